From an optimization exercise on the open Yosys and OpenROAD flow, aimed at small area, a short achievable clock period and few clock cycles; shortcuts taken in it are not production practice. At most, simulation tests tie the RTL to the original design; equivalence was not proved. Order is by start time. A run may have started before the one above it ended, and the first run may already hold edits. Some runs may be left out. An edit can pass the tests and still lose a function that they never use. Function not checked in runs 2, 4 to 8, 15, 17 to 19, 21, 24 and 28 to 32: the RTL went through the layout flow alone.

**design.v**
```verilog
module matmul_sequencer (
  input  logic       clk,
  input  logic       rst,
  input  logic       rx_valid,
  input  logic [7:0] rx_data,
  output logic [7:0] tx_data,
  output logic       tx_valid,
  input  logic       tx_ready,
  output logic       busy,
  output logic       done,
  output logic       err
);
  localparam logic [1:0] S_HDR = 2'd0, S_A = 2'd1, S_B = 2'd2, S_RUN = 2'd3;
  logic [1:0]  st_q, bcnt_q, hcnt_q, lph_q;
  logic [1:0]  mm1_q, nm1_q, pm1_q, ci_q, ck_q;
  logic [23:0] word_q;
  logic        nz_q, busy_q, done_q, err_q;
  logic [31:0] hw_q;
  logic [1:0]  tk_q, tr_q, tj_q;
  logic        tfirst_q, tfinal_q, apend_q;
  logic [2:0]  pc_q;
  logic [31:0] ar [0:3][0:3];
  logic [31:0] cr [0:3][0:3];
  logic [31:0] ains [0:3];
  logic [31:0] cins [0:3];
  logic [31:0] aop_q, s2s_q, s2c_q;
  logic        s2v_q, s2fin_q, s2last_q;
  logic [1:0]  s2j_q;
  logic        wfin_q;
  logic [1:0]  wfj_q;
  logic [2:0]  fcol_q;
  logic [31:0] w_q;
  logic        wv_q, wlast_q;
  logic [1:0]  wb_q, oi_q, oj_q;
  logic        oall_q;
  logic [7:0]  tx_data_q;
  logic        tx_valid_q, tx_last_q;
  logic        rxv, wend, hdr_ok, bload, going_busy, awe;
  logic [31:0] word_d;
  assign rxv    = rx_valid & ~busy_q;
  assign wend   = rxv & (bcnt_q == 2'd3);
  assign word_d = {word_q, rx_data};
  assign hdr_ok = ~nz_q & (rx_data[7:3] == 5'd0) & (rx_data[2:0] != 3'd0) &
                  ~(rx_data[2] & (rx_data[1:0] != 2'd0));
  assign bload  = wend & (st_q == S_B);
  assign going_busy = bload & (ci_q == nm1_q) & (ck_q == pm1_q);
  assign awe    = apend_q & ((lph_q + 2'd1) == tr_q);
  always_ff @(posedge clk) begin
    if (rxv) word_q <= word_d[23:0];
    if (wend) hw_q <= word_d;
  end
  always_comb begin
    for (int k = 0; k < 4; k++) begin
      ains[k] = (awe && tk_q == 2'(k)) ? hw_q : ar[k][3];
    end
  end
  logic [31:0] sum2;
  assign sum2 = s2s_q + s2c_q;
  always_comb begin
    for (int j = 0; j < 4; j++) begin
      cins[j] = (s2v_q && s2j_q == 2'(j)) ? sum2 : cr[j][3];
    end
  end
  always_ff @(posedge clk) begin
    for (int k = 0; k < 4; k++) begin
      ar[k][0] <= ains[k];
      ar[k][1] <= ar[k][0];
      ar[k][2] <= ar[k][1];
      ar[k][3] <= ar[k][2];
      cr[k][0] <= cins[k];
      cr[k][1] <= cr[k][0];
      cr[k][2] <= cr[k][1];
      cr[k][3] <= cr[k][2];
    end
  end
  logic [1:0] ksel;
  assign ksel = (bcnt_q == 2'd3 && st_q == S_B) ? ci_q : tk_q;
  always_ff @(posedge clk) aop_q <= ains[ksel];
  logic [32:0] bx;
  logic [31:0] pp [0:16];
  logic [31:0] cadd;
  assign bx   = {hw_q, 1'b0};
  assign cadd = tfirst_q ? 32'd0 : cr[tj_q][2];
  always_comb begin
    pp[16] = '0;
    for (int i = 0; i < 16; i++) begin
      logic one, two, neg;
      logic [31:0] sel;
      one = bx[2*i] ^ bx[2*i+1];
      two = (bx[2*i+2] & ~bx[2*i+1] & ~bx[2*i]) |
            (~bx[2*i+2] & bx[2*i+1] & bx[2*i]);
      neg = bx[2*i+2];
      sel = ({32{one}} & aop_q) | ({32{two}} & {aop_q[30:0], 1'b0});
      pp[i] = (sel ^ {32{neg}}) << (2*i);
      pp[16][2*i] = neg;
    end
  end
  function automatic logic [31:0] fs(input logic [31:0] x, input logic [31:0] y,
                                     input logic [31:0] z);
    fs = x ^ y ^ z;
  endfunction
  function automatic logic [31:0] fc(input logic [31:0] x, input logic [31:0] y,
                                     input logic [31:0] z);
    logic [31:0] m;
    m  = (x & y) | (x & z) | (y & z);
    fc = {m[30:0], 1'b0};
  endfunction
  logic [11:0][31:0] l1;
  logic [7:0][31:0]  l2;
  logic [5:0][31:0]  l3;
  logic [3:0][31:0]  l4;
  logic [2:0][31:0]  l5;
  logic [1:0][31:0]  l6;
  for (genvar g = 0; g < 5; g++) begin : g_l1
    assign l1[2*g]   = fs(pp[3*g], pp[3*g+1], pp[3*g+2]);
    assign l1[2*g+1] = fc(pp[3*g], pp[3*g+1], pp[3*g+2]);
  end
  assign l1[10] = pp[15];
  assign l1[11] = pp[16];
  for (genvar g = 0; g < 4; g++) begin : g_l2
    assign l2[2*g]   = fs(l1[3*g], l1[3*g+1], l1[3*g+2]);
    assign l2[2*g+1] = fc(l1[3*g], l1[3*g+1], l1[3*g+2]);
  end
  assign l3[0] = fs(l2[0], l2[1], l2[2]);
  assign l3[1] = fc(l2[0], l2[1], l2[2]);
  assign l3[2] = fs(l2[3], l2[4], l2[5]);
  assign l3[3] = fc(l2[3], l2[4], l2[5]);
  assign l3[4] = fs(l2[6], l2[7], cadd);
  assign l3[5] = fc(l2[6], l2[7], cadd);
  assign l4[0] = fs(l3[0], l3[1], l3[2]);
  assign l4[1] = fc(l3[0], l3[1], l3[2]);
  assign l4[2] = fs(l3[3], l3[4], l3[5]);
  assign l4[3] = fc(l3[3], l3[4], l3[5]);
  assign l5[0] = fs(l4[0], l4[1], l4[2]);
  assign l5[1] = fc(l4[0], l4[1], l4[2]);
  assign l5[2] = l4[3];
  assign l6[0] = fs(l5[0], l5[1], l5[2]);
  assign l6[1] = fc(l5[0], l5[1], l5[2]);
  always_ff @(posedge clk) begin
    s2s_q <= l6[0];
    s2c_q <= l6[1];
  end
  logic        take, txfree, busy_eff, tx_go, w_to_tx, wfree, avail, load, direct;
  logic [31:0] src;
  logic [7:0]  wbyte;
  assign take     = tx_valid_q & tx_ready;
  assign txfree   = ~tx_valid_q | tx_ready;
  assign busy_eff = busy_q | going_busy;
  assign tx_go    = txfree & busy_eff;
  assign w_to_tx  = tx_go & wv_q;
  assign wfree    = ~wv_q | (w_to_tx & (wb_q == 2'd3));
  assign src      = cr[oj_q][0];
  assign avail    = st_q[1] & ~oall_q & ((lph_q + 2'd2) == oi_q) &
                    (({1'b0, oj_q} < fcol_q) | (wfin_q & (wfj_q == oj_q)));
  assign load     = avail & wfree;
  assign direct   = load & tx_go & ~wv_q;
  always_comb begin
    unique case (wb_q)
      2'd0:    wbyte = w_q[31:24];
      2'd1:    wbyte = w_q[23:16];
      2'd2:    wbyte = w_q[15:8];
      default: wbyte = w_q[7:0];
    endcase
  end
  always_ff @(posedge clk) begin
    if (load) w_q <= src;
    if (tx_go) tx_data_q <= wv_q ? wbyte : src[31:24];
  end
  always_ff @(posedge clk or posedge rst) begin
    if (rst) begin
      st_q      <= S_HDR;
      bcnt_q    <= '0;
      hcnt_q    <= '0;
      lph_q     <= '0;
      mm1_q     <= '0;
      nm1_q     <= '0;
      pm1_q     <= '0;
      ci_q      <= '0;
      ck_q      <= '0;
      nz_q      <= 1'b0;
      busy_q    <= 1'b0;
      done_q    <= 1'b0;
      err_q     <= 1'b0;
      tk_q      <= '0;
      tr_q      <= '0;
      tj_q      <= '0;
      tfirst_q  <= 1'b0;
      tfinal_q  <= 1'b0;
      apend_q   <= 1'b0;
      pc_q      <= '0;
      s2v_q     <= 1'b0;
      s2fin_q   <= 1'b0;
      s2last_q  <= 1'b0;
      s2j_q     <= '0;
      wfin_q    <= 1'b0;
      wfj_q     <= '0;
      fcol_q    <= '0;
      wv_q      <= 1'b0;
      wlast_q   <= 1'b0;
      wb_q      <= '0;
      oi_q      <= '0;
      oj_q      <= '0;
      oall_q    <= 1'b0;
      tx_valid_q <= 1'b0;
      tx_last_q <= 1'b0;
    end else begin
      done_q <= 1'b0;
      err_q  <= 1'b0;
      lph_q  <= lph_q + 2'd1;
      if (rxv) begin
        bcnt_q <= bcnt_q + 2'd1;
        nz_q   <= (bcnt_q == 2'd3) ? 1'b0 : (nz_q | (rx_data != 8'd0));
      end
      unique case (st_q)
        S_HDR: begin
          if (rxv) lph_q <= 2'd0;
          if (wend) begin
            if (!hdr_ok) begin
              err_q  <= 1'b1;
              hcnt_q <= '0;
            end else begin
              unique case (hcnt_q)
                2'd0:    mm1_q <= rx_data[1:0] - 2'd1;
                2'd1:    nm1_q <= rx_data[1:0] - 2'd1;
                default: pm1_q <= rx_data[1:0] - 2'd1;
              endcase
              hcnt_q <= hcnt_q + 2'd1;
              if (hcnt_q == 2'd2) begin
                hcnt_q <= '0;
                st_q   <= S_A;
                ci_q   <= '0;
                ck_q   <= '0;
              end
            end
          end
        end
        S_A: if (wend) begin
          tk_q    <= ck_q;
          tr_q    <= ci_q;
          apend_q <= 1'b1;
          if (ck_q == nm1_q) begin
            ck_q <= '0;
            if (ci_q == mm1_q) begin
              ci_q <= '0;
              st_q <= S_B;
            end else begin
              ci_q <= ci_q + 2'd1;
            end
          end else begin
            ck_q <= ck_q + 2'd1;
          end
        end
        S_B: if (wend) begin
          tk_q     <= ci_q;
          tj_q     <= ck_q;
          tfirst_q <= (ci_q == 2'd0);
          tfinal_q <= (ci_q == nm1_q);
          if (ck_q == pm1_q) begin
            ck_q <= '0;
            if (ci_q == nm1_q) begin
              ci_q   <= '0;
              st_q   <= S_RUN;
              busy_q <= 1'b1;
            end else begin
              ci_q <= ci_q + 2'd1;
            end
          end else begin
            ck_q <= ck_q + 2'd1;
          end
        end
        default: ;
      endcase
      if (awe && !(st_q == S_A && wend)) apend_q <= 1'b0;
      if (bload) pc_q <= 3'd4;
      else if (pc_q != 3'd0) pc_q <= pc_q - 3'd1;
      s2v_q    <= (pc_q != 3'd0);
      s2j_q    <= tj_q;
      s2fin_q  <= tfinal_q;
      s2last_q <= (pc_q == 3'd1);
      wfin_q   <= s2v_q & s2fin_q;
      wfj_q    <= s2j_q;
      if (st_q == S_HDR) fcol_q <= '0;
      else if (s2v_q && s2fin_q && s2last_q) fcol_q <= fcol_q + 3'd1;
      if (load) begin
        wv_q    <= 1'b1;
        wb_q    <= direct ? 2'd1 : 2'd0;
        wlast_q <= (oi_q == mm1_q) && (oj_q == pm1_q);
        if (oj_q == pm1_q) begin
          oj_q <= '0;
          if (oi_q == mm1_q) oall_q <= 1'b1;
          else oi_q <= oi_q + 2'd1;
        end else begin
          oj_q <= oj_q + 2'd1;
        end
      end else if (w_to_tx) begin
        wb_q <= wb_q + 2'd1;
        if (wb_q == 2'd3) wv_q <= 1'b0;
      end
      if (tx_go) begin
        tx_valid_q <= wv_q | direct;
        tx_last_q  <= wv_q & wlast_q & (wb_q == 2'd3);
      end
      if (take && tx_last_q) begin
        done_q <= 1'b1;
        busy_q <= 1'b0;
        st_q   <= S_HDR;
        oi_q   <= '0;
        oj_q   <= '0;
        oall_q <= 1'b0;
      end
    end
  end
  assign tx_data  = tx_data_q;
  assign tx_valid = tx_valid_q;
  assign busy     = busy_q;
  assign done     = done_q;
  assign err      = err_q;
endmodule
```
**run.sh**
```bash
#!/bin/bash
# synth_recipe.tcl (not shown) runs the flow's synth.tcl, then flattens the netlist and writes it again
# the make line also repeats each setting of config.mk as NAME=value (left out here)
make -C /OpenROAD-flow-scripts/flow DESIGN_CONFIG=/design/flow/config.mk WORK_HOME=/design/flow/orfs CLKGATE_MAP_FILE= SYNTH_SCRIPT=/design/flow/synth_recipe.tcl finish
```
**config.mk**
```make
export PLATFORM = sky130hd
export DESIGN_NAME = matmul_sequencer
export DESIGN_NICKNAME = matmul_sequencer
export VERILOG_FILES = /design/flow/design.v
export SDC_FILE = /design/flow/constraint.sdc
export NUM_CORES = 4
export LEC_CHECK = 0
export CAP_MARGIN = 20
export CORE_MARGIN = 2
export CORE_UTILIZATION = 40
export PLACE_DENSITY = 0.6
export SLEW_MARGIN = 20
```
**constraint.sdc**
```tcl
create_clock -name core_clock -period 11.0 [get_ports {clk}]
set_input_delay 2.2000 -clock core_clock [delete_from_list [all_inputs] [get_ports {clk}]]
set_output_delay 2.2000 -clock core_clock [all_outputs]
set_load 0.01 [all_outputs]
```
==> results of run 1 <==
metal layers:
metal / wire (um) / vias up
met2: 60800 / 1133
met4: 4050 / 0
met1: 60100 / 17449
met3: 7450 / 232
li1: - / 16967
met5: 0 / -
Yosys cell counts, types with 40 or more instances:
library cell  instances  area, um2
nand2_1             474       1780
a211oi_1             40        300
o21ai_0             400       2000
xnor2_1              86        753
clkbuf_1            349       1310
a21oi_1             348       1740
dfrtp_1              56       1400
maj3_1              108       1080
inv_1               308       1160
a222oi_1             40        400
xor2_1               60        526
dfxtp_1            1118      22400
nor2b_1              69        432
fa_1                227       4540
mux2i_1             137       1370
buf_1                88        330
a22oi_1              41        308
nor2_1              222        833
o22ai_1             123        769
ha_1                133       1660
mux2_2              154       1730
edfxtp_1             96       2880
final cells by class:
cell class | instances | area, um2 | area share, %
inverter | 316 | 1190 | 2.02
clock buffer | 162 | 3390 | 5.77
sequential | 1270 | 26700 | 45.4
tap | 1755 | 2200 | 3.73
clock inverter | 52 | 647 | 1.10
timing repair buffer | 110 | 896 | 1.52
multi-input combinational | 3055 | 23800 | 40.5
path summary, 6_finish.rpt:
path	to	slack [ps]	depth (start not counted)
max in group asynchronous	tj_q[1]	8520	3
min reg2reg	ar[9][17]	280	0
min	ar[9][17]	280	0
max	s2s_q[31]	4870	19
min in group asynchronous	tr_q[0]	1950	3
max reg2reg	s2s_q[31]	4870	19
worst register-to-register path: stages, from the launching register on:
cell	delay, ps
edfxtp_1	330
buf_4	690
nand2_1	660
a211oi_1	400
nor2_1	60
a221oi_1	330
fa_1	490
inv_1	100
fa_1	440
fa_1	550
inv_1	50
fa_1	380
fa_1	420
xnor2_1	200
xnor2_1	150
xnor2_1	170
xnor2_1	160
xnor2_1	150
xnor2_1	160
xnor2_1	130
placed cells by master, fill, tap and decap left out, types with 15 or more instances in the layout:
cell type and n:
a2bb2oi_1 15, edfxtp_1 96, o22ai_1 123, a21oi_1 348
mux2i_1 135, nor2b_1 68, o221ai_1 26, nand2_1 473
maj3_1 108, a221oi_1 31, xor2_1 60, a222oi_1 40
a211oi_1 40, inv_1 307, clkbuf_16 120, mux2_2 154
clkbuf_1 19, fa_1 227, clkbuf_8 23, clkdlybuf4s50_1 23
dfxtp_1 1112, nor2_1 220, ha_1 132, o211ai_1 39
dfrtp_1 54, a31oi_1 19, nand2b_1 25, a22oi_1 41
o21ai_0 399, nand3_1 21, xnor2_1 86, o31ai_1 36
clkinv_2 20, mux4_2 32, buf_4 86
registers in the layout, indices dropped and copies added, names as in the netlist, 3 cells and up:
register	count
aop_q	32
ar	512
cr	512
fcol_q	3
hw_q	32
pc_q	3
s2c_q	30
s2s_q	32
tx_data_q	8
w_q	32
word_q	24
metrics by stage:
stage | std cells | worst slack (ps) | hold WS [ps] | area, um2
6_report | 6720 | 4870 | 282 | 58800
4_1_cts | 6720 | 4870 | 282 | 58800
2_1_floorplan | 5081 | 5780 | 310 | 53200
3_3_place_gp | 6506 | 4910 | 310 | 54800
5_1_grt | 6720 | 4400 | 296 | 58800
3_5_place_dp | 6506 | 4970 | 312 | 54800
logic make-up (layout without fill, tap and decap cells):
kind of cell               after synthesis  after routing
adders and majority gates              468            468
xor gates and xnor gates               150            150
AOI/OAI and AO/OA                     1219           1219
and+or+nand+nor                        895            895
buffers and inverters                  756            640
muxes                                  323            323
DFF                                   1270           1270
==> impl_results.md, run 1 <==
- Mux cell area share after synthesis: 7.19%
- First-pass GRT wire length: 205000 um
- Max transition margin: 23.4%
- Post-Syn Nets: about 5500
- Skew final: 90.6 ps
- TritonRoute pass-1 iters: 9
- Area of the core: 132000 um2
- Met1 GRT Util: between 20% and 30%
- GRT Max-Usage Layer: met2
- Yosys warnings: 6
- Crit-path leading delay family: adder cells
- Final Hold Violating Endpoints: 0
- RSZ-0062 raised after global routing: no
- Synth Instances: 5081
- Average vias per placed instance: about 5.3
- Setup violators final: 0
- Vias in the first global route: 34584
- Fill cells: 12353
- Post-DP HPWL: ~87000 um
- Critical path endpoint category: register
- F_max: 163 MHz
- GRT Residual Overflow: 0
- Gpl congestion: 0.871
- Adder-Cell Fraction of Synth Area: 13.7%
- Post-CTS resize count: 0
- Postcts setup bufs: 0
- Worst setup path startpoint: hw_q[11]
- Clock slew at reported path FFs: 60 ps
- Measured slew at the worst slew-check pin: roughly 1100 ps
- CP required: around 12000 ps
- Unique masters post-synth: 72
- Detail-routed net length per standard cell: 19.7 um
- Num CTS Buffers: approximately 120
- Num ports: 24
- DRC violations left: 0
- Worst reg2reg startpoint: hw_q[11]
- Max Buffers Root-to-Sink: 3
- CP Max Fanout: 81
- Crit start category: register
- Iteration-0 DRC Markers: 3012
- Hold path startpoint: ar[8][17]
- CTS Sinks: between 1000 and 1500
- Post-synthesis simple-gate area fraction: 7.28%
- CTS Hold Buffers Added: 0
- Bufs and invs on worst path: 3
- Min Tclk post-route: 6130 ps
- DIE HEIGHT: approximately 370 um
- GRT Overall Usage: 19.3%
- Antenna Cells: 0
- Clk root buf: clkbuf_16
- GR Layer Usage met3: 2.76%
- Status: complete, no violations
- Xor/xnor cell area share of the yosys netlist: under 10%
- H-tree levels: 3
- Setup CP Type: register to register
- Largest family of logic cells by synthesized area: compound AO/OA/AOI/OAI gates
- Synth Register Bits: 1270
- Die width: 369 um
- CP cell instances: buf_4 > nand2_1 > a211oi_1 > nor2_1 > a221oi_1 > fa_1 > inv_1 > fa_1 > fa_1 > inv_1 > fa_1 > fa_1 > xnor2_1 > xnor2_1 > xnor2_1 > xnor2_1 > xnor2_1 > xnor2_1 > xnor2_1
- Met2 Use GR: 30.8%
- Via Count: 35781
- Complex-gate fraction of the synthesized area: 13.8%
- Final core utilization: 44.6%
- Top FF cell, synth: dfxtp_1
- Number of buffers added on ports: 23
- Largest net degree at the start of global routing: 152
- Initial Util: about two fifths
- Crit path DAT: 6770 ps
- CTS tree: built
- Post-synth EDFFs: 96
- Area growth from synthesis to final layout: 10.4%
- Slowest CP cell: buf_4
- Period utilization: a little under three fifths
- Setup_tns: 0 ps
- Initial antenna violation count: 2
- Skew-Pair Late Insertion Delay: 790 ps
- Die area: approximately 140000 um2
- Max cap viols: 0
- Hold/Removal Path Class: register to register
- CP peak stage delay: between 600 and 700 ps
- Max-slew violation count: 0
- Most frequent CP cell: xnor2_1
- Post-synthesis average cell area: 10.5 um2
- Rows: 133
- Antenna Nets Post-Route: 0
- Async SR Flop Fraction: 4.41%
- Final wirelength: 132000 um
- Nets: 5240
- Synthesized area: 53200 um2
- Seq/Total Area, Yosys: 50.1%
- Ratio of cells with drive above 1 in the final layout: roughly 10%
Testbench counts, summed over its fixed seeds: cycles 26,589.
Power of run 1 is not shown: default switching activity piles up to over one toggle a cycle in this logic, so the estimate is an artifact.
==> run 2, diff against run 1 <==
--- a/design.v
+++ b/design.v
@@ -78,21 +78,4 @@
   always_ff @(posedge clk) aop_q <= ains[ksel];
-  logic [32:0] bx;
-  logic [31:0] pp [0:16];
   logic [31:0] cadd;
-  assign bx   = {hw_q, 1'b0};
   assign cadd = tfirst_q ? 32'd0 : cr[tj_q][2];
-  always_comb begin
-    pp[16] = '0;
-    for (int i = 0; i < 16; i++) begin
-      logic one, two, neg;
-      logic [31:0] sel;
-      one = bx[2*i] ^ bx[2*i+1];
-      two = (bx[2*i+2] & ~bx[2*i+1] & ~bx[2*i]) |
-            (~bx[2*i+2] & bx[2*i+1] & bx[2*i]);
-      neg = bx[2*i+2];
-      sel = ({32{one}} & aop_q) | ({32{two}} & {aop_q[30:0], 1'b0});
-      pp[i] = (sel ^ {32{neg}}) << (2*i);
-      pp[16][2*i] = neg;
-    end
-  end
   function automatic logic [31:0] fs(input logic [31:0] x, input logic [31:0] y,
@@ -107,33 +90,42 @@
   endfunction
-  logic [11:0][31:0] l1;
-  logic [7:0][31:0]  l2;
-  logic [5:0][31:0]  l3;
-  logic [3:0][31:0]  l4;
-  logic [2:0][31:0]  l5;
-  logic [1:0][31:0]  l6;
-  for (genvar g = 0; g < 5; g++) begin : g_l1
-    assign l1[2*g]   = fs(pp[3*g], pp[3*g+1], pp[3*g+2]);
-    assign l1[2*g+1] = fc(pp[3*g], pp[3*g+1], pp[3*g+2]);
-  end
-  assign l1[10] = pp[15];
-  assign l1[11] = pp[16];
-  for (genvar g = 0; g < 4; g++) begin : g_l2
-    assign l2[2*g]   = fs(l1[3*g], l1[3*g+1], l1[3*g+2]);
-    assign l2[2*g+1] = fc(l1[3*g], l1[3*g+1], l1[3*g+2]);
-  end
-  assign l3[0] = fs(l2[0], l2[1], l2[2]);
-  assign l3[1] = fc(l2[0], l2[1], l2[2]);
-  assign l3[2] = fs(l2[3], l2[4], l2[5]);
-  assign l3[3] = fc(l2[3], l2[4], l2[5]);
-  assign l3[4] = fs(l2[6], l2[7], cadd);
-  assign l3[5] = fc(l2[6], l2[7], cadd);
-  assign l4[0] = fs(l3[0], l3[1], l3[2]);
-  assign l4[1] = fc(l3[0], l3[1], l3[2]);
-  assign l4[2] = fs(l3[3], l3[4], l3[5]);
-  assign l4[3] = fc(l3[3], l3[4], l3[5]);
-  assign l5[0] = fs(l4[0], l4[1], l4[2]);
-  assign l5[1] = fc(l4[0], l4[1], l4[2]);
-  assign l5[2] = l4[3];
-  assign l6[0] = fs(l5[0], l5[1], l5[2]);
-  assign l6[1] = fc(l5[0], l5[1], l5[2]);
+  logic [32:0][31:0] r0;
+  for (genvar i = 0; i < 32; i++) begin : g_pp
+    assign r0[i] = ({32{hw_q[i]}} & aop_q) << i;
+  end
+  assign r0[32] = cadd;
+  logic [21:0][31:0] q1; logic [14:0][31:0] q2; logic [9:0][31:0] q3;
+  logic [6:0][31:0] q4; logic [4:0][31:0] q5; logic [3:0][31:0] q6;
+  logic [2:0][31:0] q7; logic [1:0][31:0] l6;
+  for (genvar g = 0; g < 11; g++) begin : g1
+    assign q1[2*g] = fs(r0[3*g], r0[3*g+1], r0[3*g+2]);
+    assign q1[2*g+1] = fc(r0[3*g], r0[3*g+1], r0[3*g+2]);
+  end
+  for (genvar g = 0; g < 7; g++) begin : g2
+    assign q2[2*g] = fs(q1[3*g], q1[3*g+1], q1[3*g+2]);
+    assign q2[2*g+1] = fc(q1[3*g], q1[3*g+1], q1[3*g+2]);
+  end
+  assign q2[14] = q1[21];
+  for (genvar g = 0; g < 5; g++) begin : g3
+    assign q3[2*g] = fs(q2[3*g], q2[3*g+1], q2[3*g+2]);
+    assign q3[2*g+1] = fc(q2[3*g], q2[3*g+1], q2[3*g+2]);
+  end
+  for (genvar g = 0; g < 3; g++) begin : g4
+    assign q4[2*g] = fs(q3[3*g], q3[3*g+1], q3[3*g+2]);
+    assign q4[2*g+1] = fc(q3[3*g], q3[3*g+1], q3[3*g+2]);
+  end
+  assign q4[6] = q3[9];
+  for (genvar g = 0; g < 2; g++) begin : g5
+    assign q5[2*g] = fs(q4[3*g], q4[3*g+1], q4[3*g+2]);
+    assign q5[2*g+1] = fc(q4[3*g], q4[3*g+1], q4[3*g+2]);
+  end
+  assign q5[4] = q4[6];
+  assign q6[0] = fs(q5[0], q5[1], q5[2]);
+  assign q6[1] = fc(q5[0], q5[1], q5[2]);
+  assign q6[2] = q5[3];
+  assign q6[3] = q5[4];
+  assign q7[0] = fs(q6[0], q6[1], q6[2]);
+  assign q7[1] = fc(q6[0], q6[1], q6[2]);
+  assign q7[2] = q6[3];
+  assign l6[0] = fs(q7[0], q7[1], q7[2]);
+  assign l6[1] = fc(q7[0], q7[1], q7[2]);
   always_ff @(posedge clk) begin
--- a/config.mk
+++ b/config.mk
@@ -7,2 +7,3 @@
 export LEC_CHECK = 0
+export ABC_CLOCK_PERIOD_IN_PS = 3500
 export CAP_MARGIN = 20
==> run 2 against run 1 <==
Register-to-register slack better by 120 ps. Global-route usage fell by 2.1 points. Clock skew decreased by 22 ps. Setup slack better by 120 ps. Critical path depth grew 1. Synthesized area down 5.5%. Die area fell by 5.4%. Cell count fell by 13%. Design area shrank 4.2%. Fmax up 2.1%. Critical path type unchanged. Critical endpoint unchanged. Largest cell class unchanged. Highest routed layer is now met5.
==> impl_results.md, run 2 <==
- Synth Instances: 4071
- Crit start category: register
- Postcts setup bufs: 0
- Gpl congestion: 0.822
- Worst reg2reg startpoint: hw_q[11]
- H-tree levels: 3
- Max-slew violation count: 0
- Hold endpoint: ar[13][7]
- Ratio of cells with drive above 1 in the final layout: 8.72%
- Most frequent CP cell: fa_1
- Post-synth top cells: dfxtp_1 (1117), fa_1 (438), inv_1 (424)
- Skew final: 68.3 ps
- Clock slew at reported path FFs: 70 ps
- Async SR Flop Fraction: 4.41%
- Post-DP HPWL: 72300 um
- Die width: around 360 um
- Final wirelength: 107000 um
- CTS Hold Buffers Added: 0
- Largest net degree at the start of global routing: 65
- Nets: 4661
- Synth Register Bits: 1269
- Final core utilization: 45.0%
- Area of the core: 125000 um2
- Setup violators final: 0
- Die area: roughly 130000 um2
- Max transition margin: around 30%
- Critical path endpoint category: register
- Crit path DAT: 6650 ps
- Initial Util: about two fifths
- GRT Residual Overflow: 0
- Max cap viols: 0
- Setup CP Type: register to register
- CTS tree: built
- Most frequent cells in the layout: dfxtp_1 (1116), fa_1 (438), inv_1 (423)
- Antenna Nets Post-Route: 0
- Average vias per placed instance: 4.73
- Hold path startpoint: ar[12][7]
- Most common cell in the netlist: dfxtp_1
- Hold Path Cell Cnt: 0
- Post-synthesis average cell area: 12.4 um2
- Seq/Total Area, Yosys: a little over half
- R2r worst-path depth: 20
- DRC violations left: 0
- Period utilization: 54.6%
- Fill cells: 11392
- Status: complete, no violations
- Rows: 130
- Setup_tns: 0 ps
- Area leader, netlist: dfxtp_1
- Leading cell type in the layout, fill and taps excluded: dfxtp_1
- Slowest CP cell: edfxtp_1
- Max Buffers Root-to-Sink: 3
- Final Hold Violating Endpoints: 0
- F_max: 166 MHz
- Post-CTS resize count: 0
- Via Count: 27485
- Synth top area share: 44.4%
- DIE HEIGHT: 359 um
- Num CTS Buffers: around 120
- Vias in the first global route: 29282
- Detail-routed net length per standard cell: 18.4 um
- Unique masters post-synth: 58
- Top FF cell, synth: dfxtp_1
- Iteration-0 DRC Markers: roughly 1700
- Initial antenna violation count: 6
- RR Endpoint: s2s_q[31]
- Yosys warnings: 5
- TritonRoute pass-1 iters: 7
- Number of buffers added on ports: 23
- Num ports: 24
- RSZ-0062 raised after global routing: no
- CP cell instances: and2_1 > fa_1 > inv_1 > fa_1 > inv_1 > fa_1 > inv_1 > fa_1 > fa_1 > inv_1 > fa_1 > inv_1 > fa_1 > xor2_1 > xnor2_1 > xnor2_1 > xnor2_1 > xnor2_1 > xnor2_1 > xnor2_1
- Skew-Pair Late Insertion Delay: around 730 ps
- CP required: ~12000 ps
- GRT Overall Usage: between 15 and 20%
- Min Tclk post-route: 6010 ps
- CP peak stage delay: 810 ps
- Measured slew at the worst slew-check pin: between 1000 and 1500 ps
- Post-synth EDFFs: between 90 and 100
- Hold/Removal Path Class: register to register
- Clk root buf: clkbuf_16
- Worst R2R Setup Slack: 4990 ps
- Area growth from synthesis to final layout: 11.9%
- Hold Slack: 278 ps
- Ranking of synthesized cells by area: dfxtp_1 (44%), fa_1 (17%), edfxtp_1 (5.7%), and2_1 (3.9%), ha_1 (3.8%)
- CTS Sinks: 1269
- CP Max Fanout: 25
- First-pass GRT wire length: 169000 um
- Synthesized area: slightly above 50000 um2
- Post-Syn Nets: 4673
- Largest registers: ar x512, cr x512
run 2: cell count changes after synthesis, sizes merged, moves of 73 or more:
cell    before  now
maj3       108    0
inv        308  424
o21ai      404  176
fa         227  438
and2        15  317
buf         91   18
a21oi      349   43
nor2       222   46
o22ai      123    2
clkbuf     349  177
run 2: through the flow:
stage	setup slack, ps	cell area, um2	std cells
finish	4990	56300	5815
global route	4710	56300	5813
CTS	4980	56300	5813
detailed placement	5050	52200	5588
global placement	5050	52200	5588
floorplan	4980	50300	4071
run 2: cell type report:
| cell class | instances | area, um2 | share of cell area (%) |
|---|---|---|---|
| Antenna cell | 2 | 5.00 | 0.00888 |
| Inverter | 424 | 1590 | 2.82 |
| Clock inverter | 46 | 513 | 0.910 |
| Tap cell | 1650 | 2060 | 3.66 |
| Sequential cell | 1269 | 26600 | 47.3 |
| Multi-Input combinational cell | 2183 | 21400 | 38.0 |
| Timing Repair Buffer | 62 | 523 | 0.928 |
| Clock buffer | 179 | 3590 | 6.38 |
run 2: logic make-up after synthesis:
logic type	share of synthesized area, %
DFF	52.9
and+or+nand+nor	8.65
buffers and inverters	4.64
adders and majority gates	21.2
AOI/OAI and AO/OA	4.18
muxes	6.42
xor gates and xnor gates	1.98
run 2: how the worst max path moves through the flow:
stage          slack, ps  startpoint        end
6_report            4990    hw_q[11]  s2s_q[31]
5_1_grt             4710    hw_q[11]  s2s_q[31]
4_1_cts             4980    hw_q[11]  s2s_q[31]
3_5_place_dp        5050    hw_q[11]  s2s_q[31]
3_3_place_gp        5050    hw_q[11]  s2s_q[31]
2_1_floorplan       4980     tj_q[0]  s2s_q[31]
run 2: layer usage:
metal	routed length, um	up-vias	GRT usage (%)
met5	11	-	0
li1	-	12956	-
met2	50300	539	27.9
met4	3470	2	6.48
met1	48000	13800	23.0
met3	5400	188	2.95
run 2: critical path: cells and delay by family, from the launching register on:
| family | cells | cell delay, ps |
|---|---|---|
| flops | 1 | 810 |
| fa+ha+maj | 7 | 3350 |
| simple gates | 1 | 380 |
| buf+inv | 5 | 280 |
| xor+xnor | 7 | 1110 |
Power of run 2 is left out for the same reason.
==> run 3, diff against run 2 <==
==> design.v: back to that of run 1 <==
==> run 3 against run 2 <==
Setup slack got worse by 120 ps. Non-clock buffer count grew 48. Routed wire length increased by 24%. Clock skew grew 22 ps. Hold slack improved by 4.1 ps. Sequential share of layout area decreased by 1.9 points. First-iteration DRC count increased by 73%. Synthesized area grew 5.8%. Critical path depth fell by 1. Utilization shrank 0.38 points. Via count rose by 30%. Cell count increased by 16%. Largest cell class unchanged.
==> impl_results.md, run 3 <==
- Status: complete, no violations
- Clk root buf: clkbuf_16
- Top FF cell, synth: dfxtp_1
- Skew final: approximately 90 ps
- Die width: around 370 um
- Largest net degree at the start of global routing: 152
- Iteration-0 DRC Markers: ~3000
- First-pass GRT wire length: 205000 um
- Footprint of the multi-input gates: between 20000 and 25000 um2
- DIE HEIGHT: approximately 370 um
- Ratio of cells with drive above 1 in the final layout: 10.3%
- Critical path endpoint category: register
- Max Buffers Root-to-Sink: 3
- Most common cell in the netlist: dfxtp_1
- H-tree levels: 3
- Seq/Total Area, Yosys: 50.1%
- Post-synth EDFFs: 96
- Setup violators final: 0
- Unique masters post-synth: 72
- CTS tree: built
- Placed cells: 6506
- Async SR Flop Fraction: 4.41%
- Synthesized area: 53200 um2
- Area growth from synthesis to final layout: 10.4%
- Crit path DAT: about 6800 ps
- Place WS: 4970 ps
- Num ports: 24
- Most frequent cells in the layout: dfxtp_1 (1112), nand2_1 (473), o21ai_0 (399)
- F_max: about 160 MHz
- Max cap viols: 0
- Setup CP Type: register to register
- Antenna Cells: 0
- Measured slew at the worst slew-check pin: 1150 ps
- Min Tclk post-route: between 6000 and 7000 ps
- Num CTS Buffers: 115
- Hold/Removal Path Class: register to register
- Detail-routed net length per standard cell: between 15 and 20 um
- Gpl congestion: 0.871
- Antenna Nets Post-Route: 0
- Ranking of synthesized cells by area: dfxtp_1 (42%), fa_1 (8.5%), edfxtp_1 (5.4%), o21ai_0 (3.8%), nand2_1 (3.3%)
- Largest registers: ar x512, cr x512
- Via Count: 35781
- Initial antenna violation count: 2
- Average vias per placed instance: 5.32
- Max transition margin: 23.4%
- Rows: 133
- RSZ-0062 raised after global routing: no
- Period utilization: 55.7%
- Number of buffers added on ports: 23
- Crit start category: register
- Cell Count, Final, Fillers Out: ~6700
- Nets: 5240
- Area leader, netlist: dfxtp_1
- Synth top area share: 42.0%
- Hold Slack: 282 ps
- Post-synthesis average cell area: 10.5 um2
- GRT Overall Usage: 19.3%
- Final wirelength: 132000 um
- Synth Instances: 5081
- TritonRoute pass-1 iters: 9
- CTS Hold Buffers Added: 0
- DRC violations left: 0
- Initial Util: 40.4%
- Leading cell type in the layout, fill and taps excluded: dfxtp_1
- Setup_tns: 0 ps
- CP required: 11630 ps
- Storage element area: 26700 um2
- Yosys warnings: 6
- Postcts setup bufs: 0
- Skew-Pair Late Insertion Delay: 790 ps
- Vias in the first global route: 34584
- Final Hold Violating Endpoints: 0
- Clock slew at reported path FFs: 60 ps
- CP Max Fanout: between 80 and 90
- Post-synth top cells: dfxtp_1 (1118), nand2_1 (474), o21ai_0 (400)
- Max-slew violation count: 0
- Post-DP HPWL: 86600 um
- Post-Syn Nets: 5453
- GRT Residual Overflow: 0
- Synth Register Bits: 1270
- Area of the core: 132000 um2
- Post-CTS resize count: 0
- Final Worst Setup Slack: between 4000 and 5000 ps
- CTS Sinks: 1270
- Fill cells: 12353
- Die area: 136000 um2
[run 3: final cells by class]
type	count	area share [%]
Sequential cell	1270	45.4
Multi-Input combinational cell	3055	40.5
Clock buffer	162	5.77
Tap cell	1755	3.73
Inverter	316	2.02
Timing Repair Buffer	110	1.52
Clock inverter	52	1.10
[run 3: cells by family (layout without fill, tap and decap cells)]
| group | Yosys count | in the layout | share of synthesized area [%] |
|---|---|---|---|
| DFF | 1270 | 1270 | 50.1 |
| adders and majority gates | 468 | 468 | 13.7 |
| xor gates and xnor gates | 150 | 150 | 2.57 |
| AOI/OAI and AO/OA | 1219 | 1219 | 13.8 |
| muxes | 323 | 323 | 7.19 |
| buffers and inverters | 756 | 640 | 5.34 |
| and+or+nand+nor | 895 | 895 | 7.28 |
[run 3: metal layers]
| layer | track usage, % | vias up | share of wire, % |
|---|---|---|---|
| met5 | 0 | - | 0 |
| met4 | 6.84 | 0 | 3.1 |
| met3 | 2.76 | 232 | 5.6 |
| met2 | 30.8 | 1133 | 46 |
| met1 | 26.8 | 17449 | 45 |
| li1 | - | 16967 | - |
[run 3: worst paths after layout]
kind,from,to,slack (ps),cells after the start
setup reg to reg,hw_q[11],s2s_q[31],4870,19
max in group asynchronous,rst,tj_q[1],8520,3
setup / recovery,hw_q[11],s2s_q[31],4870,19
hold reg to reg,ar[8][17],ar[9][17],280,0
hold / removal,ar[8][17],ar[9][17],280,0
min in group asynchronous,rst,tr_q[0],1950,3
[run 3: critical path, stage by stage (launching register included)]
cell,delay (ps)
edfxtp_1,330
buf_4,690
nand2_1,620
a211oi_1,390
nor2_1,60
a221oi_1,330
fa_1,490
inv_1,90
fa_1,440
fa_1,550
inv_1,50
fa_1,380
fa_1,420
xnor2_1,200
xnor2_1,150
xnor2_1,170
xnor2_1,160
xnor2_1,150
xnor2_1,160
xnor2_1,130
[run 3: metrics by stage]
step                cell area, um2  utilization [%]
finish                       58800             44.6
detailed placement           54800             41.5
floorplan                    53200                -
CTS                          58800             44.6
global placement             54800             41.5
global route                 58800             44.6
Testbench counts for the RTL of run 3, summed over its fixed seeds: cycles 26,589.
Power of run 3 is left out for the same reason.
==> run 4, diff against run 3 <==
--- a/design.v
+++ b/design.v
@@ -25,3 +25,3 @@
   logic [31:0] cins [0:3];
-  logic [31:0] aop_q, s2s_q, s2c_q;
+  logic [31:0] s2s_q, s2c_q;
   logic        s2v_q, s2fin_q, s2last_q;
@@ -75,9 +75,21 @@
   end
-  logic [1:0] ksel;
-  assign ksel = (bcnt_q == 2'd3 && st_q == S_B) ? ci_q : tk_q;
-  always_ff @(posedge clk) aop_q <= ains[ksel];
-  logic [32:0] bx;
+  logic [1:0]  ksel;
+  logic [31:0] anext;
+  logic [32:0] ax;
+  logic [15:0] bone_q, btwo_q, bneg_q;
+  assign ksel  = (bcnt_q == 2'd3 && st_q == S_B) ? ci_q : tk_q;
+  assign anext = ains[ksel];
+  assign ax    = {anext, 1'b0};
+  always_ff @(posedge clk) begin
+    for (int i = 0; i < 16; i++) begin
+      bone_q[i] <= ax[2*i] ^ ax[2*i+1];
+      btwo_q[i] <= (ax[2*i+2] & ~ax[2*i+1] & ~ax[2*i]) |
+                   (~ax[2*i+2] & ax[2*i+1] & ax[2*i]);
+      bneg_q[i] <= ax[2*i+2];
+    end
+  end
   logic [31:0] pp [0:16];
   logic [31:0] cadd;
-  assign bx   = {hw_q, 1'b0};
+  logic [32:0] hx;
+  assign hx   = {hw_q, 1'b0};
   assign cadd = tfirst_q ? 32'd0 : cr[tj_q][2];
@@ -86,11 +98,6 @@
     for (int i = 0; i < 16; i++) begin
-      logic one, two, neg;
       logic [31:0] sel;
-      one = bx[2*i] ^ bx[2*i+1];
-      two = (bx[2*i+2] & ~bx[2*i+1] & ~bx[2*i]) |
-            (~bx[2*i+2] & bx[2*i+1] & bx[2*i]);
-      neg = bx[2*i+2];
-      sel = ({32{one}} & aop_q) | ({32{two}} & {aop_q[30:0], 1'b0});
-      pp[i] = (sel ^ {32{neg}}) << (2*i);
-      pp[16][2*i] = neg;
+      sel = ({32{bone_q[i]}} & hw_q) | ({32{btwo_q[i]}} & hx[31:0]);
+      pp[i] = (sel ^ {32{bneg_q[i]}}) << (2*i);
+      pp[16][2*i] = bneg_q[i];
     end
==> run 4 against run 3 <==
Register-to-register slack improved by 870 ps. Clock skew decreased by 40 ps. Critical path type unchanged. Largest cell class unchanged. Non-clock buffer count shrank 42. Synthesized cell count down 22%. Fmax increased by 16%. Utilization is 0.37 points higher. Still clean.
==> impl_results.md, run 4 <==
- Setup_tns: 0 ps
- Synth Register Bits: 1286
- Post-synth top cells: dfxtp_1 (1134), inv_1 (304), nand2_1 (271)
- Detail-routed net length per standard cell: 19.8 um
- CP required: about 12000 ps
- Max-slew violation count: 0
- Die area: 123000 um2
- Die width: roughly 350 um
- Post-synth EDFFs: 96
- Ranking of synthesized cells by area: dfxtp_1 (47%), fa_1 (9.5%), edfxtp_1 (6.0%), xnor2_1 (4.1%), a22oi_1 (4.0%)
- CP Max Fanout: 25
- Setup violators final: 0
- Area growth from synthesis to final layout: 11.9%
- Post-CTS resize count: 0
- RSZ-0062 raised after global routing: no
- Max cap viols: 0
- Post-layout instance area: 53800 um2
- Most common cell in the netlist: dfxtp_1
- Nets: 4274
- Number of buffers added on ports: 23
- Iteration-0 DRC Markers: 1983
- H-tree levels: 3
- Initial Util: 40.2%
- Final Hold Violating Endpoints: 0
- Largest net degree at the start of global routing: 65
- Vias in the first global route: 29207
- CTS Hold Buffers Added: 0
- TritonRoute pass-1 iters: 8
- Measured slew at the worst slew-check pin: 1160 ps
- Final core utilization: approximately 45%
- Skew final: 50.7 ps
- Post-DP HPWL: around 74000 um
- Antenna Cells: 0
- Synth top area share: a little under half
- Hold/Removal Path Class: register to register
- Max Buffers Root-to-Sink: 3
- Clock slew at reported path FFs: 70 ps
- DP Area: 49800 um2
- Post-Syn Nets: 4334
- Min Tclk post-route: 5260 ps
- Status: complete, no violations
- Crit start category: register
- Yosys warnings: 6
- GRT Overall Usage: a little under a fifth
- Antenna Nets Post-Route: 0
- Average vias per placed instance: between 5 and 6
- Period utilization: a little under half
- Num ports: 24
- Critical path endpoint category: register
- Synth Instances: 3962
- Num CTS Buffers: 117
- First-pass GRT wire length: 172000 um
- Initial antenna violation count: 1
- Largest registers: ar x512, cr x512
- DRC violations left: 0
- CTS tree: built
- Hold Slack: 290 ps
- CTS Sinks: 1286
- Clk root buf: clkbuf_16
- Setup CP Type: register to register
- DIE HEIGHT: 351 um
- Max transition margin: between 20% and 30%
- Postcts setup bufs: 0
- Fill cells: 10845
- Leading cell type in the layout, fill and taps excluded: dfxtp_1
- Rows: 127
- Post-synthesis average cell area: 12.1 um2
- F_max: 190 MHz
- Seq/Total Area, Yosys: between 50% and 60%
- Skew-Pair Late Insertion Delay: 720 ps
- Final wirelength: about 110000 um
- Unique masters post-synth: 70
- Ratio of cells with drive above 1 in the final layout: 10.6%
- Crit path DAT: 5910 ps
- Most frequent cells in the layout: dfxtp_1 (1126), inv_1 (303), nand2_1 (271)
- Via Count: roughly 28000
- Area of the core: 120000 um2
- Async SR Flop Fraction: 4.35%
- Area leader, netlist: dfxtp_1
- Top FF cell, synth: dfxtp_1
- Synthesized area: 48100 um2
- Gpl congestion: 0.842
- GRT Residual Overflow: 0
-- run 4: per-layer routing --
| metal | vias to the layer above | share of wire, % | track usage [%] |
|---|---|---|---|
| met5 | - | 0 | 0 |
| met4 | 0 | 2.9 | 5.97 |
| met3 | 214 | 4.5 | 2.41 |
| met2 | 743 | 48 | 30.2 |
| met1 | 13990 | 45 | 24.3 |
| li1 | 13151 | - | - |
-- run 4: area by class of cell --
type                    count  area (um2)  area share, %
flip-flops and latches   1286       27000           50.2
multi-input cells        2125       19100           35.5
clock buffers             165        3400           6.32
well taps                1612        2020           3.75
inverters                 304        1140           2.12
clock inverters            49         591           1.10
repair buffers             68         568           1.06
-- run 4: per-stage QoR --
step / std cells / worst slack, ps
2_1_floorplan: 3962 / 6090
3_3_place_gp: 5395 / 5430
3_5_place_dp: 5395 / 5420
4_1_cts: 5609 / 5780
5_1_grt: 5609 / 5460
6_report: 5609 / 5740
-- run 4: cell families after synthesis --
group | share of synthesized area [%]
flops | 56.1
xor+xnor | 6.63
mux | 5.98
simple gates | 5.09
fa+ha+maj | 12.9
buf+inv | 4.34
compound gates | 8.93
-- run 4: worst paths after layout --
path	startpoint	end	slack [ps]	cells after the start
min in group asynchronous	rst	done_q	2010	3
worst min register to register	ar[1][12]	ar[2][12]	290	0
worst min-delay path	ar[1][12]	ar[2][12]	290	0
worst max register to register	hw_q[12]	s2s_q[31]	5740	16
max in group asynchronous	rst	tj_q[0]	8450	3
worst max-delay path	hw_q[12]	s2s_q[31]	5740	16
-- run 4: critical path, stage by stage (launching register included) --
cell	delay, ps
edfxtp_1	1120
a22oi_1	190
xnor2_1	210
fa_1	590
inv_1	70
fa_1	490
fa_1	570
inv_1	50
fa_1	380
fa_1	410
xnor2_1	190
xnor2_1	160
xnor2_1	150
xnor2_1	150
xnor2_1	160
xnor2_1	160
xnor2_1	140
Power of run 4 is left out for the same reason.
==> run 5, diff against run 4 <==
==> flow/run.sh (new file) <==
#!/bin/bash
# The standard layout, with repair_timing asked for a larger setup margin.
set -euo pipefail
bash standard.sh SETUP_SLACK_MARGIN=7 finish > standard.log 2>&1
==> standard.sh (new file) <==
#!/bin/bash
# synth_recipe.tcl (not shown) runs the flow's synth.tcl, then flattens the netlist and writes it again
# the make line also repeats each setting of config.mk as NAME=value (left out here)
make -C /OpenROAD-flow-scripts/flow DESIGN_CONFIG=/design/flow/config.mk WORK_HOME=/design/flow/orfs CLKGATE_MAP_FILE= SYNTH_SCRIPT=/design/flow/synth_recipe.tcl "${@:-finish}"
--- a/config.mk
+++ b/config.mk
@@ -7,3 +7,2 @@
 export LEC_CHECK = 0
-export ABC_CLOCK_PERIOD_IN_PS = 3500
 export CAP_MARGIN = 20
removed: run.sh
==> run 5 against run 4 <==
Fmax increased by 12%. First-iteration DRC count increased by 11%. Critical endpoint is now s2s_q[22]. Setup slack improved by 570 ps. Register-to-register slack improved by 570 ps. Still clean. Flip-flop and latch count unchanged. Synthesized area unchanged. Count of clock-buffer cells in the layout increased by 1.
==> impl_results.md, run 5 <==
- Clk root buf: clkbuf_16
- Hold Path Cell Cnt: 0
- CTS Sinks: 1286
- Die area: 123000 um2
- Initial Util: 40.2%
- Gpl congestion: 0.862
- Async SR Flop Fraction: 4.35%
- Crit start category: register
- Most frequent cells in the layout: dfxtp_1 (1108), inv_1 (273), nand2_1 (264)
- Synth Instances: 3962
- Max transition margin: 26.2%
- Iteration-0 DRC Markers: between 2000 and 2500
- Nets: roughly 4400
- Hold endpoint: cr[2][8]
- DIE HEIGHT: between 300 and 400 um
- Post-Syn Nets: 4334
- Area leader, netlist: dfxtp_1
- R2r worst-path depth: 14
- CP Max Fanout: 5
- Initial antenna violation count: 0
- Synth top area share: 47.2%
- Top FF cell, synth: dfxtp_1
- Area of the core: 120000 um2
- Skew-Pair Late Insertion Delay: 730 ps
- Setup CP Type: register to register
- RR Endpoint: s2s_q[22]
- Unique masters post-synth: 70
- Via Count: 28827
- Clock slew at reported path FFs: ~70 ps
- RSZ-0062 raised after global routing: yes
- Min Tclk post-route: 4700 ps
- Crit path DAT: around 5300 ps
- First-pass GRT wire length: 178000 um
- GRT Overall Usage: 19.0%
- Max-slew violation count: 0
- DRC violations left: 0
- Rows: approximately 130
- Largest net degree at the start of global routing: 65
- Final wirelength: 117000 um
- Yosys warnings: 6
- Post-synth EDFFs: 96
- Ratio of cells with drive above 1 in the final layout: 20.2%
- Hold path startpoint: cr[1][8]
- Antenna Nets Post-Route: 0
- Most common cell in the netlist: dfxtp_1
- Max Buffers Root-to-Sink: 3
- Synthesized area: 48100 um2
- F_max: 213 MHz
- Worst R2R Setup Slack: about 6300 ps
- CTS tree: built
- Area growth from synthesis to final layout: 18.3%
- Worst reg2reg startpoint: hw_q[14]
- Average vias per placed instance: 5.02
- H-tree levels: 3
- Hold/Removal Path Class: register to register
- Max cap viols: 0
- Critical path endpoint category: register
- Final Hold Violating Endpoints: 0
- Number of buffers added on ports: 23
- Setup violators final: 0
- Place WS: 5650 ps
- CP required: 11570 ps
- DP Area: 50200 um2
- Post-synthesis average cell area: 12.1 um2
- Synth Register Bits: between 1000 and 1500
- TritonRoute pass-1 iters: 6
- Vias in the first global route: 29266
- GRT Residual Overflow: 0
- Final Worst Setup Slack: 6300 ps
- Antenna Cells: 0
- Post-layout instance area: 56900 um2
- Measured slew at the worst slew-check pin: 1100 ps
- Post-DP HPWL: about 74000 um
- Period utilization: 42.7%
- Die width: about 350 um
- Num ports: 24
- Status: complete, no violations
- Post-synth top cells: dfxtp_1 (1134), inv_1 (304), nand2_1 (271)
- Ranking of synthesized cells by area: dfxtp_1 (47%), fa_1 (9.5%), edfxtp_1 (6.0%), xnor2_1 (4.1%), a22oi_1 (4.0%)
- Detail-routed net length per standard cell: 20.4 um
- Setup_tns: 0 ps
- Largest registers: ar x512, cr x512
- Fill cells: 10599
- Leading cell type in the layout, fill and taps excluded: dfxtp_1
- Seq/Total Area, Yosys: 56.1%
- Skew final: a little under 50 ps
- Num CTS Buffers: ~120
-- run 5: cell counts after synthesis --
No cell type changed its count.
-- run 5: kinds of logic after synthesis --
group                      after synthesis  synth area share, %
muxes                                  231                 5.98
AOI/OAI and AO/OA                      629                 8.93
and+or+nand+nor                        541                 5.09
buffers and inverters                  551                 4.34
xor gates and xnor gates               364                 6.63
DFF                                   1286                 56.1
adders and majority gates              360                 12.9
-- run 5: stage by stage --
| step | hold WS, ps | util, % | instances |
|---|---|---|---|
| 2_1_floorplan | 310 | - | 3962 |
| 3_3_place_gp | 310 | 41.9 | 5403 |
| 3_5_place_dp | 312 | 41.9 | 5403 |
| 4_1_cts | 290 | 47.1 | 5729 |
| 5_1_grt | 298 | 47.6 | 5748 |
| 6_report | 289 | 47.6 | 5748 |
-- run 5: cell type report --
class | instances | area [um2] | share of cell area [%]
clock buffer | 166 | 3500 | 6.16
tap | 1612 | 2020 | 3.54
timing repair buffer | 197 | 2220 | 3.90
sequential | 1286 | 27100 | 47.5
multi-input combinational | 2125 | 20200 | 35.4
inverter | 304 | 1150 | 2.02
clock inverter | 57 | 797 | 1.40
timing repair inverter | 1 | 7.51 | 0.0132
-- run 5: critical path, stage by stage (launching register included) --
cell	delay, ps
edfxtp_1	520
buf_6	180
buf_6	110
buf_8	130
buf_6	110
a22oi_2	230
xnor2_2	140
fa_2	560
inv_2	40
fa_2	570
fa_2	450
fa_2	540
inv_2	40
fa_2	520
fa_2	420
-- run 5: repair_timing --
item / in CTS / in global routing
cloned: 10 / 1
pin swaps: 84 / 43
hold buffers: 0 / 0
endpoints found under the setup margin: 100 / 85
gates resized for setup: 228 / 101
setup buffers: 93 / 18
-- run 5: worst max-delay path by stage --
stage	depth (start not counted)	from	end	slack, ps
after global placement	11	rx_valid	oi_q[1]	5720
after detailed placement	11	rx_valid	oi_q[1]	5650
final	14	hw_q[14]	s2s_q[22]	6300
after global routing	16	hw_q[7]	s2s_q[31]	6180
after CTS	16	hw_q[5]	s2s_q[31]	6420
after floorplan	17	hw_q[19]	s2s_q[31]	6540
-- run 5: layer usage --
metal	global-route usage (%)	routed length, um	vias up
met3	2.88	6610	217
li1	-	-	13439
met1	25.9	52400	14400
met5	0	0	-
met4	5.91	3290	0
met2	31.1	54900	771
Power of run 5 is left out for the same reason.
==> run 6, diff against run 5 <==
--- a/design.v
+++ b/design.v
@@ -104,46 +104,870 @@
   end
-  function automatic logic [31:0] fs(input logic [31:0] x, input logic [31:0] y,
-                                     input logic [31:0] z);
-    fs = x ^ y ^ z;
-  endfunction
-  function automatic logic [31:0] fc(input logic [31:0] x, input logic [31:0] y,
-                                     input logic [31:0] z);
-    logic [31:0] m;
-    m  = (x & y) | (x & z) | (y & z);
-    fc = {m[30:0], 1'b0};
-  endfunction
-  logic [11:0][31:0] l1;
-  logic [7:0][31:0]  l2;
-  logic [5:0][31:0]  l3;
-  logic [3:0][31:0]  l4;
-  logic [2:0][31:0]  l5;
-  logic [1:0][31:0]  l6;
-  for (genvar g = 0; g < 5; g++) begin : g_l1
-    assign l1[2*g]   = fs(pp[3*g], pp[3*g+1], pp[3*g+2]);
-    assign l1[2*g+1] = fc(pp[3*g], pp[3*g+1], pp[3*g+2]);
-  end
-  assign l1[10] = pp[15];
-  assign l1[11] = pp[16];
-  for (genvar g = 0; g < 4; g++) begin : g_l2
-    assign l2[2*g]   = fs(l1[3*g], l1[3*g+1], l1[3*g+2]);
-    assign l2[2*g+1] = fc(l1[3*g], l1[3*g+1], l1[3*g+2]);
-  end
-  assign l3[0] = fs(l2[0], l2[1], l2[2]);
-  assign l3[1] = fc(l2[0], l2[1], l2[2]);
-  assign l3[2] = fs(l2[3], l2[4], l2[5]);
-  assign l3[3] = fc(l2[3], l2[4], l2[5]);
-  assign l3[4] = fs(l2[6], l2[7], cadd);
-  assign l3[5] = fc(l2[6], l2[7], cadd);
-  assign l4[0] = fs(l3[0], l3[1], l3[2]);
-  assign l4[1] = fc(l3[0], l3[1], l3[2]);
-  assign l4[2] = fs(l3[3], l3[4], l3[5]);
-  assign l4[3] = fc(l3[3], l3[4], l3[5]);
-  assign l5[0] = fs(l4[0], l4[1], l4[2]);
-  assign l5[1] = fc(l4[0], l4[1], l4[2]);
-  assign l5[2] = l4[3];
-  assign l6[0] = fs(l5[0], l5[1], l5[2]);
-  assign l6[1] = fc(l5[0], l5[1], l5[2]);
+  logic [31:0] t_s, t_c;
+  logic s1, c2;
+  logic s3, c4;
+  logic s5, c6;
+  logic s7, c8;
+  logic s9, c10;
+  logic s11, c12;
+  logic s13, c14;
+  logic s15, c16;
+  logic s17, c18;
+  logic s19, c20;
+  logic s21, c22;
+  logic s23, c24;
+  logic s25, c26;
+  logic s27, c28;
+  logic s29, c30;
+  logic s31, c32;
+  logic s33, c34;
+  logic s35, c36;
+  logic s37, c38;
+  logic s39, c40;
+  logic s41, c42;
+  logic s43, c44;
+  logic s45, c46;
+  logic s47, c48;
+  logic s49, c50;
+  logic x51;
+  logic x52;
+  logic x53;
+  logic x54;
+  logic x55;
+  logic s56, c57;
+  logic s58, c59;
+  logic s60, c61;
+  logic s62, c63;
+  logic s64, c65;
+  logic s66, c67;
+  logic s68, c69;
+  logic s70, c71;
+  logic s72, c73;
+  logic s74, c75;
+  logic s76, c77;
+  logic s78, c79;
+  logic s80, c81;
+  logic s82, c83;
+  logic s84, c85;
+  logic s86, c87;
+  logic s88, c89;
+  logic s90, c91;
+  logic s92, c93;
+  logic s94, c95;
+  logic s96, c97;
+  logic s98, c99;
+  logic s100, c101;
+  logic s102, c103;
+  logic s104, c105;
+  logic s106, c107;
+  logic s108, c109;
+  logic s110, c111;
+  logic s112, c113;
+  logic s114, c115;
+  logic s116, c117;
+  logic s118, c119;
+  logic s120, c121;
+  logic s122, c123;
+  logic s124, c125;
+  logic s126, c127;
+  logic s128, c129;
+  logic s130, c131;
+  logic s132, c133;
+  logic s134, c135;
+  logic s136, c137;
+  logic s138, c139;
+  logic s140, c141;
+  logic s142, c143;
+  logic s144, c145;
+  logic s146, c147;
+  logic s148, c149;
+  logic s150, c151;
+  logic s152, c153;
+  logic s154, c155;
+  logic s156, c157;
+  logic s158, c159;
+  logic s160, c161;
+  logic s162, c163;
+  logic s164, c165;
+  logic s166, c167;
+  logic x168;
+  logic x169;
+  logic x170;
+  logic x171;
+  logic s172, c173;
+  logic s174, c175;
+  logic s176, c177;
+  logic s178, c179;
+  logic s180, c181;
+  logic s182, c183;
+  logic s184, c185;
+  logic s186, c187;
+  logic s188, c189;
+  logic s190, c191;
+  logic s192, c193;
+  logic s194, c195;
+  logic s196, c197;
+  logic s198, c199;
+  logic s200, c201;
+  logic s202, c203;
+  logic s204, c205;
+  logic s206, c207;
+  logic s208, c209;
+  logic s210, c211;
+  logic s212, c213;
+  logic s214, c215;
+  logic s216, c217;
+  logic s218, c219;
+  logic s220, c221;
+  logic s222, c223;
+  logic s224, c225;
+  logic s226, c227;
+  logic s228, c229;
+  logic s230, c231;
+  logic s232, c233;
+  logic s234, c235;
+  logic s236, c237;
+  logic s238, c239;
+  logic s240, c241;
+  logic s242, c243;
+  logic s244, c245;
+  logic s246, c247;
+  logic s248, c249;
+  logic s250, c251;
+  logic s252, c253;
+  logic s254, c255;
+  logic s256, c257;
+  logic s258, c259;
+  logic s260, c261;
+  logic s262, c263;
+  logic s264, c265;
+  logic s266, c267;
+  logic s268, c269;
+  logic s270, c271;
+  logic s272, c273;
+  logic s274, c275;
+  logic s276, c277;
+  logic s278, c279;
+  logic s280, c281;
+  logic s282, c283;
+  logic s284, c285;
+  logic s286, c287;
+  logic s288, c289;
+  logic s290, c291;
+  logic s292, c293;
+  logic s294, c295;
+  logic s296, c297;
+  logic x298;
+  logic x299;
+  logic x300;
+  logic s301, c302;
+  logic s303, c304;
+  logic s305, c306;
+  logic s307, c308;
+  logic s309, c310;
+  logic s311, c312;
+  logic s313, c314;
+  logic s315, c316;
+  logic s317, c318;
+  logic s319, c320;
+  logic s321, c322;
+  logic s323, c324;
+  logic s325, c326;
+  logic s327, c328;
+  logic s329, c330;
+  logic s331, c332;
+  logic s333, c334;
+  logic s335, c336;
+  logic s337, c338;
+  logic s339, c340;
+  logic s341, c342;
+  logic s343, c344;
+  logic s345, c346;
+  logic s347, c348;
+  logic s349, c350;
+  logic s351, c352;
+  logic s353, c354;
+  logic s355, c356;
+  logic s357, c358;
+  logic s359, c360;
+  logic s361, c362;
+  logic s363, c364;
+  logic s365, c366;
+  logic s367, c368;
+  logic s369, c370;
+  logic s371, c372;
+  logic s373, c374;
+  logic s375, c376;
+  logic s377, c378;
+  logic s379, c380;
+  logic s381, c382;
+  logic s383, c384;
+  logic s385, c386;
+  logic s387, c388;
+  logic s389, c390;
+  logic s391, c392;
+  logic s393, c394;
+  logic s395, c396;
+  logic s397, c398;
+  logic s399, c400;
+  logic s401, c402;
+  logic s403, c404;
+  logic x405;
+  logic x406;
+  logic s407, c408;
+  logic s409, c410;
+  logic s411, c412;
+  logic s413, c414;
+  logic s415, c416;
+  logic s417, c418;
+  logic s419, c420;
+  logic s421, c422;
+  logic s423, c424;
+  logic s425, c426;
+  logic s427, c428;
+  logic s429, c430;
+  logic s431, c432;
+  logic s433, c434;
+  logic s435, c436;
+  logic s437, c438;
+  logic s439, c440;
+  logic s441, c442;
+  logic s443, c444;
+  logic s445, c446;
+  logic s447, c448;
+  logic s449, c450;
+  logic s451, c452;
+  logic s453, c454;
+  logic s455, c456;
+  logic s457, c458;
+  logic s459, c460;
+  logic s461, c462;
+  logic s463, c464;
+  logic x465;
+  logic s466, c467;
+  logic s468, c469;
+  logic s470, c471;
+  logic s472, c473;
+  logic s474, c475;
+  logic s476, c477;
+  logic s478, c479;
+  logic s480, c481;
+  logic s482, c483;
+  logic s484, c485;
+  logic s486, c487;
+  logic s488, c489;
+  logic s490, c491;
+  logic s492, c493;
+  logic s494, c495;
+  logic s496, c497;
+  logic s498, c499;
+  logic s500, c501;
+  logic s502, c503;
+  logic s504, c505;
+  logic s506, c507;
+  logic s508, c509;
+  logic s510, c511;
+  logic s512, c513;
+  logic s514, c515;
+  logic s516, c517;
+  logic s518, c519;
+  logic s520, c521;
+  logic s522, c523;
+  logic s524, c525;
+  logic s526, c527;
+  logic x528;
+  assign s1 = bneg_q[11] ^ pp[0][22];
+  assign c2 = bneg_q[11] & pp[0][22];
+  assign s3 = pp[0][23] ^ pp[1][23];
+  assign c4 = pp[0][23] & pp[1][23];
+  assign s5 = bneg_q[12] ^ pp[0][24] ^ pp[1][24];
+  assign c6 = (bneg_q[12] & pp[0][24]) | (bneg_q[12] & pp[1][24]) | (pp[0][24] & pp[1][24]);
+  assign s7 = pp[2][24] ^ pp[3][24];
+  assign c8 = pp[2][24] & pp[3][24];
+  assign s9 = pp[0][25] ^ pp[1][25] ^ pp[2][25];
+  assign c10 = (pp[0][25] & pp[1][25]) | (pp[0][25] & pp[2][25]) | (pp[1][25] & pp[2][25]);
+  assign s11 = pp[3][25] ^ pp[4][25];
+  assign c12 = pp[3][25] & pp[4][25];
+  assign s13 = bneg_q[13] ^ pp[0][26] ^ pp[1][26];
+  assign c14 = (bneg_q[13] & pp[0][26]) | (bneg_q[13] & pp[1][26]) | (pp[0][26] & pp[1][26]);
+  assign s15 = pp[2][26] ^ pp[3][26] ^ pp[4][26];
+  assign c16 = (pp[2][26] & pp[3][26]) | (pp[2][26] & pp[4][26]) | (pp[3][26] & pp[4][26]);
+  assign s17 = pp[5][26] ^ pp[6][26];
+  assign c18 = pp[5][26] & pp[6][26];
+  assign s19 = pp[0][27] ^ pp[1][27] ^ pp[2][27];
+  assign c20 = (pp[0][27] & pp[1][27]) | (pp[0][27] & pp[2][27]) | (pp[1][27] & pp[2][27]);
+  assign s21 = pp[3][27] ^ pp[4][27] ^ pp[5][27];
+  assign c22 = (pp[3][27] & pp[4][27]) | (pp[3][27] & pp[5][27]) | (pp[4][27] & pp[5][27]);
+  assign s23 = pp[6][27] ^ pp[7][27];
+  assign c24 = pp[6][27] & pp[7][27];
+  assign s25 = bneg_q[14] ^ pp[0][28] ^ pp[1][28];
+  assign c26 = (bneg_q[14] & pp[0][28]) | (bneg_q[14] & pp[1][28]) | (pp[0][28] & pp[1][28]);
+  assign s27 = pp[2][28] ^ pp[3][28] ^ pp[4][28];
+  assign c28 = (pp[2][28] & pp[3][28]) | (pp[2][28] & pp[4][28]) | (pp[3][28] & pp[4][28]);
+  assign s29 = pp[5][28] ^ pp[6][28] ^ pp[7][28];
+  assign c30 = (pp[5][28] & pp[6][28]) | (pp[5][28] & pp[7][28]) | (pp[6][28] & pp[7][28]);
+  assign s31 = pp[8][28] ^ pp[9][28];
+  assign c32 = pp[8][28] & pp[9][28];
+  assign s33 = pp[0][29] ^ pp[1][29] ^ pp[2][29];
+  assign c34 = (pp[0][29] & pp[1][29]) | (pp[0][29] & pp[2][29]) | (pp[1][29] & pp[2][29]);
+  assign s35 = pp[3][29] ^ pp[4][29] ^ pp[5][29];
+  assign c36 = (pp[3][29] & pp[4][29]) | (pp[3][29] & pp[5][29]) | (pp[4][29] & pp[5][29]);
+  assign s37 = pp[6][29] ^ pp[7][29] ^ pp[8][29];
+  assign c38 = (pp[6][29] & pp[7][29]) | (pp[6][29] & pp[8][29]) | (pp[7][29] & pp[8][29]);
+  assign s39 = pp[9][29] ^ pp[10][29];
+  assign c40 = pp[9][29] & pp[10][29];
+  assign s41 = bneg_q[15] ^ pp[0][30] ^ pp[1][30];
+  assign c42 = (bneg_q[15] & pp[0][30]) | (bneg_q[15] & pp[1][30]) | (pp[0][30] & pp[1][30]);
+  assign s43 = pp[2][30] ^ pp[3][30] ^ pp[4][30];
+  assign c44 = (pp[2][30] & pp[3][30]) | (pp[2][30] & pp[4][30]) | (pp[3][30] & pp[4][30]);
+  assign s45 = pp[5][30] ^ pp[6][30] ^ pp[7][30];
+  assign c46 = (pp[5][30] & pp[6][30]) | (pp[5][30] & pp[7][30]) | (pp[6][30] & pp[7][30]);
+  assign s47 = pp[8][30] ^ pp[9][30] ^ pp[10][30];
+  assign c48 = (pp[8][30] & pp[9][30]) | (pp[8][30] & pp[10][30]) | (pp[9][30] & pp[10][30]);
+  assign s49 = pp[11][30] ^ pp[12][30];
+  assign c50 = pp[11][30] & pp[12][30];
+  assign x51 = pp[0][31] ^ pp[1][31] ^ pp[2][31];
+  assign x52 = pp[3][31] ^ pp[4][31] ^ pp[5][31];
+  assign x53 = pp[6][31] ^ pp[7][31] ^ pp[8][31];
+  assign x54 = pp[9][31] ^ pp[10][31] ^ pp[11][31];
+  assign x55 = pp[12][31] ^ pp[13][31];
+  assign s56 = bneg_q[7] ^ pp[0][14];
+  assign c57 = bneg_q[7] & pp[0][14];
+  assign s58 = pp[0][15] ^ pp[1][15];
+  assign c59 = pp[0][15] & pp[1][15];
+  assign s60 = bneg_q[8] ^ pp[0][16] ^ pp[1][16];
+  assign c61 = (bneg_q[8] & pp[0][16]) | (bneg_q[8] & pp[1][16]) | (pp[0][16] & pp[1][16]);
+  assign s62 = pp[2][16] ^ pp[3][16];
+  assign c63 = pp[2][16] & pp[3][16];
+  assign s64 = pp[0][17] ^ pp[1][17] ^ pp[2][17];
+  assign c65 = (pp[0][17] & pp[1][17]) | (pp[0][17] & pp[2][17]) | (pp[1][17] & pp[2][17]);
+  assign s66 = pp[3][17] ^ pp[4][17];
+  assign c67 = pp[3][17] & pp[4][17];
+  assign s68 = bneg_q[9] ^ pp[0][18] ^ pp[1][18];
+  assign c69 = (bneg_q[9] & pp[0][18]) | (bneg_q[9] & pp[1][18]) | (pp[0][18] & pp[1][18]);
+  assign s70 = pp[2][18] ^ pp[3][18] ^ pp[4][18];
+  assign c71 = (pp[2][18] & pp[3][18]) | (pp[2][18] & pp[4][18]) | (pp[3][18] & pp[4][18]);
+  assign s72 = pp[5][18] ^ pp[6][18];
+  assign c73 = pp[5][18] & pp[6][18];
+  assign s74 = pp[0][19] ^ pp[1][19] ^ pp[2][19];
+  assign c75 = (pp[0][19] & pp[1][19]) | (pp[0][19] & pp[2][19]) | (pp[1][19] & pp[2][19]);
+  assign s76 = pp[3][19] ^ pp[4][19] ^ pp[5][19];
+  assign c77 = (pp[3][19] & pp[4][19]) | (pp[3][19] & pp[5][19]) | (pp[4][19] & pp[5][19]);
+  assign s78 = pp[6][19] ^ pp[7][19];
+  assign c79 = pp[6][19] & pp[7][19];
+  assign s80 = bneg_q[10] ^ pp[0][20] ^ pp[1][20];
+  assign c81 = (bneg_q[10] & pp[0][20]) | (bneg_q[10] & pp[1][20]) | (pp[0][20] & pp[1][20]);
+  assign s82 = pp[2][20] ^ pp[3][20] ^ pp[4][20];
+  assign c83 = (pp[2][20] & pp[3][20]) | (pp[2][20] & pp[4][20]) | (pp[3][20] & pp[4][20]);
+  assign s84 = pp[5][20] ^ pp[6][20] ^ pp[7][20];
+  assign c85 = (pp[5][20] & pp[6][20]) | (pp[5][20] & pp[7][20]) | (pp[6][20] & pp[7][20]);
+  assign s86 = pp[8][20] ^ pp[9][20];
+  assign c87 = pp[8][20] & pp[9][20];
+  assign s88 = pp[0][21] ^ pp[1][21] ^ pp[2][21];
+  assign c89 = (pp[0][21] & pp[1][21]) | (pp[0][21] & pp[2][21]) | (pp[1][21] & pp[2][21]);
+  assign s90 = pp[3][21] ^ pp[4][21] ^ pp[5][21];
+  assign c91 = (pp[3][21] & pp[4][21]) | (pp[3][21] & pp[5][21]) | (pp[4][21] & pp[5][21]);
+  assign s92 = pp[6][21] ^ pp[7][21] ^ pp[8][21];
+  assign c93 = (pp[6][21] & pp[7][21]) | (pp[6][21] & pp[8][21]) | (pp[7][21] & pp[8][21]);
+  assign s94 = pp[9][21] ^ pp[10][21];
+  assign c95 = pp[9][21] & pp[10][21];
+  assign s96 = pp[1][22] ^ pp[2][22] ^ pp[3][22];
+  assign c97 = (pp[1][22] & pp[2][22]) | (pp[1][22] & pp[3][22]) | (pp[2][22] & pp[3][22]);
+  assign s98 = pp[4][22] ^ pp[5][22] ^ pp[6][22];
+  assign c99 = (pp[4][22] & pp[5][22]) | (pp[4][22] & pp[6][22]) | (pp[5][22] & pp[6][22]);
+  assign s100 = pp[7][22] ^ pp[8][22] ^ pp[9][22];
+  assign c101 = (pp[7][22] & pp[8][22]) | (pp[7][22] & pp[9][22]) | (pp[8][22] & pp[9][22]);
+  assign s102 = pp[10][22] ^ pp[11][22] ^ s1;
+  assign c103 = (pp[10][22] & pp[11][22]) | (pp[10][22] & s1) | (pp[11][22] & s1);
+  assign s104 = pp[2][23] ^ pp[3][23] ^ pp[4][23];
+  assign c105 = (pp[2][23] & pp[3][23]) | (pp[2][23] & pp[4][23]) | (pp[3][23] & pp[4][23]);
+  assign s106 = pp[5][23] ^ pp[6][23] ^ pp[7][23];
+  assign c107 = (pp[5][23] & pp[6][23]) | (pp[5][23] & pp[7][23]) | (pp[6][23] & pp[7][23]);
+  assign s108 = pp[8][23] ^ pp[9][23] ^ pp[10][23];
+  assign c109 = (pp[8][23] & pp[9][23]) | (pp[8][23] & pp[10][23]) | (pp[9][23] & pp[10][23]);
+  assign s110 = pp[11][23] ^ c2 ^ s3;
+  assign c111 = (pp[11][23] & c2) | (pp[11][23] & s3) | (c2 & s3);
+  assign s112 = pp[4][24] ^ pp[5][24] ^ pp[6][24];
+  assign c113 = (pp[4][24] & pp[5][24]) | (pp[4][24] & pp[6][24]) | (pp[5][24] & pp[6][24]);
+  assign s114 = pp[7][24] ^ pp[8][24] ^ pp[9][24];
+  assign c115 = (pp[7][24] & pp[8][24]) | (pp[7][24] & pp[9][24]) | (pp[8][24] & pp[9][24]);
+  assign s116 = pp[10][24] ^ pp[11][24] ^ pp[12][24];
+  assign c117 = (pp[10][24] & pp[11][24]) | (pp[10][24] & pp[12][24]) | (pp[11][24] & pp[12][24]);
+  assign s118 = c4 ^ s7 ^ cadd[24];
+  assign c119 = (c4 & s7) | (c4 & cadd[24]) | (s7 & cadd[24]);
+  assign s120 = pp[5][25] ^ pp[6][25] ^ pp[7][25];
+  assign c121 = (pp[5][25] & pp[6][25]) | (pp[5][25] & pp[7][25]) | (pp[6][25] & pp[7][25]);
+  assign s122 = pp[8][25] ^ pp[9][25] ^ pp[10][25];
+  assign c123 = (pp[8][25] & pp[9][25]) | (pp[8][25] & pp[10][25]) | (pp[9][25] & pp[10][25]);
+  assign s124 = pp[11][25] ^ pp[12][25] ^ c8;
+  assign c125 = (pp[11][25] & pp[12][25]) | (pp[11][25] & c8) | (pp[12][25] & c8);
+  assign s126 = s11 ^ cadd[25] ^ c6;
+  assign c127 = (s11 & cadd[25]) | (s11 & c6) | (cadd[25] & c6);
+  assign s128 = pp[7][26] ^ pp[8][26] ^ pp[9][26];
+  assign c129 = (pp[7][26] & pp[8][26]) | (pp[7][26] & pp[9][26]) | (pp[8][26] & pp[9][26]);
+  assign s130 = pp[10][26] ^ pp[11][26] ^ pp[12][26];
+  assign c131 = (pp[10][26] & pp[11][26]) | (pp[10][26] & pp[12][26]) | (pp[11][26] & pp[12][26]);
+  assign s132 = pp[13][26] ^ c12 ^ s17;
+  assign c133 = (pp[13][26] & c12) | (pp[13][26] & s17) | (c12 & s17);
+  assign s134 = cadd[26] ^ c10 ^ s13;
+  assign c135 = (cadd[26] & c10) | (cadd[26] & s13) | (c10 & s13);
+  assign s136 = pp[8][27] ^ pp[9][27] ^ pp[10][27];
+  assign c137 = (pp[8][27] & pp[9][27]) | (pp[8][27] & pp[10][27]) | (pp[9][27] & pp[10][27]);
+  assign s138 = pp[11][27] ^ pp[12][27] ^ pp[13][27];
+  assign c139 = (pp[11][27] & pp[12][27]) | (pp[11][27] & pp[13][27]) | (pp[12][27] & pp[13][27]);
+  assign s140 = c18 ^ s23 ^ cadd[27];
+  assign c141 = (c18 & s23) | (c18 & cadd[27]) | (s23 & cadd[27]);
+  assign s142 = c14 ^ c16 ^ s19;
+  assign c143 = (c14 & c16) | (c14 & s19) | (c16 & s19);
+  assign s144 = pp[10][28] ^ pp[11][28] ^ pp[12][28];
+  assign c145 = (pp[10][28] & pp[11][28]) | (pp[10][28] & pp[12][28]) | (pp[11][28] & pp[12][28]);
+  assign s146 = pp[13][28] ^ pp[14][28] ^ c24;
+  assign c147 = (pp[13][28] & pp[14][28]) | (pp[13][28] & c24) | (pp[14][28] & c24);
+  assign s148 = s31 ^ cadd[28] ^ c20;
+  assign c149 = (s31 & cadd[28]) | (s31 & c20) | (cadd[28] & c20);
+  assign s150 = c22 ^ s25 ^ s27;
+  assign c151 = (c22 & s25) | (c22 & s27) | (s25 & s27);
+  assign s152 = pp[11][29] ^ pp[12][29] ^ pp[13][29];
+  assign c153 = (pp[11][29] & pp[12][29]) | (pp[11][29] & pp[13][29]) | (pp[12][29] & pp[13][29]);
+  assign s154 = pp[14][29] ^ c32 ^ s39;
+  assign c155 = (pp[14][29] & c32) | (pp[14][29] & s39) | (c32 & s39);
+  assign s156 = cadd[29] ^ c26 ^ c28;
+  assign c157 = (cadd[29] & c26) | (cadd[29] & c28) | (c26 & c28);
+  assign s158 = c30 ^ s33 ^ s35;
+  assign c159 = (c30 & s33) | (c30 & s35) | (s33 & s35);
+  assign s160 = pp[13][30] ^ pp[14][30] ^ pp[15][30];
+  assign c161 = (pp[13][30] & pp[14][30]) | (pp[13][30] & pp[15][30]) | (pp[14][30] & pp[15][30]);
+  assign s162 = c40 ^ s49 ^ cadd[30];
+  assign c163 = (c40 & s49) | (c40 & cadd[30]) | (s49 & cadd[30]);
+  assign s164 = c34 ^ c36 ^ c38;
+  assign c165 = (c34 & c36) | (c34 & c38) | (c36 & c38);
+  assign s166 = s41 ^ s43 ^ s45;
+  assign c167 = (s41 & s43) | (s41 & s45) | (s43 & s45);
+  assign x168 = pp[14][31] ^ pp[15][31] ^ c50;
+  assign x169 = x55 ^ cadd[31] ^ x51;
+  assign x170 = x52 ^ x53 ^ x54;
+  assign x171 = c42 ^ c44 ^ c46;
+  assign s172 = bneg_q[4] ^ pp[0][8];
+  assign c173 = bneg_q[4] & pp[0][8];
+  assign s174 = pp[0][9] ^ pp[1][9];
+  assign c175 = pp[0][9] & pp[1][9];
+  assign s176 = bneg_q[5] ^ pp[0][10] ^ pp[1][10];
+  assign c177 = (bneg_q[5] & pp[0][10]) | (bneg_q[5] & pp[1][10]) | (pp[0][10] & pp[1][10]);
+  assign s178 = pp[2][10] ^ pp[3][10];
+  assign c179 = pp[2][10] & pp[3][10];
+  assign s180 = pp[0][11] ^ pp[1][11] ^ pp[2][11];
+  assign c181 = (pp[0][11] & pp[1][11]) | (pp[0][11] & pp[2][11]) | (pp[1][11] & pp[2][11]);
+  assign s182 = pp[3][11] ^ pp[4][11];
+  assign c183 = pp[3][11] & pp[4][11];
+  assign s184 = bneg_q[6] ^ pp[0][12] ^ pp[1][12];
+  assign c185 = (bneg_q[6] & pp[0][12]) | (bneg_q[6] & pp[1][12]) | (pp[0][12] & pp[1][12]);
+  assign s186 = pp[2][12] ^ pp[3][12] ^ pp[4][12];
+  assign c187 = (pp[2][12] & pp[3][12]) | (pp[2][12] & pp[4][12]) | (pp[3][12] & pp[4][12]);
+  assign s188 = pp[5][12] ^ pp[6][12];
+  assign c189 = pp[5][12] & pp[6][12];
+  assign s190 = pp[0][13] ^ pp[1][13] ^ pp[2][13];
+  assign c191 = (pp[0][13] & pp[1][13]) | (pp[0][13] & pp[2][13]) | (pp[1][13] & pp[2][13]);
+  assign s192 = pp[3][13] ^ pp[4][13] ^ pp[5][13];
+  assign c193 = (pp[3][13] & pp[4][13]) | (pp[3][13] & pp[5][13]) | (pp[4][13] & pp[5][13]);
+  assign s194 = pp[6][13] ^ cadd[13];
+  assign c195 = pp[6][13] & cadd[13];
+  assign s196 = pp[1][14] ^ pp[2][14] ^ pp[3][14];
+  assign c197 = (pp[1][14] & pp[2][14]) | (pp[1][14] & pp[3][14]) | (pp[2][14] & pp[3][14]);
+  assign s198 = pp[4][14] ^ pp[5][14] ^ pp[6][14];
+  assign c199 = (pp[4][14] & pp[5][14]) | (pp[4][14] & pp[6][14]) | (pp[5][14] & pp[6][14]);
+  assign s200 = pp[7][14] ^ s56 ^ cadd[14];
+  assign c201 = (pp[7][14] & s56) | (pp[7][14] & cadd[14]) | (s56 & cadd[14]);
+  assign s202 = pp[2][15] ^ pp[3][15] ^ pp[4][15];
+  assign c203 = (pp[2][15] & pp[3][15]) | (pp[2][15] & pp[4][15]) | (pp[3][15] & pp[4][15]);
+  assign s204 = pp[5][15] ^ pp[6][15] ^ pp[7][15];
+  assign c205 = (pp[5][15] & pp[6][15]) | (pp[5][15] & pp[7][15]) | (pp[6][15] & pp[7][15]);
+  assign s206 = c57 ^ s58 ^ cadd[15];
+  assign c207 = (c57 & s58) | (c57 & cadd[15]) | (s58 & cadd[15]);
+  assign s208 = pp[4][16] ^ pp[5][16] ^ pp[6][16];
+  assign c209 = (pp[4][16] & pp[5][16]) | (pp[4][16] & pp[6][16]) | (pp[5][16] & pp[6][16]);
+  assign s210 = pp[7][16] ^ pp[8][16] ^ c59;
+  assign c211 = (pp[7][16] & pp[8][16]) | (pp[7][16] & c59) | (pp[8][16] & c59);
+  assign s212 = s62 ^ cadd[16] ^ s60;
+  assign c213 = (s62 & cadd[16]) | (s62 & s60) | (cadd[16] & s60);
+  assign s214 = pp[5][17] ^ pp[6][17] ^ pp[7][17];
+  assign c215 = (pp[5][17] & pp[6][17]) | (pp[5][17] & pp[7][17]) | (pp[6][17] & pp[7][17]);
+  assign s216 = pp[8][17] ^ c63 ^ s66;
+  assign c217 = (pp[8][17] & c63) | (pp[8][17] & s66) | (c63 & s66);
+  assign s218 = cadd[17] ^ c61 ^ s64;
+  assign c219 = (cadd[17] & c61) | (cadd[17] & s64) | (c61 & s64);
+  assign s220 = pp[7][18] ^ pp[8][18] ^ pp[9][18];
+  assign c221 = (pp[7][18] & pp[8][18]) | (pp[7][18] & pp[9][18]) | (pp[8][18] & pp[9][18]);
+  assign s222 = c67 ^ s72 ^ cadd[18];
+  assign c223 = (c67 & s72) | (c67 & cadd[18]) | (s72 & cadd[18]);
+  assign s224 = c65 ^ s68 ^ s70;
+  assign c225 = (c65 & s68) | (c65 & s70) | (s68 & s70);
+  assign s226 = pp[8][19] ^ pp[9][19] ^ c73;
+  assign c227 = (pp[8][19] & pp[9][19]) | (pp[8][19] & c73) | (pp[9][19] & c73);
+  assign s228 = s78 ^ cadd[19] ^ c69;
+  assign c229 = (s78 & cadd[19]) | (s78 & c69) | (cadd[19] & c69);
+  assign s230 = c71 ^ s74 ^ s76;
+  assign c231 = (c71 & s74) | (c71 & s76) | (s74 & s76);
+  assign s232 = pp[10][20] ^ c79 ^ s86;
+  assign c233 = (pp[10][20] & c79) | (pp[10][20] & s86) | (c79 & s86);
+  assign s234 = cadd[20] ^ c75 ^ c77;
+  assign c235 = (cadd[20] & c75) | (cadd[20] & c77) | (c75 & c77);
+  assign s236 = s80 ^ s82 ^ s84;
+  assign c237 = (s80 & s82) | (s80 & s84) | (s82 & s84);
+  assign s238 = c87 ^ s94 ^ cadd[21];
+  assign c239 = (c87 & s94) | (c87 & cadd[21]) | (s94 & cadd[21]);
+  assign s240 = c81 ^ c83 ^ c85;
+  assign c241 = (c81 & c83) | (c81 & c85) | (c83 & c85);
+  assign s242 = s88 ^ s90 ^ s92;
+  assign c243 = (s88 & s90) | (s88 & s92) | (s90 & s92);
+  assign s244 = c95 ^ cadd[22] ^ c89;
+  assign c245 = (c95 & cadd[22]) | (c95 & c89) | (cadd[22] & c89);
+  assign s246 = c91 ^ c93 ^ s96;
+  assign c247 = (c91 & c93) | (c91 & s96) | (c93 & s96);
+  assign s248 = s98 ^ s100 ^ s102;
+  assign c249 = (s98 & s100) | (s98 & s102) | (s100 & s102);
+  assign s250 = cadd[23] ^ c97 ^ c99;
+  assign c251 = (cadd[23] & c97) | (cadd[23] & c99) | (c97 & c99);
+  assign s252 = c101 ^ s104 ^ s106;
+  assign c253 = (c101 & s104) | (c101 & s106) | (s104 & s106);
+  assign s254 = s108 ^ c103 ^ s110;
+  assign c255 = (s108 & c103) | (s108 & s110) | (c103 & s110);
+  assign s256 = c105 ^ c107 ^ c109;
+  assign c257 = (c105 & c107) | (c105 & c109) | (c107 & c109);
+  assign s258 = s5 ^ s112 ^ s114;
+  assign c259 = (s5 & s112) | (s5 & s114) | (s112 & s114);
+  assign s260 = s116 ^ c111 ^ s118;
+  assign c261 = (s116 & c111) | (s116 & s118) | (c111 & s118);
+  assign s262 = c113 ^ c115 ^ c117;
+  assign c263 = (c113 & c115) | (c113 & c117) | (c115 & c117);
+  assign s264 = s9 ^ s120 ^ s122;
+  assign c265 = (s9 & s120) | (s9 & s122) | (s120 & s122);
+  assign s266 = c119 ^ s124 ^ s126;
+  assign c267 = (c119 & s124) | (c119 & s126) | (s124 & s126);
+  assign s268 = c121 ^ c123 ^ s15;
+  assign c269 = (c121 & c123) | (c121 & s15) | (c123 & s15);
+  assign s270 = s128 ^ s130 ^ c125;
+  assign c271 = (s128 & s130) | (s128 & c125) | (s130 & c125);
+  assign s272 = s132 ^ c127 ^ s134;
+  assign c273 = (s132 & c127) | (s132 & s134) | (c127 & s134);
+  assign s274 = c129 ^ c131 ^ s21;
+  assign c275 = (c129 & c131) | (c129 & s21) | (c131 & s21);
+  assign s276 = s136 ^ s138 ^ c133;
+  assign c277 = (s136 & s138) | (s136 & c133) | (s138 & c133);
+  assign s278 = s140 ^ c135 ^ s142;
+  assign c279 = (s140 & c135) | (s140 & s142) | (c135 & s142);
+  assign s280 = c137 ^ c139 ^ s29;
+  assign c281 = (c137 & c139) | (c137 & s29) | (c139 & s29);
+  assign s282 = s144 ^ c141 ^ s146;
+  assign c283 = (s144 & c141) | (s144 & s146) | (c141 & s146);
+  assign s284 = c143 ^ s148 ^ s150;
+  assign c285 = (c143 & s148) | (c143 & s150) | (s148 & s150);
+  assign s286 = c145 ^ s37 ^ s152;
+  assign c287 = (c145 & s37) | (c145 & s152) | (s37 & s152);
+  assign s288 = c147 ^ s154 ^ c149;
+  assign c289 = (c147 & s154) | (c147 & c149) | (s154 & c149);
+  assign s290 = c151 ^ s156 ^ s158;
+  assign c291 = (c151 & s156) | (c151 & s158) | (s156 & s158);
+  assign s292 = c153 ^ s47 ^ s160;
+  assign c293 = (c153 & s47) | (c153 & s160) | (s47 & s160);
+  assign s294 = c155 ^ c157 ^ s162;
+  assign c295 = (c155 & c157) | (c155 & s162) | (c157 & s162);
+  assign s296 = c159 ^ s164 ^ s166;
+  assign c297 = (c159 & s164) | (c159 & s166) | (s164 & s166);
+  assign x298 = c48 ^ c161 ^ x168;
+  assign x299 = x169 ^ x170 ^ c163;
+  assign x300 = x171 ^ c165 ^ c167;
+  assign s301 = bneg_q[2] ^ pp[0][4];
+  assign c302 = bneg_q[2] & pp[0][4];
+  assign s303 = pp[0][5] ^ pp[1][5];
+  assign c304 = pp[0][5] & pp[1][5];
+  assign s305 = bneg_q[3] ^ pp[0][6] ^ pp[1][6];
+  assign c306 = (bneg_q[3] & pp[0][6]) | (bneg_q[3] & pp[1][6]) | (pp[0][6] & pp[1][6]);
+  assign s307 = pp[2][6] ^ pp[3][6];
+  assign c308 = pp[2][6] & pp[3][6];
+  assign s309 = pp[0][7] ^ pp[1][7] ^ pp[2][7];
+  assign c310 = (pp[0][7] & pp[1][7]) | (pp[0][7] & pp[2][7]) | (pp[1][7] & pp[2][7]);
+  assign s311 = pp[3][7] ^ cadd[7];
+  assign c312 = pp[3][7] & cadd[7];
+  assign s313 = pp[1][8] ^ pp[2][8] ^ pp[3][8];
+  assign c314 = (pp[1][8] & pp[2][8]) | (pp[1][8] & pp[3][8]) | (pp[2][8] & pp[3][8]);
+  assign s315 = pp[4][8] ^ s172 ^ cadd[8];
+  assign c316 = (pp[4][8] & s172) | (pp[4][8] & cadd[8]) | (s172 & cadd[8]);
+  assign s317 = pp[2][9] ^ pp[3][9] ^ pp[4][9];
+  assign c318 = (pp[2][9] & pp[3][9]) | (pp[2][9] & pp[4][9]) | (pp[3][9] & pp[4][9]);
+  assign s319 = c173 ^ s174 ^ cadd[9];
+  assign c320 = (c173 & s174) | (c173 & cadd[9]) | (s174 & cadd[9]);
+  assign s321 = pp[4][10] ^ pp[5][10] ^ c175;
+  assign c322 = (pp[4][10] & pp[5][10]) | (pp[4][10] & c175) | (pp[5][10] & c175);
+  assign s323 = s178 ^ cadd[10] ^ s176;
+  assign c324 = (s178 & cadd[10]) | (s178 & s176) | (cadd[10] & s176);
+  assign s325 = pp[5][11] ^ c179 ^ s182;
+  assign c326 = (pp[5][11] & c179) | (pp[5][11] & s182) | (c179 & s182);
+  assign s327 = cadd[11] ^ c177 ^ s180;
+  assign c328 = (cadd[11] & c177) | (cadd[11] & s180) | (c177 & s180);
+  assign s329 = c183 ^ s188 ^ cadd[12];
+  assign c330 = (c183 & s188) | (c183 & cadd[12]) | (s188 & cadd[12]);
+  assign s331 = c181 ^ s184 ^ s186;
+  assign c332 = (c181 & s184) | (c181 & s186) | (s184 & s186);
+  assign s333 = c189 ^ c185 ^ c187;
+  assign c334 = (c189 & c185) | (c189 & c187) | (c185 & c187);
+  assign s335 = s190 ^ s192 ^ s194;
+  assign c336 = (s190 & s192) | (s190 & s194) | (s192 & s194);
+  assign s337 = c191 ^ c193 ^ s196;
+  assign c338 = (c191 & c193) | (c191 & s196) | (c193 & s196);
+  assign s339 = s198 ^ c195 ^ s200;
+  assign c340 = (s198 & c195) | (s198 & s200) | (c195 & s200);
+  assign s341 = c197 ^ c199 ^ s202;
+  assign c342 = (c197 & c199) | (c197 & s202) | (c199 & s202);
+  assign s343 = s204 ^ c201 ^ s206;
+  assign c344 = (s204 & c201) | (s204 & s206) | (c201 & s206);
+  assign s345 = c203 ^ c205 ^ s208;
+  assign c346 = (c203 & c205) | (c203 & s208) | (c205 & s208);
+  assign s347 = c207 ^ s210 ^ s212;
+  assign c348 = (c207 & s210) | (c207 & s212) | (s210 & s212);
+  assign s349 = c209 ^ s214 ^ c211;
+  assign c350 = (c209 & s214) | (c209 & c211) | (s214 & c211);
+  assign s351 = s216 ^ c213 ^ s218;
+  assign c352 = (s216 & c213) | (s216 & s218) | (c213 & s218);
+  assign s353 = c215 ^ s220 ^ c217;
+  assign c354 = (c215 & s220) | (c215 & c217) | (s220 & c217);
+  assign s355 = s222 ^ c219 ^ s224;
+  assign c356 = (s222 & c219) | (s222 & s224) | (c219 & s224);
+  assign s357 = c221 ^ c223 ^ s226;
+  assign c358 = (c221 & c223) | (c221 & s226) | (c223 & s226);
+  assign s359 = c225 ^ s228 ^ s230;
+  assign c360 = (c225 & s228) | (c225 & s230) | (s228 & s230);
+  assign s361 = c227 ^ s232 ^ c229;
+  assign c362 = (c227 & s232) | (c227 & c229) | (s232 & c229);
+  assign s363 = c231 ^ s234 ^ s236;
+  assign c364 = (c231 & s234) | (c231 & s236) | (s234 & s236);
+  assign s365 = c233 ^ c235 ^ s238;
+  assign c366 = (c233 & c235) | (c233 & s238) | (c235 & s238);
+  assign s367 = c237 ^ s240 ^ s242;
+  assign c368 = (c237 & s240) | (c237 & s242) | (s240 & s242);
+  assign s369 = c239 ^ c241 ^ c243;
+  assign c370 = (c239 & c241) | (c239 & c243) | (c241 & c243);
+  assign s371 = s244 ^ s246 ^ s248;
+  assign c372 = (s244 & s246) | (s244 & s248) | (s246 & s248);
+  assign s373 = c245 ^ c247 ^ s250;
+  assign c374 = (c245 & c247) | (c245 & s250) | (c247 & s250);
+  assign s375 = s252 ^ c249 ^ s254;
+  assign c376 = (s252 & c249) | (s252 & s254) | (c249 & s254);
+  assign s377 = c251 ^ c253 ^ s256;
+  assign c378 = (c251 & c253) | (c251 & s256) | (c253 & s256);
+  assign s379 = s258 ^ c255 ^ s260;
+  assign c380 = (s258 & c255) | (s258 & s260) | (c255 & s260);
+  assign s381 = c257 ^ c259 ^ s262;
+  assign c382 = (c257 & c259) | (c257 & s262) | (c259 & s262);
+  assign s383 = s264 ^ c261 ^ s266;
+  assign c384 = (s264 & c261) | (s264 & s266) | (c261 & s266);
+  assign s385 = c263 ^ c265 ^ s268;
+  assign c386 = (c263 & c265) | (c263 & s268) | (c265 & s268);
+  assign s387 = s270 ^ c267 ^ s272;
+  assign c388 = (s270 & c267) | (s270 & s272) | (c267 & s272);
+  assign s389 = c269 ^ s274 ^ c271;
+  assign c390 = (c269 & s274) | (c269 & c271) | (s274 & c271);
+  assign s391 = s276 ^ c273 ^ s278;
+  assign c392 = (s276 & c273) | (s276 & s278) | (c273 & s278);
+  assign s393 = c275 ^ s280 ^ c277;
+  assign c394 = (c275 & s280) | (c275 & c277) | (s280 & c277);
+  assign s395 = s282 ^ c279 ^ s284;
+  assign c396 = (s282 & c279) | (s282 & s284) | (c279 & s284);
+  assign s397 = c281 ^ s286 ^ c283;
+  assign c398 = (c281 & s286) | (c281 & c283) | (s286 & c283);
+  assign s399 = s288 ^ c285 ^ s290;
+  assign c400 = (s288 & c285) | (s288 & s290) | (c285 & s290);
+  assign s401 = c287 ^ s292 ^ c289;
+  assign c402 = (c287 & s292) | (c287 & c289) | (s292 & c289);
+  assign s403 = s294 ^ c291 ^ s296;
+  assign c404 = (s294 & c291) | (s294 & s296) | (c291 & s296);
+  assign x405 = c293 ^ x298 ^ x299;
+  assign x406 = c295 ^ x300 ^ c297;
+  assign s407 = bneg_q[1] ^ pp[0][2];
+  assign c408 = bneg_q[1] & pp[0][2];
+  assign s409 = pp[0][3] ^ pp[1][3];
+  assign c410 = pp[0][3] & pp[1][3];
+  assign s411 = pp[1][4] ^ pp[2][4] ^ s301;
+  assign c412 = (pp[1][4] & pp[2][4]) | (pp[1][4] & s301) | (pp[2][4] & s301);
+  assign s413 = pp[2][5] ^ c302 ^ s303;
+  assign c414 = (pp[2][5] & c302) | (pp[2][5] & s303) | (c302 & s303);
+  assign s415 = c304 ^ s307 ^ cadd[6];
+  assign c416 = (c304 & s307) | (c304 & cadd[6]) | (s307 & cadd[6]);
+  assign s417 = c308 ^ c306 ^ s309;
+  assign c418 = (c308 & c306) | (c308 & s309) | (c306 & s309);
+  assign s419 = c310 ^ s313 ^ c312;
+  assign c420 = (c310 & s313) | (c310 & c312) | (s313 & c312);
+  assign s421 = c314 ^ s317 ^ c316;
+  assign c422 = (c314 & s317) | (c314 & c316) | (s317 & c316);
+  assign s423 = c318 ^ c320 ^ s321;
+  assign c424 = (c318 & c320) | (c318 & s321) | (c320 & s321);
+  assign s425 = c322 ^ s325 ^ c324;
+  assign c426 = (c322 & s325) | (c322 & c324) | (s325 & c324);
+  assign s427 = c326 ^ s329 ^ c328;
+  assign c428 = (c326 & s329) | (c326 & c328) | (s329 & c328);
+  assign s429 = c330 ^ c332 ^ s333;
+  assign c430 = (c330 & c332) | (c330 & s333) | (c332 & s333);
+  assign s431 = c334 ^ s337 ^ c336;
+  assign c432 = (c334 & s337) | (c334 & c336) | (s337 & c336);
+  assign s433 = c338 ^ s341 ^ c340;
+  assign c434 = (c338 & s341) | (c338 & c340) | (s341 & c340);
+  assign s435 = c342 ^ s345 ^ c344;
+  assign c436 = (c342 & s345) | (c342 & c344) | (s345 & c344);
+  assign s437 = c346 ^ s349 ^ c348;
+  assign c438 = (c346 & s349) | (c346 & c348) | (s349 & c348);
+  assign s439 = c350 ^ s353 ^ c352;
+  assign c440 = (c350 & s353) | (c350 & c352) | (s353 & c352);
+  assign s441 = c354 ^ s357 ^ c356;
+  assign c442 = (c354 & s357) | (c354 & c356) | (s357 & c356);
+  assign s443 = c358 ^ s361 ^ c360;
+  assign c444 = (c358 & s361) | (c358 & c360) | (s361 & c360);
+  assign s445 = c362 ^ s365 ^ c364;
+  assign c446 = (c362 & s365) | (c362 & c364) | (s365 & c364);
+  assign s447 = c366 ^ c368 ^ s369;
+  assign c448 = (c366 & c368) | (c366 & s369) | (c368 & s369);
+  assign s449 = c370 ^ s373 ^ c372;
+  assign c450 = (c370 & s373) | (c370 & c372) | (s373 & c372);
+  assign s451 = c374 ^ s377 ^ c376;
+  assign c452 = (c374 & s377) | (c374 & c376) | (s377 & c376);
+  assign s453 = c378 ^ s381 ^ c380;
+  assign c454 = (c378 & s381) | (c378 & c380) | (s381 & c380);
+  assign s455 = c382 ^ s385 ^ c384;
+  assign c456 = (c382 & s385) | (c382 & c384) | (s385 & c384);
+  assign s457 = c386 ^ s389 ^ c388;
+  assign c458 = (c386 & s389) | (c386 & c388) | (s389 & c388);
+  assign s459 = c390 ^ s393 ^ c392;
+  assign c460 = (c390 & s393) | (c390 & c392) | (s393 & c392);
+  assign s461 = c394 ^ s397 ^ c396;
+  assign c462 = (c394 & s397) | (c394 & c396) | (s397 & c396);
+  assign s463 = c398 ^ s401 ^ c400;
+  assign c464 = (c398 & s401) | (c398 & c400) | (s401 & c400);
+  assign x465 = x405 ^ c402 ^ x406;
+  assign s466 = bneg_q[0] ^ pp[0][0];
+  assign c467 = bneg_q[0] & pp[0][0];
+  assign s468 = pp[0][1] ^ cadd[1];
+  assign c469 = pp[0][1] & cadd[1];
+  assign s470 = pp[1][2] ^ s407 ^ cadd[2];
+  assign c471 = (pp[1][2] & s407) | (pp[1][2] & cadd[2]) | (s407 & cadd[2]);
+  assign s472 = c408 ^ s409 ^ cadd[3];
+  assign c473 = (c408 & s409) | (c408 & cadd[3]) | (s409 & cadd[3]);
+  assign s474 = c410 ^ cadd[4] ^ s411;
+  assign c475 = (c410 & cadd[4]) | (c410 & s411) | (cadd[4] & s411);
+  assign s476 = cadd[5] ^ c412 ^ s413;
+  assign c477 = (cadd[5] & c412) | (cadd[5] & s413) | (c412 & s413);
+  assign s478 = s305 ^ c414 ^ s415;
+  assign c479 = (s305 & c414) | (s305 & s415) | (c414 & s415);
+  assign s480 = s311 ^ c416 ^ s417;
+  assign c481 = (s311 & c416) | (s311 & s417) | (c416 & s417);
+  assign s482 = s315 ^ c418 ^ s419;
+  assign c483 = (s315 & c418) | (s315 & s419) | (c418 & s419);
+  assign s484 = s319 ^ c420 ^ s421;
+  assign c485 = (s319 & c420) | (s319 & s421) | (c420 & s421);
+  assign s486 = s323 ^ c422 ^ s423;
+  assign c487 = (s323 & c422) | (s323 & s423) | (c422 & s423);
+  assign s488 = s327 ^ c424 ^ s425;
+  assign c489 = (s327 & c424) | (s327 & s425) | (c424 & s425);
+  assign s490 = s331 ^ c426 ^ s427;
+  assign c491 = (s331 & c426) | (s331 & s427) | (c426 & s427);
+  assign s492 = s335 ^ c428 ^ s429;
+  assign c493 = (s335 & c428) | (s335 & s429) | (c428 & s429);
+  assign s494 = c430 ^ s339 ^ s431;
+  assign c495 = (c430 & s339) | (c430 & s431) | (s339 & s431);
+  assign s496 = s343 ^ c432 ^ s433;
+  assign c497 = (s343 & c432) | (s343 & s433) | (c432 & s433);
+  assign s498 = s347 ^ c434 ^ s435;
+  assign c499 = (s347 & c434) | (s347 & s435) | (c434 & s435);
+  assign s500 = s351 ^ c436 ^ s437;
+  assign c501 = (s351 & c436) | (s351 & s437) | (c436 & s437);
+  assign s502 = s355 ^ c438 ^ s439;
+  assign c503 = (s355 & c438) | (s355 & s439) | (c438 & s439);
+  assign s504 = s359 ^ c440 ^ s441;
+  assign c505 = (s359 & c440) | (s359 & s441) | (c440 & s441);
+  assign s506 = s363 ^ c442 ^ s443;
+  assign c507 = (s363 & c442) | (s363 & s443) | (c442 & s443);
+  assign s508 = s367 ^ c444 ^ s445;
+  assign c509 = (s367 & c444) | (s367 & s445) | (c444 & s445);
+  assign s510 = s371 ^ c446 ^ s447;
+  assign c511 = (s371 & c446) | (s371 & s447) | (c446 & s447);
+  assign s512 = s375 ^ c448 ^ s449;
+  assign c513 = (s375 & c448) | (s375 & s449) | (c448 & s449);
+  assign s514 = s379 ^ c450 ^ s451;
+  assign c515 = (s379 & c450) | (s379 & s451) | (c450 & s451);
+  assign s516 = s383 ^ c452 ^ s453;
+  assign c517 = (s383 & c452) | (s383 & s453) | (c452 & s453);
+  assign s518 = s387 ^ c454 ^ s455;
+  assign c519 = (s387 & c454) | (s387 & s455) | (c454 & s455);
+  assign s520 = s391 ^ c456 ^ s457;
+  assign c521 = (s391 & c456) | (s391 & s457) | (c456 & s457);
+  assign s522 = s395 ^ c458 ^ s459;
+  assign c523 = (s395 & c458) | (s395 & s459) | (c458 & s459);
+  assign s524 = s399 ^ c460 ^ s461;
+  assign c525 = (s399 & c460) | (s399 & s461) | (c460 & s461);
+  assign s526 = s403 ^ c462 ^ s463;
+  assign c527 = (s403 & c462) | (s403 & s463) | (c462 & s463);
+  assign x528 = c404 ^ x465 ^ c464;
+  assign t_s[0] = cadd[0];
+  assign t_c[0] = s466;
+  assign t_s[1] = c467;
+  assign t_c[1] = s468;
+  assign t_s[2] = c469;
+  assign t_c[2] = s470;
+  assign t_s[3] = c471;
+  assign t_c[3] = s472;
+  assign t_s[4] = c473;
+  assign t_c[4] = s474;
+  assign t_s[5] = c475;
+  assign t_c[5] = s476;
+  assign t_s[6] = c477;
+  assign t_c[6] = s478;
+  assign t_s[7] = c479;
+  assign t_c[7] = s480;
+  assign t_s[8] = c481;
+  assign t_c[8] = s482;
+  assign t_s[9] = c483;
+  assign t_c[9] = s484;
+  assign t_s[10] = c485;
+  assign t_c[10] = s486;
+  assign t_s[11] = c487;
+  assign t_c[11] = s488;
+  assign t_s[12] = c489;
+  assign t_c[12] = s490;
+  assign t_s[13] = c491;
+  assign t_c[13] = s492;
+  assign t_s[14] = c493;
+  assign t_c[14] = s494;
+  assign t_s[15] = c495;
+  assign t_c[15] = s496;
+  assign t_s[16] = c497;
+  assign t_c[16] = s498;
+  assign t_s[17] = c499;
+  assign t_c[17] = s500;
+  assign t_s[18] = c501;
+  assign t_c[18] = s502;
+  assign t_s[19] = c503;
+  assign t_c[19] = s504;
+  assign t_s[20] = c505;
+  assign t_c[20] = s506;
+  assign t_s[21] = c507;
+  assign t_c[21] = s508;
+  assign t_s[22] = c509;
+  assign t_c[22] = s510;
+  assign t_s[23] = c511;
+  assign t_c[23] = s512;
+  assign t_s[24] = c513;
+  assign t_c[24] = s514;
+  assign t_s[25] = c515;
+  assign t_c[25] = s516;
+  assign t_s[26] = c517;
+  assign t_c[26] = s518;
+  assign t_s[27] = c519;
+  assign t_c[27] = s520;
+  assign t_s[28] = c521;
+  assign t_c[28] = s522;
+  assign t_s[29] = c523;
+  assign t_c[29] = s524;
+  assign t_s[30] = c525;
+  assign t_c[30] = s526;
+  assign t_s[31] = c527;
+  assign t_c[31] = x528;
   always_ff @(posedge clk) begin
-    s2s_q <= l6[0];
-    s2c_q <= l6[1];
+    s2s_q <= t_s;
+    s2c_q <= t_c;
   end
==> run.sh (new file) <==
#!/bin/bash
# synth_recipe.tcl (not shown) runs the flow's synth.tcl, then flattens the netlist and writes it again
# the make line also repeats each setting of config.mk as NAME=value (left out here)
make -C /OpenROAD-flow-scripts/flow DESIGN_CONFIG=/design/flow/config.mk WORK_HOME=/design/flow/orfs CLKGATE_MAP_FILE= SYNTH_SCRIPT=/design/flow/synth_recipe.tcl finish
removed: flow/run.sh
removed: standard.sh
==> run 6 against run 5 <==
Still clean. Global-route usage fell by 0.10 points. Design area fell by 4.5%. Flip-flop and latch count rose by 2. Hold slack improved by 24 ps. Critical endpoint is now s2c_q[31]. Highest routed layer is now met5.
==> impl_results.md, run 6 <==
- Status: complete, no violations
- RR Endpoint: s2c_q[31]
- Final Hold Violating Endpoints: 0
- Area leader, netlist: dfxtp_1
- CTS tree: built
- Post-synthesis average cell area: 12.1 um2
- H-tree levels: 3
- Rows: 127
- Setup violators final: 0
- Initial antenna violation count: 5
- Fill cells: 11035
- Critical path endpoint category: register
- Ranking of synthesized cells by area: dfxtp_1 (47%), fa_1 (9.3%), edfxtp_1 (5.9%), xnor2_1 (4.0%), a22oi_1 (4.0%)
- Hold Path Cell Cnt: 0
- DRC violations left: 0
- Initial Util: 40.4%
- RSZ-0062 raised after global routing: no
- Clock slew at reported path FFs: 70 ps
- Worst reg2reg startpoint: bneg_q[3]
- TritonRoute pass-1 iters: 6
- Post-CTS resize count: 0
- Area of the core: between 100000 and 150000 um2
- Footprint of the multi-input gates: 19400 um2
- Synth Register Bits: 1288
- Post-Syn Nets: 4347
- Min Tclk post-route: 5590 ps
- Largest net degree at the start of global routing: approximately 70
- Async SR Flop Fraction: 4.35%
- Period utilization: 50.8%
- Setup_tns: 0 ps
- Postcts setup bufs: 0
- Met1 wire length: 55300 um
- Iteration-0 DRC Markers: 2507
- Crit start category: register
- Worst R2R Setup Slack: 5410 ps
- Nets: 4286
- Unique masters post-synth: 90
- Detail-routed net length per standard cell: 20.8 um
- Die width: 352 um
- Die area: roughly 120000 um2
- Vias in the first global route: just under 30000
- Via Count: between 20000 and 30000
- Met3 routed WL: 6630 um
- Most common cell in the netlist: dfxtp_1
- Skew-Pair Late Insertion Delay: 730 ps
- Num ports: 24
- Crit path DAT: 6200 ps
- Top sig layer: met5
- Max transition margin: 26.2%
- Top FF cell, synth: dfxtp_1
- Storage element area: 27000 um2
- Measured slew at the worst slew-check pin: about 1100 ps
- Worst setup path startpoint: bneg_q[3]
- R2r worst-path depth: 13
- Setup crit end: s2c_q[31]
- DIE HEIGHT: 352 um
- CTS Hold Buffers Added: 0
- Ratio of cells with drive above 1 in the final layout: 12.1%
- Number of buffers added on ports: 23
- Average vias per placed instance: 5.08
- Area growth from synthesis to final layout: 12.0%
- Most frequent cells in the layout: dfxtp_1 (1133), inv_1 (305), nand2_1 (305)
- Leading cell type in the layout, fill and taps excluded: dfxtp_1
- Place WS: ~5200 ps
- Max cap viols: 0
- Max-slew violation count: 0
- Hold/Removal Path Class: register to register
- Yosys warnings: 6
- WL met2: 53000 um
- Post-synth top cells: dfxtp_1 (1136), nand2_1 (308), inv_1 (306)
- Largest registers: ar x512, cr x512
- Post-synth EDFFs: 96
- Antenna Cells: 0
- Setup CP Type: register to register
- Synth Instances: roughly 4000
- CP Max Fanout: 15
- F_max: between 150 and 200 MHz
- CP required: around 12000 ps
- Seq/Total Area, Yosys: 55.7%
- Gpl congestion: 0.834
- Synthesized area: around 49000 um2
- CTS Sinks: 1288
- Max Buffers Root-to-Sink: 3
- Num CTS Buffers: 115
- GRT Overall Usage: between 10% and 20%
- Final Worst Setup Slack: around 5400 ps
- GRT Residual Overflow: 0
- Skew final: 25.1 ps
- Hold path startpoint: cr[13][0]
- Post-DP HPWL: 75800 um
- First-pass GRT wire length: 180000 um
- Antenna Nets Post-Route: 0
- Synth top area share: 46.8%
- Clk root buf: clkbuf_16
- Final wirelength: 118000 um
==> run 6: cell count changes in the layout (fill, tap and decap cells not counted), sizes merged, moves of 11 or more <==
cell    delta
buf      -103
nand2     +38
mux2      +18
o22ai     -19
o21ai     -34
a222oi    -11
nor2      -16
nand3     +24
o31ai     +18
ha        -50
==> run 6: through the flow <==
stage / hold slack [ps] / util [%] / std cells / cell area, um2
finish: 313 / 45.3 / 5677 / 54400
global route: 316 / 45.3 / 5677 / 54400
CTS: 312 / 45.3 / 5677 / 54400
detailed placement: 312 / 41.9 / 5460 / 50300
global placement: 309 / 41.9 / 5460 / 50300
floorplan: 310 / - / 4026 / 48600
==> run 6: cell type report <==
cell class	instances	area share, %
Sequential cell	1288	49.7
Clock inverter	48	1.12
Multi-Input combinational cell	2163	35.6
Inverter	310	2.14
Clock buffer	169	6.36
Tap cell	1612	3.71
Timing Repair Buffer	87	1.31
==> run 6: worst min path at each step <==
stage | end | slack, ps
final | cr[14][0] | 310
after global routing | cr[2][0] | 320
after CTS | ar[9][10] | 310
after detailed placement | ar[11][8] | 310
after global placement | ar[2][18] | 310
after floorplan | ar[10][0] | 310
==> run 6: critical path: stages, from the launching register on <==
cell	delay [ps]
dfxtp_1	860
clkinv_1	830
xnor2_1	430
fa_1	480
fa_1	520
fa_1	530
fa_1	470
fa_1	450
xor2_1	170
xnor2_1	190
xnor2_1	160
xnor2_1	160
xnor2_1	110
xnor2_1	130
==> run 6: kinds of logic after synthesis <==
| group | share of synthesized area, % |
|---|---|
| DFF | 55.7 |
| AOI/OAI and AO/OA | 9.91 |
| and+or+nand+nor | 5.61 |
| buffers and inverters | 4.53 |
| xor gates and xnor gates | 6.58 |
| adders and majority gates | 11.5 |
| muxes | 6.25 |
==> run 6: layer usage <==
metal,GRT usage [%],up-vias
met4,5.41,4
met2,29.8,844
met1,26.5,14363
li1,-,13402
met3,3.46,206
met5,0,-
Power of run 6 is not shown: the default activity estimate is doubtful for this run.
==> run 7, diff against run 6 <==
--- a/design.v
+++ b/design.v
@@ -25,3 +25,2 @@
   logic [31:0] cins [0:3];
-  logic [31:0] s2s_q, s2c_q;
   logic        s2v_q, s2fin_q, s2last_q;
@@ -56,4 +55,4 @@
   end
-  logic [31:0] sum2;
-  assign sum2 = s2s_q + s2c_q;
+  logic [31:0] sum2, t_s, t_c;
+  assign sum2 = t_s + t_c;
   always_comb begin
@@ -104,3 +103,4 @@
   end
-  logic [31:0] t_s, t_c;
+  localparam int NB = 124;
+  logic [NB-1:0] cut_d, cut_q;
   logic s1, c2;
@@ -783,125 +783,249 @@
   assign x406 = c295 ^ x300 ^ c297;
-  assign s407 = bneg_q[1] ^ pp[0][2];
-  assign c408 = bneg_q[1] & pp[0][2];
-  assign s409 = pp[0][3] ^ pp[1][3];
-  assign c410 = pp[0][3] & pp[1][3];
-  assign s411 = pp[1][4] ^ pp[2][4] ^ s301;
-  assign c412 = (pp[1][4] & pp[2][4]) | (pp[1][4] & s301) | (pp[2][4] & s301);
-  assign s413 = pp[2][5] ^ c302 ^ s303;
-  assign c414 = (pp[2][5] & c302) | (pp[2][5] & s303) | (c302 & s303);
-  assign s415 = c304 ^ s307 ^ cadd[6];
-  assign c416 = (c304 & s307) | (c304 & cadd[6]) | (s307 & cadd[6]);
-  assign s417 = c308 ^ c306 ^ s309;
-  assign c418 = (c308 & c306) | (c308 & s309) | (c306 & s309);
-  assign s419 = c310 ^ s313 ^ c312;
-  assign c420 = (c310 & s313) | (c310 & c312) | (s313 & c312);
-  assign s421 = c314 ^ s317 ^ c316;
-  assign c422 = (c314 & s317) | (c314 & c316) | (s317 & c316);
-  assign s423 = c318 ^ c320 ^ s321;
-  assign c424 = (c318 & c320) | (c318 & s321) | (c320 & s321);
-  assign s425 = c322 ^ s325 ^ c324;
-  assign c426 = (c322 & s325) | (c322 & c324) | (s325 & c324);
-  assign s427 = c326 ^ s329 ^ c328;
-  assign c428 = (c326 & s329) | (c326 & c328) | (s329 & c328);
-  assign s429 = c330 ^ c332 ^ s333;
-  assign c430 = (c330 & c332) | (c330 & s333) | (c332 & s333);
-  assign s431 = c334 ^ s337 ^ c336;
-  assign c432 = (c334 & s337) | (c334 & c336) | (s337 & c336);
-  assign s433 = c338 ^ s341 ^ c340;
-  assign c434 = (c338 & s341) | (c338 & c340) | (s341 & c340);
-  assign s435 = c342 ^ s345 ^ c344;
-  assign c436 = (c342 & s345) | (c342 & c344) | (s345 & c344);
-  assign s437 = c346 ^ s349 ^ c348;
-  assign c438 = (c346 & s349) | (c346 & c348) | (s349 & c348);
-  assign s439 = c350 ^ s353 ^ c352;
-  assign c440 = (c350 & s353) | (c350 & c352) | (s353 & c352);
-  assign s441 = c354 ^ s357 ^ c356;
-  assign c442 = (c354 & s357) | (c354 & c356) | (s357 & c356);
-  assign s443 = c358 ^ s361 ^ c360;
-  assign c444 = (c358 & s361) | (c358 & c360) | (s361 & c360);
-  assign s445 = c362 ^ s365 ^ c364;
-  assign c446 = (c362 & s365) | (c362 & c364) | (s365 & c364);
-  assign s447 = c366 ^ c368 ^ s369;
-  assign c448 = (c366 & c368) | (c366 & s369) | (c368 & s369);
-  assign s449 = c370 ^ s373 ^ c372;
-  assign c450 = (c370 & s373) | (c370 & c372) | (s373 & c372);
-  assign s451 = c374 ^ s377 ^ c376;
-  assign c452 = (c374 & s377) | (c374 & c376) | (s377 & c376);
-  assign s453 = c378 ^ s381 ^ c380;
-  assign c454 = (c378 & s381) | (c378 & c380) | (s381 & c380);
-  assign s455 = c382 ^ s385 ^ c384;
-  assign c456 = (c382 & s385) | (c382 & c384) | (s385 & c384);
-  assign s457 = c386 ^ s389 ^ c388;
-  assign c458 = (c386 & s389) | (c386 & c388) | (s389 & c388);
-  assign s459 = c390 ^ s393 ^ c392;
-  assign c460 = (c390 & s393) | (c390 & c392) | (s393 & c392);
-  assign s461 = c394 ^ s397 ^ c396;
-  assign c462 = (c394 & s397) | (c394 & c396) | (s397 & c396);
-  assign s463 = c398 ^ s401 ^ c400;
-  assign c464 = (c398 & s401) | (c398 & c400) | (s401 & c400);
-  assign x465 = x405 ^ c402 ^ x406;
-  assign s466 = bneg_q[0] ^ pp[0][0];
-  assign c467 = bneg_q[0] & pp[0][0];
-  assign s468 = pp[0][1] ^ cadd[1];
-  assign c469 = pp[0][1] & cadd[1];
-  assign s470 = pp[1][2] ^ s407 ^ cadd[2];
-  assign c471 = (pp[1][2] & s407) | (pp[1][2] & cadd[2]) | (s407 & cadd[2]);
-  assign s472 = c408 ^ s409 ^ cadd[3];
-  assign c473 = (c408 & s409) | (c408 & cadd[3]) | (s409 & cadd[3]);
-  assign s474 = c410 ^ cadd[4] ^ s411;
-  assign c475 = (c410 & cadd[4]) | (c410 & s411) | (cadd[4] & s411);
-  assign s476 = cadd[5] ^ c412 ^ s413;
-  assign c477 = (cadd[5] & c412) | (cadd[5] & s413) | (c412 & s413);
-  assign s478 = s305 ^ c414 ^ s415;
-  assign c479 = (s305 & c414) | (s305 & s415) | (c414 & s415);
-  assign s480 = s311 ^ c416 ^ s417;
-  assign c481 = (s311 & c416) | (s311 & s417) | (c416 & s417);
-  assign s482 = s315 ^ c418 ^ s419;
-  assign c483 = (s315 & c418) | (s315 & s419) | (c418 & s419);
-  assign s484 = s319 ^ c420 ^ s421;
-  assign c485 = (s319 & c420) | (s319 & s421) | (c420 & s421);
-  assign s486 = s323 ^ c422 ^ s423;
-  assign c487 = (s323 & c422) | (s323 & s423) | (c422 & s423);
-  assign s488 = s327 ^ c424 ^ s425;
-  assign c489 = (s327 & c424) | (s327 & s425) | (c424 & s425);
-  assign s490 = s331 ^ c426 ^ s427;
-  assign c491 = (s331 & c426) | (s331 & s427) | (c426 & s427);
-  assign s492 = s335 ^ c428 ^ s429;
-  assign c493 = (s335 & c428) | (s335 & s429) | (c428 & s429);
-  assign s494 = c430 ^ s339 ^ s431;
-  assign c495 = (c430 & s339) | (c430 & s431) | (s339 & s431);
-  assign s496 = s343 ^ c432 ^ s433;
-  assign c497 = (s343 & c432) | (s343 & s433) | (c432 & s433);
-  assign s498 = s347 ^ c434 ^ s435;
-  assign c499 = (s347 & c434) | (s347 & s435) | (c434 & s435);
-  assign s500 = s351 ^ c436 ^ s437;
-  assign c501 = (s351 & c436) | (s351 & s437) | (c436 & s437);
-  assign s502 = s355 ^ c438 ^ s439;
-  assign c503 = (s355 & c438) | (s355 & s439) | (c438 & s439);
-  assign s504 = s359 ^ c440 ^ s441;
-  assign c505 = (s359 & c440) | (s359 & s441) | (c440 & s441);
-  assign s506 = s363 ^ c442 ^ s443;
-  assign c507 = (s363 & c442) | (s363 & s443) | (c442 & s443);
-  assign s508 = s367 ^ c444 ^ s445;
-  assign c509 = (s367 & c444) | (s367 & s445) | (c444 & s445);
-  assign s510 = s371 ^ c446 ^ s447;
-  assign c511 = (s371 & c446) | (s371 & s447) | (c446 & s447);
-  assign s512 = s375 ^ c448 ^ s449;
-  assign c513 = (s375 & c448) | (s375 & s449) | (c448 & s449);
-  assign s514 = s379 ^ c450 ^ s451;
-  assign c515 = (s379 & c450) | (s379 & s451) | (c450 & s451);
-  assign s516 = s383 ^ c452 ^ s453;
-  assign c517 = (s383 & c452) | (s383 & s453) | (c452 & s453);
-  assign s518 = s387 ^ c454 ^ s455;
-  assign c519 = (s387 & c454) | (s387 & s455) | (c454 & s455);
-  assign s520 = s391 ^ c456 ^ s457;
-  assign c521 = (s391 & c456) | (s391 & s457) | (c456 & s457);
-  assign s522 = s395 ^ c458 ^ s459;
-  assign c523 = (s395 & c458) | (s395 & s459) | (c458 & s459);
-  assign s524 = s399 ^ c460 ^ s461;
-  assign c525 = (s399 & c460) | (s399 & s461) | (c460 & s461);
-  assign s526 = s403 ^ c462 ^ s463;
-  assign c527 = (s403 & c462) | (s403 & s463) | (c462 & s463);
-  assign x528 = c404 ^ x465 ^ c464;
-  assign t_s[0] = cadd[0];
+  assign cut_d[0] = bneg_q[0];
+  assign cut_d[1] = pp[0][0];
+  assign cut_d[2] = cadd[0];
+  assign cut_d[3] = pp[0][1];
+  assign cut_d[4] = cadd[1];
+  assign cut_d[5] = bneg_q[1];
+  assign cut_d[6] = pp[0][2];
+  assign cut_d[7] = pp[1][2];
+  assign cut_d[8] = cadd[2];
+  assign cut_d[9] = pp[0][3];
+  assign cut_d[10] = pp[1][3];
+  assign cut_d[11] = cadd[3];
+  assign cut_d[12] = pp[1][4];
+  assign cut_d[13] = pp[2][4];
+  assign cut_d[14] = cadd[4];
+  assign cut_d[15] = s301;
+  assign cut_d[16] = pp[2][5];
+  assign cut_d[17] = cadd[5];
+  assign cut_d[18] = c302;
+  assign cut_d[19] = s303;
+  assign cut_d[20] = cadd[6];
+  assign cut_d[21] = c304;
+  assign cut_d[22] = s305;
+  assign cut_d[23] = s307;
+  assign cut_d[24] = c306;
+  assign cut_d[25] = c308;
+  assign cut_d[26] = s309;
+  assign cut_d[27] = s311;
+  assign cut_d[28] = c310;
+  assign cut_d[29] = c312;
+  assign cut_d[30] = s313;
+  assign cut_d[31] = s315;
+  assign cut_d[32] = c314;
+  assign cut_d[33] = c316;
+  assign cut_d[34] = s317;
+  assign cut_d[35] = s319;
+  assign cut_d[36] = c318;
+  assign cut_d[37] = c320;
+  assign cut_d[38] = s321;
+  assign cut_d[39] = s323;
+  assign cut_d[40] = c322;
+  assign cut_d[41] = c324;
+  assign cut_d[42] = s325;
+  assign cut_d[43] = s327;
+  assign cut_d[44] = c326;
+  assign cut_d[45] = c328;
+  assign cut_d[46] = s329;
+  assign cut_d[47] = s331;
+  assign cut_d[48] = c330;
+  assign cut_d[49] = c332;
+  assign cut_d[50] = s333;
+  assign cut_d[51] = s335;
+  assign cut_d[52] = c334;
+  assign cut_d[53] = c336;
+  assign cut_d[54] = s337;
+  assign cut_d[55] = s339;
+  assign cut_d[56] = c338;
+  assign cut_d[57] = c340;
+  assign cut_d[58] = s341;
+  assign cut_d[59] = s343;
+  assign cut_d[60] = c342;
+  assign cut_d[61] = c344;
+  assign cut_d[62] = s345;
+  assign cut_d[63] = s347;
+  assign cut_d[64] = c346;
+  assign cut_d[65] = c348;
+  assign cut_d[66] = s349;
+  assign cut_d[67] = s351;
+  assign cut_d[68] = c350;
+  assign cut_d[69] = c352;
+  assign cut_d[70] = s353;
+  assign cut_d[71] = s355;
+  assign cut_d[72] = c354;
+  assign cut_d[73] = c356;
+  assign cut_d[74] = s357;
+  assign cut_d[75] = s359;
+  assign cut_d[76] = c358;
+  assign cut_d[77] = c360;
+  assign cut_d[78] = s361;
+  assign cut_d[79] = s363;
+  assign cut_d[80] = c362;
+  assign cut_d[81] = c364;
+  assign cut_d[82] = s365;
+  assign cut_d[83] = s367;
+  assign cut_d[84] = c366;
+  assign cut_d[85] = c368;
+  assign cut_d[86] = s369;
+  assign cut_d[87] = s371;
+  assign cut_d[88] = c370;
+  assign cut_d[89] = c372;
+  assign cut_d[90] = s373;
+  assign cut_d[91] = s375;
+  assign cut_d[92] = c374;
+  assign cut_d[93] = c376;
+  assign cut_d[94] = s377;
+  assign cut_d[95] = s379;
+  assign cut_d[96] = c378;
+  assign cut_d[97] = c380;
+  assign cut_d[98] = s381;
+  assign cut_d[99] = s383;
+  assign cut_d[100] = c382;
+  assign cut_d[101] = c384;
+  assign cut_d[102] = s385;
+  assign cut_d[103] = s387;
+  assign cut_d[104] = c386;
+  assign cut_d[105] = c388;
+  assign cut_d[106] = s389;
+  assign cut_d[107] = s391;
+  assign cut_d[108] = c390;
+  assign cut_d[109] = c392;
+  assign cut_d[110] = s393;
+  assign cut_d[111] = s395;
+  assign cut_d[112] = c394;
+  assign cut_d[113] = c396;
+  assign cut_d[114] = s397;
+  assign cut_d[115] = s399;
+  assign cut_d[116] = c398;
+  assign cut_d[117] = c400;
+  assign cut_d[118] = s401;
+  assign cut_d[119] = s403;
+  assign cut_d[120] = c402;
+  assign cut_d[121] = c404;
+  assign cut_d[122] = x405;
+  assign cut_d[123] = x406;
+  assign s407 = cut_q[5] ^ cut_q[6];
+  assign c408 = cut_q[5] & cut_q[6];
+  assign s409 = cut_q[9] ^ cut_q[10];
+  assign c410 = cut_q[9] & cut_q[10];
+  assign s411 = cut_q[12] ^ cut_q[13] ^ cut_q[14];
+  assign c412 = (cut_q[12] & cut_q[13]) | (cut_q[12] & cut_q[14]) | (cut_q[13] & cut_q[14]);
+  assign s413 = cut_q[16] ^ cut_q[17] ^ cut_q[18];
+  assign c414 = (cut_q[16] & cut_q[17]) | (cut_q[16] & cut_q[18]) | (cut_q[17] & cut_q[18]);
+  assign s415 = cut_q[20] ^ cut_q[21] ^ cut_q[22];
+  assign c416 = (cut_q[20] & cut_q[21]) | (cut_q[20] & cut_q[22]) | (cut_q[21] & cut_q[22]);
+  assign s417 = cut_q[24] ^ cut_q[25] ^ cut_q[26];
+  assign c418 = (cut_q[24] & cut_q[25]) | (cut_q[24] & cut_q[26]) | (cut_q[25] & cut_q[26]);
+  assign s419 = cut_q[28] ^ cut_q[29] ^ cut_q[30];
+  assign c420 = (cut_q[28] & cut_q[29]) | (cut_q[28] & cut_q[30]) | (cut_q[29] & cut_q[30]);
+  assign s421 = cut_q[32] ^ cut_q[33] ^ cut_q[34];
+  assign c422 = (cut_q[32] & cut_q[33]) | (cut_q[32] & cut_q[34]) | (cut_q[33] & cut_q[34]);
+  assign s423 = cut_q[36] ^ cut_q[37] ^ cut_q[38];
+  assign c424 = (cut_q[36] & cut_q[37]) | (cut_q[36] & cut_q[38]) | (cut_q[37] & cut_q[38]);
+  assign s425 = cut_q[40] ^ cut_q[41] ^ cut_q[42];
+  assign c426 = (cut_q[40] & cut_q[41]) | (cut_q[40] & cut_q[42]) | (cut_q[41] & cut_q[42]);
+  assign s427 = cut_q[44] ^ cut_q[45] ^ cut_q[46];
+  assign c428 = (cut_q[44] & cut_q[45]) | (cut_q[44] & cut_q[46]) | (cut_q[45] & cut_q[46]);
+  assign s429 = cut_q[48] ^ cut_q[49] ^ cut_q[50];
+  assign c430 = (cut_q[48] & cut_q[49]) | (cut_q[48] & cut_q[50]) | (cut_q[49] & cut_q[50]);
+  assign s431 = cut_q[52] ^ cut_q[53] ^ cut_q[54];
+  assign c432 = (cut_q[52] & cut_q[53]) | (cut_q[52] & cut_q[54]) | (cut_q[53] & cut_q[54]);
+  assign s433 = cut_q[56] ^ cut_q[57] ^ cut_q[58];
+  assign c434 = (cut_q[56] & cut_q[57]) | (cut_q[56] & cut_q[58]) | (cut_q[57] & cut_q[58]);
+  assign s435 = cut_q[60] ^ cut_q[61] ^ cut_q[62];
+  assign c436 = (cut_q[60] & cut_q[61]) | (cut_q[60] & cut_q[62]) | (cut_q[61] & cut_q[62]);
+  assign s437 = cut_q[64] ^ cut_q[65] ^ cut_q[66];
+  assign c438 = (cut_q[64] & cut_q[65]) | (cut_q[64] & cut_q[66]) | (cut_q[65] & cut_q[66]);
+  assign s439 = cut_q[68] ^ cut_q[69] ^ cut_q[70];
+  assign c440 = (cut_q[68] & cut_q[69]) | (cut_q[68] & cut_q[70]) | (cut_q[69] & cut_q[70]);
+  assign s441 = cut_q[72] ^ cut_q[73] ^ cut_q[74];
+  assign c442 = (cut_q[72] & cut_q[73]) | (cut_q[72] & cut_q[74]) | (cut_q[73] & cut_q[74]);
+  assign s443 = cut_q[76] ^ cut_q[77] ^ cut_q[78];
+  assign c444 = (cut_q[76] & cut_q[77]) | (cut_q[76] & cut_q[78]) | (cut_q[77] & cut_q[78]);
+  assign s445 = cut_q[80] ^ cut_q[81] ^ cut_q[82];
+  assign c446 = (cut_q[80] & cut_q[81]) | (cut_q[80] & cut_q[82]) | (cut_q[81] & cut_q[82]);
+  assign s447 = cut_q[84] ^ cut_q[85] ^ cut_q[86];
+  assign c448 = (cut_q[84] & cut_q[85]) | (cut_q[84] & cut_q[86]) | (cut_q[85] & cut_q[86]);
+  assign s449 = cut_q[88] ^ cut_q[89] ^ cut_q[90];
+  assign c450 = (cut_q[88] & cut_q[89]) | (cut_q[88] & cut_q[90]) | (cut_q[89] & cut_q[90]);
+  assign s451 = cut_q[92] ^ cut_q[93] ^ cut_q[94];
+  assign c452 = (cut_q[92] & cut_q[93]) | (cut_q[92] & cut_q[94]) | (cut_q[93] & cut_q[94]);
+  assign s453 = cut_q[96] ^ cut_q[97] ^ cut_q[98];
+  assign c454 = (cut_q[96] & cut_q[97]) | (cut_q[96] & cut_q[98]) | (cut_q[97] & cut_q[98]);
+  assign s455 = cut_q[100] ^ cut_q[101] ^ cut_q[102];
+  assign c456 = (cut_q[100] & cut_q[101]) | (cut_q[100] & cut_q[102]) | (cut_q[101] & cut_q[102]);
+  assign s457 = cut_q[104] ^ cut_q[105] ^ cut_q[106];
+  assign c458 = (cut_q[104] & cut_q[105]) | (cut_q[104] & cut_q[106]) | (cut_q[105] & cut_q[106]);
+  assign s459 = cut_q[108] ^ cut_q[109] ^ cut_q[110];
+  assign c460 = (cut_q[108] & cut_q[109]) | (cut_q[108] & cut_q[110]) | (cut_q[109] & cut_q[110]);
+  assign s461 = cut_q[112] ^ cut_q[113] ^ cut_q[114];
+  assign c462 = (cut_q[112] & cut_q[113]) | (cut_q[112] & cut_q[114]) | (cut_q[113] & cut_q[114]);
+  assign s463 = cut_q[116] ^ cut_q[117] ^ cut_q[118];
+  assign c464 = (cut_q[116] & cut_q[117]) | (cut_q[116] & cut_q[118]) | (cut_q[117] & cut_q[118]);
+  assign x465 = cut_q[120] ^ cut_q[121] ^ cut_q[122];
+  assign s466 = cut_q[0] ^ cut_q[1];
+  assign c467 = cut_q[0] & cut_q[1];
+  assign s468 = cut_q[3] ^ cut_q[4];
+  assign c469 = cut_q[3] & cut_q[4];
+  assign s470 = cut_q[7] ^ cut_q[8] ^ s407;
+  assign c471 = (cut_q[7] & cut_q[8]) | (cut_q[7] & s407) | (cut_q[8] & s407);
+  assign s472 = cut_q[11] ^ c408 ^ s409;
+  assign c473 = (cut_q[11] & c408) | (cut_q[11] & s409) | (c408 & s409);
+  assign s474 = cut_q[15] ^ c410 ^ s411;
+  assign c475 = (cut_q[15] & c410) | (cut_q[15] & s411) | (c410 & s411);
+  assign s476 = cut_q[19] ^ c412 ^ s413;
+  assign c477 = (cut_q[19] & c412) | (cut_q[19] & s413) | (c412 & s413);
+  assign s478 = cut_q[23] ^ c414 ^ s415;
+  assign c479 = (cut_q[23] & c414) | (cut_q[23] & s415) | (c414 & s415);
+  assign s480 = cut_q[27] ^ c416 ^ s417;
+  assign c481 = (cut_q[27] & c416) | (cut_q[27] & s417) | (c416 & s417);
+  assign s482 = cut_q[31] ^ c418 ^ s419;
+  assign c483 = (cut_q[31] & c418) | (cut_q[31] & s419) | (c418 & s419);
+  assign s484 = cut_q[35] ^ c420 ^ s421;
+  assign c485 = (cut_q[35] & c420) | (cut_q[35] & s421) | (c420 & s421);
+  assign s486 = cut_q[39] ^ c422 ^ s423;
+  assign c487 = (cut_q[39] & c422) | (cut_q[39] & s423) | (c422 & s423);
+  assign s488 = cut_q[43] ^ c424 ^ s425;
+  assign c489 = (cut_q[43] & c424) | (cut_q[43] & s425) | (c424 & s425);
+  assign s490 = cut_q[47] ^ c426 ^ s427;
+  assign c491 = (cut_q[47] & c426) | (cut_q[47] & s427) | (c426 & s427);
+  assign s492 = cut_q[51] ^ c428 ^ s429;
+  assign c493 = (cut_q[51] & c428) | (cut_q[51] & s429) | (c428 & s429);
+  assign s494 = cut_q[55] ^ c430 ^ s431;
+  assign c495 = (cut_q[55] & c430) | (cut_q[55] & s431) | (c430 & s431);
+  assign s496 = cut_q[59] ^ c432 ^ s433;
+  assign c497 = (cut_q[59] & c432) | (cut_q[59] & s433) | (c432 & s433);
+  assign s498 = cut_q[63] ^ c434 ^ s435;
+  assign c499 = (cut_q[63] & c434) | (cut_q[63] & s435) | (c434 & s435);
+  assign s500 = cut_q[67] ^ c436 ^ s437;
+  assign c501 = (cut_q[67] & c436) | (cut_q[67] & s437) | (c436 & s437);
+  assign s502 = cut_q[71] ^ c438 ^ s439;
+  assign c503 = (cut_q[71] & c438) | (cut_q[71] & s439) | (c438 & s439);
+  assign s504 = cut_q[75] ^ c440 ^ s441;
+  assign c505 = (cut_q[75] & c440) | (cut_q[75] & s441) | (c440 & s441);
+  assign s506 = cut_q[79] ^ c442 ^ s443;
+  assign c507 = (cut_q[79] & c442) | (cut_q[79] & s443) | (c442 & s443);
+  assign s508 = cut_q[83] ^ c444 ^ s445;
+  assign c509 = (cut_q[83] & c444) | (cut_q[83] & s445) | (c444 & s445);
+  assign s510 = cut_q[87] ^ c446 ^ s447;
+  assign c511 = (cut_q[87] & c446) | (cut_q[87] & s447) | (c446 & s447);
+  assign s512 = cut_q[91] ^ c448 ^ s449;
+  assign c513 = (cut_q[91] & c448) | (cut_q[91] & s449) | (c448 & s449);
+  assign s514 = cut_q[95] ^ c450 ^ s451;
+  assign c515 = (cut_q[95] & c450) | (cut_q[95] & s451) | (c450 & s451);
+  assign s516 = cut_q[99] ^ c452 ^ s453;
+  assign c517 = (cut_q[99] & c452) | (cut_q[99] & s453) | (c452 & s453);
+  assign s518 = cut_q[103] ^ c454 ^ s455;
+  assign c519 = (cut_q[103] & c454) | (cut_q[103] & s455) | (c454 & s455);
+  assign s520 = cut_q[107] ^ c456 ^ s457;
+  assign c521 = (cut_q[107] & c456) | (cut_q[107] & s457) | (c456 & s457);
+  assign s522 = cut_q[111] ^ c458 ^ s459;
+  assign c523 = (cut_q[111] & c458) | (cut_q[111] & s459) | (c458 & s459);
+  assign s524 = cut_q[115] ^ c460 ^ s461;
+  assign c525 = (cut_q[115] & c460) | (cut_q[115] & s461) | (c460 & s461);
+  assign s526 = cut_q[119] ^ c462 ^ s463;
+  assign c527 = (cut_q[119] & c462) | (cut_q[119] & s463) | (c462 & s463);
+  assign x528 = cut_q[123] ^ x465 ^ c464;
+  assign t_s[0] = cut_q[2];
   assign t_c[0] = s466;
@@ -969,6 +1093,3 @@
   assign t_c[31] = x528;
-  always_ff @(posedge clk) begin
-    s2s_q <= t_s;
-    s2c_q <= t_c;
-  end
+  always_ff @(posedge clk) cut_q <= cut_d;
   logic        take, txfree, busy_eff, tx_go, w_to_tx, wfree, avail, load, direct;
==> flow/run.sh (new file) <==
#!/bin/bash
# The standard layout, with repair_timing asked for a larger setup margin.
set -euo pipefail
bash standard.sh SETUP_SLACK_MARGIN=7.5 finish > standard.log 2>&1
==> standard.sh (new file) <==
#!/bin/bash
# synth_recipe.tcl (not shown) runs the flow's synth.tcl, then flattens the netlist and writes it again
# the make line also repeats each setting of config.mk as NAME=value (left out here)
make -C /OpenROAD-flow-scripts/flow DESIGN_CONFIG=/design/flow/config.mk WORK_HOME=/design/flow/orfs CLKGATE_MAP_FILE= SYNTH_SCRIPT=/design/flow/synth_recipe.tcl "${@:-finish}"
removed: run.sh
==> run 7 against run 6 <==
Cell count grew 2.0%. Largest cell class unchanged. Clock skew is 28 ps higher. Routed wire length rose by 2.7%.
==> impl_results.md, run 7 <==
- Max-slew violation count: 0
- CTS Hold Buffers Added: 0
- Vias in the first global route: between 30000 and 40000
- Setup violators final: 0
- Largest net degree at the start of global routing: 63
- Critical path endpoint category: register
- Synth top area share: 48.5%
- First-pass GRT wire length: ~180000 um
- Most common cell in the netlist: dfxtp_1
- Worst R2R Setup Slack: 7330 ps
- CTS Sinks: 1348
- Yosys warnings: 6
- Number of buffers added on ports: 23
- Num CTS Buffers: between 100 and 150
- Leading cell type in the layout, fill and taps excluded: dfxtp_1
- H-tree levels: 4
- Top FF cell, synth: dfxtp_1
- Post-Syn Nets: 4309
- Detail-routed net length per standard cell: 20.9 um
- Setup CP Type: register to register
- Skew-Pair Late Insertion Delay: 770 ps
- Hold/Removal Path Class: register to register
- Setup crit end: cr[0][27]
- Worst reg2reg startpoint: cut_q[14]
- Clock slew at reported path FFs: roughly 60 ps
- GRT Residual Overflow: 0
- Setup_tns: 0 ps
- Clk root buf: clkbuf_16
- Async SR Flop Fraction: 4.15%
- RSZ-0062 raised after global routing: yes
- Gpl congestion: 0.824
- Synth Instances: 3988
- Num ports: 24
- DRC violations left: 0
- Initial antenna violation count: 0
- Final wirelength: 121000 um
- Via Count: 29046
- Largest registers: ar x512, cr x512, cut_q x124
- Nets: 4381
- Status: complete, no violations
- Crit start category: register
- R2r worst-path depth: 14
- Average vias per placed instance: 5.01
- Skew final: about 53 ps
- Seq/Total Area, Yosys: 57.2%
- CP required: 11600 ps
- Die width: 355 um
- Post-synth EDFFs: 96
- Ratio of cells with drive above 1 in the final layout: about 17%
- Most frequent cells in the layout: dfxtp_1 (1178), inv_1 (336), a22oi_1 (256)
- Ranking of synthesized cells by area: dfxtp_1 (48%), fa_1 (9.2%), edfxtp_1 (5.8%), a22oi_1 (3.9%), xnor2_1 (3.7%)
- Antenna Nets Post-Route: 0
- Area growth from synthesis to final layout: 16.4%
- Period utilization: 33.4%
- F_max: 272 MHz
- Measured slew at the worst slew-check pin: 1360 ps
- Post-DP HPWL: between 70000 and 80000 um
- Crit path DAT: 4270 ps
- CTS tree: built
- TritonRoute pass-1 iters: 8
- Unique masters post-synth: 77
- Rows: 128
- CP Max Fanout: 5
- Die area: ~130000 um2
- Worst setup path startpoint: cut_q[14]
- Min Tclk post-route: 3670 ps
- Antenna Cells: 0
- Synthesized area: 49400 um2
- GRT Overall Usage: 19.1%
- RR Endpoint: cr[0][27]
- Post-synth top cells: dfxtp_1 (1196), inv_1 (346), a22oi_1 (256)
- Area leader, netlist: dfxtp_1
- Max Buffers Root-to-Sink: 3
- Synth Register Bits: about 1300
- Initial Util: 40.4%
- Post-synthesis average cell area: 12.4 um2
- Final Hold Violating Endpoints: 0
- Area of the core: 122000 um2
- DIE HEIGHT: 355 um
- Max transition margin: 7.00%
- Fill cells: 10861
- Max cap viols: 0
- Iteration-0 DRC Markers: 2351
run 7: cell types whose count changed after synthesis, moves of 25 or more:
cell and change:
nor2_1 -25, nand3_1 -25, mux2i_1 +38, inv_1 +40, nand2_1 -83, dfxtp_1 +60
run 7: how the worst min path moves through the flow:
stage,startpoint,end,cells after the start
after global placement,cr[1][0],cr[2][0],0
after CTS,ar[0][25],ar[1][25],0
after global routing,ar[6][25],ar[7][25],0
after floorplan,ar[9][0],ar[10][0],0
final,ar[6][25],ar[7][25],0
after detailed placement,ar[9][3],ar[10][3],0
run 7: worst max-delay path, stage by stage, from the launching register on:
cell and delay, ps:
dfxtp_2 330, inv_2 40, fa_1 480, fa_1 540, inv_2 60, ha_4 240
a21oi_4 140, nand2_1 110, o21ai_2 250, a311oi_2 150, or4_4 520, buf_4 180
a21oi_4 160, xor2_4 230, o21ai_1 80
run 7: layer usage:
metal	track usage (%)	part of all wire, %
met5	0	0
met4	6.46	2.8
met3	3.35	5.8
met2	30.7	46
met1	26.1	45
run 7: per-stage QoR:
step                      setup WS [ps]  std cells  area [um2]  hold slack (ps)  util [%]
after floorplan                    6850       3988       49500              310         -
after global placement             5180       5439       51200              310      41.9
after detailed placement           5150       5439       51200              312      41.9
after CTS                          7220       5746       56700              282      46.4
after global routing               7210       5793       57500              298      47.0
final                              7330       5793       57500              297      47.0
run 7: area by class of cell:
type | instances | area, um2 | area share (%)
timing repair inverter | 1 | 7.51 | 0.0131
multi-input combinational | 2044 | 19800 | 34.4
clock buffer | 202 | 3940 | 6.86
clock inverter | 42 | 571 | 0.992
tap | 1625 | 2030 | 3.54
timing repair buffer | 184 | 1580 | 2.74
sequential | 1348 | 28300 | 49.2
inverter | 347 | 1310 | 2.28
run 7: logic make-up after synthesis:
| group | Yosys count | share of synthesized area [%] |
|---|---|---|
| xor+xnor | 369 | 6.56 |
| mux | 294 | 7.42 |
| compound gates | 593 | 8.25 |
| flops | 1348 | 57.2 |
| buf+inv | 598 | 4.68 |
| fa+ha+maj | 309 | 11.3 |
| simple gates | 477 | 4.66 |
run 7: timing repair:
| item | in CTS | in global routing |
|---|---|---|
| gates resized for setup | 174 | 102 |
| cloned | 2 | 1 |
| setup buffers | 61 | 46 |
| pin swaps | 47 | 52 |
| endpoints found under the setup margin | 238 | 144 |
Power of run 7 is left out: the tool's default activity adds up to more than one toggle a clock period on the data nets, which glitch-free logic cannot reach.
==> run 8, diff against run 7 <==
==> flow/run.sh (replaced) <==
#!/bin/bash
# The standard layout, with repair_timing asked for a larger setup margin.
set -euo pipefail
bash standard.sh SETUP_SLACK_MARGIN=8.5 finish > standard.log 2>&1
==> run 8 against run 7 <==
Non-clock buffer count rose by 270. First-iteration DRC count rose by 2.3%. Global-route usage rose by 3.0 points. Design area rose by 13%. Utilization rose by 6.2 points. Flip-flop and latch count did not move. Setup slack got worse by 25 ps. Register-to-register slack got worse by 30 ps.
==> impl_results.md, run 8 <==
- Status: complete, no violations
- DP Area: 52200 um2
- Crit-path leading delay family: adder cells
- Leading cell type in the layout, fill and taps excluded: dfxtp_1
- Synth Register Bits: 1348
- CTS Sinks: 1348
- Mux cell area share after synthesis: 7.42%
- Xor/xnor cell area share of the yosys netlist: 6.56%
- First-pass GRT wire length: 207000 um
- DRC violations left: 0
- Critical path endpoint category: register
- GR Layer Usage met3: 4.23%
- Measured slew at the worst slew-check pin: 937 ps
- Final wirelength: 143000 um
- Clock slew at reported path FFs: roughly 60 ps
- Crit path DAT: between 4000 and 5000 ps
- Ratio of cells with drive above 1 in the final layout: about a third
- Num CTS Buffers: 134
- Post-synthesis average cell area: 12.4 um2
- Post-synth EDFFs: 96
- Post-layout instance area: 65100 um2
- Post-DP HPWL: 76900 um
- Post-synth top cells: dfxtp_1 (1196), inv_1 (346), a22oi_1 (256)
- Area growth from synthesis to final layout: 31.8%
- Setup_tns: 0 ps
- Max Buffers Root-to-Sink: 3
- Max cap viols: 0
- Max-slew violation count: 0
- CP cell instances: inv_1 > fa_1 > fa_1 > inv_2 > ha_4 > a21oi_4 > buf_6 > o21ai_4 > a21oi_4 > buf_6 > buf_12 > o311ai_4 > o211ai_1 > buf_4 > a211o_4 > o21ai_2
- Rows: 128
- F_max: between 200 and 300 MHz
- Adder-Cell Fraction of Synth Area: 11.3%
- Yosys warnings: 6
- Num ports: 24
- Largest family of logic cells by synthesized area: adder cells
- Met1 GRT Util: between 30% and 40%
- Min Tclk post-route: 3700 ps
- Period utilization: 33.6%
- Setup CP Type: register to register
- DIE HEIGHT: 355 um
- Vias in the first global route: 31532
- Ranking of synthesized cells by area: dfxtp_1 (48%), fa_1 (9.2%), edfxtp_1 (5.8%), a22oi_1 (3.9%), xnor2_1 (3.7%)
- GRT Residual Overflow: 0
- Post-synthesis simple-gate area fraction: approximately 4.7%
- Antenna Cells: 0
- Max transition margin: a little under two fifths
- Most common cell in the netlist: dfxtp_1
- Setup violators final: 0
- H-tree levels: 4
- Detail-routed net length per standard cell: 23.6 um
- Via Count: 31121
- Async SR Flop Fraction: 4.15%
- Skew final: 48.9 ps
- Crit start category: register
- CTS tree: built
- Top FF cell, synth: dfxtp_1
- Final core utilization: 53.3%
- CP required: 11660 ps
- Synthesized area: 49400 um2
- Seq/Total Area, Yosys: 57.2%
- Fill cells: around 9900
- Die area: 126000 um2
- CP peak stage delay: roughly 520 ps
- Largest registers: ar x512, cr x512, cut_q x124
- Largest net degree at the start of global routing: 65
- Met2 Use GR: between 30% and 40%
- Skew-Pair Late Insertion Delay: between 700 and 800 ps
- Initial Util: ~40%
- GRT Max-Usage Layer: met2
- Post-Syn Nets: between 4000 and 5000
- Area of the core: 122000 um2
- Synth Instances: about 4000
- Slowest CP cell: fa_1
- Clk root buf: clkbuf_16
- Most frequent cells in the layout: dfxtp_1 (1166), inv_1 (301), nand2_1 (214)
- Die width: 355 um
- Number of buffers added on ports: 23
- CP Max Fanout: 4
- Final Hold Violating Endpoints: 0
- Average vias per placed instance: 5.13
- RSZ-0062 raised after global routing: yes
- Area leader, netlist: dfxtp_1
- Gpl congestion: 0.838
- Iteration-0 DRC Markers: 2405
- Hold/Removal Path Class: register to register
- Nets: 4650
- Synth top area share: 48.5%
- Bufs and invs on worst path: 6
- Unique masters post-synth: 77
- Initial antenna violation count: 2
- Complex-gate fraction of the synthesized area: under 10%
- GRT Overall Usage: between 20% and 30%
- Antenna Nets Post-Route: 0
- TritonRoute pass-1 iters: 7
-- run 8: changes by cell type in the layout (fill, tap and decap cells not counted), sizes merged, moves of 5 or more --
cell / change
bufbuf: +14
clkbuf: -14
clkdlybuf4s50: -5
clkinv: +23
clkinvlp: +6
buf: +251
-- run 8: cell type report --
class | count | area (um2) | share of cell area [%]
Clock buffer | 177 | 3770 | 5.79
Clock inverter | 71 | 885 | 1.36
Inverter | 347 | 1310 | 2.01
Multi-Input combinational cell | 2043 | 22800 | 35.0
Sequential cell | 1348 | 28300 | 43.5
Tap cell | 1625 | 2030 | 3.12
Timing Repair Buffer | 454 | 5990 | 9.20
Timing Repair inverter | 1 | 7.51 | 0.0115
-- run 8: worst paths after layout --
kind / from / slack (ps) / endpoint / depth (start not counted)
worst max-delay path: cut_q[13] / 7300 / cr[4][20] / 16
worst min-delay path: cr[9][12] / 300 / cr[10][12] / 0
worst max register to register: cut_q[13] / 7300 / cr[4][20] / 16
worst min register to register: cr[9][12] / 300 / cr[10][12] / 0
max in group asynchronous: rst / 8660 / oj_q[1] / 3
min in group asynchronous: rst / 1930 / pc_q[2] / 3
-- run 8: per-stage QoR --
stage	hold WS, ps	std cells	setup WS (ps)
after floorplan	310	3988	6850
after global placement	310	5448	5570
after detailed placement	312	5448	5480
after CTS	301	5957	7230
after global routing	316	6066	7130
final	297	6066	7300
-- run 8: cells by family after synthesis --
group                      Yosys count
adders and majority gates          309
and+or+nand+nor                    477
DFF                               1348
muxes                              294
xor gates and xnor gates           369
AOI/OAI and AO/OA                  593
buffers and inverters              598
-- run 8: what timing repair did --
item / in CTS / in global routing
cloned: 40 / 9
setup endpoints to repair: 460 / 353
pin swaps: 229 / 171
hold buffers: 0 / 0
resized for setup: 747 / 303
setup buffers: 221 / 100
-- run 8: layer usage --
layer,part of all wire (%),routed length (um)
met1,43,62000
met2,46,65100
met3,7.5,10800
met4,3.5,5040
met5,0,0
Power of run 8 is left out for the same reason.
==> run 9, diff against run 8 <==
--- a/design.v
+++ b/design.v
@@ -103,3 +103,3 @@
   end
-  localparam int NB = 124;
+  localparam int NB = 95;
   logic [NB-1:0] cut_d, cut_q;
@@ -783,2 +783,61 @@
   assign x406 = c295 ^ x300 ^ c297;
+  assign s407 = bneg_q[1] ^ pp[0][2];
+  assign c408 = bneg_q[1] & pp[0][2];
+  assign s409 = pp[0][3] ^ pp[1][3];
+  assign c410 = pp[0][3] & pp[1][3];
+  assign s411 = pp[1][4] ^ pp[2][4] ^ s301;
+  assign c412 = (pp[1][4] & pp[2][4]) | (pp[1][4] & s301) | (pp[2][4] & s301);
+  assign s413 = pp[2][5] ^ c302 ^ s303;
+  assign c414 = (pp[2][5] & c302) | (pp[2][5] & s303) | (c302 & s303);
+  assign s415 = c304 ^ s307 ^ cadd[6];
+  assign c416 = (c304 & s307) | (c304 & cadd[6]) | (s307 & cadd[6]);
+  assign s417 = c308 ^ c306 ^ s309;
+  assign c418 = (c308 & c306) | (c308 & s309) | (c306 & s309);
+  assign s419 = c310 ^ s313 ^ c312;
+  assign c420 = (c310 & s313) | (c310 & c312) | (s313 & c312);
+  assign s421 = c314 ^ s317 ^ c316;
+  assign c422 = (c314 & s317) | (c314 & c316) | (s317 & c316);
+  assign s423 = c318 ^ c320 ^ s321;
+  assign c424 = (c318 & c320) | (c318 & s321) | (c320 & s321);
+  assign s425 = c322 ^ s325 ^ c324;
+  assign c426 = (c322 & s325) | (c322 & c324) | (s325 & c324);
+  assign s427 = c326 ^ s329 ^ c328;
+  assign c428 = (c326 & s329) | (c326 & c328) | (s329 & c328);
+  assign s429 = c330 ^ c332 ^ s333;
+  assign c430 = (c330 & c332) | (c330 & s333) | (c332 & s333);
+  assign s431 = c334 ^ s337 ^ c336;
+  assign c432 = (c334 & s337) | (c334 & c336) | (s337 & c336);
+  assign s433 = c338 ^ s341 ^ c340;
+  assign c434 = (c338 & s341) | (c338 & c340) | (s341 & c340);
+  assign s435 = c342 ^ s345 ^ c344;
+  assign c436 = (c342 & s345) | (c342 & c344) | (s345 & c344);
+  assign s437 = c346 ^ s349 ^ c348;
+  assign c438 = (c346 & s349) | (c346 & c348) | (s349 & c348);
+  assign s439 = c350 ^ s353 ^ c352;
+  assign c440 = (c350 & s353) | (c350 & c352) | (s353 & c352);
+  assign s441 = c354 ^ s357 ^ c356;
+  assign c442 = (c354 & s357) | (c354 & c356) | (s357 & c356);
+  assign s443 = c358 ^ s361 ^ c360;
+  assign c444 = (c358 & s361) | (c358 & c360) | (s361 & c360);
+  assign s445 = c362 ^ s365 ^ c364;
+  assign c446 = (c362 & s365) | (c362 & c364) | (s365 & c364);
+  assign s447 = c366 ^ c368 ^ s369;
+  assign c448 = (c366 & c368) | (c366 & s369) | (c368 & s369);
+  assign s449 = c370 ^ s373 ^ c372;
+  assign c450 = (c370 & s373) | (c370 & c372) | (s373 & c372);
+  assign s451 = c374 ^ s377 ^ c376;
+  assign c452 = (c374 & s377) | (c374 & c376) | (s377 & c376);
+  assign s453 = c378 ^ s381 ^ c380;
+  assign c454 = (c378 & s381) | (c378 & c380) | (s381 & c380);
+  assign s455 = c382 ^ s385 ^ c384;
+  assign c456 = (c382 & s385) | (c382 & c384) | (s385 & c384);
+  assign s457 = c386 ^ s389 ^ c388;
+  assign c458 = (c386 & s389) | (c386 & c388) | (s389 & c388);
+  assign s459 = c390 ^ s393 ^ c392;
+  assign c460 = (c390 & s393) | (c390 & c392) | (s393 & c392);
+  assign s461 = c394 ^ s397 ^ c396;
+  assign c462 = (c394 & s397) | (c394 & c396) | (s397 & c396);
+  assign s463 = c398 ^ s401 ^ c400;
+  assign c464 = (c398 & s401) | (c398 & c400) | (s401 & c400);
+  assign x465 = x405 ^ c402 ^ x406;
   assign cut_d[0] = bneg_q[0];
@@ -788,180 +847,92 @@
   assign cut_d[4] = cadd[1];
-  assign cut_d[5] = bneg_q[1];
-  assign cut_d[6] = pp[0][2];
-  assign cut_d[7] = pp[1][2];
-  assign cut_d[8] = cadd[2];
-  assign cut_d[9] = pp[0][3];
-  assign cut_d[10] = pp[1][3];
-  assign cut_d[11] = cadd[3];
-  assign cut_d[12] = pp[1][4];
-  assign cut_d[13] = pp[2][4];
-  assign cut_d[14] = cadd[4];
-  assign cut_d[15] = s301;
-  assign cut_d[16] = pp[2][5];
-  assign cut_d[17] = cadd[5];
-  assign cut_d[18] = c302;
-  assign cut_d[19] = s303;
-  assign cut_d[20] = cadd[6];
-  assign cut_d[21] = c304;
-  assign cut_d[22] = s305;
-  assign cut_d[23] = s307;
-  assign cut_d[24] = c306;
-  assign cut_d[25] = c308;
-  assign cut_d[26] = s309;
-  assign cut_d[27] = s311;
-  assign cut_d[28] = c310;
-  assign cut_d[29] = c312;
-  assign cut_d[30] = s313;
-  assign cut_d[31] = s315;
-  assign cut_d[32] = c314;
-  assign cut_d[33] = c316;
-  assign cut_d[34] = s317;
-  assign cut_d[35] = s319;
-  assign cut_d[36] = c318;
-  assign cut_d[37] = c320;
-  assign cut_d[38] = s321;
-  assign cut_d[39] = s323;
-  assign cut_d[40] = c322;
-  assign cut_d[41] = c324;
-  assign cut_d[42] = s325;
-  assign cut_d[43] = s327;
-  assign cut_d[44] = c326;
-  assign cut_d[45] = c328;
-  assign cut_d[46] = s329;
-  assign cut_d[47] = s331;
-  assign cut_d[48] = c330;
-  assign cut_d[49] = c332;
-  assign cut_d[50] = s333;
-  assign cut_d[51] = s335;
-  assign cut_d[52] = c334;
-  assign cut_d[53] = c336;
-  assign cut_d[54] = s337;
-  assign cut_d[55] = s339;
-  assign cut_d[56] = c338;
-  assign cut_d[57] = c340;
-  assign cut_d[58] = s341;
-  assign cut_d[59] = s343;
-  assign cut_d[60] = c342;
-  assign cut_d[61] = c344;
-  assign cut_d[62] = s345;
-  assign cut_d[63] = s347;
-  assign cut_d[64] = c346;
-  assign cut_d[65] = c348;
-  assign cut_d[66] = s349;
-  assign cut_d[67] = s351;
-  assign cut_d[68] = c350;
-  assign cut_d[69] = c352;
-  assign cut_d[70] = s353;
-  assign cut_d[71] = s355;
-  assign cut_d[72] = c354;
-  assign cut_d[73] = c356;
-  assign cut_d[74] = s357;
-  assign cut_d[75] = s359;
-  assign cut_d[76] = c358;
-  assign cut_d[77] = c360;
-  assign cut_d[78] = s361;
-  assign cut_d[79] = s363;
-  assign cut_d[80] = c362;
-  assign cut_d[81] = c364;
-  assign cut_d[82] = s365;
-  assign cut_d[83] = s367;
-  assign cut_d[84] = c366;
-  assign cut_d[85] = c368;
-  assign cut_d[86] = s369;
-  assign cut_d[87] = s371;
-  assign cut_d[88] = c370;
-  assign cut_d[89] = c372;
-  assign cut_d[90] = s373;
-  assign cut_d[91] = s375;
-  assign cut_d[92] = c374;
-  assign cut_d[93] = c376;
-  assign cut_d[94] = s377;
-  assign cut_d[95] = s379;
-  assign cut_d[96] = c378;
-  assign cut_d[97] = c380;
-  assign cut_d[98] = s381;
-  assign cut_d[99] = s383;
-  assign cut_d[100] = c382;
-  assign cut_d[101] = c384;
-  assign cut_d[102] = s385;
-  assign cut_d[103] = s387;
-  assign cut_d[104] = c386;
-  assign cut_d[105] = c388;
-  assign cut_d[106] = s389;
-  assign cut_d[107] = s391;
-  assign cut_d[108] = c390;
-  assign cut_d[109] = c392;
-  assign cut_d[110] = s393;
-  assign cut_d[111] = s395;
-  assign cut_d[112] = c394;
-  assign cut_d[113] = c396;
-  assign cut_d[114] = s397;
-  assign cut_d[115] = s399;
-  assign cut_d[116] = c398;
-  assign cut_d[117] = c400;
-  assign cut_d[118] = s401;
-  assign cut_d[119] = s403;
-  assign cut_d[120] = c402;
-  assign cut_d[121] = c404;
-  assign cut_d[122] = x405;
-  assign cut_d[123] = x406;
-  assign s407 = cut_q[5] ^ cut_q[6];
-  assign c408 = cut_q[5] & cut_q[6];
-  assign s409 = cut_q[9] ^ cut_q[10];
-  assign c410 = cut_q[9] & cut_q[10];
-  assign s411 = cut_q[12] ^ cut_q[13] ^ cut_q[14];
-  assign c412 = (cut_q[12] & cut_q[13]) | (cut_q[12] & cut_q[14]) | (cut_q[13] & cut_q[14]);
-  assign s413 = cut_q[16] ^ cut_q[17] ^ cut_q[18];
-  assign c414 = (cut_q[16] & cut_q[17]) | (cut_q[16] & cut_q[18]) | (cut_q[17] & cut_q[18]);
-  assign s415 = cut_q[20] ^ cut_q[21] ^ cut_q[22];
-  assign c416 = (cut_q[20] & cut_q[21]) | (cut_q[20] & cut_q[22]) | (cut_q[21] & cut_q[22]);
-  assign s417 = cut_q[24] ^ cut_q[25] ^ cut_q[26];
-  assign c418 = (cut_q[24] & cut_q[25]) | (cut_q[24] & cut_q[26]) | (cut_q[25] & cut_q[26]);
-  assign s419 = cut_q[28] ^ cut_q[29] ^ cut_q[30];
-  assign c420 = (cut_q[28] & cut_q[29]) | (cut_q[28] & cut_q[30]) | (cut_q[29] & cut_q[30]);
-  assign s421 = cut_q[32] ^ cut_q[33] ^ cut_q[34];
-  assign c422 = (cut_q[32] & cut_q[33]) | (cut_q[32] & cut_q[34]) | (cut_q[33] & cut_q[34]);
-  assign s423 = cut_q[36] ^ cut_q[37] ^ cut_q[38];
-  assign c424 = (cut_q[36] & cut_q[37]) | (cut_q[36] & cut_q[38]) | (cut_q[37] & cut_q[38]);
-  assign s425 = cut_q[40] ^ cut_q[41] ^ cut_q[42];
-  assign c426 = (cut_q[40] & cut_q[41]) | (cut_q[40] & cut_q[42]) | (cut_q[41] & cut_q[42]);
-  assign s427 = cut_q[44] ^ cut_q[45] ^ cut_q[46];
-  assign c428 = (cut_q[44] & cut_q[45]) | (cut_q[44] & cut_q[46]) | (cut_q[45] & cut_q[46]);
-  assign s429 = cut_q[48] ^ cut_q[49] ^ cut_q[50];
-  assign c430 = (cut_q[48] & cut_q[49]) | (cut_q[48] & cut_q[50]) | (cut_q[49] & cut_q[50]);
-  assign s431 = cut_q[52] ^ cut_q[53] ^ cut_q[54];
-  assign c432 = (cut_q[52] & cut_q[53]) | (cut_q[52] & cut_q[54]) | (cut_q[53] & cut_q[54]);
-  assign s433 = cut_q[56] ^ cut_q[57] ^ cut_q[58];
-  assign c434 = (cut_q[56] & cut_q[57]) | (cut_q[56] & cut_q[58]) | (cut_q[57] & cut_q[58]);
-  assign s435 = cut_q[60] ^ cut_q[61] ^ cut_q[62];
-  assign c436 = (cut_q[60] & cut_q[61]) | (cut_q[60] & cut_q[62]) | (cut_q[61] & cut_q[62]);
-  assign s437 = cut_q[64] ^ cut_q[65] ^ cut_q[66];
-  assign c438 = (cut_q[64] & cut_q[65]) | (cut_q[64] & cut_q[66]) | (cut_q[65] & cut_q[66]);
-  assign s439 = cut_q[68] ^ cut_q[69] ^ cut_q[70];
-  assign c440 = (cut_q[68] & cut_q[69]) | (cut_q[68] & cut_q[70]) | (cut_q[69] & cut_q[70]);
-  assign s441 = cut_q[72] ^ cut_q[73] ^ cut_q[74];
-  assign c442 = (cut_q[72] & cut_q[73]) | (cut_q[72] & cut_q[74]) | (cut_q[73] & cut_q[74]);
-  assign s443 = cut_q[76] ^ cut_q[77] ^ cut_q[78];
-  assign c444 = (cut_q[76] & cut_q[77]) | (cut_q[76] & cut_q[78]) | (cut_q[77] & cut_q[78]);
-  assign s445 = cut_q[80] ^ cut_q[81] ^ cut_q[82];
-  assign c446 = (cut_q[80] & cut_q[81]) | (cut_q[80] & cut_q[82]) | (cut_q[81] & cut_q[82]);
-  assign s447 = cut_q[84] ^ cut_q[85] ^ cut_q[86];
-  assign c448 = (cut_q[84] & cut_q[85]) | (cut_q[84] & cut_q[86]) | (cut_q[85] & cut_q[86]);
-  assign s449 = cut_q[88] ^ cut_q[89] ^ cut_q[90];
-  assign c450 = (cut_q[88] & cut_q[89]) | (cut_q[88] & cut_q[90]) | (cut_q[89] & cut_q[90]);
-  assign s451 = cut_q[92] ^ cut_q[93] ^ cut_q[94];
-  assign c452 = (cut_q[92] & cut_q[93]) | (cut_q[92] & cut_q[94]) | (cut_q[93] & cut_q[94]);
-  assign s453 = cut_q[96] ^ cut_q[97] ^ cut_q[98];
-  assign c454 = (cut_q[96] & cut_q[97]) | (cut_q[96] & cut_q[98]) | (cut_q[97] & cut_q[98]);
-  assign s455 = cut_q[100] ^ cut_q[101] ^ cut_q[102];
-  assign c456 = (cut_q[100] & cut_q[101]) | (cut_q[100] & cut_q[102]) | (cut_q[101] & cut_q[102]);
-  assign s457 = cut_q[104] ^ cut_q[105] ^ cut_q[106];
-  assign c458 = (cut_q[104] & cut_q[105]) | (cut_q[104] & cut_q[106]) | (cut_q[105] & cut_q[106]);
-  assign s459 = cut_q[108] ^ cut_q[109] ^ cut_q[110];
-  assign c460 = (cut_q[108] & cut_q[109]) | (cut_q[108] & cut_q[110]) | (cut_q[109] & cut_q[110]);
-  assign s461 = cut_q[112] ^ cut_q[113] ^ cut_q[114];
-  assign c462 = (cut_q[112] & cut_q[113]) | (cut_q[112] & cut_q[114]) | (cut_q[113] & cut_q[114]);
-  assign s463 = cut_q[116] ^ cut_q[117] ^ cut_q[118];
-  assign c464 = (cut_q[116] & cut_q[117]) | (cut_q[116] & cut_q[118]) | (cut_q[117] & cut_q[118]);
-  assign x465 = cut_q[120] ^ cut_q[121] ^ cut_q[122];
+  assign cut_d[5] = pp[1][2];
+  assign cut_d[6] = cadd[2];
+  assign cut_d[7] = s407;
+  assign cut_d[8] = cadd[3];
+  assign cut_d[9] = c408;
+  assign cut_d[10] = s409;
+  assign cut_d[11] = cadd[4];
+  assign cut_d[12] = c410;
+  assign cut_d[13] = s411;
+  assign cut_d[14] = cadd[5];
+  assign cut_d[15] = c412;
+  assign cut_d[16] = s413;
+  assign cut_d[17] = s305;
+  assign cut_d[18] = c414;
+  assign cut_d[19] = s415;
+  assign cut_d[20] = s311;
+  assign cut_d[21] = c416;
+  assign cut_d[22] = s417;
+  assign cut_d[23] = s315;
+  assign cut_d[24] = c418;
+  assign cut_d[25] = s419;
+  assign cut_d[26] = s319;
+  assign cut_d[27] = c420;
+  assign cut_d[28] = s421;
+  assign cut_d[29] = s323;
+  assign cut_d[30] = c422;
+  assign cut_d[31] = s423;
+  assign cut_d[32] = s327;
+  assign cut_d[33] = c424;
+  assign cut_d[34] = s425;
+  assign cut_d[35] = s331;
+  assign cut_d[36] = c426;
+  assign cut_d[37] = s427;
+  assign cut_d[38] = s335;
+  assign cut_d[39] = c428;
+  assign cut_d[40] = s429;
+  assign cut_d[41] = s339;
+  assign cut_d[42] = c430;
+  assign cut_d[43] = s431;
+  assign cut_d[44] = s343;
+  assign cut_d[45] = c432;
+  assign cut_d[46] = s433;
+  assign cut_d[47] = s347;
+  assign cut_d[48] = c434;
+  assign cut_d[49] = s435;
+  assign cut_d[50] = s351;
+  assign cut_d[51] = c436;
+  assign cut_d[52] = s437;
+  assign cut_d[53] = s355;
+  assign cut_d[54] = c438;
+  assign cut_d[55] = s439;
+  assign cut_d[56] = s359;
+  assign cut_d[57] = c440;
+  assign cut_d[58] = s441;
+  assign cut_d[59] = s363;
+  assign cut_d[60] = c442;
+  assign cut_d[61] = s443;
+  assign cut_d[62] = s367;
+  assign cut_d[63] = c444;
+  assign cut_d[64] = s445;
+  assign cut_d[65] = s371;
+  assign cut_d[66] = c446;
+  assign cut_d[67] = s447;
+  assign cut_d[68] = s375;
+  assign cut_d[69] = c448;
+  assign cut_d[70] = s449;
+  assign cut_d[71] = s379;
+  assign cut_d[72] = c450;
+  assign cut_d[73] = s451;
+  assign cut_d[74] = s383;
+  assign cut_d[75] = c452;
+  assign cut_d[76] = s453;
+  assign cut_d[77] = s387;
+  assign cut_d[78] = c454;
+  assign cut_d[79] = s455;
+  assign cut_d[80] = s391;
+  assign cut_d[81] = c456;
+  assign cut_d[82] = s457;
+  assign cut_d[83] = s395;
+  assign cut_d[84] = c458;
+  assign cut_d[85] = s459;
+  assign cut_d[86] = s399;
+  assign cut_d[87] = c460;
+  assign cut_d[88] = s461;
+  assign cut_d[89] = s403;
+  assign cut_d[90] = c462;
+  assign cut_d[91] = s463;
+  assign cut_d[92] = c404;
+  assign cut_d[93] = c464;
+  assign cut_d[94] = x465;
   assign s466 = cut_q[0] ^ cut_q[1];
@@ -970,61 +941,61 @@
   assign c469 = cut_q[3] & cut_q[4];
-  assign s470 = cut_q[7] ^ cut_q[8] ^ s407;
-  assign c471 = (cut_q[7] & cut_q[8]) | (cut_q[7] & s407) | (cut_q[8] & s407);
-  assign s472 = cut_q[11] ^ c408 ^ s409;
-  assign c473 = (cut_q[11] & c408) | (cut_q[11] & s409) | (c408 & s409);
-  assign s474 = cut_q[15] ^ c410 ^ s411;
-  assign c475 = (cut_q[15] & c410) | (cut_q[15] & s411) | (c410 & s411);
-  assign s476 = cut_q[19] ^ c412 ^ s413;
-  assign c477 = (cut_q[19] & c412) | (cut_q[19] & s413) | (c412 & s413);
-  assign s478 = cut_q[23] ^ c414 ^ s415;
-  assign c479 = (cut_q[23] & c414) | (cut_q[23] & s415) | (c414 & s415);
-  assign s480 = cut_q[27] ^ c416 ^ s417;
-  assign c481 = (cut_q[27] & c416) | (cut_q[27] & s417) | (c416 & s417);
-  assign s482 = cut_q[31] ^ c418 ^ s419;
-  assign c483 = (cut_q[31] & c418) | (cut_q[31] & s419) | (c418 & s419);
-  assign s484 = cut_q[35] ^ c420 ^ s421;
-  assign c485 = (cut_q[35] & c420) | (cut_q[35] & s421) | (c420 & s421);
-  assign s486 = cut_q[39] ^ c422 ^ s423;
-  assign c487 = (cut_q[39] & c422) | (cut_q[39] & s423) | (c422 & s423);
-  assign s488 = cut_q[43] ^ c424 ^ s425;
-  assign c489 = (cut_q[43] & c424) | (cut_q[43] & s425) | (c424 & s425);
-  assign s490 = cut_q[47] ^ c426 ^ s427;
-  assign c491 = (cut_q[47] & c426) | (cut_q[47] & s427) | (c426 & s427);
-  assign s492 = cut_q[51] ^ c428 ^ s429;
-  assign c493 = (cut_q[51] & c428) | (cut_q[51] & s429) | (c428 & s429);
-  assign s494 = cut_q[55] ^ c430 ^ s431;
-  assign c495 = (cut_q[55] & c430) | (cut_q[55] & s431) | (c430 & s431);
-  assign s496 = cut_q[59] ^ c432 ^ s433;
-  assign c497 = (cut_q[59] & c432) | (cut_q[59] & s433) | (c432 & s433);
-  assign s498 = cut_q[63] ^ c434 ^ s435;
-  assign c499 = (cut_q[63] & c434) | (cut_q[63] & s435) | (c434 & s435);
-  assign s500 = cut_q[67] ^ c436 ^ s437;
-  assign c501 = (cut_q[67] & c436) | (cut_q[67] & s437) | (c436 & s437);
-  assign s502 = cut_q[71] ^ c438 ^ s439;
-  assign c503 = (cut_q[71] & c438) | (cut_q[71] & s439) | (c438 & s439);
-  assign s504 = cut_q[75] ^ c440 ^ s441;
-  assign c505 = (cut_q[75] & c440) | (cut_q[75] & s441) | (c440 & s441);
-  assign s506 = cut_q[79] ^ c442 ^ s443;
-  assign c507 = (cut_q[79] & c442) | (cut_q[79] & s443) | (c442 & s443);
-  assign s508 = cut_q[83] ^ c444 ^ s445;
-  assign c509 = (cut_q[83] & c444) | (cut_q[83] & s445) | (c444 & s445);
-  assign s510 = cut_q[87] ^ c446 ^ s447;
-  assign c511 = (cut_q[87] & c446) | (cut_q[87] & s447) | (c446 & s447);
-  assign s512 = cut_q[91] ^ c448 ^ s449;
-  assign c513 = (cut_q[91] & c448) | (cut_q[91] & s449) | (c448 & s449);
-  assign s514 = cut_q[95] ^ c450 ^ s451;
-  assign c515 = (cut_q[95] & c450) | (cut_q[95] & s451) | (c450 & s451);
-  assign s516 = cut_q[99] ^ c452 ^ s453;
-  assign c517 = (cut_q[99] & c452) | (cut_q[99] & s453) | (c452 & s453);
-  assign s518 = cut_q[103] ^ c454 ^ s455;
-  assign c519 = (cut_q[103] & c454) | (cut_q[103] & s455) | (c454 & s455);
-  assign s520 = cut_q[107] ^ c456 ^ s457;
-  assign c521 = (cut_q[107] & c456) | (cut_q[107] & s457) | (c456 & s457);
-  assign s522 = cut_q[111] ^ c458 ^ s459;
-  assign c523 = (cut_q[111] & c458) | (cut_q[111] & s459) | (c458 & s459);
-  assign s524 = cut_q[115] ^ c460 ^ s461;
-  assign c525 = (cut_q[115] & c460) | (cut_q[115] & s461) | (c460 & s461);
-  assign s526 = cut_q[119] ^ c462 ^ s463;
-  assign c527 = (cut_q[119] & c462) | (cut_q[119] & s463) | (c462 & s463);
-  assign x528 = cut_q[123] ^ x465 ^ c464;
+  assign s470 = cut_q[5] ^ cut_q[6] ^ cut_q[7];
+  assign c471 = (cut_q[5] & cut_q[6]) | (cut_q[5] & cut_q[7]) | (cut_q[6] & cut_q[7]);
+  assign s472 = cut_q[8] ^ cut_q[9] ^ cut_q[10];
+  assign c473 = (cut_q[8] & cut_q[9]) | (cut_q[8] & cut_q[10]) | (cut_q[9] & cut_q[10]);
+  assign s474 = cut_q[11] ^ cut_q[12] ^ cut_q[13];
+  assign c475 = (cut_q[11] & cut_q[12]) | (cut_q[11] & cut_q[13]) | (cut_q[12] & cut_q[13]);
+  assign s476 = cut_q[14] ^ cut_q[15] ^ cut_q[16];
+  assign c477 = (cut_q[14] & cut_q[15]) | (cut_q[14] & cut_q[16]) | (cut_q[15] & cut_q[16]);
+  assign s478 = cut_q[17] ^ cut_q[18] ^ cut_q[19];
+  assign c479 = (cut_q[17] & cut_q[18]) | (cut_q[17] & cut_q[19]) | (cut_q[18] & cut_q[19]);
+  assign s480 = cut_q[20] ^ cut_q[21] ^ cut_q[22];
+  assign c481 = (cut_q[20] & cut_q[21]) | (cut_q[20] & cut_q[22]) | (cut_q[21] & cut_q[22]);
+  assign s482 = cut_q[23] ^ cut_q[24] ^ cut_q[25];
+  assign c483 = (cut_q[23] & cut_q[24]) | (cut_q[23] & cut_q[25]) | (cut_q[24] & cut_q[25]);
+  assign s484 = cut_q[26] ^ cut_q[27] ^ cut_q[28];
+  assign c485 = (cut_q[26] & cut_q[27]) | (cut_q[26] & cut_q[28]) | (cut_q[27] & cut_q[28]);
+  assign s486 = cut_q[29] ^ cut_q[30] ^ cut_q[31];
+  assign c487 = (cut_q[29] & cut_q[30]) | (cut_q[29] & cut_q[31]) | (cut_q[30] & cut_q[31]);
+  assign s488 = cut_q[32] ^ cut_q[33] ^ cut_q[34];
+  assign c489 = (cut_q[32] & cut_q[33]) | (cut_q[32] & cut_q[34]) | (cut_q[33] & cut_q[34]);
+  assign s490 = cut_q[35] ^ cut_q[36] ^ cut_q[37];
+  assign c491 = (cut_q[35] & cut_q[36]) | (cut_q[35] & cut_q[37]) | (cut_q[36] & cut_q[37]);
+  assign s492 = cut_q[38] ^ cut_q[39] ^ cut_q[40];
+  assign c493 = (cut_q[38] & cut_q[39]) | (cut_q[38] & cut_q[40]) | (cut_q[39] & cut_q[40]);
+  assign s494 = cut_q[41] ^ cut_q[42] ^ cut_q[43];
+  assign c495 = (cut_q[41] & cut_q[42]) | (cut_q[41] & cut_q[43]) | (cut_q[42] & cut_q[43]);
+  assign s496 = cut_q[44] ^ cut_q[45] ^ cut_q[46];
+  assign c497 = (cut_q[44] & cut_q[45]) | (cut_q[44] & cut_q[46]) | (cut_q[45] & cut_q[46]);
+  assign s498 = cut_q[47] ^ cut_q[48] ^ cut_q[49];
+  assign c499 = (cut_q[47] & cut_q[48]) | (cut_q[47] & cut_q[49]) | (cut_q[48] & cut_q[49]);
+  assign s500 = cut_q[50] ^ cut_q[51] ^ cut_q[52];
+  assign c501 = (cut_q[50] & cut_q[51]) | (cut_q[50] & cut_q[52]) | (cut_q[51] & cut_q[52]);
+  assign s502 = cut_q[53] ^ cut_q[54] ^ cut_q[55];
+  assign c503 = (cut_q[53] & cut_q[54]) | (cut_q[53] & cut_q[55]) | (cut_q[54] & cut_q[55]);
+  assign s504 = cut_q[56] ^ cut_q[57] ^ cut_q[58];
+  assign c505 = (cut_q[56] & cut_q[57]) | (cut_q[56] & cut_q[58]) | (cut_q[57] & cut_q[58]);
+  assign s506 = cut_q[59] ^ cut_q[60] ^ cut_q[61];
+  assign c507 = (cut_q[59] & cut_q[60]) | (cut_q[59] & cut_q[61]) | (cut_q[60] & cut_q[61]);
+  assign s508 = cut_q[62] ^ cut_q[63] ^ cut_q[64];
+  assign c509 = (cut_q[62] & cut_q[63]) | (cut_q[62] & cut_q[64]) | (cut_q[63] & cut_q[64]);
+  assign s510 = cut_q[65] ^ cut_q[66] ^ cut_q[67];
+  assign c511 = (cut_q[65] & cut_q[66]) | (cut_q[65] & cut_q[67]) | (cut_q[66] & cut_q[67]);
+  assign s512 = cut_q[68] ^ cut_q[69] ^ cut_q[70];
+  assign c513 = (cut_q[68] & cut_q[69]) | (cut_q[68] & cut_q[70]) | (cut_q[69] & cut_q[70]);
+  assign s514 = cut_q[71] ^ cut_q[72] ^ cut_q[73];
+  assign c515 = (cut_q[71] & cut_q[72]) | (cut_q[71] & cut_q[73]) | (cut_q[72] & cut_q[73]);
+  assign s516 = cut_q[74] ^ cut_q[75] ^ cut_q[76];
+  assign c517 = (cut_q[74] & cut_q[75]) | (cut_q[74] & cut_q[76]) | (cut_q[75] & cut_q[76]);
+  assign s518 = cut_q[77] ^ cut_q[78] ^ cut_q[79];
+  assign c519 = (cut_q[77] & cut_q[78]) | (cut_q[77] & cut_q[79]) | (cut_q[78] & cut_q[79]);
+  assign s520 = cut_q[80] ^ cut_q[81] ^ cut_q[82];
+  assign c521 = (cut_q[80] & cut_q[81]) | (cut_q[80] & cut_q[82]) | (cut_q[81] & cut_q[82]);
+  assign s522 = cut_q[83] ^ cut_q[84] ^ cut_q[85];
+  assign c523 = (cut_q[83] & cut_q[84]) | (cut_q[83] & cut_q[85]) | (cut_q[84] & cut_q[85]);
+  assign s524 = cut_q[86] ^ cut_q[87] ^ cut_q[88];
+  assign c525 = (cut_q[86] & cut_q[87]) | (cut_q[86] & cut_q[88]) | (cut_q[87] & cut_q[88]);
+  assign s526 = cut_q[89] ^ cut_q[90] ^ cut_q[91];
+  assign c527 = (cut_q[89] & cut_q[90]) | (cut_q[89] & cut_q[91]) | (cut_q[90] & cut_q[91]);
+  assign x528 = cut_q[92] ^ cut_q[93] ^ cut_q[94];
   assign t_s[0] = cut_q[2];
==> flow/run.sh (replaced) <==
#!/bin/bash
# The standard layout, with repair_timing asked for a larger setup margin.
set -euo pipefail
bash standard.sh SETUP_SLACK_MARGIN=7.5 finish > standard.log 2>&1
==> run 9 against run 8 <==
Still clean on timing, DRC and antenna. Synthesized cell count shrank 0.18%. Via count decreased by 4.3%. Hold slack gained 14 ps. Largest cell class unchanged.
==> impl_results.md, run 9 <==
- Synth Instances: 3981
- Slowest CP cell: fa_1
- Setup_tns: 0 ps
- Most common cell in the netlist: dfxtp_1
- Antenna Nets Post-Route: 0
- GRT Residual Overflow: 0
- Met3 routed WL: 8960 um
- CP cell instances: buf_6 > buf_6 > a22oi_2 > xnor2_1 > fa_2 > fa_1 > fa_1 > fa_2 > fa_1
- Bufs and invs on worst path: 2
- Initial Util: 40.5%
- Final wirelength: 128000 um
- R2r worst-path depth: 9
- Via Count: 29797
- Async SR Flop Fraction: 4.25%
- Num CTS Buffers: 131
- WL met2: around 58000 um
- Hold endpoint: ar[5][17]
- Post-synth EDFFs: 96
- Final Hold Violating Endpoints: 0
- Unique masters post-synth: 79
- CTS Sinks: 1319
- Synth top area share: 48.0%
- DRC violations left: 0
- Max Buffers Root-to-Sink: 3
- Post-layout instance area: 56900 um2
- Crit start category: register
- Rows: 127
- Leading cell type in the layout, fill and taps excluded: dfxtp_1
- Post-DP HPWL: 76600 um
- Die area: 124000 um2
- Setup CP Type: register to register
- Max-slew violation count: 0
- Average vias per placed instance: 5.16
- Iteration-0 DRC Markers: 2529
- Synthesized area: between 40000 and 50000 um2
- Measured slew at the worst slew-check pin: 1000 ps
- Post-synthesis average cell area: 12.2 um2
- Most frequent CP cell: fa_1
- Skew-Pair Late Insertion Delay: 750 ps
- Area growth from synthesis to final layout: 16.9%
- Hold path startpoint: ar[4][17]
- Min Tclk post-route: 3520 ps
- First-pass GRT wire length: 191000 um
- Critical path endpoint category: register
- Post-Syn Nets: ~4300
- Hold/Removal Path Class: register to register
- DP Area: 50600 um2
- GRT Overall Usage: 20.3%
- H-tree levels: 4
- Met1 wire length: 56800 um
- Seq/Total Area, Yosys: 56.8%
- Detail-routed net length per standard cell: 22.2 um
- Gpl congestion: around 0.86
- Synth Register Bits: around 1300
- DIE HEIGHT: 353 um
- Die width: 353 um
- Final core utilization: 47.3%
- Skew final: 36.0 ps
- Yosys warnings: 6
- CP peak stage delay: 520 ps
- Top sig layer: met5
- RR Endpoint: cut_q[91]
- Area leader, netlist: dfxtp_1
- Crit-path leading delay family: adder cells
- Antenna Cells: 0
- Ratio of cells with drive above 1 in the final layout: 17.5%
- Largest registers: ar x512, cr x512, cut_q x95
- TritonRoute pass-1 iters: 6
- Setup violators final: 0
- Largest net degree at the start of global routing: 65
- Worst reg2reg startpoint: hw_q[25]
- Max transition margin: 32.8%
- Worst R2R Setup Slack: 7480 ps
- Area of the core: about 120000 um2
- Initial antenna violation count: 2
- Placed cells: about 5400
- Post-synth top cells: dfxtp_1 (1167), nand2_1 (313), inv_1 (270)
- Top FF cell, synth: dfxtp_1
- Clock slew at reported path FFs: 60 ps
- Period utilization: 32.0%
- Number of buffers added on ports: 23
- Crit path DAT: 4140 ps
- RSZ-0062 raised after global routing: yes
- Max cap viols: 0
- Hold Path Cell Cnt: 0
- F_max: 284 MHz
- Vias in the first global route: a little over 30000
- CTS tree: built
- Clk root buf: clkbuf_16
- Status: complete, no violations
- Most frequent cells in the layout: dfxtp_1 (1150), nand2_1 (313), inv_1 (264)
- Cell Count, Final, Fillers Out: 5775
- Num ports: 24
- Ranking of synthesized cells by area: dfxtp_1 (48%), fa_1 (9.3%), edfxtp_1 (5.9%), xnor2_1 (4.4%), a22oi_1 (4.0%)
- Nets: 4381
- CP Max Fanout: 4
- CP required: between 10000 and 15000 ps
[run 9: changes by cell type after synthesis, moves of 12 or more]
cell / previous run / this run
dfxtp_1: 1196 / 1167
inv_1: 346 / 270
mux2_4: 23 / 0
mux2i_1: 107 / 65
nand2_1: 225 / 313
nand2b_1: 56 / 34
nand4_1: 17 / 5
nor2_1: 54 / 75
o221ai_1: 0 / 12
o22ai_1: 2 / 31
xnor2_1: 210 / 242
xor2_1: 158 / 124
[run 9: area by class of cell]
class                      count  area (um2)
tap                         1612        2020
fill                       10671       63400
clock inverter                55         657
clock buffer                 181        3760
timing repair buffer         200        2160
multi-input combinational   2137       19600
sequential                  1319       27700
inverter                     271        1020
[run 9: worst register-to-register path: cells and delay by family, from the launching register on]
family,cells,cell delay [ps]
buffers and inverters,2,290
flip-flops,1,510
adder cells (fa/ha/maj),5,2250
XOR/XNOR,1,160
AO/OA/AOI/OAI,1,170
[run 9: worst max path at each step]
stage / startpoint / endpoint / slack [ps] / cells after the start
CTS: hw_q[25] / cut_q[82] / 7440 / 10
floorplan: rx_valid / ck_q[1] / 6920 / 9
finish: hw_q[25] / cut_q[91] / 7480 / 9
global route: hw_q[25] / cut_q[82] / 7420 / 10
detailed placement: rx_valid / st_q[1] / 5430 / 9
global placement: rx_valid / st_q[1] / 5460 / 9
[run 9: cells by family after synthesis]
family | count (synthesis) | synth area share, %
compound gates | 652 | 9.47
simple gates | 571 | 5.43
flops | 1319 | 56.8
xor+xnor | 367 | 6.62
fa+ha+maj | 309 | 11.4
mux | 235 | 6.07
buf+inv | 528 | 4.19
[run 9: timing repair]
item | CTS | global route
resized for setup | 210 | 63
setup endpoints to repair | 227 | 92
gates cloned | 7 | 5
hold buffers | 0 | 0
pin swaps | 41 | 49
setup buffers | 78 | 27
[run 9: through the flow]
step / hold WS [ps] / setup slack [ps]
final: 312 / 7480
after global routing: 318 / 7420
after CTS: 311 / 7440
after detailed placement: 312 / 5430
after global placement: 310 / 5460
after floorplan: 310 / 6920
[run 9: metal layers]
layer | vias to the layer above | track usage (%)
met4 | 4 | 8.24
met1 | 14815 | 27.7
li1 | 13579 | -
met2 | 1127 | 31.6
met5 | - | 0
met3 | 272 | 3.99
Testbench counts for the RTL of run 9, summed over its fixed seeds: cycles 26,589.
Power of run 9 is not shown: the default activity estimate is doubtful for this run.
==> run 10, diff against run 9 <==
==> flow/run.sh (replaced) <==
#!/bin/bash
set -euo pipefail
bash standard.sh SETUP_SLACK_MARGIN=7.5 "CTS_BUF_LIST=sky130_fd_sc_hd__clkbuf_4 sky130_fd_sc_hd__clkbuf_8" finish > standard.log 2>&1
==> run 10 against run 9 <==
Routed wire length grew 0.35%. Sequential share of layout area is 0.076 points higher. Register-to-register slack got worse by 90 ps. Fmax down 2.5%. Die area stayed put.
==> impl_results.md, run 10 <==
- TritonRoute pass-1 iters: 6
- Area leader, netlist: dfxtp_1
- Crit path DAT: 4420 ps
- RSZ-0062 raised after global routing: yes
- Via Count: 30000
- Number of buffers added on ports: 23
- Detail-routed net length per standard cell: approximately 22 um
- Largest net degree at the start of global routing: 65
- Iteration-0 DRC Markers: around 2500
- CTS tree: built
- Synthesized area: ~49000 um2
- Most common cell in the netlist: dfxtp_1
- Top FF cell, synth: dfxtp_1
- Skew final: 58.4 ps
- Post-DP HPWL: roughly 77000 um
- Setup CP Type: register to register
- CP cell instances: buf_6 > buf_6 > a22oi_2 > xor2_1 > fa_1 > inv_2 > fa_1 > fa_1 > fa_2 > fa_2
- Die width: 353 um
- Nets: 4445
- Largest registers: ar x512, cr x512, cut_q x95
- Fill cells: 10752
- RR Endpoint: cut_q[91]
- H-tree levels: 4
- Post-synth EDFFs: 96
- First-pass GRT wire length: between 150000 and 200000 um
- Area growth from synthesis to final layout: 16.7%
- Yosys warnings: 6
- DIE HEIGHT: 353 um
- Critical path endpoint category: register
- Worst R2R Setup Slack: 7390 ps
- Post-synth top cells: dfxtp_1 (1167), nand2_1 (313), inv_1 (270)
- Die area: roughly 120000 um2
- Post-synthesis average cell area: 12.2 um2
- F_max: 277 MHz
- Crit start category: register
- Max cap viols: 0
- Ratio of cells with drive above 1 in the final layout: 20.5%
- Gpl congestion: 0.863
- Num ports: 24
- Clk root buf: clkbuf_8
- Period utilization: 32.8%
- Crit-path leading delay family: adder cells
- Measured slew at the worst slew-check pin: 974 ps
- Async SR Flop Fraction: 4.25%
- Final Hold Violating Endpoints: 0
- Max transition margin: 34.6%
- Vias in the first global route: ~31000
- Post-Syn Nets: 4302
- Skew-Pair Late Insertion Delay: 870 ps
- Setup violators final: 0
- Hold/Removal Path Class: register to register
- Rows: 127
- Max Buffers Root-to-Sink: 3
- CP Max Fanout: 5
- Final wirelength: 129000 um
- Bufs and invs on worst path: 3
- Status: complete, no violations
- Most frequent CP cell: fa_1
- Hold path startpoint: cr[9][16]
- Initial Util: 40.5%
- Slowest CP cell: fa_1
- Average vias per placed instance: 5.08
- CP peak stage delay: around 550 ps
- Num CTS Buffers: slightly below 200
- Setup_tns: 0 ps
- CTS Sinks: 1319
- CP required: around 12000 ps
- Synth top area share: 48.0%
- Hold Slack: 296 ps
- Synth Register Bits: ~1300
- Seq/Total Area, Yosys: 56.8%
- Synth Instances: 3981
- Clock slew at reported path FFs: 70 ps
- Max-slew violation count: 0
- Worst reg2reg startpoint: hw_q[21]
- DRC violations left: 0
- Unique masters post-synth: 79
- Initial antenna violation count: 3
- Hold Path Cell Cnt: 0
- GRT Residual Overflow: 0
- Ranking of synthesized cells by area: dfxtp_1 (48%), fa_1 (9.3%), edfxtp_1 (5.9%), xnor2_1 (4.4%), a22oi_1 (4.0%)
- Antenna Nets Post-Route: 0
- R2r worst-path depth: 10
- GRT Overall Usage: 20.4%
- Leading cell type in the layout, fill and taps excluded: dfxtp_1
- Min Tclk post-route: 3610 ps
- Hold endpoint: cr[10][16]
- Most frequent cells in the layout: dfxtp_1 (1151), nand2_1 (313), inv_1 (262)
- Area of the core: 120000 um2
## run 10: kinds of logic after synthesis
logic type | after synthesis | synth area share [%]
AOI/OAI and AO/OA | 652 | 9.47
xor gates and xnor gates | 367 | 6.62
adders and majority gates | 309 | 11.4
buffers and inverters | 528 | 4.19
DFF | 1319 | 56.8
muxes | 235 | 6.07
and+or+nand+nor | 571 | 5.43
## run 10: how the worst max path moves through the flow
| stage | from | end | slack [ps] | cells after the start |
|---|---|---|---|---|
| 6_report | hw_q[21] | cut_q[91] | 7390 | 10 |
| 2_1_floorplan | rx_valid | ck_q[1] | 6920 | 9 |
| 5_1_grt | hw_q[21] | cut_q[91] | 7300 | 10 |
| 3_5_place_dp | rx_valid | st_q[1] | 5430 | 9 |
| 4_1_cts | busy_q | busy | 7300 | 1 |
| 3_3_place_gp | rx_valid | st_q[1] | 5460 | 9 |
## run 10: per-layer routing
layer	wire (um)	part of all wire, %	global-route usage [%]
met2	57500	45	31.6
met1	56400	44	27.4
met3	9510	7.4	4.39
met4	5320	4.1	9.08
met5	12	0.0093	0
## run 10: per-stage QoR
step | util, % | setup WS [ps] | instance area (um2) | cells
floorplan | - | 6920 | 49000 | 3981
global placement | 42.0 | 5460 | 50600 | 5422
detailed placement | 42.0 | 5430 | 50600 | 5422
CTS | 46.8 | 7300 | 56200 | 5865
global route | 47.2 | 7300 | 56800 | 5903
finish | 47.2 | 7390 | 56800 | 5903
## run 10: repair_timing
| action | 4_1_cts | 5_1_grt |
|---|---|---|
| pin swaps | 37 | 40 |
| hold endpoints to repair | 0 | 0 |
| hold buffers | 0 | 0 |
| endpoints found under the setup margin | 223 | 105 |
| setup buffers | 73 | 31 |
| resized for setup | 209 | 51 |
| cloned | 6 | 4 |
## run 10: final cells by class
type	count	area, um2	share of cell area [%]
Tap cell	1612	2020	3.55
Antenna cell	3	7.51	0.0132
Timing Repair Buffer	197	2060	3.62
Inverter	271	1020	1.80
Multi-Input combinational cell	2137	19600	34.5
Clock inverter	59	574	1.01
Sequential cell	1319	27700	48.7
Clock buffer	305	3820	6.73
Power of run 10 is not shown: the default activity estimate is doubtful for this run.
==> run 11, diff against run 10 <==
==> flow/run.sh (replaced) <==
#!/bin/bash
set -euo pipefail
bash standard.sh SETUP_SLACK_MARGIN=7.5 CORE_UTILIZATION=60 PLACE_DENSITY=0.75 finish > standard.log 2>&1
==> run 11 against run 10 <==
Critical path depth down 1. Hold slack lost 27 ps. Utilization up 22 points. Non-clock buffer count unchanged. Register-to-register slack barely moved. Synthesized area is the same. Critical path type unchanged. Largest cell class unchanged.
==> impl_results.md, run 11 <==
- Status: complete, no violations
- Critical path endpoint category: register
- CP cell instances: buf_6 > a22oi_2 > xor2_1 > fa_2 > fa_1 > inv_2 > fa_1 > fa_2 > fa_2
- Area leader, netlist: dfxtp_1
- Yosys warnings: 6
- Post-synth EDFFs: 96
- Most common cell in the netlist: dfxtp_1
- RSZ-0062 raised after global routing: yes
- Nets: between 4000 and 5000
- Crit path DAT: about 4300 ps
- CTS tree: built
- Vias in the first global route: 31349
- Setup violators final: 0
- Footprint of the multi-input gates: 19600 um2
- Met1 GRT Util: 38.8%
- Final wirelength: 123000 um
- First-pass GRT wire length: 186000 um
- Hold/Removal Path Class: register to register
- Iteration-0 DRC Markers: 3172
- Async SR Flop Fraction: 4.25%
- DRC violations left: 0
- CTS Hold Buffers Added: 0
- Ranking of synthesized cells by area: dfxtp_1 (48%), fa_1 (9.3%), edfxtp_1 (5.9%), xnor2_1 (4.4%), a22oi_1 (4.0%)
- GRT Max-Usage Layer: met2
- Most frequent CP cell: fa_2
- Synth Register Bits: 1319
- Skew-Pair Late Insertion Delay: 720 ps
- Average vias per placed instance: 5.85
- Num ports: 24
- Gpl congestion: 0.898
- Die area: 83400 um2
- CP Max Fanout: 7
- Die width: 289 um
- Measured slew at the worst slew-check pin: approximately 1000 ps
- Rows: 104
- Num CTS Buffers: approximately 120
- Storage element area: 27700 um2
- Post-synth top cells: dfxtp_1 (1167), nand2_1 (313), inv_1 (270)
- Period utilization: 32.8%
- Synth top area share: 48.0%
- Post-Syn Nets: 4302
- F_max: roughly 280 MHz
- TritonRoute pass-1 iters: 6
- Fill cells: 5389
- GR Layer Usage met3: under 10%
- Leading cell type in the layout, fill and taps excluded: dfxtp_1
- Top FF cell, synth: dfxtp_1
- Area growth from synthesis to final layout: 14.9%
- Antenna Nets Post-Route: 0
- Most frequent cells in the layout: dfxtp_1 (1153), nand2_1 (313), inv_1 (263)
- Via Count: approximately 31000
- Setup CP Type: register to register
- CP peak stage delay: ~560 ps
- DIE HEIGHT: 289 um
- Skew final: 65.4 ps
- Largest net degree at the start of global routing: 65
- Detail-routed net length per standard cell: ~24 um
- Max-slew violation count: 0
- Min Tclk post-route: 3610 ps
- Clock slew at reported path FFs: 60 ps
- Area of the core: 80400 um2
- Max Buffers Root-to-Sink: 3
- Final Hold Violating Endpoints: 0
- Setup_tns: 0 ps
- Slowest CP cell: fa_2
- CTS Sinks: about 1300
- Crit start category: register
- Max cap viols: 0
- GRT Overall Usage: 29.6%
- Synthesized area: 48700 um2
- Initial Util: between 60% and 70%
- Clk root buf: clkbuf_16
- GRT Residual Overflow: 0
- Post-DP HPWL: 73800 um
- Seq/Total Area, Yosys: 56.8%
- Met2 Use GR: 47.2%
- Largest registers: ar x512, cr x512, cut_q x95
- Post-synthesis average cell area: approximately 12 um2
- CP required: 11650 ps
- Initial antenna violation count: 1
- Max transition margin: roughly 32%
- Unique masters post-synth: 79
- Ratio of cells with drive above 1 in the final layout: 17.2%
- Synth Instances: 3981
- H-tree levels: 3
- Placed cells: 4874
- Number of buffers added on ports: 23
- Cell Count, Final, Fillers Out: about 5200
-- run 11: cell counts after synthesis --
No cell type changed its count.
-- run 11: stage by stage --
step	util (%)	area (um2)	hold slack, ps	setup WS [ps]
detailed placement	62.0	49900	312	5490
finish	69.5	55900	269	7390
CTS	68.9	55400	266	7440
global route	69.5	55900	277	7330
floorplan	-	49000	310	6920
global placement	62.0	49900	309	5550
-- run 11: final timing paths --
check                           startpoint  slack, ps        end  cells after the start
worst min register to register   ar[5][10]        270  ar[6][10]                      0
max in group asynchronous              rst       8340    tj_q[0]                      3
min in group asynchronous              rst       2050    st_q[1]                      3
worst max-delay path              hw_q[24]       7390  cut_q[85]                      9
worst min-delay path             ar[5][10]        270  ar[6][10]                      0
worst max register to register    hw_q[24]       7390  cut_q[85]                      9
-- run 11: final cells by class --
cell class | instances | area share [%]
Timing Repair Buffer | 197 | 3.56
Sequential cell | 1319 | 49.5
Clock inverter | 54 | 1.43
Inverter | 271 | 1.83
Tap cell | 1060 | 2.37
Clock buffer | 172 | 6.29
Multi-Input combinational cell | 2137 | 35.0
Antenna cell | 1 | 0.00448
-- run 11: kinds of logic after synthesis --
family                     share of synthesized area (%)
adders and majority gates                           11.4
and+or+nand+nor                                     5.43
DFF                                                 56.8
buffers and inverters                               4.19
muxes                                               6.07
xor gates and xnor gates                            6.62
AOI/OAI and AO/OA                                   9.47
-- run 11: layer usage --
metal  up-vias  part of all wire [%]
li1      13550                     -
met2      1548                    46
met5         -                     0
met4         0                   5.2
met3       395                   8.9
met1     15008                    40
-- run 11: critical path, delay by kind of cell, from the launching register on --
family | cells | cell delay, ps
AOI/OAI and AO/OA | 1 | 150
xor gates and xnor gates | 1 | 250
adders and majority gates | 5 | 2390
buffers and inverters | 2 | 230
DFF | 1 | 540
-- run 11: timing repair --
item / 4_1_cts / 5_1_grt
resized for setup: 183 / 83
endpoints found under the setup margin: 190 / 91
gates cloned: 8 / 0
pin swaps: 43 / 41
setup buffers: 77 / 25
endpoints found under the hold margin: 0 / 0
Power of run 11 is not shown: the default activity estimate is doubtful for this run.
==> run 12, diff against run 11 <==
==> flow/run.sh (replaced) <==
#!/bin/bash
set -euo pipefail
bash standard.sh SETUP_SLACK_MARGIN=7.5 CTS_CLUSTER_SIZE=20 CTS_CLUSTER_DIAMETER=90 finish > standard.log 2>&1
==> run 12 against run 11 <==
Critical path type unchanged. Non-clock buffer count decreased by 3. Highest routed layer unchanged. Clock skew down 25 ps. Global-route usage is 9.6 points lower. Synthesized area stayed put. Critical path depth rose by 1. Setup slack worse by 19 ps. Still clean. First-iteration DRC count down 17%. Via count shrank 4.2%.
==> impl_results.md, run 12 <==
- CP cell instances: buf_6 > buf_4 > a22oi_2 > xor2_2 > fa_2 > fa_1 > inv_2 > fa_1 > fa_2 > fa_2
- Die area: 124000 um2
- Initial antenna violation count: 0
- Period utilization: 33.0%
- Detail-routed net length per standard cell: ~22 um
- CTS Sinks: 1319
- CTS Hold Buffers Added: 0
- Slowest CP cell: fa_1
- Final wirelength: 127000 um
- Yosys warnings: 6
- Setup_tns: 0 ps
- Setup CP Type: register to register
- CTS tree: built
- Num ports: 24
- Crit-path leading delay family: adder cells
- Nets: 4324
- Min Tclk post-route: 3630 ps
- Skew-Pair Late Insertion Delay: 690 ps
- Max Buffers Root-to-Sink: 3
- Largest net degree at the start of global routing: between 60 and 70
- Crit start category: register
- Post-DP HPWL: between 70000 and 80000 um
- Most frequent cells in the layout: dfxtp_1 (1150), nand2_1 (313), inv_1 (264)
- Place WS: ~5400 ps
- Bufs and invs on worst path: 3
- Synthesized area: ~49000 um2
- DRC violations left: 0
- Seq/Total Area, Yosys: 56.8%
- Most frequent CP cell: fa_2
- Die width: 353 um
- Status: complete, no violations
- Gpl congestion: 0.863
- Area leader, netlist: dfxtp_1
- Setup violators final: 0
- Crit path DAT: around 4200 ps
- Max transition margin: 31.8%
- Post-synth EDFFs: 96
- Iteration-0 DRC Markers: 2631
- Largest registers: ar x512, cr x512, cut_q x95
- Synth top area share: 48.0%
- Top FF cell, synth: dfxtp_1
- Ranking of synthesized cells by area: dfxtp_1 (48%), fa_1 (9.3%), edfxtp_1 (5.9%), xnor2_1 (4.4%), a22oi_1 (4.0%)
- CP required: 11600 ps
- Vias in the first global route: 29892
- Skew final: between 30 and 40 ps
- DIE HEIGHT: between 300 and 400 um
- CP peak stage delay: 530 ps
- RSZ-0062 raised after global routing: yes
- First-pass GRT wire length: 189000 um
- Max-slew violation count: 0
- Most common cell in the netlist: dfxtp_1
- Number of buffers added on ports: 23
- Async SR Flop Fraction: 4.25%
- Via Count: 29220
- TritonRoute pass-1 iters: 6
- Unique masters post-synth: roughly 80
- Num CTS Buffers: 79
- Max cap viols: 0
- Measured slew at the worst slew-check pin: 1020 ps
- H-tree levels: 3
- Final Hold Violating Endpoints: 0
- Clk root buf: clkbuf_16
- Area of the core: 120000 um2
- GRT Residual Overflow: 0
- Ratio of cells with drive above 1 in the final layout: approximately 15%
- Initial Util: a little over 40%
- Area growth from synthesis to final layout: 12.4%
- Rows: ~130
- Average vias per placed instance: 5.17
- GRT Overall Usage: 20.0%
- Post-synth top cells: dfxtp_1 (1167), nand2_1 (313), inv_1 (270)
- CP Max Fanout: 4
- Critical path endpoint category: register
- Hold/Removal Path Class: register to register
- Final Worst Setup Slack: 7370 ps
- Antenna Nets Post-Route: 0
- F_max: between 200 and 300 MHz
- Synth Instances: 3981
- Leading cell type in the layout, fill and taps excluded: dfxtp_1
- Post-synthesis average cell area: 12.2 um2
- Clock slew at reported path FFs: 80 ps
- Post-Syn Nets: ~4300
- Final core utilization: 45.5%
- Synth Register Bits: 1319
-- run 12: cell counts after synthesis --
Identical to the previous run, type by type.
-- run 12: cell type report --
| cell class | instances | area [um2] |
|---|---|---|
| Clock inverter | 12 | 178 |
| Inverter | 271 | 1020 |
| Clock buffer | 101 | 2100 |
| Tap cell | 1612 | 2020 |
| Fill cell | 10929 | 65600 |
| Sequential cell | 1319 | 27700 |
| Timing Repair Buffer | 194 | 2080 |
| Multi-Input combinational cell | 2138 | 19600 |
| Antenna cell | 1 | 2.50 |
-- run 12: kinds of logic after synthesis --
kind of cell | count (synthesis) | share of synthesized area [%]
AND/OR/NAND/NOR | 571 | 5.43
adder cells (fa/ha/maj) | 309 | 11.4
buffers and inverters | 528 | 4.19
XOR/XNOR | 367 | 6.62
multiplexers | 235 | 6.07
flip-flops | 1319 | 56.8
AO/OA/AOI/OAI | 652 | 9.47
-- run 12: path summary, 6_finish.rpt --
check                             to      from  slack [ps]  cells after the start
min                         ar[9][1]  ar[8][1]         320                      0
min reg2reg                 ar[9][1]  ar[8][1]         320                      0
max reg2reg                cut_q[85]  hw_q[26]        7370                     10
max                        cut_q[85]  hw_q[26]        7370                     10
max in group asynchronous    tj_q[1]       rst        8310                      3
min in group asynchronous    ck_q[1]       rst        2110                      3
-- run 12: routing by layer --
metal	vias to the layer above	track usage, %	share of wire, %
met2	1014	31.2	45
met4	0	7.65	3.9
li1	13383	-	-
met3	259	3.78	6.9
met5	-	0	0
met1	14564	27.6	45
-- run 12: metrics by stage --
step | instance area [um2] | cells | hold slack [ps]
global placement | 50600 | 5422 | 310
global route | 54700 | 5647 | 325
finish | 54700 | 5648 | 321
CTS | 54100 | 5614 | 324
floorplan | 49000 | 3981 | 310
detailed placement | 50600 | 5422 | 312
-- run 12: timing repair --
action | in CTS | in global routing
endpoints found under the setup margin | 228 | 92
pin swaps | 26 | 43
gates resized for setup | 191 | 88
setup buffers | 71 | 30
gates cloned | 8 | 3
Power of run 12 is not shown: the default activity estimate is doubtful for this run.
==> run 13, diff against run 12 <==
==> flow/run.sh (replaced) <==
#!/bin/bash
set -euo pipefail
bash standard.sh SETUP_SLACK_MARGIN=7.5 CTS_CLUSTER_SIZE=30 CTS_CLUSTER_DIAMETER=90 finish > standard.log 2>&1
==> run 13 against run 12 <==
Still clean on timing, DRC and antenna. Global-route usage shrank 0.26 points. First-iteration DRC count fell by 7.7%. Hold slack improved by 6.2 ps. Synthesized area is the same. Utilization shrank 0.75 points. Register-to-register slack improved by 20 ps. Design area down 1.6%. Fmax rose by 0.61%. Critical path depth grew 1. Synthesized cell count stayed put. Count of clock-buffer cells in the layout shrank 34. Flip-flop and latch count unchanged. Critical path type unchanged. Critical endpoint is now cut_q[88]. Largest cell class unchanged. Highest routed layer is now met5.
==> impl_results.md, run 13 <==
- Skew final: ~51 ps
- Max transition margin: 34.5%
- CTS Sinks: about 1300
- Largest net degree at the start of global routing: between 60 and 70
- Post-synth top cells: dfxtp_1 (1167), nand2_1 (313), inv_1 (270)
- Gpl congestion: 0.863
- Status: complete, no violations
- RR Endpoint: cut_q[88]
- DIE HEIGHT: 353 um
- Synth Instances: 3981
- Detail-routed net length per standard cell: around 22 um
- Initial antenna violation count: 1
- Hold/Removal Path Class: register to register
- Antenna Nets Post-Route: 0
- Final Hold Violating Endpoints: 0
- Ratio of cells with drive above 1 in the final layout: 14.1%
- Yosys warnings: 6
- Clock slew at reported path FFs: 110 ps
- Die area: 124000 um2
- DRC violations left: 0
- Average vias per placed instance: a little over 5
- Measured slew at the worst slew-check pin: 978 ps
- Post-synthesis average cell area: 12.2 um2
- Crit path DAT: 4230 ps
- Hold endpoint: ar[3][2]
- Num CTS Buffers: between 50 and 60
- Period utilization: 32.8%
- Setup violators final: 0
- Setup CP Type: register to register
- CTS tree: built
- Top FF cell, synth: dfxtp_1
- Most common cell in the netlist: dfxtp_1
- CP Max Fanout: 4
- Area growth from synthesis to final layout: 10.6%
- F_max: 277 MHz
- Largest registers: ar x512, cr x512, cut_q x95
- Clk root buf: clkbuf_16
- Synth top area share: 48.0%
- Most frequent cells in the layout: dfxtp_1 (1150), nand2_1 (313), inv_1 (265)
- Via Count: between 20000 and 30000
- Hold path startpoint: ar[2][2]
- RSZ-0062 raised after global routing: yes
- Crit start category: register
- Critical path endpoint category: register
- GRT Overall Usage: 19.8%
- Rows: between 100 and 150
- Iteration-0 DRC Markers: 2429
- Min Tclk post-route: roughly 3600 ps
- Hold Path Cell Cnt: 0
- Nets: 4286
- R2r worst-path depth: 11
- Post-synth EDFFs: 96
- Worst reg2reg startpoint: hw_q[25]
- Synth Register Bits: 1319
- GRT Residual Overflow: 0
- Die width: 353 um
- Worst R2R Setup Slack: ~7400 ps
- Number of buffers added on ports: 23
- Max-slew violation count: 0
- Synthesized area: about 49000 um2
- Skew-Pair Late Insertion Delay: roughly 700 ps
- TritonRoute pass-1 iters: 7
- CP required: ~12000 ps
- Initial Util: 40.5%
- Area leader, netlist: dfxtp_1
- Post-DP HPWL: between 70000 and 80000 um
- Area of the core: 120000 um2
- H-tree levels: 2
- First-pass GRT wire length: 188000 um
- Setup_tns: 0 ps
- Vias in the first global route: 29526
- CTS Hold Buffers Added: 0
- Max cap viols: 0
- Post-Syn Nets: 4302
- Max Buffers Root-to-Sink: 3
- Leading cell type in the layout, fill and taps excluded: dfxtp_1
- Async SR Flop Fraction: 4.25%
- Final wirelength: 125000 um
- Num ports: 24
- Fill cells: about 11000
- Unique masters post-synth: 79
- Seq/Total Area, Yosys: approximately 57%
- Ranking of synthesized cells by area: dfxtp_1 (48%), fa_1 (9.3%), edfxtp_1 (5.9%), xnor2_1 (4.4%), a22oi_1 (4.0%)
==> run 13: cell counts after synthesis <==
No cell type changed its count.
==> run 13: what timing repair did <==
action,in CTS,in global routing
setup buffers,74,17
endpoints found under the setup margin,227,92
hold endpoints to repair,0,0
cloned,7,2
gates resized for setup,201,61
pin swaps,44,42
==> run 13: worst max-delay path, stage by stage, from the launching register on <==
cell and delay [ps]:
edfxtp_1 550, buf_6 180, buf_6 110, a22oi_2 150, xnor2_1 110, fa_1 510, inv_2 40, fa_1 490
inv_2 40, fa_1 470, fa_2 360, fa_2 520
==> run 13: worst max-delay path by stage <==
stage,start,to,slack [ps],depth (start not counted)
after global placement,rx_valid,st_q[1],5460,9
after detailed placement,rx_valid,st_q[1],5430,9
final,hw_q[25],cut_q[88],7390,11
after CTS,hw_q[25],cut_q[88],7370,11
after global routing,hw_q[25],cut_q[88],7340,11
after floorplan,rx_valid,ck_q[1],6920,9
==> run 13: final cells by class <==
type                    count  area (um2)  area share (%)
diodes                      2        5.00         0.00930
clock buffers              67        1410            2.62
clock inverters            10         159           0.295
inverters                 271        1020            1.90
multi-input cells        2137       19600            36.3
flip-flops and latches   1319       27700            51.5
well taps                1612        2020            3.75
repair buffers            183        1950            3.63
==> run 13: routing by layer <==
layer  up-vias  global-route usage, %  wire [um]
met1     14457                   27.6      55400
met4         2                   7.24       4710
li1      13299                      -          -
met3       249                   3.15       9070
met5         -                      0         12
met2      1011                   31.0      55900
==> run 13: kinds of logic (layout without fill, tap and decap cells) <==
kind of cell,after synthesis,after routing,share of synthesized area (%)
flip-flops,1319,1319,56.8
AO/OA/AOI/OAI,652,652,9.47
AND/OR/NAND/NOR,571,574,5.43
buffers and inverters,528,531,4.19
XOR/XNOR,367,367,6.62
adder cells (fa/ha/maj),309,309,11.4
multiplexers,235,235,6.07
other,0,2,0
==> run 13: metrics by stage <==
step	utilization, %	setup WS, ps	area (um2)	hold slack [ps]	instances
finish	44.7	7390	53800	327	5601
global route	44.7	7340	53800	332	5599
CTS	44.4	7370	53400	330	5580
detailed placement	42.0	5430	50600	312	5422
global placement	42.0	5460	50600	310	5422
floorplan	-	6920	49000	310	3981
Power of run 13 is not shown: the default activity estimate is doubtful for this run.
==> run 14, diff against run 13 <==
==> flow/run.sh (replaced) <==
#!/bin/bash
set -euo pipefail
bash standard.sh SETUP_SLACK_MARGIN=7.5 CTS_CLUSTER_SIZE=30 CTS_CLUSTER_DIAMETER=70 finish > standard.log 2>&1
==> run 14 against run 13 <==
Largest cell class unchanged. Count of clock-buffer cells in the layout up 10. Critical path type unchanged. Register-to-register slack improved by 50 ps. Critical endpoint unchanged. Routed wire length is 1.2% higher. Via count is 1.3% higher.
==> impl_results.md, run 14 <==
- Unique masters post-synth: between 70 and 80
- First-pass GRT wire length: 188000 um
- DP Area: 50600 um2
- Number of buffers added on ports: 23
- Antenna Nets Post-Route: 0
- Leading cell type in the layout, fill and taps excluded: dfxtp_1
- CTS Sinks: 1319
- CTS Hold Buffers Added: 0
- Final Worst Setup Slack: 7440 ps
- Die width: 353 um
- Initial Util: 40.5%
- Final wirelength: ~130000 um
- DRC violations left: 0
- RSZ-0062 raised after global routing: yes
- Clk root buf: clkbuf_16
- Post-synthesis average cell area: 12.2 um2
- TritonRoute pass-1 iters: 6
- GRT Overall Usage: 19.9%
- DIE HEIGHT: 353 um
- Synth Register Bits: 1319
- Largest registers: ar x512, cr x512, cut_q x95
- Skew-Pair Late Insertion Delay: 690 ps
- Seq/Total Area, Yosys: 56.8%
- Max-slew violation count: 0
- Average vias per placed instance: between 5 and 6
- Initial antenna violation count: 1
- WL met2: 57000 um
- Vias in the first global route: 29750
- Synth top area share: 48.0%
- Final Hold Violating Endpoints: 0
- Die area: roughly 120000 um2
- Max transition margin: 31.8%
- Antenna Cells: 0
- Ratio of cells with drive above 1 in the final layout: 15.9%
- Via Count: 29397
- F_max: 281 MHz
- Post-DP HPWL: 76600 um
- Crit start category: register
- Max Buffers Root-to-Sink: 3
- Iteration-0 DRC Markers: about 2900
- Measured slew at the worst slew-check pin: 1020 ps
- Setup violators final: 0
- Period utilization: 32.4%
- Area leader, netlist: dfxtp_1
- Met1 wire length: between 50000 and 60000 um
- Met3 routed WL: 8490 um
- Post-Syn Nets: 4302
- Num ports: 24
- Status: complete, no violations
- Detail-routed net length per standard cell: 22.4 um
- CP Max Fanout: 3
- Setup_tns: 0 ps
- Skew final: 44.3 ps
- Crit path DAT: 4190 ps
- Rows: 127
- Yosys warnings: 6
- CP required: 11630 ps
- Critical path endpoint category: register
- Max cap viols: 0
- Place WS: 5430 ps
- Nets: 4319
- Synthesized area: 48700 um2
- Top sig layer: met4
- Top FF cell, synth: dfxtp_1
- H-tree levels: 3
- Final core utilization: 45.7%
- Clock slew at reported path FFs: 110 ps
- GRT Residual Overflow: 0
- Min Tclk post-route: 3560 ps
- Synth Instances: 3981
- Ranking of synthesized cells by area: dfxtp_1 (48%), fa_1 (9.3%), edfxtp_1 (5.9%), xnor2_1 (4.4%), a22oi_1 (4.0%)
- Post-layout instance area: 55000 um2
- Largest net degree at the start of global routing: 65
- Post-synth EDFFs: 96
- Num CTS Buffers: 68
- Setup CP Type: register to register
- Area growth from synthesis to final layout: 12.9%
- Area of the core: 120000 um2
- Gpl congestion: 0.863
- Most frequent cells in the layout: dfxtp_1 (1151), nand2_1 (313), inv_1 (264)
- Most common cell in the netlist: dfxtp_1
- Async SR Flop Fraction: 4.25%
- Post-synth top cells: dfxtp_1 (1167), nand2_1 (313), inv_1 (270)
- Hold/Removal Path Class: register to register
- CTS tree: built
[run 14: cell counts after synthesis]
No cell type changed its count.
[run 14: stage by stage]
step,hold slack (ps),std cells
finish,315,5653
global placement,310,5422
floorplan,310,3981
global route,305,5653
detailed placement,312,5422
CTS,317,5618
[run 14: final cells by class]
type                    count  area [um2]
flip-flops and latches   1319       27700
clock buffers              77        1760
repair buffers            200        2120
fillers                 10871       65300
clock inverters            36         654
inverters                 271        1020
multi-input cells        2138       19700
well taps                1612        2020
[run 14: timing repair]
action | in CTS | in global routing
gates resized for setup | 194 | 102
cloned | 7 | 6
setup buffers | 76 | 29
pin swaps | 38 | 53
setup endpoints to repair | 227 | 98
[run 14: kinds of logic after synthesis]
kind of cell    count (synthesis)  synth area share, %
buf+inv                       528                 4.19
mux                           235                 6.07
simple gates                  571                 5.43
flops                        1319                 56.8
compound gates                652                 9.47
xor+xnor                      367                 6.62
fa+ha+maj                     309                 11.4
[run 14: worst max-delay path: stages (launching register included)]
cell and delay, ps:
edfxtp_1 480, buf_4 180, buf_6 110, a22oi_2 130
xnor2_1 110, fa_1 500, inv_2 50, fa_1 550
inv_2 40, fa_1 470, fa_2 360, fa_2 520
[run 14: worst paths after layout]
| path | endpoint | startpoint | slack, ps | depth (start not counted) |
|---|---|---|---|---|
| max | cut_q[88] | hw_q[25] | 7440 | 11 |
| min | ar[14][8] | ar[13][8] | 310 | 0 |
| max reg2reg | cut_q[88] | hw_q[25] | 7440 | 11 |
| min reg2reg | ar[14][8] | ar[13][8] | 310 | 0 |
| max in group asynchronous | tj_q[0] | rst | 8320 | 3 |
| min in group asynchronous | tfinal_q | rst | 2100 | 3 |
[run 14: layer usage]
layer	global-route usage (%)	vias up
li1	-	13386
met1	27.6	14637
met2	31.2	1104
met3	3.25	270
met4	7.74	0
met5	0	-
Power of run 14 is not shown: the default activity estimate is doubtful for this run.
==> run 15, diff against run 14 <==
--- a/design.v
+++ b/design.v
@@ -31,3 +31,4 @@
   logic [31:0] w_q;
-  logic        wv_q, wlast_q;
+  logic        wv_q, wlast_q, sv_q, slast_q;
+  logic [7:0]  s_q;
   logic [1:0]  wb_q, oi_q, oj_q;
@@ -45,3 +46,11 @@
   assign going_busy = bload & (ci_q == nm1_q) & (ck_q == pm1_q);
-  assign awe    = apend_q & ((lph_q + 2'd1) == tr_q);
+  function automatic logic [1:0] sig(input logic [1:0] ph);
+    unique case (ph)
+      2'd0:    sig = 2'd0;
+      2'd1:    sig = 2'd2;
+      2'd2:    sig = 2'd3;
+      default: sig = 2'd1;
+    endcase
+  endfunction
+  assign awe    = apend_q & (sig(lph_q + 2'd1) == tr_q);
   always_ff @(posedge clk) begin
@@ -1065,3 +1074,4 @@
   always_ff @(posedge clk) cut_q <= cut_d;
-  logic        take, txfree, busy_eff, tx_go, w_to_tx, wfree, avail, load, direct;
+  logic        take, txfree, busy_eff, tx_go, from_s, w_to_tx, w_split;
+  logic        wfree, avail, load, direct;
   logic [31:0] src;
@@ -1072,9 +1082,11 @@
   assign tx_go    = txfree & busy_eff;
-  assign w_to_tx  = tx_go & wv_q;
-  assign wfree    = ~wv_q | (w_to_tx & (wb_q == 2'd3));
+  assign from_s   = tx_go & sv_q;
+  assign w_to_tx  = tx_go & ~sv_q & wv_q;
+  assign w_split  = w_to_tx & (wb_q == 2'd2);
+  assign wfree    = ~wv_q | (txfree & busy_q & ~sv_q & wb_q[1]);
   assign src      = cr[oj_q][0];
-  assign avail    = st_q[1] & ~oall_q & ((lph_q + 2'd2) == oi_q) &
+  assign avail    = st_q[1] & ~oall_q & (sig(lph_q - 2'd2) == oi_q) &
                     (({1'b0, oj_q} < fcol_q) | (wfin_q & (wfj_q == oj_q)));
   assign load     = avail & wfree;
-  assign direct   = load & tx_go & ~wv_q;
+  assign direct   = load & tx_go & ~wv_q & ~sv_q;
   always_comb begin
@@ -1089,3 +1101,4 @@
     if (load) w_q <= src;
-    if (tx_go) tx_data_q <= wv_q ? wbyte : src[31:24];
+    if (w_split) s_q <= w_q[7:0];
+    if (tx_go) tx_data_q <= sv_q ? s_q : (wv_q ? wbyte : src[31:24]);
   end
@@ -1122,2 +1135,4 @@
       wlast_q   <= 1'b0;
+      sv_q      <= 1'b0;
+      slast_q   <= 1'b0;
       wb_q      <= '0;
@@ -1219,7 +1234,13 @@
         wb_q <= wb_q + 2'd1;
-        if (wb_q == 2'd3) wv_q <= 1'b0;
+        if (wb_q[1]) wv_q <= 1'b0;
+      end
+      if (w_split) begin
+        sv_q    <= 1'b1;
+        slast_q <= wlast_q;
+      end else if (from_s) begin
+        sv_q    <= 1'b0;
       end
       if (tx_go) begin
-        tx_valid_q <= wv_q | direct;
-        tx_last_q  <= wv_q & wlast_q & (wb_q == 2'd3);
+        tx_valid_q <= sv_q | wv_q | direct;
+        tx_last_q  <= sv_q ? slast_q : (wv_q & wlast_q & (wb_q == 2'd3));
       end
==> flow/run.sh (replaced) <==
#!/bin/bash
set -euo pipefail
bash standard.sh SETUP_SLACK_MARGIN=7.5 CTS_CLUSTER_SIZE=25 CTS_CLUSTER_DIAMETER=70 finish > standard.log 2>&1
==> run 15 against run 14 <==
Non-clock buffer count is 24 lower. Largest cell class unchanged. Global-route usage is 0.61 points lower. Clock skew is 14 ps lower. Synthesized area is 0.90% higher. Via count is 1.0% higher. Hold slack better by 5.6 ps. Cell count is 1.3% higher. Sequential share of layout area is 0.92 points higher. First-iteration DRC count is 1.8% higher. Fmax is 2.2% lower. Highest routed layer unchanged.
==> impl_results.md, run 15 <==
- Status: complete, no violations
- Hold/Removal Path Class: register to register
- H-tree levels: 3
- Crit-path leading delay family: adder cells
- Most frequent cells in the layout: dfxtp_1 (1151), nand2_1 (349), inv_1 (292)
- Most common cell in the netlist: dfxtp_1
- DRC violations left: 0
- Most frequent CP cell: fa_1
- RSZ-0062 raised after global routing: yes
- Slowest CP cell: fa_1
- Seq/Total Area, Yosys: about 57%
- Final Hold Violating Endpoints: 0
- Clk root buf: clkbuf_16
- Min Tclk post-route: ~3600 ps
- First-pass GRT wire length: ~190000 um
- Rows: 128
- Antenna Cells: 0
- Hold Slack: 321 ps
- Via Count: between 20000 and 30000
- Area leader, netlist: dfxtp_1
- Post-synthesis average cell area: 12.0 um2
- Unique masters post-synth: 78
- Largest registers: ar x512, cr x512, cut_q x95
- Yosys warnings: 6
- Synth top area share: 47.6%
- Area of the core: 122000 um2
- DIE HEIGHT: 354 um
- Largest net degree at the start of global routing: between 60 and 70
- Antenna Nets Post-Route: 0
- Max cap viols: 0
- Fill cells: 11194
- Top FF cell, synth: dfxtp_1
- Initial antenna violation count: 1
- GRT Overall Usage: 19.3%
- CTS Hold Buffers Added: 0
- GRT Residual Overflow: 0
- TritonRoute pass-1 iters: 7
- Max-slew violation count: 0
- CP peak stage delay: 550 ps
- Max Buffers Root-to-Sink: 3
- Period utilization: 33.1%
- Setup CP Type: register to register
- Average vias per placed instance: 5.19
- CTS tree: built
- Post-DP HPWL: 77100 um
- CP Max Fanout: 4
- Synth Instances: 4109
- Final core utilization: 44.7%
- Iteration-0 DRC Markers: between 2000 and 3000
- Synthesized area: just under 50000 um2
- Clock slew at reported path FFs: 100 ps
- Max transition margin: 37.8%
- Crit start category: register
- Gpl congestion: 0.833
- Die width: 354 um
- Initial Util: 40.3%
- Final wirelength: 124000 um
- Post-synth EDFFs: 104
- Vias in the first global route: 29632
- Bufs and invs on worst path: 3
- F_max: about 270 MHz
- Crit path DAT: around 4200 ps
- CTS Sinks: ~1300
- Synth Register Bits: about 1300
- Number of buffers added on ports: 23
- Skew-Pair Late Insertion Delay: between 600 and 700 ps
- Area growth from synthesis to final layout: 11.0%
- Measured slew at the worst slew-check pin: 908 ps
- Post-synth top cells: dfxtp_1 (1167), nand2_1 (350), inv_1 (302)
- Critical path endpoint category: register
- Detail-routed net length per standard cell: 21.7 um
- Leading cell type in the layout, fill and taps excluded: dfxtp_1
- Ratio of cells with drive above 1 in the final layout: about 13%
- Skew final: 30.7 ps
- Num ports: 24
- Ranking of synthesized cells by area: dfxtp_1 (48%), fa_1 (9.2%), edfxtp_1 (6.4%), xnor2_1 (4.3%), a22oi_1 (4.0%)
- CP cell instances: buf_6 > a22oi_2 > xnor2_1 > fa_1 > inv_2 > fa_1 > inv_2 > fa_1 > fa_2 > fa_2
- Async SR Flop Fraction: between 4 and 5%
- Setup_tns: 0 ps
- Nets: 4400
- Setup violators final: 0
- CP required: 11590 ps
- Num CTS Buffers: 67
- Die area: 126000 um2
- Post-Syn Nets: 4431
## run 15: cell types whose count changed in the layout (fill, tap and decap cells not counted), moves of 10 or more
| cell | change |
|---|---|
| mux2_2 | -33 |
| a21oi_1 | +55 |
| buf_4 | -17 |
| a22o_1 | +30 |
| a22oi_1 | +14 |
| a211o_1 | -10 |
| o21ai_0 | +40 |
| nor3_1 | -18 |
| o32ai_1 | +24 |
| nand2_1 | +36 |
| mux2i_1 | -23 |
| o211ai_1 | -10 |
| inv_1 | +28 |
## run 15: metal layers
layer  global-route usage (%)  vias up  part of all wire [%]
met1                     26.8    14807                    45
met2                     31.3      986                    46
met3                     2.60      201                   5.9
li1                         -    13701                     -
met5                        0        -                     0
met4                     5.90        0                   3.0
## run 15: final timing paths
check	to	depth (start not counted)	startpoint	slack [ps]
worst max-delay path	cut_q[88]	10	hw_q[26]	7360
worst min-delay path	ar[14][30]	0	ar[13][30]	320
worst max register to register	cut_q[88]	10	hw_q[26]	7360
worst min register to register	ar[14][30]	0	ar[13][30]	320
max in group asynchronous	tj_q[0]	3	rst	8280
min in group asynchronous	apend_q	3	rst	2150
## run 15: timing repair
action,4_1_cts,5_1_grt
gates resized for setup,139,98
setup endpoints to repair,194,91
pin swaps,28,57
setup buffers,67,11
cloned,7,2
## run 15: final cells by class
| class | instances | area, um2 | share of cell area (%) |
|---|---|---|---|
| clock inverter | 14 | 164 | 0.301 |
| tap | 1625 | 2030 | 3.73 |
| sequential | 1329 | 28000 | 51.3 |
| clock buffer | 78 | 1760 | 3.23 |
| timing repair inverter | 1 | 8.76 | 0.0161 |
| multi-input combinational | 2198 | 19500 | 35.9 |
| timing repair buffer | 176 | 1850 | 3.40 |
| inverter | 305 | 1170 | 2.15 |
## run 15: metrics by stage
step / worst slack, ps / instance area [um2] / instances
floorplan: 6490 / 49500 / 4109
CTS: 7320 / 54100 / 5713
detailed placement: 6290 / 51000 / 5547
finish: 7360 / 54500 / 5726
global route: 7290 / 54500 / 5726
global placement: 6340 / 51000 / 5547
## run 15: kinds of logic after synthesis
family / Yosys count / synth area share (%)
AO/OA/AOI/OAI: 779 / 10.8
XOR/XNOR: 371 / 6.63
adder cells (fa/ha/maj): 310 / 11.4
buffers and inverters: 583 / 4.49
flip-flops: 1329 / 56.9
multiplexers: 172 / 4.62
AND/OR/NAND/NOR: 565 / 5.18
Power of run 15 is not shown: the default activity estimate is doubtful for this run.
==> run 16, diff against run 15 <==
==> design.v: back to that of run 9 <==
==> run 16 against run 15 <==
Still clean. Non-clock buffer count increased by 10. Register-to-register slack improved by 130 ps. Die area decreased by 0.88%. Fmax grew 3.6%. Count of clock-buffer cells in the layout increased by 11. First-iteration DRC count decreased by 9.2%. Critical path depth shrank 1. Routed wire length rose by 1.4%. Global-route usage is 0.63 points higher. Cell count decreased by 1.4%. Setup slack better by 130 ps. Highest routed layer is now met5.
==> impl_results.md, run 16 <==
- Status: complete, no violations
- Clk root buf: clkbuf_16
- Synth Register Bits: 1319
- CP cell instances: buf_6 > a22oi_2 > xor2_1 > fa_2 > fa_1 > inv_2 > fa_2 > fa_2 > fa_1
- Hold Path Cell Cnt: 0
- Gpl congestion: 0.863
- Yosys warnings: 6
- Initial antenna violation count: 2
- Slowest CP cell: edfxtp_1
- Number of buffers added on ports: 23
- H-tree levels: 3
- First-pass GRT wire length: 189000 um
- Num CTS Buffers: 74
- Most frequent cells in the layout: dfxtp_1 (1150), nand2_1 (313), inv_1 (263)
- Area of the core: roughly 120000 um2
- Storage element area: between 20000 and 30000 um2
- Final core utilization: a little under half
- Largest registers: ar x512, cr x512, cut_q x95
- Fill cells: about 11000
- Initial Util: roughly two fifths
- DIE HEIGHT: 353 um
- RSZ-0062 raised after global routing: yes
- Nets: between 4000 and 5000
- Hold/Removal Path Class: register to register
- Final Hold Violating Endpoints: 0
- Unique masters post-synth: 79
- Top FF cell, synth: dfxtp_1
- Via Count: approximately 30000
- Post-Syn Nets: 4302
- TritonRoute pass-1 iters: 6
- DRC violations left: 0
- Vias in the first global route: 29770
- Worst reg2reg startpoint: hw_q[25]
- Synth top area share: 48.0%
- CP peak stage delay: 530 ps
- Period utilization: 32.0%
- Max transition margin: 35.0%
- Die width: 353 um
- Crit start category: register
- Hold endpoint: ar[14][23]
- Ratio of cells with drive above 1 in the final layout: 15.3%
- Detail-routed net length per standard cell: 22.3 um
- Most frequent CP cell: fa_2
- Ranking of synthesized cells by area: dfxtp_1 (48%), fa_1 (9.3%), edfxtp_1 (5.9%), xnor2_1 (4.4%), a22oi_1 (4.0%)
- CP required: approximately 12000 ps
- Worst R2R Setup Slack: 7480 ps
- Skew final: between 40 and 50 ps
- Num ports: 24
- Post-synthesis average cell area: 12.2 um2
- Die area: 124000 um2
- Post-synth top cells: dfxtp_1 (1167), nand2_1 (313), inv_1 (270)
- R2r worst-path depth: 9
- Min Tclk post-route: 3520 ps
- CTS tree: built
- Synthesized area: 48700 um2
- Hold path startpoint: ar[13][23]
- Critical path endpoint category: register
- Clock slew at reported path FFs: 100 ps
- Antenna Cells: 0
- Area growth from synthesis to final layout: 12.6%
- Setup_tns: 0 ps
- Max cap viols: 0
- F_max: 284 MHz
- Setup violators final: 0
- CTS Sinks: approximately 1300
- Max Buffers Root-to-Sink: 3
- GRT Residual Overflow: 0
- Synth Instances: 3981
- Post-synth EDFFs: 96
- Max-slew violation count: 0
- Async SR Flop Fraction: under 10%
- Antenna Nets Post-Route: 0
- CTS Hold Buffers Added: 0
- Most common cell in the netlist: dfxtp_1
- CP Max Fanout: 5
- Crit path DAT: 4080 ps
- DP Area: 50600 um2
- Seq/Total Area, Yosys: ~57%
- Measured slew at the worst slew-check pin: 971 ps
- Final wirelength: 126000 um
- Largest net degree at the start of global routing: 65
- Skew-Pair Late Insertion Delay: 700 ps
- Post-DP HPWL: about 77000 um
- GRT Overall Usage: 19.9%
- Footprint of the multi-input gates: 19600 um2
- Setup CP Type: register to register
- RR Endpoint: cut_q[85]
- Area leader, netlist: dfxtp_1
- Average vias per placed instance: 5.17
- Rows: 127
- Iteration-0 DRC Markers: 2635
- Post-layout instance area: 54800 um2
- Leading cell type in the layout, fill and taps excluded: dfxtp_1
==> run 16: stage by stage <==
step                      setup WS (ps)  hold WS (ps)  std cells
after floorplan                    6920           310       3981
after global placement             5460           310       5422
after detailed placement           5430           312       5422
after CTS                          7420           317       5622
after global routing               7400           328       5647
final                              7480           317       5647
==> run 16: metal layers <==
| metal | track usage, % | share of wire, % | vias to the layer above |
|---|---|---|---|
| met2 | 30.9 | 44 | 1023 |
| met5 | 0 | 0.018 | - |
| met4 | 7.90 | 4.0 | 4 |
| met1 | 27.7 | 45 | 14541 |
| met3 | 3.35 | 7.0 | 265 |
| li1 | - | - | 13370 |
==> run 16: cell families after synthesis <==
group	Yosys count	share of synthesized area, %
AOI/OAI and AO/OA	652	9.47
adders and majority gates	309	11.4
xor gates and xnor gates	367	6.62
muxes	235	6.07
and+or+nand+nor	571	5.43
buffers and inverters	528	4.19
DFF	1319	56.8
==> run 16: worst max-delay path: cells and delay by family (launching register included) <==
kind	cells	cell delay, ps
xor+xnor	1	230
buf+inv	2	230
flops	1	530
fa+ha+maj	5	2270
compound gates	1	150
==> run 16: area by class of cell <==
| type | count | area share, % |
|---|---|---|
| clock inverters | 33 | 0.932 |
| inverters | 271 | 1.87 |
| flip-flops and latches | 1319 | 50.6 |
| clock buffers | 89 | 3.62 |
| well taps | 1612 | 3.68 |
| multi-input cells | 2137 | 35.7 |
| repair buffers | 186 | 3.62 |
==> run 16: worst max-delay path by stage <==
| stage | startpoint | endpoint | slack, ps | cells after the start |
|---|---|---|---|---|
| after detailed placement | rx_valid | st_q[1] | 5430 | 9 |
| after global routing | hw_q[25] | cut_q[85] | 7400 | 9 |
| after floorplan | rx_valid | ck_q[1] | 6920 | 9 |
| after global placement | rx_valid | st_q[1] | 5460 | 9 |
| after CTS | hw_q[25] | cut_q[82] | 7420 | 10 |
| final | hw_q[25] | cut_q[85] | 7480 | 9 |
==> run 16: repair_timing <==
| action | CTS | global route |
|---|---|---|
| cloned | 7 | 2 |
| gates resized for setup | 184 | 84 |
| endpoints found under the setup margin | 227 | 100 |
| setup buffers | 71 | 23 |
| pin swaps | 31 | 43 |
Testbench counts for the RTL of run 16, summed over its fixed seeds: cycles 26,589.
Power of run 16 is not shown: the default activity estimate is doubtful for this run.
## Run 17: large edit since run 16, in outline
design.v: 1241 -> 1497 lines; modules unchanged: 0
  matmul_sequencer: edited, 1241 -> 1497 lines, shown in part
==> module matmul_sequencer, changes in run 17, first 80 of 2225 lines <==
@@ -31,3 +31,4 @@
   logic [31:0] w_q;
-  logic        wv_q, wlast_q;
+  logic        wv_q, wlast_q, sv_q, slast_q;
+  logic [7:0]  s_q;
   logic [1:0]  wb_q, oi_q, oj_q;
@@ -45,3 +46,11 @@
   assign going_busy = bload & (ci_q == nm1_q) & (ck_q == pm1_q);
-  assign awe    = apend_q & ((lph_q + 2'd1) == tr_q);
+  function automatic logic [1:0] sig(input logic [1:0] ph);
+    unique case (ph)
+      2'd0:    sig = 2'd0;
+      2'd1:    sig = 2'd2;
+      2'd2:    sig = 2'd3;
+      default: sig = 2'd1;
+    endcase
+  endfunction
+  assign awe    = apend_q & (sig(lph_q + 2'd1) == tr_q);
   always_ff @(posedge clk) begin
@@ -103,965 +112,1201 @@
   end
-  localparam int NB = 95;
+  localparam int NB = 74;
   logic [NB-1:0] cut_d, cut_q;
-  logic s1, c2;
-  logic s3, c4;
-  logic s5, c6;
-  logic s7, c8;
-  logic s9, c10;
-  logic s11, c12;
-  logic s13, c14;
-  logic s15, c16;
-  logic s17, c18;
-  logic s19, c20;
-  logic s21, c22;
-  logic s23, c24;
-  logic s25, c26;
-  logic s27, c28;
-  logic s29, c30;
-  logic s31, c32;
-  logic s33, c34;
-  logic s35, c36;
-  logic s37, c38;
-  logic s39, c40;
-  logic s41, c42;
-  logic s43, c44;
-  logic s45, c46;
-  logic s47, c48;
-  logic s49, c50;
-  logic x51;
-  logic x52;
-  logic x53;
-  logic x54;
-  logic x55;
-  logic s56, c57;
-  logic s58, c59;
-  logic s60, c61;
-  logic s62, c63;
-  logic s64, c65;
-  logic s66, c67;
-  logic s68, c69;
-  logic s70, c71;
-  logic s72, c73;
-  logic s74, c75;
-  logic s76, c77;
-  logic s78, c79;
-  logic s80, c81;
-  logic s82, c83;
-  logic s84, c85;
-  logic s86, c87;
-  logic s88, c89;
-  logic s90, c91;
-  logic s92, c93;
-  logic s94, c95;
-  logic s96, c97;
-  logic s98, c99;
-  logic s100, c101;
-  logic s102, c103;
-  logic s104, c105;
-  logic s106, c107;
==> flow/run.sh (replaced) <==
#!/bin/bash
set -euo pipefail
bash standard.sh SETUP_SLACK_MARGIN=7.65 CTS_CLUSTER_SIZE=25 CTS_CLUSTER_DIAMETER=70 finish > standard.log 2>&1
==> run 17 against run 16 <==
Via count rose by 4.9%. Sequential share of layout area fell by 1.7 points. Synthesized cell count rose by 3.1%. Cell count rose by 2.3%. Global-route usage fell by 0.10 points. Fmax fell by 2.8%. Highest routed layer is now met4. Die area rose by 2.0%. Setup slack got worse by 100 ps.
==> impl_results.md, run 17 <==
- Status: complete, no violations
- Num CTS Buffers: between 60 and 70
- RSZ-0062 raised after global routing: yes
- Post-synth EDFFs: 104
- Max Buffers Root-to-Sink: 3
- CP Max Fanout: 17
- Antenna Nets Post-Route: 0
- Final wirelength: 129000 um
- Synth Register Bits: around 1300
- Seq/Total Area, Yosys: a little under three fifths
- CTS Hold Buffers Added: 0
- Unique masters post-synth: 83
- Synthesized area: about 50000 um2
- GRT Residual Overflow: 0
- Post-synthesis average cell area: 12.1 um2
- Skew-Pair Late Insertion Delay: between 600 and 700 ps
- Most common cell in the netlist: dfxtp_1
- Die width: ~360 um
- Gpl congestion: 0.825
- Crit start category: register
- CP required: ~12000 ps
- F_max: 276 MHz
- TritonRoute pass-1 iters: 6
- Max cap viols: 0
- Num ports: 24
- H-tree levels: 3
- Area of the core: 123000 um2
- Setup violators final: 0
- Post-layout instance area: 56500 um2
- DRC violations left: 0
- Max transition margin: ~30%
- Setup CP Type: register to register
- Footprint of the multi-input gates: about 21000 um2
- Area growth from synthesis to final layout: 13.8%
- First-pass GRT wire length: roughly 190000 um
- Synth Instances: approximately 4000
- Final core utilization: 45.8%
- Via Count: between 30000 and 40000
- Mux cell area share after synthesis: 6.38%
- Hold/Removal Path Class: register to register
- Number of buffers added on ports: 23
- Max-slew violation count: 0
- Critical path endpoint category: register
- Setup_tns: 0 ps
- Final Hold Violating Endpoints: 0
- RR Endpoint: cut_q[72]
- Yosys warnings: 6
- Most frequent cells in the layout: dfxtp_1 (1121), inv_1 (276), nand2_1 (234)
- Largest family of logic cells by synthesized area: adder cells
- Worst setup path startpoint: bneg_q[4]
- Detail-routed net length per standard cell: 22.4 um
- Cell Count, Final, Fillers Out: slightly below 6000
- Rows: 129
- Largest net degree at the start of global routing: 93
- Top FF cell, synth: dfxtp_1
- Post-Syn Nets: 4428
- R2r worst-path depth: 9
- Iteration-0 DRC Markers: roughly 2600
- Ratio of cells with drive above 1 in the final layout: 19.7%
- DIE HEIGHT: 356 um
- Average vias per placed instance: 5.30
- Die area: 127000 um2
- Placed cells: 5543
- Vias in the first global route: between 30000 and 40000
- Clock slew at reported path FFs: 100 ps
- Post-synthesis simple-gate area fraction: roughly 4.8%
- Xor/xnor cell area share of the yosys netlist: 6.45%
- Async SR Flop Fraction: about 4.4%
- Largest registers: ar x512, cr x512, cut_q x74
- Ranking of synthesized cells by area: dfxtp_1 (46%), fa_1 (9.1%), edfxtp_1 (6.3%), a22oi_1 (4.4%), xnor2_1 (4.2%)
- Worst reg2reg startpoint: bneg_q[4]
- CTS tree: built
- Setup crit end: cut_q[72]
- Complex-gate fraction of the synthesized area: 11.2%
- Storage element area: approximately 28000 um2
- Area leader, netlist: dfxtp_1
- GRT Overall Usage: 19.8%
- Post-DP HPWL: 77900 um
- Skew final: around 29 ps
- Measured slew at the worst slew-check pin: around 1000 ps
- CTS Sinks: 1308
- Crit path DAT: 4200 ps
- Adder-Cell Fraction of Synth Area: roughly 11%
- Post-synth top cells: dfxtp_1 (1146), inv_1 (299), a22oi_1 (288)
- Worst R2R Setup Slack: 7380 ps
- Leading cell type in the layout, fill and taps excluded: dfxtp_1
- Fill cells: 11185
- Initial antenna violation count: 0
- Period utilization: around a third
- Synth top area share: 46.2%
- Initial Util: 40.2%
- Clk root buf: clkbuf_16
- DP Area: a little over 50000 um2
- Min Tclk post-route: 3620 ps
- Nets: 4437
## run 17: cell types whose count changed after synthesis, sizes merged, moves of 21 or more
cell	delta
o221ai	+41
a22oi	+28
o22ai	-35
nand2	-71
clkbuf	+23
dfxtp	-21
inv	+29
nor2	+52
o21bai	+32
## run 17: final cells by class
| class | count | share of cell area, % |
|---|---|---|
| repair inverters | 2 | 0.0310 |
| inverters | 303 | 2.07 |
| well taps | 1637 | 3.62 |
| repair buffers | 222 | 4.86 |
| clock buffers | 80 | 3.11 |
| flip-flops and latches | 1308 | 48.8 |
| clock inverters | 12 | 0.272 |
| diodes | 1 | 0.00443 |
| multi-input cells | 2212 | 37.2 |
## run 17: worst min path at each step
stage	endpoint	cells past startpoint	from
2_1_floorplan	ar[10][0]	0	ar[9][0]
3_3_place_gp	ar[11][27]	0	ar[10][27]
3_5_place_dp	ar[13][1]	0	ar[12][1]
4_1_cts	ar[11][21]	0	ar[10][21]
5_1_grt	ar[15][21]	0	ar[14][21]
6_report	ar[11][21]	0	ar[10][21]
## run 17: logic make-up after synthesis
group / Yosys count
multiplexers: 244
flip-flops: 1308
AO/OA/AOI/OAI: 770
XOR/XNOR: 365
buffers and inverters: 586
adder cells (fa/ha/maj): 310
AND/OR/NAND/NOR: 523
## run 17: what timing repair did
| action | CTS | global route |
|---|---|---|
| pin swaps | 65 | 78 |
| setup buffers | 95 | 28 |
| endpoints found under the setup margin | 233 | 96 |
| gates resized for setup | 304 | 113 |
| gates cloned | 12 | 6 |
## run 17: worst max-delay path, cell delays in order, from the launching register on
cell and delay (ps):
dfxtp_4 530, buf_6 300, xnor2_1 180, fa_1 470, inv_2 120, fa_2 450, fa_2 370, fa_1 540
inv_1 50, fa_2 510
## run 17: routing by layer
layer / routed length (um) / global-route usage (%) / vias to the layer above / share of wire (%)
li1: - / - / 13903 / -
met1: 57200 / 27.1 / 15459 / 44
met2: 59100 / 32.1 / 1008 / 46
met3: 8250 / 3.13 / 252 / 6.4
met4: 4980 / 6.61 / 0 / 3.8
met5: 0 / 0 / - / 0
## run 17: through the flow
| step | setup slack [ps] | hold WS [ps] |
|---|---|---|
| after floorplan | 6930 | 310 |
| after global placement | 5850 | 309 |
| after detailed placement | 5820 | 312 |
| after CTS | 7430 | 322 |
| after global routing | 7320 | 325 |
| final | 7380 | 318 |
Power of run 17 is not shown: the default activity estimate is doubtful for this run.
==> run 18, diff against run 17 <==
--- a/design.v
+++ b/design.v
@@ -31,4 +31,3 @@
   logic [31:0] w_q;
-  logic        wv_q, wlast_q, sv_q, slast_q;
-  logic [7:0]  s_q;
+  logic        wv_q, wlast_q;
   logic [1:0]  wb_q, oi_q, oj_q;
@@ -46,11 +45,3 @@
   assign going_busy = bload & (ci_q == nm1_q) & (ck_q == pm1_q);
-  function automatic logic [1:0] sig(input logic [1:0] ph);
-    unique case (ph)
-      2'd0:    sig = 2'd0;
-      2'd1:    sig = 2'd2;
-      2'd2:    sig = 2'd3;
-      default: sig = 2'd1;
-    endcase
-  endfunction
-  assign awe    = apend_q & (sig(lph_q + 2'd1) == tr_q);
+  assign awe    = apend_q & ((lph_q + 2'd1) == tr_q);
   always_ff @(posedge clk) begin
@@ -1309,4 +1300,3 @@
   always_ff @(posedge clk) cut_q <= cut_d;
-  logic        take, txfree, busy_eff, tx_go, from_s, w_to_tx, w_split;
-  logic        wfree, avail, load, direct;
+  logic        take, txfree, busy_eff, tx_go, w_to_tx, wfree, avail, load, direct;
   logic [31:0] src;
@@ -1317,11 +1307,9 @@
   assign tx_go    = txfree & busy_eff;
-  assign from_s   = tx_go & sv_q;
-  assign w_to_tx  = tx_go & ~sv_q & wv_q;
-  assign w_split  = w_to_tx & (wb_q == 2'd2);
-  assign wfree    = ~wv_q | (txfree & busy_q & ~sv_q & wb_q[1]);
+  assign w_to_tx  = tx_go & wv_q;
+  assign wfree    = ~wv_q | (w_to_tx & (wb_q == 2'd3));
   assign src      = cr[oj_q][0];
-  assign avail    = st_q[1] & ~oall_q & (sig(lph_q - 2'd2) == oi_q) &
+  assign avail    = st_q[1] & ~oall_q & ((lph_q + 2'd2) == oi_q) &
                     (({1'b0, oj_q} < fcol_q) | (wfin_q & (wfj_q == oj_q)));
   assign load     = avail & wfree;
-  assign direct   = load & tx_go & ~wv_q & ~sv_q;
+  assign direct   = load & tx_go & ~wv_q;
   always_comb begin
@@ -1336,4 +1324,3 @@
     if (load) w_q <= src;
-    if (w_split) s_q <= w_q[7:0];
-    if (tx_go) tx_data_q <= sv_q ? s_q : (wv_q ? wbyte : src[31:24]);
+    if (tx_go) tx_data_q <= wv_q ? wbyte : src[31:24];
   end
@@ -1370,4 +1357,2 @@
       wlast_q   <= 1'b0;
-      sv_q      <= 1'b0;
-      slast_q   <= 1'b0;
       wb_q      <= '0;
@@ -1469,13 +1454,7 @@
         wb_q <= wb_q + 2'd1;
-        if (wb_q[1]) wv_q <= 1'b0;
-      end
-      if (w_split) begin
-        sv_q    <= 1'b1;
-        slast_q <= wlast_q;
-      end else if (from_s) begin
-        sv_q    <= 1'b0;
+        if (wb_q == 2'd3) wv_q <= 1'b0;
       end
       if (tx_go) begin
-        tx_valid_q <= sv_q | wv_q | direct;
-        tx_last_q  <= sv_q ? slast_q : (wv_q & wlast_q & (wb_q == 2'd3));
+        tx_valid_q <= wv_q | direct;
+        tx_last_q  <= wv_q & wlast_q & (wb_q == 2'd3);
       end
==> run 18 against run 17 <==
Utilization rose by 0.40 points. Still clean. Critical path depth rose by 2. Clock skew rose by 13 ps. Synthesized cell count fell by 3.4%. Die area fell by 2.6%. Flip-flop and latch count fell by 10. Cell count fell by 2.3%. Via count fell by 3.0%. Global-route usage rose by 1.1 points.
==> impl_results.md, run 18 <==
- Num ports: 24
- Hold Path Cell Cnt: 0
- RSZ-0062 raised after global routing: yes
- CTS tree: built
- Largest registers: ar x512, cr x512, cut_q x74
- CTS Sinks: 1298
- Async SR Flop Fraction: 4.31%
- Synth Instances: roughly 4000
- H-tree levels: 2
- Setup CP Type: register to register
- Skew-Pair Late Insertion Delay: 690 ps
- First-pass GRT wire length: 194000 um
- Unique masters post-synth: 66
- Crit path DAT: 4170 ps
- Critical path endpoint category: register
- DRC violations left: 0
- Area leader, netlist: dfxtp_1
- TritonRoute pass-1 iters: 8
- Hold Slack: around 320 ps
- Max cap viols: 0
- Area growth from synthesis to final layout: 14.6%
- Initial antenna violation count: 2
- Post-DP HPWL: 76900 um
- Min Tclk post-route: 3610 ps
- Synthesized area: 48300 um2
- Post-synthesis average cell area: 12.2 um2
- Final Hold Violating Endpoints: 0
- Area of the core: ~120000 um2
- Antenna Nets Post-Route: 0
- Via Count: 29711
- CP Max Fanout: 11
- R2r worst-path depth: 11
- Max transition margin: about two fifths
- Period utilization: 32.8%
- Setup violators final: 0
- Die width: 352 um
- Ratio of cells with drive above 1 in the final layout: 20.9%
- Seq/Total Area, Yosys: 56.3%
- Die area: about 120000 um2
- GRT Residual Overflow: 0
- Post-synth top cells: dfxtp_1 (1146), inv_1 (281), a22oi_1 (269)
- Iteration-0 DRC Markers: 2676
- Ranking of synthesized cells by area: dfxtp_1 (47%), fa_1 (9.4%), edfxtp_1 (6.0%), a22oi_1 (4.2%), xnor2_1 (4.0%)
- Yosys warnings: 6
- Average vias per placed instance: approximately 5.3
- Clock slew at reported path FFs: 100 ps
- Post-Syn Nets: 4287
- Detail-routed net length per standard cell: between 20 and 25 um
- Most common cell in the netlist: dfxtp_1
- Top FF cell, synth: dfxtp_1
- Gpl congestion: 0.845
- Largest net degree at the start of global routing: between 60 and 70
- Initial Util: between 40% and 50%
- Max-slew violation count: 0
- Num CTS Buffers: 61
- F_max: between 200 and 300 MHz
- Post-synth EDFFs: 96
- DIE HEIGHT: 352 um
- GRT Overall Usage: between 20% and 30%
- Clk root buf: clkbuf_16
- Setup_tns: 0 ps
- Number of buffers added on ports: 23
- Max Buffers Root-to-Sink: 3
- Vias in the first global route: 30113
- Status: complete, no violations
- Synth top area share: 47.5%
- Hold/Removal Path Class: register to register
- Most frequent cells in the layout: dfxtp_1 (1127), nand2_1 (260), inv_1 (244)
- Crit start category: register
- Leading cell type in the layout, fill and taps excluded: dfxtp_1
- Rows: 127
- Synth Register Bits: approximately 1300
- Measured slew at the worst slew-check pin: 908 ps
- Final wirelength: 132000 um
- Skew final: 41.4 ps
- CP required: 11560 ps
- Nets: 4326
- CTS Hold Buffers Added: 0
-- run 18: cell types whose count changed after synthesis, moves of 19 or more --
cell and delta:
a22oi_1 -19, o21bai_1 -32, a221oi_1 +57, o221ai_1 -48
clkbuf_1 +19, nor2_1 -66, nand3_1 -21, nand2b_1 +19
o21ai_0 -29, a211o_1 -26, nand2_1 +22
-- run 18: per-layer routing --
metal | vias up | share of wire (%) | wire length (um) | GRT usage, %
li1 | 13452 | - | - | -
met1 | 14894 | 44 | 57300 | 28.5
met2 | 1047 | 46 | 59900 | 33.8
met3 | 318 | 6.4 | 8420 | 2.67
met4 | 0 | 4.5 | 5970 | 8.10
met5 | - | 0 | 0 | 0
-- run 18: final cells by class --
class / count / area, um2
multi-input combinational: 2112 / 20200
fill: 10770 / 64600
sequential: 1298 / 27300
timing repair buffer: 250 / 3060
inverter: 282 / 1070
clock buffer: 73 / 1580
tap: 1612 / 2020
clock inverter: 15 / 171
antenna: 2 / 5.00
-- run 18: kinds of logic (layout without fill, tap and decap cells) --
family	after synthesis	in the layout	share of synthesized area, %
DFF	1298	1298	56.3
and+or+nand+nor	502	505	4.86
muxes	232	232	6.01
AOI/OAI and AO/OA	700	700	10.3
adders and majority gates	309	309	11.5
other	0	2	0
xor gates and xnor gates	366	366	6.63
buffers and inverters	559	620	4.36
-- run 18: worst paths after layout --
check                          start         end  slack, ps
setup / recovery            hw_q[16]   cut_q[70]       7390
hold / removal             ar[9][26]  ar[10][26]        320
setup reg to reg            hw_q[16]   cut_q[70]       7390
hold reg to reg            ar[9][26]  ar[10][26]        320
max in group asynchronous        rst     tj_q[0]       8340
min in group asynchronous        rst        nz_q       2080
-- run 18: critical path, cell delays in order (launching register included) --
cell and delay [ps]:
edfxtp_1 450, buf_12 190, a22oi_2 210, xor2_1 210, fa_1 480, fa_2 550, inv_1 70, fa_2 340
inv_2 60, fa_1 400, inv_1 80, fa_2 430
-- run 18: through the flow --
stage | instances | utilization [%] | setup slack, ps | cell area [um2]
finish | 5644 | 46.2 | 7390 | 55400
global route | 5642 | 46.2 | 7300 | 55400
CTS | 5607 | 45.5 | 7420 | 54600
detailed placement | 5395 | 42.0 | 5770 | 50400
global placement | 5395 | 42.0 | 5810 | 50400
floorplan | 3966 | - | 6960 | 49200
-- run 18: repair_timing --
item | 4_1_cts | 5_1_grt
pin swaps | 99 | 88
setup buffers | 107 | 30
cloned | 17 | 5
resized for setup | 338 | 113
setup endpoints to repair | 224 | 159
hold endpoints to repair | 0 | 0
Power of run 18 is not shown: the default activity estimate is doubtful for this run.
--- run 19: outline of the changes from run 18 ---
design.v: 1476 -> 1175 lines; modules unchanged: 0
  matmul_sequencer: edited, 1476 -> 1175 lines, shown in part
==> module matmul_sequencer, changes in run 19, first 54 of 1509 lines <==
@@ -31,3 +31,4 @@
   logic [31:0] w_q;
-  logic        wv_q, wlast_q;
+  logic        wv_q, wlast_q, sv_q, slast_q;
+  logic [7:0]  s_q;
   logic [1:0]  wb_q, oi_q, oj_q;
@@ -45,3 +46,11 @@
   assign going_busy = bload & (ci_q == nm1_q) & (ck_q == pm1_q);
-  assign awe    = apend_q & ((lph_q + 2'd1) == tr_q);
+  function automatic logic [1:0] sig(input logic [1:0] ph);
+    unique case (ph)
+      2'd0:    sig = 2'd0;
+      2'd1:    sig = 2'd2;
+      2'd2:    sig = 2'd3;
+      default: sig = 2'd1;
+    endcase
+  endfunction
+  assign awe    = apend_q & (sig(lph_q + 2'd1) == tr_q);
   always_ff @(posedge clk) begin
@@ -76,30 +85,37 @@
   logic [31:0] anext;
-  logic [32:0] ax;
-  logic [15:0] bone_q, btwo_q, bneg_q;
+  logic [34:0] ax;
+  logic [10:0] bx1_q, bx2_q, bx3_q, bx4_q, bneg_q;
   assign ksel  = (bcnt_q == 2'd3 && st_q == S_B) ? ci_q : tk_q;
   assign anext = ains[ksel];
-  assign ax    = {anext, 1'b0};
+  assign ax    = {2'b00, anext, 1'b0};
   always_ff @(posedge clk) begin
-    for (int i = 0; i < 16; i++) begin
-      bone_q[i] <= ax[2*i] ^ ax[2*i+1];
-      btwo_q[i] <= (ax[2*i+2] & ~ax[2*i+1] & ~ax[2*i]) |
-                   (~ax[2*i+2] & ax[2*i+1] & ax[2*i]);
-      bneg_q[i] <= ax[2*i+2];
+    for (int i = 0; i < 11; i++) begin
+      logic [3:0] w;
+      logic [2:0] p;
+      w = ax[3*i +: 4];
+      p = w[2:0] ^ {3{w[3]}};
+      bx1_q[i]  <= (p == 3'd1) | (p == 3'd2);
+      bx2_q[i]  <= (p == 3'd3) | (p == 3'd4);
+      bx3_q[i]  <= (p == 3'd5) | (p == 3'd6);
+      bx4_q[i]  <= (p == 3'd7);
+      bneg_q[i] <= w[3];
     end
   end
-  logic [31:0] pp [0:16];
-  logic [31:0] cadd;
-  logic [32:0] hx;
-  assign hx   = {hw_q, 1'b0};
+  logic [31:0] pp [0:11];
+  logic [31:0] cadd, h3_q;
   assign cadd = tfirst_q ? 32'd0 : cr[tj_q][2];
==> run 19 against run 18 <==
Critical path type is now primary input to register. Flip-flop and latch count up 47. Register-to-register slack better by 30 ps. Largest cell class unchanged. Highest routed layer unchanged. Critical path depth up 1. Count of clock-buffer cells in the layout up 13. Clock skew down 18 ps.
==> impl_results.md, run 19 <==
- Status: complete, no violations
- Setup violators final: 0
- Max-slew violation count: 0
- Die width: 355 um
- Antenna Cells: 0
- CTS Hold Buffers Added: 0
- CP required: 11400 ps
- Gpl congestion: 0.884
- Largest registers: ar x512, cr x512, cut_q x75
- First-pass GRT wire length: 194000 um
- CTS tree: built
- Hold endpoint: ar[6][25]
- Worst reg2reg startpoint: hw_q[15]
- Unique masters post-synth: 81
- Place WS: 5460 ps
- CP Max Fanout: 4
- RR Endpoint: cut_q[73]
- Setup_tns: 0 ps
- Post-synth top cells: dfxtp_1 (1152), inv_1 (261), xnor2_1 (216)
- Most frequent cells in the layout: dfxtp_1 (1133), inv_1 (232), xnor2_1 (206)
- Max transition margin: 23.8%
- Final Worst Setup Slack: 6970 ps
- Area of the core: approximately 120000 um2
- Die area: 126000 um2
- CTS Sinks: 1345
- Top FF cell, synth: dfxtp_1
- Ranking of synthesized cells by area: dfxtp_1 (47%), edfxtp_1 (8.2%), fa_1 (5.9%), xnor2_1 (3.8%), ha_1 (3.1%)
- Synth top area share: 46.7%
- Max cap viols: 0
- Crit start category: primary input
- Number of buffers added on ports: 23
- DRC violations left: 0
- Hold/Removal Path Class: register to register
- Most common cell in the netlist: dfxtp_1
- F_max: 248 MHz
- Iteration-0 DRC Markers: 2918
- Yosys warnings: 6
- TritonRoute pass-1 iters: 6
- DIE HEIGHT: roughly 360 um
- Post-synth EDFFs: 135
- Leading cell type in the layout, fill and taps excluded: dfxtp_1
- Initial antenna violation count: 0
- Post-synthesis average cell area: 12.3 um2
- Post-Syn Nets: ~4300
- Hold path startpoint: ar[5][25]
- Nets: 4401
- Worst R2R Setup Slack: roughly 7400 ps
- Synth Instances: 4027
- Final Hold Violating Endpoints: 0
- Seq/Total Area, Yosys: 57.8%
- Critical path endpoint category: register
- Antenna Nets Post-Route: 0
- Synthesized area: 49400 um2
- GRT Residual Overflow: 0
- Initial Util: 40.4%
- Clock slew at reported path FFs: about 100 ps
- Vias in the first global route: roughly 30000
- H-tree levels: 3
- Area leader, netlist: dfxtp_1
- R2r worst-path depth: 10
- Num ports: 24
- Measured slew at the worst slew-check pin: 1130 ps
- Min Tclk post-route: 4030 ps
- Via Count: 31064
- Ratio of cells with drive above 1 in the final layout: 20.1%
- Max Buffers Root-to-Sink: 3
- Final wirelength: 132000 um
- Skew-Pair Late Insertion Delay: 660 ps
- Clk root buf: clkbuf_16
- Async SR Flop Fraction: 4.31%
- Rows: approximately 130
- GRT Overall Usage: approximately 20%
- Hold Path Cell Cnt: 0
- Average vias per placed instance: 5.37
- RSZ-0062 raised after global routing: yes
- Num CTS Buffers: just under 70
- Crit path DAT: 4430 ps
- Setup CP Type: primary input to register
- Final core utilization: 46.9%
- Synth Register Bits: approximately 1300
- Detail-routed net length per standard cell: about 23 um
- Area growth from synthesis to final layout: 16.1%
- Period utilization: 36.7%
- Largest net degree at the start of global routing: 67
- Skew final: 23.8 ps
- Post-DP HPWL: 79400 um
==> run 19: cell count changes in the layout (fill, tap and decap cells not counted), moves of 49 or more <==
cell      delta
a221oi_2    +63
a22o_1     +165
a22oi_1    -172
a22oi_2    -100
fa_1        -49
nand2_1     -62
xor2_1      -53
==> run 19: area by class of cell <==
cell class	count	area (um2)
Clock buffer	86	1890
Clock inverter	19	250
Fill cell	10825	64900
Inverter	264	1030
Multi-Input combinational cell	2159	20500
Sequential cell	1345	28600
Tap cell	1625	2030
Timing Repair Buffer	282	3030
==> run 19: repair_timing <==
item / CTS / global route
setup buffers: 115 / 69
endpoints found under the setup margin: 304 / 152
gates cloned: 12 / 5
pin swaps: 78 / 114
gates resized for setup: 303 / 204
hold endpoints to repair: 0 / 0
==> run 19: logic make-up (layout without fill, tap and decap cells) <==
| kind of cell | count (synthesis) | count (layout) | share of synthesized area (%) |
|---|---|---|---|
| multiplexers | 270 | 270 | 6.64 |
| buffers and inverters | 526 | 651 | 4.08 |
| flip-flops | 1345 | 1345 | 57.8 |
| AND/OR/NAND/NOR | 528 | 531 | 5.21 |
| adder cells (fa/ha/maj) | 268 | 268 | 9.01 |
| AO/OA/AOI/OAI | 786 | 786 | 11.8 |
| XOR/XNOR | 304 | 304 | 5.39 |
==> run 19: routing by layer <==
| layer | up-vias | GRT usage (%) | share of wire [%] |
|---|---|---|---|
| met5 | - | 0 | 0 |
| met4 | 0 | 7.32 | 4.1 |
| met3 | 343 | 3.12 | 6.8 |
| met2 | 1212 | 31.9 | 45 |
| met1 | 15302 | 27.8 | 44 |
| li1 | 14207 | - | - |
==> run 19: worst max-delay path by stage <==
stage	start	endpoint	slack [ps]	cells past startpoint
after floorplan	rx_data[3]	h3_q[28]	6530	11
after global placement	rx_data[3]	h3_q[28]	5550	12
after detailed placement	rx_data[3]	h3_q[28]	5460	12
after CTS	rx_data[3]	h3_q[28]	6960	12
after global routing	rx_data[3]	h3_q[28]	6910	11
final	rx_data[3]	h3_q[28]	6970	12
==> run 19: metrics by stage <==
stage / std cells / instance area [um2] / hold slack, ps
6_report: 5780 / 57300 / 320
5_1_grt: 5780 / 57300 / 325
4_1_cts: 5706 / 55700 / 317
3_5_place_dp: 5474 / 51500 / 312
3_3_place_gp: 5474 / 51500 / 310
2_1_floorplan: 4027 / 49900 / 310
==> run 19: worst max-delay path, stage by stage <==
cell and delay [ps]:
buf_12 100, inv_12 30, ha_4 230, a21o_1 180, a31o_4 230, a211oi_4 220
nor2_2 70, o211a_1 260, a311oi_4 320, o31ai_4 120, o41ai_2 330, xnor2_1 130
Power of run 19 is not shown: the default activity estimate is doubtful for this run.
==> run 20, diff against run 19 <==
==> design.v: back to that of run 9 <==
==> flow/run.sh (replaced) <==
#!/bin/bash
set -euo pipefail
bash standard.sh SETUP_SLACK_MARGIN=7.8 CTS_CLUSTER_SIZE=25 CTS_CLUSTER_DIAMETER=70 finish > standard.log 2>&1
==> run 20 against run 19 <==
Fmax up 16%. Synthesized cell count shrank 1.1%. Count of clock-buffer cells in the layout rose by 3. Critical path depth decreased by 2. Cell count shrank 1.0%. Highest routed layer unchanged. Die area decreased by 1.5%. Global-route usage rose by 0.33 points. Largest cell class unchanged.
==> impl_results.md, run 20 <==
- Status: complete, no violations
- Final Worst Setup Slack: 7520 ps
- DP Area: 50700 um2
- Clk root buf: clkbuf_16
- Ratio of cells with drive above 1 in the final layout: 20.9%
- Synthesized area: 48700 um2
- CP required: approximately 12000 ps
- Critical path endpoint category: register
- Measured slew at the worst slew-check pin: 976 ps
- Crit path DAT: around 4100 ps
- Fill cells: 10751
- Final wirelength: 130000 um
- Post-synth EDFFs: 96
- Num CTS Buffers: between 70 and 80
- Post-synth top cells: dfxtp_1 (1167), nand2_1 (313), inv_1 (270)
- GRT Overall Usage: 20.4%
- Number of buffers added on ports: 23
- Via Count: 29619
- Num ports: 24
- DIE HEIGHT: 353 um
- Hold/Removal Path Class: register to register
- Most frequent cells in the layout: dfxtp_1 (1145), nand2_1 (307), inv_1 (248)
- Synth Instances: 3981
- CP Max Fanout: 2
- Initial antenna violation count: 0
- Seq/Total Area, Yosys: 56.8%
- Post-DP HPWL: 77100 um
- Slowest CP cell: fa_2
- Most common cell in the netlist: dfxtp_1
- Setup CP Type: register to register
- Skew-Pair Late Insertion Delay: between 600 and 700 ps
- Final Hold Violating Endpoints: 0
- GRT Residual Overflow: 0
- Iteration-0 DRC Markers: between 2000 and 3000
- Initial Util: 40.5%
- Setup violators final: 0
- Max Buffers Root-to-Sink: 3
- Async SR Flop Fraction: about 4.2%
- Die width: around 350 um
- Post-Syn Nets: 4302
- Max transition margin: 33.1%
- Synth Register Bits: 1319
- TritonRoute pass-1 iters: 6
- Clock slew at reported path FFs: 100 ps
- First-pass GRT wire length: 192000 um
- Ranking of synthesized cells by area: dfxtp_1 (48%), fa_1 (9.3%), edfxtp_1 (5.9%), xnor2_1 (4.4%), a22oi_1 (4.0%)
- CTS Sinks: about 1300
- Unique masters post-synth: 79
- Skew final: 23.7 ps
- CP cell instances: buf_6 > buf_6 > a22oi_2 > xor2_1 > fa_2 > fa_1 > inv_2 > fa_2 > fa_2 > fa_2
- Yosys warnings: 6
- Place WS: 5430 ps
- CTS Hold Buffers Added: 0
- Max-slew violation count: 0
- Die area: 124000 um2
- RSZ-0062 raised after global routing: yes
- CP peak stage delay: between 500 and 600 ps
- F_max: 288 MHz
- Area leader, netlist: dfxtp_1
- Vias in the first global route: between 20000 and 30000
- Largest registers: ar x512, cr x512, cut_q x95
- Leading cell type in the layout, fill and taps excluded: dfxtp_1
- Rows: 127
- DRC violations left: 0
- Top FF cell, synth: dfxtp_1
- Gpl congestion: 0.841
- Antenna Nets Post-Route: 0
- Area growth from synthesis to final layout: 16.0%
- Post-layout instance area: 56500 um2
- Synth top area share: roughly 48%
- Crit start category: register
- Period utilization: 31.6%
- Area of the core: 120000 um2
- Detail-routed net length per standard cell: around 23 um
- Average vias per placed instance: 5.18
- CTS tree: built
- Max cap viols: 0
- Most frequent CP cell: fa_2
- Min Tclk post-route: 3480 ps
- H-tree levels: 3
- Nets: 4389
- Setup_tns: 0 ps
- Largest net degree at the start of global routing: 65
- Post-synthesis average cell area: 12.2 um2
## run 20: cell types whose count changed after synthesis, moves of 31 or more
| cell | before | now |
|---|---|---|
| edfxtp_1 | 135 | 96 |
| xor2_1 | 88 | 124 |
| o21ai_0 | 186 | 155 |
| a22oi_1 | 2 | 258 |
| a22o_1 | 166 | 1 |
| mux2i_1 | 113 | 65 |
| nand2_1 | 206 | 313 |
| ha_1 | 122 | 83 |
| fa_1 | 146 | 226 |
| a221oi_1 | 170 | 7 |
## run 20: metrics by stage
stage	utilization, %	hold WS, ps	std cells
floorplan	-	310	3981
global placement	42.2	310	5423
detailed placement	42.2	312	5423
CTS	46.0	320	5660
global route	46.9	315	5719
finish	46.9	313	5720
## run 20: metal layers
metal	global-route usage (%)	wire (um)
met5	0	0
met4	7.48	4780
met3	4.29	9400
met2	31.9	58400
met1	28.0	57200
## run 20: kinds of logic (layout without fill, tap and decap cells)
| logic type | after synthesis | in the layout | share of synthesized area, % |
|---|---|---|---|
| muxes | 235 | 236 | 6.07 |
| other | 0 | 1 | 0 |
| DFF | 1319 | 1319 | 56.8 |
| and+or+nand+nor | 571 | 575 | 5.43 |
| adders and majority gates | 309 | 309 | 11.4 |
| buffers and inverters | 528 | 649 | 4.19 |
| xor gates and xnor gates | 367 | 367 | 6.62 |
| AOI/OAI and AO/OA | 652 | 652 | 9.47 |
## run 20: cell type report
cell class / instances / area, um2 / area share [%]
clock inverters: 23 / 327 / 0.578
well taps: 1612 / 2020 / 3.57
flip-flops and latches: 1319 / 27700 / 49.1
inverters: 271 / 1030 / 1.82
multi-input cells: 2139 / 20500 / 36.3
diodes: 1 / 2.50 / 0.00443
clock buffers: 89 / 1960 / 3.47
repair buffers: 266 / 2950 / 5.22
## run 20: repair_timing
| action | 4_1_cts | 5_1_grt |
|---|---|---|
| pin swaps | 107 | 113 |
| cloned | 11 | 4 |
| gates resized for setup | 329 | 180 |
| setup buffers | 114 | 55 |
| setup endpoints to repair | 282 | 187 |
## run 20: final timing paths
path / start / end / slack, ps / cells past startpoint
setup / recovery: hw_q[27] / cut_q[85] / 7520 / 10
hold / removal: ar[5][0] / ar[6][0] / 310 / 0
setup reg to reg: hw_q[27] / cut_q[85] / 7520 / 10
hold reg to reg: ar[5][0] / ar[6][0] / 310 / 0
max in group asynchronous: rst / tj_q[0] / 8310 / 3
min in group asynchronous: rst / pc_q[1] / 2130 / 3
## run 20: worst max-delay path, delay by kind of cell, from the launching register on
family,cells,cell delay [ps]
xor+xnor,1,200
flops,1,440
compound gates,1,190
fa+ha+maj,5,2260
buf+inv,3,310
Testbench counts for the RTL of run 20, summed over its fixed seeds: cycles 26,589.
Power of run 20 is not shown: the default activity estimate is doubtful for this run.
==> run 21, diff against run 20 <==
==> design.v: back to that of run 15 <==
==> flow/run.sh (replaced) <==
#!/bin/bash
set -euo pipefail
bash standard.sh SETUP_SLACK_MARGIN=7.65 CTS_CLUSTER_SIZE=25 CTS_CLUSTER_DIAMETER=70 finish > standard.log 2>&1
==> run 21 against run 20 <==
Still clean on timing, DRC and antenna. Synthesized area grew 0.90%. Sequential share of layout area rose by 1.3 points. Fmax down 1.3%. Clock skew grew 5.6 ps. Cell count rose by 0.66%. Die area rose by 0.89%. Flip-flop and latch count up 10. Via count rose by 0.83%. Count of clock-buffer cells in the layout is 10 lower.
==> impl_results.md, run 21 <==
- Status: complete, no violations
- GRT Overall Usage: 19.9%
- Top FF cell, synth: dfxtp_1
- Post-DP HPWL: 76900 um
- Min Tclk post-route: around 3500 ps
- Synth Register Bits: 1329
- CP required: 11590 ps
- DRC violations left: 0
- Average vias per placed instance: between 5 and 6
- Crit path DAT: between 4000 and 5000 ps
- Skew final: 29.3 ps
- First-pass GRT wire length: 190000 um
- Largest registers: ar x512, cr x512, cut_q x95
- Nets: 4430
- Period utilization: 32.0%
- CP Max Fanout: 7
- Number of buffers added on ports: 23
- Ratio of cells with drive above 1 in the final layout: 15.9%
- F_max: 284 MHz
- Async SR Flop Fraction: approximately 4.4%
- Bufs and invs on worst path: 3
- Max Buffers Root-to-Sink: 3
- Final core utilization: 45.6%
- Leading cell type in the layout, fill and taps excluded: dfxtp_1
- Slowest CP cell: fa_1
- CTS Sinks: 1329
- R2r worst-path depth: 10
- Post-synth EDFFs: 104
- Antenna Nets Post-Route: 0
- CTS tree: built
- Worst reg2reg startpoint: hw_q[21]
- Largest net degree at the start of global routing: 63
- Unique masters post-synth: 78
- Area of the core: roughly 120000 um2
- Synth Instances: 4109
- RSZ-0062 raised after global routing: yes
- Post-synthesis average cell area: 12.0 um2
- TritonRoute pass-1 iters: 6
- DIE HEIGHT: approximately 350 um
- Yosys warnings: 6
- Post-synth top cells: dfxtp_1 (1167), nand2_1 (350), inv_1 (302)
- Synthesized area: 49100 um2
- Seq/Total Area, Yosys: 56.9%
- Via Count: ~30000
- Vias in the first global route: between 30000 and 40000
- Crit start category: register
- Measured slew at the worst slew-check pin: roughly 850 ps
- Area growth from synthesis to final layout: 13.2%
- Post-Syn Nets: 4431
- Area leader, netlist: dfxtp_1
- Ranking of synthesized cells by area: dfxtp_1 (48%), fa_1 (9.2%), edfxtp_1 (6.4%), xnor2_1 (4.3%), a22oi_1 (4.0%)
- Gpl congestion: between 0.8 and 0.9
- Clock slew at reported path FFs: 90 ps
- Clk root buf: clkbuf_16
- Hold endpoint: ar[3][4]
- Num ports: 24
- Die area: 126000 um2
- Synth top area share: between 40 and 50%
- Fill cells: 11024
- Hold Path Cell Cnt: 0
- CP peak stage delay: 530 ps
- Final wirelength: 127000 um
- Skew-Pair Late Insertion Delay: 650 ps
- Setup_tns: 0 ps
- Iteration-0 DRC Markers: between 2000 and 3000
- Worst R2R Setup Slack: 7480 ps
- Num CTS Buffers: 66
- Setup CP Type: register to register
- Critical path endpoint category: register
- Crit-path leading delay family: adder cells
- Most frequent CP cell: fa_2
- Final Hold Violating Endpoints: 0
- Most common cell in the netlist: dfxtp_1
- Detail-routed net length per standard cell: 22.0 um
- CP cell instances: buf_12 > buf_6 > a22oi_2 > xnor2_2 > fa_1 > fa_1 > inv_2 > fa_2 > fa_2 > fa_2
- Setup violators final: 0
- Hold/Removal Path Class: register to register
- Hold path startpoint: ar[2][4]
- Max transition margin: 41.5%
- Initial antenna violation count: 1
- GRT Residual Overflow: 0
- Die width: between 300 and 400 um
- Initial Util: 40.3%
- Most frequent cells in the layout: dfxtp_1 (1142), nand2_1 (349), inv_1 (288)
- Max cap viols: 0
- RR Endpoint: cut_q[88]
- Rows: around 130
- Max-slew violation count: 0
- H-tree levels: 3
## run 21: cell families after synthesis
family                     Yosys count  share of synthesized area (%)
xor gates and xnor gates           371                           6.63
and+or+nand+nor                    565                           5.18
DFF                               1329                           56.9
adders and majority gates          310                           11.4
muxes                              172                           4.62
AOI/OAI and AO/OA                  779                           10.8
buffers and inverters              583                           4.49
## run 21: layer usage
layer | routed length (um) | GRT usage [%]
met4 | 4390 | 7.37
met2 | 57500 | 31.4
met1 | 57000 | 27.5
met5 | 11 | 0
met3 | 7580 | 3.41
## run 21: worst reg2reg max path, cell delays in order (launching register included)
cell and delay (ps):
edfxtp_1 440, buf_12 180, buf_6 120, a22oi_2 180, xnor2_2 160, fa_1 470, fa_1 530, inv_2 50
fa_2 460, fa_2 350, fa_2 520
## run 21: worst max path at each step
stage	startpoint	endpoint	slack [ps]	depth (start not counted)
after floorplan	tx_ready	oall_q	6490	7
after global placement	rx_valid	slast_q	6340	10
after detailed placement	tx_ready	oall_q	6290	9
after CTS	hw_q[21]	cut_q[91]	7500	9
after global routing	hw_q[21]	cut_q[88]	7430	10
final	hw_q[21]	cut_q[88]	7480	10
## run 21: cell type report
type	count	area, um2	share of cell area (%)
Sequential cell	1329	28000	50.4
Multi-Input combinational cell	2199	20000	35.9
Timing Repair Buffer	206	2480	4.46
Tap cell	1625	2030	3.66
Clock buffer	79	1760	3.17
Inverter	305	1170	2.10
Clock inverter	13	168	0.302
Timing Repair inverter	1	8.76	0.0158
Antenna cell	1	2.50	0.00450
## run 21: stage by stage
step | cell area (um2) | cells | worst slack, ps | hold slack, ps
after detailed placement | 51100 | 5544 | 6290 | 312
after global routing | 55600 | 5757 | 7430 | 318
after CTS | 55000 | 5738 | 7500 | 312
after global placement | 51100 | 5544 | 6340 | 310
final | 55600 | 5758 | 7480 | 310
after floorplan | 49700 | 4109 | 6490 | 310
## run 21: what timing repair did
action,in CTS,in global routing
resized for setup,278,122
pin swaps,62,83
hold endpoints to repair,0,0
gates cloned,17,1
hold buffers,0,0
setup buffers,85,18
endpoints found under the setup margin,229,155
Power of run 21 is not shown: the default activity estimate is doubtful for this run.
==> run 22, diff against run 21 <==
==> design.v: back to that of run 9 <==
==> run 22 against run 21 <==
Synthesized area fell by 0.89%. Largest cell class unchanged. Design area decreased by 2.1%. Count of clock-buffer cells in the layout rose by 5. Hold slack improved by 6.7 ps. Synthesized cell count fell by 3.1%. Fmax about the same. Die area shrank 0.88%. Utilization down 0.37 points. Routed wire length decreased by 3.0%. Still clean. Via count fell by 3.4%. Clock skew increased by 5.8 ps.
==> impl_results.md, run 22 <==
- Status: complete, no violations
- Average vias per placed instance: 5.15
- R2r worst-path depth: 8
- Critical path endpoint category: register
- Initial antenna violation count: 0
- Setup crit end: cut_q[91]
- RSZ-0062 raised after global routing: yes
- CP required: about 12000 ps
- RR Endpoint: cut_q[91]
- H-tree levels: 3
- Via Count: 28863
- Hold/Removal Path Class: register to register
- F_max: 284 MHz
- Placed cells: 5419
- Skew-Pair Late Insertion Delay: 670 ps
- Die width: 353 um
- Worst R2R Setup Slack: 7480 ps
- Num ports: 24
- Leading cell type in the layout, fill and taps excluded: dfxtp_1
- Setup violators final: 0
- Yosys warnings: 6
- DIE HEIGHT: 353 um
- First-pass GRT wire length: 184000 um
- Post-synth EDFFs: 96
- Max-slew violation count: 0
- Ranking of synthesized cells by area: dfxtp_1 (48%), fa_1 (9.3%), edfxtp_1 (5.9%), xnor2_1 (4.4%), a22oi_1 (4.0%)
- CP Max Fanout: 4
- Measured slew at the worst slew-check pin: 965 ps
- Ratio of cells with drive above 1 in the final layout: 15.6%
- Post-layout instance area: about 54000 um2
- Final Hold Violating Endpoints: 0
- Max cap viols: 0
- Cell Count, Final, Fillers Out: roughly 5600
- Slowest CP cell: fa_1
- Final wirelength: 123000 um
- Setup_tns: 0 ps
- Max Buffers Root-to-Sink: 3
- DP Area: 50600 um2
- Most frequent cells in the layout: dfxtp_1 (1145), nand2_1 (311), inv_1 (258)
- Largest registers: ar x512, cr x512, cut_q x95
- Max transition margin: 35.4%
- Post-synthesis average cell area: roughly 12 um2
- Most frequent CP cell: fa_1
- Fill cells: 10988
- Top FF cell, synth: dfxtp_1
- Synth top area share: 48.0%
- Initial Util: 40.5%
- Area of the core: around 120000 um2
- Rows: about 130
- Most common cell in the netlist: dfxtp_1
- DRC violations left: 0
- Worst setup path startpoint: hw_q[27]
- Synth Instances: 3981
- Area leader, netlist: dfxtp_1
- Antenna Cells: 0
- Min Tclk post-route: 3520 ps
- CTS Sinks: 1319
- Number of buffers added on ports: 23
- GRT Residual Overflow: 0
- Crit path DAT: 4120 ps
- Clk root buf: clkbuf_16
- Post-DP HPWL: ~77000 um
- Crit start category: register
- Gpl congestion: 0.849
- Die area: about 120000 um2
- Skew final: about 35 ps
- Largest net degree at the start of global routing: 65
- CP peak stage delay: 590 ps
- Synth Register Bits: 1319
- Post-synth top cells: dfxtp_1 (1167), nand2_1 (313), inv_1 (270)
- Num CTS Buffers: 67
- Vias in the first global route: 29132
- GRT Overall Usage: around 19%
- Area growth from synthesis to final layout: 11.8%
- Iteration-0 DRC Markers: 2452
- CTS tree: built
- TritonRoute pass-1 iters: 6
- Period utilization: about a third
- Antenna Nets Post-Route: 0
- Async SR Flop Fraction: under 10%
- Synthesized area: between 40000 and 50000 um2
- Seq/Total Area, Yosys: between 50% and 60%
- Post-Syn Nets: approximately 4300
- Nets: around 4300
- Worst reg2reg startpoint: hw_q[27]
- Clock slew at reported path FFs: 100 ps
- Setup CP Type: register to register
- Detail-routed net length per standard cell: 21.9 um
- CP cell instances: buf_6 > a22oi_2 > xnor2_2 > fa_1 > fa_1 > fa_1 > fa_2 > fa_2
- Unique masters post-synth: 79
-- run 22: cell count changes in the layout (fill, tap and decap cells not counted), sizes merged, moves of 31 or more --
cell	delta
inv	-34
a21oi	-54
mux2	+39
buf	-31
nand2	-37
a22o	-31
o21ai	-41
-- run 22: logic make-up after synthesis --
family / share of synthesized area, %
multiplexers: 6.07
AO/OA/AOI/OAI: 9.47
adder cells (fa/ha/maj): 11.4
AND/OR/NAND/NOR: 5.43
XOR/XNOR: 6.62
flip-flops: 56.8
buffers and inverters: 4.19
-- run 22: metrics by stage --
step                hold slack, ps  utilization [%]  setup WS (ps)
floorplan                      310                -           6920
global placement               310             42.1           5490
detailed placement             312             42.1           5440
CTS                            314             44.8           7500
global route                   324             45.2           7380
finish                         316             45.2           7480
-- run 22: cell type report --
cell class | count | area, um2 | share of cell area [%]
Clock inverter | 18 | 299 | 0.549
Inverter | 271 | 1020 | 1.88
Sequential cell | 1319 | 27700 | 50.9
Timing Repair Buffer | 166 | 1760 | 3.24
Multi-Input combinational cell | 2138 | 19800 | 36.4
Clock buffer | 84 | 1780 | 3.28
Tap cell | 1612 | 2020 | 3.71
-- run 22: worst min path at each step --
| stage | from | to | depth (start not counted) | slack [ps] |
|---|---|---|---|---|
| after floorplan | ar[9][0] | ar[10][0] | 0 | 310 |
| after global placement | cr[13][2] | cr[14][2] | 0 | 310 |
| after detailed placement | ar[9][29] | ar[10][29] | 0 | 310 |
| after CTS | cr[1][7] | cr[2][7] | 0 | 310 |
| after global routing | ar[6][4] | ar[7][4] | 0 | 320 |
| final | ar[1][11] | ar[2][11] | 0 | 320 |
-- run 22: layer usage --
metal / wire length, um / vias to the layer above / global-route usage (%)
met5: 113 / - / 0.642
met4: 4690 / 2 / 7.53
met3: 7220 / 234 / 2.91
met2: 55200 / 934 / 30.6
met1: 55500 / 14375 / 26.7
li1: - / 13318 / -
-- run 22: critical path, delay by kind of cell, from the launching register on --
kind	cells	cell delay, ps
AOI/OAI and AO/OA	1	180
buffers and inverters	1	190
adders and majority gates	5	2440
DFF	1	540
xor gates and xnor gates	1	90
-- run 22: timing repair --
action,4_1_cts,5_1_grt
pin swaps,36,55
gates resized for setup,207,94
setup buffers,63,16
cloned,5,3
hold buffers,0,0
endpoints found under the setup margin,251,116
Testbench counts for the RTL of run 22, summed over its fixed seeds: cycles 26,589.
Power of run 22 is not shown: the default activity estimate is doubtful for this run.
==> run 23: too many edits to list; what changed since run 22 <==
design.v: 1241 -> 1495 lines; modules unchanged: 0
  matmul_sequencer: edited, 1241 -> 1495 lines, shown in part
==> module matmul_sequencer as of run 23, first 53 of 1495 lines <==
module matmul_sequencer (
  input  logic       clk,
  input  logic       rst,
  input  logic       rx_valid,
  input  logic [7:0] rx_data,
  output logic [7:0] tx_data,
  output logic       tx_valid,
  input  logic       tx_ready,
  output logic       busy,
  output logic       done,
  output logic       err
);
  localparam logic [1:0] S_HDR = 2'd0, S_A = 2'd1, S_B = 2'd2, S_RUN = 2'd3;
  logic [1:0]  st_q, bcnt_q, hcnt_q, lph_q;
  logic [1:0]  mm1_q, nm1_q, pm1_q, ci_q, ck_q;
  logic [23:0] word_q;
  logic        nz_q, busy_q, done_q, err_q;
  logic [31:0] hw_q;
  logic [1:0]  tk_q, tr_q, tj_q;
  logic        tfirst_q, tfinal_q, apend_q;
  logic [2:0]  pc_q;
  logic [31:0] ar [0:3][0:3];
  logic [31:0] cr [0:3][0:3];
  logic [31:0] ains [0:3];
  logic [31:0] cins [0:3];
  logic        s2v_q, s2fin_q, s2last_q;
  logic [1:0]  s2j_q;
  logic        wfin_q;
  logic [1:0]  wfj_q;
  logic [2:0]  fcol_q;
  logic [31:0] w_q;
  logic        wv_q, wlast_q;
  logic [1:0]  wb_q, oi_q, oj_q;
  logic        oall_q;
  logic [7:0]  tx_data_q;
  logic        tx_valid_q, tx_last_q;
  logic        rxv, wend, hdr_ok, bload, going_busy, awe;
  logic [31:0] word_d;
  assign rxv    = rx_valid & ~busy_q;
  assign wend   = rxv & (bcnt_q == 2'd3);
  assign word_d = {word_q, rx_data};
  assign hdr_ok = ~nz_q & (rx_data[7:3] == 5'd0) & (rx_data[2:0] != 3'd0) &
                  ~(rx_data[2] & (rx_data[1:0] != 2'd0));
  assign bload  = wend & (st_q == S_B);
  assign going_busy = bload & (ci_q == nm1_q) & (ck_q == pm1_q);
  assign awe    = apend_q & ((lph_q + 2'd1) == tr_q);
  always_ff @(posedge clk) begin
    if (rxv) word_q <= word_d[23:0];
    if (wend) hw_q <= word_d;
  end
  always_comb begin
    for (int k = 0; k < 4; k++) begin
      ains[k] = (awe && tk_q == 2'(k)) ? hw_q : ar[k][3];
==> run 23 against run 22 <==
Non-clock buffer count is 9 lower. Critical path type is now register to output port. Via count is 1.6% lower. Cell count is 0.27% lower. Highest routed layer is now met4. Synthesized area is 0.77% lower.
==> impl_results.md, run 23 <==
- Status: complete, no violations
- Initial antenna violation count: 1
- First-pass GRT wire length: about 180000 um
- Synthesized area: 48300 um2
- Top sig layer: met4
- Most frequent cells in the layout: dfxtp_1 (1151), inv_1 (300), nand2_1 (290)
- Post-synth EDFFs: 96
- Max cap viols: 0
- Hold/Removal Path Class: register to register
- CP cell instances: buf_6
- Largest registers: ar x512, cr x512, cut_q x93
- Post-Syn Nets: 4283
- Num CTS Buffers: 68
- Area growth from synthesis to final layout: 10.9%
- CP required: 8800 ps
- F_max: 291 MHz
- Ranking of synthesized cells by area: dfxtp_1 (48%), fa_1 (9.4%), edfxtp_1 (6.0%), a22oi_1 (4.1%), xnor2_1 (3.8%)
- Skew-Pair Late Insertion Delay: 660 ps
- Synth Instances: between 3000 and 4000
- Vias in the first global route: 28615
- Period utilization: 31.2%
- Measured slew at the worst slew-check pin: around 800 ps
- Detail-routed net length per standard cell: around 21 um
- Gpl congestion: 0.836
- Num ports: 24
- GRT Overall Usage: about a fifth
- Clk root buf: clkbuf_16
- Max-slew violation count: 0
- Final wirelength: 118000 um
- Die width: 352 um
- Min Tclk post-route: 3430 ps
- TritonRoute pass-1 iters: 8
- CP peak stage delay: around 450 ps
- Max Buffers Root-to-Sink: 3
- CP Max Fanout: 2
- Iteration-0 DRC Markers: 2275
- Post-synth top cells: dfxtp_1 (1165), inv_1 (303), nand2_1 (292)
- CTS tree: built
- Unique masters post-synth: 74
- RSZ-0062 raised after global routing: yes
- Number of buffers added on ports: 23
- GRT Residual Overflow: 0
- Crit-path leading delay family: flip-flops
- Average vias per placed instance: 5.08
- Initial Util: 40.3%
- Final Hold Violating Endpoints: 0
- Slowest CP cell: dfrtp_2
- Rows: 127
- Met1 wire length: 54600 um
- H-tree levels: 3
- Top FF cell, synth: dfxtp_1
- Bufs and invs on worst path: 1
- Setup CP Type: register to output port
- Setup_tns: 0 ps
- Crit start category: register
- Die area: 124000 um2
- Setup violators final: 0
- Ratio of cells with drive above 1 in the final layout: a little over an eighth
- Synth Register Bits: 1317
- Synth top area share: between 40% and 50%
- Critical path endpoint category: output port
- Leading cell type in the layout, fill and taps excluded: dfxtp_1
- Crit path DAT: 1230 ps
- Seq/Total Area, Yosys: 57.2%
- Via Count: 28411
- Post-synthesis average cell area: 12.2 um2
- Skew final: 37.3 ps
- Antenna Nets Post-Route: 0
- Post-DP HPWL: approximately 75000 um
- Async SR Flop Fraction: 4.25%
- Clock slew at reported path FFs: ~90 ps
- CTS Sinks: 1317
- Area of the core: around 120000 um2
- Max transition margin: 45.0%
- DIE HEIGHT: 352 um
- DRC violations left: 0
- Largest net degree at the start of global routing: 65
- Yosys warnings: 6
- Nets: 4266
- Area leader, netlist: dfxtp_1
- Most common cell in the netlist: dfxtp_1
- Met3 routed WL: around 7000 um
- WL met2: 52500 um
run 23: stage by stage:
| stage | instances | setup slack (ps) | hold WS, ps | area, um2 | util, % |
|---|---|---|---|---|---|
| floorplan | 3962 | 6910 | 310 | 48400 | - |
| CTS | 5570 | 7520 | 320 | 53000 | 44.2 |
| detailed placement | 5410 | 5550 | 312 | 50200 | 41.9 |
| global placement | 5409 | 5610 | 309 | 50200 | 41.9 |
| finish | 5593 | 7570 | 319 | 53600 | 44.7 |
| global route | 5592 | 7520 | 321 | 53600 | 44.7 |
run 23: metal layers:
layer / vias up / global-route usage (%)
met3: 238 / 2.76
li1: 13188 / -
met5: - / 0
met2: 953 / 29.8
met1: 14032 / 27.1
met4: 0 / 6.40
run 23: cell type report:
class | instances | area [um2]
antenna | 1 | 2.50
clock buffer | 83 | 1800
multi-input combinational | 2097 | 19200
timing repair buffer | 157 | 1510
sequential | 1317 | 27700
tap | 1612 | 2020
fill | 11051 | 66300
clock inverter | 22 | 268
inverter | 304 | 1150
run 23: kinds of logic (layout without fill, tap and decap cells):
kind of cell	after synthesis	count (layout)	share of synthesized area (%)
AO/OA/AOI/OAI	647	647	9.26
XOR/XNOR	369	369	6.69
adder cells (fa/ha/maj)	309	309	11.5
buffers and inverters	552	566	4.31
flip-flops	1317	1317	57.2
multiplexers	236	237	6.08
other	0	1	0
AND/OR/NAND/NOR	532	535	5.00
run 23: timing repair:
action	4_1_cts	5_1_grt
endpoints found under the setup margin	250	124
gates cloned	3	1
resized for setup	139	80
pin swaps	14	16
setup buffers	52	21
hold buffers	0	0
run 23: worst paths after layout:
| kind | cells after the start | from | to | slack, ps |
|---|---|---|---|---|
| max | 1 | busy_q | busy | 7570 |
| min | 0 | ar[0][2] | ar[1][2] | 320 |
| max reg2reg | 8 | hw_q[7] | cut_q[89] | 7720 |
| min reg2reg | 0 | ar[0][2] | ar[1][2] | 320 |
| max in group asynchronous | 3 | rst | tj_q[0] | 8340 |
| min in group asynchronous | 3 | rst | mm1_q[1] | 2100 |
Testbench counts for the RTL of run 23, summed over its fixed seeds: cycles 26,589.
Power of run 23 is not shown: the default activity estimate is doubtful for this run.
==> run 24, diff against run 23 <==
--- a/design.v
+++ b/design.v
@@ -31,3 +31,4 @@
   logic [31:0] w_q;
-  logic        wv_q, wlast_q;
+  logic        wv_q, wlast_q, sv_q, slast_q;
+  logic [7:0]  s_q;
   logic [1:0]  wb_q, oi_q, oj_q;
@@ -45,3 +46,11 @@
   assign going_busy = bload & (ci_q == nm1_q) & (ck_q == pm1_q);
-  assign awe    = apend_q & ((lph_q + 2'd1) == tr_q);
+  function automatic logic [1:0] sig(input logic [1:0] ph);
+    unique case (ph)
+      2'd0:    sig = 2'd0;
+      2'd1:    sig = 2'd2;
+      2'd2:    sig = 2'd3;
+      default: sig = 2'd1;
+    endcase
+  endfunction
+  assign awe    = apend_q & (sig(lph_q + 2'd1) == tr_q);
   always_ff @(posedge clk) begin
@@ -1319,3 +1328,4 @@
   always_ff @(posedge clk) cut_q <= cut_d;
-  logic        take, txfree, busy_eff, tx_go, w_to_tx, wfree, avail, load, direct;
+  logic        take, txfree, busy_eff, tx_go, from_s, w_to_tx, w_split;
+  logic        wfree, avail, load, direct;
   logic [31:0] src;
@@ -1326,9 +1336,11 @@
   assign tx_go    = txfree & busy_eff;
-  assign w_to_tx  = tx_go & wv_q;
-  assign wfree    = ~wv_q | (w_to_tx & (wb_q == 2'd3));
+  assign from_s   = tx_go & sv_q;
+  assign w_to_tx  = tx_go & ~sv_q & wv_q;
+  assign w_split  = w_to_tx & (wb_q == 2'd2);
+  assign wfree    = ~wv_q | (txfree & busy_q & ~sv_q & wb_q[1]);
   assign src      = cr[oj_q][0];
-  assign avail    = st_q[1] & ~oall_q & ((lph_q + 2'd2) == oi_q) &
+  assign avail    = st_q[1] & ~oall_q & (sig(lph_q - 2'd2) == oi_q) &
                     (({1'b0, oj_q} < fcol_q) | (wfin_q & (wfj_q == oj_q)));
   assign load     = avail & wfree;
-  assign direct   = load & tx_go & ~wv_q;
+  assign direct   = load & tx_go & ~wv_q & ~sv_q;
   always_comb begin
@@ -1343,3 +1355,4 @@
     if (load) w_q <= src;
-    if (tx_go) tx_data_q <= wv_q ? wbyte : src[31:24];
+    if (w_split) s_q <= w_q[7:0];
+    if (tx_go) tx_data_q <= sv_q ? s_q : (wv_q ? wbyte : src[31:24]);
   end
@@ -1376,2 +1389,4 @@
       wlast_q   <= 1'b0;
+      sv_q      <= 1'b0;
+      slast_q   <= 1'b0;
       wb_q      <= '0;
@@ -1473,7 +1488,13 @@
         wb_q <= wb_q + 2'd1;
-        if (wb_q == 2'd3) wv_q <= 1'b0;
+        if (wb_q[1]) wv_q <= 1'b0;
+      end
+      if (w_split) begin
+        sv_q    <= 1'b1;
+        slast_q <= wlast_q;
+      end else if (from_s) begin
+        sv_q    <= 1'b0;
       end
       if (tx_go) begin
-        tx_valid_q <= wv_q | direct;
-        tx_last_q  <= wv_q & wlast_q & (wb_q == 2'd3);
+        tx_valid_q <= sv_q | wv_q | direct;
+        tx_last_q  <= sv_q ? slast_q : (wv_q & wlast_q & (wb_q == 2'd3));
       end
==> run 24 against run 23 <==
Critical path depth stayed put. Sequential share of layout area decreased by 1.8 points. Design area rose by 4.7%. Still clean on timing, DRC and antenna. Routed wire length is 7.4% higher.
==> impl_results.md, run 24 <==
- RR Endpoint: cr[8][30]
- RSZ-0062 raised after global routing: yes
- Nets: 4447
- Leading cell type in the layout, fill and taps excluded: dfxtp_1
- Num ports: 24
- Largest net degree at the start of global routing: 67
- Worst reg2reg startpoint: cut_q[3]
- Ratio of cells with drive above 1 in the final layout: 15.2%
- Final Hold Violating Endpoints: 0
- Max-slew violation count: 0
- Crit start category: register
- Initial Util: 40.4%
- Final wirelength: roughly 130000 um
- Bufs and invs on worst path: 1
- Hold Slack: between 300 and 400 ps
- Antenna Cells: 0
- Post-synth top cells: dfxtp_1 (1165), inv_1 (314), nand2_1 (261)
- Skew-Pair Late Insertion Delay: ~680 ps
- Post-synthesis average cell area: 12.1 um2
- Setup CP Type: register to output port
- Iteration-0 DRC Markers: about 2500
- Synthesized area: 50000 um2
- CP required: between 8000 and 9000 ps
- Setup_tns: 0 ps
- Post-synth EDFFs: 104
- Hold/Removal Path Class: register to register
- Seq/Total Area, Yosys: 55.8%
- Synth Register Bits: between 1000 and 1500
- Clock slew at reported path FFs: 90 ps
- Cell Count, Final, Fillers Out: 5809
- Placed cells: between 5000 and 6000
- Crit-path leading delay family: flip-flops
- First-pass GRT wire length: approximately 190000 um
- Yosys warnings: 6
- GRT Residual Overflow: 0
- Period utilization: 31.1%
- Fill cells: 11268
- Setup crit end: busy
- R2r worst-path depth: 14
- Ranking of synthesized cells by area: dfxtp_1 (47%), fa_1 (9.1%), edfxtp_1 (6.2%), a22oi_1 (3.9%), xnor2_1 (3.5%)
- Max transition margin: 35.8%
- Initial antenna violation count: 1
- Area of the core: 124000 um2
- Most common cell in the netlist: dfxtp_1
- Worst R2R Setup Slack: 7640 ps
- Largest registers: ar x512, cr x512, cut_q x93
- Gpl congestion: 0.837
- CTS Hold Buffers Added: 0
- Num CTS Buffers: 73
- Skew final: between 40 and 50 ps
- CP cell instances: buf_6
- Min Tclk post-route: 3430 ps
- Area growth from synthesis to final layout: 12.2%
- Post-DP HPWL: between 80000 and 90000 um
- CP Max Fanout: 2
- CTS tree: built
- Vias in the first global route: 30636
- DIE HEIGHT: 357 um
- Slowest CP cell: dfrtp_2
- Clk root buf: clkbuf_16
- DRC violations left: 0
- Measured slew at the worst slew-check pin: slightly above 900 ps
- Die width: approximately 360 um
- Die area: 128000 um2
- CP peak stage delay: ~430 ps
- Number of buffers added on ports: 23
- Antenna Nets Post-Route: 0
- Most frequent cells in the layout: dfxtp_1 (1156), inv_1 (299), nand2_1 (258)
- Async SR Flop Fraction: 4.37%
- CTS Sinks: 1327
- Via Count: around 30000
- Area leader, netlist: dfxtp_1
- F_max: 292 MHz
- Rows: 129
- Final core utilization: a little under half
- Post-Syn Nets: roughly 4400
- Status: complete, no violations
- Max Buffers Root-to-Sink: 3
- Synth top area share: 46.7%
- H-tree levels: 3
- Worst setup path startpoint: busy_q
- Top FF cell, synth: dfxtp_1
- GRT Overall Usage: 19.8%
- Synth Instances: roughly 4100
- Max cap viols: 0
- Setup violators final: 0
- Critical path depth: 1
- TritonRoute pass-1 iters: 8
- Unique masters post-synth: 89
- Crit path DAT: 1230 ps
- Average vias per placed instance: 5.19
- Detail-routed net length per standard cell: 21.8 um
- Critical path endpoint category: output port
## run 24: changes by cell type after synthesis, sizes merged, moves of 20 or more
cell    before  now
o21ai      158  196
nor3         7   27
nand3       18   39
o211ai       8   31
a211o        2   24
buf         45   68
nand2      292  263
mux2i       72   95
nor2        88   68
## run 24: worst min path at each step
stage / start / slack [ps] / depth (start not counted) / end
after floorplan: ar[9][0] / 310 / 0 / ar[10][0]
after global placement: ar[4][16] / 310 / 0 / ar[5][16]
after detailed placement: ar[12][11] / 310 / 0 / ar[13][11]
after CTS: cr[5][24] / 320 / 0 / cr[6][24]
after global routing: ar[12][27] / 310 / 0 / ar[13][27]
final: ar[12][27] / 310 / 0 / ar[13][27]
## run 24: final cells by class
cell class              instances  area, um2  share of cell area, %
inverters                     315       1210                   2.15
clock buffers                  94       2010                   3.59
well taps                    1637       2050                   3.65
repair inverters                2       12.5                 0.0223
multi-input cells            2213      20500                   36.6
clock inverters                28        444                  0.792
repair buffers                193       1920                   3.43
flip-flops and latches       1327      27900                   49.8
## run 24: kinds of logic (layout without fill, tap and decap cells)
family	after synthesis	in the layout	synth area share (%)
compound gates	746	746	10.6
simple gates	533	533	5.04
flops	1327	1327	55.8
xor+xnor	365	365	6.43
fa+ha+maj	310	310	11.2
buf+inv	582	632	4.54
mux	259	259	6.41
## run 24: repair_timing
action,in CTS,in global routing
setup endpoints to repair,251,127
pin swaps,28,52
gates cloned,4,1
gates resized for setup,185,117
setup buffers,64,29
## run 24: metrics by stage
stage          area, um2  setup WS (ps)
2_1_floorplan      50100           6460
3_3_place_gp       51900           5390
3_5_place_dp       51900           5310
4_1_cts            55400           7540
5_1_grt            56100           7540
6_report           56100           7570
## run 24: layer usage
layer / global-route usage, % / part of all wire, %
met5: 0 / 0
met4: 6.86 / 3.0
met3: 2.60 / 5.3
met2: 32.2 / 47
met1: 27.2 / 45
Power of run 24 is not shown: the default activity estimate is doubtful for this run.
==> run 25, diff against run 24 <==
==> design.v: back to that of run 23 <==
==> flow/run.sh (replaced) <==
#!/bin/bash
set -euo pipefail
bash standard.sh SETUP_SLACK_MARGIN=7.55 CTS_CLUSTER_SIZE=25 CTS_CLUSTER_DIAMETER=70 finish > standard.log 2>&1
==> run 25 against run 24 <==
Cell count fell by 3.8%. Design area decreased by 4.8%. Sequential share of layout area is 2.0 points higher. Clock skew shrank 13 ps. Via count down 6.1%. Critical path depth up 7. Global-route usage down 0.70 points. Synthesized cell count down 3.9%. Synthesized area shrank 3.3%. Highest routed layer unchanged.
==> impl_results.md, run 25 <==
- Area of the core: 120000 um2
- Period utilization: 31.3%
- Setup_tns: 0 ps
- Critical path endpoint category: register
- H-tree levels: 3
- Status: complete, no violations
- Num ports: 24
- Skew-Pair Late Insertion Delay: 670 ps
- Synthesized area: approximately 48000 um2
- First-pass GRT wire length: between 150000 and 200000 um
- Most common cell in the netlist: dfxtp_1
- CTS Hold Buffers Added: 0
- Setup CP Type: primary input to register
- Unique masters post-synth: 74
- Worst reg2reg startpoint: bone_q[2]
- Post-synth top cells: dfxtp_1 (1165), inv_1 (303), nand2_1 (292)
- Hold Path Cell Cnt: 0
- CTS Sinks: 1317
- Most frequent cells in the layout: dfxtp_1 (1155), inv_1 (300), nand2_1 (289)
- Async SR Flop Fraction: 4.25%
- Complex-gate fraction of the synthesized area: a little under a tenth
- DRC violations left: 0
- Min Tclk post-route: roughly 3400 ps
- Post-synthesis simple-gate area fraction: 5.00%
- Setup violators final: 0
- Number of buffers added on ports: 23
- Top FF cell, synth: dfxtp_1
- F_max: 290 MHz
- Final Hold Violating Endpoints: 0
- Leading cell type in the layout, fill and taps excluded: dfxtp_1
- Initial antenna violation count: 4
- Xor/xnor cell area share of the yosys netlist: around 6.7%
- DIE HEIGHT: between 300 and 400 um
- Num CTS Buffers: 68
- GRT Residual Overflow: 0
- Adder-Cell Fraction of Synth Area: 11.5%
- Seq/Total Area, Yosys: a little under three fifths
- Rows: 127
- GRT Overall Usage: approximately a fifth
- Hold/Removal Path Class: register to register
- Via Count: 28283
- Die area: 124000 um2
- Ranking of synthesized cells by area: dfxtp_1 (48%), fa_1 (9.4%), edfxtp_1 (6.0%), a22oi_1 (4.1%), xnor2_1 (3.8%)
- Max cap viols: 0
- Ratio of cells with drive above 1 in the final layout: 12.4%
- Gpl congestion: 0.843
- Hold endpoint: cr[2][14]
- CTS tree: built
- Max-slew violation count: 0
- Area growth from synthesis to final layout: 10.5%
- Post-Syn Nets: around 4300
- Average vias per placed instance: approximately 5.1
- Nets: 4261
- Initial Util: 40.3%
- Post-DP HPWL: 74600 um
- Area leader, netlist: dfxtp_1
- Max transition margin: 40.1%
- Antenna Nets Post-Route: 0
- Mux cell area share after synthesis: 6.08%
- Hold path startpoint: cr[1][14]
- Worst R2R Setup Slack: 7610 ps
- Fill cells: 10976
- Yosys warnings: 6
- Clock slew at reported path FFs: roughly 100 ps
- Clk root buf: clkbuf_16
- Largest registers: ar x512, cr x512, cut_q x93
- Synth Register Bits: between 1000 and 1500
- Measured slew at the worst slew-check pin: approximately 890 ps
- Max Buffers Root-to-Sink: 3
- Skew final: 30.3 ps
- Post-synth EDFFs: 96
- Final wirelength: 117000 um
- TritonRoute pass-1 iters: 6
- R2r worst-path depth: 8
- Synth Instances: between 3000 and 4000
- CP Max Fanout: 4
- Crit path DAT: 4040 ps
- Iteration-0 DRC Markers: 2172
- Largest family of logic cells by synthesized area: adder cells
- Post-synthesis average cell area: roughly 12 um2
- Crit start category: primary input
- Largest net degree at the start of global routing: 65
- Vias in the first global route: 28962
- RSZ-0062 raised after global routing: yes
- Detail-routed net length per standard cell: 21.0 um
- Synth top area share: 48.3%
- Die width: 352 um
- RR Endpoint: cut_q[61]
- CP required: between 10000 and 15000 ps
-- run 25: layout make-up --
type                            instances  area [um2]  share of cell area, %
Antenna cell                            2        5.00                0.00938
Clock buffer                           83        1810                   3.39
Timing Repair Buffer                  153        1390                   2.60
Tap cell                             1612        2020                   3.78
Multi-Input combinational cell       2096       19100                   35.7
Clock inverter                         21         308                  0.577
Inverter                              304        1140                   2.15
Sequential cell                      1317       27600                   51.8
-- run 25: how the worst max path moves through the flow --
stage	end	slack, ps	startpoint	depth (start not counted)
5_1_grt	cr[0][31]	7470	cut_q[15]	13
6_report	ck_q[1]	7560	rx_data[5]	8
3_3_place_gp	st_q[1]	5560	rx_valid	9
2_1_floorplan	ck_q[1]	6910	rx_valid	9
3_5_place_dp	st_q[1]	5550	rx_valid	9
4_1_cts	busy	7530	busy_q	1
-- run 25: stage by stage --
stage | utilization, % | instance area, um2 | hold slack [ps] | std cells | worst slack, ps
finish | 44.5 | 53400 | 317 | 5588 | 7560
CTS | 44.3 | 53100 | 320 | 5575 | 7530
global placement | 41.9 | 50200 | 310 | 5416 | 5560
global route | 44.5 | 53400 | 322 | 5586 | 7470
floorplan | - | 48400 | 310 | 3962 | 6910
detailed placement | 41.9 | 50200 | 312 | 5416 | 5550
-- run 25: cell families (layout without fill, tap and decap cells) --
kind of cell    count (synthesis)  after routing
simple gates                  532            535
buf+inv                       552            561
flops                        1317           1317
compound gates                647            647
mux                           236            236
xor+xnor                      369            369
other cells                     0              2
fa+ha+maj                     309            309
-- run 25: per-layer routing --
metal | vias up | part of all wire (%) | wire length [um] | track usage [%]
met5 | - | 0 | 0 | 0
met4 | 0 | 3.2 | 3780 | 6.37
met3 | 217 | 5.1 | 6000 | 2.82
met2 | 805 | 45 | 53300 | 30.7
met1 | 14108 | 46 | 54100 | 26.5
li1 | 13153 | - | - | -
-- run 25: worst max-delay path: stages --
cell	delay (ps)
dlygate4sd2_1	280
nor2_4	170
nand4_1	250
o21ai_2	200
o21ai_2	90
or2_4	280
or4b_4	480
nand2_2	80
-- run 25: repair_timing --
| item | CTS | global route |
|---|---|---|
| pin swaps | 10 | 16 |
| resized for setup | 122 | 54 |
| hold endpoints to repair | 0 | 0 |
| endpoints found under the setup margin | 203 | 97 |
| setup buffers | 51 | 11 |
| gates cloned | 4 | 0 |
Testbench counts for the RTL of run 25, summed over its fixed seeds: cycles 26,589.
Power of run 25 is not shown: the default activity estimate is doubtful for this run.
==> run 26, diff against run 25 <==
==> flow/run.sh (replaced) <==
#!/bin/bash
set -euo pipefail
bash standard.sh SETUP_SLACK_MARGIN=7.75 CTS_CLUSTER_SIZE=25 CTS_CLUSTER_DIAMETER=70 finish > standard.log 2>&1
==> run 26 against run 25 <==
Via count is 1.3% higher. Hold slack lost 9.3 ps. Design area grew 2.4%. Fmax increased by 0.59%. Count of clock-buffer cells in the layout up 1. Largest cell class unchanged.
==> impl_results.md, run 26 <==
- Status: complete, no violations
- Bufs and invs on worst path: 1
- First-pass GRT wire length: 181000 um
- Ranking of synthesized cells by area: dfxtp_1 (48%), fa_1 (9.4%), edfxtp_1 (6.0%), a22oi_1 (4.1%), xnor2_1 (3.8%)
- Top sig layer: met4
- Yosys warnings: 6
- Post-Syn Nets: between 4000 and 5000
- Max-slew violation count: 0
- F_max: 292 MHz
- Largest net degree at the start of global routing: 65
- Post-DP HPWL: roughly 75000 um
- Unique masters post-synth: 74
- Hold Path Cell Cnt: 0
- CP peak stage delay: roughly 440 ps
- CP cell instances: buf_6
- Clock slew at reported path FFs: 90 ps
- Most frequent cells in the layout: dfxtp_1 (1153), inv_1 (295), nand2_1 (289)
- Async SR Flop Fraction: 4.25%
- Post-synth top cells: dfxtp_1 (1165), inv_1 (303), nand2_1 (292)
- WL met2: 53200 um
- Ratio of cells with drive above 1 in the final layout: about 16%
- Hold/Removal Path Class: register to register
- Post-synthesis average cell area: 12.2 um2
- Hold endpoint: ar[6][4]
- Top FF cell, synth: dfxtp_1
- CTS Hold Buffers Added: 0
- Final Worst Setup Slack: 7580 ps
- Antenna Nets Post-Route: 0
- Max transition margin: 37.3%
- Synth Register Bits: between 1000 and 1500
- Setup CP Type: register to output port
- Met3 routed WL: 7090 um
- Antenna Cells: 0
- Rows: 127
- Synthesized area: 48300 um2
- Num ports: 24
- GRT Overall Usage: 19.3%
- Min Tclk post-route: 3420 ps
- CP Max Fanout: 2
- Die width: 352 um
- Setup violators final: 0
- Area leader, netlist: dfxtp_1
- Die area: about 120000 um2
- Initial Util: 40.3%
- H-tree levels: 3
- CTS Sinks: between 1000 and 1500
- CTS tree: built
- GRT Residual Overflow: 0
- Hold path startpoint: ar[5][4]
- Cell Count, Final, Fillers Out: 5629
- DRC violations left: 0
- Most common cell in the netlist: dfxtp_1
- Area growth from synthesis to final layout: 13.1%
- RR Endpoint: cut_q[57]
- R2r worst-path depth: 8
- Seq/Total Area, Yosys: 57.2%
- TritonRoute pass-1 iters: 5
- Skew final: 31.5 ps
- Synth Instances: 3962
- Setup_tns: 0 ps
- Nets: 4301
- Period utilization: approximately 31%
- Crit-path leading delay family: flip-flops
- Crit path DAT: 1220 ps
- Max cap viols: 0
- Area of the core: 120000 um2
- DIE HEIGHT: roughly 350 um
- Post-synth EDFFs: 96
- Gpl congestion: 0.847
- Largest registers: ar x512, cr x512, cut_q x93
- Number of buffers added on ports: 23
- Vias in the first global route: 28998
- Skew-Pair Late Insertion Delay: 670 ps
- Average vias per placed instance: 5.09
- Synth top area share: 48.3%
- Worst R2R Setup Slack: 7740 ps
- Worst reg2reg startpoint: tj_q[0]
- Fill cells: around 11000
- CP required: 8800 ps
- Num CTS Buffers: 70
- RSZ-0062 raised after global routing: yes
- Via Count: 28659
- Placed cells: 5417
- Slowest CP cell: dfrtp_2
- Initial antenna violation count: 2
- Critical path endpoint category: output port
- Max Buffers Root-to-Sink: 3
- Clk root buf: clkbuf_16
- Detail-routed net length per standard cell: 21.4 um
- Final wirelength: 120000 um
- Iteration-0 DRC Markers: 2587
- Measured slew at the worst slew-check pin: 936 ps
- Leading cell type in the layout, fill and taps excluded: dfxtp_1
- Met1 wire length: 55800 um
- Place WS: 5540 ps
- Final Hold Violating Endpoints: 0
- Crit start category: register
## run 26: cell count changes in the layout (fill, tap and decap cells not counted), sizes merged
cell,change
buf,+34
clkbuf,+11
clkinv,+4
clkdlybuf4s15,+1
bufbuf,-1
dlygate4sd2,-6
bufinv,-1
diode,-2
inv,+1
## run 26: cell families after synthesis
family | count (synthesis) | synth area share (%)
xor+xnor | 369 | 6.69
mux | 236 | 6.08
flops | 1317 | 57.2
simple gates | 532 | 5.00
fa+ha+maj | 309 | 11.5
buf+inv | 552 | 4.31
compound gates | 647 | 9.26
## run 26: how the worst max path moves through the flow
stage / endpoint / cells past startpoint / from
after floorplan: ck_q[1] / 9 / rx_valid
after global placement: st_q[1] / 9 / rx_valid
after detailed placement: st_q[1] / 9 / rx_valid
after CTS: busy / 1 / busy_q
after global routing: busy / 1 / busy_q
final: busy / 1 / busy_q
## run 26: final cells by class
cell class	count	area, um2	share of cell area, %
clock buffer	84	1870	3.42
clock inverter	25	337	0.616
inverter	304	1160	2.13
multi-input combinational	2096	19600	35.8
sequential	1317	27600	50.6
tap	1612	2020	3.69
timing repair buffer	191	2060	3.77
## run 26: repair_timing
item,CTS,global route
gates cloned,3,7
pin swaps,31,80
hold endpoints to repair,0,0
gates resized for setup,202,168
setup endpoints to repair,266,150
setup buffers,65,28
## run 26: metal layers
metal	up-vias	global-route usage, %
met5	-	0
met4	0	6.92
met3	255	2.83
met2	946	29.8
met1	14222	27.4
li1	13236	-
## run 26: metrics by stage
step,utilization (%),hold WS (ps),instance area (um2)
2_1_floorplan,-,310,48500
3_3_place_gp,41.9,310,50200
6_report,45.6,308,54600
3_5_place_dp,41.9,312,50300
4_1_cts,44.7,309,53600
5_1_grt,45.6,303,54600
Power of run 26 is not shown: the default activity estimate is doubtful for this run.
==> run 27, diff against run 26 <==
==> flow/run.sh (replaced) <==
#!/bin/bash
set -euo pipefail
bash standard.sh SETUP_SLACK_MARGIN=7.65 CTS_CLUSTER_SIZE=30 CTS_CLUSTER_DIAMETER=70 finish > standard.log 2>&1
==> run 27 against run 26 <==
Synthesized cell count did not move. Via count fell by 1.0%. Utilization fell by 1.0 points. First-iteration DRC count fell by 5.6%. Critical endpoint unchanged. Largest cell class unchanged.
==> impl_results.md, run 27 <==
- Post-Syn Nets: 4283
- Post-synthesis average cell area: 12.2 um2
- Slowest CP cell: dfrtp_2
- Number of buffers added on ports: 23
- Most frequent cells in the layout: dfxtp_1 (1150), inv_1 (301), nand2_1 (290)
- CTS Hold Buffers Added: 0
- Critical path endpoint category: output port
- Final Hold Violating Endpoints: 0
- Via Count: 28366
- Max Buffers Root-to-Sink: 3
- TritonRoute pass-1 iters: 8
- Hold path startpoint: ar[9][0]
- WL met2: 52300 um
- Post-synth EDFFs: 96
- Max-slew violation count: 0
- Antenna Nets Post-Route: 0
- CTS tree: built
- Cell Count, Final, Fillers Out: 5585
- Area leader, netlist: dfxtp_1
- Area of the core: around 120000 um2
- GRT Residual Overflow: 0
- Synth Instances: 3962
- Final core utilization: 44.6%
- Hold endpoint: ar[10][0]
- Area growth from synthesis to final layout: 10.6%
- Placed cells: approximately 5400
- Vias in the first global route: 28548
- DIE HEIGHT: 352 um
- Num ports: 24
- Clock slew at reported path FFs: 110 ps
- Yosys warnings: 6
- Post-layout instance area: 53400 um2
- Bufs and invs on worst path: 1
- Average vias per placed instance: 5.08
- Ratio of cells with drive above 1 in the final layout: 13.0%
- Unique masters post-synth: 74
- Clk root buf: clkbuf_16
- Initial antenna violation count: 1
- Die width: 352 um
- R2r worst-path depth: 7
- Synth Register Bits: 1317
- Post-DP HPWL: 74600 um
- Worst reg2reg startpoint: tj_q[1]
- Largest net degree at the start of global routing: 65
- Rows: 127
- Top FF cell, synth: dfxtp_1
- Async SR Flop Fraction: 4.25%
- Synth top area share: between 40% and 50%
- Fill cells: 11074
- Setup_tns: 0 ps
- Top sig layer: met4
- F_max: 289 MHz
- Met1 wire length: 55000 um
- RR Endpoint: cut_q[57]
- Detail-routed net length per standard cell: 21.0 um
- Seq/Total Area, Yosys: 57.2%
- Ranking of synthesized cells by area: dfxtp_1 (48%), fa_1 (9.4%), edfxtp_1 (6.0%), a22oi_1 (4.1%), xnor2_1 (3.8%)
- CTS Sinks: 1317
- Most common cell in the netlist: dfxtp_1
- Skew-Pair Late Insertion Delay: 690 ps
- Period utilization: between 30% and 40%
- Hold Path Cell Cnt: 0
- Nets: 4260
- Crit path DAT: roughly 1300 ps
- Worst R2R Setup Slack: 7720 ps
- H-tree levels: 2
- Iteration-0 DRC Markers: 2441
- Status: complete, no violations
- CP required: 8800 ps
- Gpl congestion: 0.836
- Setup CP Type: register to output port
- GRT Overall Usage: 19.0%
- Setup violators final: 0
- DRC violations left: 0
- Synthesized area: 48300 um2
- CP Max Fanout: 2
- Num CTS Buffers: 58
- Measured slew at the worst slew-check pin: around 830 ps
- Largest registers: ar x512, cr x512, cut_q x93
- Crit-path leading delay family: flip-flops
- First-pass GRT wire length: 178000 um
- Met3 routed WL: around 6500 um
- Final wirelength: between 100000 and 150000 um
- RSZ-0062 raised after global routing: yes
- CP cell instances: buf_6
- Die area: 124000 um2
- Skew final: 33.0 ps
- Max transition margin: 44.7%
- DP Area: around 50000 um2
- Post-synth top cells: dfxtp_1 (1165), inv_1 (303), nand2_1 (292)
- Crit start category: register
- Leading cell type in the layout, fill and taps excluded: dfxtp_1
- Max cap viols: 0
- CP peak stage delay: between 400 and 500 ps
- Min Tclk post-route: about 3500 ps
- Initial Util: 40.3%
- Hold/Removal Path Class: register to register
-- run 27: cell counts after synthesis --
No cell type changed its count.
-- run 27: cell families (layout without fill, tap and decap cells) --
group,after synthesis,in the layout,synth area share [%]
other,0,1,0
AND/OR/NAND/NOR,532,535,5.00
buffers and inverters,552,559,4.31
multiplexers,236,236,6.08
AO/OA/AOI/OAI,647,647,9.26
flip-flops,1317,1317,57.2
adder cells (fa/ha/maj),309,309,11.5
XOR/XNOR,369,369,6.69
-- run 27: what timing repair did --
action,in CTS,in global routing
setup buffers,57,21
resized for setup,137,81
endpoints found under the setup margin,254,136
cloned,3,0
pin swaps,14,23
-- run 27: worst max path at each step --
stage | from | endpoint | slack [ps] | cells past startpoint
after floorplan | rx_valid | ck_q[1] | 6910 | 9
after global placement | rx_valid | st_q[1] | 5610 | 9
after detailed placement | rx_valid | st_q[1] | 5550 | 9
after CTS | busy_q | busy | 7500 | 1
after global routing | busy_q | busy | 7490 | 1
final | busy_q | busy | 7540 | 1
-- run 27: per-stage QoR --
step / hold slack, ps / setup WS, ps
finish: 321 / 7540
global route: 324 / 7490
CTS: 327 / 7500
detailed placement: 312 / 5550
global placement: 309 / 5610
floorplan: 310 / 6910
-- run 27: layout make-up --
cell class | count | area, um2 | share of cell area, %
well taps | 1612 | 2020 | 3.78
diodes | 1 | 2.50 | 0.00469
multi-input cells | 2096 | 19100 | 35.9
inverters | 304 | 1150 | 2.15
repair buffers | 162 | 1540 | 2.89
flip-flops and latches | 1317 | 27700 | 51.8
clock buffers | 68 | 1530 | 2.87
clock inverters | 25 | 365 | 0.684
-- run 27: routing by layer --
| layer | up-vias | GRT usage (%) |
|---|---|---|
| met3 | 238 | 2.76 |
| met4 | 0 | 5.87 |
| met2 | 854 | 29.9 |
| met1 | 14098 | 27.0 |
| li1 | 13176 | - |
| met5 | - | 0 |
Power of run 27 is not shown: the default activity estimate is doubtful for this run.
==> run 28, diff against run 27 <==
--- a/design.v
+++ b/design.v
@@ -103,3 +103,3 @@
   end
-  localparam int NB = 93;
+  localparam int NB = 85;
   logic [NB-1:0] cut_d, cut_q;
@@ -1081,46 +1081,34 @@
   assign c231 = (c189 & c190) | (c189 & s191) | (c190 & s191);
-  assign cut_d[0] = c191;
-  assign cut_d[1] = s193;
-  assign cut_d[2] = c192;
-  assign s232 = cut_q[0] ^ cut_q[1] ^ cut_q[2];
-  assign c232 = (cut_q[0] & cut_q[1]) | (cut_q[0] & cut_q[2]) | (cut_q[1] & cut_q[2]);
-  assign cut_d[3] = c193;
-  assign cut_d[4] = s195;
-  assign cut_d[5] = c194;
-  assign s233 = cut_q[3] ^ cut_q[4] ^ cut_q[5];
-  assign c233 = (cut_q[3] & cut_q[4]) | (cut_q[3] & cut_q[5]) | (cut_q[4] & cut_q[5]);
-  assign cut_d[6] = c195;
-  assign cut_d[7] = s197;
-  assign cut_d[8] = c196;
-  assign s234 = cut_q[6] ^ cut_q[7] ^ cut_q[8];
-  assign c234 = (cut_q[6] & cut_q[7]) | (cut_q[6] & cut_q[8]) | (cut_q[7] & cut_q[8]);
-  assign cut_d[9] = c197;
-  assign cut_d[10] = s199;
-  assign cut_d[11] = c198;
-  assign s235 = cut_q[9] ^ cut_q[10] ^ cut_q[11];
-  assign c235 = (cut_q[9] & cut_q[10]) | (cut_q[9] & cut_q[11]) | (cut_q[10] & cut_q[11]);
-  assign cut_d[12] = c199;
-  assign cut_d[13] = s201;
-  assign cut_d[14] = c200;
-  assign s236 = cut_q[12] ^ cut_q[13] ^ cut_q[14];
-  assign c236 = (cut_q[12] & cut_q[13]) | (cut_q[12] & cut_q[14]) | (cut_q[13] & cut_q[14]);
-  assign cut_d[15] = c201;
-  assign cut_d[16] = s203;
-  assign cut_d[17] = c202;
-  assign s237 = cut_q[15] ^ cut_q[16] ^ cut_q[17];
-  assign c237 = (cut_q[15] & cut_q[16]) | (cut_q[15] & cut_q[17]) | (cut_q[16] & cut_q[17]);
-  assign cut_d[18] = c203;
-  assign cut_d[19] = s205;
-  assign cut_d[20] = c204;
-  assign s238 = cut_q[18] ^ cut_q[19] ^ cut_q[20];
-  assign c238 = (cut_q[18] & cut_q[19]) | (cut_q[18] & cut_q[20]) | (cut_q[19] & cut_q[20]);
-  assign cut_d[21] = c205;
-  assign cut_d[22] = s207;
-  assign cut_d[23] = c206;
-  assign s239 = cut_q[21] ^ cut_q[22] ^ cut_q[23];
-  assign c239 = (cut_q[21] & cut_q[22]) | (cut_q[21] & cut_q[23]) | (cut_q[22] & cut_q[23]);
-  assign cut_d[24] = s209;
-  assign cut_d[25] = c207;
-  assign cut_d[26] = s210;
-  assign s240 = cut_q[24] ^ cut_q[25] ^ cut_q[26];
+  assign s232 = c191 ^ s193 ^ c192;
+  assign c232 = (c191 & s193) | (c191 & c192) | (s193 & c192);
+  assign s233 = c193 ^ s195 ^ c194;
+  assign c233 = (c193 & s195) | (c193 & c194) | (s195 & c194);
+  assign s234 = c195 ^ s197 ^ c196;
+  assign c234 = (c195 & s197) | (c195 & c196) | (s197 & c196);
+  assign cut_d[0] = c197;
+  assign cut_d[1] = s199;
+  assign cut_d[2] = c198;
+  assign s235 = cut_q[0] ^ cut_q[1] ^ cut_q[2];
+  assign c235 = (cut_q[0] & cut_q[1]) | (cut_q[0] & cut_q[2]) | (cut_q[1] & cut_q[2]);
+  assign cut_d[3] = c199;
+  assign cut_d[4] = s201;
+  assign cut_d[5] = c200;
+  assign s236 = cut_q[3] ^ cut_q[4] ^ cut_q[5];
+  assign c236 = (cut_q[3] & cut_q[4]) | (cut_q[3] & cut_q[5]) | (cut_q[4] & cut_q[5]);
+  assign cut_d[6] = c201;
+  assign cut_d[7] = s203;
+  assign cut_d[8] = c202;
+  assign s237 = cut_q[6] ^ cut_q[7] ^ cut_q[8];
+  assign c237 = (cut_q[6] & cut_q[7]) | (cut_q[6] & cut_q[8]) | (cut_q[7] & cut_q[8]);
+  assign cut_d[9] = c203;
+  assign cut_d[10] = s205;
+  assign cut_d[11] = c204;
+  assign s238 = cut_q[9] ^ cut_q[10] ^ cut_q[11];
+  assign c238 = (cut_q[9] & cut_q[10]) | (cut_q[9] & cut_q[11]) | (cut_q[10] & cut_q[11]);
+  assign cut_d[12] = c205;
+  assign cut_d[13] = s207;
+  assign cut_d[14] = c206;
+  assign s239 = cut_q[12] ^ cut_q[13] ^ cut_q[14];
+  assign c239 = (cut_q[12] & cut_q[13]) | (cut_q[12] & cut_q[14]) | (cut_q[13] & cut_q[14]);
+  assign s240 = s209 ^ c207 ^ s210;
   assign s241 = bneg_q[0] ^ pp[0][0];
@@ -1153,138 +1141,142 @@
   assign c254 = (s174 & c221) | (s174 & s222) | (c221 & s222);
-  assign cut_d[27] = c222;
-  assign cut_d[28] = s176;
-  assign cut_d[29] = s223;
-  assign s255 = cut_q[27] ^ cut_q[28] ^ cut_q[29];
-  assign c255 = (cut_q[27] & cut_q[28]) | (cut_q[27] & cut_q[29]) | (cut_q[28] & cut_q[29]);
-  assign cut_d[30] = s178;
-  assign cut_d[31] = c223;
-  assign cut_d[32] = s224;
-  assign s256 = cut_q[30] ^ cut_q[31] ^ cut_q[32];
-  assign c256 = (cut_q[30] & cut_q[31]) | (cut_q[30] & cut_q[32]) | (cut_q[31] & cut_q[32]);
-  assign cut_d[33] = s180;
-  assign cut_d[34] = c224;
-  assign cut_d[35] = s225;
-  assign s257 = cut_q[33] ^ cut_q[34] ^ cut_q[35];
-  assign c257 = (cut_q[33] & cut_q[34]) | (cut_q[33] & cut_q[35]) | (cut_q[34] & cut_q[35]);
-  assign cut_d[36] = s182;
-  assign cut_d[37] = c225;
-  assign cut_d[38] = s226;
-  assign s258 = cut_q[36] ^ cut_q[37] ^ cut_q[38];
-  assign c258 = (cut_q[36] & cut_q[37]) | (cut_q[36] & cut_q[38]) | (cut_q[37] & cut_q[38]);
-  assign cut_d[39] = s184;
-  assign cut_d[40] = c226;
-  assign cut_d[41] = s227;
-  assign s259 = cut_q[39] ^ cut_q[40] ^ cut_q[41];
-  assign c259 = (cut_q[39] & cut_q[40]) | (cut_q[39] & cut_q[41]) | (cut_q[40] & cut_q[41]);
-  assign cut_d[42] = s186;
-  assign cut_d[43] = c227;
-  assign cut_d[44] = s228;
-  assign s260 = cut_q[42] ^ cut_q[43] ^ cut_q[44];
-  assign c260 = (cut_q[42] & cut_q[43]) | (cut_q[42] & cut_q[44]) | (cut_q[43] & cut_q[44]);
-  assign cut_d[45] = s188;
-  assign cut_d[46] = c228;
-  assign cut_d[47] = s229;
-  assign s261 = cut_q[45] ^ cut_q[46] ^ cut_q[47];
-  assign c261 = (cut_q[45] & cut_q[46]) | (cut_q[45] & cut_q[47]) | (cut_q[46] & cut_q[47]);
-  assign cut_d[48] = s190;
-  assign cut_d[49] = c229;
-  assign cut_d[50] = s230;
-  assign s262 = cut_q[48] ^ cut_q[49] ^ cut_q[50];
-  assign c262 = (cut_q[48] & cut_q[49]) | (cut_q[48] & cut_q[50]) | (cut_q[49] & cut_q[50]);
-  assign cut_d[51] = s192;
-  assign cut_d[52] = c230;
-  assign cut_d[53] = s231;
-  assign s263 = cut_q[51] ^ cut_q[52] ^ cut_q[53];
-  assign c263 = (cut_q[51] & cut_q[52]) | (cut_q[51] & cut_q[53]) | (cut_q[52] & cut_q[53]);
-  assign cut_d[54] = s194;
-  assign cut_d[55] = c231;
-  assign s264 = cut_q[54] ^ cut_q[55] ^ s232;
-  assign c264 = (cut_q[54] & cut_q[55]) | (cut_q[54] & s232) | (cut_q[55] & s232);
-  assign cut_d[56] = s196;
-  assign s265 = cut_q[56] ^ c232 ^ s233;
-  assign c265 = (cut_q[56] & c232) | (cut_q[56] & s233) | (c232 & s233);
-  assign cut_d[57] = s198;
-  assign s266 = cut_q[57] ^ c233 ^ s234;
-  assign c266 = (cut_q[57] & c233) | (cut_q[57] & s234) | (c233 & s234);
-  assign cut_d[58] = s200;
-  assign s267 = cut_q[58] ^ c234 ^ s235;
-  assign c267 = (cut_q[58] & c234) | (cut_q[58] & s235) | (c234 & s235);
-  assign cut_d[59] = s202;
-  assign s268 = cut_q[59] ^ c235 ^ s236;
-  assign c268 = (cut_q[59] & c235) | (cut_q[59] & s236) | (c235 & s236);
-  assign cut_d[60] = s204;
-  assign s269 = cut_q[60] ^ c236 ^ s237;
-  assign c269 = (cut_q[60] & c236) | (cut_q[60] & s237) | (c236 & s237);
-  assign cut_d[61] = s206;
-  assign s270 = cut_q[61] ^ c237 ^ s238;
-  assign c270 = (cut_q[61] & c237) | (cut_q[61] & s238) | (c237 & s238);
-  assign cut_d[62] = s208;
-  assign s271 = cut_q[62] ^ c238 ^ s239;
-  assign c271 = (cut_q[62] & c238) | (cut_q[62] & s239) | (c238 & s239);
-  assign cut_d[63] = c208;
-  assign s272 = cut_q[63] ^ s240 ^ c239;
-  assign cut_d[64] = cadd[0];
-  assign cut_d[65] = s241;
-  assign cut_d[66] = c241;
-  assign cut_d[67] = s242;
-  assign cut_d[68] = c242;
-  assign cut_d[69] = s243;
-  assign cut_d[70] = c243;
-  assign cut_d[71] = s244;
-  assign cut_d[72] = c244;
-  assign cut_d[73] = s245;
-  assign cut_d[74] = c245;
-  assign cut_d[75] = s246;
-  assign cut_d[76] = c246;
-  assign cut_d[77] = s247;
-  assign cut_d[78] = c247;
-  assign cut_d[79] = s248;
-  assign cut_d[80] = c248;
-  assign cut_d[81] = s249;
-  assign cut_d[82] = c249;
-  assign cut_d[83] = s250;
-  assign cut_d[84] = c250;
-  assign cut_d[85] = s251;
-  assign cut_d[86] = c251;
-  assign cut_d[87] = s252;
-  assign cut_d[88] = c252;
-  assign cut_d[89] = s253;
-  assign cut_d[90] = c253;
-  assign cut_d[91] = s254;
-  assign cut_d[92] = c254;
-  assign t_s[0] = cut_q[64];
-  assign t_c[0] = cut_q[65];
-  assign t_s[1] = cut_q[66];
-  assign t_c[1] = cut_q[67];
-  assign t_s[2] = cut_q[68];
-  assign t_c[2] = cut_q[69];
-  assign t_s[3] = cut_q[70];
-  assign t_c[3] = cut_q[71];
-  assign t_s[4] = cut_q[72];
-  assign t_c[4] = cut_q[73];
-  assign t_s[5] = cut_q[74];
-  assign t_c[5] = cut_q[75];
-  assign t_s[6] = cut_q[76];
-  assign t_c[6] = cut_q[77];
-  assign t_s[7] = cut_q[78];
-  assign t_c[7] = cut_q[79];
-  assign t_s[8] = cut_q[80];
-  assign t_c[8] = cut_q[81];
-  assign t_s[9] = cut_q[82];
-  assign t_c[9] = cut_q[83];
-  assign t_s[10] = cut_q[84];
-  assign t_c[10] = cut_q[85];
-  assign t_s[11] = cut_q[86];
-  assign t_c[11] = cut_q[87];
-  assign t_s[12] = cut_q[88];
-  assign t_c[12] = cut_q[89];
-  assign t_s[13] = cut_q[90];
-  assign t_c[13] = cut_q[91];
-  assign t_s[14] = cut_q[92];
-  assign t_c[14] = s255;
-  assign t_s[15] = c255;
-  assign t_c[15] = s256;
-  assign t_s[16] = c256;
-  assign t_c[16] = s257;
-  assign t_s[17] = c257;
+  assign s255 = c222 ^ s176 ^ s223;
+  assign c255 = (c222 & s176) | (c222 & s223) | (s176 & s223);
+  assign s256 = s178 ^ c223 ^ s224;
+  assign c256 = (s178 & c223) | (s178 & s224) | (c223 & s224);
+  assign s257 = s180 ^ c224 ^ s225;
+  assign c257 = (s180 & c224) | (s180 & s225) | (c224 & s225);
+  assign cut_d[15] = s182;
+  assign cut_d[16] = c225;
+  assign cut_d[17] = s226;
+  assign s258 = cut_q[15] ^ cut_q[16] ^ cut_q[17];
+  assign c258 = (cut_q[15] & cut_q[16]) | (cut_q[15] & cut_q[17]) | (cut_q[16] & cut_q[17]);
+  assign cut_d[18] = s184;
+  assign cut_d[19] = c226;
+  assign cut_d[20] = s227;
+  assign s259 = cut_q[18] ^ cut_q[19] ^ cut_q[20];
+  assign c259 = (cut_q[18] & cut_q[19]) | (cut_q[18] & cut_q[20]) | (cut_q[19] & cut_q[20]);
+  assign cut_d[21] = s186;
+  assign cut_d[22] = c227;
+  assign cut_d[23] = s228;
+  assign s260 = cut_q[21] ^ cut_q[22] ^ cut_q[23];
+  assign c260 = (cut_q[21] & cut_q[22]) | (cut_q[21] & cut_q[23]) | (cut_q[22] & cut_q[23]);
+  assign cut_d[24] = s188;
+  assign cut_d[25] = c228;
+  assign cut_d[26] = s229;
+  assign s261 = cut_q[24] ^ cut_q[25] ^ cut_q[26];
+  assign c261 = (cut_q[24] & cut_q[25]) | (cut_q[24] & cut_q[26]) | (cut_q[25] & cut_q[26]);
+  assign cut_d[27] = s190;
+  assign cut_d[28] = c229;
+  assign cut_d[29] = s230;
+  assign s262 = cut_q[27] ^ cut_q[28] ^ cut_q[29];
+  assign c262 = (cut_q[27] & cut_q[28]) | (cut_q[27] & cut_q[29]) | (cut_q[28] & cut_q[29]);
+  assign cut_d[30] = s192;
+  assign cut_d[31] = c230;
+  assign cut_d[32] = s231;
+  assign s263 = cut_q[30] ^ cut_q[31] ^ cut_q[32];
+  assign c263 = (cut_q[30] & cut_q[31]) | (cut_q[30] & cut_q[32]) | (cut_q[31] & cut_q[32]);
+  assign cut_d[33] = s194;
+  assign cut_d[34] = c231;
+  assign cut_d[35] = s232;
+  assign s264 = cut_q[33] ^ cut_q[34] ^ cut_q[35];
+  assign c264 = (cut_q[33] & cut_q[34]) | (cut_q[33] & cut_q[35]) | (cut_q[34] & cut_q[35]);
+  assign cut_d[36] = s196;
+  assign cut_d[37] = c232;
+  assign cut_d[38] = s233;
+  assign s265 = cut_q[36] ^ cut_q[37] ^ cut_q[38];
+  assign c265 = (cut_q[36] & cut_q[37]) | (cut_q[36] & cut_q[38]) | (cut_q[37] & cut_q[38]);
+  assign cut_d[39] = s198;
+  assign cut_d[40] = c233;
+  assign cut_d[41] = s234;
+  assign s266 = cut_q[39] ^ cut_q[40] ^ cut_q[41];
+  assign c266 = (cut_q[39] & cut_q[40]) | (cut_q[39] & cut_q[41]) | (cut_q[40] & cut_q[41]);
+  assign cut_d[42] = s200;
+  assign cut_d[43] = c234;
+  assign s267 = cut_q[42] ^ cut_q[43] ^ s235;
+  assign c267 = (cut_q[42] & cut_q[43]) | (cut_q[42] & s235) | (cut_q[43] & s235);
+  assign cut_d[44] = s202;
+  assign s268 = cut_q[44] ^ c235 ^ s236;
+  assign c268 = (cut_q[44] & c235) | (cut_q[44] & s236) | (c235 & s236);
+  assign cut_d[45] = s204;
+  assign s269 = cut_q[45] ^ c236 ^ s237;
+  assign c269 = (cut_q[45] & c236) | (cut_q[45] & s237) | (c236 & s237);
+  assign cut_d[46] = s206;
+  assign s270 = cut_q[46] ^ c237 ^ s238;
+  assign c270 = (cut_q[46] & c237) | (cut_q[46] & s238) | (c237 & s238);
+  assign cut_d[47] = s208;
+  assign s271 = cut_q[47] ^ c238 ^ s239;
+  assign c271 = (cut_q[47] & c238) | (cut_q[47] & s239) | (c238 & s239);
+  assign cut_d[48] = c208;
+  assign cut_d[49] = s240;
+  assign s272 = cut_q[48] ^ cut_q[49] ^ c239;
+  assign cut_d[50] = cadd[0];
+  assign cut_d[51] = s241;
+  assign cut_d[52] = c241;
+  assign cut_d[53] = s242;
+  assign cut_d[54] = c242;
+  assign cut_d[55] = s243;
+  assign cut_d[56] = c243;
+  assign cut_d[57] = s244;
+  assign cut_d[58] = c244;
+  assign cut_d[59] = s245;
+  assign cut_d[60] = c245;
+  assign cut_d[61] = s246;
+  assign cut_d[62] = c246;
+  assign cut_d[63] = s247;
+  assign cut_d[64] = c247;
+  assign cut_d[65] = s248;
+  assign cut_d[66] = c248;
+  assign cut_d[67] = s249;
+  assign cut_d[68] = c249;
+  assign cut_d[69] = s250;
+  assign cut_d[70] = c250;
+  assign cut_d[71] = s251;
+  assign cut_d[72] = c251;
+  assign cut_d[73] = s252;
+  assign cut_d[74] = c252;
+  assign cut_d[75] = s253;
+  assign cut_d[76] = c253;
+  assign cut_d[77] = s254;
+  assign cut_d[78] = c254;
+  assign cut_d[79] = s255;
+  assign cut_d[80] = c255;
+  assign cut_d[81] = s256;
+  assign cut_d[82] = c256;
+  assign cut_d[83] = s257;
+  assign cut_d[84] = c257;
+  assign t_s[0] = cut_q[50];
+  assign t_c[0] = cut_q[51];
+  assign t_s[1] = cut_q[52];
+  assign t_c[1] = cut_q[53];
+  assign t_s[2] = cut_q[54];
+  assign t_c[2] = cut_q[55];
+  assign t_s[3] = cut_q[56];
+  assign t_c[3] = cut_q[57];
+  assign t_s[4] = cut_q[58];
+  assign t_c[4] = cut_q[59];
+  assign t_s[5] = cut_q[60];
+  assign t_c[5] = cut_q[61];
+  assign t_s[6] = cut_q[62];
+  assign t_c[6] = cut_q[63];
+  assign t_s[7] = cut_q[64];
+  assign t_c[7] = cut_q[65];
+  assign t_s[8] = cut_q[66];
+  assign t_c[8] = cut_q[67];
+  assign t_s[9] = cut_q[68];
+  assign t_c[9] = cut_q[69];
+  assign t_s[10] = cut_q[70];
+  assign t_c[10] = cut_q[71];
+  assign t_s[11] = cut_q[72];
+  assign t_c[11] = cut_q[73];
+  assign t_s[12] = cut_q[74];
+  assign t_c[12] = cut_q[75];
+  assign t_s[13] = cut_q[76];
+  assign t_c[13] = cut_q[77];
+  assign t_s[14] = cut_q[78];
+  assign t_c[14] = cut_q[79];
+  assign t_s[15] = cut_q[80];
+  assign t_c[15] = cut_q[81];
+  assign t_s[16] = cut_q[82];
+  assign t_c[16] = cut_q[83];
+  assign t_s[17] = cut_q[84];
   assign t_c[17] = s258;
==> flow/run.sh (replaced) <==
#!/bin/bash
set -euo pipefail
bash standard.sh SETUP_SLACK_MARGIN=7.65 CTS_CLUSTER_SIZE=25 CTS_CLUSTER_DIAMETER=70 finish > standard.log 2>&1
==> run 28 against run 27 <==
Utilization is 0.94 points higher. Non-clock buffer count is 40 higher. Cell count is 3.4% higher. Still clean. Synthesized area is 0.89% higher. Count of clock-buffer cells in the layout is 19 higher. Setup slack worse by 20 ps. Hold slack worse by 2.5 ps. Fmax is 0.56% lower. Clock skew is 5.0 ps higher. Critical path depth stayed put.
==> impl_results.md, run 28 <==
- Status: complete, no violations
- Synthesized area: a little under 50000 um2
- CP Max Fanout: 1
- Unique masters post-synth: 73
- Gpl congestion: 0.823
- Crit path DAT: 1280 ps
- GRT Overall Usage: 19.8%
- Fill cells: 11174
- Max cap viols: 0
- Post-synthesis average cell area: 11.9 um2
- CTS Sinks: 1309
- Initial antenna violation count: 2
- Synth Instances: 4096
- Post-synth EDFFs: 96
- Vias in the first global route: between 20000 and 30000
- DIE HEIGHT: around 350 um
- Yosys warnings: 6
- Crit start category: register
- Skew final: 38.0 ps
- Critical path endpoint category: output port
- Synth top area share: 47.5%
- Clk root buf: clkbuf_16
- Skew-Pair Late Insertion Delay: between 600 and 700 ps
- CTS tree: built
- TritonRoute pass-1 iters: 6
- Setup_tns: 0 ps
- Setup CP Type: register to output port
- Detail-routed net length per standard cell: 21.8 um
- Number of buffers added on ports: 23
- Bufs and invs on worst path: 1
- Area of the core: ~120000 um2
- Most common cell in the netlist: dfxtp_1
- Die area: roughly 120000 um2
- Period utilization: 31.6%
- Ranking of synthesized cells by area: dfxtp_1 (48%), fa_1 (9.3%), edfxtp_1 (5.9%), a22oi_1 (4.1%), xnor2_1 (3.8%)
- Iteration-0 DRC Markers: 2361
- Ratio of cells with drive above 1 in the final layout: 15.7%
- Final Hold Violating Endpoints: 0
- Leading cell type in the layout, fill and taps excluded: dfxtp_1
- Final wirelength: 126000 um
- Post-Syn Nets: 4417
- Min Tclk post-route: around 3500 ps
- Via Count: approximately 30000
- Average vias per placed instance: 5.15
- Initial Util: about two fifths
- Top FF cell, synth: dfxtp_1
- Max-slew violation count: 0
- First-pass GRT wire length: 188000 um
- Area growth from synthesis to final layout: 13.4%
- Max Buffers Root-to-Sink: 3
- F_max: about 290 MHz
- Num ports: 24
- Clock slew at reported path FFs: roughly 90 ps
- CP peak stage delay: ~450 ps
- Antenna Nets Post-Route: 0
- Synth Register Bits: 1309
- Rows: 128
- Crit-path leading delay family: flip-flops
- DRC violations left: 0
- Die width: roughly 350 um
- Max transition margin: 28.7%
- Post-synth top cells: dfxtp_1 (1157), nand2_1 (375), inv_1 (289)
- Measured slew at the worst slew-check pin: 1070 ps
- Largest net degree at the start of global routing: 69
- Hold/Removal Path Class: register to register
- GRT Residual Overflow: 0
- Num CTS Buffers: 68
- Async SR Flop Fraction: ~4.3%
- Nets: 4431
- CP cell instances: buf_2
- Antenna Cells: 0
- Area leader, netlist: dfxtp_1
- H-tree levels: 3
- Seq/Total Area, Yosys: a little under three fifths
- Slowest CP cell: edfxtp_1
- Worst R2R Setup Slack: around 7500 ps
- CP required: 8800 ps
- RSZ-0062 raised after global routing: yes
- Post-DP HPWL: between 70000 and 80000 um
- Largest registers: ar x512, cr x512, cut_q x85
- Setup violators final: 0
- Most frequent cells in the layout: dfxtp_1 (1141), nand2_1 (373), inv_1 (273)
==> run 28: cell types whose count changed after synthesis, sizes merged, moves of 11 or more <==
cell and delta:
nand2 +83, mux2 -36, nand3 +24, nand2b +20
or3 +20, o22ai -19, o21a +17, a221oi +16
o221ai -16, o21ai -15, buf +13, inv -13
a21oi -11, o31ai +11
==> run 28: what timing repair did <==
item	CTS	global route
gates cloned	11	2
hold endpoints to repair	0	0
pin swaps	57	95
setup buffers	75	18
endpoints found under the setup margin	209	132
gates resized for setup	268	171
hold buffers	0	0
==> run 28: cells by family (layout without fill, tap and decap cells) <==
| kind of cell | Yosys count | after routing | share of synthesized area, % |
|---|---|---|---|
| muxes | 210 | 210 | 5.39 |
| AOI/OAI and AO/OA | 651 | 651 | 9.48 |
| and+or+nand+nor | 702 | 705 | 6.58 |
| buffers and inverters | 552 | 601 | 4.30 |
| xor gates and xnor gates | 363 | 363 | 6.52 |
| adders and majority gates | 309 | 309 | 11.4 |
| DFF | 1309 | 1309 | 56.3 |
==> run 28: final timing paths <==
check,end,cells after the start,from
max in group asynchronous,tj_q[1],3,rst
worst max-delay path,tx_data[5],1,tx_data_q[5]
worst min register to register,cr[2][29],0,cr[1][29]
min in group asynchronous,nz_q,3,rst
worst min-delay path,cr[2][29],0,cr[1][29]
worst max register to register,cut_q[81],11,tj_q[0]
==> run 28: metal layers <==
metal / vias to the layer above / GRT usage (%) / routed length (um)
met4: 0 / 6.83 / 4330
met1: 14799 / 27.7 / 57200
met5: - / 0 / 0
met3: 249 / 3.05 / 7990
li1: 13722 / - / -
met2: 983 / 31.4 / 56100
==> run 28: area by class of cell <==
type                            instances  area [um2]  area share [%]
Clock buffer                           87        1790            3.25
Multi-Input combinational cell       2238       20200            36.5
Tap cell                             1625        2030            3.68
Sequential cell                      1309       27500            49.8
Timing Repair Buffer                  202        2310            4.19
Inverter                              291        1110            2.01
Clock inverter                         21         322           0.582
==> run 28: stage by stage <==
stage | worst slack, ps | hold slack (ps) | area [um2] | utilization, % | std cells
5_1_grt | 7460 | 326 | 55300 | 45.5 | 5773
3_3_place_gp | 5480 | 310 | 50700 | 41.8 | 5559
2_1_floorplan | 6910 | 310 | 49000 | - | 4096
3_5_place_dp | 5440 | 312 | 50700 | 41.8 | 5559
4_1_cts | 7500 | 319 | 54400 | 44.9 | 5753
6_report | 7520 | 319 | 55300 | 45.5 | 5773
Power of run 28 is not shown: the default activity estimate is doubtful for this run.
==> run 29, diff against run 28 <==
--- a/design.v
+++ b/design.v
@@ -35,6 +35,7 @@
   logic [7:0]  tx_data_q;
-  logic        tx_valid_q, tx_last_q;
+  logic        tx_valid_q, tx_last_q, txe_q, run;
   logic        rxv, wend, hdr_ok, bload, going_busy, awe;
   logic [31:0] word_d;
-  assign rxv    = rx_valid & ~busy_q;
+  assign run    = (st_q == S_RUN);
+  assign rxv    = rx_valid & ~run;
   assign wend   = rxv & (bcnt_q == 2'd3);
@@ -103,3 +104,3 @@
   end
-  localparam int NB = 85;
+  localparam int NB = 93;
   logic [NB-1:0] cut_d, cut_q;
@@ -1081,34 +1082,46 @@
   assign c231 = (c189 & c190) | (c189 & s191) | (c190 & s191);
-  assign s232 = c191 ^ s193 ^ c192;
-  assign c232 = (c191 & s193) | (c191 & c192) | (s193 & c192);
-  assign s233 = c193 ^ s195 ^ c194;
-  assign c233 = (c193 & s195) | (c193 & c194) | (s195 & c194);
-  assign s234 = c195 ^ s197 ^ c196;
-  assign c234 = (c195 & s197) | (c195 & c196) | (s197 & c196);
-  assign cut_d[0] = c197;
-  assign cut_d[1] = s199;
-  assign cut_d[2] = c198;
-  assign s235 = cut_q[0] ^ cut_q[1] ^ cut_q[2];
-  assign c235 = (cut_q[0] & cut_q[1]) | (cut_q[0] & cut_q[2]) | (cut_q[1] & cut_q[2]);
-  assign cut_d[3] = c199;
-  assign cut_d[4] = s201;
-  assign cut_d[5] = c200;
-  assign s236 = cut_q[3] ^ cut_q[4] ^ cut_q[5];
-  assign c236 = (cut_q[3] & cut_q[4]) | (cut_q[3] & cut_q[5]) | (cut_q[4] & cut_q[5]);
-  assign cut_d[6] = c201;
-  assign cut_d[7] = s203;
-  assign cut_d[8] = c202;
-  assign s237 = cut_q[6] ^ cut_q[7] ^ cut_q[8];
-  assign c237 = (cut_q[6] & cut_q[7]) | (cut_q[6] & cut_q[8]) | (cut_q[7] & cut_q[8]);
-  assign cut_d[9] = c203;
-  assign cut_d[10] = s205;
-  assign cut_d[11] = c204;
-  assign s238 = cut_q[9] ^ cut_q[10] ^ cut_q[11];
-  assign c238 = (cut_q[9] & cut_q[10]) | (cut_q[9] & cut_q[11]) | (cut_q[10] & cut_q[11]);
-  assign cut_d[12] = c205;
-  assign cut_d[13] = s207;
-  assign cut_d[14] = c206;
-  assign s239 = cut_q[12] ^ cut_q[13] ^ cut_q[14];
-  assign c239 = (cut_q[12] & cut_q[13]) | (cut_q[12] & cut_q[14]) | (cut_q[13] & cut_q[14]);
-  assign s240 = s209 ^ c207 ^ s210;
+  assign cut_d[0] = c191;
+  assign cut_d[1] = s193;
+  assign cut_d[2] = c192;
+  assign s232 = cut_q[0] ^ cut_q[1] ^ cut_q[2];
+  assign c232 = (cut_q[0] & cut_q[1]) | (cut_q[0] & cut_q[2]) | (cut_q[1] & cut_q[2]);
+  assign cut_d[3] = c193;
+  assign cut_d[4] = s195;
+  assign cut_d[5] = c194;
+  assign s233 = cut_q[3] ^ cut_q[4] ^ cut_q[5];
+  assign c233 = (cut_q[3] & cut_q[4]) | (cut_q[3] & cut_q[5]) | (cut_q[4] & cut_q[5]);
+  assign cut_d[6] = c195;
+  assign cut_d[7] = s197;
+  assign cut_d[8] = c196;
+  assign s234 = cut_q[6] ^ cut_q[7] ^ cut_q[8];
+  assign c234 = (cut_q[6] & cut_q[7]) | (cut_q[6] & cut_q[8]) | (cut_q[7] & cut_q[8]);
+  assign cut_d[9] = c197;
+  assign cut_d[10] = s199;
+  assign cut_d[11] = c198;
+  assign s235 = cut_q[9] ^ cut_q[10] ^ cut_q[11];
+  assign c235 = (cut_q[9] & cut_q[10]) | (cut_q[9] & cut_q[11]) | (cut_q[10] & cut_q[11]);
+  assign cut_d[12] = c199;
+  assign cut_d[13] = s201;
+  assign cut_d[14] = c200;
+  assign s236 = cut_q[12] ^ cut_q[13] ^ cut_q[14];
+  assign c236 = (cut_q[12] & cut_q[13]) | (cut_q[12] & cut_q[14]) | (cut_q[13] & cut_q[14]);
+  assign cut_d[15] = c201;
+  assign cut_d[16] = s203;
+  assign cut_d[17] = c202;
+  assign s237 = cut_q[15] ^ cut_q[16] ^ cut_q[17];
+  assign c237 = (cut_q[15] & cut_q[16]) | (cut_q[15] & cut_q[17]) | (cut_q[16] & cut_q[17]);
+  assign cut_d[18] = c203;
+  assign cut_d[19] = s205;
+  assign cut_d[20] = c204;
+  assign s238 = cut_q[18] ^ cut_q[19] ^ cut_q[20];
+  assign c238 = (cut_q[18] & cut_q[19]) | (cut_q[18] & cut_q[20]) | (cut_q[19] & cut_q[20]);
+  assign cut_d[21] = c205;
+  assign cut_d[22] = s207;
+  assign cut_d[23] = c206;
+  assign s239 = cut_q[21] ^ cut_q[22] ^ cut_q[23];
+  assign c239 = (cut_q[21] & cut_q[22]) | (cut_q[21] & cut_q[23]) | (cut_q[22] & cut_q[23]);
+  assign cut_d[24] = s209;
+  assign cut_d[25] = c207;
+  assign cut_d[26] = s210;
+  assign s240 = cut_q[24] ^ cut_q[25] ^ cut_q[26];
   assign s241 = bneg_q[0] ^ pp[0][0];
@@ -1141,142 +1154,138 @@
   assign c254 = (s174 & c221) | (s174 & s222) | (c221 & s222);
-  assign s255 = c222 ^ s176 ^ s223;
-  assign c255 = (c222 & s176) | (c222 & s223) | (s176 & s223);
-  assign s256 = s178 ^ c223 ^ s224;
-  assign c256 = (s178 & c223) | (s178 & s224) | (c223 & s224);
-  assign s257 = s180 ^ c224 ^ s225;
-  assign c257 = (s180 & c224) | (s180 & s225) | (c224 & s225);
-  assign cut_d[15] = s182;
-  assign cut_d[16] = c225;
-  assign cut_d[17] = s226;
-  assign s258 = cut_q[15] ^ cut_q[16] ^ cut_q[17];
-  assign c258 = (cut_q[15] & cut_q[16]) | (cut_q[15] & cut_q[17]) | (cut_q[16] & cut_q[17]);
-  assign cut_d[18] = s184;
-  assign cut_d[19] = c226;
-  assign cut_d[20] = s227;
-  assign s259 = cut_q[18] ^ cut_q[19] ^ cut_q[20];
-  assign c259 = (cut_q[18] & cut_q[19]) | (cut_q[18] & cut_q[20]) | (cut_q[19] & cut_q[20]);
-  assign cut_d[21] = s186;
-  assign cut_d[22] = c227;
-  assign cut_d[23] = s228;
-  assign s260 = cut_q[21] ^ cut_q[22] ^ cut_q[23];
-  assign c260 = (cut_q[21] & cut_q[22]) | (cut_q[21] & cut_q[23]) | (cut_q[22] & cut_q[23]);
-  assign cut_d[24] = s188;
-  assign cut_d[25] = c228;
-  assign cut_d[26] = s229;
-  assign s261 = cut_q[24] ^ cut_q[25] ^ cut_q[26];
-  assign c261 = (cut_q[24] & cut_q[25]) | (cut_q[24] & cut_q[26]) | (cut_q[25] & cut_q[26]);
-  assign cut_d[27] = s190;
-  assign cut_d[28] = c229;
-  assign cut_d[29] = s230;
-  assign s262 = cut_q[27] ^ cut_q[28] ^ cut_q[29];
-  assign c262 = (cut_q[27] & cut_q[28]) | (cut_q[27] & cut_q[29]) | (cut_q[28] & cut_q[29]);
-  assign cut_d[30] = s192;
-  assign cut_d[31] = c230;
-  assign cut_d[32] = s231;
-  assign s263 = cut_q[30] ^ cut_q[31] ^ cut_q[32];
-  assign c263 = (cut_q[30] & cut_q[31]) | (cut_q[30] & cut_q[32]) | (cut_q[31] & cut_q[32]);
-  assign cut_d[33] = s194;
-  assign cut_d[34] = c231;
-  assign cut_d[35] = s232;
-  assign s264 = cut_q[33] ^ cut_q[34] ^ cut_q[35];
-  assign c264 = (cut_q[33] & cut_q[34]) | (cut_q[33] & cut_q[35]) | (cut_q[34] & cut_q[35]);
-  assign cut_d[36] = s196;
-  assign cut_d[37] = c232;
-  assign cut_d[38] = s233;
-  assign s265 = cut_q[36] ^ cut_q[37] ^ cut_q[38];
-  assign c265 = (cut_q[36] & cut_q[37]) | (cut_q[36] & cut_q[38]) | (cut_q[37] & cut_q[38]);
-  assign cut_d[39] = s198;
-  assign cut_d[40] = c233;
-  assign cut_d[41] = s234;
-  assign s266 = cut_q[39] ^ cut_q[40] ^ cut_q[41];
-  assign c266 = (cut_q[39] & cut_q[40]) | (cut_q[39] & cut_q[41]) | (cut_q[40] & cut_q[41]);
-  assign cut_d[42] = s200;
-  assign cut_d[43] = c234;
-  assign s267 = cut_q[42] ^ cut_q[43] ^ s235;
-  assign c267 = (cut_q[42] & cut_q[43]) | (cut_q[42] & s235) | (cut_q[43] & s235);
-  assign cut_d[44] = s202;
-  assign s268 = cut_q[44] ^ c235 ^ s236;
-  assign c268 = (cut_q[44] & c235) | (cut_q[44] & s236) | (c235 & s236);
-  assign cut_d[45] = s204;
-  assign s269 = cut_q[45] ^ c236 ^ s237;
-  assign c269 = (cut_q[45] & c236) | (cut_q[45] & s237) | (c236 & s237);
-  assign cut_d[46] = s206;
-  assign s270 = cut_q[46] ^ c237 ^ s238;
-  assign c270 = (cut_q[46] & c237) | (cut_q[46] & s238) | (c237 & s238);
-  assign cut_d[47] = s208;
-  assign s271 = cut_q[47] ^ c238 ^ s239;
-  assign c271 = (cut_q[47] & c238) | (cut_q[47] & s239) | (c238 & s239);
-  assign cut_d[48] = c208;
-  assign cut_d[49] = s240;
-  assign s272 = cut_q[48] ^ cut_q[49] ^ c239;
-  assign cut_d[50] = cadd[0];
-  assign cut_d[51] = s241;
-  assign cut_d[52] = c241;
-  assign cut_d[53] = s242;
-  assign cut_d[54] = c242;
-  assign cut_d[55] = s243;
-  assign cut_d[56] = c243;
-  assign cut_d[57] = s244;
-  assign cut_d[58] = c244;
-  assign cut_d[59] = s245;
-  assign cut_d[60] = c245;
-  assign cut_d[61] = s246;
-  assign cut_d[62] = c246;
-  assign cut_d[63] = s247;
-  assign cut_d[64] = c247;
-  assign cut_d[65] = s248;
-  assign cut_d[66] = c248;
-  assign cut_d[67] = s249;
-  assign cut_d[68] = c249;
-  assign cut_d[69] = s250;
-  assign cut_d[70] = c250;
-  assign cut_d[71] = s251;
-  assign cut_d[72] = c251;
-  assign cut_d[73] = s252;
-  assign cut_d[74] = c252;
-  assign cut_d[75] = s253;
-  assign cut_d[76] = c253;
-  assign cut_d[77] = s254;
-  assign cut_d[78] = c254;
-  assign cut_d[79] = s255;
-  assign cut_d[80] = c255;
-  assign cut_d[81] = s256;
-  assign cut_d[82] = c256;
-  assign cut_d[83] = s257;
-  assign cut_d[84] = c257;
-  assign t_s[0] = cut_q[50];
-  assign t_c[0] = cut_q[51];
-  assign t_s[1] = cut_q[52];
-  assign t_c[1] = cut_q[53];
-  assign t_s[2] = cut_q[54];
-  assign t_c[2] = cut_q[55];
-  assign t_s[3] = cut_q[56];
-  assign t_c[3] = cut_q[57];
-  assign t_s[4] = cut_q[58];
-  assign t_c[4] = cut_q[59];
-  assign t_s[5] = cut_q[60];
-  assign t_c[5] = cut_q[61];
-  assign t_s[6] = cut_q[62];
-  assign t_c[6] = cut_q[63];
-  assign t_s[7] = cut_q[64];
-  assign t_c[7] = cut_q[65];
-  assign t_s[8] = cut_q[66];
-  assign t_c[8] = cut_q[67];
-  assign t_s[9] = cut_q[68];
-  assign t_c[9] = cut_q[69];
-  assign t_s[10] = cut_q[70];
-  assign t_c[10] = cut_q[71];
-  assign t_s[11] = cut_q[72];
-  assign t_c[11] = cut_q[73];
-  assign t_s[12] = cut_q[74];
-  assign t_c[12] = cut_q[75];
-  assign t_s[13] = cut_q[76];
-  assign t_c[13] = cut_q[77];
-  assign t_s[14] = cut_q[78];
-  assign t_c[14] = cut_q[79];
-  assign t_s[15] = cut_q[80];
-  assign t_c[15] = cut_q[81];
-  assign t_s[16] = cut_q[82];
-  assign t_c[16] = cut_q[83];
-  assign t_s[17] = cut_q[84];
+  assign cut_d[27] = c222;
+  assign cut_d[28] = s176;
+  assign cut_d[29] = s223;
+  assign s255 = cut_q[27] ^ cut_q[28] ^ cut_q[29];
+  assign c255 = (cut_q[27] & cut_q[28]) | (cut_q[27] & cut_q[29]) | (cut_q[28] & cut_q[29]);
+  assign cut_d[30] = s178;
+  assign cut_d[31] = c223;
+  assign cut_d[32] = s224;
+  assign s256 = cut_q[30] ^ cut_q[31] ^ cut_q[32];
+  assign c256 = (cut_q[30] & cut_q[31]) | (cut_q[30] & cut_q[32]) | (cut_q[31] & cut_q[32]);
+  assign cut_d[33] = s180;
+  assign cut_d[34] = c224;
+  assign cut_d[35] = s225;
+  assign s257 = cut_q[33] ^ cut_q[34] ^ cut_q[35];
+  assign c257 = (cut_q[33] & cut_q[34]) | (cut_q[33] & cut_q[35]) | (cut_q[34] & cut_q[35]);
+  assign cut_d[36] = s182;
+  assign cut_d[37] = c225;
+  assign cut_d[38] = s226;
+  assign s258 = cut_q[36] ^ cut_q[37] ^ cut_q[38];
+  assign c258 = (cut_q[36] & cut_q[37]) | (cut_q[36] & cut_q[38]) | (cut_q[37] & cut_q[38]);
+  assign cut_d[39] = s184;
+  assign cut_d[40] = c226;
+  assign cut_d[41] = s227;
+  assign s259 = cut_q[39] ^ cut_q[40] ^ cut_q[41];
+  assign c259 = (cut_q[39] & cut_q[40]) | (cut_q[39] & cut_q[41]) | (cut_q[40] & cut_q[41]);
+  assign cut_d[42] = s186;
+  assign cut_d[43] = c227;
+  assign cut_d[44] = s228;
+  assign s260 = cut_q[42] ^ cut_q[43] ^ cut_q[44];
+  assign c260 = (cut_q[42] & cut_q[43]) | (cut_q[42] & cut_q[44]) | (cut_q[43] & cut_q[44]);
+  assign cut_d[45] = s188;
+  assign cut_d[46] = c228;
+  assign cut_d[47] = s229;
+  assign s261 = cut_q[45] ^ cut_q[46] ^ cut_q[47];
+  assign c261 = (cut_q[45] & cut_q[46]) | (cut_q[45] & cut_q[47]) | (cut_q[46] & cut_q[47]);
+  assign cut_d[48] = s190;
+  assign cut_d[49] = c229;
+  assign cut_d[50] = s230;
+  assign s262 = cut_q[48] ^ cut_q[49] ^ cut_q[50];
+  assign c262 = (cut_q[48] & cut_q[49]) | (cut_q[48] & cut_q[50]) | (cut_q[49] & cut_q[50]);
+  assign cut_d[51] = s192;
+  assign cut_d[52] = c230;
+  assign cut_d[53] = s231;
+  assign s263 = cut_q[51] ^ cut_q[52] ^ cut_q[53];
+  assign c263 = (cut_q[51] & cut_q[52]) | (cut_q[51] & cut_q[53]) | (cut_q[52] & cut_q[53]);
+  assign cut_d[54] = s194;
+  assign cut_d[55] = c231;
+  assign s264 = cut_q[54] ^ cut_q[55] ^ s232;
+  assign c264 = (cut_q[54] & cut_q[55]) | (cut_q[54] & s232) | (cut_q[55] & s232);
+  assign cut_d[56] = s196;
+  assign s265 = cut_q[56] ^ c232 ^ s233;
+  assign c265 = (cut_q[56] & c232) | (cut_q[56] & s233) | (c232 & s233);
+  assign cut_d[57] = s198;
+  assign s266 = cut_q[57] ^ c233 ^ s234;
+  assign c266 = (cut_q[57] & c233) | (cut_q[57] & s234) | (c233 & s234);
+  assign cut_d[58] = s200;
+  assign s267 = cut_q[58] ^ c234 ^ s235;
+  assign c267 = (cut_q[58] & c234) | (cut_q[58] & s235) | (c234 & s235);
+  assign cut_d[59] = s202;
+  assign s268 = cut_q[59] ^ c235 ^ s236;
+  assign c268 = (cut_q[59] & c235) | (cut_q[59] & s236) | (c235 & s236);
+  assign cut_d[60] = s204;
+  assign s269 = cut_q[60] ^ c236 ^ s237;
+  assign c269 = (cut_q[60] & c236) | (cut_q[60] & s237) | (c236 & s237);
+  assign cut_d[61] = s206;
+  assign s270 = cut_q[61] ^ c237 ^ s238;
+  assign c270 = (cut_q[61] & c237) | (cut_q[61] & s238) | (c237 & s238);
+  assign cut_d[62] = s208;
+  assign s271 = cut_q[62] ^ c238 ^ s239;
+  assign c271 = (cut_q[62] & c238) | (cut_q[62] & s239) | (c238 & s239);
+  assign cut_d[63] = c208;
+  assign s272 = cut_q[63] ^ s240 ^ c239;
+  assign cut_d[64] = cadd[0];
+  assign cut_d[65] = s241;
+  assign cut_d[66] = c241;
+  assign cut_d[67] = s242;
+  assign cut_d[68] = c242;
+  assign cut_d[69] = s243;
+  assign cut_d[70] = c243;
+  assign cut_d[71] = s244;
+  assign cut_d[72] = c244;
+  assign cut_d[73] = s245;
+  assign cut_d[74] = c245;
+  assign cut_d[75] = s246;
+  assign cut_d[76] = c246;
+  assign cut_d[77] = s247;
+  assign cut_d[78] = c247;
+  assign cut_d[79] = s248;
+  assign cut_d[80] = c248;
+  assign cut_d[81] = s249;
+  assign cut_d[82] = c249;
+  assign cut_d[83] = s250;
+  assign cut_d[84] = c250;
+  assign cut_d[85] = s251;
+  assign cut_d[86] = c251;
+  assign cut_d[87] = s252;
+  assign cut_d[88] = c252;
+  assign cut_d[89] = s253;
+  assign cut_d[90] = c253;
+  assign cut_d[91] = s254;
+  assign cut_d[92] = c254;
+  assign t_s[0] = cut_q[64];
+  assign t_c[0] = cut_q[65];
+  assign t_s[1] = cut_q[66];
+  assign t_c[1] = cut_q[67];
+  assign t_s[2] = cut_q[68];
+  assign t_c[2] = cut_q[69];
+  assign t_s[3] = cut_q[70];
+  assign t_c[3] = cut_q[71];
+  assign t_s[4] = cut_q[72];
+  assign t_c[4] = cut_q[73];
+  assign t_s[5] = cut_q[74];
+  assign t_c[5] = cut_q[75];
+  assign t_s[6] = cut_q[76];
+  assign t_c[6] = cut_q[77];
+  assign t_s[7] = cut_q[78];
+  assign t_c[7] = cut_q[79];
+  assign t_s[8] = cut_q[80];
+  assign t_c[8] = cut_q[81];
+  assign t_s[9] = cut_q[82];
+  assign t_c[9] = cut_q[83];
+  assign t_s[10] = cut_q[84];
+  assign t_c[10] = cut_q[85];
+  assign t_s[11] = cut_q[86];
+  assign t_c[11] = cut_q[87];
+  assign t_s[12] = cut_q[88];
+  assign t_c[12] = cut_q[89];
+  assign t_s[13] = cut_q[90];
+  assign t_c[13] = cut_q[91];
+  assign t_s[14] = cut_q[92];
+  assign t_c[14] = s255;
+  assign t_s[15] = c255;
+  assign t_c[15] = s256;
+  assign t_s[16] = c256;
+  assign t_c[16] = s257;
+  assign t_s[17] = c257;
   assign t_c[17] = s258;
@@ -1314,8 +1323,8 @@
   logic [7:0]  wbyte;
-  assign take     = tx_valid_q & tx_ready;
-  assign txfree   = ~tx_valid_q | tx_ready;
-  assign busy_eff = busy_q | going_busy;
+  assign take     = ~txe_q & tx_ready;
+  assign txfree   = txe_q | tx_ready;
+  assign busy_eff = run | going_busy;
   assign tx_go    = txfree & busy_eff;
   assign w_to_tx  = tx_go & wv_q;
-  assign wfree    = ~wv_q | (w_to_tx & (wb_q == 2'd3));
+  assign wfree    = ~wv_q | (txfree & run & (wb_q == 2'd3));
   assign src      = cr[oj_q][0];
@@ -1333,2 +1342,6 @@
   end
+  always_ff @(posedge clk or posedge rst) begin
+    if (rst) txe_q <= 1'b1;
+    else if (tx_go) txe_q <= ~(wv_q | direct);
+  end
   always_ff @(posedge clk) begin
==> run 29 against run 28 <==
Critical path type is now primary input to register. Still clean. Count of clock-buffer cells in the layout fell by 1. Fmax fell by 2.8%. Non-clock buffer count fell by 23. Clock skew fell by 7.8 ps. Register-to-register slack improved by 200 ps. Critical path depth rose by 7. Synthesized cell count fell by 5.0%. Hold slack got worse by 0.97 ps. Sequential share of layout area rose by 1.7 points. Synthesized area fell by 0.91%. Cell count fell by 3.9%. Setup slack got worse by 99 ps.
==> impl_results.md, run 29 <==
- Post-DP HPWL: 72100 um
- Hold path startpoint: cr[9][14]
- CTS tree: built
- Async SR Flop Fraction: 4.32%
- Max cap viols: 0
- Period utilization: 32.5%
- Number of buffers added on ports: 23
- DIE HEIGHT: approximately 350 um
- Area of the core: about 120000 um2
- Min Tclk post-route: 3580 ps
- Setup CP Type: primary input to register
- CP cell instances: buf_6 > or4_4 > nor3_4 > nand4b_1 > nand2_1 > o21ai_4 > or3_4 > mux2_4
- Vias in the first global route: 28434
- Initial Util: 40.3%
- Max-slew violation count: 0
- Measured slew at the worst slew-check pin: 925 ps
- GRT Residual Overflow: 0
- Hold/Removal Path Class: register to register
- Fill cells: 11019
- DRC violations left: 0
- F_max: roughly 280 MHz
- Largest registers: ar x512, cr x512, cut_q x93
- Status: complete, no violations
- Crit path DAT: 4110 ps
- Footprint of the multi-input gates: 19100 um2
- CTS Hold Buffers Added: 0
- Final core utilization: between 40% and 50%
- Worst setup path startpoint: rx_data[3]
- First-pass GRT wire length: 178000 um
- Top FF cell, synth: dfxtp_1
- Area leader, netlist: dfxtp_1
- Cell Count, Final, Fillers Out: 5549
- Post-Syn Nets: 4214
- Clock slew at reported path FFs: 100 ps
- Storage element area: roughly 28000 um2
- Setup violators final: 0
- GRT Overall Usage: 19.0%
- Placed cells: roughly 5400
- Via Count: ~28000
- Yosys warnings: 6
- Final wirelength: 117000 um
- Unique masters post-synth: 71
- Skew-Pair Late Insertion Delay: 660 ps
- Hold Path Cell Cnt: 0
- Synth Instances: just under 4000
- Die width: between 300 and 400 um
- Crit-path leading delay family: simple AND/OR/NAND/NOR gates
- Synth top area share: 48.3%
- Worst reg2reg startpoint: tj_q[0]
- Die area: 124000 um2
- Skew final: 30.2 ps
- Initial antenna violation count: 2
- Ratio of cells with drive above 1 in the final layout: 14.3%
- Max Buffers Root-to-Sink: 3
- RR Endpoint: cut_q[58]
- Hold Slack: 318 ps
- Most common cell in the netlist: dfxtp_1
- Gpl congestion: 0.836
- Nets: 4220
- Largest net degree at the start of global routing: 58
- Crit start category: primary input
- Rows: 127
- Leading cell type in the layout, fill and taps excluded: dfxtp_1
- Bufs and invs on worst path: 1
- Num ports: 24
- Hold endpoint: cr[10][14]
- Seq/Total Area, Yosys: 57.2%
- Final Hold Violating Endpoints: 0
- CTS Sinks: 1318
- Post-synthesis average cell area: 12.4 um2
- CP peak stage delay: 600 ps
- Critical path endpoint category: register
- Most frequent cells in the layout: dfxtp_1 (1153), inv_1 (299), a22oi_1 (241)
- Worst R2R Setup Slack: 7730 ps
- Detail-routed net length per standard cell: 21.1 um
- Clk root buf: clkbuf_16
- Slowest CP cell: or4_4
- Max transition margin: 37.9%
- CP Max Fanout: 3
- TritonRoute pass-1 iters: 6
- Area growth from synthesis to final layout: 11.4%
- Synthesized area: about 48000 um2
- CP required: 11530 ps
- Synth Register Bits: 1318
- R2r worst-path depth: 8
- RSZ-0062 raised after global routing: yes
- Post-synth EDFFs: 96
- Setup_tns: 0 ps
- Iteration-0 DRC Markers: 2249
- Post-synth top cells: dfxtp_1 (1165), inv_1 (301), a22oi_1 (257)
- H-tree levels: 3
- Average vias per placed instance: 5.04
- Num CTS Buffers: 67
- Antenna Nets Post-Route: 0
- Ranking of synthesized cells by area: dfxtp_1 (48%), fa_1 (9.4%), edfxtp_1 (6.0%), a22oi_1 (4.0%), xnor2_1 (3.9%)
-- run 29: final cells by class --
type / count / share of cell area, %
inverter: 304 / 2.15
clock inverter: 20 / 0.456
timing repair buffer: 179 / 3.31
antenna: 1 / 0.00465
tap: 1612 / 3.75
sequential: 1318 / 51.4
clock buffer: 86 / 3.33
timing repair inverter: 1 / 0.0140
multi-input combinational: 2028 / 35.6
-- run 29: stage by stage --
| step | setup WS [ps] | cell area (um2) |
|---|---|---|
| final | 7420 | 53800 |
| after global routing | 7360 | 53800 |
| after CTS | 7410 | 53000 |
| after detailed placement | 5930 | 50200 |
| after global placement | 5940 | 50200 |
| after floorplan | 7020 | 48500 |
-- run 29: routing by layer --
| metal | global-route usage, % | share of wire (%) | vias up |
|---|---|---|---|
| li1 | - | - | 13037 |
| met1 | 26.9 | 47 | 13875 |
| met2 | 29.9 | 45 | 847 |
| met3 | 2.71 | 5.5 | 215 |
| met4 | 6.32 | 3.1 | 0 |
| met5 | 0 | 0 | - |
-- run 29: how the worst max path moves through the flow --
stage,cells after the start,end,slack (ps)
floorplan,7,ci_q[0],7020
global placement,9,ci_q[0],5940
detailed placement,9,ci_q[0],5930
CTS,8,ci_q[0],7410
global route,8,ci_q[0],7360
finish,8,ci_q[0],7420
-- run 29: logic make-up (layout without fill, tap and decap cells) --
kind of cell / count (synthesis) / after routing / synth area share (%)
AOI/OAI and AO/OA: 636 / 636 / 9.21
xor gates and xnor gates: 371 / 371 / 6.73
adders and majority gates: 309 / 309 / 11.5
buffers and inverters: 549 / 590 / 4.33
DFF: 1318 / 1318 / 57.2
muxes: 265 / 265 / 6.76
other: 0 / 1 / 0
and+or+nand+nor: 445 / 447 / 4.24
-- run 29: worst register-to-register path: stages, from the launching register on --
cell and delay (ps):
dfrtp_4 540, buf_16 180, buf_4 160, mux4_2 460, nand2b_1 260, fa_1 500
fa_1 550, inv_1 60, fa_1 520
-- run 29: repair_timing --
| action | in CTS | in global routing |
|---|---|---|
| pin swaps | 13 | 25 |
| endpoints found under the setup margin | 257 | 130 |
| gates resized for setup | 141 | 120 |
| hold endpoints to repair | 0 | 0 |
| gates cloned | 5 | 1 |
| setup buffers | 47 | 35 |
Power of run 29 is not shown: the default activity estimate is doubtful for this run.
==> run 30, diff against run 29 <==
--- a/design.v
+++ b/design.v
@@ -1397,4 +1397,11 @@
         S_HDR: begin
+          ci_q <= '0;
+          ck_q <= '0;
           if (rxv) lph_q <= 2'd0;
           if (wend) begin
+            unique case (hcnt_q)
+              2'd0:    mm1_q <= rx_data[1:0] - 2'd1;
+              2'd1:    nm1_q <= rx_data[1:0] - 2'd1;
+              default: pm1_q <= rx_data[1:0] - 2'd1;
+            endcase
             if (!hdr_ok) begin
@@ -1403,7 +1410,2 @@
             end else begin
-              unique case (hcnt_q)
-                2'd0:    mm1_q <= rx_data[1:0] - 2'd1;
-                2'd1:    nm1_q <= rx_data[1:0] - 2'd1;
-                default: pm1_q <= rx_data[1:0] - 2'd1;
-              endcase
               hcnt_q <= hcnt_q + 2'd1;
@@ -1412,4 +1414,2 @@
                 st_q   <= S_A;
-                ci_q   <= '0;
-                ck_q   <= '0;
               end
==> run 30 against run 29 <==
Via count increased by 0.47%. Synthesized area rose by 0.13%. Clock skew is 2.8 ps lower. Synthesized cell count up 0.46%. Cell count hardly changed. Non-clock buffer count fell by 8. Count of clock-buffer cells in the layout up 1. Fmax up 3.0%. Setup slack improved by 100 ps. Flip-flop and latch count unchanged. Register-to-register slack got worse by 40 ps. Die area up 0.13%. Critical path type unchanged. Critical endpoint is now st_q[1].
==> impl_results.md, run 30 <==
- Most frequent cells in the layout: dfxtp_1 (1155), inv_1 (302), nand2_1 (257)
- Max-slew violation count: 0
- Seq/Total Area, Yosys: 57.1%
- Skew-Pair Late Insertion Delay: 650 ps
- Fill cells: approximately 11000
- Largest net degree at the start of global routing: 66
- Average vias per placed instance: 5.06
- Ranking of synthesized cells by area: dfxtp_1 (48%), fa_1 (9.4%), edfxtp_1 (6.0%), a22oi_1 (4.1%), xnor2_1 (3.9%)
- Area leader, netlist: dfxtp_1
- CP required: between 10000 and 15000 ps
- Worst R2R Setup Slack: 7690 ps
- Detail-routed net length per standard cell: 21.0 um
- Period utilization: 31.6%
- Max cap viols: 0
- Num CTS Buffers: 68
- Area of the core: about 120000 um2
- Clock slew at reported path FFs: 100 ps
- Post-synth top cells: dfxtp_1 (1165), inv_1 (304), a22oi_1 (265)
- Final wirelength: 117000 um
- RSZ-0062 raised after global routing: yes
- Max transition margin: 43.4%
- Min Tclk post-route: 3470 ps
- Met2 Use GR: 29.5%
- CTS Hold Buffers Added: 0
- Setup violators final: 0
- Nets: about 4200
- Num ports: 24
- F_max: 288 MHz
- Setup CP Type: primary input to register
- DIE HEIGHT: 352 um
- Setup_tns: 0 ps
- First-pass GRT wire length: 178000 um
- Skew final: 27.4 ps
- Status: complete, no violations
- Post-synth EDFFs: 96
- TritonRoute pass-1 iters: 8
- Critical path endpoint category: register
- Gpl congestion: 0.825
- Met1 GRT Util: around 27%
- Die area: 124000 um2
- Area growth from synthesis to final layout: 11.4%
- Yosys warnings: 6
- Largest registers: ar x512, cr x512, cut_q x93
- Hold endpoint: cr[2][9]
- Hold/Removal Path Class: register to register
- Max Buffers Root-to-Sink: 3
- Vias in the first global route: ~29000
- Ratio of cells with drive above 1 in the final layout: 14.3%
- Synth top area share: 48.2%
- Antenna Nets Post-Route: 0
- Measured slew at the worst slew-check pin: 849 ps
- Crit start category: primary input
- CTS tree: built
- Via Count: 28106
- H-tree levels: 3
- Iteration-0 DRC Markers: 2409
- Number of buffers added on ports: 23
- Initial antenna violation count: 2
- Rows: 127
- Unique masters post-synth: 77
- CTS Sinks: 1318
- Die width: 352 um
- GRT Max-Usage Layer: met2
- Crit path DAT: 3970 ps
- Initial Util: 40.3%
- Hold path startpoint: cr[1][9]
- GR Layer Usage met3: 2.93%
- Worst reg2reg startpoint: hw_q[23]
- Clk root buf: clkbuf_16
- Post-Syn Nets: 4232
- DRC violations left: 0
- GRT Residual Overflow: 0
- GRT Overall Usage: 19.0%
- Synthesized area: 48400 um2
- Synth Instances: 3911
- Synth Register Bits: 1318
- Most common cell in the netlist: dfxtp_1
- Post-synthesis average cell area: 12.4 um2
- R2r worst-path depth: 10
- Async SR Flop Fraction: ~4.3%
- CP Max Fanout: 3
- RR Endpoint: cut_q[57]
- Final Hold Violating Endpoints: 0
- Top FF cell, synth: dfxtp_1
- Hold Path Cell Cnt: 0
- Post-DP HPWL: about 73000 um
- Leading cell type in the layout, fill and taps excluded: dfxtp_1
==> run 30: how the worst max path moves through the flow <==
stage	startpoint	endpoint	slack [ps]
after floorplan	rx_data[6]	st_q[1]	7130
after global placement	rx_valid	tx_valid_q	5990
after detailed placement	rx_valid	tx_valid_q	5940
after CTS	rx_data[3]	st_q[1]	7280
after global routing	rx_data[6]	st_q[1]	7410
final	rx_data[6]	st_q[1]	7530
==> run 30: area by class of cell <==
type	instances	area (um2)	area share [%]
repair buffers	171	1760	3.26
multi-input cells	2037	19100	35.5
diodes	1	2.50	0.00464
flip-flops and latches	1318	27700	51.3
clock buffers	87	1880	3.49
clock inverters	19	229	0.425
inverters	306	1190	2.22
well taps	1612	2020	3.74
repair inverters	1	7.51	0.0139
==> run 30: routing by layer <==
metal	wire, um	up-vias
li1	-	13052
met1	55100	13986
met2	51600	862
met3	6760	206
met4	3280	0
met5	0	-
==> run 30: worst max-delay path: stages <==
cell	delay (ps)
buf_6	90
or4_4	510
nor3_4	200
nand2_2	120
nor4_4	160
mux2i_1	130
nor4_2	270
mux2i_1	220
nor2_1	50
==> run 30: cells by family after synthesis <==
| logic type | after synthesis | share of synthesized area (%) |
|---|---|---|
| AND/OR/NAND/NOR | 465 | 4.47 |
| XOR/XNOR | 369 | 6.70 |
| adder cells (fa/ha/maj) | 309 | 11.5 |
| flip-flops | 1318 | 57.1 |
| AO/OA/AOI/OAI | 631 | 9.10 |
| multiplexers | 263 | 6.71 |
| buffers and inverters | 556 | 4.37 |
==> run 30: repair_timing <==
action | CTS | global route
endpoints found under the setup margin | 218 | 130
pin swaps | 14 | 27
setup buffers | 54 | 25
resized for setup | 138 | 96
gates cloned | 3 | 1
==> run 30: per-stage QoR <==
step | instance area (um2) | worst slack, ps | instances | util [%] | hold WS (ps)
after CTS | 53300 | 7280 | 5525 | 44.4 | 320
after global routing | 53900 | 7410 | 5551 | 44.9 | 328
final | 53900 | 7530 | 5552 | 44.9 | 318
after detailed placement | 50300 | 5940 | 5362 | 42.0 | 312
after floorplan | 48600 | 7130 | 3911 | - | 310
after global placement | 50300 | 5990 | 5362 | 42.0 | 310
Power of run 30 is not shown: the default activity estimate is doubtful for this run.
==> run 31, diff against run 30 <==
--- a/design.v
+++ b/design.v
@@ -35,7 +35,6 @@
   logic [7:0]  tx_data_q;
-  logic        tx_valid_q, tx_last_q, txe_q, run;
+  logic        tx_valid_q, tx_last_q;
   logic        rxv, wend, hdr_ok, bload, going_busy, awe;
   logic [31:0] word_d;
-  assign run    = (st_q == S_RUN);
-  assign rxv    = rx_valid & ~run;
+  assign rxv    = rx_valid & ~busy_q;
   assign wend   = rxv & (bcnt_q == 2'd3);
@@ -1323,8 +1322,8 @@
   logic [7:0]  wbyte;
-  assign take     = ~txe_q & tx_ready;
-  assign txfree   = txe_q | tx_ready;
-  assign busy_eff = run | going_busy;
+  assign take     = tx_valid_q & tx_ready;
+  assign txfree   = ~tx_valid_q | tx_ready;
+  assign busy_eff = busy_q | going_busy;
   assign tx_go    = txfree & busy_eff;
   assign w_to_tx  = tx_go & wv_q;
-  assign wfree    = ~wv_q | (txfree & run & (wb_q == 2'd3));
+  assign wfree    = ~wv_q | (txfree & busy_q & (wb_q == 2'd3));
   assign src      = cr[oj_q][0];
@@ -1342,6 +1341,2 @@
   end
-  always_ff @(posedge clk or posedge rst) begin
-    if (rst) txe_q <= 1'b1;
-    else if (tx_go) txe_q <= ~(wv_q | direct);
-  end
   always_ff @(posedge clk) begin
==> run 31 against run 30 <==
Still clean. Utilization decreased by 0.35 points. First-iteration DRC count increased by 6.4%. Register-to-register slack improved by 30 ps.
==> impl_results.md, run 31 <==
- Gpl congestion: 0.855
- Area of the core: 121000 um2
- DP Area: 50700 um2
- Final wirelength: 118000 um
- Post-synthesis average cell area: 12.2 um2
- CP peak stage delay: between 500 and 600 ps
- Slowest CP cell: or4_4
- CTS tree: built
- Worst reg2reg startpoint: cut_q[27]
- Post-Syn Nets: between 4000 and 5000
- CP Max Fanout: 3
- Clock slew at reported path FFs: 90 ps
- Area growth from synthesis to final layout: 11.0%
- Post-DP HPWL: 74100 um
- Largest net degree at the start of global routing: 69
- Most frequent cells in the layout: dfxtp_1 (1151), inv_1 (308), nand2_1 (256)
- Worst setup path startpoint: rx_data[6]
- Leading cell type in the layout, fill and taps excluded: dfxtp_1
- Seq/Total Area, Yosys: a little under three fifths
- Max Buffers Root-to-Sink: 3
- Clk root buf: clkbuf_16
- Antenna Nets Post-Route: 0
- Initial antenna violation count: 2
- CP cell instances: buf_8 > or4_4 > nor3_4 > nand2_2 > nor4b_4 > mux2i_1 > nor4_2 > buf_4 > mux2i_1 > nor2_1
- Status: complete, no violations
- Nets: 4293
- Die area: 125000 um2
- Setup_tns: 0 ps
- Post-layout instance area: 54100 um2
- Area leader, netlist: dfxtp_1
- Setup CP Type: primary input to register
- Top FF cell, synth: dfxtp_1
- CTS Sinks: 1317
- Max-slew violation count: 0
- Most frequent CP cell: mux2i_1
- GRT Residual Overflow: 0
- Period utilization: 32.4%
- F_max: 280 MHz
- Synth top area share: 47.8%
- DIE HEIGHT: between 300 and 400 um
- Num CTS Buffers: 66
- Detail-routed net length per standard cell: 20.9 um
- Measured slew at the worst slew-check pin: slightly below 900 ps
- Skew final: 25.6 ps
- Num ports: 24
- Crit-path leading delay family: simple AND/OR/NAND/NOR gates
- Via Count: 28612
- H-tree levels: 3
- Critical path endpoint category: register
- Setup crit end: st_q[1]
- GRT Overall Usage: around a fifth
- Setup violators final: 0
- Largest registers: ar x512, cr x512, cut_q x93
- Critical path depth: 10
- Max cap viols: 0
- Synth Register Bits: 1317
- Crit start category: primary input
- Hold/Removal Path Class: register to register
- Post-synth top cells: dfxtp_1 (1165), inv_1 (311), nand2_1 (262)
- Ratio of cells with drive above 1 in the final layout: around 14%
- CP required: 11520 ps
- DRC violations left: 0
- Initial Util: 40.2%
- Iteration-0 DRC Markers: 2562
- Async SR Flop Fraction: 4.25%
- Skew-Pair Late Insertion Delay: between 600 and 700 ps
- Synthesized area: 48800 um2
- Worst R2R Setup Slack: 7720 ps
- Final Hold Violating Endpoints: 0
- Fill cells: 11269
- RSZ-0062 raised after global routing: yes
- Crit path DAT: 4080 ps
- Min Tclk post-route: 3570 ps
- Average vias per placed instance: 5.08
- TritonRoute pass-1 iters: 8
- Bufs and invs on worst path: 2
- Vias in the first global route: 29179
- Die width: 353 um
- R2r worst-path depth: 11
- Yosys warnings: 6
- Unique masters post-synth: 71
- Rows: 128
- Post-synth EDFFs: 96
- RR Endpoint: cr[4][31]
- Synth Instances: around 4000
- First-pass GRT wire length: 180000 um
- Max transition margin: 40.7%
- Ranking of synthesized cells by area: dfxtp_1 (48%), fa_1 (9.3%), edfxtp_1 (5.9%), a22oi_1 (3.9%), xnor2_1 (3.9%)
- Most common cell in the netlist: dfxtp_1
- Number of buffers added on ports: 23
run 31: what timing repair did:
item                                    CTS  global route
hold buffers                              0             0
endpoints found under the setup margin  269           143
setup buffers                            49            20
pin swaps                                12            19
resized for setup                       156            90
cloned                                    5             0
run 31: kinds of logic after synthesis:
logic type      synth area share, %
flops                          56.6
compound gates                 9.32
buf+inv                        4.42
simple gates                   4.94
xor+xnor                       6.66
fa+ha+maj                      11.4
mux                            6.64
run 31: layer usage:
metal / track usage, % / up-vias / part of all wire (%)
met4: 6.44 / 4 / 3.4
met5: 0 / - / 0.022
li1: - / 13263 / -
met2: 30.2 / 919 / 45
met1: 25.9 / 14193 / 46
met3: 2.79 / 233 / 5.8
run 31: how the worst min path moves through the flow:
stage,start,endpoint,slack [ps],cells past startpoint
after CTS,ar[10][28],ar[11][28],320,0
after global placement,cr[13][2],cr[14][2],310,0
after floorplan,ar[9][0],ar[10][0],310,0
final,ar[10][28],ar[11][28],320,0
after detailed placement,ar[12][19],ar[13][19],310,0
after global routing,ar[10][0],ar[11][0],330,0
run 31: area by class of cell:
type / instances / area [um2] / area share (%)
timing repair inverter: 1 / 7.51 / 0.0139
clock inverter: 17 / 226 / 0.419
tap: 1625 / 2030 / 3.76
timing repair buffer: 156 / 1600 / 2.96
clock buffer: 86 / 1780 / 3.29
antenna: 1 / 2.50 / 0.00462
multi-input combinational: 2118 / 19600 / 36.3
sequential: 1317 / 27600 / 51.1
inverter: 312 / 1190 / 2.20
run 31: through the flow:
stage	utilization [%]	setup slack, ps	hold slack, ps	cells
after global placement	41.8	5940	310	5455
after CTS	44.1	7280	317	5612
after global routing	44.6	7280	327	5632
after floorplan	-	7100	310	4002
after detailed placement	41.8	5920	312	5455
final	44.6	7430	315	5633
run 31: worst register-to-register path: cells and delay by family, from the launching register on:
family | cells | cell delay, ps
AO/OA/AOI/OAI | 6 | 1410
adder cells (fa/ha/maj) | 2 | 840
buffers and inverters | 2 | 350
flip-flops | 1 | 320
multiplexers | 1 | 210
Power of run 31 is not shown: the default activity estimate is doubtful for this run.
==> run 32, diff against run 31 <==
--- a/design.v
+++ b/design.v
@@ -13,3 +13,4 @@
   localparam logic [1:0] S_HDR = 2'd0, S_A = 2'd1, S_B = 2'd2, S_RUN = 2'd3;
-  logic [1:0]  st_q, bcnt_q, hcnt_q, lph_q;
+  logic [1:0]  st_q, st, bcnt_q, hcnt_q, lph_q;
+  logic        hv_q;
   logic [1:0]  mm1_q, nm1_q, pm1_q, ci_q, ck_q;
@@ -35,6 +36,8 @@
   logic [7:0]  tx_data_q;
-  logic        tx_valid_q, tx_last_q;
+  logic        tx_valid_q, tx_last_q, txe_q, run;
   logic        rxv, wend, hdr_ok, bload, going_busy, awe;
   logic [31:0] word_d;
-  assign rxv    = rx_valid & ~busy_q;
+  assign st     = hv_q ? S_A : st_q;
+  assign run    = (st == S_RUN);
+  assign rxv    = rx_valid & ~run;
   assign wend   = rxv & (bcnt_q == 2'd3);
@@ -43,3 +46,3 @@
                   ~(rx_data[2] & (rx_data[1:0] != 2'd0));
-  assign bload  = wend & (st_q == S_B);
+  assign bload  = wend & (st == S_B);
   assign going_busy = bload & (ci_q == nm1_q) & (ck_q == pm1_q);
@@ -78,3 +81,3 @@
   logic [15:0] bone_q, btwo_q, bneg_q;
-  assign ksel  = (bcnt_q == 2'd3 && st_q == S_B) ? ci_q : tk_q;
+  assign ksel  = (bcnt_q == 2'd3 && st == S_B) ? ci_q : tk_q;
   assign anext = ains[ksel];
@@ -1322,10 +1325,10 @@
   logic [7:0]  wbyte;
-  assign take     = tx_valid_q & tx_ready;
-  assign txfree   = ~tx_valid_q | tx_ready;
-  assign busy_eff = busy_q | going_busy;
+  assign take     = ~txe_q & tx_ready;
+  assign txfree   = txe_q | tx_ready;
+  assign busy_eff = run | going_busy;
   assign tx_go    = txfree & busy_eff;
   assign w_to_tx  = tx_go & wv_q;
-  assign wfree    = ~wv_q | (txfree & busy_q & (wb_q == 2'd3));
+  assign wfree    = ~wv_q | (txfree & run & (wb_q == 2'd3));
   assign src      = cr[oj_q][0];
-  assign avail    = st_q[1] & ~oall_q & ((lph_q + 2'd2) == oi_q) &
+  assign avail    = st[1] & ~oall_q & ((lph_q + 2'd2) == oi_q) &
                     (({1'b0, oj_q} < fcol_q) | (wfin_q & (wfj_q == oj_q)));
@@ -1341,2 +1344,6 @@
   end
+  always_ff @(posedge clk or posedge rst) begin
+    if (rst) txe_q <= 1'b1;
+    else if (tx_go) txe_q <= ~(wv_q | direct);
+  end
   always_ff @(posedge clk) begin
@@ -1348,2 +1355,3 @@
       st_q      <= S_HDR;
+      hv_q      <= 1'b0;
       bcnt_q    <= '0;
@@ -1385,2 +1393,4 @@
       err_q  <= 1'b0;
+      hv_q   <= 1'b0;
+      if (hv_q) st_q <= S_A;
       lph_q  <= lph_q + 2'd1;
@@ -1390,3 +1400,3 @@
       end
-      unique case (st_q)
+      unique case (st)
         S_HDR: begin
@@ -1408,3 +1418,3 @@
                 hcnt_q <= '0;
-                st_q   <= S_A;
+                hv_q   <= 1'b1;
               end
@@ -1449,3 +1459,3 @@
       endcase
-      if (awe && !(st_q == S_A && wend)) apend_q <= 1'b0;
+      if (awe && !(st == S_A && wend)) apend_q <= 1'b0;
       if (bload) pc_q <= 3'd4;
@@ -1458,3 +1468,3 @@
       wfj_q    <= s2j_q;
-      if (st_q == S_HDR) fcol_q <= '0;
+      if (st == S_HDR) fcol_q <= '0;
       else if (s2v_q && s2fin_q && s2last_q) fcol_q <= fcol_q + 3'd1;
==> run 32 against run 31 <==
Count of clock-buffer cells in the layout rose by 3. Clock skew rose by 5.0 ps. Critical endpoint is now tx_data[6]. Sequential share of layout area fell by 1.4 points. Fmax rose by 4.5%. Hold slack improved by 1.2 ps. Critical path depth fell by 9. Still clean. Largest cell class unchanged. Register-to-register slack got worse by 40 ps. Global-route usage rose by 0.48 points. Flip-flop and latch count rose by 2.
==> impl_results.md, run 32 <==
- Measured slew at the worst slew-check pin: 927 ps
- DIE HEIGHT: roughly 360 um
- Most common cell in the netlist: dfxtp_1
- Status: complete, no violations
- Area growth from synthesis to final layout: 12.0%
- Detail-routed net length per standard cell: 21.3 um
- Initial Util: 40.2%
- Max Buffers Root-to-Sink: 3
- Top FF cell, synth: dfxtp_1
- Unique masters post-synth: 87
- Final Hold Violating Endpoints: 0
- TritonRoute pass-1 iters: 7
- Most frequent cells in the layout: dfxtp_1 (1153), inv_1 (305), nand2_1 (246)
- Largest registers: ar x512, cr x512, cut_q x93
- Setup_tns: 0 ps
- Min Tclk post-route: 3410 ps
- Hold path startpoint: ar[2][0]
- Worst reg2reg startpoint: cut_q[17]
- Crit path DAT: 1210 ps
- Iteration-0 DRC Markers: 2498
- Average vias per placed instance: 5.18
- Max-slew violation count: 0
- Max cap viols: 0
- Met1 wire length: 56800 um
- Clock slew at reported path FFs: ~90 ps
- Synth Instances: roughly 4000
- Max transition margin: 38.2%
- Largest net degree at the start of global routing: 70
- Area leader, netlist: dfxtp_1
- Vias in the first global route: 30051
- Ranking of synthesized cells by area: dfxtp_1 (47%), fa_1 (9.1%), edfxtp_1 (5.8%), a22oi_1 (3.9%), xnor2_1 (3.6%)
- Critical path endpoint category: output port
- CP required: roughly 8800 ps
- Area of the core: 124000 um2
- Crit start category: register
- Synthesized area: 49800 um2
- Final Worst Setup Slack: 7590 ps
- Post-layout instance area: roughly 56000 um2
- R2r worst-path depth: 13
- Leading cell type in the layout, fill and taps excluded: dfxtp_1
- Post-synth top cells: dfxtp_1 (1165), inv_1 (314), a22oi_1 (257)
- Post-DP HPWL: approximately 79000 um
- Skew-Pair Late Insertion Delay: 700 ps
- Via Count: 29935
- Async SR Flop Fraction: 4.40%
- Nets: ~4400
- Seq/Total Area, Yosys: between 50% and 60%
- Rows: 129
- F_max: 293 MHz
- Post-Syn Nets: between 4000 and 5000
- Period utilization: 31.0%
- Hold endpoint: ar[3][0]
- Worst R2R Setup Slack: 7680 ps
- First-pass GRT wire length: 187000 um
- Met3 routed WL: between 7000 and 8000 um
- Gpl congestion: 0.848
- CP peak stage delay: ~380 ps
- Skew final: 30.6 ps
- DRC violations left: 0
- Die width: 357 um
- Num CTS Buffers: between 70 and 80
- CTS tree: built
- GRT Residual Overflow: 0
- Hold Slack: 316 ps
- Fill cells: 11360
- RSZ-0062 raised after global routing: yes
- GRT Overall Usage: 19.3%
- RR Endpoint: cr[8][29]
- Clk root buf: clkbuf_16
- Top sig layer: met4
- Post-synthesis average cell area: about 12 um2
- Crit-path leading delay family: flip-flops
- H-tree levels: 3
- Bufs and invs on worst path: 1
- Final wirelength: between 100000 and 150000 um
- Synth top area share: 46.9%
- Hold/Removal Path Class: register to register
- Setup CP Type: register to output port
- Setup violators final: 0
- Place WS: 6180 ps
- Synth Register Bits: 1319
- DP Area: 51600 um2
- Yosys warnings: 6
- WL met2: 55000 um
- Antenna Nets Post-Route: 0
- Slowest CP cell: edfxtp_1
- CTS Sinks: 1319
- Hold Path Cell Cnt: 0
- CP Max Fanout: 1
- Die area: ~130000 um2
- Num ports: 24
- CP cell instances: buf_2
- Ratio of cells with drive above 1 in the final layout: 14.3%
- Post-synth EDFFs: 96
- Number of buffers added on ports: 23
- Initial antenna violation count: 2
-- run 32: stage by stage --
| step | utilization, % | std cells |
|---|---|---|
| floorplan | - | 4095 |
| global placement | 41.7 | 5548 |
| detailed placement | 41.7 | 5549 |
| CTS | 44.5 | 5739 |
| global route | 45.1 | 5774 |
| finish | 45.1 | 5775 |
-- run 32: final cells by class --
type | instances | area [um2] | share of cell area [%]
timing repair buffer | 178 | 1740 | 3.13
tap | 1637 | 2050 | 3.68
timing repair inverter | 2 | 15.0 | 0.0269
clock buffer | 89 | 1980 | 3.55
clock inverter | 39 | 606 | 1.09
multi-input combinational | 2195 | 20400 | 36.7
inverter | 315 | 1200 | 2.16
sequential | 1319 | 27700 | 49.7
antenna | 1 | 2.50 | 0.00449
-- run 32: repair_timing --
action | 4_1_cts | 5_1_grt
gates cloned | 5 | 1
setup buffers | 57 | 34
resized for setup | 118 | 106
hold buffers | 0 | 0
setup endpoints to repair | 290 | 155
pin swaps | 10 | 48
-- run 32: how the worst max path moves through the flow --
| stage | from | endpoint | slack (ps) | cells after the start |
|---|---|---|---|---|
| floorplan | rx_valid | ci_q[0] | 7160 | 8 |
| global placement | rx_valid | ci_q[0] | 6210 | 9 |
| detailed placement | rx_valid | ci_q[0] | 6180 | 9 |
| CTS | tx_data_q[3] | tx_data[3] | 7540 | 1 |
| global route | tx_data_q[3] | tx_data[3] | 7530 | 1 |
| finish | tx_data_q[6] | tx_data[6] | 7590 | 1 |
-- run 32: cell families after synthesis --
family | after synthesis | share of synthesized area [%]
AO/OA/AOI/OAI | 738 | 10.9
XOR/XNOR | 360 | 6.37
adder cells (fa/ha/maj) | 309 | 11.2
buffers and inverters | 583 | 4.58
flip-flops | 1319 | 55.6
multiplexers | 255 | 6.26
AND/OR/NAND/NOR | 531 | 5.07
-- run 32: routing by layer --
layer | GRT usage [%] | up-vias
met5 | 0 | -
met4 | 6.99 | 0
met3 | 3.09 | 238
met2 | 30.1 | 937
met1 | 27.0 | 14902
li1 | - | 13858
Power of run 32 is not shown: the default activity estimate is doubtful for this run.
==> run 33, diff against run 32 <==
--- a/design.v
+++ b/design.v
@@ -13,3 +13,3 @@
   localparam logic [1:0] S_HDR = 2'd0, S_A = 2'd1, S_B = 2'd2, S_RUN = 2'd3;
-  logic [1:0]  st_q, st, bcnt_q, hcnt_q, lph_q;
+  logic [1:0]  st_q, bcnt_q, hcnt_q, lph_q;
   logic        hv_q;
@@ -39,4 +39,3 @@
   logic [31:0] word_d;
-  assign st     = hv_q ? S_A : st_q;
-  assign run    = (st == S_RUN);
+  assign run    = (st_q == S_RUN);
   assign rxv    = rx_valid & ~run;
@@ -46,3 +45,3 @@
                   ~(rx_data[2] & (rx_data[1:0] != 2'd0));
-  assign bload  = wend & (st == S_B);
+  assign bload  = wend & (st_q == S_B);
   assign going_busy = bload & (ci_q == nm1_q) & (ck_q == pm1_q);
@@ -81,3 +80,3 @@
   logic [15:0] bone_q, btwo_q, bneg_q;
-  assign ksel  = (bcnt_q == 2'd3 && st == S_B) ? ci_q : tk_q;
+  assign ksel  = (bcnt_q == 2'd3 && st_q == S_B) ? ci_q : tk_q;
   assign anext = ains[ksel];
@@ -1332,3 +1331,3 @@
   assign src      = cr[oj_q][0];
-  assign avail    = st[1] & ~oall_q & ((lph_q + 2'd2) == oi_q) &
+  assign avail    = st_q[1] & ~oall_q & ((lph_q + 2'd2) == oi_q) &
                     (({1'b0, oj_q} < fcol_q) | (wfin_q & (wfj_q == oj_q)));
@@ -1400,3 +1399,3 @@
       end
-      unique case (st)
+      unique case (st_q)
         S_HDR: begin
@@ -1404,3 +1403,3 @@
           ck_q <= '0;
-          if (rxv) lph_q <= 2'd0;
+          if (rxv && !hv_q) lph_q <= 2'd0;
           if (wend) begin
@@ -1459,3 +1458,3 @@
       endcase
-      if (awe && !(st == S_A && wend)) apend_q <= 1'b0;
+      if (awe && !(st_q == S_A && wend)) apend_q <= 1'b0;
       if (bload) pc_q <= 3'd4;
@@ -1468,3 +1467,3 @@
       wfj_q    <= s2j_q;
-      if (st == S_HDR) fcol_q <= '0;
+      if (st_q == S_HDR) fcol_q <= '0;
       else if (s2v_q && s2fin_q && s2last_q) fcol_q <= fcol_q + 3'd1;
==> run 33 against run 32 <==
Synthesized area down 2.0%. Die area shrank 2.0%. Setup slack gained 26 ps. First-iteration DRC count up 6.9%. Routed wire length down 3.4%. Non-clock buffer count fell by 15. Design area down 2.8%. Sequential share of layout area grew 1.4 points. Critical path type unchanged.
==> impl_results.md, run 33 <==
- DIE HEIGHT: 353 um
- Clk root buf: clkbuf_16
- Setup_tns: 0 ps
- Initial Util: 40.2%
- Min Tclk post-route: ~3400 ps
- CTS tree: built
- Async SR Flop Fraction: 4.40%
- Most common cell in the netlist: dfxtp_1
- Leading cell type in the layout, fill and taps excluded: dfxtp_1
- Synthesized area: 48800 um2
- Top FF cell, synth: dfxtp_1
- Num CTS Buffers: 67
- Post-synthesis average cell area: 12.2 um2
- Post-Syn Nets: 4301
- R2r worst-path depth: 9
- Final wirelength: 119000 um
- Crit start category: register
- TritonRoute pass-1 iters: 7
- CTS Hold Buffers Added: 0
- CP peak stage delay: around 400 ps
- Post-synth top cells: dfxtp_1 (1165), inv_1 (301), nand2_1 (269)
- Max-slew violation count: 0
- Clock slew at reported path FFs: 100 ps
- Seq/Total Area, Yosys: between 50% and 60%
- Initial antenna violation count: 1
- Ratio of cells with drive above 1 in the final layout: 13.6%
- Num ports: 24
- Synth Instances: around 4000
- GRT Overall Usage: 18.8%
- First-pass GRT wire length: ~180000 um
- Setup CP Type: register to output port
- Antenna Nets Post-Route: 0
- Unique masters post-synth: 79
- Detail-routed net length per standard cell: 21.2 um
- Skew-Pair Late Insertion Delay: 650 ps
- Gpl congestion: 0.832
- Hold/Removal Path Class: register to register
- H-tree levels: 3
- Max transition margin: about two fifths
- Average vias per placed instance: ~5
- Iteration-0 DRC Markers: 2670
- Area growth from synthesis to final layout: 11.0%
- DRC violations left: 0
- Die area: 125000 um2
- Crit-path leading delay family: flip-flops
- Hold Path Cell Cnt: 0
- Placed cells: approximately 5400
- Number of buffers added on ports: 23
- Synth Register Bits: 1319
- Crit path DAT: 1190 ps
- Synth top area share: 47.8%
- Measured slew at the worst slew-check pin: between 900 and 1000 ps
- Area of the core: 121000 um2
- Die width: 353 um
- Bufs and invs on worst path: 1
- Largest registers: ar x512, cr x512, cut_q x93
- Ranking of synthesized cells by area: dfxtp_1 (48%), fa_1 (9.3%), edfxtp_1 (5.9%), a22oi_1 (4.0%), xnor2_1 (3.8%)
- Rows: 128
- Skew final: 25.9 ps
- Max cap viols: 0
- Most frequent cells in the layout: dfxtp_1 (1150), inv_1 (298), nand2_1 (267)
- CP required: 8800 ps
- Post-synth EDFFs: 96
- Max Buffers Root-to-Sink: 3
- GRT Residual Overflow: 0
- F_max: just under 300 MHz
- Status: complete, no violations
- Vias in the first global route: between 20000 and 30000
- Nets: 4277
- Cell Count, Final, Fillers Out: 5616
- CP cell instances: buf_2
- CTS Sinks: about 1300
- Largest net degree at the start of global routing: between 70 and 80
- CP Max Fanout: 2
- Setup violators final: 0
- Post-DP HPWL: 73700 um
- Area leader, netlist: dfxtp_1
- RSZ-0062 raised after global routing: yes
- Via Count: 28636
- Slowest CP cell: dfrtp_1
- Yosys warnings: 6
- Critical path depth: 1
- Final Hold Violating Endpoints: 0
- Period utilization: 30.8%
- Critical path endpoint category: output port
==> run 33: metrics by stage <==
step	util (%)	hold WS [ps]	setup slack, ps	cell area (um2)
2_1_floorplan	-	310	7140	48900
3_3_place_gp	41.7	310	5880	50700
3_5_place_dp	41.7	312	5860	50700
4_1_cts	44.2	322	7570	53700
5_1_grt	44.6	315	7570	54100
6_report	44.6	319	7610	54200
==> run 33: repair_timing <==
item | 4_1_cts | 5_1_grt
resized for setup | 112 | 59
setup endpoints to repair | 234 | 143
pin swaps | 7 | 15
gates cloned | 5 | 0
setup buffers | 51 | 24
==> run 33: worst paths after layout <==
kind	start	end	slack, ps
max in group asynchronous	rst	tj_q[1]	8320
min in group asynchronous	rst	mm1_q[1]	2140
worst max-delay path	tx_valid_q	tx_valid	7610
worst max register to register	btwo_q[4]	cut_q[62]	7690
worst min-delay path	cr[5][16]	cr[6][16]	320
worst min register to register	cr[5][16]	cr[6][16]	320
==> run 33: final cells by class <==
cell class / count / area (um2)
clock inverters: 21 / 279
flip-flops and latches: 1319 / 27700
repair buffers: 163 / 1780
clock buffers: 81 / 1800
well taps: 1625 / 2030
inverters: 302 / 1140
fillers: 11186 / 67200
repair inverters: 2 / 15.0
multi-input cells: 2102 / 19400
diodes: 1 / 2.50
==> run 33: cells by family (layout without fill, tap and decap cells) <==
family	Yosys count	in the layout	share of synthesized area (%)
mux	260	260	6.59
xor+xnor	364	364	6.55
buf+inv	561	569	4.40
flops	1319	1319	56.7
compound gates	652	653	9.39
fa+ha+maj	308	308	11.4
simple gates	517	517	4.97
other cells	0	1	0
==> run 33: routing by layer <==
| metal | track usage, % | vias up | routed length, um |
|---|---|---|---|
| met3 | 2.62 | 218 | 7360 |
| met1 | 27.1 | 14181 | 55600 |
| met2 | 28.9 | 923 | 52400 |
| li1 | - | 13314 | - |
| met4 | 6.19 | 0 | 3630 |
| met5 | 0 | - | 0 |
Testbench counts for the RTL of run 33, summed over its fixed seeds: cycles 26,589.
Power of run 33 is not shown: the default activity estimate is doubtful for this run.
==> run 34, diff against run 33 <==
==> flow/run.sh (replaced) <==
#!/bin/bash
set -euo pipefail
bash standard.sh SETUP_SLACK_MARGIN=7.65 CTS_CLUSTER_SIZE=25 CTS_CLUSTER_DIAMETER=70 ABC_AREA=1 finish > standard.log 2>&1
==> run 34 against run 33 <==
Still clean on timing, DRC and antenna. Register-to-register slack got worse by 110 ps. Setup slack got worse by 54 ps. Routed wire length increased by 17%. First-iteration DRC count increased by 20%. Critical path depth unchanged. Highest routed layer unchanged.
==> impl_results.md, run 34 <==
- Yosys warnings: 6
- Number of buffers added on ports: 23
- CP peak stage delay: 400 ps
- Synthesized area: ~50000 um2
- Average vias per placed instance: 5.18
- Bufs and invs on worst path: 1
- CTS Sinks: 1319
- Post-Syn Nets: ~5200
- Crit start category: register
- Setup CP Type: register to output port
- Post-DP HPWL: 89900 um
- Critical path endpoint category: output port
- Worst reg2reg startpoint: hw_q[24]
- Initial Util: about two fifths
- Storage element area: 27700 um2
- Unique masters post-synth: 54
- GRT Overall Usage: 21.4%
- Hold/Removal Path Class: register to register
- CP Max Fanout: 1
- Crit-path leading delay family: flip-flops
- RSZ-0062 raised after global routing: yes
- Slowest CP cell: dfrtp_1
- Max-slew violation count: 0
- Synth top area share: 47.1%
- TritonRoute pass-1 iters: 6
- Max Buffers Root-to-Sink: 3
- Most common cell in the netlist: dfxtp_1
- First-pass GRT wire length: 206000 um
- CTS tree: built
- Max transition margin: 34.8%
- DIE HEIGHT: 356 um
- Area leader, netlist: dfxtp_1
- Worst setup path startpoint: err_q
- Seq/Total Area, Yosys: between 50% and 60%
- Setup_tns: 0 ps
- GRT Residual Overflow: 0
- Largest net degree at the start of global routing: between 60 and 70
- F_max: just under 300 MHz
- Period utilization: 31.3%
- Min Tclk post-route: around 3400 ps
- Final Hold Violating Endpoints: 0
- Most frequent cells in the layout: dfxtp_1 (1152), nand2_1 (815), inv_1 (471)
- Area of the core: around 120000 um2
- Largest registers: ar x512, cr x512, cut_q x93
- Top FF cell, synth: dfxtp_1
- Via Count: between 30000 and 40000
- Status: complete, no violations
- Num ports: 24
- DRC violations left: 0
- Post-synthesis average cell area: 10.1 um2
- Clk root buf: clkbuf_16
- Ranking of synthesized cells by area: dfxtp_1 (47%), fa_1 (9.1%), nand2_1 (6.2%), edfxtp_1 (5.8%), xor2_1 (4.9%)
- Post-synth EDFFs: 96
- Vias in the first global route: 33659
- Worst R2R Setup Slack: 7580 ps
- Crit path DAT: 1240 ps
- Fill cells: between 10000 and 15000
- CTS Hold Buffers Added: 0
- Skew-Pair Late Insertion Delay: 690 ps
- Num CTS Buffers: 75
- Hold path startpoint: cr[9][30]
- Final wirelength: between 100000 and 150000 um
- Max cap viols: 0
- Synth Register Bits: 1319
- Clock slew at reported path FFs: approximately 100 ps
- H-tree levels: 3
- Initial antenna violation count: 2
- Async SR Flop Fraction: 4.40%
- Ratio of cells with drive above 1 in the final layout: 10.6%
- Detail-routed net length per standard cell: 20.9 um
- Setup violators final: 0
- Synth Instances: slightly below 5000
- Gpl congestion: approximately 0.96
- Skew final: between 30 and 40 ps
- Rows: 129
- Post-synth top cells: dfxtp_1 (1165), nand2_1 (821), inv_1 (515)
- Die area: 127000 um2
- Area growth from synthesis to final layout: 13.1%
- Die width: 356 um
- CP cell instances: buf_2
- CP required: a little under 9000 ps
- Iteration-0 DRC Markers: 3198
- Leading cell type in the layout, fill and taps excluded: dfxtp_1
- Nets: approximately 5300
- Measured slew at the worst slew-check pin: 973 ps
- Footprint of the multi-input gates: 19400 um2
- Antenna Nets Post-Route: 0
-- run 34: changes by cell type after synthesis, sizes merged, moves of 72 or more --
cell   previous run  this run
nand3            34       338
nand2           269       824
xor2            149       276
a22oi           270         0
nor2             56       143
o22ai            14       252
nand4            11       104
xnor2           215        42
mux2i            72         0
mux2            156         0
inv             301       524
-- run 34: final timing paths --
kind                               to  cells past startpoint
setup / recovery                  err                      1
hold / removal             cr[10][30]                      0
setup reg to reg            cut_q[60]                      8
hold reg to reg            cr[10][30]                      0
max in group asynchronous     apend_q                      3
min in group asynchronous    nm1_q[1]                      3
-- run 34: timing repair --
item                                    4_1_cts  5_1_grt
endpoints found under the setup margin      230      132
setup buffers                                79       50
pin swaps                                    35       50
gates cloned                                 16        3
gates resized for setup                     203      109
endpoints found under the hold margin         0        0
-- run 34: logic make-up (layout without fill, tap and decap cells) --
kind of cell,after synthesis,after routing,synth area share [%]
xor+xnor,318,318,5.62
compound gates,651,651,7.75
fa+ha+maj,308,308,11.2
flops,1319,1319,55.8
buf+inv,781,895,6.16
simple gates,1509,1510,13.5
other cells,0,2,0
-- run 34: metrics by stage --
step           hold WS, ps  std cells  cell area [um2]  util, %  worst slack (ps)
2_1_floorplan          310       4886            49600        -              7120
3_3_place_gp           310       6367            51300     41.6              5870
3_5_place_dp           312       6367            51300     41.6              5860
4_1_cts                308       6585            55100     44.7              7520
5_1_grt                315       6638            56000     45.4              7520
6_report               303       6640            56000     45.5              7560
-- run 34: metal layers --
| metal | vias to the layer above | routed length [um] | part of all wire [%] | GRT usage [%] |
|---|---|---|---|---|
| li1 | 15956 | - | - | - |
| met1 | 16593 | 59800 | 43 | 28.5 |
| met2 | 1442 | 62200 | 45 | 34.2 |
| met3 | 384 | 10500 | 7.6 | 3.98 |
| met4 | 0 | 6220 | 4.5 | 9.31 |
| met5 | - | 0 | 0 | 0 |
-- run 34: cell type report --
| cell class | count | area share, % |
|---|---|---|
| Antenna cell | 2 | 0.00893 |
| Clock buffer | 88 | 3.47 |
| Clock inverter | 35 | 1.04 |
| Inverter | 546 | 4.08 |
| Multi-Input combinational cell | 2787 | 34.5 |
| Sequential cell | 1319 | 49.4 |
| Tap cell | 1637 | 3.65 |
| Timing Repair Buffer | 211 | 3.60 |
| Timing Repair inverter | 15 | 0.188 |
Power of run 34 is not shown: default switching activity piles up to over one toggle a cycle in this logic, so the estimate is an artifact.

[re-timing with driven ports]
How much do the figures lean on ideal ports? The routed layouts below were timed once more, with nothing changed but the port constraints.
Step 1 sets driving cells, clkbuf_16 on the clock port and buf_2 on the other inputs (assumed; they add their load-dependent delay and slew).
Step 2 also shifts input and output timing later by t, the mid clock arrival at the registers, as if the neighbouring blocks saw the same clock.
Slacks: no drivers / after step 1 / after step 2; pairs: no drivers / after step 1.
| run | shift t [ns] | setup WS [ns] | worst setup path at the end |
|---|---|---|---|
| run 1 | 0.810 | 4.869 / 4.869 / 4.869 | register to register |
| run 2 | 0.769 | 4.993 / 4.993 / 4.993 | register to register |
| run 3 | 0.810 | 4.869 / 4.869 / 4.869 | register to register |
| run 4 | 0.770 | 5.735 / 5.735 / 5.479 | input to register |
| run 5 | 0.782 | 6.304 / 6.304 / 6.304 | register to register |
| run 6 | 0.787 | 5.413 / 5.413 / 5.250 | input to register |
| run 7 | 0.809 | 7.330 / 7.330 / 6.820 | input to register |
| run 8 | 0.821 | 7.305 / 7.305 / 6.888 | input to register |
| run 9 | 0.802 | 7.480 / 7.451 / 6.837 | input to register |
| run 10 | 0.912 | 7.389 / 7.327 / 6.686 | input to register |
| run 11 | 0.748 | 7.389 / 7.389 / 6.925 | input to register |
| run 12 | 0.740 | 7.370 / 7.370 / 6.879 | input to register |
| run 13 | 0.740 | 7.392 / 7.392 / 6.855 | input to register |
| run 14 | 0.739 | 7.439 / 7.439 / 6.869 | input to register |
| run 15 | 0.704 | 7.357 / 7.357 / 6.876 | input to register |
| run 16 | 0.741 | 7.483 / 7.483 / 6.862 | input to register |
| run 17 | 0.718 | 7.381 / 7.381 / 6.768 | input to register |
| run 18 | 0.741 | 7.389 / 7.389 / 6.682 | input to register |
| run 19 | 0.720 | 6.968 / 6.971 / 6.252 | input to register |
| run 20 | 0.739 | 7.525 / 7.506 / 7.017 | input to register |
| run 21 | 0.716 | 7.479 / 7.479 / 6.947 | input to register |
| run 22 | 0.732 | 7.479 / 7.479 / 6.979 | input to register |
| run 23 | 0.721 | 7.568 / 7.494 / 6.992 | input to register |
| run 24 | 0.728 | 7.575 / 7.504 / 6.906 | input to register |
| run 25 | 0.730 | 7.556 / 7.484 / 6.816 | input to register |
| run 26 | 0.726 | 7.577 / 7.501 / 7.064 | input to register |
| run 27 | 0.746 | 7.543 / 7.469 / 6.946 | input to register |
| run 28 | 0.716 | 7.524 / 7.452 / 7.021 | input to register |
| run 29 | 0.712 | 7.424 / 7.455 / 6.743 | input to register |
| run 30 | 0.711 | 7.527 / 7.510 / 6.858 | input to register |
| run 31 | 0.723 | 7.434 / 7.446 / 6.723 | input to register |
| run 32 | 0.755 | 7.589 / 7.517 / 6.946 | input to register |
| run 33 | 0.710 | 7.615 / 7.542 / 7.077 | input to register |
| run 34 | 0.746 | 7.561 / 7.489 / 7.030 | input to register |
After both steps every run listed still meets setup and hold. For run 25, which loses most, drivers alone change the setup slack by -0.072 ns; drivers and shift together by -0.740 ns.
